Context: an optimization exercise on an open-source flow, tuned for small area. The choices shown serve that exercise and are no tape-out recipe. The RTL was checked by simulation tests, not by an equivalence proof against the original design. Order is by start time. A run may have started before the one above it ended, and the first run may already hold edits. Some runs may be left out. An edit can pass the tests and still lose a function that they never use.

==> flow/design.v <==
package maze_pkg;
	localparam int unsigned PX_X_W = 8;
	localparam int unsigned PX_Y_W = 7;
	localparam int unsigned COLOUR_W = 6;
	localparam int unsigned DIR_W = 4;
endpackage
module move_probe(input logic [7:0] x, input logic [6:0] y, input logic [3:0] dir, input logic L, K, output logic [3:0] hit);
  logic R, Lf, D, U, moving; logic [1:0] h, v;
  assign R = dir == 4'b0001; assign Lf = dir == 4'b0010; assign D = dir == 4'b0100; assign U = dir == 4'b1000;
  assign moving = R | Lf | D | U; assign h = {Lf, R}; assign v = {U, D};
  logic [8:0] cf; logic [6:0] rf;
  logic [8:0] cf0; always_comb case (x)
    8'd0: cf0 = 9'b000100001;
    8'd1: cf0 = 9'b000100001;
    8'd2: cf0 = 9'b000100001;
    8'd3: cf0 = 9'b000100001;
    8'd4: cf0 = 9'b000100001;
    8'd5: cf0 = 9'b000100000;
    8'd6: cf0 = 9'b000100000;
    8'd7: cf0 = 9'b000100000;
    8'd8: cf0 = 9'b000100000;
    8'd9: cf0 = 9'b000100000;
    8'd10: cf0 = 9'b100100000;
    8'd11: cf0 = 9'b100100000;
    8'd12: cf0 = 9'b100100000;
    8'd13: cf0 = 9'b100100000;
    8'd14: cf0 = 9'b100100000;
    8'd15: cf0 = 9'b000101000;
    8'd16: cf0 = 9'b000101000;
    8'd17: cf0 = 9'b000101000;
    8'd18: cf0 = 9'b000101000;
    8'd19: cf0 = 9'b000101000;
    8'd20: cf0 = 9'b000100000;
    8'd21: cf0 = 9'b000100000;
    8'd22: cf0 = 9'b000100000;
    8'd23: cf0 = 9'b000100000;
    8'd24: cf0 = 9'b000100000;
    8'd25: cf0 = 9'b000100100;
    8'd26: cf0 = 9'b000100100;
    8'd27: cf0 = 9'b000100100;
    8'd28: cf0 = 9'b000100100;
    8'd29: cf0 = 9'b000100100;
    8'd30: cf0 = 9'b000100000;
    8'd31: cf0 = 9'b000100000;
    8'd32: cf0 = 9'b000100000;
    8'd33: cf0 = 9'b000100000;
    8'd34: cf0 = 9'b000100000;
    8'd35: cf0 = 9'b000100000;
    8'd36: cf0 = 9'b000100000;
    8'd37: cf0 = 9'b000100000;
    8'd38: cf0 = 9'b000100000;
    8'd39: cf0 = 9'b000100000;
    8'd40: cf0 = 9'b000100000;
    8'd41: cf0 = 9'b000100000;
    8'd42: cf0 = 9'b000100000;
    8'd43: cf0 = 9'b000100000;
    8'd44: cf0 = 9'b000100000;
    8'd45: cf0 = 9'b000100000;
    8'd46: cf0 = 9'b000100000;
    8'd47: cf0 = 9'b000100000;
    8'd48: cf0 = 9'b000100000;
    8'd49: cf0 = 9'b000100000;
    8'd50: cf0 = 9'b000100010;
    8'd51: cf0 = 9'b000100010;
    8'd52: cf0 = 9'b000100010;
    8'd53: cf0 = 9'b000100010;
    8'd54: cf0 = 9'b000100010;
    8'd55: cf0 = 9'b000100000;
    8'd56: cf0 = 9'b000100000;
    8'd57: cf0 = 9'b000100000;
    8'd58: cf0 = 9'b000100000;
    8'd59: cf0 = 9'b000100000;
    8'd60: cf0 = 9'b000100000;
    8'd61: cf0 = 9'b000100000;
    8'd62: cf0 = 9'b000100000;
    8'd63: cf0 = 9'b000100000;
    8'd64: cf0 = 9'b000100000;
    8'd65: cf0 = 9'b000100000;
    8'd66: cf0 = 9'b000100000;
    8'd67: cf0 = 9'b000100000;
    8'd68: cf0 = 9'b000100000;
    8'd69: cf0 = 9'b000100000;
    8'd70: cf0 = 9'b000100000;
    8'd71: cf0 = 9'b000100000;
    8'd72: cf0 = 9'b000100000;
    8'd73: cf0 = 9'b000100000;
    8'd74: cf0 = 9'b000100000;
    8'd75: cf0 = 9'b000100000;
    8'd76: cf0 = 9'b000100000;
    8'd77: cf0 = 9'b000100000;
    8'd78: cf0 = 9'b000100000;
    8'd79: cf0 = 9'b000100000;
    8'd80: cf0 = 9'b000100000;
    8'd81: cf0 = 9'b000100000;
    8'd82: cf0 = 9'b000100000;
    8'd83: cf0 = 9'b000100000;
    8'd84: cf0 = 9'b000100000;
    8'd85: cf0 = 9'b000100000;
    8'd86: cf0 = 9'b000100000;
    8'd87: cf0 = 9'b000100000;
    8'd88: cf0 = 9'b000100000;
    8'd89: cf0 = 9'b000100000;
    8'd90: cf0 = 9'b000100000;
    8'd91: cf0 = 9'b000100000;
    8'd92: cf0 = 9'b000100000;
    8'd93: cf0 = 9'b000100000;
    8'd94: cf0 = 9'b000100000;
    8'd95: cf0 = 9'b000100000;
    8'd96: cf0 = 9'b000100000;
    8'd97: cf0 = 9'b000100000;
    8'd98: cf0 = 9'b000100000;
    8'd99: cf0 = 9'b000100000;
    8'd100: cf0 = 9'b001100000;
    8'd101: cf0 = 9'b001100000;
    8'd102: cf0 = 9'b001100000;
    8'd103: cf0 = 9'b001100000;
    8'd104: cf0 = 9'b001100000;
    8'd105: cf0 = 9'b000100000;
    8'd106: cf0 = 9'b000100000;
    8'd107: cf0 = 9'b000100000;
    8'd108: cf0 = 9'b000100000;
    8'd109: cf0 = 9'b000100000;
    8'd110: cf0 = 9'b000100000;
    8'd111: cf0 = 9'b000100000;
    8'd112: cf0 = 9'b000100000;
    8'd113: cf0 = 9'b000100000;
    8'd114: cf0 = 9'b000100000;
    8'd115: cf0 = 9'b000100000;
    8'd116: cf0 = 9'b000100000;
    8'd117: cf0 = 9'b000100000;
    8'd118: cf0 = 9'b000100000;
    8'd119: cf0 = 9'b000100000;
    8'd120: cf0 = 9'b000100000;
    8'd121: cf0 = 9'b000100000;
    8'd122: cf0 = 9'b000100000;
    8'd123: cf0 = 9'b000100000;
    8'd124: cf0 = 9'b000100000;
    8'd125: cf0 = 9'b000110000;
    8'd126: cf0 = 9'b000110000;
    8'd127: cf0 = 9'b000110000;
    8'd128: cf0 = 9'b000110000;
    8'd129: cf0 = 9'b000110000;
    8'd130: cf0 = 9'b000100000;
    8'd131: cf0 = 9'b000100000;
    8'd132: cf0 = 9'b000100000;
    8'd133: cf0 = 9'b000100000;
    8'd134: cf0 = 9'b000100000;
    8'd135: cf0 = 9'b000100000;
    8'd136: cf0 = 9'b000100000;
    8'd137: cf0 = 9'b000100000;
    8'd138: cf0 = 9'b000100000;
    8'd139: cf0 = 9'b000100000;
    8'd140: cf0 = 9'b010100000;
    8'd141: cf0 = 9'b010100000;
    8'd142: cf0 = 9'b010100000;
    8'd143: cf0 = 9'b010100000;
    8'd144: cf0 = 9'b010100000;
    8'd145: cf0 = 9'b000000000;
    8'd146: cf0 = 9'b000000000;
    8'd147: cf0 = 9'b000000000;
    8'd148: cf0 = 9'b000000000;
    8'd149: cf0 = 9'b000000000;
    8'd150: cf0 = 9'b000000000;
    8'd151: cf0 = 9'b000000000;
    8'd152: cf0 = 9'b000000000;
    8'd153: cf0 = 9'b000000000;
    8'd154: cf0 = 9'b000000000;
    8'd155: cf0 = 9'b000000001;
    8'd156: cf0 = 9'b000000001;
    8'd157: cf0 = 9'b000000001;
    8'd158: cf0 = 9'b000000001;
    8'd159: cf0 = 9'b000000001;
    8'd160: cf0 = 9'b000100001;
    8'd161: cf0 = 9'b000100001;
    8'd162: cf0 = 9'b000100001;
    8'd163: cf0 = 9'b000100001;
    8'd164: cf0 = 9'b000100001;
    8'd165: cf0 = 9'b000100000;
    8'd166: cf0 = 9'b000100000;
    8'd167: cf0 = 9'b000100000;
    8'd168: cf0 = 9'b000100000;
    8'd169: cf0 = 9'b000100000;
    8'd170: cf0 = 9'b100100000;
    8'd171: cf0 = 9'b100100000;
    8'd172: cf0 = 9'b100100000;
    8'd173: cf0 = 9'b100100000;
    8'd174: cf0 = 9'b100100000;
    8'd175: cf0 = 9'b000101000;
    8'd176: cf0 = 9'b000101000;
    8'd177: cf0 = 9'b000101000;
    8'd178: cf0 = 9'b000101000;
    8'd179: cf0 = 9'b000101000;
    8'd180: cf0 = 9'b000100000;
    8'd181: cf0 = 9'b000100000;
    8'd182: cf0 = 9'b000100000;
    8'd183: cf0 = 9'b000100000;
    8'd184: cf0 = 9'b000100000;
    8'd185: cf0 = 9'b000100100;
    8'd186: cf0 = 9'b000100100;
    8'd187: cf0 = 9'b000100100;
    8'd188: cf0 = 9'b000100100;
    8'd189: cf0 = 9'b000100100;
    8'd190: cf0 = 9'b000100000;
    8'd191: cf0 = 9'b000100000;
    8'd192: cf0 = 9'b000100000;
    8'd193: cf0 = 9'b000100000;
    8'd194: cf0 = 9'b000100000;
    8'd195: cf0 = 9'b000100000;
    8'd196: cf0 = 9'b000100000;
    8'd197: cf0 = 9'b000100000;
    8'd198: cf0 = 9'b000100000;
    8'd199: cf0 = 9'b000100000;
    8'd200: cf0 = 9'b000100000;
    8'd201: cf0 = 9'b000100000;
    8'd202: cf0 = 9'b000100000;
    8'd203: cf0 = 9'b000100000;
    8'd204: cf0 = 9'b000100000;
    8'd205: cf0 = 9'b000100000;
    8'd206: cf0 = 9'b000100000;
    8'd207: cf0 = 9'b000100000;
    8'd208: cf0 = 9'b000100000;
    8'd209: cf0 = 9'b000100000;
    8'd210: cf0 = 9'b000100010;
    8'd211: cf0 = 9'b000100010;
    8'd212: cf0 = 9'b000100010;
    8'd213: cf0 = 9'b000100010;
    8'd214: cf0 = 9'b000100010;
    8'd215: cf0 = 9'b000100000;
    8'd216: cf0 = 9'b000100000;
    8'd217: cf0 = 9'b000100000;
    8'd218: cf0 = 9'b000100000;
    8'd219: cf0 = 9'b000100000;
    8'd220: cf0 = 9'b000100000;
    8'd221: cf0 = 9'b000100000;
    8'd222: cf0 = 9'b000100000;
    8'd223: cf0 = 9'b000100000;
    8'd224: cf0 = 9'b000100000;
    8'd225: cf0 = 9'b000100000;
    8'd226: cf0 = 9'b000100000;
    8'd227: cf0 = 9'b000100000;
    8'd228: cf0 = 9'b000100000;
    8'd229: cf0 = 9'b000100000;
    8'd230: cf0 = 9'b000100000;
    8'd231: cf0 = 9'b000100000;
    8'd232: cf0 = 9'b000100000;
    8'd233: cf0 = 9'b000100000;
    8'd234: cf0 = 9'b000100000;
    8'd235: cf0 = 9'b000100000;
    8'd236: cf0 = 9'b000100000;
    8'd237: cf0 = 9'b000100000;
    8'd238: cf0 = 9'b000100000;
    8'd239: cf0 = 9'b000100000;
    8'd240: cf0 = 9'b000100000;
    8'd241: cf0 = 9'b000100000;
    8'd242: cf0 = 9'b000100000;
    8'd243: cf0 = 9'b000100000;
    8'd244: cf0 = 9'b000100000;
    8'd245: cf0 = 9'b000100000;
    8'd246: cf0 = 9'b000100000;
    8'd247: cf0 = 9'b000100000;
    8'd248: cf0 = 9'b000100000;
    8'd249: cf0 = 9'b000100000;
    8'd250: cf0 = 9'b000100000;
    8'd251: cf0 = 9'b000100000;
    8'd252: cf0 = 9'b000100000;
    8'd253: cf0 = 9'b000100000;
    8'd254: cf0 = 9'b000100000;
    8'd255: cf0 = 9'b000100000;
  endcase
  logic [8:0] cf1; always_comb case (x)
    8'd0: cf1 = 9'b000100000;
    8'd1: cf1 = 9'b000100000;
    8'd2: cf1 = 9'b000100000;
    8'd3: cf1 = 9'b000100000;
    8'd4: cf1 = 9'b000100000;
    8'd5: cf1 = 9'b100100000;
    8'd6: cf1 = 9'b100100000;
    8'd7: cf1 = 9'b100100000;
    8'd8: cf1 = 9'b100100000;
    8'd9: cf1 = 9'b100100000;
    8'd10: cf1 = 9'b000101000;
    8'd11: cf1 = 9'b000101000;
    8'd12: cf1 = 9'b000101000;
    8'd13: cf1 = 9'b000101000;
    8'd14: cf1 = 9'b000101000;
    8'd15: cf1 = 9'b000100000;
    8'd16: cf1 = 9'b000100000;
    8'd17: cf1 = 9'b000100000;
    8'd18: cf1 = 9'b000100000;
    8'd19: cf1 = 9'b000100000;
    8'd20: cf1 = 9'b000100100;
    8'd21: cf1 = 9'b000100100;
    8'd22: cf1 = 9'b000100100;
    8'd23: cf1 = 9'b000100100;
    8'd24: cf1 = 9'b000100100;
    8'd25: cf1 = 9'b000100000;
    8'd26: cf1 = 9'b000100000;
    8'd27: cf1 = 9'b000100000;
    8'd28: cf1 = 9'b000100000;
    8'd29: cf1 = 9'b000100000;
    8'd30: cf1 = 9'b000100000;
    8'd31: cf1 = 9'b000100000;
    8'd32: cf1 = 9'b000100000;
    8'd33: cf1 = 9'b000100000;
    8'd34: cf1 = 9'b000100000;
    8'd35: cf1 = 9'b000100000;
    8'd36: cf1 = 9'b000100000;
    8'd37: cf1 = 9'b000100000;
    8'd38: cf1 = 9'b000100000;
    8'd39: cf1 = 9'b000100000;
    8'd40: cf1 = 9'b000100000;
    8'd41: cf1 = 9'b000100000;
    8'd42: cf1 = 9'b000100000;
    8'd43: cf1 = 9'b000100000;
    8'd44: cf1 = 9'b000100000;
    8'd45: cf1 = 9'b000100010;
    8'd46: cf1 = 9'b000100010;
    8'd47: cf1 = 9'b000100010;
    8'd48: cf1 = 9'b000100010;
    8'd49: cf1 = 9'b000100010;
    8'd50: cf1 = 9'b000100000;
    8'd51: cf1 = 9'b000100000;
    8'd52: cf1 = 9'b000100000;
    8'd53: cf1 = 9'b000100000;
    8'd54: cf1 = 9'b000100000;
    8'd55: cf1 = 9'b000100000;
    8'd56: cf1 = 9'b000100000;
    8'd57: cf1 = 9'b000100000;
    8'd58: cf1 = 9'b000100000;
    8'd59: cf1 = 9'b000100000;
    8'd60: cf1 = 9'b000100000;
    8'd61: cf1 = 9'b000100000;
    8'd62: cf1 = 9'b000100000;
    8'd63: cf1 = 9'b000100000;
    8'd64: cf1 = 9'b000100000;
    8'd65: cf1 = 9'b000100000;
    8'd66: cf1 = 9'b000100000;
    8'd67: cf1 = 9'b000100000;
    8'd68: cf1 = 9'b000100000;
    8'd69: cf1 = 9'b000100000;
    8'd70: cf1 = 9'b000100000;
    8'd71: cf1 = 9'b000100000;
    8'd72: cf1 = 9'b000100000;
    8'd73: cf1 = 9'b000100000;
    8'd74: cf1 = 9'b000100000;
    8'd75: cf1 = 9'b000100000;
    8'd76: cf1 = 9'b000100000;
    8'd77: cf1 = 9'b000100000;
    8'd78: cf1 = 9'b000100000;
    8'd79: cf1 = 9'b000100000;
    8'd80: cf1 = 9'b000100000;
    8'd81: cf1 = 9'b000100000;
    8'd82: cf1 = 9'b000100000;
    8'd83: cf1 = 9'b000100000;
    8'd84: cf1 = 9'b000100000;
    8'd85: cf1 = 9'b000100000;
    8'd86: cf1 = 9'b000100000;
    8'd87: cf1 = 9'b000100000;
    8'd88: cf1 = 9'b000100000;
    8'd89: cf1 = 9'b000100000;
    8'd90: cf1 = 9'b000100000;
    8'd91: cf1 = 9'b000100000;
    8'd92: cf1 = 9'b000100000;
    8'd93: cf1 = 9'b000100000;
    8'd94: cf1 = 9'b000100000;
    8'd95: cf1 = 9'b001100000;
    8'd96: cf1 = 9'b001100000;
    8'd97: cf1 = 9'b001100000;
    8'd98: cf1 = 9'b001100000;
    8'd99: cf1 = 9'b001100000;
    8'd100: cf1 = 9'b000100000;
    8'd101: cf1 = 9'b000100000;
    8'd102: cf1 = 9'b000100000;
    8'd103: cf1 = 9'b000100000;
    8'd104: cf1 = 9'b000100000;
    8'd105: cf1 = 9'b000100000;
    8'd106: cf1 = 9'b000100000;
    8'd107: cf1 = 9'b000100000;
    8'd108: cf1 = 9'b000100000;
    8'd109: cf1 = 9'b000100000;
    8'd110: cf1 = 9'b000100000;
    8'd111: cf1 = 9'b000100000;
    8'd112: cf1 = 9'b000100000;
    8'd113: cf1 = 9'b000100000;
    8'd114: cf1 = 9'b000100000;
    8'd115: cf1 = 9'b000100000;
    8'd116: cf1 = 9'b000100000;
    8'd117: cf1 = 9'b000100000;
    8'd118: cf1 = 9'b000100000;
    8'd119: cf1 = 9'b000100000;
    8'd120: cf1 = 9'b000110000;
    8'd121: cf1 = 9'b000110000;
    8'd122: cf1 = 9'b000110000;
    8'd123: cf1 = 9'b000110000;
    8'd124: cf1 = 9'b000110000;
    8'd125: cf1 = 9'b000100000;
    8'd126: cf1 = 9'b000100000;
    8'd127: cf1 = 9'b000100000;
    8'd128: cf1 = 9'b000100000;
    8'd129: cf1 = 9'b000100000;
    8'd130: cf1 = 9'b000100000;
    8'd131: cf1 = 9'b000100000;
    8'd132: cf1 = 9'b000100000;
    8'd133: cf1 = 9'b000100000;
    8'd134: cf1 = 9'b000100000;
    8'd135: cf1 = 9'b010100000;
    8'd136: cf1 = 9'b010100000;
    8'd137: cf1 = 9'b010100000;
    8'd138: cf1 = 9'b010100000;
    8'd139: cf1 = 9'b010100000;
    8'd140: cf1 = 9'b000000000;
    8'd141: cf1 = 9'b000000000;
    8'd142: cf1 = 9'b000000000;
    8'd143: cf1 = 9'b000000000;
    8'd144: cf1 = 9'b000000000;
    8'd145: cf1 = 9'b000000000;
    8'd146: cf1 = 9'b000000000;
    8'd147: cf1 = 9'b000000000;
    8'd148: cf1 = 9'b000000000;
    8'd149: cf1 = 9'b000000000;
    8'd150: cf1 = 9'b000000001;
    8'd151: cf1 = 9'b000000001;
    8'd152: cf1 = 9'b000000001;
    8'd153: cf1 = 9'b000000001;
    8'd154: cf1 = 9'b000000001;
    8'd155: cf1 = 9'b000100001;
    8'd156: cf1 = 9'b000100001;
    8'd157: cf1 = 9'b000100001;
    8'd158: cf1 = 9'b000100001;
    8'd159: cf1 = 9'b000100001;
    8'd160: cf1 = 9'b000100000;
    8'd161: cf1 = 9'b000100000;
    8'd162: cf1 = 9'b000100000;
    8'd163: cf1 = 9'b000100000;
    8'd164: cf1 = 9'b000100000;
    8'd165: cf1 = 9'b100100000;
    8'd166: cf1 = 9'b100100000;
    8'd167: cf1 = 9'b100100000;
    8'd168: cf1 = 9'b100100000;
    8'd169: cf1 = 9'b100100000;
    8'd170: cf1 = 9'b000101000;
    8'd171: cf1 = 9'b000101000;
    8'd172: cf1 = 9'b000101000;
    8'd173: cf1 = 9'b000101000;
    8'd174: cf1 = 9'b000101000;
    8'd175: cf1 = 9'b000100000;
    8'd176: cf1 = 9'b000100000;
    8'd177: cf1 = 9'b000100000;
    8'd178: cf1 = 9'b000100000;
    8'd179: cf1 = 9'b000100000;
    8'd180: cf1 = 9'b000100100;
    8'd181: cf1 = 9'b000100100;
    8'd182: cf1 = 9'b000100100;
    8'd183: cf1 = 9'b000100100;
    8'd184: cf1 = 9'b000100100;
    8'd185: cf1 = 9'b000100000;
    8'd186: cf1 = 9'b000100000;
    8'd187: cf1 = 9'b000100000;
    8'd188: cf1 = 9'b000100000;
    8'd189: cf1 = 9'b000100000;
    8'd190: cf1 = 9'b000100000;
    8'd191: cf1 = 9'b000100000;
    8'd192: cf1 = 9'b000100000;
    8'd193: cf1 = 9'b000100000;
    8'd194: cf1 = 9'b000100000;
    8'd195: cf1 = 9'b000100000;
    8'd196: cf1 = 9'b000100000;
    8'd197: cf1 = 9'b000100000;
    8'd198: cf1 = 9'b000100000;
    8'd199: cf1 = 9'b000100000;
    8'd200: cf1 = 9'b000100000;
    8'd201: cf1 = 9'b000100000;
    8'd202: cf1 = 9'b000100000;
    8'd203: cf1 = 9'b000100000;
    8'd204: cf1 = 9'b000100000;
    8'd205: cf1 = 9'b000100010;
    8'd206: cf1 = 9'b000100010;
    8'd207: cf1 = 9'b000100010;
    8'd208: cf1 = 9'b000100010;
    8'd209: cf1 = 9'b000100010;
    8'd210: cf1 = 9'b000100000;
    8'd211: cf1 = 9'b000100000;
    8'd212: cf1 = 9'b000100000;
    8'd213: cf1 = 9'b000100000;
    8'd214: cf1 = 9'b000100000;
    8'd215: cf1 = 9'b000100000;
    8'd216: cf1 = 9'b000100000;
    8'd217: cf1 = 9'b000100000;
    8'd218: cf1 = 9'b000100000;
    8'd219: cf1 = 9'b000100000;
    8'd220: cf1 = 9'b000100000;
    8'd221: cf1 = 9'b000100000;
    8'd222: cf1 = 9'b000100000;
    8'd223: cf1 = 9'b000100000;
    8'd224: cf1 = 9'b000100000;
    8'd225: cf1 = 9'b000100000;
    8'd226: cf1 = 9'b000100000;
    8'd227: cf1 = 9'b000100000;
    8'd228: cf1 = 9'b000100000;
    8'd229: cf1 = 9'b000100000;
    8'd230: cf1 = 9'b000100000;
    8'd231: cf1 = 9'b000100000;
    8'd232: cf1 = 9'b000100000;
    8'd233: cf1 = 9'b000100000;
    8'd234: cf1 = 9'b000100000;
    8'd235: cf1 = 9'b000100000;
    8'd236: cf1 = 9'b000100000;
    8'd237: cf1 = 9'b000100000;
    8'd238: cf1 = 9'b000100000;
    8'd239: cf1 = 9'b000100000;
    8'd240: cf1 = 9'b000100000;
    8'd241: cf1 = 9'b000100000;
    8'd242: cf1 = 9'b000100000;
    8'd243: cf1 = 9'b000100000;
    8'd244: cf1 = 9'b000100000;
    8'd245: cf1 = 9'b000100000;
    8'd246: cf1 = 9'b000100000;
    8'd247: cf1 = 9'b000100000;
    8'd248: cf1 = 9'b000100000;
    8'd249: cf1 = 9'b000100000;
    8'd250: cf1 = 9'b000100000;
    8'd251: cf1 = 9'b000100000;
    8'd252: cf1 = 9'b000100000;
    8'd253: cf1 = 9'b000100000;
    8'd254: cf1 = 9'b000100000;
    8'd255: cf1 = 9'b001100000;
  endcase
  logic [8:0] cf2; always_comb case (x)
    8'd0: cf2 = 9'b000100000;
    8'd1: cf2 = 9'b000100001;
    8'd2: cf2 = 9'b000100001;
    8'd3: cf2 = 9'b000100001;
    8'd4: cf2 = 9'b000100001;
    8'd5: cf2 = 9'b000100001;
    8'd6: cf2 = 9'b000100000;
    8'd7: cf2 = 9'b000100000;
    8'd8: cf2 = 9'b000100000;
    8'd9: cf2 = 9'b000100000;
    8'd10: cf2 = 9'b000100000;
    8'd11: cf2 = 9'b100100000;
    8'd12: cf2 = 9'b100100000;
    8'd13: cf2 = 9'b100100000;
    8'd14: cf2 = 9'b100100000;
    8'd15: cf2 = 9'b100100000;
    8'd16: cf2 = 9'b000101000;
    8'd17: cf2 = 9'b000101000;
    8'd18: cf2 = 9'b000101000;
    8'd19: cf2 = 9'b000101000;
    8'd20: cf2 = 9'b000101000;
    8'd21: cf2 = 9'b000100000;
    8'd22: cf2 = 9'b000100000;
    8'd23: cf2 = 9'b000100000;
    8'd24: cf2 = 9'b000100000;
    8'd25: cf2 = 9'b000100000;
    8'd26: cf2 = 9'b000100100;
    8'd27: cf2 = 9'b000100100;
    8'd28: cf2 = 9'b000100100;
    8'd29: cf2 = 9'b000100100;
    8'd30: cf2 = 9'b000100100;
    8'd31: cf2 = 9'b000100000;
    8'd32: cf2 = 9'b000100000;
    8'd33: cf2 = 9'b000100000;
    8'd34: cf2 = 9'b000100000;
    8'd35: cf2 = 9'b000100000;
    8'd36: cf2 = 9'b000100000;
    8'd37: cf2 = 9'b000100000;
    8'd38: cf2 = 9'b000100000;
    8'd39: cf2 = 9'b000100000;
    8'd40: cf2 = 9'b000100000;
    8'd41: cf2 = 9'b000100000;
    8'd42: cf2 = 9'b000100000;
    8'd43: cf2 = 9'b000100000;
    8'd44: cf2 = 9'b000100000;
    8'd45: cf2 = 9'b000100000;
    8'd46: cf2 = 9'b000100000;
    8'd47: cf2 = 9'b000100000;
    8'd48: cf2 = 9'b000100000;
    8'd49: cf2 = 9'b000100000;
    8'd50: cf2 = 9'b000100000;
    8'd51: cf2 = 9'b000100010;
    8'd52: cf2 = 9'b000100010;
    8'd53: cf2 = 9'b000100010;
    8'd54: cf2 = 9'b000100010;
    8'd55: cf2 = 9'b000100010;
    8'd56: cf2 = 9'b000100000;
    8'd57: cf2 = 9'b000100000;
    8'd58: cf2 = 9'b000100000;
    8'd59: cf2 = 9'b000100000;
    8'd60: cf2 = 9'b000100000;
    8'd61: cf2 = 9'b000100000;
    8'd62: cf2 = 9'b000100000;
    8'd63: cf2 = 9'b000100000;
    8'd64: cf2 = 9'b000100000;
    8'd65: cf2 = 9'b000100000;
    8'd66: cf2 = 9'b000100000;
    8'd67: cf2 = 9'b000100000;
    8'd68: cf2 = 9'b000100000;
    8'd69: cf2 = 9'b000100000;
    8'd70: cf2 = 9'b000100000;
    8'd71: cf2 = 9'b000100000;
    8'd72: cf2 = 9'b000100000;
    8'd73: cf2 = 9'b000100000;
    8'd74: cf2 = 9'b000100000;
    8'd75: cf2 = 9'b000100000;
    8'd76: cf2 = 9'b000100000;
    8'd77: cf2 = 9'b000100000;
    8'd78: cf2 = 9'b000100000;
    8'd79: cf2 = 9'b000100000;
    8'd80: cf2 = 9'b000100000;
    8'd81: cf2 = 9'b000100000;
    8'd82: cf2 = 9'b000100000;
    8'd83: cf2 = 9'b000100000;
    8'd84: cf2 = 9'b000100000;
    8'd85: cf2 = 9'b000100000;
    8'd86: cf2 = 9'b000100000;
    8'd87: cf2 = 9'b000100000;
    8'd88: cf2 = 9'b000100000;
    8'd89: cf2 = 9'b000100000;
    8'd90: cf2 = 9'b000100000;
    8'd91: cf2 = 9'b000100000;
    8'd92: cf2 = 9'b000100000;
    8'd93: cf2 = 9'b000100000;
    8'd94: cf2 = 9'b000100000;
    8'd95: cf2 = 9'b000100000;
    8'd96: cf2 = 9'b000100000;
    8'd97: cf2 = 9'b000100000;
    8'd98: cf2 = 9'b000100000;
    8'd99: cf2 = 9'b000100000;
    8'd100: cf2 = 9'b000100000;
    8'd101: cf2 = 9'b001100000;
    8'd102: cf2 = 9'b001100000;
    8'd103: cf2 = 9'b001100000;
    8'd104: cf2 = 9'b001100000;
    8'd105: cf2 = 9'b001100000;
    8'd106: cf2 = 9'b000100000;
    8'd107: cf2 = 9'b000100000;
    8'd108: cf2 = 9'b000100000;
    8'd109: cf2 = 9'b000100000;
    8'd110: cf2 = 9'b000100000;
    8'd111: cf2 = 9'b000100000;
    8'd112: cf2 = 9'b000100000;
    8'd113: cf2 = 9'b000100000;
    8'd114: cf2 = 9'b000100000;
    8'd115: cf2 = 9'b000100000;
    8'd116: cf2 = 9'b000100000;
    8'd117: cf2 = 9'b000100000;
    8'd118: cf2 = 9'b000100000;
    8'd119: cf2 = 9'b000100000;
    8'd120: cf2 = 9'b000100000;
    8'd121: cf2 = 9'b000100000;
    8'd122: cf2 = 9'b000100000;
    8'd123: cf2 = 9'b000100000;
    8'd124: cf2 = 9'b000100000;
    8'd125: cf2 = 9'b000100000;
    8'd126: cf2 = 9'b000110000;
    8'd127: cf2 = 9'b000110000;
    8'd128: cf2 = 9'b000110000;
    8'd129: cf2 = 9'b000110000;
    8'd130: cf2 = 9'b000110000;
    8'd131: cf2 = 9'b000100000;
    8'd132: cf2 = 9'b000100000;
    8'd133: cf2 = 9'b000100000;
    8'd134: cf2 = 9'b000100000;
    8'd135: cf2 = 9'b000100000;
    8'd136: cf2 = 9'b000100000;
    8'd137: cf2 = 9'b000100000;
    8'd138: cf2 = 9'b000100000;
    8'd139: cf2 = 9'b000100000;
    8'd140: cf2 = 9'b000100000;
    8'd141: cf2 = 9'b010100000;
    8'd142: cf2 = 9'b010100000;
    8'd143: cf2 = 9'b010100000;
    8'd144: cf2 = 9'b010100000;
    8'd145: cf2 = 9'b010100000;
    8'd146: cf2 = 9'b000000000;
    8'd147: cf2 = 9'b000000000;
    8'd148: cf2 = 9'b000000000;
    8'd149: cf2 = 9'b000000000;
    8'd150: cf2 = 9'b000000000;
    8'd151: cf2 = 9'b000000000;
    8'd152: cf2 = 9'b000000000;
    8'd153: cf2 = 9'b000000000;
    8'd154: cf2 = 9'b000000000;
    8'd155: cf2 = 9'b000000000;
    8'd156: cf2 = 9'b000000001;
    8'd157: cf2 = 9'b000000001;
    8'd158: cf2 = 9'b000000001;
    8'd159: cf2 = 9'b000000001;
    8'd160: cf2 = 9'b000000001;
    8'd161: cf2 = 9'b000100001;
    8'd162: cf2 = 9'b000100001;
    8'd163: cf2 = 9'b000100001;
    8'd164: cf2 = 9'b000100001;
    8'd165: cf2 = 9'b000100001;
    8'd166: cf2 = 9'b000100000;
    8'd167: cf2 = 9'b000100000;
    8'd168: cf2 = 9'b000100000;
    8'd169: cf2 = 9'b000100000;
    8'd170: cf2 = 9'b000100000;
    8'd171: cf2 = 9'b100100000;
    8'd172: cf2 = 9'b100100000;
    8'd173: cf2 = 9'b100100000;
    8'd174: cf2 = 9'b100100000;
    8'd175: cf2 = 9'b100100000;
    8'd176: cf2 = 9'b000101000;
    8'd177: cf2 = 9'b000101000;
    8'd178: cf2 = 9'b000101000;
    8'd179: cf2 = 9'b000101000;
    8'd180: cf2 = 9'b000101000;
    8'd181: cf2 = 9'b000100000;
    8'd182: cf2 = 9'b000100000;
    8'd183: cf2 = 9'b000100000;
    8'd184: cf2 = 9'b000100000;
    8'd185: cf2 = 9'b000100000;
    8'd186: cf2 = 9'b000100100;
    8'd187: cf2 = 9'b000100100;
    8'd188: cf2 = 9'b000100100;
    8'd189: cf2 = 9'b000100100;
    8'd190: cf2 = 9'b000100100;
    8'd191: cf2 = 9'b000100000;
    8'd192: cf2 = 9'b000100000;
    8'd193: cf2 = 9'b000100000;
    8'd194: cf2 = 9'b000100000;
    8'd195: cf2 = 9'b000100000;
    8'd196: cf2 = 9'b000100000;
    8'd197: cf2 = 9'b000100000;
    8'd198: cf2 = 9'b000100000;
    8'd199: cf2 = 9'b000100000;
    8'd200: cf2 = 9'b000100000;
    8'd201: cf2 = 9'b000100000;
    8'd202: cf2 = 9'b000100000;
    8'd203: cf2 = 9'b000100000;
    8'd204: cf2 = 9'b000100000;
    8'd205: cf2 = 9'b000100000;
    8'd206: cf2 = 9'b000100000;
    8'd207: cf2 = 9'b000100000;
    8'd208: cf2 = 9'b000100000;
    8'd209: cf2 = 9'b000100000;
    8'd210: cf2 = 9'b000100000;
    8'd211: cf2 = 9'b000100010;
    8'd212: cf2 = 9'b000100010;
    8'd213: cf2 = 9'b000100010;
    8'd214: cf2 = 9'b000100010;
    8'd215: cf2 = 9'b000100010;
    8'd216: cf2 = 9'b000100000;
    8'd217: cf2 = 9'b000100000;
    8'd218: cf2 = 9'b000100000;
    8'd219: cf2 = 9'b000100000;
    8'd220: cf2 = 9'b000100000;
    8'd221: cf2 = 9'b000100000;
    8'd222: cf2 = 9'b000100000;
    8'd223: cf2 = 9'b000100000;
    8'd224: cf2 = 9'b000100000;
    8'd225: cf2 = 9'b000100000;
    8'd226: cf2 = 9'b000100000;
    8'd227: cf2 = 9'b000100000;
    8'd228: cf2 = 9'b000100000;
    8'd229: cf2 = 9'b000100000;
    8'd230: cf2 = 9'b000100000;
    8'd231: cf2 = 9'b000100000;
    8'd232: cf2 = 9'b000100000;
    8'd233: cf2 = 9'b000100000;
    8'd234: cf2 = 9'b000100000;
    8'd235: cf2 = 9'b000100000;
    8'd236: cf2 = 9'b000100000;
    8'd237: cf2 = 9'b000100000;
    8'd238: cf2 = 9'b000100000;
    8'd239: cf2 = 9'b000100000;
    8'd240: cf2 = 9'b000100000;
    8'd241: cf2 = 9'b000100000;
    8'd242: cf2 = 9'b000100000;
    8'd243: cf2 = 9'b000100000;
    8'd244: cf2 = 9'b000100000;
    8'd245: cf2 = 9'b000100000;
    8'd246: cf2 = 9'b000100000;
    8'd247: cf2 = 9'b000100000;
    8'd248: cf2 = 9'b000100000;
    8'd249: cf2 = 9'b000100000;
    8'd250: cf2 = 9'b000100000;
    8'd251: cf2 = 9'b000100000;
    8'd252: cf2 = 9'b000100000;
    8'd253: cf2 = 9'b000100000;
    8'd254: cf2 = 9'b000100000;
    8'd255: cf2 = 9'b000100000;
  endcase
  logic [6:0] rf0; always_comb case (y)
    7'd0: rf0 = 7'b0000011;
    7'd1: rf0 = 7'b0000011;
    7'd2: rf0 = 7'b0000011;
    7'd3: rf0 = 7'b0000011;
    7'd4: rf0 = 7'b0000011;
    7'd5: rf0 = 7'b0000010;
    7'd6: rf0 = 7'b0000010;
    7'd7: rf0 = 7'b0000010;
    7'd8: rf0 = 7'b0000010;
    7'd9: rf0 = 7'b0000010;
    7'd10: rf0 = 7'b0010010;
    7'd11: rf0 = 7'b0010010;
    7'd12: rf0 = 7'b0010010;
    7'd13: rf0 = 7'b0010010;
    7'd14: rf0 = 7'b0010010;
    7'd15: rf0 = 7'b0000110;
    7'd16: rf0 = 7'b0000110;
    7'd17: rf0 = 7'b0000110;
    7'd18: rf0 = 7'b0000110;
    7'd19: rf0 = 7'b0000110;
    7'd20: rf0 = 7'b0000010;
    7'd21: rf0 = 7'b0000010;
    7'd22: rf0 = 7'b0000010;
    7'd23: rf0 = 7'b0000010;
    7'd24: rf0 = 7'b0000010;
    7'd25: rf0 = 7'b0100010;
    7'd26: rf0 = 7'b0100010;
    7'd27: rf0 = 7'b0100010;
    7'd28: rf0 = 7'b0100010;
    7'd29: rf0 = 7'b0100010;
    7'd30: rf0 = 7'b0000010;
    7'd31: rf0 = 7'b0000010;
    7'd32: rf0 = 7'b0000010;
    7'd33: rf0 = 7'b0000010;
    7'd34: rf0 = 7'b0000010;
    7'd35: rf0 = 7'b0000010;
    7'd36: rf0 = 7'b0000010;
    7'd37: rf0 = 7'b0000010;
    7'd38: rf0 = 7'b0000010;
    7'd39: rf0 = 7'b0000010;
    7'd40: rf0 = 7'b0000010;
    7'd41: rf0 = 7'b0000010;
    7'd42: rf0 = 7'b0000010;
    7'd43: rf0 = 7'b0000010;
    7'd44: rf0 = 7'b0000010;
    7'd45: rf0 = 7'b0000010;
    7'd46: rf0 = 7'b0000010;
    7'd47: rf0 = 7'b0000010;
    7'd48: rf0 = 7'b0000010;
    7'd49: rf0 = 7'b0000010;
    7'd50: rf0 = 7'b0000010;
    7'd51: rf0 = 7'b0000010;
    7'd52: rf0 = 7'b0000010;
    7'd53: rf0 = 7'b0000010;
    7'd54: rf0 = 7'b0000010;
    7'd55: rf0 = 7'b0000010;
    7'd56: rf0 = 7'b0000010;
    7'd57: rf0 = 7'b0000010;
    7'd58: rf0 = 7'b0000010;
    7'd59: rf0 = 7'b0000010;
    7'd60: rf0 = 7'b0001010;
    7'd61: rf0 = 7'b0001010;
    7'd62: rf0 = 7'b0001010;
    7'd63: rf0 = 7'b0001010;
    7'd64: rf0 = 7'b0001010;
    7'd65: rf0 = 7'b0000010;
    7'd66: rf0 = 7'b0000010;
    7'd67: rf0 = 7'b0000010;
    7'd68: rf0 = 7'b0000010;
    7'd69: rf0 = 7'b0000010;
    7'd70: rf0 = 7'b0000010;
    7'd71: rf0 = 7'b0000010;
    7'd72: rf0 = 7'b0000010;
    7'd73: rf0 = 7'b0000010;
    7'd74: rf0 = 7'b0000010;
    7'd75: rf0 = 7'b0000010;
    7'd76: rf0 = 7'b0000010;
    7'd77: rf0 = 7'b0000010;
    7'd78: rf0 = 7'b0000010;
    7'd79: rf0 = 7'b0000010;
    7'd80: rf0 = 7'b0000010;
    7'd81: rf0 = 7'b0000010;
    7'd82: rf0 = 7'b0000010;
    7'd83: rf0 = 7'b0000010;
    7'd84: rf0 = 7'b0000010;
    7'd85: rf0 = 7'b0000010;
    7'd86: rf0 = 7'b0000010;
    7'd87: rf0 = 7'b0000010;
    7'd88: rf0 = 7'b0000010;
    7'd89: rf0 = 7'b0000010;
    7'd90: rf0 = 7'b0000010;
    7'd91: rf0 = 7'b0000010;
    7'd92: rf0 = 7'b0000010;
    7'd93: rf0 = 7'b0000010;
    7'd94: rf0 = 7'b0000010;
    7'd95: rf0 = 7'b0000010;
    7'd96: rf0 = 7'b0000010;
    7'd97: rf0 = 7'b0000010;
    7'd98: rf0 = 7'b0000010;
    7'd99: rf0 = 7'b0000010;
    7'd100: rf0 = 7'b1000010;
    7'd101: rf0 = 7'b1000010;
    7'd102: rf0 = 7'b1000010;
    7'd103: rf0 = 7'b1000010;
    7'd104: rf0 = 7'b1000010;
    7'd105: rf0 = 7'b0000000;
    7'd106: rf0 = 7'b0000000;
    7'd107: rf0 = 7'b0000000;
    7'd108: rf0 = 7'b0000000;
    7'd109: rf0 = 7'b0000000;
    7'd110: rf0 = 7'b0000000;
    7'd111: rf0 = 7'b0000000;
    7'd112: rf0 = 7'b0000000;
    7'd113: rf0 = 7'b0000000;
    7'd114: rf0 = 7'b0000000;
    default: rf0 = '0;
  endcase
  logic [6:0] rf1; always_comb case (y)
    7'd0: rf1 = 7'b0000010;
    7'd1: rf1 = 7'b0000010;
    7'd2: rf1 = 7'b0000010;
    7'd3: rf1 = 7'b0000010;
    7'd4: rf1 = 7'b0000010;
    7'd5: rf1 = 7'b0010010;
    7'd6: rf1 = 7'b0010010;
    7'd7: rf1 = 7'b0010010;
    7'd8: rf1 = 7'b0010010;
    7'd9: rf1 = 7'b0010010;
    7'd10: rf1 = 7'b0000110;
    7'd11: rf1 = 7'b0000110;
    7'd12: rf1 = 7'b0000110;
    7'd13: rf1 = 7'b0000110;
    7'd14: rf1 = 7'b0000110;
    7'd15: rf1 = 7'b0000010;
    7'd16: rf1 = 7'b0000010;
    7'd17: rf1 = 7'b0000010;
    7'd18: rf1 = 7'b0000010;
    7'd19: rf1 = 7'b0000010;
    7'd20: rf1 = 7'b0100010;
    7'd21: rf1 = 7'b0100010;
    7'd22: rf1 = 7'b0100010;
    7'd23: rf1 = 7'b0100010;
    7'd24: rf1 = 7'b0100010;
    7'd25: rf1 = 7'b0000010;
    7'd26: rf1 = 7'b0000010;
    7'd27: rf1 = 7'b0000010;
    7'd28: rf1 = 7'b0000010;
    7'd29: rf1 = 7'b0000010;
    7'd30: rf1 = 7'b0000010;
    7'd31: rf1 = 7'b0000010;
    7'd32: rf1 = 7'b0000010;
    7'd33: rf1 = 7'b0000010;
    7'd34: rf1 = 7'b0000010;
    7'd35: rf1 = 7'b0000010;
    7'd36: rf1 = 7'b0000010;
    7'd37: rf1 = 7'b0000010;
    7'd38: rf1 = 7'b0000010;
    7'd39: rf1 = 7'b0000010;
    7'd40: rf1 = 7'b0000010;
    7'd41: rf1 = 7'b0000010;
    7'd42: rf1 = 7'b0000010;
    7'd43: rf1 = 7'b0000010;
    7'd44: rf1 = 7'b0000010;
    7'd45: rf1 = 7'b0000010;
    7'd46: rf1 = 7'b0000010;
    7'd47: rf1 = 7'b0000010;
    7'd48: rf1 = 7'b0000010;
    7'd49: rf1 = 7'b0000010;
    7'd50: rf1 = 7'b0000010;
    7'd51: rf1 = 7'b0000010;
    7'd52: rf1 = 7'b0000010;
    7'd53: rf1 = 7'b0000010;
    7'd54: rf1 = 7'b0000010;
    7'd55: rf1 = 7'b0001010;
    7'd56: rf1 = 7'b0001010;
    7'd57: rf1 = 7'b0001010;
    7'd58: rf1 = 7'b0001010;
    7'd59: rf1 = 7'b0001010;
    7'd60: rf1 = 7'b0000010;
    7'd61: rf1 = 7'b0000010;
    7'd62: rf1 = 7'b0000010;
    7'd63: rf1 = 7'b0000010;
    7'd64: rf1 = 7'b0000010;
    7'd65: rf1 = 7'b0000010;
    7'd66: rf1 = 7'b0000010;
    7'd67: rf1 = 7'b0000010;
    7'd68: rf1 = 7'b0000010;
    7'd69: rf1 = 7'b0000010;
    7'd70: rf1 = 7'b0000010;
    7'd71: rf1 = 7'b0000010;
    7'd72: rf1 = 7'b0000010;
    7'd73: rf1 = 7'b0000010;
    7'd74: rf1 = 7'b0000010;
    7'd75: rf1 = 7'b0000010;
    7'd76: rf1 = 7'b0000010;
    7'd77: rf1 = 7'b0000010;
    7'd78: rf1 = 7'b0000010;
    7'd79: rf1 = 7'b0000010;
    7'd80: rf1 = 7'b0000010;
    7'd81: rf1 = 7'b0000010;
    7'd82: rf1 = 7'b0000010;
    7'd83: rf1 = 7'b0000010;
    7'd84: rf1 = 7'b0000010;
    7'd85: rf1 = 7'b0000010;
    7'd86: rf1 = 7'b0000010;
    7'd87: rf1 = 7'b0000010;
    7'd88: rf1 = 7'b0000010;
    7'd89: rf1 = 7'b0000010;
    7'd90: rf1 = 7'b0000010;
    7'd91: rf1 = 7'b0000010;
    7'd92: rf1 = 7'b0000010;
    7'd93: rf1 = 7'b0000010;
    7'd94: rf1 = 7'b0000010;
    7'd95: rf1 = 7'b1000010;
    7'd96: rf1 = 7'b1000010;
    7'd97: rf1 = 7'b1000010;
    7'd98: rf1 = 7'b1000010;
    7'd99: rf1 = 7'b1000010;
    7'd100: rf1 = 7'b0000000;
    7'd101: rf1 = 7'b0000000;
    7'd102: rf1 = 7'b0000000;
    7'd103: rf1 = 7'b0000000;
    7'd104: rf1 = 7'b0000000;
    7'd105: rf1 = 7'b0000000;
    7'd106: rf1 = 7'b0000000;
    7'd107: rf1 = 7'b0000000;
    7'd108: rf1 = 7'b0000000;
    7'd109: rf1 = 7'b0000000;
    7'd110: rf1 = 7'b0000001;
    7'd111: rf1 = 7'b0000001;
    7'd112: rf1 = 7'b0000001;
    7'd113: rf1 = 7'b0000001;
    7'd114: rf1 = 7'b0000001;
    default: rf1 = '0;
  endcase
  logic [6:0] rf2; always_comb case (y)
    7'd0: rf2 = 7'b0000010;
    7'd1: rf2 = 7'b0000011;
    7'd2: rf2 = 7'b0000011;
    7'd3: rf2 = 7'b0000011;
    7'd4: rf2 = 7'b0000011;
    7'd5: rf2 = 7'b0000011;
    7'd6: rf2 = 7'b0000010;
    7'd7: rf2 = 7'b0000010;
    7'd8: rf2 = 7'b0000010;
    7'd9: rf2 = 7'b0000010;
    7'd10: rf2 = 7'b0000010;
    7'd11: rf2 = 7'b0010010;
    7'd12: rf2 = 7'b0010010;
    7'd13: rf2 = 7'b0010010;
    7'd14: rf2 = 7'b0010010;
    7'd15: rf2 = 7'b0010010;
    7'd16: rf2 = 7'b0000110;
    7'd17: rf2 = 7'b0000110;
    7'd18: rf2 = 7'b0000110;
    7'd19: rf2 = 7'b0000110;
    7'd20: rf2 = 7'b0000110;
    7'd21: rf2 = 7'b0000010;
    7'd22: rf2 = 7'b0000010;
    7'd23: rf2 = 7'b0000010;
    7'd24: rf2 = 7'b0000010;
    7'd25: rf2 = 7'b0000010;
    7'd26: rf2 = 7'b0100010;
    7'd27: rf2 = 7'b0100010;
    7'd28: rf2 = 7'b0100010;
    7'd29: rf2 = 7'b0100010;
    7'd30: rf2 = 7'b0100010;
    7'd31: rf2 = 7'b0000010;
    7'd32: rf2 = 7'b0000010;
    7'd33: rf2 = 7'b0000010;
    7'd34: rf2 = 7'b0000010;
    7'd35: rf2 = 7'b0000010;
    7'd36: rf2 = 7'b0000010;
    7'd37: rf2 = 7'b0000010;
    7'd38: rf2 = 7'b0000010;
    7'd39: rf2 = 7'b0000010;
    7'd40: rf2 = 7'b0000010;
    7'd41: rf2 = 7'b0000010;
    7'd42: rf2 = 7'b0000010;
    7'd43: rf2 = 7'b0000010;
    7'd44: rf2 = 7'b0000010;
    7'd45: rf2 = 7'b0000010;
    7'd46: rf2 = 7'b0000010;
    7'd47: rf2 = 7'b0000010;
    7'd48: rf2 = 7'b0000010;
    7'd49: rf2 = 7'b0000010;
    7'd50: rf2 = 7'b0000010;
    7'd51: rf2 = 7'b0000010;
    7'd52: rf2 = 7'b0000010;
    7'd53: rf2 = 7'b0000010;
    7'd54: rf2 = 7'b0000010;
    7'd55: rf2 = 7'b0000010;
    7'd56: rf2 = 7'b0000010;
    7'd57: rf2 = 7'b0000010;
    7'd58: rf2 = 7'b0000010;
    7'd59: rf2 = 7'b0000010;
    7'd60: rf2 = 7'b0000010;
    7'd61: rf2 = 7'b0001010;
    7'd62: rf2 = 7'b0001010;
    7'd63: rf2 = 7'b0001010;
    7'd64: rf2 = 7'b0001010;
    7'd65: rf2 = 7'b0001010;
    7'd66: rf2 = 7'b0000010;
    7'd67: rf2 = 7'b0000010;
    7'd68: rf2 = 7'b0000010;
    7'd69: rf2 = 7'b0000010;
    7'd70: rf2 = 7'b0000010;
    7'd71: rf2 = 7'b0000010;
    7'd72: rf2 = 7'b0000010;
    7'd73: rf2 = 7'b0000010;
    7'd74: rf2 = 7'b0000010;
    7'd75: rf2 = 7'b0000010;
    7'd76: rf2 = 7'b0000010;
    7'd77: rf2 = 7'b0000010;
    7'd78: rf2 = 7'b0000010;
    7'd79: rf2 = 7'b0000010;
    7'd80: rf2 = 7'b0000010;
    7'd81: rf2 = 7'b0000010;
    7'd82: rf2 = 7'b0000010;
    7'd83: rf2 = 7'b0000010;
    7'd84: rf2 = 7'b0000010;
    7'd85: rf2 = 7'b0000010;
    7'd86: rf2 = 7'b0000010;
    7'd87: rf2 = 7'b0000010;
    7'd88: rf2 = 7'b0000010;
    7'd89: rf2 = 7'b0000010;
    7'd90: rf2 = 7'b0000010;
    7'd91: rf2 = 7'b0000010;
    7'd92: rf2 = 7'b0000010;
    7'd93: rf2 = 7'b0000010;
    7'd94: rf2 = 7'b0000010;
    7'd95: rf2 = 7'b0000010;
    7'd96: rf2 = 7'b0000010;
    7'd97: rf2 = 7'b0000010;
    7'd98: rf2 = 7'b0000010;
    7'd99: rf2 = 7'b0000010;
    7'd100: rf2 = 7'b0000010;
    7'd101: rf2 = 7'b1000010;
    7'd102: rf2 = 7'b1000010;
    7'd103: rf2 = 7'b1000010;
    7'd104: rf2 = 7'b1000010;
    7'd105: rf2 = 7'b1000010;
    7'd106: rf2 = 7'b0000000;
    7'd107: rf2 = 7'b0000000;
    7'd108: rf2 = 7'b0000000;
    7'd109: rf2 = 7'b0000000;
    7'd110: rf2 = 7'b0000000;
    7'd111: rf2 = 7'b0000000;
    7'd112: rf2 = 7'b0000000;
    7'd113: rf2 = 7'b0000000;
    7'd114: rf2 = 7'b0000000;
    default: rf2 = '0;
  endcase
  assign cf = R ? cf1 : Lf ? cf2 : cf0; assign rf = D ? rf1 : U ? rf2 : rf0;
  logic cB, rB, cW, rW, cT, rT, cK, rK, cG, rG;
  assign cB = cf[0]; assign rB = rf[0];
  assign cW = L ? cf[5] : cf[1]; assign rW = L ? rf[3] : rf[1];
  assign cT = L ? cf[6] : cf[2]; assign rT = rf[5];
  assign cK = L ? cf[7] : cf[3]; assign rK = rf[6];
  assign cG = L ? cf[8] : cf[4]; assign rG = L ? rf[4] : rf[2];
  assign hit[3] = moving && (cB || rB || (cW && rW));
  assign hit[2] = moving && cT && rT;
  assign hit[1] = moving && !K && cK && rK;
  assign hit[0] = moving && K && cG && rG;
endmodule
import maze_pkg::*;
module maze_game_top (
	input logic clock,
	input logic reset,
	input logic pixel_tick,
	input logic [maze_pkg::PX_X_W-1:0] player_x,
	input logic [maze_pkg::PX_Y_W-1:0] player_y,
	input logic [maze_pkg::DIR_W-1:0] direction,
	output logic [maze_pkg::COLOUR_W-1:0] colour,
	output logic [maze_pkg::PX_X_W-1:0] x_out,
	output logic [maze_pkg::PX_Y_W-1:0] y_out,
	output logic stop,
	output logic player_reset
);
	logic [10:0] cnt;
	logic level;
	logic key_taken;
	logic at_end;
	logic waiting, playing, scanning;
	assign waiting = cnt[10];
	assign playing = !cnt[10] && cnt[9] && cnt[8];
	assign scanning = !cnt[10] && !(cnt[9] && cnt[8]);
	logic hit_wall, hit_trap, hit_key, hit_goal;
	move_probe u_probe (
		.x(player_x),
		.y(player_y),
		.dir(direction),
		.L(level),
		.K(key_taken),
		.hit({hit_wall, hit_trap, hit_key, hit_goal})
	);
	logic inc;
	logic [11:0] carry;
	logic [10:0] cnt_inc;
	logic load, load_key;
	assign inc = cnt[10] || (pixel_tick && !(cnt[9] && cnt[8]));
	assign carry[0] = inc;
	always_comb
		for (int i = 0; i < 11; i++)
		begin
			cnt_inc[i] = cnt[i] ^ carry[i];
			carry[i + 1] = carry[i] & cnt[i];
		end
	assign load = reset || (playing && (hit_trap || hit_goal || hit_key));
	assign load_key = !reset && hit_key;
	always_ff @(posedge clock)
	begin
		if (load)
			cnt <= {1'b1, load_key, load_key, 7'b1111111, 1'b0};
		else
			cnt <= cnt_inc;
		if (reset)
		begin
			level <= 1'b0;
			key_taken <= 1'b0;
			at_end <= 1'b0;
			stop <= 1'b0;
		end
		else if (playing)
		begin
			at_end <= 1'b1;
			stop <= hit_wall | hit_trap | hit_key | hit_goal;
			if (hit_goal)
				level <= !level;
			if (hit_trap || hit_goal)
				key_taken <= 1'b0;
			else if (hit_key)
				key_taken <= 1'b1;
		end
	end
	logic [4:0] row, col;
	assign col = scanning ? cnt[4:0] : {5{at_end}};
	assign row = scanning ? cnt[9:5] : {at_end, 1'b0, at_end, at_end, at_end};
	logic wall, trap, keyt, goal;
	assign wall = (row == 5'd0) || (row == 5'd23) || (col == 5'd0) || (col == 5'd31) ||
		(!level && col == 5'd10 && row <= 5'd20) ||
		(level && row == 5'd12 && col <= 5'd28);
	assign trap = (level ? col == 5'd20 : col == 5'd5) && row == 5'd5;
	assign keyt = !key_taken && row == 5'd20 && (level ? col == 5'd28 : col == 5'd3);
	assign goal = key_taken && (level ? (col == 5'd2 && row == 5'd2) : (col == 5'd25 && row == 5'd3));
	logic [7:0] px;
	logic [6:0] py;
	logic [8:0] kx;
	logic [7:0] ky;
	always_comb
	begin
		kx[2] = 1'b0;
		px[1:0] = col[1:0];
		for (int i = 2; i < 8; i++)
		begin
			logic a, b;
			a = (i < 7) ? col[i - 2] : 1'b0;
			b = (i < 5) ? col[i] : 1'b0;
			px[i] = a ^ b ^ kx[i];
			kx[i + 1] = (a & b) | (a & kx[i]) | (b & kx[i]);
		end
		ky[2] = 1'b0;
		py[1:0] = row[1:0];
		for (int i = 2; i < 7; i++)
		begin
			logic a, b;
			a = row[i - 2];
			b = (i < 5) ? row[i] : 1'b0;
			py[i] = a ^ b ^ ky[i];
			ky[i + 1] = (a & b) | (a & ky[i]) | (b & ky[i]);
		end
	end
	assign colour = playing ? 6'b000011 :
		{{2{wall | trap | keyt}}, {2{wall | goal | keyt}}, {2{wall}}};
	assign x_out = playing ? player_x : px;
	assign y_out = playing ? player_y : py;
	assign player_reset = !playing && !key_taken;
endmodule
==> flow/run.sh <==
#!/bin/bash
# synth_recipe.tcl (not shown) runs the flow's synth.tcl, then flattens the netlist and writes it again
# the make line also repeats each setting of config.mk as NAME=value (left out here)
make -C /OpenROAD-flow-scripts/flow DESIGN_CONFIG=/design/flow/config.mk WORK_HOME=/design/flow/orfs CLKGATE_MAP_FILE= SYNTH_SCRIPT=/design/flow/synth_recipe.tcl finish
==> flow/config.mk <==
export PLATFORM = sky130hd
export DESIGN_NAME = maze_game_top
export DESIGN_NICKNAME = maze_game_top
export VERILOG_FILES = /design/flow/design.v
export SDC_FILE = /design/flow/constraint.sdc
export NUM_CORES = 4
export LEC_CHECK = 0
export CAP_MARGIN = 20
export CELL_PAD_IN_SITES_DETAIL_PLACEMENT = 1
export CELL_PAD_IN_SITES_GLOBAL_PLACEMENT = 2
export CORE_MARGIN = 2
export CORE_UTILIZATION = 30
export PLACE_DENSITY = 0.45
export SLEW_MARGIN = 20
export SYNTH_MEMORY_MAX_BITS = 8192
==> flow/constraint.sdc <==
create_clock -name core_clock -period 14.0 [get_ports {clock}]
set_input_delay 2.8000 -clock core_clock [delete_from_list [all_inputs] [get_ports {clock}]]
set_output_delay 2.8000 -clock core_clock [all_outputs]
set_load 0.01 [all_outputs]
==> flow_metrics.tcl, run 1 <==
set metrics [dict create \
    die_y_um 94.1 \
    syn_area_um2 2430 \
    start_util_pct 31.2 \
    tns_ns 0 \
    avgRoutedWirePerCell_um 17.9 \
    worst_setup_path_end_kind "output port" \
    hp-class "flop to flop" \
    outcome "timing/DRC/antenna clean" \
    antenna_found_initial 0 \
    placed_area_um2 2850 \
    timing.fmax_mhz 135 \
    synth_edf_count 0 \
    postCtsSetupBuffers 0 \
    clk_pin_slew_ns 0.06 \
    ys.flop_type "dfxtp_1" \
    arrival_ns 4.62 \
    setup.worst_path.start "player_x[2]" \
    syn_nets 405 \
    r2r_end "cnt[10]$_SDFF_PP1_" \
    antenna_cells 0 \
    startpoint_type "primary input" \
    drv.max_cap_violation_count 0 \
    synth_seq_cells 15 \
    gr-total-overflow 0 \
    gr-usage-all-layers_pct 20.0 \
    synth.yosys.seq_area_share_pct 12.3 \
    io_pins 45 \
    syn_area_per_cell_um2 6.69 \
    hold_viol_final 0 \
    r2r_slack_ns 10.70 \
    synth_area_leaders "dfxtp_1 (12%), nand2_1 (8.9%), ha_1 (7.7%), nor2_1 (6.0%), clkbuf_1 (4.2%)" \
    fillers 1010 \
    crit_end "x_out[2]" \
    r2r_start "cnt[8]$_DFF_P_" \
    root_buffer "clkbuf_8" \
    yosysTopAreaCell "dfxtp_1" \
    antenna_left 0 \
    multi_input_area_um2 1920 \
    tightestPinTransition_ns 0.969 \
    clockBufferDepth 2 \
    utilization_pct 37.1 \
    min_period_over_period_pct 53.0 \
    h-tree-depth 1 \
    place_hpwl_mm 6.59 \
    die_w_um 94.1 \
    port-buffer-count 44 \
    yosysUniqueCellTypes 65 \
    die_area_um2 8850 \
    syn_inst 364 \
    worstSetupPathType "primary input to output port" \
    drive_gt1_share_pct 3.45 \
    coreArea_um2 7810 \
    grt_pass1_wl_mm 14.3 \
    ys_warn_count 2 \
    ff2ff_path_depth 15 \
    rsz0062_at_grt "no" \
    worstPathMaxFanout 18 \
    required_ns 11.20 \
    holdPathStages 2 \
    fin_crit_ns 7.42 \
    cts_tree "done" \
    synthArstFlopShare_pct 0 \
    finalMaxSlewViolations 0 \
    setup_viol 0 \
    clock-sinks 15 \
    cts_resized 0 \
    grt_max_degree 28 \
    cts_made_buffers 3 \
    grt_pass1_vias 2761 \
    drc_errors 0 \
    nNetsFinal 419 \
    design_area_um2 2890 \
    drtIter0Drc 104 \
    seq_area_um2 300 \
    place_congestion 0.816 \
    rows 32 \
    viasPerCell 5.79 \
    syn_to_final_growth_pct 18.9 \
    max_slew_margin_pct 35.2 \
    drt-total-wl_mm 8.60 \
    synth.top_cell.area_share_pct 12.3 \
    fin_worst_skew_ns 0.00100 \
    insertion_delay_ns 0.24 \
    cts_hold_buf 0 \
    drt_pass1_iterations 4 \
    vias 2772 \
]
[cells in the final DEF (no fill, tap or decap), drive strengths merged, types with 8 or more instances in the layout]
cell type	netlist	layout
ha	15	15
nor2	39	39
dfxtp	15	15
o21ai	17	17
clkdlybuf4s50	0	44
nand3	10	10
nand2	58	58
a21oi	19	19
inv	15	15
nand4	8	8
[layout make-up]
type / count / area share, %
Clock buffer: 3 / 1.43
Multi-Input combinational cell: 298 / 66.2
Timing Repair Buffer: 45 / 15.5
Tap cell: 102 / 4.41
Sequential cell: 15 / 10.4
Clock inverter: 1 / 0.173
Inverter: 15 / 1.95
[cells by family (layout without fill, tap and decap cells)]
family	Yosys count	after routing	share of synthesized area, %
AO/OA/AOI/OAI	103	103	29.9
XOR/XNOR	5	5	1.80
adder cells (fa/ha/maj)	19	19	11.0
buffers and inverters	51	64	8.99
flip-flops	15	15	12.3
multiplexers	2	2	0.822
AND/OR/NAND/NOR	169	169	35.1
[stage by stage]
step | setup slack, ns | instances | hold WS, ns
after floorplan | 7.74 | 364 | 0.471
after global placement | 6.65 | 475 | 0.529
after detailed placement | 6.59 | 475 | 0.535
after CTS | 6.58 | 479 | 0.544
after global routing | 6.45 | 479 | 0.595
final | 6.58 | 479 | 0.546
[flip-flops by register name, summed over array words and instances, names as in the netlist]
name and count:
stop 1, cnt 11, key_taken 1, at_end 1, level 1
[worst min path at each step]
stage | start | slack, ns | to
global placement | at_end$_SDFFE_PP0P_ | 0.53 | at_end$_SDFFE_PP0P_
finish | at_end$_SDFFE_PP0P_ | 0.55 | at_end$_SDFFE_PP0P_
global route | at_end$_SDFFE_PP0P_ | 0.60 | at_end$_SDFFE_PP0P_
CTS | at_end$_SDFFE_PP0P_ | 0.54 | at_end$_SDFFE_PP0P_
floorplan | key_taken$_SDFFE_PP0P_ | 0.47 | key_taken$_SDFFE_PP0P_
detailed placement | at_end$_SDFFE_PP0P_ | 0.53 | at_end$_SDFFE_PP0P_
[Yosys cell counts, drive strengths merged, types with 3 or more instances]
cell     count
a2111oi      6
a211oi       3
a21boi       4
a21o         3
a21oi       19
a31oi        7
a41oi        4
and3b        3
buf          9
clkbuf      27
dfxtp       15
fa           4
ha          15
inv         15
nand2       58
nand2b       5
nand3       10
nand3b       3
nand4        8
nor2        39
nor2b        6
nor3         5
nor3b        4
nor4         4
o2111ai      3
o211ai       3
o21a         4
o21ai       17
o22ai        3
or2          5
or3          3
or4b         7
xor2         3
[critical path: stages]
cell and delay [ns]:
clkdlybuf4s50_1 0.86, inv_1 0.16, o21ai_0 0.21, clkdlybuf4s50_1 0.59
[per-layer routing]
layer / wire length [um] / GRT usage [%] / vias up
li1: - / - / 1370
met1: 4490 / 30.8 / 1316
met2: 3660 / 31.0 / 82
met3: 409 / 1.28 / 4
met4: 38 / 3.02 / 0
met5: 0 / 0 / -
Power of run 1 is not shown: the default activity estimate is doubtful for this run.
==> run 2: changes to the inputs <==
==> flow/design.v (replaced) <==
package maze_pkg;
	localparam int unsigned PX_X_W = 8;
	localparam int unsigned PX_Y_W = 7;
	localparam int unsigned COLOUR_W = 6;
	localparam int unsigned DIR_W = 4;
endpackage
module maze_game_top(clock, reset, pixel_tick, player_x, player_y, direction, colour, x_out, y_out, stop, player_reset);
  input clock;
  wire clock;
  input reset;
  wire reset;
  input pixel_tick;
  wire pixel_tick;
  input [7:0] player_x;
  wire [7:0] player_x;
  input [6:0] player_y;
  wire [6:0] player_y;
  input [3:0] direction;
  wire [3:0] direction;
  output [5:0] colour;
  wire [5:0] colour;
  output [7:0] x_out;
  wire [7:0] x_out;
  output [6:0] y_out;
  wire [6:0] y_out;
  output stop;
  reg stop;
  output player_reset;
  wire player_reset;
  wire [9:0] _0000_;
  wire _0001_;
  wire _0002_;
  wire _0003_;
  wire _0004_;
  wire _0005_;
  wire _0006_;
  wire _0007_;
  wire _0008_;
  wire _0009_;
  wire _0010_;
  wire _0011_;
  wire _0012_;
  wire _0013_;
  wire _0014_;
  wire _0015_;
  wire _0016_;
  wire _0017_;
  wire _0018_;
  wire _0019_;
  wire _0020_;
  wire _0021_;
  wire _0022_;
  wire _0023_;
  wire _0024_;
  wire _0025_;
  wire _0026_;
  wire _0027_;
  wire _0028_;
  wire _0029_;
  wire _0030_;
  wire _0031_;
  wire _0032_;
  wire _0033_;
  wire _0034_;
  wire _0035_;
  wire _0036_;
  wire _0037_;
  wire _0038_;
  wire _0039_;
  wire _0040_;
  wire _0041_;
  wire _0042_;
  wire _0043_;
  wire _0044_;
  wire _0045_;
  wire _0046_;
  wire _0047_;
  wire _0048_;
  wire _0049_;
  wire _0050_;
  wire _0051_;
  wire _0052_;
  wire _0053_;
  wire _0054_;
  wire _0055_;
  wire _0056_;
  wire _0057_;
  wire _0058_;
  wire _0059_;
  wire _0060_;
  wire _0061_;
  wire _0062_;
  wire _0063_;
  wire _0064_;
  wire _0065_;
  wire _0066_;
  wire _0067_;
  wire _0068_;
  wire _0069_;
  wire _0070_;
  wire _0071_;
  wire _0072_;
  wire _0073_;
  wire _0074_;
  wire _0075_;
  wire _0076_;
  wire _0077_;
  wire _0078_;
  wire _0079_;
  wire _0080_;
  wire _0081_;
  wire _0082_;
  wire _0083_;
  wire _0084_;
  wire _0085_;
  wire _0086_;
  wire _0087_;
  wire _0088_;
  wire _0089_;
  wire _0090_;
  wire _0091_;
  wire _0092_;
  wire _0093_;
  wire _0094_;
  wire _0095_;
  wire _0096_;
  wire _0097_;
  wire _0098_;
  wire _0099_;
  wire _0100_;
  wire _0101_;
  wire _0102_;
  wire _0103_;
  wire _0104_;
  wire _0105_;
  wire _0106_;
  wire _0107_;
  wire _0108_;
  wire _0109_;
  wire _0110_;
  wire _0111_;
  wire _0112_;
  wire _0113_;
  wire _0114_;
  wire _0115_;
  wire _0116_;
  wire _0117_;
  wire _0118_;
  wire _0119_;
  wire _0120_;
  wire _0121_;
  wire _0122_;
  wire _0123_;
  wire _0124_;
  wire _0125_;
  wire _0126_;
  wire _0127_;
  wire _0128_;
  wire _0129_;
  wire _0130_;
  wire _0131_;
  wire _0132_;
  wire _0133_;
  wire _0134_;
  wire _0135_;
  wire _0136_;
  wire _0137_;
  wire _0138_;
  wire _0139_;
  wire _0140_;
  wire _0141_;
  wire _0142_;
  wire _0143_;
  wire _0144_;
  wire _0145_;
  wire _0146_;
  wire _0147_;
  wire _0148_;
  wire _0149_;
  wire _0150_;
  wire _0151_;
  wire _0152_;
  wire _0153_;
  wire _0154_;
  wire _0155_;
  wire _0156_;
  wire _0157_;
  wire _0158_;
  wire _0159_;
  wire _0160_;
  wire _0161_;
  wire _0162_;
  wire _0163_;
  wire _0164_;
  wire _0165_;
  wire _0166_;
  wire _0167_;
  wire _0168_;
  wire _0169_;
  wire _0170_;
  wire _0171_;
  wire _0172_;
  wire _0173_;
  wire _0174_;
  wire _0175_;
  wire _0176_;
  wire _0177_;
  wire _0178_;
  wire _0179_;
  wire _0180_;
  wire _0181_;
  wire _0182_;
  wire _0183_;
  wire _0184_;
  wire _0185_;
  wire _0186_;
  wire _0187_;
  wire _0188_;
  wire _0189_;
  wire _0190_;
  wire _0191_;
  wire _0192_;
  wire _0193_;
  wire _0194_;
  wire _0195_;
  wire _0196_;
  wire _0197_;
  wire _0198_;
  wire _0199_;
  wire _0200_;
  wire _0201_;
  wire _0202_;
  wire _0203_;
  wire _0204_;
  wire _0205_;
  wire _0206_;
  wire _0207_;
  wire _0208_;
  wire _0209_;
  wire _0210_;
  wire _0211_;
  wire _0212_;
  wire _0213_;
  wire _0214_;
  wire _0215_;
  wire _0216_;
  wire _0217_;
  wire _0218_;
  wire _0219_;
  wire _0220_;
  wire _0221_;
  wire _0222_;
  wire _0223_;
  wire _0224_;
  wire _0225_;
  wire _0226_;
  wire _0227_;
  wire _0228_;
  wire _0229_;
  wire _0230_;
  wire _0231_;
  wire _0232_;
  wire _0233_;
  wire _0234_;
  wire _0235_;
  wire _0236_;
  wire _0237_;
  wire _0238_;
  wire _0239_;
  wire _0240_;
  wire _0241_;
  wire _0242_;
  wire _0243_;
  wire _0244_;
  wire _0245_;
  wire _0246_;
  wire _0247_;
  wire _0248_;
  wire _0249_;
  wire _0250_;
  wire _0251_;
  wire _0252_;
  wire _0253_;
  wire _0254_;
  wire _0255_;
  wire _0256_;
  wire _0257_;
  wire _0258_;
  wire _0259_;
  wire _0260_;
  wire _0261_;
  wire _0262_;
  wire _0263_;
  wire _0264_;
  wire _0265_;
  wire _0266_;
  wire _0267_;
  wire _0268_;
  wire _0269_;
  wire _0270_;
  wire _0271_;
  wire _0272_;
  wire _0273_;
  wire _0274_;
  wire _0275_;
  wire _0276_;
  wire _0277_;
  wire _0278_;
  wire _0279_;
  wire _0280_;
  wire _0281_;
  wire _0282_;
  wire _0283_;
  wire _0284_;
  wire _0285_;
  wire _0286_;
  wire _0287_;
  wire _0288_;
  wire _0289_;
  wire _0290_;
  wire _0291_;
  wire _0292_;
  wire _0293_;
  wire _0294_;
  wire _0295_;
  wire _0296_;
  wire _0297_;
  wire _0298_;
  wire _0299_;
  wire _0300_;
  wire _0301_;
  wire _0302_;
  wire _0303_;
  wire _0304_;
  wire _0305_;
  wire _0306_;
  wire _0307_;
  wire _0308_;
  wire _0309_;
  wire _0310_;
  wire _0311_;
  wire _0312_;
  wire _0313_;
  wire _0314_;
  wire _0315_;
  wire _0316_;
  wire _0317_;
  wire _0318_;
  wire _0319_;
  wire _0320_;
  wire _0321_;
  wire _0322_;
  wire _0323_;
  wire _0324_;
  wire _0325_;
  wire _0326_;
  wire _0327_;
  wire _0328_;
  wire _0329_;
  wire _0330_;
  wire _0331_;
  wire _0332_;
  wire _0333_;
  wire _0334_;
  wire _0335_;
  wire _0336_;
  wire _0337_;
  wire _0338_;
  wire _0339_;
  wire _0340_;
  wire _0341_;
  wire _0342_;
  wire _0343_;
  wire _0344_;
  wire _0345_;
  wire _0346_;
  wire _0347_;
  wire _0348_;
  wire _0349_;
  wire _0350_;
  wire _0351_;
  wire _0352_;
  wire _0353_;
  wire _0354_;
  wire _0355_;
  wire _0356_;
  wire _0357_;
  wire _0358_;
  wire _0359_;
  wire _0360_;
  wire _0361_;
  wire _0362_;
  wire _0363_;
  wire _0364_;
  wire _0365_;
  wire _0366_;
  wire _0367_;
  wire _0368_;
  wire _0369_;
  wire _0370_;
  wire _0371_;
  wire _0372_;
  wire _0373_;
  wire _0374_;
  wire _0375_;
  wire _0376_;
  wire _0377_;
  wire _0378_;
  wire _0379_;
  wire _0380_;
  wire _0381_;
  wire _0382_;
  wire _0383_;
  wire _0384_;
  wire _0385_;
  wire _0386_;
  wire _0387_;
  wire _0388_;
  wire _0389_;
  wire _0390_;
  wire _0391_;
  wire _0392_;
  wire _0393_;
  wire _0394_;
  wire _0395_;
  wire _0396_;
  wire _0397_;
  wire _0398_;
  wire _0399_;
  wire _0400_;
  wire _0401_;
  wire _0402_;
  wire _0403_;
  wire _0404_;
  wire _0405_;
  wire _0406_;
  wire _0407_;
  wire _0408_;
  wire _0409_;
  wire _0410_;
  wire _0411_;
  wire _0412_;
  wire _0413_;
  wire _0414_;
  wire _0415_;
  wire _0416_;
  wire _0417_;
  wire _0418_;
  wire _0419_;
  wire _0420_;
  wire _0421_;
  wire _0422_;
  wire _0423_;
  wire _0424_;
  wire _0425_;
  wire _0426_;
  wire _0427_;
  wire _0428_;
  wire _0429_;
  wire _0430_;
  wire _0431_;
  wire _0432_;
  wire _0433_;
  wire _0434_;
  wire _0435_;
  wire _0436_;
  wire _0437_;
  wire _0438_;
  wire _0439_;
  wire _0440_;
  wire _0441_;
  wire _0442_;
  wire _0443_;
  wire _0444_;
  wire _0445_;
  wire _0446_;
  wire _0447_;
  wire _0448_;
  wire _0449_;
  wire _0450_;
  wire _0451_;
  wire _0452_;
  wire _0453_;
  wire _0454_;
  wire _0455_;
  wire _0456_;
  wire _0457_;
  wire _0458_;
  wire _0459_;
  wire _0460_;
  wire _0461_;
  wire _0462_;
  wire _0463_;
  wire _0464_;
  wire _0465_;
  wire _0466_;
  wire _0467_;
  wire _0468_;
  wire _0469_;
  wire _0470_;
  wire _0471_;
  wire _0472_;
  wire _0473_;
  wire _0474_;
  wire _0475_;
  wire _0476_;
  wire _0477_;
  wire _0478_;
  wire _0479_;
  wire _0480_;
  wire _0481_;
  wire _0482_;
  wire _0483_;
  wire _0484_;
  wire _0485_;
  wire _0486_;
  wire _0487_;
  wire _0488_;
  wire _0489_;
  wire _0490_;
  wire _0491_;
  wire _0492_;
  wire _0493_;
  wire _0494_;
  wire _0495_;
  wire _0496_;
  wire _0497_;
  wire _0498_;
  wire _0499_;
  wire _0500_;
  wire _0501_;
  wire _0502_;
  wire _0503_;
  wire _0504_;
  wire _0505_;
  wire _0506_;
  wire _0507_;
  wire _0508_;
  wire _0509_;
  wire _0510_;
  wire _0511_;
  wire _0512_;
  wire _0513_;
  wire _0514_;
  wire _0515_;
  wire _0516_;
  wire _0517_;
  wire _0518_;
  wire _0519_;
  wire _0520_;
  wire _0521_;
  wire _0522_;
  wire _0523_;
  wire _0524_;
  wire _0525_;
  wire _0526_;
  wire _0527_;
  wire _0528_;
  wire _0529_;
  wire _0530_;
  wire _0531_;
  wire _0532_;
  wire _0533_;
  wire _0534_;
  wire _0535_;
  wire _0536_;
  wire _0537_;
  wire _0538_;
  wire _0539_;
  wire _0540_;
  wire _0541_;
  wire _0542_;
  wire _0543_;
  wire _0544_;
  wire _0545_;
  wire _0546_;
  wire _0547_;
  wire _0548_;
  wire _0549_;
  wire _0550_;
  wire _0551_;
  wire _0552_;
  wire _0553_;
  wire _0554_;
  wire _0555_;
  wire _0556_;
  wire _0557_;
  wire _0558_;
  wire _0559_;
  wire _0560_;
  wire _0561_;
  wire _0562_;
  wire _0563_;
  wire _0564_;
  wire _0565_;
  wire _0566_;
  wire _0567_;
  wire _0568_;
  wire _0569_;
  wire _0570_;
  wire _0571_;
  wire _0572_;
  wire _0573_;
  wire _0574_;
  wire _0575_;
  wire _0576_;
  wire _0577_;
  wire _0578_;
  wire _0579_;
  wire _0580_;
  wire _0581_;
  wire _0582_;
  wire _0583_;
  wire _0584_;
  wire _0585_;
  wire _0586_;
  wire _0587_;
  wire _0588_;
  wire _0589_;
  wire _0590_;
  wire _0591_;
  wire _0592_;
  wire _0593_;
  wire _0594_;
  wire _0595_;
  wire _0596_;
  wire _0597_;
  wire _0598_;
  wire _0599_;
  wire _0600_;
  wire _0601_;
  wire _0602_;
  wire _0603_;
  wire _0604_;
  wire _0605_;
  wire _0606_;
  wire _0607_;
  wire _0608_;
  wire _0609_;
  wire _0610_;
  wire _0611_;
  wire _0612_;
  wire _0613_;
  wire _0614_;
  wire _0615_;
  wire _0616_;
  wire _0617_;
  wire _0618_;
  wire _0619_;
  wire _0620_;
  wire _0621_;
  wire _0622_;
  wire _0623_;
  wire _0624_;
  wire _0625_;
  wire _0626_;
  wire _0627_;
  wire _0628_;
  wire _0629_;
  wire _0630_;
  wire _0631_;
  wire _0632_;
  wire _0633_;
  wire _0634_;
  wire _0635_;
  wire _0636_;
  wire _0637_;
  wire _0638_;
  wire _0639_;
  wire _0640_;
  wire _0641_;
  wire _0642_;
  wire _0643_;
  wire _0644_;
  wire _0645_;
  wire _0646_;
  wire _0647_;
  wire _0648_;
  wire _0649_;
  wire _0650_;
  wire _0651_;
  wire _0652_;
  wire _0653_;
  wire _0654_;
  wire _0655_;
  wire _0656_;
  wire _0657_;
  wire _0658_;
  wire _0659_;
  wire _0660_;
  wire _0661_;
  wire _0662_;
  wire _0663_;
  wire _0664_;
  wire _0665_;
  wire _0666_;
  wire _0667_;
  wire _0668_;
  wire _0669_;
  wire _0670_;
  wire _0671_;
  wire _0672_;
  wire _0673_;
  wire _0674_;
  wire _0675_;
  wire _0676_;
  wire _0677_;
  wire _0678_;
  wire _0679_;
  wire _0680_;
  wire _0681_;
  wire _0682_;
  wire _0683_;
  wire _0684_;
  wire _0685_;
  wire _0686_;
  wire _0687_;
  wire _0688_;
  wire _0689_;
  wire _0690_;
  wire _0691_;
  wire _0692_;
  wire _0693_;
  wire _0694_;
  wire _0695_;
  wire _0696_;
  wire _0697_;
  wire _0698_;
  wire _0699_;
  wire _0700_;
  wire _0701_;
  wire _0702_;
  wire _0703_;
  wire _0704_;
  wire _0705_;
  wire _0706_;
  wire _0707_;
  wire _0708_;
  wire _0709_;
  wire _0710_;
  wire _0711_;
  wire _0712_;
  wire _0713_;
  wire _0714_;
  wire _0715_;
  wire _0716_;
  wire _0717_;
  wire _0718_;
  wire _0719_;
  wire _0720_;
  wire _0721_;
  wire _0722_;
  wire _0723_;
  wire _0724_;
  wire _0725_;
  wire _0726_;
  wire _0727_;
  wire _0728_;
  wire _0729_;
  wire _0730_;
  wire _0731_;
  wire _0732_;
  wire _0733_;
  wire _0734_;
  wire _0735_;
  wire _0736_;
  wire _0737_;
  wire _0738_;
  wire _0739_;
  wire _0740_;
  wire _0741_;
  wire _0742_;
  wire _0743_;
  wire _0744_;
  wire _0745_;
  wire _0746_;
  wire _0747_;
  wire _0748_;
  wire _0749_;
  wire _0750_;
  wire _0751_;
  wire _0752_;
  wire _0753_;
  wire _0754_;
  wire _0755_;
  wire _0756_;
  wire _0757_;
  wire _0758_;
  wire _0759_;
  wire _0760_;
  wire _0761_;
  wire _0762_;
  wire _0763_;
  wire _0764_;
  wire _0765_;
  wire _0766_;
  wire _0767_;
  wire _0768_;
  wire _0769_;
  wire _0770_;
  wire _0771_;
  wire _0772_;
  wire _0773_;
  wire _0774_;
  wire _0775_;
  wire _0776_;
  wire _0777_;
  wire _0778_;
  wire _0779_;
  wire _0780_;
  wire _0781_;
  wire _0782_;
  wire _0783_;
  wire _0784_;
  wire _0785_;
  wire _0786_;
  wire _0787_;
  wire _0788_;
  wire _0789_;
  wire _0790_;
  wire _0791_;
  wire _0792_;
  wire _0793_;
  wire _0794_;
  wire _0795_;
  wire _0796_;
  wire _0797_;
  wire _0798_;
  wire _0799_;
  wire _0800_;
  wire _0801_;
  wire _0802_;
  wire _0803_;
  wire _0804_;
  wire _0805_;
  wire _0806_;
  wire _0807_;
  wire _0808_;
  wire _0809_;
  wire _0810_;
  wire _0811_;
  wire _0812_;
  wire _0813_;
  wire _0814_;
  wire _0815_;
  wire _0816_;
  wire _0817_;
  wire _0818_;
  wire _0819_;
  wire _0820_;
  wire _0821_;
  wire _0822_;
  wire _0823_;
  wire _0824_;
  wire _0825_;
  wire _0826_;
  wire _0827_;
  wire _0828_;
  wire _0829_;
  wire _0830_;
  wire _0831_;
  wire _0832_;
  wire _0833_;
  wire _0834_;
  wire _0835_;
  wire _0836_;
  wire _0837_;
  wire _0838_;
  wire _0839_;
  wire _0840_;
  wire _0841_;
  wire _0842_;
  wire _0843_;
  wire _0844_;
  wire _0845_;
  wire _0846_;
  wire _0847_;
  wire _0848_;
  wire _0849_;
  wire _0850_;
  wire _0851_;
  wire _0852_;
  wire _0853_;
  wire _0854_;
  wire _0855_;
  wire _0856_;
  wire _0857_;
  wire _0858_;
  wire _0859_;
  wire _0860_;
  wire _0861_;
  wire _0862_;
  wire _0863_;
  wire _0864_;
  wire _0865_;
  wire _0866_;
  wire _0867_;
  wire _0868_;
  wire _0869_;
  wire _0870_;
  wire _0871_;
  wire _0872_;
  wire _0873_;
  wire _0874_;
  wire _0875_;
  wire _0876_;
  wire _0877_;
  wire _0878_;
  wire _0879_;
  wire _0880_;
  wire _0881_;
  wire _0882_;
  wire _0883_;
  wire _0884_;
  wire _0885_;
  wire _0886_;
  wire _0887_;
  wire _0888_;
  wire _0889_;
  wire _0890_;
  wire _0891_;
  wire _0892_;
  wire _0893_;
  wire _0894_;
  wire _0895_;
  wire _0896_;
  wire _0897_;
  wire _0898_;
  wire _0899_;
  wire _0900_;
  wire _0901_;
  wire _0902_;
  wire _0903_;
  wire _0904_;
  wire _0905_;
  wire _0906_;
  wire _0907_;
  wire _0908_;
  wire _0909_;
  wire _0910_;
  wire _0911_;
  wire _0912_;
  wire _0913_;
  wire _0914_;
  wire _0915_;
  wire _0916_;
  wire _0917_;
  wire _0918_;
  wire _0919_;
  wire _0920_;
  wire _0921_;
  wire _0922_;
  wire _0923_;
  wire _0924_;
  wire _0925_;
  wire _0926_;
  wire _0927_;
  wire _0928_;
  wire _0929_;
  wire _0930_;
  wire _0931_;
  wire _0932_;
  wire _0933_;
  wire _0934_;
  wire _0935_;
  wire _0936_;
  wire _0937_;
  wire _0938_;
  wire _0939_;
  wire _0940_;
  wire _0941_;
  wire _0942_;
  wire _0943_;
  wire _0944_;
  wire _0945_;
  wire _0946_;
  wire _0947_;
  wire _0948_;
  wire _0949_;
  wire _0950_;
  wire _0951_;
  wire _0952_;
  wire _0953_;
  wire _0954_;
  wire _0955_;
  wire _0956_;
  wire _0957_;
  wire _0958_;
  wire _0959_;
  wire _0960_;
  wire _0961_;
  wire _0962_;
  wire _0963_;
  wire _0964_;
  wire _0965_;
  wire _0966_;
  wire _0967_;
  wire _0968_;
  wire _0969_;
  wire _0970_;
  wire _0971_;
  wire _0972_;
  wire _0973_;
  wire _0974_;
  wire _0975_;
  wire _0976_;
  wire _0977_;
  wire _0978_;
  wire _0979_;
  wire _0980_;
  wire _0981_;
  wire _0982_;
  wire _0983_;
  wire _0984_;
  wire _0985_;
  wire _0986_;
  wire _0987_;
  wire _0988_;
  wire _0989_;
  wire _0990_;
  wire _0991_;
  wire _0992_;
  wire _0993_;
  wire _0994_;
  wire _0995_;
  wire _0996_;
  wire _0997_;
  wire _0998_;
  wire _0999_;
  wire _1000_;
  wire _1001_;
  wire _1002_;
  wire _1003_;
  wire _1004_;
  wire _1005_;
  wire _1006_;
  wire _1007_;
  wire _1008_;
  wire _1009_;
  wire _1010_;
  wire _1011_;
  wire _1012_;
  wire _1013_;
  wire _1014_;
  wire _1015_;
  wire _1016_;
  wire _1017_;
  wire _1018_;
  wire _1019_;
  wire _1020_;
  wire _1021_;
  wire _1022_;
  wire _1023_;
  wire _1024_;
  wire _1025_;
  wire _1026_;
  wire _1027_;
  wire _1028_;
  wire _1029_;
  wire _1030_;
  wire _1031_;
  wire _1032_;
  wire _1033_;
  wire _1034_;
  wire _1035_;
  wire _1036_;
  wire _1037_;
  wire _1038_;
  wire _1039_;
  wire _1040_;
  wire _1041_;
  wire _1042_;
  wire _1043_;
  wire _1044_;
  wire _1045_;
  wire _1046_;
  wire _1047_;
  wire _1048_;
  wire _1049_;
  wire _1050_;
  wire _1051_;
  wire _1052_;
  wire _1053_;
  wire _1054_;
  wire _1055_;
  wire _1056_;
  wire _1057_;
  wire _1058_;
  wire _1059_;
  wire _1060_;
  wire _1061_;
  wire _1062_;
  wire _1063_;
  wire _1064_;
  wire _1065_;
  wire _1066_;
  wire _1067_;
  wire _1068_;
  wire _1069_;
  wire _1070_;
  wire _1071_;
  wire _1072_;
  wire _1073_;
  wire _1074_;
  wire _1075_;
  wire _1076_;
  wire _1077_;
  wire _1078_;
  wire _1079_;
  wire _1080_;
  wire _1081_;
  wire _1082_;
  wire _1083_;
  wire _1084_;
  wire _1085_;
  wire _1086_;
  wire _1087_;
  wire _1088_;
  wire _1089_;
  wire _1090_;
  wire _1091_;
  wire _1092_;
  wire _1093_;
  wire _1094_;
  wire _1095_;
  wire _1096_;
  wire _1097_;
  wire _1098_;
  wire _1099_;
  wire _1100_;
  wire _1101_;
  wire _1102_;
  wire _1103_;
  wire _1104_;
  wire _1105_;
  wire _1106_;
  wire _1107_;
  wire _1108_;
  wire _1109_;
  wire _1110_;
  wire _1111_;
  wire _1112_;
  wire _1113_;
  wire _1114_;
  wire _1115_;
  wire _1116_;
  wire _1117_;
  wire _1118_;
  wire _1119_;
  wire _1120_;
  wire _1121_;
  wire _1122_;
  wire _1123_;
  wire _1124_;
  wire _1125_;
  wire _1126_;
  wire _1127_;
  wire _1128_;
  wire _1129_;
  wire _1130_;
  wire _1131_;
  wire _1132_;
  wire _1133_;
  wire _1134_;
  wire _1135_;
  wire _1136_;
  wire _1137_;
  wire _1138_;
  wire _1139_;
  wire _1140_;
  wire _1141_;
  wire _1142_;
  wire _1143_;
  wire _1144_;
  wire _1145_;
  wire _1146_;
  wire _1147_;
  wire _1148_;
  wire _1149_;
  wire _1150_;
  wire _1151_;
  wire _1152_;
  wire _1153_;
  wire _1154_;
  wire _1155_;
  wire _1156_;
  wire _1157_;
  wire _1158_;
  wire _1159_;
  wire _1160_;
  wire _1161_;
  wire _1162_;
  wire _1163_;
  wire _1164_;
  wire _1165_;
  wire _1166_;
  wire _1167_;
  wire _1168_;
  wire _1169_;
  wire _1170_;
  wire _1171_;
  wire _1172_;
  wire _1173_;
  wire _1174_;
  wire _1175_;
  wire _1176_;
  wire _1177_;
  wire _1178_;
  wire _1179_;
  wire _1180_;
  wire _1181_;
  wire _1182_;
  wire _1183_;
  wire _1184_;
  wire _1185_;
  wire _1186_;
  wire _1187_;
  wire _1188_;
  wire _1189_;
  wire _1190_;
  wire _1191_;
  wire _1192_;
  wire _1193_;
  wire _1194_;
  wire _1195_;
  wire _1196_;
  wire _1197_;
  wire _1198_;
  wire _1199_;
  wire _1200_;
  wire _1201_;
  wire _1202_;
  wire _1203_;
  wire _1204_;
  wire _1205_;
  wire _1206_;
  wire _1207_;
  wire _1208_;
  wire _1209_;
  wire _1210_;
  wire _1211_;
  wire _1212_;
  wire _1213_;
  wire _1214_;
  wire _1215_;
  wire _1216_;
  wire _1217_;
  wire _1218_;
  wire _1219_;
  wire _1220_;
  wire _1221_;
  wire _1222_;
  wire _1223_;
  wire _1224_;
  wire _1225_;
  wire _1226_;
  wire _1227_;
  wire _1228_;
  wire _1229_;
  wire _1230_;
  wire _1231_;
  wire _1232_;
  wire _1233_;
  wire _1234_;
  wire _1235_;
  wire _1236_;
  wire _1237_;
  wire _1238_;
  wire _1239_;
  wire _1240_;
  wire _1241_;
  wire _1242_;
  wire _1243_;
  wire _1244_;
  wire _1245_;
  wire _1246_;
  wire _1247_;
  wire _1248_;
  wire _1249_;
  wire _1250_;
  wire _1251_;
  wire _1252_;
  wire _1253_;
  wire _1254_;
  wire _1255_;
  wire _1256_;
  wire _1257_;
  wire _1258_;
  wire _1259_;
  wire _1260_;
  wire _1261_;
  wire _1262_;
  wire _1263_;
  wire _1264_;
  wire _1265_;
  wire _1266_;
  wire _1267_;
  wire _1268_;
  wire _1269_;
  wire _1270_;
  wire _1271_;
  wire _1272_;
  wire _1273_;
  wire _1274_;
  wire _1275_;
  wire _1276_;
  wire _1277_;
  wire _1278_;
  wire _1279_;
  wire _1280_;
  wire _1281_;
  wire _1282_;
  wire _1283_;
  wire _1284_;
  wire _1285_;
  wire _1286_;
  wire _1287_;
  wire _1288_;
  wire _1289_;
  wire _1290_;
  wire _1291_;
  wire _1292_;
  wire _1293_;
  wire _1294_;
  wire _1295_;
  wire _1296_;
  reg at_end;
  wire [10:0] cnt;
  wire [10:0] cnt_inc;
  reg key_taken;
  reg level;
  wire load;
  wire playing;
  reg waiting;
  wire wall;
  always @(posedge clock)
    if (reset) stop <= 1'h0;
    else if (playing) stop <= _0003_;
  reg cnt_reg_8;
  always @(posedge clock)
    cnt_reg_8 <= _0000_[8];
  assign cnt[8] = cnt_reg_8;
  reg cnt_reg_9;
  always @(posedge clock)
    cnt_reg_9 <= _0000_[9];
  assign cnt[9] = cnt_reg_9;
  reg cnt_reg_0;
  always @(posedge clock)
    if (load) cnt_reg_0 <= 1'h0;
    else cnt_reg_0 <= cnt_inc[0];
  assign cnt[0] = cnt_reg_0;
  reg cnt_reg_1;
  always @(posedge clock)
    if (load) cnt_reg_1 <= 1'h1;
    else cnt_reg_1 <= cnt_inc[1];
  assign cnt[1] = cnt_reg_1;
  reg cnt_reg_2;
  always @(posedge clock)
    if (load) cnt_reg_2 <= 1'h1;
    else cnt_reg_2 <= cnt_inc[2];
  assign cnt[2] = cnt_reg_2;
  reg cnt_reg_3;
  always @(posedge clock)
    if (load) cnt_reg_3 <= 1'h1;
    else cnt_reg_3 <= cnt_inc[3];
  assign cnt[3] = cnt_reg_3;
  reg cnt_reg_4;
  always @(posedge clock)
    if (load) cnt_reg_4 <= 1'h1;
    else cnt_reg_4 <= cnt_inc[4];
  assign cnt[4] = cnt_reg_4;
  reg cnt_reg_5;
  always @(posedge clock)
    if (load) cnt_reg_5 <= 1'h1;
    else cnt_reg_5 <= cnt_inc[5];
  assign cnt[5] = cnt_reg_5;
  reg cnt_reg_6;
  always @(posedge clock)
    if (load) cnt_reg_6 <= 1'h1;
    else cnt_reg_6 <= cnt_inc[6];
  assign cnt[6] = cnt_reg_6;
  reg cnt_reg_7;
  always @(posedge clock)
    if (load) cnt_reg_7 <= 1'h1;
    else cnt_reg_7 <= cnt_inc[7];
  assign cnt[7] = cnt_reg_7;
  always @(posedge clock)
    if (load) waiting <= 1'h1;
    else waiting <= cnt_inc[10];
  always @(posedge clock)
    if (reset) level <= 1'h0;
    else if (_0002_) level <= _0055_;
  always @(posedge clock)
    if (reset) key_taken <= 1'h0;
    else if (_0001_) key_taken <= _0133_;
  always @(posedge clock)
    if (reset) at_end <= 1'h0;
    else if (playing) at_end <= 1'h1;
  assign _0055_ = ~level;
  assign _0004_ = ~player_x[7];
  assign _0006_ = _0272_ & _0273_;
  assign _0272_ = ~player_x[5];
  assign _0273_ = ~_0004_;
  assign _0005_ = ~player_x[5];
  assign _0007_ = _0274_ & _0275_;
  assign _0274_ = ~player_x[7];
  assign _0275_ = ~_0005_;
  assign _0008_ = _0276_ & _0277_;
  assign _0276_ = ~_0006_;
  assign _0277_ = ~_0007_;
  assign _0009_ = ~_0008_;
  assign _0010_ = _0278_ & _0279_;
  assign _0278_ = ~player_x[6];
  assign _0279_ = ~_0009_;
  assign _0020_ = ~_0010_;
  assign _0014_ = ~player_x[2];
  assign _0011_ = _0280_ & _0281_;
  assign _0280_ = ~direction[3];
  assign _0281_ = ~direction[2];
  assign _0012_ = ~_0011_;
  assign _0013_ = _0282_ & _0283_;
  assign _0282_ = ~direction[1];
  assign _0283_ = ~_0012_;
  assign _0015_ = ~_0013_;
  assign _0018_ = _0284_ & _0285_;
  assign _0284_ = ~_0014_;
  assign _0285_ = ~_0015_;
  assign _0016_ = _0286_ & _0287_;
  assign _0286_ = ~player_x[2];
  assign _0287_ = ~player_x[1];
  assign _0017_ = _0288_ & _0289_;
  assign _0288_ = ~_0016_;
  assign _0289_ = ~_0015_;
  assign _0019_ = _0290_ | _0291_;
  assign _0290_ = ~_0017_;
  assign _0291_ = ~player_x[3];
  assign _0295_ = _0292_ & _0293_;
  assign _0021_ = _0295_ | _0294_;
  assign _0292_ = ~player_x[3];
  assign _0293_ = ~_0018_;
  assign _0294_ = ~_0019_;
  assign _0075_ = _0020_ | _0021_;
  assign _0022_ = ~direction[3];
  assign _0299_ = _0296_ & _0297_;
  assign _0040_ = _0299_ & _0298_;
  assign _0296_ = ~player_y[0];
  assign _0297_ = ~player_y[2];
  assign _0298_ = ~_0022_;
  assign _0023_ = ~player_x[4];
  assign _0024_ = ~player_y[4];
  assign _0303_ = _0300_ | _0301_;
  assign _0041_ = _0303_ | _0302_;
  assign _0300_ = ~_0023_;
  assign _0301_ = ~_0024_;
  assign _0302_ = ~level;
  assign _0025_ = ~direction[2];
  assign _0031_ = _0304_ & _0305_;
  assign _0304_ = ~player_y[2];
  assign _0305_ = ~_0025_;
  assign _0310_ = _0306_ & _0307_;
  assign _0311_ = _0308_ & _0309_;
  assign _0028_ = _0310_ | _0311_;
  assign _0306_ = ~direction[2];
  assign _0307_ = ~player_y[3];
  assign _0308_ = ~player_y[2];
  assign _0309_ = ~player_y[3];
  assign _0026_ = ~player_y[3];
  assign _0027_ = ~player_y[2];
  assign _0315_ = _0312_ & _0313_;
  assign _0029_ = _0315_ & _0314_;
  assign _0312_ = ~_0025_;
  assign _0313_ = ~_0026_;
  assign _0314_ = ~_0027_;
  assign _0030_ = _0316_ & _0317_;
  assign _0316_ = ~_0028_;
  assign _0317_ = ~_0029_;
  assign _0032_ = ~_0030_;
  assign _0322_ = _0318_ & _0319_;
  assign _0323_ = _0320_ & _0321_;
  assign _0037_ = _0322_ | _0323_;
  assign _0318_ = ~player_y[1];
  assign _0319_ = ~_0032_;
  assign _0320_ = ~_0031_;
  assign _0321_ = ~_0032_;
  assign _0033_ = ~player_y[1];
  assign _0327_ = _0324_ & _0325_;
  assign _0034_ = _0327_ & _0326_;
  assign _0324_ = ~direction[2];
  assign _0325_ = ~_0033_;
  assign _0326_ = ~_0027_;
  assign _0331_ = _0328_ | _0329_;
  assign _0038_ = _0331_ | _0330_;
  assign _0328_ = ~_0034_;
  assign _0329_ = ~_0022_;
  assign _0330_ = ~player_y[0];
  assign _0035_ = _0332_ & _0333_;
  assign _0332_ = ~player_y[3];
  assign _0333_ = ~player_y[0];
  assign _0036_ = _0334_ & _0335_;
  assign _0334_ = ~direction[2];
  assign _0335_ = ~player_y[2];
  assign _0339_ = _0336_ & _0337_;
  assign _0039_ = _0339_ | _0338_;
  assign _0336_ = ~_0035_;
  assign _0337_ = ~_0036_;
  assign _0338_ = ~_0033_;
  assign _0343_ = _0340_ | _0341_;
  assign _0042_ = _0343_ | _0342_;
  assign _0340_ = ~_0037_;
  assign _0341_ = ~_0038_;
  assign _0342_ = ~_0039_;
  assign _0347_ = _0344_ & _0345_;
  assign _0052_ = _0347_ & _0346_;
  assign _0344_ = ~_0040_;
  assign _0345_ = ~_0041_;
  assign _0346_ = ~_0042_;
  assign _0351_ = _0348_ & _0349_;
  assign _0043_ = _0351_ & _0350_;
  assign _0348_ = ~player_x[1];
  assign _0349_ = ~player_x[0];
  assign _0350_ = ~_0012_;
  assign _0355_ = _0352_ & _0353_;
  assign _0048_ = _0355_ | _0354_;
  assign _0352_ = ~player_x[4];
  assign _0353_ = ~_0043_;
  assign _0354_ = ~_0017_;
  assign _0044_ = ~player_x[1];
  assign _0045_ = ~player_x[0];
  assign _0360_ = _0356_ & _0357_;
  assign _0361_ = _0360_ | _0358_;
  assign _0049_ = _0361_ | _0359_;
  assign _0356_ = ~_0044_;
  assign _0357_ = ~_0045_;
  assign _0358_ = ~direction[1];
  assign _0359_ = ~_0014_;
  assign _0046_ = _0362_ | _0363_;
  assign _0362_ = ~player_x[2];
  assign _0363_ = ~player_x[1];
  assign _0047_ = _0364_ & _0365_;
  assign _0364_ = ~_0046_;
  assign _0365_ = ~_0045_;
  assign _0369_ = _0366_ & _0367_;
  assign _0050_ = _0369_ | _0368_;
  assign _0366_ = ~_0016_;
  assign _0367_ = ~_0047_;
  assign _0368_ = ~_0012_;
  assign _0373_ = _0370_ | _0371_;
  assign _0051_ = _0373_ | _0372_;
  assign _0370_ = ~_0048_;
  assign _0371_ = ~_0049_;
  assign _0372_ = ~_0050_;
  assign _0053_ = ~_0051_;
  assign _0076_ = _0374_ | _0375_;
  assign _0374_ = ~_0052_;
  assign _0375_ = ~_0053_;
  assign _0054_ = ~_0036_;
  assign _0380_ = _0376_ & _0377_;
  assign _0381_ = _0380_ & _0378_;
  assign _0060_ = _0381_ | _0379_;
  assign _0376_ = ~player_y[1];
  assign _0377_ = ~player_y[0];
  assign _0378_ = ~_0022_;
  assign _0379_ = ~_0054_;
  assign _0385_ = _0382_ & _0383_;
  assign _0061_ = _0385_ | _0384_;
  assign _0382_ = ~player_x[1];
  assign _0383_ = ~player_x[0];
  assign _0384_ = ~_0018_;
  assign _0057_ = _0386_ & _0387_;
  assign _0386_ = ~player_x[3];
  assign _0387_ = ~_0023_;
  assign _0391_ = _0388_ & _0389_;
  assign _0058_ = _0391_ | _0390_;
  assign _0388_ = ~player_y[3];
  assign _0389_ = ~player_y[4];
  assign _0390_ = ~_0055_;
  assign _0056_ = ~player_y[0];
  assign _0396_ = _0392_ & _0393_;
  assign _0397_ = _0396_ & _0394_;
  assign _0059_ = _0397_ & _0395_;
  assign _0392_ = ~_0025_;
  assign _0393_ = ~_0033_;
  assign _0394_ = ~_0056_;
  assign _0395_ = ~_0027_;
  assign _0406_ = _0398_ & _0399_;
  assign _0407_ = _0406_ & _0400_;
  assign _0408_ = _0407_ & _0401_;
  assign _0409_ = _0402_ & _0403_;
  assign _0410_ = _0409_ & _0404_;
  assign _0411_ = _0410_ & _0405_;
  assign _0062_ = _0408_ | _0411_;
  assign _0398_ = ~player_y[3];
  assign _0399_ = ~_0057_;
  assign _0400_ = ~_0058_;
  assign _0401_ = ~_0059_;
  assign _0402_ = ~_0036_;
  assign _0403_ = ~_0057_;
  assign _0404_ = ~_0058_;
  assign _0405_ = ~_0059_;
  assign _0417_ = _0412_ & _0413_;
  assign _0418_ = _0417_ | _0414_;
  assign _0419_ = _0418_ | _0415_;
  assign _0077_ = _0419_ | _0416_;
  assign _0412_ = ~_0024_;
  assign _0413_ = ~_0060_;
  assign _0414_ = ~_0061_;
  assign _0415_ = ~_0062_;
  assign _0416_ = ~_0042_;
  assign _0063_ = _0420_ & _0421_;
  assign _0420_ = ~_0045_;
  assign _0421_ = ~_0011_;
  assign _0064_ = ~_0063_;
  assign _0065_ = _0422_ | _0423_;
  assign _0422_ = ~_0064_;
  assign _0423_ = ~_0044_;
  assign _0066_ = _0424_ | _0425_;
  assign _0424_ = ~_0065_;
  assign _0425_ = ~player_x[2];
  assign _0429_ = _0426_ | _0427_;
  assign _0067_ = _0429_ | _0428_;
  assign _0426_ = ~_0043_;
  assign _0427_ = ~_0014_;
  assign _0428_ = ~_0005_;
  assign _0433_ = _0430_ | _0431_;
  assign _0073_ = _0433_ | _0432_;
  assign _0430_ = ~_0066_;
  assign _0431_ = ~_0067_;
  assign _0432_ = ~_0015_;
  assign _0068_ = _0434_ & _0435_;
  assign _0434_ = ~player_x[3];
  assign _0435_ = ~player_x[2];
  assign _0071_ = ~_0068_;
  assign _0069_ = ~_0006_;
  assign _0070_ = _0436_ & _0437_;
  assign _0436_ = ~player_x[6];
  assign _0437_ = ~_0069_;
  assign _0072_ = ~_0070_;
  assign _0441_ = _0438_ & _0439_;
  assign _0074_ = _0441_ & _0440_;
  assign _0438_ = ~_0071_;
  assign _0439_ = ~_0072_;
  assign _0440_ = ~_0053_;
  assign _0450_ = _0442_ & _0443_;
  assign _0451_ = _0444_ & _0445_;
  assign _0452_ = _0446_ & _0447_;
  assign _0453_ = _0448_ & _0449_;
  assign _0454_ = _0450_ | _0451_;
  assign _0455_ = _0454_ | _0452_;
  assign _0078_ = _0455_ | _0453_;
  assign _0442_ = ~player_x[4];
  assign _0443_ = ~_0074_;
  assign _0444_ = ~player_x[6];
  assign _0445_ = ~_0074_;
  assign _0446_ = ~_0073_;
  assign _0447_ = ~_0074_;
  assign _0448_ = ~_0007_;
  assign _0449_ = ~_0074_;
  assign _0460_ = _0456_ & _0457_;
  assign _0461_ = _0458_ & _0459_;
  assign _0085_ = _0460_ | _0461_;
  assign _0456_ = ~_0077_;
  assign _0457_ = ~_0078_;
  assign _0458_ = ~_0075_;
  assign _0459_ = ~_0076_;
  assign _0079_ = ~direction[0];
  assign _0080_ = _0462_ | _0463_;
  assign _0462_ = ~_0012_;
  assign _0463_ = ~direction[1];
  assign _0469_ = _0464_ & _0465_;
  assign _0470_ = _0469_ | _0466_;
  assign _0471_ = _0470_ | _0467_;
  assign _0081_ = _0471_ | _0468_;
  assign _0464_ = ~_0022_;
  assign _0465_ = ~_0025_;
  assign _0466_ = ~_0079_;
  assign _0467_ = ~_0080_;
  assign _0468_ = ~_0015_;
  assign _0475_ = _0472_ & _0473_;
  assign _0082_ = _0475_ | _0474_;
  assign _0472_ = ~_0079_;
  assign _0473_ = ~_0015_;
  assign _0474_ = ~_0081_;
  assign _0083_ = ~player_y[5];
  assign _0084_ = _0476_ | _0477_;
  assign _0476_ = ~_0082_;
  assign _0477_ = ~_0083_;
  assign _0086_ = _0478_ & _0479_;
  assign _0478_ = ~player_y[6];
  assign _0479_ = ~_0084_;
  assign _0483_ = _0480_ | _0481_;
  assign _0108_ = _0483_ | _0482_;
  assign _0480_ = ~_0085_;
  assign _0481_ = ~key_taken;
  assign _0482_ = ~_0086_;
  assign _0087_ = _0484_ & _0485_;
  assign _0484_ = ~player_x[2];
  assign _0485_ = ~_0065_;
  assign _0088_ = ~_0087_;
  assign _0489_ = _0486_ & _0487_;
  assign _0089_ = _0489_ | _0488_;
  assign _0486_ = ~player_x[3];
  assign _0487_ = ~_0043_;
  assign _0488_ = ~_0088_;
  assign _0494_ = _0490_ & _0491_;
  assign _0495_ = _0492_ & _0493_;
  assign _0091_ = _0494_ | _0495_;
  assign _0490_ = ~_0089_;
  assign _0491_ = ~_0013_;
  assign _0492_ = ~_0071_;
  assign _0493_ = ~_0013_;
  assign _0502_ = _0496_ & _0497_;
  assign _0503_ = _0498_ & _0499_;
  assign _0504_ = _0500_ & _0501_;
  assign _0505_ = _0502_ | _0503_;
  assign _0090_ = _0505_ | _0504_;
  assign _0496_ = ~player_x[2];
  assign _0497_ = ~_0087_;
  assign _0498_ = ~player_x[1];
  assign _0499_ = ~_0087_;
  assign _0500_ = ~_0012_;
  assign _0501_ = ~_0087_;
  assign _0510_ = _0506_ & _0507_;
  assign _0511_ = _0508_ & _0509_;
  assign _0092_ = _0510_ | _0511_;
  assign _0506_ = ~_0045_;
  assign _0507_ = ~_0090_;
  assign _0508_ = ~_0013_;
  assign _0509_ = ~_0090_;
  assign _0516_ = _0512_ & _0513_;
  assign _0517_ = _0514_ & _0515_;
  assign _0105_ = _0516_ | _0517_;
  assign _0512_ = ~_0092_;
  assign _0513_ = ~_0075_;
  assign _0514_ = ~_0055_;
  assign _0515_ = ~_0091_;
  assign _0093_ = ~player_x[3];
  assign _0094_ = ~_0047_;
  assign _0521_ = _0518_ & _0519_;
  assign _0095_ = _0521_ & _0520_;
  assign _0518_ = ~_0093_;
  assign _0519_ = ~_0094_;
  assign _0520_ = ~_0009_;
  assign _0525_ = _0522_ & _0523_;
  assign _0096_ = _0525_ | _0524_;
  assign _0522_ = ~_0023_;
  assign _0523_ = ~_0095_;
  assign _0524_ = ~player_x[6];
  assign _0529_ = _0526_ & _0527_;
  assign _0106_ = _0529_ | _0528_;
  assign _0526_ = ~level;
  assign _0527_ = ~_0095_;
  assign _0528_ = ~_0096_;
  assign _0097_ = _0530_ | _0531_;
  assign _0530_ = ~_0013_;
  assign _0531_ = ~_0071_;
  assign _0536_ = _0532_ & _0533_;
  assign _0537_ = _0534_ & _0535_;
  assign _0103_ = _0536_ | _0537_;
  assign _0532_ = ~_0097_;
  assign _0533_ = ~player_x[4];
  assign _0534_ = ~_0007_;
  assign _0535_ = ~player_x[4];
  assign _0542_ = _0538_ & _0539_;
  assign _0543_ = _0540_ & _0541_;
  assign _0098_ = _0542_ | _0543_;
  assign _0538_ = ~_0022_;
  assign _0539_ = ~player_y[1];
  assign _0540_ = ~player_y[0];
  assign _0541_ = ~player_y[1];
  assign _0099_ = ~_0098_;
  assign _0100_ = _0544_ | _0545_;
  assign _0544_ = ~_0099_;
  assign _0545_ = ~_0031_;
  assign _0549_ = _0546_ & _0547_;
  assign _0101_ = _0549_ | _0548_;
  assign _0546_ = ~_0022_;
  assign _0547_ = ~player_y[0];
  assign _0548_ = ~_0034_;
  assign _0102_ = _0550_ & _0551_;
  assign _0550_ = ~_0024_;
  assign _0551_ = ~_0032_;
  assign _0557_ = _0552_ & _0553_;
  assign _0558_ = _0557_ | _0554_;
  assign _0559_ = _0558_ | _0555_;
  assign _0104_ = _0559_ | _0556_;
  assign _0552_ = ~_0054_;
  assign _0553_ = ~_0099_;
  assign _0554_ = ~_0100_;
  assign _0555_ = ~_0101_;
  assign _0556_ = ~_0102_;
  assign _0107_ = _0560_ & _0561_;
  assign _0560_ = ~_0103_;
  assign _0561_ = ~_0104_;
  assign _0566_ = _0562_ | _0563_;
  assign _0567_ = _0566_ | _0564_;
  assign _0109_ = _0567_ | _0565_;
  assign _0562_ = ~_0105_;
  assign _0563_ = ~_0086_;
  assign _0564_ = ~_0106_;
  assign _0565_ = ~_0107_;
  assign _0133_ = _0108_ & _0109_;
  assign _0110_ = ~cnt[9];
  assign _0111_ = ~cnt[8];
  assign _0112_ = _0568_ & _0569_;
  assign _0568_ = ~_0110_;
  assign _0569_ = ~_0111_;
  assign _0113_ = ~_0112_;
  assign playing = _0570_ & _0571_;
  assign _0570_ = ~waiting;
  assign _0571_ = ~_0113_;
  assign _0118_ = _0572_ & _0573_;
  assign _0572_ = ~_0083_;
  assign _0573_ = ~_0060_;
  assign _0114_ = ~player_y[6];
  assign _0578_ = _0574_ & _0575_;
  assign _0579_ = _0576_ & _0577_;
  assign _0115_ = _0578_ | _0579_;
  assign _0574_ = ~_0059_;
  assign _0575_ = ~player_y[5];
  assign _0576_ = ~player_y[4];
  assign _0577_ = ~player_y[5];
  assign _0583_ = _0580_ & _0581_;
  assign _0119_ = _0583_ & _0582_;
  assign _0580_ = ~key_taken;
  assign _0581_ = ~_0114_;
  assign _0582_ = ~_0115_;
  assign _0116_ = _0584_ & _0585_;
  assign _0584_ = ~_0054_;
  assign _0585_ = ~_0099_;
  assign _0589_ = _0586_ & _0587_;
  assign _0117_ = _0589_ | _0588_;
  assign _0586_ = ~_0028_;
  assign _0587_ = ~_0116_;
  assign _0588_ = ~_0024_;
  assign _0120_ = _0590_ | _0591_;
  assign _0590_ = ~_0117_;
  assign _0591_ = ~player_y[5];
  assign _0592_ = player_y[3] & _0119_;
  assign _0593_ = _0592_ & _0082_;
  assign _0594_ = _0593_ & _0120_;
  assign _0595_ = _0118_ & _0119_;
  assign _0596_ = _0595_ & _0082_;
  assign _0597_ = _0596_ & _0120_;
  assign _0130_ = _0594_ | _0597_;
  assign _0601_ = _0598_ & _0599_;
  assign _0121_ = _0601_ | _0600_;
  assign _0598_ = ~player_x[3];
  assign _0599_ = ~_0047_;
  assign _0600_ = ~_0013_;
  assign _0607_ = _0602_ & _0603_;
  assign _0608_ = _0607_ & _0604_;
  assign _0609_ = _0608_ | _0605_;
  assign _0131_ = _0609_ | _0606_;
  assign _0602_ = ~_0093_;
  assign _0603_ = ~_0014_;
  assign _0604_ = ~_0043_;
  assign _0605_ = ~_0023_;
  assign _0606_ = ~_0121_;
  assign _0124_ = ~_0091_;
  assign _0122_ = _0610_ & _0611_;
  assign _0610_ = ~_0044_;
  assign _0611_ = ~_0064_;
  assign _0616_ = _0612_ & _0613_;
  assign _0617_ = _0614_ & _0615_;
  assign _0127_ = _0616_ | _0617_;
  assign _0612_ = ~_0122_;
  assign _0613_ = ~_0093_;
  assign _0614_ = ~_0023_;
  assign _0615_ = ~_0093_;
  assign _0622_ = _0618_ | _0619_;
  assign _0623_ = _0622_ | _0620_;
  assign _0128_ = _0623_ | _0621_;
  assign _0618_ = ~_0021_;
  assign _0619_ = ~_0023_;
  assign _0620_ = ~_0094_;
  assign _0621_ = ~_0010_;
  assign _0123_ = _0624_ | _0625_;
  assign _0624_ = ~_0018_;
  assign _0625_ = ~player_x[3];
  assign _0630_ = _0626_ & _0627_;
  assign _0631_ = _0628_ & _0629_;
  assign _0125_ = _0630_ | _0631_;
  assign _0626_ = ~_0123_;
  assign _0627_ = ~_0072_;
  assign _0628_ = ~_0023_;
  assign _0629_ = ~_0072_;
  assign _0635_ = _0632_ & _0633_;
  assign _0126_ = _0635_ | _0634_;
  assign _0632_ = ~_0088_;
  assign _0633_ = ~_0124_;
  assign _0634_ = ~_0125_;
  assign _0129_ = _0636_ | _0637_;
  assign _0636_ = ~_0126_;
  assign _0637_ = ~level;
  assign _0643_ = _0638_ & _0639_;
  assign _0644_ = _0643_ & _0640_;
  assign _0645_ = _0644_ | _0641_;
  assign _0132_ = _0645_ | _0642_;
  assign _0638_ = ~_0020_;
  assign _0639_ = ~_0124_;
  assign _0640_ = ~_0127_;
  assign _0641_ = ~_0128_;
  assign _0642_ = ~_0129_;
  assign _0651_ = _0646_ & _0647_;
  assign _0652_ = _0651_ | _0648_;
  assign _0653_ = _0652_ | _0649_;
  assign _0134_ = _0653_ | _0650_;
  assign _0646_ = ~_0055_;
  assign _0647_ = ~_0070_;
  assign _0648_ = ~_0130_;
  assign _0649_ = ~_0131_;
  assign _0650_ = ~_0132_;
  assign _0135_ = _0654_ | _0655_;
  assign _0654_ = ~_0133_;
  assign _0655_ = ~_0134_;
  assign _0136_ = _0656_ | _0657_;
  assign _0656_ = ~_0135_;
  assign _0657_ = ~playing;
  assign _0001_ = ~_0136_;
  assign _0137_ = ~reset;
  assign load = _0658_ | _0659_;
  assign _0658_ = ~_0136_;
  assign _0659_ = ~_0137_;
  assign _0153_ = ~cnt[6];
  assign _0141_ = ~cnt[4];
  assign _0138_ = ~cnt[3];
  assign _0139_ = ~cnt[2];
  assign _0140_ = _0660_ & _0661_;
  assign _0660_ = ~_0138_;
  assign _0661_ = ~_0139_;
  assign _0142_ = ~_0140_;
  assign _0143_ = _0662_ & _0663_;
  assign _0662_ = ~_0141_;
  assign _0663_ = ~_0142_;
  assign _0150_ = ~_0143_;
  assign _0144_ = ~cnt[1];
  assign _0145_ = ~cnt[0];
  assign _0146_ = _0664_ & _0665_;
  assign _0664_ = ~_0144_;
  assign _0665_ = ~_0145_;
  assign _0147_ = ~_0146_;
  assign _0670_ = _0666_ & _0667_;
  assign _0671_ = _0668_ & _0669_;
  assign _0148_ = _0670_ | _0671_;
  assign _0666_ = ~_0113_;
  assign _0667_ = ~waiting;
  assign _0668_ = ~pixel_tick;
  assign _0669_ = ~waiting;
  assign _0149_ = _0672_ & _0673_;
  assign _0672_ = ~_0147_;
  assign _0673_ = ~_0148_;
  assign _0151_ = ~_0149_;
  assign _0152_ = _0674_ & _0675_;
  assign _0674_ = ~_0150_;
  assign _0675_ = ~_0151_;
  assign _0154_ = _0676_ | _0677_;
  assign _0676_ = ~_0152_;
  assign _0677_ = ~cnt[5];
  assign _0155_ = _0678_ & _0679_;
  assign _0678_ = ~_0153_;
  assign _0679_ = ~_0154_;
  assign _0156_ = _0680_ | _0681_;
  assign _0680_ = ~_0155_;
  assign _0681_ = ~cnt[7];
  assign _0158_ = _0682_ & _0683_;
  assign _0682_ = ~_0111_;
  assign _0683_ = ~_0156_;
  assign _0157_ = ~_0156_;
  assign _0159_ = _0684_ & _0685_;
  assign _0684_ = ~cnt[8];
  assign _0685_ = ~_0157_;
  assign _0689_ = _0686_ & _0687_;
  assign _0160_ = _0689_ | _0688_;
  assign _0686_ = ~_0130_;
  assign _0687_ = ~_0136_;
  assign _0688_ = ~_0137_;
  assign _0693_ = _0690_ & _0691_;
  assign _0000_[8] = _0693_ & _0692_;
  assign _0690_ = ~_0158_;
  assign _0691_ = ~_0159_;
  assign _0692_ = ~_0160_;
  assign _0698_ = _0694_ & _0695_;
  assign _0699_ = _0696_ & _0697_;
  assign _0169_ = _0698_ | _0699_;
  assign _0694_ = ~_0083_;
  assign _0695_ = ~_0111_;
  assign _0696_ = ~cnt[9];
  assign _0697_ = ~_0111_;
  assign _0162_ = ~cnt[7];
  assign _0163_ = _0700_ & _0701_;
  assign _0700_ = ~cnt[8];
  assign _0701_ = ~_0110_;
  assign _0161_ = ~cnt[5];
  assign _0164_ = _0702_ & _0703_;
  assign _0702_ = ~_0153_;
  assign _0703_ = ~_0161_;
  assign _0707_ = _0704_ & _0705_;
  assign _0165_ = _0707_ & _0706_;
  assign _0704_ = ~_0162_;
  assign _0705_ = ~_0163_;
  assign _0706_ = ~_0164_;
  assign _0170_ = _0708_ & _0709_;
  assign _0708_ = ~_0162_;
  assign _0709_ = ~_0165_;
  assign _0166_ = _0710_ & _0711_;
  assign _0710_ = ~cnt[6];
  assign _0711_ = ~cnt[5];
  assign _0167_ = _0712_ & _0713_;
  assign _0712_ = ~_0162_;
  assign _0713_ = ~_0166_;
  assign _0168_ = _0714_ & _0715_;
  assign _0714_ = ~cnt[9];
  assign _0715_ = ~_0111_;
  assign _0720_ = _0716_ & _0717_;
  assign _0721_ = _0718_ & _0719_;
  assign _0171_ = _0720_ | _0721_;
  assign _0716_ = ~_0167_;
  assign _0717_ = ~waiting;
  assign _0718_ = ~_0168_;
  assign _0719_ = ~waiting;
  assign _0725_ = _0722_ & _0723_;
  assign _0172_ = _0725_ | _0724_;
  assign _0722_ = ~_0169_;
  assign _0723_ = ~_0170_;
  assign _0724_ = ~_0171_;
  assign _0173_ = _0726_ | _0727_;
  assign _0726_ = ~waiting;
  assign _0727_ = ~at_end;
  assign y_out[5] = _0728_ | _0729_;
  assign _0728_ = ~_0172_;
  assign _0729_ = ~_0173_;
  assign _0177_ = _0730_ | _0731_;
  assign _0730_ = ~_0167_;
  assign _0731_ = ~_0168_;
  assign _0174_ = _0732_ & _0733_;
  assign _0732_ = ~cnt[7];
  assign _0733_ = ~_0153_;
  assign _0738_ = _0734_ & _0735_;
  assign _0739_ = _0736_ & _0737_;
  assign _0175_ = _0738_ | _0739_;
  assign _0734_ = ~_0168_;
  assign _0735_ = ~waiting;
  assign _0736_ = ~_0174_;
  assign _0737_ = ~waiting;
  assign _0743_ = _0740_ & _0741_;
  assign _0176_ = _0743_ | _0742_;
  assign _0740_ = ~_0162_;
  assign _0741_ = ~_0164_;
  assign _0742_ = ~_0163_;
  assign _0178_ = _0744_ | _0745_;
  assign _0744_ = ~_0175_;
  assign _0745_ = ~_0176_;
  assign _0750_ = _0746_ & _0747_;
  assign _0751_ = _0748_ & _0749_;
  assign _0180_ = _0750_ | _0751_;
  assign _0746_ = ~_0177_;
  assign _0747_ = ~_0178_;
  assign _0748_ = ~_0165_;
  assign _0749_ = ~_0178_;
  assign _0181_ = _0752_ | _0753_;
  assign _0752_ = ~_0112_;
  assign _0753_ = ~player_y[4];
  assign _0179_ = ~waiting;
  assign _0182_ = _0754_ & _0755_;
  assign _0754_ = ~at_end;
  assign _0755_ = ~_0179_;
  assign _0760_ = _0756_ & _0757_;
  assign _0761_ = _0758_ & _0759_;
  assign y_out[4] = _0760_ | _0761_;
  assign _0756_ = ~_0180_;
  assign _0757_ = ~_0182_;
  assign _0758_ = ~_0181_;
  assign _0759_ = ~_0182_;
  assign _0183_ = ~_0164_;
  assign _0766_ = _0762_ & _0763_;
  assign _0767_ = _0764_ & _0765_;
  assign _0184_ = _0766_ | _0767_;
  assign _0762_ = ~_0183_;
  assign _0763_ = ~_0174_;
  assign _0764_ = ~_0167_;
  assign _0765_ = ~_0174_;
  assign _0771_ = _0768_ & _0769_;
  assign _0185_ = _0771_ | _0770_;
  assign _0768_ = ~player_y[3];
  assign _0769_ = ~_0110_;
  assign _0770_ = ~cnt[8];
  assign _0776_ = _0772_ & _0773_;
  assign _0777_ = _0776_ & _0774_;
  assign _0186_ = _0777_ | _0775_;
  assign _0772_ = ~cnt[9];
  assign _0773_ = ~_0111_;
  assign _0774_ = ~_0184_;
  assign _0775_ = ~_0179_;
  assign _0782_ = _0778_ & _0779_;
  assign _0783_ = _0780_ & _0781_;
  assign y_out[3] = _0782_ | _0783_;
  assign _0778_ = ~_0184_;
  assign _0779_ = ~_0186_;
  assign _0780_ = ~_0185_;
  assign _0781_ = ~_0186_;
  assign _0187_ = _0784_ & _0785_;
  assign _0784_ = ~cnt[7];
  assign _0785_ = ~cnt[5];
  assign _0789_ = _0786_ & _0787_;
  assign _0188_ = _0789_ | _0788_;
  assign _0786_ = ~_0162_;
  assign _0787_ = ~_0161_;
  assign _0788_ = ~_0179_;
  assign _0189_ = ~playing;
  assign _0794_ = _0790_ & _0791_;
  assign _0795_ = _0792_ & _0793_;
  assign y_out[2] = _0794_ | _0795_;
  assign _0790_ = ~_0027_;
  assign _0791_ = ~_0189_;
  assign _0792_ = ~_0187_;
  assign _0793_ = ~_0188_;
  assign _0801_ = _0796_ & _0797_;
  assign _0802_ = _0798_ & _0799_;
  assign _0803_ = _0801_ | _0802_;
  assign y_out[1] = _0803_ | _0800_;
  assign _0796_ = ~_0033_;
  assign _0797_ = ~_0189_;
  assign _0798_ = ~waiting;
  assign _0799_ = ~_0153_;
  assign _0800_ = ~_0173_;
  assign _0809_ = _0804_ & _0805_;
  assign _0810_ = _0806_ & _0807_;
  assign _0811_ = _0809_ | _0810_;
  assign y_out[0] = _0811_ | _0808_;
  assign _0804_ = ~_0056_;
  assign _0805_ = ~_0189_;
  assign _0806_ = ~waiting;
  assign _0807_ = ~_0161_;
  assign _0808_ = ~_0173_;
  assign _0190_ = _0812_ & _0813_;
  assign _0812_ = ~cnt[1];
  assign _0813_ = ~cnt[0];
  assign _0191_ = _0814_ & _0815_;
  assign _0814_ = ~_0190_;
  assign _0815_ = ~_0142_;
  assign _0195_ = _0816_ & _0817_;
  assign _0816_ = ~cnt[4];
  assign _0817_ = ~_0191_;
  assign _0192_ = _0818_ & _0819_;
  assign _0818_ = ~_0138_;
  assign _0819_ = ~_0144_;
  assign _0193_ = ~_0192_;
  assign _0194_ = _0820_ & _0821_;
  assign _0820_ = ~waiting;
  assign _0821_ = ~_0143_;
  assign _0825_ = _0822_ & _0823_;
  assign _0196_ = _0825_ | _0824_;
  assign _0822_ = ~_0141_;
  assign _0823_ = ~_0193_;
  assign _0824_ = ~_0194_;
  assign _0197_ = _0826_ | _0827_;
  assign _0826_ = ~playing;
  assign _0827_ = ~player_x[6];
  assign _0831_ = _0828_ & _0829_;
  assign x_out[6] = _0831_ | _0830_;
  assign _0828_ = ~_0195_;
  assign _0829_ = ~_0196_;
  assign _0830_ = ~_0197_;
  assign _0201_ = _0832_ & _0833_;
  assign _0832_ = ~_0141_;
  assign _0833_ = ~_0139_;
  assign _0198_ = _0834_ & _0835_;
  assign _0834_ = ~cnt[3];
  assign _0835_ = ~cnt[1];
  assign _0199_ = _0836_ & _0837_;
  assign _0836_ = ~_0145_;
  assign _0837_ = ~_0139_;
  assign _0841_ = _0838_ & _0839_;
  assign _0200_ = _0841_ & _0840_;
  assign _0838_ = ~_0198_;
  assign _0839_ = ~_0192_;
  assign _0840_ = ~_0199_;
  assign _0202_ = _0842_ & _0843_;
  assign _0842_ = ~_0144_;
  assign _0843_ = ~_0200_;
  assign _0847_ = _0844_ & _0845_;
  assign _0203_ = _0847_ & _0846_;
  assign _0844_ = ~cnt[3];
  assign _0845_ = ~_0201_;
  assign _0846_ = ~_0202_;
  assign _0853_ = _0848_ & _0849_;
  assign _0854_ = _0853_ & _0850_;
  assign _0855_ = _0851_ & _0852_;
  assign x_out[5] = _0854_ | _0855_;
  assign _0848_ = ~_0191_;
  assign _0849_ = ~_0196_;
  assign _0850_ = ~_0203_;
  assign _0851_ = ~_0005_;
  assign _0852_ = ~_0189_;
  assign _0204_ = _0856_ & _0857_;
  assign _0856_ = ~cnt[4];
  assign _0857_ = ~cnt[2];
  assign _0206_ = _0858_ & _0859_;
  assign _0858_ = ~_0204_;
  assign _0859_ = ~_0201_;
  assign _0205_ = ~_0200_;
  assign _0207_ = ~_0198_;
  assign _0863_ = _0860_ | _0861_;
  assign _0208_ = _0863_ | _0862_;
  assign _0860_ = ~_0205_;
  assign _0861_ = ~_0206_;
  assign _0862_ = ~_0207_;
  assign _0867_ = _0864_ & _0865_;
  assign _0209_ = _0867_ | _0866_;
  assign _0864_ = ~_0202_;
  assign _0865_ = ~_0206_;
  assign _0866_ = ~_0208_;
  assign _0880_ = _0868_ & _0869_;
  assign _0881_ = _0880_ & _0870_;
  assign _0882_ = _0871_ & _0872_;
  assign _0883_ = _0882_ & _0873_;
  assign _0884_ = _0874_ & _0875_;
  assign _0885_ = _0884_ & _0876_;
  assign _0886_ = _0877_ & _0878_;
  assign _0887_ = _0886_ & _0879_;
  assign _0888_ = _0881_ | _0883_;
  assign _0889_ = _0888_ | _0885_;
  assign _0210_ = _0889_ | _0887_;
  assign _0868_ = ~player_x[4];
  assign _0869_ = ~_0143_;
  assign _0870_ = ~waiting;
  assign _0871_ = ~player_x[4];
  assign _0872_ = ~_0199_;
  assign _0873_ = ~waiting;
  assign _0874_ = ~_0112_;
  assign _0875_ = ~_0143_;
  assign _0876_ = ~waiting;
  assign _0877_ = ~_0112_;
  assign _0878_ = ~_0199_;
  assign _0879_ = ~waiting;
  assign _0894_ = _0890_ & _0891_;
  assign _0895_ = _0892_ & _0893_;
  assign x_out[4] = _0894_ | _0895_;
  assign _0890_ = ~_0209_;
  assign _0891_ = ~_0182_;
  assign _0892_ = ~_0210_;
  assign _0893_ = ~_0182_;
  assign _0899_ = _0896_ & _0897_;
  assign _0211_ = _0899_ | _0898_;
  assign _0896_ = ~_0198_;
  assign _0897_ = ~_0192_;
  assign _0898_ = ~_0199_;
  assign _0904_ = _0900_ & _0901_;
  assign _0905_ = _0902_ & _0903_;
  assign _0212_ = _0904_ | _0905_;
  assign _0900_ = ~_0112_;
  assign _0901_ = ~waiting;
  assign _0902_ = ~player_x[3];
  assign _0903_ = ~waiting;
  assign _0912_ = _0906_ & _0907_;
  assign _0913_ = _0908_ & _0909_;
  assign _0914_ = _0910_ & _0911_;
  assign _0915_ = _0912_ | _0913_;
  assign x_out[3] = _0915_ | _0914_;
  assign _0906_ = ~_0205_;
  assign _0907_ = ~_0182_;
  assign _0908_ = ~_0211_;
  assign _0909_ = ~_0182_;
  assign _0910_ = ~_0212_;
  assign _0911_ = ~_0182_;
  assign _0213_ = _0916_ & _0917_;
  assign _0916_ = ~cnt[0];
  assign _0917_ = ~cnt[2];
  assign _0923_ = _0918_ & _0919_;
  assign _0924_ = _0923_ & _0920_;
  assign _0925_ = _0921_ & _0922_;
  assign x_out[2] = _0924_ | _0925_;
  assign _0918_ = ~waiting;
  assign _0919_ = ~_0199_;
  assign _0920_ = ~_0213_;
  assign _0921_ = ~_0014_;
  assign _0922_ = ~_0189_;
  assign _0931_ = _0926_ & _0927_;
  assign _0932_ = _0928_ & _0929_;
  assign _0933_ = _0931_ | _0932_;
  assign x_out[1] = _0933_ | _0930_;
  assign _0926_ = ~_0044_;
  assign _0927_ = ~_0189_;
  assign _0928_ = ~waiting;
  assign _0929_ = ~_0144_;
  assign _0930_ = ~_0173_;
  assign _0939_ = _0934_ & _0935_;
  assign _0940_ = _0936_ & _0937_;
  assign _0941_ = _0939_ | _0940_;
  assign x_out[0] = _0941_ | _0938_;
  assign _0934_ = ~_0045_;
  assign _0935_ = ~_0189_;
  assign _0936_ = ~waiting;
  assign _0937_ = ~_0145_;
  assign _0938_ = ~_0173_;
  assign _0219_ = ~_0166_;
  assign _0214_ = _0942_ | _0943_;
  assign _0942_ = ~_0191_;
  assign _0943_ = ~cnt[4];
  assign _0947_ = _0944_ & _0945_;
  assign _0215_ = _0947_ & _0946_;
  assign _0944_ = ~cnt[7];
  assign _0945_ = ~_0168_;
  assign _0946_ = ~_0163_;
  assign _0956_ = _0948_ & _0949_;
  assign _0957_ = _0950_ & _0951_;
  assign _0958_ = _0952_ & _0953_;
  assign _0959_ = _0954_ & _0955_;
  assign _0960_ = _0956_ | _0957_;
  assign _0961_ = _0960_ | _0958_;
  assign _0220_ = _0961_ | _0959_;
  assign _0948_ = ~_0214_;
  assign _0949_ = ~_0215_;
  assign _0950_ = ~level;
  assign _0951_ = ~_0215_;
  assign _0952_ = ~cnt[7];
  assign _0953_ = ~_0215_;
  assign _0954_ = ~_0168_;
  assign _0955_ = ~_0215_;
  assign _0216_ = _0962_ | _0963_;
  assign _0962_ = ~_0167_;
  assign _0963_ = ~_0163_;
  assign _0967_ = _0964_ | _0965_;
  assign _0217_ = _0967_ | _0966_;
  assign _0964_ = ~_0216_;
  assign _0965_ = ~_0055_;
  assign _0966_ = ~_0192_;
  assign _0218_ = _0968_ | _0969_;
  assign _0968_ = ~_0217_;
  assign _0969_ = ~_0207_;
  assign _0982_ = _0970_ & _0971_;
  assign _0983_ = _0972_ & _0973_;
  assign _0984_ = _0974_ & _0975_;
  assign _0985_ = _0976_ & _0977_;
  assign _0986_ = _0978_ & _0979_;
  assign _0987_ = _0980_ & _0981_;
  assign _0988_ = _0982_ | _0983_;
  assign _0989_ = _0988_ | _0984_;
  assign _0990_ = _0989_ | _0985_;
  assign _0991_ = _0990_ | _0986_;
  assign _0221_ = _0991_ | _0987_;
  assign _0970_ = ~_0218_;
  assign _0971_ = ~_0178_;
  assign _0972_ = ~_0218_;
  assign _0973_ = ~_0188_;
  assign _0974_ = ~_0145_;
  assign _0975_ = ~_0178_;
  assign _0976_ = ~_0204_;
  assign _0977_ = ~_0178_;
  assign _0978_ = ~_0145_;
  assign _0979_ = ~_0188_;
  assign _0980_ = ~_0204_;
  assign _0981_ = ~_0188_;
  assign _0997_ = _0992_ & _0993_;
  assign _0998_ = _0994_ & _0995_;
  assign _0999_ = _0997_ | _0998_;
  assign wall = _0999_ | _0996_;
  assign _0992_ = ~_0219_;
  assign _0993_ = ~_0220_;
  assign _0994_ = ~_0150_;
  assign _0995_ = ~_0147_;
  assign _0996_ = ~_0221_;
  assign _1004_ = _1000_ & _1001_;
  assign _1005_ = _1002_ & _1003_;
  assign _0223_ = _1004_ | _1005_;
  assign _1000_ = ~_0190_;
  assign _1001_ = ~_0146_;
  assign _1002_ = ~level;
  assign _1003_ = ~_0141_;
  assign _0222_ = ~key_taken;
  assign _1010_ = _1006_ | _1007_;
  assign _1011_ = _1010_ | _1008_;
  assign _0224_ = _1011_ | _1009_;
  assign _1006_ = ~_0166_;
  assign _1007_ = ~_0222_;
  assign _1008_ = ~cnt[9];
  assign _1009_ = ~cnt[7];
  assign _1018_ = _1012_ & _1013_;
  assign _1019_ = _1014_ & _1015_;
  assign _1020_ = _1016_ & _1017_;
  assign _1021_ = _1018_ | _1019_;
  assign _0225_ = _1021_ | _1020_;
  assign _1012_ = ~_0055_;
  assign _1013_ = ~_0143_;
  assign _1014_ = ~_0138_;
  assign _1015_ = ~_0143_;
  assign _1016_ = ~_0139_;
  assign _1017_ = ~_0143_;
  assign _1025_ = _1022_ & _1023_;
  assign _0226_ = _1025_ & _1024_;
  assign _1022_ = ~_0223_;
  assign _1023_ = ~_0224_;
  assign _1024_ = ~_0225_;
  assign _0232_ = _1026_ & _1027_;
  assign _1026_ = ~_0226_;
  assign _1027_ = ~wall;
  assign _0228_ = _1028_ | _1029_;
  assign _1028_ = ~cnt[4];
  assign _1029_ = ~cnt[0];
  assign _0227_ = _1030_ & _1031_;
  assign _1030_ = ~cnt[4];
  assign _1031_ = ~_0055_;
  assign _1036_ = _1032_ | _1033_;
  assign _1037_ = _1036_ | _1034_;
  assign _0229_ = _1037_ | _1035_;
  assign _1032_ = ~_0227_;
  assign _1033_ = ~_0138_;
  assign _1034_ = ~_0145_;
  assign _1035_ = ~_0161_;
  assign _1043_ = _1038_ & _1039_;
  assign _1044_ = _1043_ & _1040_;
  assign _1045_ = _1044_ & _1041_;
  assign _0230_ = _1045_ | _1042_;
  assign _1038_ = ~level;
  assign _1039_ = ~_0138_;
  assign _1040_ = ~_0228_;
  assign _1041_ = ~_0183_;
  assign _1042_ = ~_0229_;
  assign _1049_ = _1046_ & _1047_;
  assign _0231_ = _1049_ & _1048_;
  assign _1046_ = ~_0222_;
  assign _1047_ = ~cnt[2];
  assign _1048_ = ~_0146_;
  assign _1053_ = _1050_ | _1051_;
  assign _0233_ = _1053_ | _1052_;
  assign _1050_ = ~_0230_;
  assign _1051_ = ~_0215_;
  assign _1052_ = ~_0231_;
  assign _1058_ = _1054_ & _1055_;
  assign _1059_ = _1056_ & _1057_;
  assign colour[2] = _1058_ | _1059_;
  assign _1054_ = ~_0232_;
  assign _1055_ = ~playing;
  assign _1056_ = ~_0233_;
  assign _1057_ = ~playing;
  assign _1063_ = _1060_ & _1061_;
  assign _0234_ = _1063_ | _1062_;
  assign _1060_ = ~level;
  assign _1061_ = ~cnt[0];
  assign _1062_ = ~_0228_;
  assign _0236_ = _1064_ & _1065_;
  assign _1064_ = ~_0234_;
  assign _1065_ = ~_0180_;
  assign _1069_ = _1066_ | _1067_;
  assign _0235_ = _1069_ | _1068_;
  assign _1066_ = ~cnt[7];
  assign _1067_ = ~cnt[2];
  assign _1068_ = ~cnt[5];
  assign _1073_ = _1070_ & _1071_;
  assign _0237_ = _1073_ & _1072_;
  assign _1070_ = ~_0235_;
  assign _1071_ = ~_0227_;
  assign _1072_ = ~_0207_;
  assign _0238_ = _1074_ | _1075_;
  assign _1074_ = ~_0236_;
  assign _1075_ = ~_0237_;
  assign _1080_ = _1076_ & _1077_;
  assign _1081_ = _1078_ & _1079_;
  assign colour[4] = _1080_ | _1081_;
  assign _1076_ = ~_0232_;
  assign _1077_ = ~playing;
  assign _1078_ = ~_0238_;
  assign _1079_ = ~playing;
  assign _1085_ = _1082_ & _1083_;
  assign _0239_ = _1085_ | _1084_;
  assign _1082_ = ~_0179_;
  assign _1083_ = ~at_end;
  assign _1084_ = ~_0196_;
  assign _1089_ = _1086_ & _1087_;
  assign x_out[7] = _1089_ | _1088_;
  assign _1086_ = ~_0004_;
  assign _1087_ = ~_0189_;
  assign _1088_ = ~_0239_;
  assign _1093_ = _1090_ & _1091_;
  assign _0240_ = _1093_ | _1092_;
  assign _1090_ = ~player_y[6];
  assign _1091_ = ~_0111_;
  assign _1092_ = ~cnt[9];
  assign _1098_ = _1094_ & _1095_;
  assign _1099_ = _1096_ & _1097_;
  assign y_out[6] = _1098_ | _1099_;
  assign _1094_ = ~_0171_;
  assign _1095_ = ~_0182_;
  assign _1096_ = ~_0240_;
  assign _1097_ = ~_0182_;
  assign player_reset = _1100_ & _1101_;
  assign _1100_ = ~key_taken;
  assign _1101_ = ~playing;
  assign _0241_ = _1102_ & _1103_;
  assign _1102_ = ~cnt[9];
  assign _1103_ = ~_0158_;
  assign _1110_ = _1104_ & _1105_;
  assign _1111_ = _1110_ & _1106_;
  assign _1112_ = _1107_ & _1108_;
  assign _1113_ = _1112_ & _1109_;
  assign _0000_[9] = _1111_ | _1113_;
  assign _1104_ = ~_0112_;
  assign _1105_ = ~_0241_;
  assign _1106_ = ~_0160_;
  assign _1107_ = ~_0157_;
  assign _1108_ = ~_0241_;
  assign _1109_ = ~_0160_;
  assign _0002_ = _1114_ & _1115_;
  assign _1114_ = ~_0189_;
  assign _1115_ = ~_0108_;
  assign _0242_ = ~_0057_;
  assign _1119_ = _1116_ & _1117_;
  assign _0243_ = _1119_ | _1118_;
  assign _1116_ = ~player_x[6];
  assign _1117_ = ~_0007_;
  assign _1118_ = ~_0055_;
  assign _1132_ = _1120_ & _1121_;
  assign _1133_ = _1132_ & _1122_;
  assign _1134_ = _1123_ & _1124_;
  assign _1135_ = _1134_ & _1125_;
  assign _1136_ = _1126_ & _1127_;
  assign _1137_ = _1136_ & _1128_;
  assign _1138_ = _1129_ & _1130_;
  assign _1139_ = _1138_ & _1131_;
  assign _1140_ = _1133_ | _1135_;
  assign _1141_ = _1140_ | _1137_;
  assign _0244_ = _1141_ | _1139_;
  assign _1120_ = ~player_x[6];
  assign _1121_ = ~_0123_;
  assign _1122_ = ~_0243_;
  assign _1123_ = ~player_x[6];
  assign _1124_ = ~_0242_;
  assign _1125_ = ~_0243_;
  assign _1126_ = ~_0069_;
  assign _1127_ = ~_0123_;
  assign _1128_ = ~_0243_;
  assign _1129_ = ~_0069_;
  assign _1130_ = ~_0242_;
  assign _1131_ = ~_0243_;
  assign _0245_ = _1142_ & _1143_;
  assign _1142_ = ~_0114_;
  assign _1143_ = ~_0120_;
  assign _1148_ = _1144_ & _1145_;
  assign _1149_ = _1146_ & _1147_;
  assign _0255_ = _1148_ | _1149_;
  assign _1144_ = ~_0244_;
  assign _1145_ = ~_0245_;
  assign _1146_ = ~_0053_;
  assign _1147_ = ~_0245_;
  assign _1154_ = _1150_ & _1151_;
  assign _1155_ = _1152_ & _1153_;
  assign _0246_ = _1154_ | _1155_;
  assign _1150_ = ~player_y[1];
  assign _1151_ = ~player_y[3];
  assign _1152_ = ~player_y[0];
  assign _1153_ = ~player_y[3];
  assign _1160_ = _1156_ & _1157_;
  assign _1161_ = _1160_ & _1158_;
  assign _0247_ = _1161_ | _1159_;
  assign _1156_ = ~_0033_;
  assign _1157_ = ~player_y[4];
  assign _1158_ = ~_0030_;
  assign _1159_ = ~_0245_;
  assign _1166_ = _1162_ & _1163_;
  assign _1167_ = _1164_ & _1165_;
  assign _0256_ = _1166_ | _1167_;
  assign _1162_ = ~_0031_;
  assign _1163_ = ~_0247_;
  assign _1164_ = ~_0246_;
  assign _1165_ = ~_0247_;
  assign _0250_ = _1168_ | _1169_;
  assign _1168_ = ~_0040_;
  assign _1169_ = ~_0033_;
  assign _0251_ = _1170_ | _1171_;
  assign _1170_ = ~_0099_;
  assign _1171_ = ~player_y[2];
  assign _1175_ = _1172_ & _1173_;
  assign _0248_ = _1175_ & _1174_;
  assign _1172_ = ~player_y[5];
  assign _1173_ = ~player_y[3];
  assign _1174_ = ~player_y[4];
  assign _1176_ = _0248_ & _0025_;
  assign _0252_ = _1176_ & _0114_;
  assign _1180_ = _1177_ & _1178_;
  assign _0249_ = _1180_ & _1179_;
  assign _1177_ = ~player_x[2];
  assign _1178_ = ~_0013_;
  assign _1179_ = ~_0122_;
  assign _1185_ = _1181_ & _1182_;
  assign _1186_ = _1183_ & _1184_;
  assign _0253_ = _1185_ | _1186_;
  assign _1181_ = ~_0093_;
  assign _1182_ = ~_0249_;
  assign _1183_ = ~_0015_;
  assign _1184_ = ~_0046_;
  assign _0254_ = _1187_ & _1188_;
  assign _1187_ = ~_0023_;
  assign _1188_ = ~_0072_;
  assign _1201_ = _1189_ & _1190_;
  assign _1202_ = _1191_ & _1192_;
  assign _1203_ = _1193_ & _1194_;
  assign _1204_ = _1195_ & _1196_;
  assign _1205_ = _1197_ & _1198_;
  assign _1206_ = _1199_ & _1200_;
  assign _1207_ = _1201_ | _1202_;
  assign _1208_ = _1207_ | _1203_;
  assign _1209_ = _1208_ | _1204_;
  assign _1210_ = _1209_ | _1205_;
  assign _0257_ = _1210_ | _1206_;
  assign _1189_ = ~_0250_;
  assign _1190_ = ~_0253_;
  assign _1191_ = ~_0250_;
  assign _1192_ = ~_0254_;
  assign _1193_ = ~_0251_;
  assign _1194_ = ~_0253_;
  assign _1195_ = ~_0252_;
  assign _1196_ = ~_0253_;
  assign _1197_ = ~_0251_;
  assign _1198_ = ~_0254_;
  assign _1199_ = ~_0252_;
  assign _1200_ = ~_0254_;
  assign _1216_ = _1211_ & _1212_;
  assign _1217_ = _1213_ & _1214_;
  assign _1218_ = _1216_ | _1217_;
  assign _0261_ = _1218_ | _1215_;
  assign _1211_ = ~_0255_;
  assign _1212_ = ~_0256_;
  assign _1213_ = ~_0073_;
  assign _1214_ = ~_0128_;
  assign _1215_ = ~_0257_;
  assign _0258_ = _1219_ & _1220_;
  assign _1219_ = ~player_y[6];
  assign _1220_ = ~_0246_;
  assign _1224_ = _1221_ | _1222_;
  assign _0259_ = _1224_ | _1223_;
  assign _1221_ = ~_0102_;
  assign _1222_ = ~_0118_;
  assign _1223_ = ~_0258_;
  assign _1228_ = _1225_ | _1226_;
  assign _0260_ = _1228_ | _1227_;
  assign _1225_ = ~_0116_;
  assign _1226_ = ~player_y[6];
  assign _1227_ = ~_0248_;
  assign _1233_ = _1229_ & _1230_;
  assign _1234_ = _1231_ & _1232_;
  assign _0262_ = _1233_ | _1234_;
  assign _1229_ = ~_0259_;
  assign _1230_ = ~_0129_;
  assign _1231_ = ~_0260_;
  assign _1232_ = ~_0129_;
  assign _1238_ = _1235_ & _1236_;
  assign _0263_ = _1238_ | _1237_;
  assign _1235_ = ~_0261_;
  assign _1236_ = ~_0262_;
  assign _1237_ = ~_0082_;
  assign _1242_ = _1239_ | _1240_;
  assign _0003_ = _1242_ | _1241_;
  assign _1239_ = ~_0133_;
  assign _1240_ = ~_0134_;
  assign _1241_ = ~_0263_;
  assign _1247_ = _1243_ & _1244_;
  assign _1248_ = _1245_ & _1246_;
  assign cnt_inc[10] = _1247_ | _1248_;
  assign _1243_ = ~_0157_;
  assign _1244_ = ~_0179_;
  assign _1245_ = ~_0112_;
  assign _1246_ = ~_0179_;
  assign _0264_ = _1249_ & _1250_;
  assign _1249_ = ~cnt[7];
  assign _1250_ = ~_0155_;
  assign cnt_inc[7] = _1251_ & _1252_;
  assign _1251_ = ~_0264_;
  assign _1252_ = ~_0157_;
  assign _1257_ = _1253_ & _1254_;
  assign _1258_ = _1255_ & _1256_;
  assign _0265_ = _1257_ | _1258_;
  assign _1253_ = ~_0152_;
  assign _1254_ = ~cnt[6];
  assign _1255_ = ~cnt[5];
  assign _1256_ = ~cnt[6];
  assign cnt_inc[6] = _1259_ & _1260_;
  assign _1259_ = ~_0265_;
  assign _1260_ = ~_0155_;
  assign _1263_ = cnt[5] & _1261_;
  assign _1264_ = _1262_ & _0152_;
  assign cnt_inc[5] = _1263_ | _1264_;
  assign _1261_ = ~_0152_;
  assign _1262_ = ~cnt[5];
  assign _1269_ = _1265_ & _1266_;
  assign _1270_ = _1267_ & _1268_;
  assign _0266_ = _1269_ | _1270_;
  assign _1265_ = ~_0149_;
  assign _1266_ = ~cnt[4];
  assign _1267_ = ~_0140_;
  assign _1268_ = ~cnt[4];
  assign cnt_inc[4] = _1271_ & _1272_;
  assign _1271_ = ~_0266_;
  assign _1272_ = ~_0152_;
  assign _0267_ = _1273_ & _1274_;
  assign _1273_ = ~_0139_;
  assign _1274_ = ~_0151_;
  assign _0268_ = _1275_ & _1276_;
  assign _1275_ = ~cnt[3];
  assign _1276_ = ~_0267_;
  assign _1281_ = _1277_ & _1278_;
  assign _1282_ = _1279_ & _1280_;
  assign cnt_inc[3] = _1281_ | _1282_;
  assign _1277_ = ~_0140_;
  assign _1278_ = ~_0268_;
  assign _1279_ = ~_0149_;
  assign _1280_ = ~_0268_;
  assign _0269_ = _1283_ & _1284_;
  assign _1283_ = ~cnt[2];
  assign _1284_ = ~_0149_;
  assign cnt_inc[2] = _1285_ & _1286_;
  assign _1285_ = ~_0269_;
  assign _1286_ = ~_0267_;
  assign _0270_ = _1287_ & _1288_;
  assign _1287_ = ~_0145_;
  assign _1288_ = ~_0148_;
  assign _0271_ = _1289_ & _1290_;
  assign _1289_ = ~cnt[1];
  assign _1290_ = ~_0270_;
  assign cnt_inc[1] = _1291_ & _1292_;
  assign _1291_ = ~_0149_;
  assign _1292_ = ~_0271_;
  assign _1295_ = _0145_ & _1293_;
  assign _1296_ = _1294_ & _0148_;
  assign cnt_inc[0] = _1295_ | _1296_;
  assign _1293_ = ~_0148_;
  assign _1294_ = ~_0145_;
  assign cnt[10] = waiting;
  assign { colour[5], colour[3], colour[1:0] } = { colour[4], colour[2], wall, wall };
endmodule
==> flow/flow/run.sh (new file) <==
#!/bin/bash
# Own layout flow: the standard flow (standard.sh) with three changes:
#  - synthesis runs the standard flow's own script (synth_recipe.tcl, so the registers are the
#    standard synthesis's) but ABC maps the logic with an area-oriented script
#    (flow/area.abc) instead of the speed script, and without the delay target;
#  - no full/half-adder extraction before ABC (ADDER_MAP_FILE empty);
#  - the port buffers are the smallest buffer, sky130_fd_sc_hd__buf_1.
# Every tool's output goes to own_flow.log here, and ORFS's own logs to orfs/logs.
set -euo pipefail
W=$(pwd)
cat > "$W/own_synth.tcl" <<EOT
proc abc {args} {
	set i [lsearch -exact \$args -script]
	if {\$i >= 0} {
		set args [lreplace \$args \$i [expr {\$i + 1}] -script {$W/flow/area.abc}]
	}
	set j [lsearch -exact \$args -D]
	if {\$j >= 0} {
		set args [lreplace \$args \$j [expr {\$j + 1}]]
	}
	yosys abc {*}\$args
}
source {$W/synth_recipe.tcl}
EOT
grep -q 'SYNTH_SCRIPT=[^ ]*synth_recipe.tcl' standard.sh
sed -e "s#SYNTH_SCRIPT=[^ ]*synth_recipe.tcl#SYNTH_SCRIPT=$W/own_synth.tcl ADDER_MAP_FILE= 'BUFFER_PORTS_ARGS=-buffer_cell sky130_fd_sc_hd__buf_1'#" standard.sh > own.sh
bash own.sh finish > own_flow.log 2>&1
==> flow/flow/area.abc (new file) <==
strash
dch -f
map -a
topo
==> flow/standard.sh (new file) <==
#!/bin/bash
# synth_recipe.tcl (not shown) runs the flow's synth.tcl, then flattens the netlist and writes it again
# the make line also repeats each setting of config.mk as NAME=value (left out here)
make -C /OpenROAD-flow-scripts/flow DESIGN_CONFIG=/design/flow/config.mk WORK_HOME=/design/flow/orfs CLKGATE_MAP_FILE= SYNTH_SCRIPT=/design/flow/synth_recipe.tcl "${@:-finish}"
--- a/flow/config.mk
+++ b/flow/config.mk
@@ -10,6 +10,7 @@
 export CELL_PAD_IN_SITES_GLOBAL_PLACEMENT = 2
 export CORE_MARGIN = 2
 export CORE_UTILIZATION = 30
+export CTS_BUF_LIST = sky130_fd_sc_hd__clkbuf_4
 export PLACE_DENSITY = 0.45
 export SLEW_MARGIN = 20
 export SYNTH_MEMORY_MAX_BITS = 8192
removed: flow/run.sh
==> run 2 against run 1 <==
Routed wire length fell by 13%. Sequential cell count did not move. Global-route usage rose by 3.1 points. First-iteration DRC count rose by 22%. Core utilization fell by 1.8 points. Count of clock-buffer cells in the layout did not move. Clock skew rose by 0.013 ns. Hold slack got worse by 0.030 ns. Worst setup slack improved by 0.92 ns. Synthesized area fell by 25%. Critical endpoint is now y_out[3]. Highest routed layer unchanged.
==> flow_metrics.tcl, run 2 <==
set metrics [dict create \
    synth_seq_cells 15 \
    synth_compound_area_share_pct 32.6 \
    gr-total-overflow 0 \
    syn_area_um2 1830 \
    postCtsSetupBuffers 0 \
    nNetsFinal 403 \
    final_cell_mix "nor2_1 (77), clkinv_1 (62), buf_1 (44)" \
    syn_inst 336 \
    cp_slowest_cell "buf_1" \
    cts_hold_buf 0 \
    syn_nets 358 \
    worst_setup_path_end_kind "output port" \
    synth.most_common_cell "nor2_1" \
    yosysTopAreaCell "dfxtp_1" \
    synth.top_cell.area_share_pct 16.4 \
    tns_ns 0 \
    min_period_over_period_pct 46.4 \
    drt-total-wl_mm 7.52 \
    path_cells "buf_1 > clkinv_1 > a21oi_1 > o21ai_0 > a21oi_1 > buf_1" \
    fillers 864 \
    h-tree-depth 1 \
    synthArstFlopShare_pct 0 \
    antenna_found_initial 0 \
    r2r_slack_ns 10.60 \
    hp-class "flop to flop" \
    io_pins 45 \
    die_area_um2 6740 \
    syn_to_final_growth_pct 14.0 \
    vias 2528 \
    grt_pass1_vias 2374 \
    fin_worst_skew_ns 0.0140 \
    setup_viol 0 \
    place_congestion 0.877 \
    ys_warn_count 1 \
    outcome "timing/DRC/antenna clean" \
    worstPathMaxFanout 6 \
    synthMuxAreaShare_pct 0 \
    coreArea_um2 5920 \
    cts_tree "done" \
    grt_pass1_wl_mm 12.0 \
    antenna_cells 0 \
    synthAdderAreaFrac_pct 0 \
    worstSetupPathType "primary input to output port" \
    die_y_um 82.1 \
    drtIter0Drc 127 \
    viasPerCell 5.56 \
    die_w_um 82.1 \
    synth_comb_area_leader "simple AND/OR/NAND/NOR gates" \
    drv.max_cap_violation_count 0 \
    synthXorXnorAreaFrac_pct 0.479 \
    fin_crit_ns 6.50 \
    drc_errors 0 \
    port-buffer-count 44 \
    cts_resized 0 \
    mostFrequentLayoutCell "nor2_1" \
    tightestPinTransition_ns 0.716 \
    synth_common_cells "nor2_1 (77), clkinv_1 (62), o21ai_0 (37)" \
    max_slew_margin_pct 52.3 \
    syn_area_per_cell_um2 5.44 \
    synth_edf_count 0 \
    ys.flop_type "dfxtp_1" \
    root_buffer "clkbuf_4" \
    finalMaxSlewViolations 0 \
    required_ns 11.20 \
    multi_input_area_um2 1270 \
    cts_made_buffers 3 \
    clock-sinks 15 \
    seq_area_um2 300 \
    slowest_delay_ns 0.22 \
    drt_pass1_iterations 4 \
    avgRoutedWirePerCell_um 16.5 \
    arrival_ns 3.70 \
    drive_gt1_share_pct 1.84 \
    startpoint_type "primary input" \
    gr-usage-all-layers_pct 23.2 \
    grt_max_degree 16 \
    synth-simple-area-share_pct 36.1 \
    insertion_delay_ns 0.30 \
    synth_area_leaders "dfxtp_1 (16%), nor2_1 (16%), clkinv_1 (13%), o21ai_0 (10%), a21oi_1 (7.4%)" \
    yosysUniqueCellTypes 28 \
    hold_viol_final 0 \
    clockBufferDepth 2 \
    antenna_left 0 \
    start_util_pct 30.9 \
    rows 28 \
    rsz0062_at_grt "no" \
    timing.fmax_mhz 154 \
    clk_pin_slew_ns 0.11 \
    place_hpwl_mm 6.25 \
    synth.yosys.seq_area_share_pct 16.4 \
]
==> run 2: changes by cell type in the layout (fill, tap and decap cells not counted), moves of 18 or more <==
cell	before	now
o21ai_0	17	37
clkdlybuf4s50_1	44	0
nor3_1	5	23
nor2_1	39	77
clkinv_1	0	62
buf_1	0	44
nand2_1	58	31
==> run 2: kinds of logic after synthesis <==
logic type,Yosys count
flops,15
compound gates,99
simple gates,155
buf+inv,66
xor+xnor,1
==> run 2: area by class of cell <==
cell class,count,area share [%]
flip-flops and latches,15,14.4
inverters,62,11.2
clock buffers,3,1.08
well taps,75,4.50
repair buffers,44,7.92
multi-input cells,255,60.7
clock inverters,1,0.240
==> run 2: through the flow <==
stage | utilization [%] | setup slack [ns] | instance area, um^2 | hold WS, ns | std cells
after CTS | 35.2 | 7.50 | 2090 | 0.515 | 455
after detailed placement | 34.8 | 7.51 | 2060 | 0.499 | 451
after floorplan | - | 7.93 | 1830 | 0.464 | 336
after global placement | 34.8 | 7.54 | 2060 | 0.491 | 451
after global routing | 35.2 | 7.43 | 2090 | 0.527 | 455
final | 35.2 | 7.50 | 2090 | 0.516 | 455
==> run 2: path summary, 6_finish.rpt <==
check                      start              endpoint  cells after the start
max                  player_y[3]              y_out[3]                      6
min          at_end$_SDFFE_PP0P_   at_end$_SDFFE_PP0P_                      2
max reg2reg    cnt_reg_9$_DFF_P_  cnt_reg_0$_SDFF_PP0_                     12
min reg2reg  at_end$_SDFFE_PP0P_   at_end$_SDFFE_PP0P_                      2
==> run 2: metal layers <==
metal  vias to the layer above  wire length, um  track usage (%)
met5                         -                0                0
met1                      1196             3980             35.5
met4                         0               14             1.83
met2                        66             3150             35.1
met3                         2              371             3.41
li1                       1264                -                -
==> run 2: worst max-delay path: cells and delay by family <==
family / cells / cell delay, ns
AO/OA/AOI/OAI: 3 / 0.36
buffers and inverters: 3 / 0.54
Power of run 2 is not shown: the default activity estimate is doubtful for this run.
## Run 3: large edit since run 2, in outline
flow/design.v: 2729 -> 2717 lines; modules unchanged: 0
  maze_game_top: edited, 2723 -> 2711 lines, shown in part
==> module maze_game_top, changes in run 3, first 60 of 2647 lines <==
@@ -1314,11 +1314,6 @@
   wire _1290_;
   wire _1291_;
   wire _1292_;
-  wire _1293_;
-  wire _1294_;
-  wire _1295_;
-  wire _1296_;
-  reg at_end;
   wire [10:0] cnt;
   wire [10:0] cnt_inc;
   reg key_taken;
@@ -1383,1341 +1378,1334 @@
     else waiting <= cnt_inc[10];
   always @(posedge clock)
     if (reset) level <= 1'h0;
-    else if (_0002_) level <= _0055_;
+    else if (_0002_) level <= _0064_;
   always @(posedge clock)
     if (reset) key_taken <= 1'h0;
-    else if (_0001_) key_taken <= _0133_;
-  always @(posedge clock)
-    if (reset) at_end <= 1'h0;
-    else if (playing) at_end <= 1'h1;
-  assign _0055_ = ~level;
-  assign _0004_ = ~player_x[7];
-  assign _0006_ = _0272_ & _0273_;
-  assign _0272_ = ~player_x[5];
-  assign _0273_ = ~_0004_;
-  assign _0005_ = ~player_x[5];
-  assign _0007_ = _0274_ & _0275_;
-  assign _0274_ = ~player_x[7];
-  assign _0275_ = ~_0005_;
-  assign _0008_ = _0276_ & _0277_;
-  assign _0276_ = ~_0006_;
-  assign _0277_ = ~_0007_;
-  assign _0009_ = ~_0008_;
-  assign _0010_ = _0278_ & _0279_;
-  assign _0278_ = ~player_x[6];
-  assign _0279_ = ~_0009_;
-  assign _0020_ = ~_0010_;
-  assign _0014_ = ~player_x[2];
-  assign _0011_ = _0280_ & _0281_;
-  assign _0280_ = ~direction[3];
-  assign _0281_ = ~direction[2];
-  assign _0012_ = ~_0011_;
-  assign _0013_ = _0282_ & _0283_;
-  assign _0282_ = ~direction[1];
+    else if (_0001_) key_taken <= _0110_;
+  assign _0064_ = ~level;
+  assign _0247_ = _0244_ & _0245_;
+  assign _0004_ = _0247_ & _0246_;
+  assign _0244_ = ~direction[1];
+  assign _0245_ = ~direction[3];
+  assign _0246_ = ~direction[2];
+  assign _0007_ = ~_0004_;
+  assign _0252_ = _0248_ & _0249_;
+  assign _0253_ = _0250_ & _0251_;
+  assign _0005_ = _0252_ | _0253_;
+  assign _0248_ = ~direction[3];
==> flow/flow/area.abc (replaced) <==
strash
dch -f
map -a
strash
dch -f
map -a
topo
==> run 3 against run 2 <==
Still clean on timing, DRC and antenna. Die area down 5.9%. Synthesized cell count is 6.5% lower. Clock skew hardly changed. Hold slack better by 0.024 ns. Fmax is 1.0% lower. Global-route usage is 0.21 points higher. Critical path type unchanged. Critical endpoint is now y_out[4]. Largest cell class unchanged. Highest routed layer unchanged.
==> flow_metrics.tcl, run 3 <==
set metrics [dict create \
    outcome "timing/DRC/antenna clean" \
    insertion_delay_ns 0.30 \
    holdPathStages 2 \
    ys_warn_count 1 \
    setup_viol 0 \
    synth_area_leaders "dfxtp_1 (16%), nor2_1 (14%), clkinv_1 (12%), o21ai_0 (11%), a21oi_1 (9.9%)" \
    final_cell_mix "nor2_1 (62), clkinv_1 (58), buf_1 (44)" \
    synth.most_common_cell "nor2_1" \
    avgRoutedWirePerCell_um 16.2 \
    drive_gt1_share_pct 1.12 \
    startpoint_type "primary input" \
    drt-total-wl_mm 6.96 \
    port-buffer-count 44 \
    ff2ff_path_depth 11 \
    tightestPinTransition_ns 0.700 \
    clockBufferDepth 2 \
    design_area_um2 1970 \
    cts_resized 0 \
    antenna_left 0 \
    fin_crit_ns 6.57 \
    synth.yosys.seq_area_share_pct 16.3 \
    worst_setup_path_end_kind "output port" \
    tns_ns 0 \
    drt_pass1_iterations 4 \
    worstHoldStart "cnt_reg_8$_DFF_P_" \
    synth_edf_count 0 \
    clk_pin_slew_ns 0.10 \
    required_ns 11.20 \
    hp-class "flop to flop" \
    viasPerCell 5.44 \
    h-tree-depth 1 \
    r2r_slack_ns 11.05 \
    multi_input_area_um2 1190 \
    gr-usage-all-layers_pct 23.4 \
    syn_to_final_growth_pct 14.7 \
    grt_max_degree 15 \
    coreArea_um2 5510 \
    die_w_um 79.6 \
    grt_pass1_wl_mm 11.8 \
    fin_worst_skew_ns 0.0141 \
    drc_errors 0 \
    vias 2341 \
    placed_area_um2 1940 \
    setup.worst_path.start "player_y[4]" \
    hold_viol_final 0 \
    start_util_pct 31.2 \
    min_period_over_period_pct 46.9 \
    syn_area_um2 1720 \
    syn_area_per_cell_um2 5.47 \
    nNetsFinal 381 \
    synth_seq_cells 14 \
    r2r_start "cnt_reg_8$_DFF_P_" \
    ys.flop_type "dfxtp_1" \
    timing.fmax_mhz 152 \
    postCtsSetupBuffers 0 \
    drtIter0Drc 99 \
    antenna_cells 0 \
    drv.max_cap_violation_count 0 \
    rsz0062_at_grt "no" \
    die_area_um2 6340 \
    synth.top_cell.area_share_pct 16.3 \
    place_hpwl_mm 5.78 \
    grt_pass1_vias 2324 \
    seq_area_um2 280 \
    synth_common_cells "nor2_1 (62), clkinv_1 (57), o21ai_0 (39)" \
    mostFrequentLayoutCell "nor2_1" \
    gr-total-overflow 0 \
    cts_tree "done" \
    fillers 813 \
    synthArstFlopShare_pct 0 \
    arrival_ns 3.77 \
    die_y_um 79.6 \
    clock-sinks 14 \
    io_pins 45 \
    worstSetupPathType "primary input to output port" \
    rows 27 \
    yosysTopAreaCell "dfxtp_1" \
    max_slew_margin_pct 53.0 \
    cts_hold_buf 0 \
    antenna_found_initial 0 \
    cts_made_buffers 3 \
    yosysUniqueCellTypes 25 \
    finalMaxSlewViolations 0 \
    syn_inst 314 \
    syn_nets 336 \
    place_congestion 0.832 \
    worstPathMaxFanout 5 \
    root_buffer "clkbuf_4" \
]
[run 3: changes by cell type in the layout (fill, tap and decap cells not counted), sizes merged, moves of 3 or more]
cell and change:
o211ai +5, nor2 -15, nand2 +6, nor3 -15, a21oi +7, a221oi +3, nor4 -3, a31oi +4
clkinv -5
[run 3: layout make-up]
cell class	instances	area share, %
Multi-Input combinational cell	239	60.6
Sequential cell	14	14.2
Inverter	57	10.9
Timing Repair Buffer	44	8.39
Tap cell	72	4.58
Clock buffer	3	1.14
Clock inverter	1	0.191
[run 3: worst max-delay path: stages]
cell and delay (ns):
buf_1 0.18, clkinv_1 0.20, a21oi_1 0.17, a221oi_1 0.06, o21ai_0 0.18, buf_1 0.17
[run 3: cell families (layout without fill, tap and decap cells)]
logic type / count (synthesis) / after routing / share of synthesized area [%]
buffers and inverters: 61 / 105 / 14.2
AO/OA/AOI/OAI: 116 / 116 / 40.4
flip-flops: 14 / 14 / 16.3
AND/OR/NAND/NOR: 123 / 123 / 29.1
[run 3: through the flow]
stage	setup WS, ns	hold slack (ns)	utilization [%]	std cells
2_1_floorplan	7.84	0.479	-	314
3_3_place_gp	7.48	0.524	35.3	426
3_5_place_dp	7.43	0.522	35.3	426
4_1_cts	7.42	0.539	35.7	430
5_1_grt	7.32	0.586	35.7	430
6_report	7.43	0.540	35.7	430
[run 3: final timing paths]
path                          endpoint
setup / recovery              y_out[4]
hold / removal       cnt_reg_8$_DFF_P_
setup reg to reg  cnt_reg_0$_SDFF_PP0_
hold reg to reg      cnt_reg_8$_DFF_P_
[run 3: routing by layer]
metal,vias to the layer above,track usage (%),part of all wire [%]
met2,46,37.3,43
met5,-,0,0
met3,4,3.05,4.3
met4,0,2.59,0.47
met1,1088,34.4,52
li1,1203,-,-
Power of run 3 is not shown: the default activity estimate is doubtful for this run.
==> run 4: changes to the inputs <==
--- a/flow/config.mk
+++ b/flow/config.mk
@@ -11,6 +11,8 @@
 export CORE_MARGIN = 2
 export CORE_UTILIZATION = 30
 export CTS_BUF_LIST = sky130_fd_sc_hd__clkbuf_4
+export CTS_CLUSTER_DIAMETER = 500
+export CTS_CLUSTER_SIZE = 30
 export PLACE_DENSITY = 0.45
 export SLEW_MARGIN = 20
 export SYNTH_MEMORY_MAX_BITS = 8192
==> run 4 against run 3 <==
Clock skew unchanged. Worst setup slack unchanged. Hold slack unchanged. First-iteration DRC count unchanged. Synthesized cell count unchanged. Routed wire length unchanged. Non-clock buffer count unchanged. Critical endpoint unchanged.
==> flow_metrics.tcl, run 4 <==
set metrics [dict create \
    cts_hold_buf 0 \
    cp_slowest_cell "clkinv_1" \
    yosysTopAreaCell "dfxtp_1" \
    synth.top_cell.area_share_pct 16.3 \
    syn_area_per_cell_um2 5.47 \
    gr-usage-all-layers_pct 23.4 \
    place_hpwl_mm 5.78 \
    rows 27 \
    worstHoldStart "cnt_reg_8$_DFF_P_" \
    insertion_delay_ns 0.30 \
    start_util_pct 31.2 \
    clock-sinks 14 \
    met1_length_mm 3.64 \
    dr.max_layer_used "met4" \
    nNetsFinal 381 \
    wl_met3_um 302 \
    critical_path.most_common_cell "buf_1" \
    worst_setup_path_end_kind "output port" \
    synth.most_common_cell "nor2_1" \
    ys_warn_count 1 \
    synth.yosys.seq_area_share_pct 16.3 \
    final_cell_mix "nor2_1 (62), clkinv_1 (58), buf_1 (44)" \
    ys.flop_type "dfxtp_1" \
    grt_pass1_wl_mm 11.8 \
    drt-total-wl_mm 6.96 \
    vias 2341 \
    dr_wl_met2_mm 2.99 \
    clockBufferDepth 2 \
    tightestPinTransition_ns 0.700 \
    finalMaxSlewViolations 0 \
    synth_common_cells "nor2_1 (62), clkinv_1 (57), o21ai_0 (39)" \
    io_pins 45 \
    min_period_over_period_pct 46.9 \
    rsz0062_at_grt "no" \
    fin_crit_ns 6.57 \
    hold_viol_final 0 \
    arrival_ns 3.77 \
    die_area_um2 6340 \
    synthArstFlopShare_pct 0 \
    syn_area_um2 1720 \
    synth_seq_cells 14 \
    place_congestion 0.832 \
    fillers 813 \
    cts_tree "done" \
    drtIter0Drc 99 \
    root_buffer "clkbuf_4" \
    grt_max_degree 15 \
    path_cells "buf_1 > clkinv_1 > a21oi_1 > a221oi_1 > o21ai_0 > buf_1" \
    antenna_found_initial 0 \
    slowest_delay_ns 0.20 \
    setup_viol 0 \
    tns_ns 0 \
    gr-total-overflow 0 \
    required_ns 11.20 \
    yosysUniqueCellTypes 25 \
    drc_errors 0 \
    clk_pin_slew_ns 0.10 \
    max_slew_margin_pct 53.0 \
    avgRoutedWirePerCell_um 16.2 \
    port-buffer-count 44 \
    mostFrequentLayoutCell "nor2_1" \
    drt_pass1_iterations 4 \
    setup.worst_path.start "player_y[4]" \
    drv.max_cap_violation_count 0 \
    die_y_um 79.6 \
    worstPathMaxFanout 5 \
    syn_inst 314 \
    synth_area_leaders "dfxtp_1 (16%), nor2_1 (14%), clkinv_1 (12%), o21ai_0 (11%), a21oi_1 (9.9%)" \
    drive_gt1_share_pct 1.12 \
    viasPerCell 5.44 \
    hp-class "flop to flop" \
    cts_resized 0 \
    syn_to_final_growth_pct 14.7 \
    grt_pass1_vias 2324 \
    antenna_left 0 \
    syn_nets 336 \
    synth_edf_count 0 \
    antenna_cells 0 \
    fin_worst_skew_ns 0.0141 \
    outcome "timing/DRC/antenna clean" \
    timing.fmax_mhz 152 \
    startpoint_type "primary input" \
    coreArea_um2 5510 \
    postCtsSetupBuffers 0 \
    die_w_um 79.6 \
    cts_made_buffers 3 \
    h-tree-depth 1 \
    r2r_start "cnt_reg_8$_DFF_P_" \
    worstSetupPathType "primary input to output port" \
]
run 4: cell counts after synthesis:
Identical to the previous run, type by type.
run 4: critical path: cells and delay by family:
kind                   cells  cell delay (ns)
AOI/OAI and AO/OA          3             0.41
buffers and inverters      3             0.55
run 4: metal layers:
layer,vias up,GRT usage (%)
met5,-,0
met4,0,2.59
met3,4,3.05
met2,46,37.3
met1,1088,34.4
li1,1203,-
run 4: final timing paths:
check / to / slack [ns] / depth (start not counted)
worst max register to register: cnt_reg_0$_SDFF_PP0_ / 11.05 / 11
worst min-delay path: cnt_reg_8$_DFF_P_ / 0.54 / 2
worst max-delay path: y_out[4] / 7.43 / 6
worst min register to register: cnt_reg_8$_DFF_P_ / 0.54 / 2
run 4: per-stage QoR:
step,utilization [%],std cells,hold slack [ns],instance area [um^2],setup slack [ns]
after floorplan,-,314,0.479,1720,7.84
after global placement,35.3,426,0.524,1940,7.48
after detailed placement,35.3,426,0.522,1940,7.43
after CTS,35.7,430,0.539,1970,7.42
after global routing,35.7,430,0.586,1970,7.32
final,35.7,430,0.540,1970,7.43
run 4: logic make-up after synthesis:
family,share of synthesized area [%]
compound gates,40.4
buf+inv,14.2
flops,16.3
simple gates,29.1
run 4: area by class of cell:
| type | instances | area (um^2) | share of cell area, % |
|---|---|---|---|
| repair buffers | 44 | 165 | 8.39 |
| inverters | 57 | 214 | 10.9 |
| well taps | 72 | 90.1 | 4.58 |
| flip-flops and latches | 14 | 280 | 14.2 |
| clock buffers | 3 | 22.5 | 1.14 |
| clock inverters | 1 | 3.75 | 0.191 |
| multi-input cells | 239 | 1190 | 60.6 |
Power of run 4 is not shown: the default activity estimate is doubtful for this run.
==> run 5: too many edits to list; what changed since run 4 <==
flow/design.v: 2717 -> 2671 lines; modules unchanged: 0
  maze_game_top: edited, 2711 -> 2665 lines, shown in part
==> module maze_game_top as of run 5, first 105 of 2665 lines <==
module maze_game_top(clock, reset, pixel_tick, player_x, player_y, direction, colour, x_out, y_out, stop, player_reset);
  input clock;
  wire clock;
  input reset;
  wire reset;
  input pixel_tick;
  wire pixel_tick;
  input [7:0] player_x;
  wire [7:0] player_x;
  input [6:0] player_y;
  wire [6:0] player_y;
  input [3:0] direction;
  wire [3:0] direction;
  output [5:0] colour;
  wire [5:0] colour;
  output [7:0] x_out;
  wire [7:0] x_out;
  output [6:0] y_out;
  wire [6:0] y_out;
  output stop;
  reg stop;
  output player_reset;
  wire player_reset;
  wire _0619_;
  wire _0620_;
  wire _0621_;
  wire _0622_;
  wire _0623_;
  wire _0624_;
  wire _0625_;
  wire _0626_;
  wire _0627_;
  wire _0628_;
  wire _0629_;
  wire _0630_;
  wire _0631_;
  wire _0632_;
  wire _0633_;
  wire _0634_;
  wire _0635_;
  wire _0636_;
  wire _0637_;
  wire _0638_;
  wire _0639_;
  wire _0640_;
  wire _0641_;
  wire _0642_;
  wire _0643_;
  wire _0644_;
  wire _0645_;
  wire _0646_;
  wire _0647_;
  wire _0648_;
  wire _0649_;
  wire _0650_;
  wire _0651_;
  wire _0652_;
  wire _0653_;
  wire _0654_;
  wire _0655_;
  wire _0656_;
  wire _0657_;
  wire _0658_;
  wire _0659_;
  wire _0660_;
  wire _0661_;
  wire _0662_;
  wire _0663_;
  wire _0664_;
  wire _0665_;
  wire _0666_;
  wire _0667_;
  wire _0668_;
  wire _0669_;
  wire _0670_;
  wire _0671_;
  wire _0672_;
  wire _0673_;
  wire _0674_;
  wire _0675_;
  wire _0676_;
  wire _0677_;
  wire _0678_;
  wire _0679_;
  wire _0680_;
  wire _0681_;
  wire _0682_;
  wire _0683_;
  wire _0684_;
  wire _0685_;
  wire _0686_;
  wire _0687_;
  wire _0688_;
  wire _0689_;
  wire _0690_;
  wire _0691_;
  wire _0692_;
  wire _0693_;
  wire _0694_;
  wire _0695_;
  wire _0696_;
  wire _0697_;
  wire _0698_;
  wire _0699_;
  wire _0700_;
--- a/flow/config.mk
+++ b/flow/config.mk
@@ -11,8 +11,6 @@
 export CORE_MARGIN = 2
 export CORE_UTILIZATION = 30
 export CTS_BUF_LIST = sky130_fd_sc_hd__clkbuf_4
-export CTS_CLUSTER_DIAMETER = 500
-export CTS_CLUSTER_SIZE = 30
 export PLACE_DENSITY = 0.45
 export SLEW_MARGIN = 20
 export SYNTH_MEMORY_MAX_BITS = 8192
==> run 5 against run 4 <==
Sequential share of layout area down 0.13 points. First-iteration DRC count down 29%. Cell count up 1.6%. Sequential cell count unchanged. Synthesized area up 1.0%. Still clean on timing, DRC and antenna. Worst setup slack worse by 0.091 ns. Hold slack worse by 0.016 ns.
==> flow_metrics.tcl, run 5 <==
set metrics [dict create \
    outcome "timing/DRC/antenna clean" \
    start_util_pct 31.3 \
    io_pins 45 \
    grt_pass1_wl_mm 11.5 \
    worstSetupPathType "primary input to output port" \
    critical_path.most_common_cell "buf_1" \
    crit_buf_inv 3 \
    vias 2378 \
    root_buffer "clkbuf_4" \
    synth_seq_cells 14 \
    avgRoutedWirePerCell_um 15.7 \
    crit_family "buffers and inverters" \
    antenna_found_initial 0 \
    min_period_over_period_pct 47.6 \
    antenna_cells 0 \
    clk_pin_slew_ns 0.10 \
    drive_gt1_share_pct 1.37 \
    drtIter0Drc 70 \
    synth.most_common_cell "nor2_1" \
    setup_viol 0 \
    startpoint_type "primary input" \
    syn_nets 343 \
    hold_viol_final 0 \
    required_ns 11.20 \
    place_congestion 0.852 \
    arrival_ns 3.86 \
    drv.max_cap_violation_count 0 \
    syn_area_per_cell_um2 5.40 \
    insertion_delay_ns 0.29 \
    fin_crit_ns 6.66 \
    synth_area_leaders "dfxtp_1 (16%), nor2_1 (16%), clkinv_1 (12%), o21ai_0 (12%), a21oi_1 (8.4%)" \
    clock-sinks 14 \
    port-buffer-count 44 \
    die_area_um2 6400 \
    grt_pass1_vias 2232 \
    synth.top_cell.area_share_pct 16.2 \
    synth.yosys.seq_area_share_pct 16.2 \
    tns_ns 0 \
    worstPathMaxFanout 8 \
    die_y_um 80.0 \
    final_cell_mix "nor2_1 (74), clkinv_1 (57), buf_1 (44)" \
    syn_inst 321 \
    cts_tree "done" \
    drt-total-wl_mm 6.85 \
    fin_worst_skew_ns 0.00629 \
    slowest_delay_ns 0.30 \
    yosysUniqueCellTypes 30 \
    ys_warn_count 1 \
    cp_slowest_cell "buf_1" \
    synth_common_cells "nor2_1 (74), clkinv_1 (56), o21ai_0 (41)" \
    antenna_left 0 \
    timing.fmax_mhz 150 \
    gr-usage-all-layers_pct 22.4 \
    viasPerCell 5.44 \
    syn_area_um2 1730 \
    nNetsFinal 388 \
    max_slew_margin_pct 53.8 \
    clockBufferDepth 2 \
    cts_made_buffers 3 \
    cts_resized 0 \
    rsz0062_at_grt "no" \
    yosysTopAreaCell "dfxtp_1" \
    postCtsSetupBuffers 0 \
    tightestPinTransition_ns 0.691 \
    worst_setup_path_end_kind "output port" \
    drt_pass1_iterations 4 \
    die_w_um 80.0 \
    gr-total-overflow 0 \
    synth_edf_count 0 \
    finalMaxSlewViolations 0 \
    cts_hold_buf 0 \
    coreArea_um2 5540 \
    synthArstFlopShare_pct 0 \
    h-tree-depth 1 \
    ys.flop_type "dfxtp_1" \
    path_cells "buf_1 > clkinv_1 > nand2_1 > a21oi_1 > o31ai_1 > buf_1" \
    place_hpwl_mm 5.82 \
    syn_to_final_growth_pct 14.5 \
    mostFrequentLayoutCell "nor2_1" \
    rows 27 \
    hp-class "flop to flop" \
    drc_errors 0 \
    grt_max_degree 12 \
]
==> run 5: final cells by class <==
cell class	count	area (um^2)
Clock inverter	1	3.75
Sequential cell	14	280
Fill cell	814	3550
Inverter	56	210
Tap cell	72	90.1
Timing Repair Buffer	44	165
Clock buffer	3	22.5
Multi-Input combinational cell	247	1210
==> run 5: worst min-delay path: stages, from the launching register on <==
cell	delay, ns
dfxtp_1	0.35
clkinv_1	0.07
a21oi_1	0.06
==> run 5: final timing paths <==
path | from | end | slack [ns] | cells after the start
worst max-delay path | player_y[4] | y_out[4] | 7.34 | 6
worst min-delay path | key_taken$_SDFFE_PP0P_ | key_taken$_SDFFE_PP0P_ | 0.52 | 2
worst max register to register | cnt_reg_9$_DFF_P_ | cnt_reg_8$_DFF_P_ | 11.16 | 7
worst min register to register | key_taken$_SDFFE_PP0P_ | key_taken$_SDFFE_PP0P_ | 0.52 | 2
==> run 5: kinds of logic after synthesis <==
family | Yosys count | synth area share (%)
AO/OA/AOI/OAI | 107 | 36.8
flip-flops | 14 | 16.2
AND/OR/NAND/NOR | 140 | 33.2
buffers and inverters | 60 | 13.9
==> run 5: through the flow <==
| stage | instance area [um^2] | util (%) | hold slack [ns] | setup slack [ns] | cells |
|---|---|---|---|---|---|
| final | 1990 | 35.8 | 0.524 | 7.34 | 437 |
| after global routing | 1990 | 35.8 | 0.564 | 7.20 | 437 |
| after CTS | 1990 | 35.8 | 0.531 | 7.34 | 437 |
| after detailed placement | 1960 | 35.4 | 0.515 | 7.35 | 433 |
| after global placement | 1960 | 35.4 | 0.514 | 7.39 | 433 |
| after floorplan | 1730 | - | 0.465 | 7.88 | 321 |
==> run 5: metal layers <==
layer | GRT usage (%) | part of all wire, %
met1 | 34.4 | 54
met2 | 33.3 | 42
met3 | 3.39 | 4.2
met4 | 3.05 | 0.42
met5 | 0 | 0
Power of run 5 is not shown: the default activity estimate is doubtful for this run.
==> run 6: changes to the inputs <==
==> flow/flow/run.sh (replaced) <==
#!/bin/bash
# Own layout flow: the standard flow (standard.sh) with three changes:
#  - synthesis runs the standard flow's own script (synth_recipe.tcl, so the registers are the
#    standard synthesis's), but ABC maps the logic with each of the area-oriented
#    scripts flow/map*.abc in turn (no delay target) and keeps the smallest result;
#  - no full/half-adder extraction before ABC (ADDER_MAP_FILE empty);
#  - the port buffers are the smallest buffer, sky130_fd_sc_hd__buf_1.
# make's output goes to own_flow.log here, and ORFS's own logs to orfs/logs.
set -euo pipefail
W=$(pwd)
SCRIPTS=$(ls "$W"/flow/map*.abc | tr '\n' ' ')
cat > "$W/own_synth.tcl" <<EOT
proc abc {args} {
	set i [lsearch -exact \$args -script]
	if {\$i >= 0} {
		set args [lreplace \$args \$i [expr {\$i + 1}]]
	}
	set j [lsearch -exact \$args -D]
	if {\$j >= 0} {
		set args [lreplace \$args \$j [expr {\$j + 1}]]
	}
	set k [lsearch -exact \$args -liberty]
	set lib [lindex \$args [expr {\$k + 1}]]
	yosys design -save pre_abc
	set best -1
	foreach script {$SCRIPTS} {
		yosys design -load pre_abc
		yosys abc -script \$script {*}\$args
		set s [yosys tee -q -s result.string stat -liberty \$lib]
		regexp {Chip area for module[^:]*:\s*([0-9.]+)} \$s -> area
		puts "own flow: ABC script \$script gives area \$area"
		if {\$best < 0 || \$area < \$best} {
			set best \$area
			set best_script \$script
		}
	}
	yosys design -load pre_abc
	yosys abc -script \$best_script {*}\$args
	puts "own flow: kept \$best_script, area \$best"
}
source {$W/synth_recipe.tcl}
EOT
grep -q 'SYNTH_SCRIPT=[^ ]*synth_recipe.tcl' standard.sh
sed -e "s#SYNTH_SCRIPT=[^ ]*synth_recipe.tcl#SYNTH_SCRIPT=$W/own_synth.tcl ADDER_MAP_FILE= 'BUFFER_PORTS_ARGS=-buffer_cell sky130_fd_sc_hd__buf_1'#" standard.sh > own.sh
bash own.sh finish > own_flow.log 2>&1
==> flow/flow/map1.abc (new file) <==
strash
dch -f
map -a
topo
==> flow/flow/map2.abc (new file) <==
strash
dch -f
map -a
strash
dch -f
map -a
topo
==> flow/flow/map3.abc (new file) <==
strash
dch -f
map -a
strash
dch -f
map -a
strash
dch -f
map -a
topo
==> flow/flow/map4.abc (new file) <==
strash
&get -n
&dch -f
&nf -R 1000
&put
topo
==> flow/flow/map5.abc (new file) <==
strash
&get -n
&dch -f
&nf -R 1000
&put
strash
dch -f
map -a
topo
==> flow/flow/map6.abc (new file) <==
strash
dch
map -a
topo
==> flow/flow/map7.abc (new file) <==
strash
amap
topo
removed: flow/flow/area.abc
==> run 6 against run 5 <==
Global-route usage up 0.75 points. Count of clock-buffer cells in the layout unchanged. Highest routed layer unchanged. Synthesized area down 2.0%. Fmax down 0.38%. Cell area down 1.8%. Critical path type unchanged. Critical path depth unchanged. Sequential share of layout area up 0.25 points.
==> flow_metrics.tcl, run 6 <==
set metrics [dict create \
    drtIter0Drc 56 \
    io_pins 45 \
    yosysUniqueCellTypes 27 \
    gr-total-overflow 0 \
    cp_slowest_cell "buf_1" \
    synth.top_cell.area_share_pct 16.5 \
    drc_errors 0 \
    required_ns 11.20 \
    crit_buf_inv 3 \
    gr-usage-all-layers_pct 23.2 \
    mostFrequentLayoutCell "nor2_1" \
    setup_viol 0 \
    fin_worst_skew_ns 0.00781 \
    port-buffer-count 44 \
    die_w_um 79.3 \
    clockBufferDepth 2 \
    h-tree-depth 1 \
    nNetsFinal 377 \
    design_area_um2 1950 \
    rows 27 \
    drt_pass1_iterations 4 \
    synth_edf_count 0 \
    critical_path.most_common_cell "buf_1" \
    cts_hold_buf 0 \
    ys.flop_type "dfxtp_1" \
    final_cell_mix "nor2_1 (65), clkinv_1 (55), buf_1 (44)" \
    synthArstFlopShare_pct 0 \
    synth_seq_cells 14 \
    outcome "timing/DRC/antenna clean" \
    ys_warn_count 1 \
    antenna_found_initial 0 \
    antenna_cells 0 \
    drv.max_cap_violation_count 0 \
    clock-sinks 14 \
    cts_resized 0 \
    drive_gt1_share_pct 1.69 \
    worstSetupPathType "primary input to output port" \
    placed_area_um2 1920 \
    yosysTopAreaCell "dfxtp_1" \
    synth.most_common_cell "nor2_1" \
    startpoint_type "primary input" \
    synth_area_leaders "dfxtp_1 (16%), nor2_1 (14%), clkinv_1 (12%), a21oi_1 (10%), o21ai_0 (10%)" \
    die_area_um2 6280 \
    viasPerCell 5.47 \
    arrival_ns 3.89 \
    max_slew_margin_pct 49.0 \
    tns_ns 0 \
    coreArea_um2 5470 \
    drt-total-wl_mm 6.84 \
    synth.yosys.seq_area_share_pct 16.5 \
    postCtsSetupBuffers 0 \
    vias 2331 \
    die_y_um 79.3 \
    syn_inst 310 \
    min_period_over_period_pct 47.8 \
    worstPathMaxFanout 5 \
    grt_max_degree 15 \
    cts_made_buffers 3 \
    worst_setup_path_end_kind "output port" \
    path_cells "buf_1 > clkinv_1 > a21oi_1 > a221oi_1 > o31ai_1 > buf_1" \
    syn_area_um2 1700 \
    fillers 835 \
    clk_pin_slew_ns 0.10 \
    slowest_delay_ns 0.23 \
    rsz0062_at_grt "no" \
    root_buffer "clkbuf_4" \
    timing.fmax_mhz 150 \
    hp-class "flop to flop" \
    fin_crit_ns 6.69 \
    syn_nets 332 \
    antenna_left 0 \
    synth_common_cells "nor2_1 (65), clkinv_1 (54), a21oi_1 (35)" \
    grt_pass1_wl_mm 11.6 \
    cts_tree "done" \
    syn_to_final_growth_pct 14.8 \
    tightestPinTransition_ns 0.759 \
    grt_pass1_vias 2278 \
    avgRoutedWirePerCell_um 16.1 \
    finalMaxSlewViolations 0 \
    crit_family "buffers and inverters" \
    syn_area_per_cell_um2 5.48 \
    insertion_delay_ns 0.29 \
    start_util_pct 31.0 \
    hold_viol_final 0 \
    place_congestion 0.947 \
    place_hpwl_mm 5.67 \
]
[run 6: cell count changes after synthesis, moves of 2 or more]
cell / delta
a22oi_1: +3
a21oi_1: +6
nand3_1: +3
clkinv_1: -2
nor3_1: +3
nand2_1: -7
nor2_1: -9
o221ai_1: +3
nand4_1: +2
o21ai_0: -7
a211oi_1: -2
[run 6: final timing paths]
check | from | to | slack, ns | cells after the start
worst max-delay path | player_y[4] | y_out[4] | 7.31 | 6
worst max register to register | cnt_reg_8$_DFF_P_ | key_taken$_SDFFE_PP0P_ | 11.35 | 7
worst min-delay path | key_taken$_SDFFE_PP0P_ | key_taken$_SDFFE_PP0P_ | 0.56 | 2
worst min register to register | key_taken$_SDFFE_PP0P_ | key_taken$_SDFFE_PP0P_ | 0.56 | 2
[run 6: area by class of cell]
type                            instances  area, um^2  share of cell area (%)
Multi-Input combinational cell        238        1190                    60.8
Sequential cell                        14         280                    14.4
Inverter                               54         203                    10.4
Timing Repair Buffer                   44         165                    8.47
Tap cell                               72        90.1                    4.62
Clock buffer                            3        22.5                    1.15
Clock inverter                          1        3.75                   0.192
[run 6: logic make-up after synthesis]
family / count (synthesis) / synth area share, %
flip-flops: 14 / 16.5
AND/OR/NAND/NOR: 133 / 33.3
buffers and inverters: 58 / 13.7
AO/OA/AOI/OAI: 104 / 36.0
XOR/XNOR: 1 / 0.516
[run 6: stage by stage]
| step | worst slack, ns | instances | utilization [%] | hold WS [ns] |
|---|---|---|---|---|
| 6_report | 7.31 | 426 | 35.6 | 0.557 |
| 5_1_grt | 7.13 | 426 | 35.6 | 0.589 |
| 4_1_cts | 7.34 | 426 | 35.6 | 0.556 |
| 3_5_place_dp | 7.35 | 422 | 35.2 | 0.539 |
| 3_3_place_gp | 7.42 | 422 | 35.2 | 0.524 |
| 2_1_floorplan | 7.78 | 310 | - | 0.485 |
[run 6: per-layer routing]
| layer | GRT usage [%] | vias to the layer above | share of wire (%) |
|---|---|---|---|
| li1 | - | 1188 | - |
| met1 | 34.4 | 1089 | 52 |
| met2 | 36.2 | 48 | 43 |
| met3 | 3.41 | 6 | 4.1 |
| met4 | 2.76 | 0 | 0.64 |
| met5 | 0 | - | 0 |
[run 6: worst register-to-register path, cell delays in order (launching register included)]
cell and delay (ns):
dfxtp_1 0.47, clkinv_1 0.17, nor2_1 0.29, clkinv_1 0.25, nor2_1 0.27, clkinv_1 0.42
o21ai_0 0.58, nor2_1 0.09
Power of run 6 is not shown: the default activity estimate is doubtful for this run.
--- run 7: outline of the changes from run 6 ---
flow/design.v: 2671 -> 2476 lines; modules unchanged: 0
  maze_game_top: edited, 2665 -> 2470 lines, shown in part
==> module maze_game_top, changes in run 7, first 111 of 3968 lines <==
@@ -21,6 +21,625 @@
   reg stop;
   output player_reset;
   wire player_reset;
+  wire [9:0] _0000_;
+  wire _0001_;
+  wire _0002_;
+  wire _0003_;
+  wire _0004_;
+  wire _0005_;
+  wire _0006_;
+  wire _0007_;
+  wire _0008_;
+  wire _0009_;
+  wire _0010_;
+  wire _0011_;
+  wire _0012_;
+  wire _0013_;
+  wire _0014_;
+  wire _0015_;
+  wire _0016_;
+  wire _0017_;
+  wire _0018_;
+  wire _0019_;
+  wire _0020_;
+  wire _0021_;
+  wire _0022_;
+  wire _0023_;
+  wire _0024_;
+  wire _0025_;
+  wire _0026_;
+  wire _0027_;
+  wire _0028_;
+  wire _0029_;
+  wire _0030_;
+  wire _0031_;
+  wire _0032_;
+  wire _0033_;
+  wire _0034_;
+  wire _0035_;
+  wire _0036_;
+  wire _0037_;
+  wire _0038_;
+  wire _0039_;
+  wire _0040_;
+  wire _0041_;
+  wire _0042_;
+  wire _0043_;
+  wire _0044_;
+  wire _0045_;
+  wire _0046_;
+  wire _0047_;
+  wire _0048_;
+  wire _0049_;
+  wire _0050_;
+  wire _0051_;
+  wire _0052_;
+  wire _0053_;
+  wire _0054_;
+  wire _0055_;
+  wire _0056_;
+  wire _0057_;
+  wire _0058_;
+  wire _0059_;
+  wire _0060_;
+  wire _0061_;
+  wire _0062_;
+  wire _0063_;
+  wire _0064_;
+  wire _0065_;
+  wire _0066_;
+  wire _0067_;
+  wire _0068_;
+  wire _0069_;
+  wire _0070_;
+  wire _0071_;
+  wire _0072_;
+  wire _0073_;
+  wire _0074_;
+  wire _0075_;
+  wire _0076_;
+  wire _0077_;
+  wire _0078_;
+  wire _0079_;
+  wire _0080_;
+  wire _0081_;
+  wire _0082_;
+  wire _0083_;
+  wire _0084_;
+  wire _0085_;
+  wire _0086_;
+  wire _0087_;
+  wire _0088_;
+  wire _0089_;
+  wire _0090_;
+  wire _0091_;
+  wire _0092_;
+  wire _0093_;
+  wire _0094_;
+  wire _0095_;
+  wire _0096_;
+  wire _0097_;
+  wire _0098_;
+  wire _0099_;
+  wire _0100_;
+  wire _0101_;
+  wire _0102_;
+  wire _0103_;
+  wire _0104_;
+  wire _0105_;
+  wire _0106_;
==> run 7 against run 6 <==
Sequential cell count did not move. Non-clock buffer count rose by 2. Die area fell by 3.4%. Cell area fell by 2.9%. Critical endpoint is now colour[3]. Critical path depth rose by 6. Synthesized cell count fell by 15%. First-iteration DRC count rose to 2.7 times the previous value. Routed wire length fell by 4.1%. Still clean. Highest routed layer unchanged. Hold slack got worse by 0.0072 ns. Worst setup slack got worse by 2.0 ns.
==> flow_metrics.tcl, run 7 <==
set metrics [dict create \
    drt-total-wl_mm 6.56 \
    dr.max_layer_used "met4" \
    grt_max_degree 23 \
    final_cell_mix "buf_1 (44), nor2_1 (43), nand2_1 (33)" \
    timing.fmax_mhz 115 \
    root_buffer "clkbuf_4" \
    synth.yosys.seq_area_share_pct 17.1 \
    arrival_ns 5.92 \
    fin_crit_ns 8.72 \
    setup_viol 0 \
    wl_met3_um 244 \
    synth.top_cell.area_share_pct 17.1 \
    startpoint_type "primary input" \
    place_congestion 0.864 \
    finalMaxSlewViolations 0 \
    syn_area_per_cell_um2 6.23 \
    die_y_um 77.9 \
    ys_warn_count 1 \
    synth_area_leaders "dfxtp_1 (17%), nor2_1 (9.9%), o21ai_0 (9.5%), a21oi_1 (8.6%), nand2_1 (7.6%)" \
    coreArea_um2 5170 \
    utilization_pct 36.6 \
    syn_nets 285 \
    place_hpwl_mm 5.27 \
    fin_worst_skew_ns 0.00471 \
    r2r_slack_ns 9.39 \
    tns_ns 0 \
    cts_hold_buf 0 \
    viasPerCell 5.78 \
    avgRoutedWirePerCell_um 17.4 \
    grt_pass1_wl_mm 10.7 \
    postCtsSetupBuffers 0 \
    synth_edf_count 0 \
    drv.max_cap_violation_count 0 \
    gr-usage-all-layers_pct 21.5 \
    clk_pin_slew_ns 0.08 \
    synth.most_common_cell "nor2_1" \
    syn_to_final_growth_pct 15.7 \
    holdPathStages 2 \
    synth_seq_cells 14 \
    gr-total-overflow 0 \
    drtIter0Drc 149 \
    port-buffer-count 44 \
    rows 26 \
    syn_inst 263 \
    antenna_left 0 \
    cts_made_buffers 3 \
    worstSetupPathType "primary input to output port" \
    h-tree-depth 1 \
    worstHoldEndpoint "key_taken$_SDFFE_PP0P_" \
    worstHoldStart "key_taken$_SDFFE_PP0P_" \
    max_slew_margin_pct 41.8 \
    r2r_start "cnt_reg_9$_DFF_P_" \
    grt_pass1_vias 2056 \
    worstPathMaxFanout 10 \
    drt_pass1_iterations 4 \
    clockBufferDepth 2 \
    synth_common_cells "nor2_1 (43), nand2_1 (33), o21ai_0 (31)" \
    tightestPinTransition_ns 0.869 \
    worst_setup_path_end_kind "output port" \
    yosysTopAreaCell "dfxtp_1" \
    synthArstFlopShare_pct 0 \
    insertion_delay_ns 0.27 \
    fillers 706 \
    syn_area_um2 1640 \
    clock-sinks 14 \
    min_period_over_period_pct 62.3 \
    met1_length_mm 3.17 \
    antenna_cells 0 \
    drive_gt1_share_pct 1.62 \
    cts_tree "done" \
    hp-class "flop to flop" \
    required_ns 11.20 \
    vias 2185 \
    start_util_pct 31.7 \
    hold_viol_final 0 \
    nNetsFinal 331 \
    dr_wl_met2_mm 3.12 \
    r2r_end "cnt_reg_2$_SDFF_PP1_" \
    cts_resized 0 \
    ff2ff_path_depth 17 \
    yosysUniqueCellTypes 42 \
    io_pins 45 \
    die_w_um 77.9 \
    die_area_um2 6070 \
    outcome "timing/DRC/antenna clean" \
    mostFrequentLayoutCell "buf_1" \
    antenna_found_initial 0 \
    drc_errors 0 \
    ys.flop_type "dfxtp_1" \
    rsz0062_at_grt "no" \
]
==> run 7: metrics by stage <==
step	worst slack, ns	hold slack, ns	area (um^2)	instances
finish	5.28	0.550	1890	378
global route	4.97	0.623	1890	378
CTS	5.31	0.548	1890	378
detailed placement	5.32	0.532	1870	374
global placement	5.27	0.520	1870	374
floorplan	6.20	0.477	1640	263
==> run 7: cell type report <==
| type | count | area (um^2) | share of cell area [%] |
|---|---|---|---|
| clock buffer | 3 | 22.5 | 1.19 |
| clock inverter | 1 | 3.75 | 0.198 |
| inverter | 7 | 26.3 | 1.39 |
| multi-input combinational | 237 | 1290 | 68.3 |
| sequential | 14 | 280 | 14.8 |
| tap | 70 | 87.6 | 4.62 |
| timing repair buffer | 46 | 180 | 9.51 |
==> run 7: critical path, cell delays in order <==
cell	delay, ns
buf_1	0.19
nor3_1	0.65
and3_1	0.31
o21ai_0	0.24
o21ai_0	0.24
and3_1	0.27
nand3_1	0.10
o41ai_1	0.08
nor4bb_1	0.33
o2111ai_1	0.26
a21oi_1	0.27
buf_1	0.18
==> run 7: how the worst max path moves through the flow <==
stage | start | end | slack [ns] | cells past startpoint
after global placement | direction[0] | colour[3] | 5.27 | 15
final | direction[2] | colour[3] | 5.28 | 12
after CTS | direction[0] | colour[4] | 5.31 | 15
after detailed placement | direction[0] | colour[4] | 5.32 | 15
after global routing | direction[0] | colour[5] | 4.97 | 15
after floorplan | player_y[0] | colour[3] | 6.20 | 14
==> run 7: kinds of logic (layout without fill, tap and decap cells) <==
| logic type | Yosys count | count (layout) | synth area share, % |
|---|---|---|---|
| AOI/OAI and AO/OA | 102 | 102 | 38.5 |
| xor gates and xnor gates | 8 | 8 | 4.28 |
| buffers and inverters | 12 | 57 | 3.90 |
| DFF | 14 | 14 | 17.1 |
| and+or+nand+nor | 127 | 127 | 36.2 |
==> run 7: layer usage <==
| layer | global-route usage (%) | up-vias |
|---|---|---|
| li1 | - | 1080 |
| met1 | 30.8 | 1058 |
| met2 | 35.7 | 45 |
| met3 | 0.814 | 2 |
| met4 | 4.64 | 0 |
| met5 | 0 | - |
Power of run 7 is not shown: the default activity estimate is doubtful for this run.
==> run 8: changes to the inputs <==
==> flow/design.v (replaced) <==
package maze_pkg;
	localparam int unsigned PX_X_W = 8;
	localparam int unsigned PX_Y_W = 7;
	localparam int unsigned COLOUR_W = 6;
	localparam int unsigned DIR_W = 4;
endpackage
module maze_game_top(clock, reset, pixel_tick, player_x, player_y, direction, colour, x_out, y_out, stop, player_reset);
  input clock;
  wire clock;
  input reset;
  wire reset;
  input pixel_tick;
  wire pixel_tick;
  input [7:0] player_x;
  wire [7:0] player_x;
  input [6:0] player_y;
  wire [6:0] player_y;
  input [3:0] direction;
  wire [3:0] direction;
  output [5:0] colour;
  wire [5:0] colour;
  output [7:0] x_out;
  wire [7:0] x_out;
  output [6:0] y_out;
  wire [6:0] y_out;
  output stop;
  reg stop;
  output player_reset;
  wire player_reset;
  wire _0218_;
  wire _0219_;
  wire _0220_;
  wire _0221_;
  wire _0222_;
  wire _0223_;
  wire _0224_;
  wire _0225_;
  wire _0226_;
  wire _0227_;
  wire _0228_;
  wire _0229_;
  wire _0230_;
  wire _0231_;
  wire _0232_;
  wire _0233_;
  wire _0234_;
  wire _0235_;
  wire _0236_;
  wire _0237_;
  wire _0238_;
  wire _0239_;
  wire _0240_;
  wire _0241_;
  wire _0242_;
  wire _0243_;
  wire _0244_;
  wire _0245_;
  wire _0246_;
  wire _0247_;
  wire _0248_;
  wire _0249_;
  wire _0250_;
  wire _0251_;
  wire _0252_;
  wire _0253_;
  wire _0254_;
  wire _0255_;
  wire _0256_;
  wire _0257_;
  wire _0258_;
  wire _0259_;
  wire _0260_;
  wire _0261_;
  wire _0262_;
  wire _0263_;
  wire _0264_;
  wire _0265_;
  wire _0266_;
  wire _0267_;
  wire _0268_;
  wire _0269_;
  wire _0270_;
  wire _0271_;
  wire _0272_;
  wire _0273_;
  wire _0274_;
  wire _0275_;
  wire _0276_;
  wire _0277_;
  wire _0278_;
  wire _0279_;
  wire _0280_;
  wire _0281_;
  wire _0282_;
  wire _0283_;
  wire _0284_;
  wire _0285_;
  wire _0286_;
  wire _0287_;
  wire _0288_;
  wire _0289_;
  wire _0290_;
  wire _0291_;
  wire _0292_;
  wire _0293_;
  wire _0294_;
  wire _0295_;
  wire _0296_;
  wire _0297_;
  wire _0298_;
  wire _0299_;
  wire _0300_;
  wire _0301_;
  wire _0302_;
  wire _0303_;
  wire _0304_;
  wire _0305_;
  wire _0306_;
  wire _0307_;
  wire _0308_;
  wire _0309_;
  wire _0310_;
  wire _0311_;
  wire _0312_;
  wire _0313_;
  wire _0314_;
  wire _0315_;
  wire _0316_;
  wire _0317_;
  wire _0318_;
  wire _0319_;
  wire _0320_;
  wire _0321_;
  wire _0322_;
  wire _0323_;
  wire _0324_;
  wire _0325_;
  wire _0326_;
  wire _0327_;
  wire _0328_;
  wire _0329_;
  wire _0330_;
  wire _0331_;
  wire _0332_;
  wire _0333_;
  wire _0334_;
  wire _0335_;
  wire _0336_;
  wire _0337_;
  wire _0338_;
  wire _0339_;
  wire _0340_;
  wire _0341_;
  wire _0342_;
  wire _0343_;
  wire _0344_;
  wire _0345_;
  wire _0346_;
  wire _0347_;
  wire _0348_;
  wire _0349_;
  wire _0350_;
  wire _0351_;
  wire _0352_;
  wire _0353_;
  wire _0354_;
  wire _0355_;
  wire _0356_;
  wire _0357_;
  wire _0358_;
  wire _0359_;
  wire _0360_;
  wire _0361_;
  wire _0362_;
  wire _0363_;
  wire _0364_;
  wire _0365_;
  wire _0366_;
  wire _0367_;
  wire _0368_;
  wire _0369_;
  wire _0370_;
  wire _0371_;
  wire _0372_;
  wire _0373_;
  wire _0374_;
  wire _0375_;
  wire _0376_;
  wire _0377_;
  wire _0378_;
  wire _0379_;
  wire _0380_;
  wire _0381_;
  wire _0382_;
  wire _0383_;
  wire _0384_;
  wire _0385_;
  wire _0386_;
  wire _0387_;
  wire _0388_;
  wire _0389_;
  wire _0390_;
  wire _0391_;
  wire _0392_;
  wire _0393_;
  wire _0394_;
  wire _0395_;
  wire _0396_;
  wire _0397_;
  wire _0398_;
  wire _0399_;
  wire _0400_;
  wire _0401_;
  wire _0402_;
  wire _0403_;
  wire _0404_;
  wire _0405_;
  wire _0406_;
  wire _0407_;
  wire _0408_;
  wire _0409_;
  wire _0410_;
  wire _0411_;
  wire _0412_;
  wire _0413_;
  wire _0414_;
  wire _0415_;
  wire _0416_;
  wire _0417_;
  wire _0418_;
  wire _0419_;
  wire _0420_;
  wire _0421_;
  wire _0422_;
  wire _0423_;
  wire _0424_;
  wire _0425_;
  wire _0426_;
  wire _0427_;
  wire _0428_;
  wire _0429_;
  wire _0430_;
  wire _0431_;
  wire _0432_;
  wire _0433_;
  wire _0434_;
  wire _0435_;
  wire _0436_;
  wire _0437_;
  wire _0438_;
  wire _0439_;
  wire _0440_;
  wire _0441_;
  wire _0442_;
  wire _0443_;
  wire _0444_;
  wire _0445_;
  wire _0446_;
  wire _0447_;
  wire _0448_;
  wire _0449_;
  wire _0450_;
  wire _0451_;
  wire _0452_;
  wire _0453_;
  wire _0454_;
  wire _0455_;
  wire _0456_;
  wire _0457_;
  wire _0458_;
  wire _0459_;
  wire _0460_;
  wire _0461_;
  wire _0462_;
  wire _0463_;
  wire _0464_;
  wire _0465_;
  wire _0466_;
  wire _0467_;
  wire _0468_;
  wire _0469_;
  wire _0470_;
  wire _0471_;
  wire _0472_;
  wire _0473_;
  wire _0474_;
  wire _0475_;
  wire _0476_;
  wire _0477_;
  wire _0478_;
  wire _0479_;
  wire _0480_;
  wire _0481_;
  wire _0482_;
  wire _0483_;
  wire _0484_;
  wire _0485_;
  wire _0486_;
  wire _0487_;
  wire _0488_;
  wire _0489_;
  wire _0490_;
  wire _0491_;
  wire _0492_;
  wire _0493_;
  wire _0494_;
  wire _0495_;
  wire _0496_;
  wire _0497_;
  wire _0498_;
  wire _0499_;
  wire _0500_;
  wire _0501_;
  wire _0502_;
  wire _0503_;
  wire _0504_;
  wire _0505_;
  wire _0506_;
  wire _0507_;
  wire _0508_;
  wire _0509_;
  wire _0510_;
  wire _0511_;
  wire _0512_;
  wire _0513_;
  wire _0514_;
  wire _0515_;
  wire _0516_;
  wire _0517_;
  wire _0518_;
  wire _0519_;
  wire _0520_;
  wire _0521_;
  wire _0522_;
  wire _0523_;
  wire _0524_;
  wire _0525_;
  wire _0526_;
  wire _0527_;
  wire _0528_;
  wire _0529_;
  wire _0530_;
  wire _0531_;
  wire _0532_;
  wire _0533_;
  wire _0534_;
  wire _0535_;
  wire _0536_;
  wire _0537_;
  wire _0538_;
  wire _0539_;
  wire _0540_;
  wire _0541_;
  wire _0542_;
  wire _0543_;
  wire _0544_;
  wire _0545_;
  wire _0546_;
  wire _0547_;
  wire _0548_;
  wire _0549_;
  wire _0550_;
  wire _0551_;
  wire _0552_;
  wire _0553_;
  wire _0554_;
  wire _0555_;
  wire _0556_;
  wire _0557_;
  wire _0558_;
  wire _0559_;
  wire _0560_;
  wire _0561_;
  wire _0562_;
  wire _0563_;
  wire _0564_;
  wire _0565_;
  wire _0566_;
  wire _0567_;
  wire _0568_;
  wire _0569_;
  wire _0570_;
  wire _0571_;
  wire _0572_;
  wire _0573_;
  wire _0574_;
  wire _0575_;
  wire _0576_;
  wire _0577_;
  wire _0578_;
  wire _0579_;
  wire _0580_;
  wire _0581_;
  wire _0582_;
  wire _0583_;
  wire _0584_;
  wire _0585_;
  wire _0586_;
  wire _0587_;
  wire _0588_;
  wire _0589_;
  wire _0590_;
  wire _0591_;
  wire _0592_;
  wire _0593_;
  wire _0594_;
  wire _0595_;
  wire _0596_;
  wire _0597_;
  wire _0598_;
  wire _0599_;
  wire _0600_;
  wire _0601_;
  wire _0602_;
  wire _0603_;
  wire _0604_;
  wire _0605_;
  wire _0606_;
  wire _0607_;
  wire _0608_;
  wire _0609_;
  wire _0610_;
  wire _0611_;
  wire _0612_;
  wire _0613_;
  wire _0614_;
  wire _0615_;
  wire _0616_;
  wire _0617_;
  wire _0618_;
  wire _0619_;
  wire _0620_;
  wire _0621_;
  wire _0622_;
  wire _0623_;
  wire _0624_;
  wire _0625_;
  wire _0626_;
  wire _0627_;
  wire _0628_;
  wire _0629_;
  wire _0630_;
  wire _0631_;
  wire _0632_;
  wire _0633_;
  wire _0634_;
  wire _0635_;
  wire _0636_;
  wire _0637_;
  wire _0638_;
  wire _0639_;
  wire _0640_;
  wire _0641_;
  wire _0642_;
  wire _0643_;
  wire _0644_;
  wire _0645_;
  wire _0646_;
  wire _0647_;
  wire _0648_;
  wire _0649_;
  wire _0650_;
  wire _0651_;
  wire _0652_;
  wire _0653_;
  wire _0654_;
  wire _0655_;
  wire _0656_;
  wire _0657_;
  wire _0658_;
  wire _0659_;
  wire _0660_;
  wire _0661_;
  wire _0662_;
  wire _0663_;
  wire _0664_;
  wire _0665_;
  wire _0666_;
  wire _0667_;
  wire _0668_;
  wire _0669_;
  wire _0670_;
  wire _0671_;
  wire _0672_;
  wire _0673_;
  wire _0674_;
  wire _0675_;
  wire _0676_;
  wire _0677_;
  wire _0678_;
  wire _0679_;
  wire _0680_;
  wire _0681_;
  wire _0682_;
  wire _0683_;
  wire _0684_;
  wire _0685_;
  wire _0686_;
  wire _0687_;
  wire _0688_;
  wire _0689_;
  wire _0690_;
  wire _0691_;
  wire _0692_;
  wire _0693_;
  wire _0694_;
  wire _0695_;
  wire _0696_;
  wire _0697_;
  wire _0698_;
  wire _0699_;
  wire _0700_;
  wire _0701_;
  wire _0702_;
  wire _0703_;
  wire _0704_;
  wire _0705_;
  wire _0706_;
  wire _0707_;
  wire _0708_;
  wire _0709_;
  wire _0710_;
  wire _0711_;
  wire _0712_;
  wire _0713_;
  wire _0714_;
  wire _0715_;
  wire _0716_;
  wire _0717_;
  wire _0718_;
  wire _0719_;
  wire _0720_;
  wire _0721_;
  wire _0722_;
  wire _0723_;
  wire _0724_;
  wire _0725_;
  wire _0726_;
  wire _0727_;
  wire _0728_;
  wire _0729_;
  wire _0730_;
  wire _0731_;
  wire _0732_;
  wire _0733_;
  wire _0734_;
  wire _0735_;
  wire _0736_;
  wire _0737_;
  wire _0738_;
  wire _0739_;
  wire _0740_;
  wire _0741_;
  wire _0742_;
  wire _0743_;
  wire _0744_;
  wire _0745_;
  wire _0746_;
  wire _0747_;
  wire _0748_;
  wire _0749_;
  wire _0750_;
  wire _0751_;
  wire _0752_;
  wire _0753_;
  wire _0754_;
  wire _0755_;
  wire _0756_;
  wire _0757_;
  wire _0758_;
  wire _0759_;
  wire _0760_;
  wire _0761_;
  wire _0762_;
  wire _0763_;
  wire _0764_;
  wire _0765_;
  wire _0766_;
  wire _0767_;
  wire _0768_;
  wire _0769_;
  wire _0770_;
  wire _0771_;
  wire _0772_;
  wire _0773_;
  wire _0774_;
  wire _0775_;
  wire _0776_;
  wire _0777_;
  wire _0778_;
  wire _0779_;
  wire _0780_;
  wire _0781_;
  wire _0782_;
  wire _0783_;
  wire _0784_;
  wire _0785_;
  wire _0786_;
  wire _0787_;
  wire _0788_;
  wire _0789_;
  wire _0790_;
  wire _0791_;
  wire _0792_;
  wire _0793_;
  wire _0794_;
  wire _0795_;
  wire _0796_;
  wire _0797_;
  wire _0798_;
  wire _0799_;
  wire _0800_;
  wire _0801_;
  wire _0802_;
  wire _0803_;
  wire _0804_;
  wire _0805_;
  wire _0806_;
  wire _0807_;
  wire _0808_;
  wire _0809_;
  wire _0810_;
  wire _0811_;
  wire _0812_;
  wire _0813_;
  wire _0814_;
  wire _0815_;
  wire _0816_;
  wire _0817_;
  wire _0818_;
  wire _0819_;
  wire _0820_;
  wire _0821_;
  wire _0822_;
  wire _0823_;
  wire _0824_;
  wire _0825_;
  wire _0826_;
  wire _0827_;
  wire _0828_;
  wire _0829_;
  wire _0830_;
  wire _0831_;
  wire _0832_;
  wire _0833_;
  wire _0834_;
  wire _0835_;
  wire _0836_;
  wire _0837_;
  wire _0838_;
  wire _0839_;
  wire _0840_;
  wire _0841_;
  wire _0842_;
  wire _0843_;
  wire _0844_;
  wire _0845_;
  wire _0846_;
  wire _0847_;
  wire _0848_;
  wire _0849_;
  wire _0850_;
  wire _0851_;
  wire _0852_;
  wire _0853_;
  wire _0854_;
  wire _0855_;
  wire _0856_;
  wire _0857_;
  wire _0858_;
  wire _0859_;
  wire _0860_;
  wire _0861_;
  wire _0862_;
  wire _0863_;
  wire _0864_;
  wire _0865_;
  wire _0866_;
  wire _0867_;
  wire _0868_;
  wire _0869_;
  wire _0870_;
  wire _0871_;
  wire _0872_;
  wire _0873_;
  wire _0874_;
  wire _0875_;
  wire _0876_;
  wire _0877_;
  wire _0878_;
  wire _0879_;
  wire _0880_;
  wire _0881_;
  wire _0882_;
  wire _0883_;
  wire _0884_;
  wire _0885_;
  wire _0886_;
  wire _0887_;
  wire _0888_;
  wire _0889_;
  wire _0890_;
  wire _0891_;
  wire _0892_;
  wire _0893_;
  wire _0894_;
  wire _0895_;
  wire _0896_;
  wire _0897_;
  wire _0898_;
  wire _0899_;
  wire _0900_;
  wire _0901_;
  wire _0902_;
  wire _0903_;
  wire _0904_;
  wire _0905_;
  wire _0906_;
  wire _0907_;
  wire _0908_;
  wire _0909_;
  wire _0910_;
  wire _0911_;
  wire _0912_;
  wire _0913_;
  wire _0914_;
  wire _0915_;
  wire _0916_;
  wire _0917_;
  wire _0918_;
  wire _0919_;
  wire _0920_;
  wire _0921_;
  wire _0922_;
  wire _0923_;
  wire _0924_;
  wire _0925_;
  wire _0926_;
  wire _0927_;
  wire _0928_;
  wire _0929_;
  wire _0930_;
  wire _0931_;
  wire _0932_;
  wire _0933_;
  wire _0934_;
  wire _0935_;
  wire _0936_;
  wire _0937_;
  wire _0938_;
  wire _0939_;
  wire _0940_;
  wire _0941_;
  wire _0942_;
  wire _0943_;
  wire _0944_;
  wire _0945_;
  wire _0946_;
  wire _0947_;
  wire _0948_;
  wire _0949_;
  wire _0950_;
  wire _0951_;
  wire _0952_;
  wire _0953_;
  wire _0954_;
  wire _0955_;
  wire _0956_;
  wire _0957_;
  wire _0958_;
  wire _0959_;
  wire _0960_;
  wire _0961_;
  wire _0962_;
  wire _0963_;
  wire _0964_;
  wire _0965_;
  wire _0966_;
  wire _0967_;
  wire _0968_;
  wire _0969_;
  wire _0970_;
  wire _0971_;
  wire _0972_;
  wire _0973_;
  wire _0974_;
  wire _0975_;
  wire _0976_;
  wire _0977_;
  wire _0978_;
  wire _0979_;
  wire _0980_;
  wire _0981_;
  wire _0982_;
  wire _0983_;
  wire _0984_;
  wire _0985_;
  wire _0986_;
  wire _0987_;
  wire _0988_;
  wire _0989_;
  wire _0990_;
  wire _0991_;
  wire _0992_;
  wire _0993_;
  wire _0994_;
  wire _0995_;
  wire _0996_;
  wire _0997_;
  wire _0998_;
  wire _0999_;
  wire _1000_;
  wire _1001_;
  wire _1002_;
  wire _1003_;
  wire _1004_;
  wire _1005_;
  wire _1006_;
  wire _1007_;
  wire _1008_;
  wire _1009_;
  wire _1010_;
  wire _1011_;
  wire _1012_;
  wire _1013_;
  wire _1014_;
  wire _1015_;
  wire _1016_;
  wire _1017_;
  wire _1018_;
  wire _1019_;
  wire _1020_;
  wire _1021_;
  wire _1022_;
  wire _1023_;
  wire _1024_;
  wire _1025_;
  wire _1026_;
  wire _1027_;
  wire _1028_;
  wire _1029_;
  wire _1030_;
  wire _1031_;
  wire _1032_;
  wire _1033_;
  wire _1034_;
  wire _1035_;
  wire _1036_;
  wire _1037_;
  wire _1038_;
  wire _1039_;
  wire _1040_;
  wire _1041_;
  wire _1042_;
  wire _1043_;
  wire _1044_;
  wire _1045_;
  wire _1046_;
  wire _1047_;
  wire _1048_;
  wire _1049_;
  wire _1050_;
  wire _1051_;
  wire _1052_;
  wire _1053_;
  wire _1054_;
  wire _1055_;
  wire _1056_;
  wire _1057_;
  wire _1058_;
  wire _1059_;
  wire _1060_;
  wire _1061_;
  wire _1062_;
  wire _1063_;
  wire _1064_;
  wire _1065_;
  wire _1066_;
  wire _1067_;
  wire _1068_;
  wire _1069_;
  wire _1070_;
  wire _1071_;
  wire _1072_;
  wire _1073_;
  wire _1074_;
  wire _1075_;
  wire _1076_;
  wire _1077_;
  wire _1078_;
  wire _1079_;
  wire _1080_;
  wire _1081_;
  wire _1082_;
  wire _1083_;
  wire _1084_;
  wire _1085_;
  wire _1086_;
  wire _1087_;
  wire _1088_;
  wire _1089_;
  wire _1090_;
  wire _1091_;
  wire _1092_;
  wire _1093_;
  wire _1094_;
  wire _1095_;
  wire _1096_;
  wire _1097_;
  wire _1098_;
  wire _1099_;
  wire _1100_;
  wire _1101_;
  wire _1102_;
  wire _1103_;
  wire _1104_;
  wire _1105_;
  wire _1106_;
  wire _1107_;
  wire _1108_;
  wire _1109_;
  wire _1110_;
  wire _1111_;
  wire _1112_;
  wire _1113_;
  wire _1114_;
  wire _1115_;
  wire _1116_;
  wire _1117_;
  wire _1118_;
  wire _1119_;
  wire _1120_;
  wire _1121_;
  wire _1122_;
  wire _1123_;
  wire _1124_;
  wire _1125_;
  wire _1126_;
  wire _1127_;
  wire _1128_;
  wire _1129_;
  wire _1130_;
  wire _1131_;
  wire _1132_;
  wire _1133_;
  wire _1134_;
  wire _1135_;
  wire _1136_;
  wire _1137_;
  wire _1138_;
  wire _1139_;
  wire _1140_;
  wire _1141_;
  wire _1142_;
  wire _1143_;
  wire _1144_;
  wire _1145_;
  wire _1146_;
  wire _1147_;
  wire _1148_;
  wire _1149_;
  wire _1150_;
  wire _1151_;
  wire _1152_;
  wire _1153_;
  wire _1154_;
  wire _1155_;
  wire _1156_;
  wire _1157_;
  wire _1158_;
  wire _1159_;
  wire _1160_;
  wire _1161_;
  wire _1162_;
  wire _1163_;
  wire _1164_;
  wire _1165_;
  wire _1166_;
  wire _1167_;
  wire _1168_;
  wire _1169_;
  wire _1170_;
  wire _1171_;
  wire _1172_;
  wire _1173_;
  wire _1174_;
  wire _1175_;
  wire _1176_;
  wire _1177_;
  wire _1178_;
  wire _1179_;
  wire _1180_;
  wire _1181_;
  wire _1182_;
  wire _1183_;
  wire _1184_;
  wire _1185_;
  wire _1186_;
  wire _1187_;
  wire _1188_;
  wire _1189_;
  wire _1190_;
  wire _1191_;
  wire _1192_;
  wire _1193_;
  wire _1194_;
  wire _1195_;
  wire _1196_;
  wire _1197_;
  wire _1198_;
  wire _1199_;
  wire _1200_;
  wire _1201_;
  wire _1202_;
  wire _1203_;
  wire _1204_;
  wire _1205_;
  wire _1206_;
  wire _1207_;
  wire _1208_;
  wire _1209_;
  wire _1210_;
  wire _1211_;
  wire _1212_;
  wire _1213_;
  wire _1214_;
  wire _1215_;
  wire _1216_;
  wire _1217_;
  wire _1218_;
  wire _1219_;
  wire _1220_;
  wire _1221_;
  wire _1222_;
  wire _1223_;
  wire _1224_;
  wire _1225_;
  wire _1226_;
  wire _1227_;
  wire _1228_;
  wire _1229_;
  wire _1230_;
  wire _1231_;
  wire _1232_;
  wire _1233_;
  wire _1234_;
  wire _1235_;
  wire _1236_;
  wire _1237_;
  wire _1238_;
  wire _1239_;
  wire _1240_;
  wire _1241_;
  wire _1242_;
  wire _1243_;
  wire _1244_;
  wire _1245_;
  wire _1246_;
  wire _1247_;
  wire _1248_;
  wire _1249_;
  wire _1250_;
  wire _1251_;
  wire _1252_;
  wire _1253_;
  wire _1254_;
  wire _1255_;
  wire _1256_;
  wire _1257_;
  wire _1258_;
  wire _1259_;
  wire _1260_;
  wire _1261_;
  wire _1262_;
  wire _1263_;
  wire _1264_;
  wire _1265_;
  wire _1266_;
  wire _1267_;
  wire _1268_;
  wire _1269_;
  wire _1270_;
  wire _1271_;
  wire _1272_;
  wire _1273_;
  wire _1274_;
  wire _1275_;
  wire _1276_;
  wire _1277_;
  wire _1278_;
  wire _1279_;
  wire _1280_;
  wire _1281_;
  wire _1282_;
  wire _1283_;
  wire _1284_;
  wire _1285_;
  wire _1286_;
  wire _1287_;
  wire _1288_;
  wire _1289_;
  wire _1290_;
  wire _1291_;
  wire _1292_;
  wire _1293_;
  wire _1294_;
  wire _1295_;
  wire _1296_;
  wire _1297_;
  wire _1298_;
  wire _1299_;
  wire _1300_;
  wire _1301_;
  wire _1302_;
  wire _1303_;
  wire _1304_;
  wire _1305_;
  wire _1306_;
  wire _1307_;
  wire _1308_;
  wire _1309_;
  wire _1310_;
  wire _1311_;
  wire _1312_;
  wire _1313_;
  wire _1314_;
  wire _1315_;
  wire _1316_;
  wire _1317_;
  wire _1318_;
  wire _1319_;
  wire _1320_;
  wire _1321_;
  wire _1322_;
  wire _1323_;
  wire _1324_;
  wire _1325_;
  wire _1326_;
  wire _1327_;
  wire _1328_;
  wire _1329_;
  wire _1330_;
  wire _1331_;
  wire _1332_;
  wire _1333_;
  wire _1334_;
  wire _1335_;
  wire _1336_;
  wire _1337_;
  wire _1338_;
  wire _1339_;
  wire _1340_;
  wire _1341_;
  wire _1342_;
  wire _1343_;
  wire _1344_;
  wire _1345_;
  wire _1346_;
  wire _1347_;
  wire _1348_;
  wire _1349_;
  wire [9:0] _0000_;
  wire _0001_;
  wire _0002_;
  wire _0003_;
  wire _0166_;
  wire _0217_;
  wire [10:0] cnt_inc;
  reg cnt_reg_0;
  reg cnt_reg_1;
  reg cnt_reg_2;
  reg cnt_reg_3;
  reg cnt_reg_4;
  reg cnt_reg_5;
  reg cnt_reg_6;
  reg cnt_reg_7;
  reg cnt_reg_8;
  reg cnt_reg_9;
  reg key_taken;
  reg level;
  wire load;
  reg waiting;
  always @(posedge clock)
    if (reset) key_taken <= 1'h0;
    else if (_0001_) key_taken <= _0217_;
  always @(posedge clock)
    if (reset) level <= 1'h0;
    else if (_0002_) level <= _0166_;
  always @(posedge clock)
    if (load) waiting <= 1'h1;
    else waiting <= cnt_inc[10];
  always @(posedge clock)
    if (load) cnt_reg_7 <= 1'h1;
    else cnt_reg_7 <= cnt_inc[7];
  always @(posedge clock)
    if (load) cnt_reg_6 <= 1'h1;
    else cnt_reg_6 <= cnt_inc[6];
  always @(posedge clock)
    if (load) cnt_reg_5 <= 1'h1;
    else cnt_reg_5 <= cnt_inc[5];
  always @(posedge clock)
    if (load) cnt_reg_4 <= 1'h1;
    else cnt_reg_4 <= cnt_inc[4];
  always @(posedge clock)
    if (load) cnt_reg_3 <= 1'h1;
    else cnt_reg_3 <= cnt_inc[3];
  always @(posedge clock)
    if (load) cnt_reg_2 <= 1'h1;
    else cnt_reg_2 <= cnt_inc[2];
  always @(posedge clock)
    if (load) cnt_reg_1 <= 1'h1;
    else cnt_reg_1 <= cnt_inc[1];
  always @(posedge clock)
    if (reset) stop <= 1'h0;
    else if (!_0319_) stop <= _0003_;
  always @(posedge clock)
    if (load) cnt_reg_0 <= 1'h0;
    else cnt_reg_0 <= cnt_inc[0];
  always @(posedge clock)
    cnt_reg_9 <= _0000_[9];
  always @(posedge clock)
    cnt_reg_8 <= _0000_[8];
  assign _0218_ = ~cnt_reg_8;
  assign _0219_ = ~cnt_reg_9;
  assign _0220_ = _0469_ & _0470_;
  assign _0469_ = ~_0218_;
  assign _0470_ = ~_0219_;
  assign _0221_ = ~_0220_;
  assign _0222_ = _0471_ & _0472_;
  assign _0471_ = ~waiting;
  assign _0472_ = ~_0221_;
  assign _0319_ = ~_0222_;
  assign _0223_ = ~cnt_reg_0;
  assign _0477_ = _0473_ & _0474_;
  assign _0478_ = _0475_ & _0476_;
  assign _0224_ = _0477_ | _0478_;
  assign _0473_ = ~_0221_;
  assign _0474_ = ~waiting;
  assign _0475_ = ~pixel_tick;
  assign _0476_ = ~waiting;
  assign _0225_ = _0479_ & _0480_;
  assign _0479_ = ~_0223_;
  assign _0480_ = ~_0224_;
  assign _0485_ = _0481_ & _0482_;
  assign _0486_ = _0483_ & _0484_;
  assign _0228_ = _0485_ | _0486_;
  assign _0481_ = ~_0225_;
  assign _0482_ = ~cnt_reg_2;
  assign _0483_ = ~cnt_reg_1;
  assign _0484_ = ~cnt_reg_2;
  assign _0226_ = ~cnt_reg_2;
  assign _0227_ = _0487_ | _0488_;
  assign _0487_ = ~_0225_;
  assign _0488_ = ~cnt_reg_1;
  assign _0229_ = _0489_ & _0490_;
  assign _0489_ = ~_0226_;
  assign _0490_ = ~_0227_;
  assign cnt_inc[2] = _0491_ & _0492_;
  assign _0491_ = ~_0228_;
  assign _0492_ = ~_0229_;
  assign _0246_ = ~waiting;
  assign _0233_ = ~cnt_reg_6;
  assign _0230_ = ~cnt_reg_7;
  assign _0231_ = ~cnt_reg_5;
  assign _0232_ = _0493_ & _0494_;
  assign _0493_ = ~_0230_;
  assign _0494_ = ~_0231_;
  assign _0234_ = ~_0232_;
  assign _0235_ = _0495_ & _0496_;
  assign _0495_ = ~_0233_;
  assign _0496_ = ~_0234_;
  assign _0242_ = ~_0235_;
  assign _0239_ = ~cnt_reg_4;
  assign _0236_ = ~cnt_reg_1;
  assign _0237_ = ~cnt_reg_3;
  assign _0500_ = _0497_ & _0498_;
  assign _0238_ = _0500_ | _0499_;
  assign _0497_ = ~_0236_;
  assign _0498_ = ~_0237_;
  assign _0499_ = ~_0226_;
  assign _0240_ = _0501_ | _0502_;
  assign _0501_ = ~_0238_;
  assign _0502_ = ~cnt_reg_3;
  assign _0241_ = _0503_ & _0504_;
  assign _0503_ = ~_0239_;
  assign _0504_ = ~_0240_;
  assign _0243_ = _0505_ | _0506_;
  assign _0505_ = ~_0229_;
  assign _0506_ = ~_0241_;
  assign _0244_ = _0507_ & _0508_;
  assign _0507_ = ~_0242_;
  assign _0508_ = ~_0243_;
  assign _0245_ = ~_0244_;
  assign _0247_ = _0509_ & _0510_;
  assign _0509_ = ~_0221_;
  assign _0510_ = ~_0245_;
  assign cnt_inc[10] = _0511_ & _0512_;
  assign _0511_ = ~_0246_;
  assign _0512_ = ~_0247_;
  assign _0248_ = _0513_ & _0514_;
  assign _0513_ = ~_0230_;
  assign _0514_ = ~_0235_;
  assign _0518_ = _0515_ | _0516_;
  assign _0250_ = _0518_ | _0517_;
  assign _0515_ = ~_0248_;
  assign _0516_ = ~_0218_;
  assign _0517_ = ~cnt_reg_9;
  assign _0249_ = _0519_ | _0520_;
  assign _0519_ = ~_0234_;
  assign _0520_ = ~_0233_;
  assign _0525_ = _0521_ | _0522_;
  assign _0526_ = _0525_ | _0523_;
  assign _0251_ = _0526_ | _0524_;
  assign _0521_ = ~_0249_;
  assign _0522_ = ~cnt_reg_8;
  assign _0523_ = ~_0219_;
  assign _0524_ = ~cnt_reg_7;
  assign _0530_ = _0527_ | _0528_;
  assign _0257_ = _0530_ | _0529_;
  assign _0527_ = ~_0250_;
  assign _0528_ = ~_0246_;
  assign _0529_ = ~_0251_;
  assign _0252_ = player_y[4] | _0218_;
  assign _0535_ = _0531_ & _0532_;
  assign _0536_ = _0533_ & _0534_;
  assign _0253_ = _0535_ | _0536_;
  assign _0531_ = ~cnt_reg_9;
  assign _0532_ = ~_0248_;
  assign _0533_ = ~_0252_;
  assign _0534_ = ~_0248_;
  assign _0254_ = ~_0253_;
  assign _0543_ = _0537_ & _0538_;
  assign _0544_ = _0539_ & _0540_;
  assign _0545_ = _0541_ & _0542_;
  assign _0546_ = _0543_ | _0544_;
  assign _0258_ = _0546_ | _0545_;
  assign _0537_ = ~cnt_reg_8;
  assign _0538_ = ~_0254_;
  assign _0539_ = ~_0219_;
  assign _0540_ = ~_0254_;
  assign _0541_ = ~_0249_;
  assign _0542_ = ~_0254_;
  assign _0255_ = ~stop;
  assign _0256_ = _0547_ & _0548_;
  assign _0547_ = ~_0246_;
  assign _0548_ = ~_0255_;
  assign _0259_ = ~_0256_;
  assign _0552_ = _0549_ & _0550_;
  assign y_out[4] = _0552_ | _0551_;
  assign _0549_ = ~_0257_;
  assign _0550_ = ~_0258_;
  assign _0551_ = ~_0259_;
  assign _0260_ = _0553_ & _0554_;
  assign _0553_ = ~cnt_reg_1;
  assign _0554_ = ~cnt_reg_3;
  assign _0261_ = _0555_ & _0556_;
  assign _0555_ = ~_0236_;
  assign _0556_ = ~_0237_;
  assign _0262_ = _0557_ & _0558_;
  assign _0557_ = ~_0260_;
  assign _0558_ = ~_0261_;
  assign _0263_ = _0559_ & _0560_;
  assign _0559_ = ~_0223_;
  assign _0560_ = ~_0226_;
  assign _0264_ = _0561_ | _0562_;
  assign _0561_ = ~_0262_;
  assign _0562_ = ~_0263_;
  assign _0265_ = _0563_ | _0564_;
  assign _0563_ = ~_0261_;
  assign _0564_ = ~cnt_reg_2;
  assign _0568_ = _0565_ | _0566_;
  assign _0266_ = _0568_ | _0567_;
  assign _0565_ = ~_0264_;
  assign _0566_ = ~_0238_;
  assign _0567_ = ~_0265_;
  assign _0267_ = _0569_ & _0570_;
  assign _0569_ = ~cnt_reg_4;
  assign _0570_ = ~_0266_;
  assign _0268_ = _0571_ & _0572_;
  assign _0571_ = ~_0240_;
  assign _0572_ = ~_0267_;
  assign _0269_ = _0573_ & _0574_;
  assign _0573_ = ~cnt_reg_4;
  assign _0574_ = ~_0268_;
  assign _0270_ = _0575_ | _0576_;
  assign _0575_ = ~_0220_;
  assign _0576_ = ~player_x[6];
  assign _0577_ = _0241_ & _0270_;
  assign _0578_ = _0269_ & _0270_;
  assign _0271_ = _0577_ | _0578_;
  assign x_out[6] = _0579_ & _0580_;
  assign _0579_ = ~waiting;
  assign _0580_ = ~_0271_;
  assign _0272_ = _0581_ & _0582_;
  assign _0581_ = ~cnt_reg_7;
  assign _0582_ = ~cnt_reg_5;
  assign _0273_ = _0583_ | _0584_;
  assign _0583_ = ~_0220_;
  assign _0584_ = ~player_y[2];
  assign _0585_ = _0232_ & _0273_;
  assign _0586_ = _0272_ & _0273_;
  assign _0274_ = _0585_ | _0586_;
  assign y_out[2] = _0587_ & _0588_;
  assign _0587_ = ~waiting;
  assign _0588_ = ~_0274_;
  assign _0275_ = ~_0267_;
  assign _0601_ = _0589_ & _0590_;
  assign _0602_ = _0591_ & _0592_;
  assign _0603_ = _0593_ & _0594_;
  assign _0604_ = _0595_ & _0596_;
  assign _0605_ = _0597_ & _0598_;
  assign _0606_ = _0599_ & _0600_;
  assign _0607_ = _0601_ | _0602_;
  assign _0608_ = _0607_ | _0603_;
  assign _0609_ = _0608_ | _0604_;
  assign _0610_ = _0609_ | _0605_;
  assign _0276_ = _0610_ | _0606_;
  assign _0589_ = ~_0275_;
  assign _0590_ = ~player_x[5];
  assign _0591_ = ~_0275_;
  assign _0592_ = ~_0220_;
  assign _0593_ = ~cnt_reg_2;
  assign _0594_ = ~player_x[5];
  assign _0595_ = ~_0237_;
  assign _0596_ = ~player_x[5];
  assign _0597_ = ~cnt_reg_2;
  assign _0598_ = ~_0220_;
  assign _0599_ = ~_0237_;
  assign _0600_ = ~_0220_;
  assign _0614_ = _0611_ & _0612_;
  assign _0277_ = _0614_ | _0613_;
  assign _0611_ = ~_0237_;
  assign _0612_ = ~_0268_;
  assign _0613_ = ~_0276_;
  assign _0278_ = ~_0277_;
  assign x_out[5] = _0615_ & _0616_;
  assign _0615_ = ~waiting;
  assign _0616_ = ~_0278_;
  assign _0279_ = _0617_ | _0618_;
  assign _0617_ = ~_0266_;
  assign _0618_ = ~cnt_reg_4;
  assign _0280_ = _0619_ | _0620_;
  assign _0619_ = ~_0220_;
  assign _0620_ = ~player_x[4];
  assign _0624_ = _0621_ | _0622_;
  assign _0281_ = _0624_ | _0623_;
  assign _0621_ = ~_0275_;
  assign _0622_ = ~_0279_;
  assign _0623_ = ~_0280_;
  assign _0282_ = ~_0281_;
  assign _0628_ = _0625_ & _0626_;
  assign x_out[4] = _0628_ | _0627_;
  assign _0625_ = ~waiting;
  assign _0626_ = ~_0282_;
  assign _0627_ = ~_0259_;
  assign _0421_ = _0629_ & _0630_;
  assign _0629_ = ~_0218_;
  assign _0630_ = ~_0245_;
  assign _0422_ = _0631_ & _0632_;
  assign _0631_ = ~cnt_reg_8;
  assign _0632_ = ~_0244_;
  assign _0291_ = ~_0274_;
  assign _0283_ = _0633_ & _0634_;
  assign _0633_ = ~cnt_reg_6;
  assign _0634_ = ~player_y[1];
  assign _0285_ = ~_0283_;
  assign _0284_ = _0635_ & _0636_;
  assign _0635_ = ~cnt_reg_5;
  assign _0636_ = ~player_y[0];
  assign _0286_ = ~_0284_;
  assign _0289_ = _0637_ & _0638_;
  assign _0637_ = ~_0285_;
  assign _0638_ = ~_0286_;
  assign _0287_ = ~direction[2];
  assign _0288_ = _0639_ & _0640_;
  assign _0639_ = ~_0287_;
  assign _0640_ = ~_0221_;
  assign _0290_ = ~_0288_;
  assign _0292_ = _0641_ & _0642_;
  assign _0641_ = ~_0289_;
  assign _0642_ = ~_0290_;
  assign _0306_ = _0643_ & _0644_;
  assign _0643_ = ~_0291_;
  assign _0644_ = ~_0292_;
  assign _0293_ = _0645_ & _0646_;
  assign _0645_ = ~direction[1];
  assign _0646_ = ~direction[0];
  assign _0294_ = _0647_ | _0648_;
  assign _0647_ = ~_0220_;
  assign _0648_ = ~_0293_;
  assign _0295_ = ~_0294_;
  assign _0303_ = _0649_ & _0650_;
  assign _0649_ = ~_0283_;
  assign _0650_ = ~_0295_;
  assign _0296_ = _0651_ & _0652_;
  assign _0651_ = ~_0283_;
  assign _0652_ = ~_0284_;
  assign _0297_ = ~_0296_;
  assign _0304_ = _0653_ | _0654_;
  assign _0653_ = ~_0297_;
  assign _0654_ = ~_0287_;
  assign _0298_ = _0655_ | _0656_;
  assign _0655_ = ~_0242_;
  assign _0656_ = ~_0249_;
  assign _0660_ = _0657_ & _0658_;
  assign _0299_ = _0660_ | _0659_;
  assign _0657_ = ~player_y[3];
  assign _0658_ = ~_0219_;
  assign _0659_ = ~cnt_reg_8;
  assign _0300_ = _0661_ | _0662_;
  assign _0661_ = ~_0298_;
  assign _0662_ = ~_0299_;
  assign _0667_ = _0663_ | _0664_;
  assign _0668_ = _0667_ | _0665_;
  assign _0301_ = _0668_ | _0666_;
  assign _0663_ = ~_0242_;
  assign _0664_ = ~cnt_reg_8;
  assign _0665_ = ~_0219_;
  assign _0666_ = ~_0249_;
  assign _0302_ = _0669_ | _0670_;
  assign _0669_ = ~_0300_;
  assign _0670_ = ~_0301_;
  assign _0305_ = ~_0302_;
  assign _0674_ = _0671_ & _0672_;
  assign _0307_ = _0674_ | _0673_;
  assign _0671_ = ~_0303_;
  assign _0672_ = ~_0304_;
  assign _0673_ = ~_0305_;
  assign _0310_ = _0675_ & _0676_;
  assign _0675_ = ~_0306_;
  assign _0676_ = ~_0307_;
  assign _0680_ = _0677_ & _0678_;
  assign _0308_ = _0680_ | _0679_;
  assign _0677_ = ~_0297_;
  assign _0678_ = ~_0294_;
  assign _0679_ = ~_0304_;
  assign _0311_ = _0681_ | _0682_;
  assign _0681_ = ~_0291_;
  assign _0682_ = ~_0308_;
  assign _0309_ = _0683_ & _0684_;
  assign _0683_ = ~_0308_;
  assign _0684_ = ~_0291_;
  assign _0312_ = _0685_ | _0686_;
  assign _0685_ = ~_0309_;
  assign _0686_ = ~player_y[0];
  assign _0693_ = _0687_ & _0688_;
  assign _0694_ = _0689_ & _0690_;
  assign _0695_ = _0691_ & _0692_;
  assign _0696_ = _0693_ | _0694_;
  assign _0365_ = _0696_ | _0695_;
  assign _0687_ = ~_0310_;
  assign _0688_ = ~y_out[4];
  assign _0689_ = ~_0311_;
  assign _0690_ = ~y_out[4];
  assign _0691_ = ~_0312_;
  assign _0692_ = ~y_out[4];
  assign _0313_ = _0697_ & _0698_;
  assign _0697_ = ~cnt_reg_0;
  assign _0698_ = ~cnt_reg_2;
  assign _0314_ = ~player_x[2];
  assign _0703_ = _0699_ & _0700_;
  assign _0704_ = _0701_ & _0702_;
  assign _0323_ = _0703_ | _0704_;
  assign _0699_ = ~_0314_;
  assign _0700_ = ~_0221_;
  assign _0701_ = ~_0263_;
  assign _0702_ = ~_0313_;
  assign _0315_ = _0705_ & _0706_;
  assign _0705_ = ~cnt_reg_1;
  assign _0706_ = ~player_x[1];
  assign _0316_ = _0707_ & _0708_;
  assign _0707_ = ~cnt_reg_0;
  assign _0708_ = ~player_x[0];
  assign _0322_ = _0709_ & _0710_;
  assign _0709_ = ~_0315_;
  assign _0710_ = ~_0316_;
  assign _0324_ = ~direction[0];
  assign _0317_ = _0711_ & _0712_;
  assign _0711_ = ~direction[2];
  assign _0712_ = ~direction[3];
  assign _0318_ = ~_0317_;
  assign _0320_ = _0713_ & _0714_;
  assign _0713_ = ~_0318_;
  assign _0714_ = ~_0319_;
  assign _0321_ = ~_0320_;
  assign _0325_ = _0715_ | _0716_;
  assign _0715_ = ~_0321_;
  assign _0716_ = ~_0322_;
  assign _0721_ = _0717_ & _0718_;
  assign _0722_ = _0721_ | _0719_;
  assign _0330_ = _0722_ | _0720_;
  assign _0717_ = ~_0323_;
  assign _0718_ = ~_0322_;
  assign _0719_ = ~_0324_;
  assign _0720_ = ~_0325_;
  assign _0326_ = ~_0315_;
  assign _0327_ = _0723_ & _0724_;
  assign _0723_ = ~_0324_;
  assign _0724_ = ~_0326_;
  assign _0328_ = _0725_ & _0726_;
  assign _0725_ = ~_0315_;
  assign _0726_ = ~_0320_;
  assign _0329_ = ~_0323_;
  assign _0730_ = _0727_ & _0728_;
  assign _0331_ = _0730_ | _0729_;
  assign _0727_ = ~_0327_;
  assign _0728_ = ~_0328_;
  assign _0729_ = ~_0329_;
  assign _0355_ = _0731_ | _0732_;
  assign _0731_ = ~_0330_;
  assign _0732_ = ~_0331_;
  assign _0332_ = ~_0316_;
  assign _0333_ = _0733_ & _0734_;
  assign _0733_ = ~_0326_;
  assign _0734_ = ~_0332_;
  assign _0738_ = _0735_ & _0736_;
  assign _0334_ = _0738_ & _0737_;
  assign _0735_ = ~_0324_;
  assign _0736_ = ~_0319_;
  assign _0737_ = ~_0329_;
  assign _0751_ = _0739_ & _0740_;
  assign _0752_ = _0741_ & _0742_;
  assign _0753_ = _0743_ & _0744_;
  assign _0754_ = _0745_ & _0746_;
  assign _0755_ = _0747_ & _0748_;
  assign _0756_ = _0749_ & _0750_;
  assign _0757_ = _0751_ | _0752_;
  assign _0758_ = _0757_ | _0753_;
  assign _0759_ = _0758_ | _0754_;
  assign _0760_ = _0759_ | _0755_;
  assign _0343_ = _0760_ | _0756_;
  assign _0739_ = ~_0324_;
  assign _0740_ = ~_0334_;
  assign _0741_ = ~_0324_;
  assign _0742_ = ~_0322_;
  assign _0743_ = ~_0320_;
  assign _0744_ = ~_0334_;
  assign _0745_ = ~_0333_;
  assign _0746_ = ~_0334_;
  assign _0747_ = ~_0320_;
  assign _0748_ = ~_0322_;
  assign _0749_ = ~_0333_;
  assign _0750_ = ~_0322_;
  assign _0335_ = ~player_x[3];
  assign _0763_ = _0761_ & _0762_;
  assign _0764_ = _0263_ & _0262_;
  assign _0336_ = _0763_ | _0764_;
  assign _0761_ = ~_0263_;
  assign _0762_ = ~_0262_;
  assign _0768_ = _0765_ & _0766_;
  assign _0337_ = _0768_ | _0767_;
  assign _0765_ = ~_0335_;
  assign _0766_ = ~_0221_;
  assign _0767_ = ~_0336_;
  assign _0338_ = ~_0337_;
  assign _0772_ = _0769_ & _0770_;
  assign x_out[3] = _0772_ | _0771_;
  assign _0769_ = ~waiting;
  assign _0770_ = ~_0338_;
  assign _0771_ = ~_0259_;
  assign _0339_ = _0773_ & _0774_;
  assign _0773_ = ~direction[0];
  assign _0774_ = ~_0323_;
  assign _0778_ = _0775_ & _0776_;
  assign _0340_ = _0778_ | _0777_;
  assign _0775_ = ~direction[0];
  assign _0776_ = ~_0322_;
  assign _0777_ = ~_0320_;
  assign _0783_ = _0779_ & _0780_;
  assign _0784_ = _0781_ & _0782_;
  assign _0341_ = _0783_ | _0784_;
  assign _0779_ = ~_0321_;
  assign _0780_ = ~_0326_;
  assign _0781_ = ~_0332_;
  assign _0782_ = ~_0326_;
  assign _0789_ = _0785_ & _0786_;
  assign _0790_ = _0787_ & _0788_;
  assign _0342_ = _0789_ | _0790_;
  assign _0785_ = ~_0329_;
  assign _0786_ = ~_0341_;
  assign _0787_ = ~_0339_;
  assign _0788_ = ~_0340_;
  assign _0344_ = _0791_ & _0792_;
  assign _0791_ = ~x_out[3];
  assign _0792_ = ~_0342_;
  assign _0798_ = _0793_ & _0794_;
  assign _0799_ = _0798_ & _0795_;
  assign _0800_ = _0799_ | _0796_;
  assign _0356_ = _0800_ | _0797_;
  assign _0793_ = ~player_x[2];
  assign _0794_ = ~player_x[7];
  assign _0795_ = ~_0343_;
  assign _0796_ = ~_0282_;
  assign _0797_ = ~_0344_;
  assign _0347_ = ~_0271_;
  assign _0346_ = ~x_out[5];
  assign _0805_ = _0801_ & _0802_;
  assign _0806_ = _0803_ & _0804_;
  assign _0345_ = _0805_ | _0806_;
  assign _0801_ = ~player_x[7];
  assign _0802_ = ~_0241_;
  assign _0803_ = ~_0220_;
  assign _0804_ = ~_0241_;
  assign _0810_ = _0807_ & _0808_;
  assign x_out[7] = _0810_ | _0809_;
  assign _0807_ = ~waiting;
  assign _0808_ = ~_0345_;
  assign _0809_ = ~_0259_;
  assign _0348_ = _0811_ | _0812_;
  assign _0811_ = ~_0346_;
  assign _0812_ = ~x_out[7];
  assign _0349_ = _0813_ & _0814_;
  assign _0813_ = ~_0347_;
  assign _0814_ = ~_0348_;
  assign _0357_ = ~_0349_;
  assign _0819_ = _0815_ & _0816_;
  assign _0820_ = _0817_ & _0818_;
  assign _0351_ = _0819_ | _0820_;
  assign _0815_ = ~_0325_;
  assign _0816_ = ~_0338_;
  assign _0817_ = ~_0339_;
  assign _0818_ = ~_0338_;
  assign _0350_ = ~_0334_;
  assign _0352_ = _0821_ & _0822_;
  assign _0821_ = ~_0350_;
  assign _0822_ = ~_0282_;
  assign _0831_ = _0823_ & _0824_;
  assign _0832_ = _0825_ & _0826_;
  assign _0833_ = _0827_ & _0828_;
  assign _0834_ = _0829_ & _0830_;
  assign _0835_ = _0831_ | _0832_;
  assign _0836_ = _0835_ | _0833_;
  assign _0358_ = _0836_ | _0834_;
  assign _0823_ = ~_0281_;
  assign _0824_ = ~_0352_;
  assign _0825_ = ~_0281_;
  assign _0826_ = ~_0326_;
  assign _0827_ = ~_0351_;
  assign _0828_ = ~_0352_;
  assign _0829_ = ~_0351_;
  assign _0830_ = ~_0326_;
  assign _0353_ = _0837_ | _0838_;
  assign _0837_ = ~_0277_;
  assign _0838_ = ~_0345_;
  assign _0354_ = ~_0353_;
  assign _0842_ = _0839_ | _0840_;
  assign _0359_ = _0842_ | _0841_;
  assign _0839_ = ~_0354_;
  assign _0840_ = ~_0347_;
  assign _0841_ = ~_0342_;
  assign _0843_ = _0355_ & _0358_;
  assign _0844_ = _0355_ & _0359_;
  assign _0845_ = _0356_ & _0358_;
  assign _0846_ = _0357_ & _0358_;
  assign _0847_ = _0356_ & _0359_;
  assign _0848_ = _0357_ & _0359_;
  assign _0849_ = _0843_ | _0844_;
  assign _0850_ = _0849_ | _0845_;
  assign _0851_ = _0850_ | _0846_;
  assign _0852_ = _0851_ | _0847_;
  assign _0373_ = _0852_ | _0848_;
  assign _0360_ = _0853_ & _0854_;
  assign _0853_ = ~x_out[6];
  assign _0854_ = ~_0354_;
  assign _0361_ = ~_0360_;
  assign _0362_ = ~_0348_;
  assign _0366_ = _0855_ & _0856_;
  assign _0855_ = ~_0361_;
  assign _0856_ = ~_0362_;
  assign _0863_ = _0857_ & _0858_;
  assign _0864_ = _0859_ & _0860_;
  assign _0865_ = _0861_ & _0862_;
  assign _0866_ = _0863_ | _0864_;
  assign _0363_ = _0866_ | _0865_;
  assign _0857_ = ~_0330_;
  assign _0858_ = ~_0281_;
  assign _0859_ = ~_0337_;
  assign _0860_ = ~_0281_;
  assign _0861_ = ~_0331_;
  assign _0862_ = ~_0281_;
  assign _0364_ = _0867_ | _0868_;
  assign _0867_ = ~_0307_;
  assign _0868_ = ~_0274_;
  assign _0869_ = _0305_ & _0363_;
  assign _0870_ = _0869_ & _0364_;
  assign _0871_ = _0870_ & _0365_;
  assign _0872_ = _0292_ & _0363_;
  assign _0873_ = _0872_ & _0364_;
  assign _0874_ = _0873_ & _0365_;
  assign _0367_ = _0871_ | _0874_;
  assign _0878_ = _0875_ | _0876_;
  assign _0374_ = _0878_ | _0877_;
  assign _0875_ = ~_0366_;
  assign _0876_ = ~level;
  assign _0877_ = ~_0367_;
  assign _0368_ = _0879_ & _0880_;
  assign _0879_ = ~_0274_;
  assign _0880_ = ~_0290_;
  assign _0369_ = ~_0368_;
  assign _0370_ = _0881_ & _0882_;
  assign _0881_ = ~_0369_;
  assign _0882_ = ~_0302_;
  assign _0371_ = ~_0370_;
  assign _0372_ = _0883_ & _0884_;
  assign _0883_ = ~_0333_;
  assign _0884_ = ~_0350_;
  assign _0889_ = _0885_ & _0886_;
  assign _0890_ = _0887_ & _0888_;
  assign _0375_ = _0889_ | _0890_;
  assign _0885_ = ~_0371_;
  assign _0886_ = ~_0372_;
  assign _0887_ = ~_0337_;
  assign _0888_ = ~_0372_;
  assign _0896_ = _0891_ & _0892_;
  assign _0897_ = _0896_ & _0893_;
  assign _0898_ = _0894_ & _0895_;
  assign _0393_ = _0897_ | _0898_;
  assign _0891_ = ~level;
  assign _0892_ = ~_0365_;
  assign _0893_ = ~_0373_;
  assign _0894_ = ~_0374_;
  assign _0895_ = ~_0375_;
  assign _0902_ = _0899_ & _0900_;
  assign _0376_ = _0902_ | _0901_;
  assign _0899_ = ~player_y[6];
  assign _0900_ = ~_0218_;
  assign _0901_ = ~cnt_reg_9;
  assign _0378_ = ~_0376_;
  assign _0906_ = _0903_ & _0904_;
  assign _0377_ = _0906_ | _0905_;
  assign _0903_ = ~player_y[5];
  assign _0904_ = ~_0219_;
  assign _0905_ = ~cnt_reg_8;
  assign _0910_ = _0907_ | _0908_;
  assign _0379_ = _0910_ | _0909_;
  assign _0907_ = ~_0250_;
  assign _0908_ = ~_0242_;
  assign _0909_ = ~_0377_;
  assign _0394_ = _0911_ & _0912_;
  assign _0911_ = ~_0378_;
  assign _0912_ = ~_0379_;
  assign _0380_ = _0913_ | _0914_;
  assign _0913_ = ~_0295_;
  assign _0914_ = ~_0289_;
  assign _0919_ = _0915_ & _0916_;
  assign _0920_ = _0917_ & _0918_;
  assign _0381_ = _0919_ | _0920_;
  assign _0915_ = ~_0291_;
  assign _0916_ = ~direction[2];
  assign _0917_ = ~_0380_;
  assign _0918_ = ~direction[2];
  assign _0382_ = ~_0381_;
  assign _0383_ = _0921_ & _0922_;
  assign _0921_ = ~_0382_;
  assign _0922_ = ~_0305_;
  assign _0384_ = ~_0383_;
  assign _0385_ = ~key_taken;
  assign _0927_ = _0923_ & _0924_;
  assign _0928_ = _0925_ & _0926_;
  assign _0395_ = _0927_ | _0928_;
  assign _0923_ = ~_0384_;
  assign _0924_ = ~_0385_;
  assign _0925_ = ~y_out[4];
  assign _0926_ = ~_0385_;
  assign _0386_ = _0929_ | _0930_;
  assign _0929_ = ~direction[2];
  assign _0930_ = ~direction[3];
  assign _0387_ = _0931_ | _0932_;
  assign _0931_ = ~_0318_;
  assign _0932_ = ~_0386_;
  assign _0389_ = _0933_ | _0934_;
  assign _0933_ = ~_0387_;
  assign _0934_ = ~_0293_;
  assign _0388_ = _0935_ & _0936_;
  assign _0935_ = ~_0293_;
  assign _0936_ = ~_0317_;
  assign _0941_ = _0937_ & _0938_;
  assign _0942_ = _0939_ & _0940_;
  assign _0390_ = _0941_ | _0942_;
  assign _0937_ = ~direction[1];
  assign _0938_ = ~_0388_;
  assign _0939_ = ~direction[0];
  assign _0940_ = ~_0388_;
  assign _0943_ = _0222_ & _0389_;
  assign _0391_ = _0943_ & _0390_;
  assign _0392_ = ~_0391_;
  assign _0948_ = _0944_ & _0945_;
  assign _0949_ = _0946_ & _0947_;
  assign _0396_ = _0948_ | _0949_;
  assign _0944_ = ~_0374_;
  assign _0945_ = ~_0392_;
  assign _0946_ = ~_0372_;
  assign _0947_ = ~_0392_;
  assign _0954_ = _0950_ | _0951_;
  assign _0955_ = _0954_ | _0952_;
  assign _0417_ = _0955_ | _0953_;
  assign _0950_ = ~_0393_;
  assign _0951_ = ~_0394_;
  assign _0952_ = ~_0395_;
  assign _0953_ = ~_0396_;
  assign _0406_ = _0956_ | _0957_;
  assign _0956_ = ~_0348_;
  assign _0957_ = ~_0347_;
  assign _0398_ = _0958_ & _0959_;
  assign _0958_ = ~_0334_;
  assign _0959_ = ~_0281_;
  assign _0963_ = _0960_ & _0961_;
  assign _0397_ = _0963_ | _0962_;
  assign _0960_ = ~direction[0];
  assign _0961_ = ~_0323_;
  assign _0962_ = ~_0343_;
  assign _0966_ = _0338_ & _0964_;
  assign _0967_ = _0965_ & _0397_;
  assign _0399_ = _0966_ | _0967_;
  assign _0964_ = ~_0397_;
  assign _0965_ = ~_0338_;
  assign _0971_ = _0968_ & _0969_;
  assign _0407_ = _0971_ | _0970_;
  assign _0968_ = ~_0353_;
  assign _0969_ = ~_0398_;
  assign _0970_ = ~_0399_;
  assign _0400_ = _0972_ & _0973_;
  assign _0972_ = ~_0339_;
  assign _0973_ = ~_0340_;
  assign _0401_ = _0974_ | _0975_;
  assign _0974_ = ~_0329_;
  assign _0975_ = ~_0333_;
  assign _0979_ = _0976_ | _0977_;
  assign _0402_ = _0979_ | _0978_;
  assign _0976_ = ~_0400_;
  assign _0977_ = ~_0337_;
  assign _0978_ = ~_0401_;
  assign _0403_ = _0980_ | _0981_;
  assign _0980_ = ~_0341_;
  assign _0981_ = ~_0339_;
  assign _0986_ = _0982_ & _0983_;
  assign _0987_ = _0986_ | _0984_;
  assign _0404_ = _0987_ | _0985_;
  assign _0982_ = ~_0334_;
  assign _0983_ = ~_0337_;
  assign _0984_ = ~_0402_;
  assign _0985_ = ~_0403_;
  assign _0992_ = _0988_ & _0989_;
  assign _0993_ = _0992_ | _0990_;
  assign _0408_ = _0993_ | _0991_;
  assign _0988_ = ~_0352_;
  assign _0989_ = ~_0354_;
  assign _0990_ = ~level;
  assign _0991_ = ~_0404_;
  assign _1000_ = _0994_ & _0995_;
  assign _1001_ = _1000_ & _0996_;
  assign _1002_ = _0997_ & _0998_;
  assign _1003_ = _1002_ & _0999_;
  assign _0405_ = _1001_ | _1003_;
  assign _0994_ = ~_0323_;
  assign _0995_ = ~level;
  assign _0996_ = ~_0404_;
  assign _0997_ = ~_0328_;
  assign _0998_ = ~level;
  assign _0999_ = ~_0404_;
  assign _1007_ = _1004_ | _1005_;
  assign _0409_ = _1007_ | _1006_;
  assign _1004_ = ~_0366_;
  assign _1005_ = ~x_out[4];
  assign _1006_ = ~_0405_;
  assign _1012_ = _1008_ & _1009_;
  assign _1013_ = _1012_ & _1010_;
  assign _0413_ = _1013_ | _1011_;
  assign _1008_ = ~_0406_;
  assign _1009_ = ~_0407_;
  assign _1010_ = ~_0408_;
  assign _1011_ = ~_0409_;
  assign _1017_ = _1014_ & _1015_;
  assign _0410_ = _1017_ | _1016_;
  assign _1014_ = ~_0284_;
  assign _1015_ = ~_0295_;
  assign _1016_ = ~_0283_;
  assign _1021_ = _1018_ & _1019_;
  assign _0411_ = _1021_ & _1020_;
  assign _1018_ = ~direction[2];
  assign _1019_ = ~_0291_;
  assign _1020_ = ~_0410_;
  assign _1026_ = _1022_ & _1023_;
  assign _1027_ = _1024_ & _1025_;
  assign _0414_ = _1026_ | _1027_;
  assign _1022_ = ~_0302_;
  assign _1023_ = ~_0411_;
  assign _1024_ = ~_0369_;
  assign _1025_ = ~_0411_;
  assign _0412_ = ~_0394_;
  assign _0415_ = _1028_ & _1029_;
  assign _1028_ = ~_0412_;
  assign _1029_ = ~_0310_;
  assign _1034_ = _1030_ | _1031_;
  assign _1035_ = _1034_ | _1032_;
  assign _0416_ = _1035_ | _1033_;
  assign _1030_ = ~_0413_;
  assign _1031_ = ~y_out[4];
  assign _1032_ = ~_0414_;
  assign _1033_ = ~_0415_;
  assign _0418_ = _0392_ | _0416_;
  assign _0419_ = _1036_ | _1037_;
  assign _1036_ = ~_0417_;
  assign _1037_ = ~_0418_;
  assign _0420_ = _1038_ & _1039_;
  assign _1038_ = ~reset;
  assign _1039_ = ~_0419_;
  assign _0423_ = ~_0420_;
  assign _1043_ = _1040_ & _1041_;
  assign _0000_[8] = _1043_ & _1042_;
  assign _1040_ = ~_0421_;
  assign _1041_ = ~_0422_;
  assign _1042_ = ~_0423_;
  assign _0217_ = ~_0419_;
  assign _0166_ = ~level;
  assign _1046_ = _0223_ & _1044_;
  assign _1047_ = _1045_ & _0224_;
  assign cnt_inc[0] = _1046_ | _1047_;
  assign _1044_ = ~_0224_;
  assign _1045_ = ~_0223_;
  assign _0424_ = _1048_ & _1049_;
  assign _1048_ = ~_0378_;
  assign _1049_ = ~_0257_;
  assign _1054_ = _1050_ & _1051_;
  assign _1055_ = _1052_ & _1053_;
  assign y_out[6] = _1054_ | _1055_;
  assign _1050_ = ~waiting;
  assign _1051_ = ~_0424_;
  assign _1052_ = ~_0255_;
  assign _1053_ = ~_0424_;
  assign _0425_ = _1056_ | _1057_;
  assign _1056_ = ~_0362_;
  assign _1057_ = ~_0356_;
  assign _0433_ = ~_0425_;
  assign _1062_ = _1058_ & _1059_;
  assign _1063_ = _1060_ & _1061_;
  assign _0426_ = _1062_ | _1063_;
  assign _1058_ = ~_0403_;
  assign _1059_ = ~_0337_;
  assign _1060_ = ~_0281_;
  assign _1061_ = ~_0337_;
  assign _1068_ = _1064_ & _1065_;
  assign _1069_ = _1068_ & _1066_;
  assign _0434_ = _1069_ | _1067_;
  assign _1064_ = ~_0398_;
  assign _1065_ = ~_0426_;
  assign _1066_ = ~_0357_;
  assign _1067_ = ~level;
  assign _1073_ = _1070_ | _1071_;
  assign _0430_ = _1073_ | _1072_;
  assign _1070_ = ~y_out[6];
  assign _1071_ = ~cnt_reg_9;
  assign _1072_ = ~_0385_;
  assign _1086_ = _1074_ & _1075_;
  assign _1087_ = _1076_ & _1077_;
  assign _1088_ = _1078_ & _1079_;
  assign _1089_ = _1080_ & _1081_;
  assign _1090_ = _1082_ & _1083_;
  assign _1091_ = _1084_ & _1085_;
  assign _1092_ = _1086_ | _1087_;
  assign _1093_ = _1092_ | _1088_;
  assign _1094_ = _1093_ | _1089_;
  assign _1095_ = _1094_ | _1090_;
  assign _0431_ = _1095_ | _1091_;
  assign _1074_ = ~_0254_;
  assign _1075_ = ~_0384_;
  assign _1076_ = ~_0254_;
  assign _1077_ = ~_0379_;
  assign _1078_ = ~_0296_;
  assign _1079_ = ~_0384_;
  assign _1080_ = ~_0370_;
  assign _1081_ = ~_0384_;
  assign _1082_ = ~_0296_;
  assign _1083_ = ~_0379_;
  assign _1084_ = ~_0370_;
  assign _1085_ = ~_0379_;
  assign _1099_ = _1096_ | _1097_;
  assign _0427_ = _1099_ | _1098_;
  assign _1096_ = ~_0379_;
  assign _1097_ = ~_0246_;
  assign _1098_ = ~_0251_;
  assign _1104_ = _1100_ & _1101_;
  assign _1105_ = _1102_ & _1103_;
  assign _0428_ = _1104_ | _1105_;
  assign _1100_ = ~_0427_;
  assign _1101_ = ~_0376_;
  assign _1102_ = ~_0259_;
  assign _1103_ = ~_0376_;
  assign _1109_ = _1106_ & _1107_;
  assign _0429_ = _1109_ | _1108_;
  assign _1106_ = ~_0414_;
  assign _1107_ = ~y_out[4];
  assign _1108_ = ~_0428_;
  assign _0432_ = _1110_ | _1111_;
  assign _1110_ = ~_0429_;
  assign _1111_ = ~_0358_;
  assign _1116_ = _1112_ & _1113_;
  assign _1117_ = _1116_ & _1114_;
  assign _0435_ = _1117_ & _1115_;
  assign _1112_ = ~_0399_;
  assign _1113_ = ~_0430_;
  assign _1114_ = ~_0431_;
  assign _1115_ = ~_0432_;
  assign _1121_ = _1118_ & _1119_;
  assign _0436_ = _1121_ | _1120_;
  assign _1118_ = ~_0363_;
  assign _1119_ = ~_0433_;
  assign _1120_ = ~_0434_;
  assign _1127_ = _1122_ & _1123_;
  assign _1128_ = _1127_ | _1124_;
  assign _1129_ = _1128_ | _1125_;
  assign _0437_ = _1129_ | _1126_;
  assign _1122_ = ~_0433_;
  assign _1123_ = ~_0434_;
  assign _1124_ = ~_0360_;
  assign _1125_ = ~_0435_;
  assign _1126_ = ~_0436_;
  assign _0438_ = _0392_ | _0437_;
  assign load = _1130_ | _1131_;
  assign _1130_ = ~_0420_;
  assign _1131_ = ~_0438_;
  assign _1134_ = cnt_reg_3 & _1132_;
  assign _1135_ = _1133_ & _0229_;
  assign cnt_inc[3] = _1134_ | _1135_;
  assign _1132_ = ~_0229_;
  assign _1133_ = ~cnt_reg_3;
  assign y_out[5] = _1136_ | _1137_;
  assign _1136_ = ~_0427_;
  assign _1137_ = ~_0259_;
  assign _1146_ = _1138_ & _1139_;
  assign _1147_ = _1140_ & _1141_;
  assign _1148_ = _1142_ & _1143_;
  assign _1149_ = _1144_ & _1145_;
  assign _1150_ = _1146_ | _1147_;
  assign _1151_ = _1150_ | _1148_;
  assign _0439_ = _1151_ | _1149_;
  assign _1138_ = ~_0282_;
  assign _1139_ = ~_0355_;
  assign _1140_ = ~_0282_;
  assign _1141_ = ~_0338_;
  assign _1142_ = ~_0372_;
  assign _1143_ = ~_0355_;
  assign _1144_ = ~_0372_;
  assign _1145_ = ~_0338_;
  assign _0440_ = ~_0429_;
  assign _1156_ = _1152_ & _1153_;
  assign _1157_ = _1156_ & _1154_;
  assign _0452_ = _1157_ & _1155_;
  assign _1152_ = ~level;
  assign _1153_ = ~_0363_;
  assign _1154_ = ~_0439_;
  assign _1155_ = ~_0440_;
  assign _0445_ = ~_0366_;
  assign _1163_ = _1158_ & _1159_;
  assign _1164_ = _1163_ & _1160_;
  assign _1165_ = _1161_ & _1162_;
  assign _0443_ = _1164_ | _1165_;
  assign _1158_ = ~_0254_;
  assign _1159_ = ~_0283_;
  assign _1160_ = ~_0371_;
  assign _1161_ = ~_0308_;
  assign _1162_ = ~_0364_;
  assign _1170_ = _1166_ & _1167_;
  assign _1171_ = _1168_ & _1169_;
  assign _0441_ = _1170_ | _1171_;
  assign _1166_ = ~_0410_;
  assign _1167_ = ~_0288_;
  assign _1168_ = ~_0291_;
  assign _1169_ = ~_0288_;
  assign _1177_ = _1172_ & _1173_;
  assign _1178_ = _1177_ | _1174_;
  assign _1179_ = _1178_ | _1175_;
  assign _0442_ = _1179_ | _1176_;
  assign _1172_ = ~_0291_;
  assign _1173_ = ~_0380_;
  assign _1174_ = ~_0253_;
  assign _1175_ = ~_0441_;
  assign _1176_ = ~_0302_;
  assign _1183_ = _1180_ & _1181_;
  assign _0444_ = _1183_ | _1182_;
  assign _1180_ = ~_0442_;
  assign _1181_ = ~_0412_;
  assign _1182_ = ~_0246_;
  assign _1188_ = _1184_ & _1185_;
  assign _1189_ = _1186_ & _1187_;
  assign _0446_ = _1188_ | _1189_;
  assign _1184_ = ~_0440_;
  assign _1185_ = ~_0444_;
  assign _1186_ = ~_0443_;
  assign _1187_ = ~_0444_;
  assign _1195_ = _1190_ & _1191_;
  assign _1196_ = _1192_ & _1193_;
  assign _1197_ = _1195_ | _1196_;
  assign _0453_ = _1197_ | _1194_;
  assign _1190_ = ~_0356_;
  assign _1191_ = ~_0445_;
  assign _1192_ = ~_0357_;
  assign _1193_ = ~_0358_;
  assign _1194_ = ~_0446_;
  assign _1201_ = _1198_ & _1199_;
  assign _0447_ = _1201_ & _1200_;
  assign _1198_ = ~player_y[5];
  assign _1199_ = ~_0254_;
  assign _1200_ = ~_0384_;
  assign _1208_ = _1202_ & _1203_;
  assign _1209_ = _1204_ & _1205_;
  assign _1210_ = _1206_ & _1207_;
  assign _1211_ = _1208_ | _1209_;
  assign _0449_ = _1211_ | _1210_;
  assign _1202_ = ~_0254_;
  assign _1203_ = ~_0447_;
  assign _1204_ = ~_0376_;
  assign _1205_ = ~_0447_;
  assign _1206_ = ~_0382_;
  assign _1207_ = ~_0447_;
  assign _0450_ = _1212_ | _1213_;
  assign _1212_ = ~_0371_;
  assign _1213_ = ~_0412_;
  assign _0448_ = _1214_ & _1215_;
  assign _1214_ = ~_0287_;
  assign _1215_ = ~_0311_;
  assign _1219_ = _1216_ & _1217_;
  assign _0451_ = _1219_ & _1218_;
  assign _1216_ = ~_0411_;
  assign _1217_ = ~_0448_;
  assign _1218_ = ~_0305_;
  assign _1224_ = _1220_ & _1221_;
  assign _1225_ = _1224_ & _1222_;
  assign _0454_ = _1225_ & _1223_;
  assign _1220_ = ~_0449_;
  assign _1221_ = ~_0450_;
  assign _1222_ = ~_0451_;
  assign _1223_ = ~_0434_;
  assign _1235_ = _1226_ & _1227_;
  assign _1236_ = _1235_ & _1228_;
  assign _1237_ = _1229_ & _1230_;
  assign _1238_ = _1237_ & _1231_;
  assign _1239_ = _1232_ & _1233_;
  assign _1240_ = _1239_ & _1234_;
  assign _1241_ = _1236_ | _1238_;
  assign _0455_ = _1241_ | _1240_;
  assign _1226_ = ~_0406_;
  assign _1227_ = ~_0453_;
  assign _1228_ = ~_0454_;
  assign _1229_ = ~_0361_;
  assign _1230_ = ~_0453_;
  assign _1231_ = ~_0454_;
  assign _1232_ = ~_0452_;
  assign _1233_ = ~_0453_;
  assign _1234_ = ~_0454_;
  assign _0456_ = _0455_ & _0437_;
  assign _0457_ = _1242_ | _1243_;
  assign _1242_ = ~_0456_;
  assign _1243_ = ~_0416_;
  assign _0458_ = _1244_ | _1245_;
  assign _1244_ = ~_0457_;
  assign _1245_ = ~_0391_;
  assign _0003_ = _1246_ | _1247_;
  assign _1246_ = ~_0458_;
  assign _1247_ = ~_0417_;
  assign colour[0] = _1248_ | _1249_;
  assign _1248_ = ~_0455_;
  assign _1249_ = ~_0221_;
  assign _1254_ = _1250_ & _1251_;
  assign _1255_ = _1252_ & _1253_;
  assign _0459_ = _1254_ | _1255_;
  assign _1250_ = ~_0229_;
  assign _1251_ = ~cnt_reg_4;
  assign _1252_ = ~cnt_reg_3;
  assign _1253_ = ~cnt_reg_4;
  assign _1260_ = _1256_ & _1257_;
  assign _1261_ = _1258_ & _1259_;
  assign cnt_inc[4] = _1260_ | _1261_;
  assign _1256_ = ~_0229_;
  assign _1257_ = ~_0459_;
  assign _1258_ = ~_0241_;
  assign _1259_ = ~_0459_;
  assign _1265_ = _1262_ | _1263_;
  assign _0460_ = _1265_ | _1264_;
  assign _1262_ = ~_0393_;
  assign _1263_ = ~_0394_;
  assign _1264_ = ~_0395_;
  assign _1270_ = _1266_ & _1267_;
  assign _1271_ = _1268_ & _1269_;
  assign colour[2] = _1270_ | _1271_;
  assign _1266_ = ~_0456_;
  assign _1267_ = ~_0222_;
  assign _1268_ = ~_0460_;
  assign _1269_ = ~_0222_;
  assign _1276_ = _1272_ & _1273_;
  assign _1277_ = _1274_ & _1275_;
  assign colour[4] = _1276_ | _1277_;
  assign _1272_ = ~_0456_;
  assign _1273_ = ~_0222_;
  assign _1274_ = ~_0416_;
  assign _1275_ = ~_0222_;
  assign _1280_ = cnt_reg_1 & _1278_;
  assign _1281_ = _1279_ & _0225_;
  assign cnt_inc[1] = _1280_ | _1281_;
  assign _1278_ = ~_0225_;
  assign _1279_ = ~cnt_reg_1;
  assign player_reset = _1282_ & _1283_;
  assign _1282_ = ~key_taken;
  assign _1283_ = ~_0222_;
  assign x_out[2] = _1284_ & _1285_;
  assign _1284_ = ~waiting;
  assign _1285_ = ~_0329_;
  assign _0461_ = _1286_ & _1287_;
  assign _1286_ = ~cnt_reg_9;
  assign _1287_ = ~_0421_;
  assign _1291_ = _1288_ & _1289_;
  assign _0000_[9] = _1291_ & _1290_;
  assign _1288_ = ~_0247_;
  assign _1289_ = ~_0461_;
  assign _1290_ = ~_0423_;
  assign _1295_ = _1292_ & _1293_;
  assign _0462_ = _1295_ | _1294_;
  assign _1292_ = ~cnt_reg_1;
  assign _1293_ = ~_0220_;
  assign _1294_ = ~_0326_;
  assign _1299_ = _1296_ & _1297_;
  assign x_out[1] = _1299_ | _1298_;
  assign _1296_ = ~waiting;
  assign _1297_ = ~_0462_;
  assign _1298_ = ~_0259_;
  assign _0002_ = ~_0417_;
  assign _1303_ = _1300_ & _1301_;
  assign _0463_ = _1303_ | _1302_;
  assign _1300_ = ~cnt_reg_0;
  assign _1301_ = ~_0220_;
  assign _1302_ = ~_0332_;
  assign _1307_ = _1304_ & _1305_;
  assign x_out[0] = _1307_ | _1306_;
  assign _1304_ = ~waiting;
  assign _1305_ = ~_0463_;
  assign _1306_ = ~_0259_;
  assign _0001_ = _1308_ | _1309_;
  assign _1308_ = ~_0217_;
  assign _1309_ = ~_0438_;
  assign _0464_ = _1310_ & _1311_;
  assign _1310_ = ~_0231_;
  assign _1311_ = ~_0243_;
  assign _1316_ = _1312_ & _1313_;
  assign _1317_ = _1314_ & _1315_;
  assign _0465_ = _1316_ | _1317_;
  assign _1312_ = ~_0464_;
  assign _1313_ = ~cnt_reg_7;
  assign _1314_ = ~cnt_reg_6;
  assign _1315_ = ~cnt_reg_7;
  assign cnt_inc[7] = _1318_ & _1319_;
  assign _1318_ = ~_0244_;
  assign _1319_ = ~_0465_;
  assign _1324_ = _1320_ & _1321_;
  assign _1325_ = _1322_ & _1323_;
  assign _0466_ = _1324_ | _1325_;
  assign _1320_ = ~_0229_;
  assign _1321_ = ~cnt_reg_5;
  assign _1322_ = ~_0241_;
  assign _1323_ = ~cnt_reg_5;
  assign cnt_inc[5] = _1326_ & _1327_;
  assign _1326_ = ~_0466_;
  assign _1327_ = ~_0464_;
  assign _1331_ = _1328_ & _1329_;
  assign _0467_ = _1331_ | _1330_;
  assign _1328_ = ~cnt_reg_6;
  assign _1329_ = ~_0220_;
  assign _1330_ = ~_0285_;
  assign _1335_ = _1332_ & _1333_;
  assign y_out[1] = _1335_ | _1334_;
  assign _1332_ = ~waiting;
  assign _1333_ = ~_0467_;
  assign _1334_ = ~_0259_;
  assign _1339_ = _1336_ & _1337_;
  assign _0468_ = _1339_ | _1338_;
  assign _1336_ = ~cnt_reg_5;
  assign _1337_ = ~_0220_;
  assign _1338_ = ~_0286_;
  assign _1343_ = _1340_ & _1341_;
  assign y_out[0] = _1343_ | _1342_;
  assign _1340_ = ~waiting;
  assign _1341_ = ~_0468_;
  assign _1342_ = ~_0259_;
  assign y_out[3] = _1344_ & _1345_;
  assign _1344_ = ~waiting;
  assign _1345_ = ~_0302_;
  assign _1348_ = cnt_reg_6 & _1346_;
  assign _1349_ = _1347_ & _0464_;
  assign cnt_inc[6] = _1348_ | _1349_;
  assign _1346_ = ~_0464_;
  assign _1347_ = ~cnt_reg_6;
  assign cnt_inc[9:8] = 2'hx;
  assign _0000_[7:0] = 8'hxx;
  assign { colour[5], colour[3], colour[1] } = { colour[4], colour[2], colour[0] };
endmodule
==> run 8 against run 7 <==
Non-clock buffer count is 2 lower. Clock skew is 0.0041 ns lower. Routed wire length is 6.1% lower. Sequential cell count stayed put. Worst setup slack better by 0.40 ns. Count of clock-buffer cells in the layout stayed put. Synthesized cell count is 1.1% lower. Via count is 5.1% lower. Global-route usage is 0.51 points lower. Register-to-register slack worse by 0.05 ns. Die area is 2.4% lower.
==> flow_metrics.tcl, run 8 <==
set metrics [dict create \
    outcome "timing/DRC/antenna clean" \
    insertion_delay_ns 0.28 \
    drt_pass1_iterations 4 \
    port-buffer-count 44 \
    path_depth 11 \
    grt_pass1_vias 1982 \
    rows 26 \
    setup.worst_path.start "direction[2]" \
    yosysUniqueCellTypes 41 \
    r2r_slack_ns 9.34 \
    synth.top_cell.area_share_pct 17.6 \
    synth_common_cells "nor2_1 (41), nand2_1 (36), a21oi_1 (30), o21ai_0 (30), dfxtp_1 (14)" \
    syn_area_um2 1600 \
    start_util_pct 31.3 \
    gr-usage-all-layers_pct 21.0 \
    synth_edf_count 0 \
    syn_area_per_cell_um2 6.14 \
    finalMaxSlewViolations 0 \
    clockBufferDepth 2 \
    antenna_cells 0 \
    cp_slowest_cell "nor4_1" \
    synthArstFlopShare_pct 0 \
    nNetsFinal 327 \
    required_ns 11.20 \
    vias 2074 \
    crit_buf_inv 2 \
    tightestPinTransition_ns 0.864 \
    hp-class "flop to flop" \
    io_pins 45 \
    drive_gt1_share_pct 0.987 \
    hold_viol_final 0 \
    drt-total-wl_mm 6.17 \
    cts_hold_buf 0 \
    utilization_pct 36.1 \
    slowest_delay_ns 0.50 \
    antenna_left 0 \
    r2r_start "cnt_reg_8$_DFF_P_" \
    placed_area_um2 1820 \
    antenna_found_initial 0 \
    syn_to_final_growth_pct 15.6 \
    synth_seq_cells 14 \
    drv.max_cap_violation_count 0 \
    drtIter0Drc 116 \
    coreArea_um2 5110 \
    syn_nets 282 \
    viasPerCell 5.55 \
    max_slew_margin_pct 42.4 \
    die_w_um 77.0 \
    timing.fmax_mhz 120 \
    ys_warn_count 1 \
    cts_made_buffers 3 \
    rsz0062_at_grt "no" \
    postCtsSetupBuffers 0 \
    fin_crit_ns 8.33 \
    worstPathMaxFanout 9 \
    final_cell_mix "buf_1 (44), nor2_1 (41), nand2_1 (36)" \
    synth.yosys.seq_area_share_pct 17.6 \
    clock-sinks 14 \
    mostFrequentLayoutCell "buf_1" \
    startpoint_type "primary input" \
    cts_tree "done" \
    setup_viol 0 \
    avgRoutedWirePerCell_um 16.5 \
    synth_area_leaders "dfxtp_1 (18%), nor2_1 (9.6%), a21oi_1 (9.4%), o21ai_0 (9.4%), nand2_1 (8.5%)" \
    crit_family "simple AND/OR/NAND/NOR gates" \
    arrival_ns 5.53 \
    path_cells "buf_1 > nor3_1 > o21ai_0 > a21o_1 > nor4_1 > nor2_1 > o21ai_0 > o2111ai_1 > and3_1 > nor2_1 > buf_1" \
    place_hpwl_mm 5.01 \
    crit_end "colour[5]" \
    tns_ns 0 \
    grt_pass1_wl_mm 10.2 \
    die_area_um2 5920 \
    syn_inst 260 \
    gr-total-overflow 0 \
    h-tree-depth 1 \
    worstSetupPathType "primary input to output port" \
    r2r_end "cnt_reg_7$_SDFF_PP1_" \
    grt_max_degree 24 \
    ys.flop_type "dfxtp_1" \
    yosysTopAreaCell "dfxtp_1" \
    worst_setup_path_end_kind "output port" \
    clk_pin_slew_ns 0.08 \
    place_congestion 0.919 \
    design_area_um2 1850 \
    cts_resized 0 \
    ff2ff_path_depth 13 \
    min_period_over_period_pct 59.5 \
    drc_errors 0 \
    die_y_um 77.0 \
    fin_worst_skew_ns 0.000570 \
    worstHoldStart "key_taken$_SDFFE_PP0P_" \
    fillers 739 \
    root_buffer "clkbuf_4" \
    synth.most_common_cell "nor2_1" \
]
[run 8: per-layer routing]
metal  vias to the layer above  wire length, um  track usage, %
li1                       1042                -               -
met1                      1005             3160            30.9
met2                        23             2870            34.2
met3                         4               83           0.706
met4                         0               48            4.18
met5                         -                0               0
[run 8: layout make-up]
cell class | count | area (um^2) | area share, %
Clock inverter | 1 | 3.75 | 0.203
Clock buffer | 3 | 22.5 | 1.22
Sequential cell | 14 | 280 | 15.2
Multi-Input combinational cell | 237 | 1270 | 68.7
Inverter | 5 | 18.8 | 1.02
Timing Repair Buffer | 44 | 165 | 8.95
Tap cell | 70 | 87.6 | 4.75
[run 8: worst min-delay path by stage]
stage,cells past startpoint,to,slack (ns)
floorplan,2,key_taken$_SDFFE_PP0P_,0.47
global placement,2,key_taken$_SDFFE_PP0P_,0.53
detailed placement,2,key_taken$_SDFFE_PP0P_,0.54
CTS,2,key_taken$_SDFFE_PP0P_,0.55
global route,2,key_taken$_SDFFE_PP0P_,0.59
finish,2,key_taken$_SDFFE_PP0P_,0.56
[run 8: cell families after synthesis]
group,synth area share [%]
AND/OR/NAND/NOR,39.7
buffers and inverters,3.06
XOR/XNOR,6.03
flip-flops,17.6
AO/OA/AOI/OAI,33.7
[run 8: worst min-delay path: cells and delay by family, from the launching register on]
| family | cells | cell delay, ns |
|---|---|---|
| AND/OR/NAND/NOR | 2 | 0.16 |
| flip-flops | 1 | 0.36 |
[run 8: through the flow]
step / hold slack (ns) / worst slack, ns / cells
detailed placement: 0.537 / 5.71 / 370
global placement: 0.533 / 5.81 / 370
floorplan: 0.471 / 6.33 / 260
CTS: 0.552 / 5.71 / 374
finish: 0.556 / 5.67 / 374
global route: 0.589 / 5.41 / 374
Power of run 8 is not shown: the default activity estimate is doubtful for this run.
==> run 9: changes to the inputs <==
==> flow/design.v (replaced) <==
package maze_pkg;
	localparam int unsigned PX_X_W = 8;
	localparam int unsigned PX_Y_W = 7;
	localparam int unsigned COLOUR_W = 6;
	localparam int unsigned DIR_W = 4;
endpackage
module move_probe (
	input logic [7:0] x,
	input logic [6:0] y,
	input logic [1:0] h,
	input logic [1:0] v,
	input logic L,
	output logic [4:0] cf,
	output logic [4:0] rf
);
	logic [8:0] c0, c1, c2;
	logic [6:0] r0, r1, r2;
	always_comb
		case (x)
			8'd0: c0 = 9'b000100001;
			8'd1: c0 = 9'b000100001;
			8'd2: c0 = 9'b000100001;
			8'd3: c0 = 9'b000100001;
			8'd4: c0 = 9'b000100001;
			8'd5: c0 = 9'b000100000;
			8'd6: c0 = 9'b000100000;
			8'd7: c0 = 9'b000100000;
			8'd8: c0 = 9'b000100000;
			8'd9: c0 = 9'b000100000;
			8'd10: c0 = 9'b100100000;
			8'd11: c0 = 9'b100100000;
			8'd12: c0 = 9'b100100000;
			8'd13: c0 = 9'b100100000;
			8'd14: c0 = 9'b100100000;
			8'd15: c0 = 9'b000101000;
			8'd16: c0 = 9'b000101000;
			8'd17: c0 = 9'b000101000;
			8'd18: c0 = 9'b000101000;
			8'd19: c0 = 9'b000101000;
			8'd20: c0 = 9'b000100000;
			8'd21: c0 = 9'b000100000;
			8'd22: c0 = 9'b000100000;
			8'd23: c0 = 9'b000100000;
			8'd24: c0 = 9'b000100000;
			8'd25: c0 = 9'b000100100;
			8'd26: c0 = 9'b000100100;
			8'd27: c0 = 9'b000100100;
			8'd28: c0 = 9'b000100100;
			8'd29: c0 = 9'b000100100;
			8'd30: c0 = 9'b000100000;
			8'd31: c0 = 9'b000100000;
			8'd32: c0 = 9'b000100000;
			8'd33: c0 = 9'b000100000;
			8'd34: c0 = 9'b000100000;
			8'd35: c0 = 9'b000100000;
			8'd36: c0 = 9'b000100000;
			8'd37: c0 = 9'b000100000;
			8'd38: c0 = 9'b000100000;
			8'd39: c0 = 9'b000100000;
			8'd40: c0 = 9'b000100000;
			8'd41: c0 = 9'b000100000;
			8'd42: c0 = 9'b000100000;
			8'd43: c0 = 9'b000100000;
			8'd44: c0 = 9'b000100000;
			8'd45: c0 = 9'b000100000;
			8'd46: c0 = 9'b000100000;
			8'd47: c0 = 9'b000100000;
			8'd48: c0 = 9'b000100000;
			8'd49: c0 = 9'b000100000;
			8'd50: c0 = 9'b000100010;
			8'd51: c0 = 9'b000100010;
			8'd52: c0 = 9'b000100010;
			8'd53: c0 = 9'b000100010;
			8'd54: c0 = 9'b000100010;
			8'd55: c0 = 9'b000100000;
			8'd56: c0 = 9'b000100000;
			8'd57: c0 = 9'b000100000;
			8'd58: c0 = 9'b000100000;
			8'd59: c0 = 9'b000100000;
			8'd60: c0 = 9'b000100000;
			8'd61: c0 = 9'b000100000;
			8'd62: c0 = 9'b000100000;
			8'd63: c0 = 9'b000100000;
			8'd64: c0 = 9'b000100000;
			8'd65: c0 = 9'b000100000;
			8'd66: c0 = 9'b000100000;
			8'd67: c0 = 9'b000100000;
			8'd68: c0 = 9'b000100000;
			8'd69: c0 = 9'b000100000;
			8'd70: c0 = 9'b000100000;
			8'd71: c0 = 9'b000100000;
			8'd72: c0 = 9'b000100000;
			8'd73: c0 = 9'b000100000;
			8'd74: c0 = 9'b000100000;
			8'd75: c0 = 9'b000100000;
			8'd76: c0 = 9'b000100000;
			8'd77: c0 = 9'b000100000;
			8'd78: c0 = 9'b000100000;
			8'd79: c0 = 9'b000100000;
			8'd80: c0 = 9'b000100000;
			8'd81: c0 = 9'b000100000;
			8'd82: c0 = 9'b000100000;
			8'd83: c0 = 9'b000100000;
			8'd84: c0 = 9'b000100000;
			8'd85: c0 = 9'b000100000;
			8'd86: c0 = 9'b000100000;
			8'd87: c0 = 9'b000100000;
			8'd88: c0 = 9'b000100000;
			8'd89: c0 = 9'b000100000;
			8'd90: c0 = 9'b000100000;
			8'd91: c0 = 9'b000100000;
			8'd92: c0 = 9'b000100000;
			8'd93: c0 = 9'b000100000;
			8'd94: c0 = 9'b000100000;
			8'd95: c0 = 9'b000100000;
			8'd96: c0 = 9'b000100000;
			8'd97: c0 = 9'b000100000;
			8'd98: c0 = 9'b000100000;
			8'd99: c0 = 9'b000100000;
			8'd100: c0 = 9'b001100000;
			8'd101: c0 = 9'b001100000;
			8'd102: c0 = 9'b001100000;
			8'd103: c0 = 9'b001100000;
			8'd104: c0 = 9'b001100000;
			8'd105: c0 = 9'b000100000;
			8'd106: c0 = 9'b000100000;
			8'd107: c0 = 9'b000100000;
			8'd108: c0 = 9'b000100000;
			8'd109: c0 = 9'b000100000;
			8'd110: c0 = 9'b000100000;
			8'd111: c0 = 9'b000100000;
			8'd112: c0 = 9'b000100000;
			8'd113: c0 = 9'b000100000;
			8'd114: c0 = 9'b000100000;
			8'd115: c0 = 9'b000100000;
			8'd116: c0 = 9'b000100000;
			8'd117: c0 = 9'b000100000;
			8'd118: c0 = 9'b000100000;
			8'd119: c0 = 9'b000100000;
			8'd120: c0 = 9'b000100000;
			8'd121: c0 = 9'b000100000;
			8'd122: c0 = 9'b000100000;
			8'd123: c0 = 9'b000100000;
			8'd124: c0 = 9'b000100000;
			8'd125: c0 = 9'b000110000;
			8'd126: c0 = 9'b000110000;
			8'd127: c0 = 9'b000110000;
			8'd128: c0 = 9'b000110000;
			8'd129: c0 = 9'b000110000;
			8'd130: c0 = 9'b000100000;
			8'd131: c0 = 9'b000100000;
			8'd132: c0 = 9'b000100000;
			8'd133: c0 = 9'b000100000;
			8'd134: c0 = 9'b000100000;
			8'd135: c0 = 9'b000100000;
			8'd136: c0 = 9'b000100000;
			8'd137: c0 = 9'b000100000;
			8'd138: c0 = 9'b000100000;
			8'd139: c0 = 9'b000100000;
			8'd140: c0 = 9'b010100000;
			8'd141: c0 = 9'b010100000;
			8'd142: c0 = 9'b010100000;
			8'd143: c0 = 9'b010100000;
			8'd144: c0 = 9'b010100000;
			8'd145: c0 = 9'b000000000;
			8'd146: c0 = 9'b000000000;
			8'd147: c0 = 9'b000000000;
			8'd148: c0 = 9'b000000000;
			8'd149: c0 = 9'b000000000;
			8'd150: c0 = 9'b000000000;
			8'd151: c0 = 9'b000000000;
			8'd152: c0 = 9'b000000000;
			8'd153: c0 = 9'b000000000;
			8'd154: c0 = 9'b000000000;
			8'd155: c0 = 9'b000000001;
			8'd156: c0 = 9'b000000001;
			8'd157: c0 = 9'b000000001;
			8'd158: c0 = 9'b000000001;
			8'd159: c0 = 9'b000000001;
			8'd160: c0 = 9'b000100001;
			8'd161: c0 = 9'b000100001;
			8'd162: c0 = 9'b000100001;
			8'd163: c0 = 9'b000100001;
			8'd164: c0 = 9'b000100001;
			8'd165: c0 = 9'b000100000;
			8'd166: c0 = 9'b000100000;
			8'd167: c0 = 9'b000100000;
			8'd168: c0 = 9'b000100000;
			8'd169: c0 = 9'b000100000;
			8'd170: c0 = 9'b100100000;
			8'd171: c0 = 9'b100100000;
			8'd172: c0 = 9'b100100000;
			8'd173: c0 = 9'b100100000;
			8'd174: c0 = 9'b100100000;
			8'd175: c0 = 9'b000101000;
			8'd176: c0 = 9'b000101000;
			8'd177: c0 = 9'b000101000;
			8'd178: c0 = 9'b000101000;
			8'd179: c0 = 9'b000101000;
			8'd180: c0 = 9'b000100000;
			8'd181: c0 = 9'b000100000;
			8'd182: c0 = 9'b000100000;
			8'd183: c0 = 9'b000100000;
			8'd184: c0 = 9'b000100000;
			8'd185: c0 = 9'b000100100;
			8'd186: c0 = 9'b000100100;
			8'd187: c0 = 9'b000100100;
			8'd188: c0 = 9'b000100100;
			8'd189: c0 = 9'b000100100;
			8'd190: c0 = 9'b000100000;
			8'd191: c0 = 9'b000100000;
			8'd192: c0 = 9'b000100000;
			8'd193: c0 = 9'b000100000;
			8'd194: c0 = 9'b000100000;
			8'd195: c0 = 9'b000100000;
			8'd196: c0 = 9'b000100000;
			8'd197: c0 = 9'b000100000;
			8'd198: c0 = 9'b000100000;
			8'd199: c0 = 9'b000100000;
			8'd200: c0 = 9'b000100000;
			8'd201: c0 = 9'b000100000;
			8'd202: c0 = 9'b000100000;
			8'd203: c0 = 9'b000100000;
			8'd204: c0 = 9'b000100000;
			8'd205: c0 = 9'b000100000;
			8'd206: c0 = 9'b000100000;
			8'd207: c0 = 9'b000100000;
			8'd208: c0 = 9'b000100000;
			8'd209: c0 = 9'b000100000;
			8'd210: c0 = 9'b000100010;
			8'd211: c0 = 9'b000100010;
			8'd212: c0 = 9'b000100010;
			8'd213: c0 = 9'b000100010;
			8'd214: c0 = 9'b000100010;
			8'd215: c0 = 9'b000100000;
			8'd216: c0 = 9'b000100000;
			8'd217: c0 = 9'b000100000;
			8'd218: c0 = 9'b000100000;
			8'd219: c0 = 9'b000100000;
			8'd220: c0 = 9'b000100000;
			8'd221: c0 = 9'b000100000;
			8'd222: c0 = 9'b000100000;
			8'd223: c0 = 9'b000100000;
			8'd224: c0 = 9'b000100000;
			8'd225: c0 = 9'b000100000;
			8'd226: c0 = 9'b000100000;
			8'd227: c0 = 9'b000100000;
			8'd228: c0 = 9'b000100000;
			8'd229: c0 = 9'b000100000;
			8'd230: c0 = 9'b000100000;
			8'd231: c0 = 9'b000100000;
			8'd232: c0 = 9'b000100000;
			8'd233: c0 = 9'b000100000;
			8'd234: c0 = 9'b000100000;
			8'd235: c0 = 9'b000100000;
			8'd236: c0 = 9'b000100000;
			8'd237: c0 = 9'b000100000;
			8'd238: c0 = 9'b000100000;
			8'd239: c0 = 9'b000100000;
			8'd240: c0 = 9'b000100000;
			8'd241: c0 = 9'b000100000;
			8'd242: c0 = 9'b000100000;
			8'd243: c0 = 9'b000100000;
			8'd244: c0 = 9'b000100000;
			8'd245: c0 = 9'b000100000;
			8'd246: c0 = 9'b000100000;
			8'd247: c0 = 9'b000100000;
			8'd248: c0 = 9'b000100000;
			8'd249: c0 = 9'b000100000;
			8'd250: c0 = 9'b000100000;
			8'd251: c0 = 9'b000100000;
			8'd252: c0 = 9'b000100000;
			8'd253: c0 = 9'b000100000;
			8'd254: c0 = 9'b000100000;
			8'd255: c0 = 9'b000100000;
		endcase
	always_comb
		case (x)
			8'd0: c1 = 9'b000100000;
			8'd1: c1 = 9'b000100000;
			8'd2: c1 = 9'b000100000;
			8'd3: c1 = 9'b000100000;
			8'd4: c1 = 9'b000100000;
			8'd5: c1 = 9'b100100000;
			8'd6: c1 = 9'b100100000;
			8'd7: c1 = 9'b100100000;
			8'd8: c1 = 9'b100100000;
			8'd9: c1 = 9'b100100000;
			8'd10: c1 = 9'b000101000;
			8'd11: c1 = 9'b000101000;
			8'd12: c1 = 9'b000101000;
			8'd13: c1 = 9'b000101000;
			8'd14: c1 = 9'b000101000;
			8'd15: c1 = 9'b000100000;
			8'd16: c1 = 9'b000100000;
			8'd17: c1 = 9'b000100000;
			8'd18: c1 = 9'b000100000;
			8'd19: c1 = 9'b000100000;
			8'd20: c1 = 9'b000100100;
			8'd21: c1 = 9'b000100100;
			8'd22: c1 = 9'b000100100;
			8'd23: c1 = 9'b000100100;
			8'd24: c1 = 9'b000100100;
			8'd25: c1 = 9'b000100000;
			8'd26: c1 = 9'b000100000;
			8'd27: c1 = 9'b000100000;
			8'd28: c1 = 9'b000100000;
			8'd29: c1 = 9'b000100000;
			8'd30: c1 = 9'b000100000;
			8'd31: c1 = 9'b000100000;
			8'd32: c1 = 9'b000100000;
			8'd33: c1 = 9'b000100000;
			8'd34: c1 = 9'b000100000;
			8'd35: c1 = 9'b000100000;
			8'd36: c1 = 9'b000100000;
			8'd37: c1 = 9'b000100000;
			8'd38: c1 = 9'b000100000;
			8'd39: c1 = 9'b000100000;
			8'd40: c1 = 9'b000100000;
			8'd41: c1 = 9'b000100000;
			8'd42: c1 = 9'b000100000;
			8'd43: c1 = 9'b000100000;
			8'd44: c1 = 9'b000100000;
			8'd45: c1 = 9'b000100010;
			8'd46: c1 = 9'b000100010;
			8'd47: c1 = 9'b000100010;
			8'd48: c1 = 9'b000100010;
			8'd49: c1 = 9'b000100010;
			8'd50: c1 = 9'b000100000;
			8'd51: c1 = 9'b000100000;
			8'd52: c1 = 9'b000100000;
			8'd53: c1 = 9'b000100000;
			8'd54: c1 = 9'b000100000;
			8'd55: c1 = 9'b000100000;
			8'd56: c1 = 9'b000100000;
			8'd57: c1 = 9'b000100000;
			8'd58: c1 = 9'b000100000;
			8'd59: c1 = 9'b000100000;
			8'd60: c1 = 9'b000100000;
			8'd61: c1 = 9'b000100000;
			8'd62: c1 = 9'b000100000;
			8'd63: c1 = 9'b000100000;
			8'd64: c1 = 9'b000100000;
			8'd65: c1 = 9'b000100000;
			8'd66: c1 = 9'b000100000;
			8'd67: c1 = 9'b000100000;
			8'd68: c1 = 9'b000100000;
			8'd69: c1 = 9'b000100000;
			8'd70: c1 = 9'b000100000;
			8'd71: c1 = 9'b000100000;
			8'd72: c1 = 9'b000100000;
			8'd73: c1 = 9'b000100000;
			8'd74: c1 = 9'b000100000;
			8'd75: c1 = 9'b000100000;
			8'd76: c1 = 9'b000100000;
			8'd77: c1 = 9'b000100000;
			8'd78: c1 = 9'b000100000;
			8'd79: c1 = 9'b000100000;
			8'd80: c1 = 9'b000100000;
			8'd81: c1 = 9'b000100000;
			8'd82: c1 = 9'b000100000;
			8'd83: c1 = 9'b000100000;
			8'd84: c1 = 9'b000100000;
			8'd85: c1 = 9'b000100000;
			8'd86: c1 = 9'b000100000;
			8'd87: c1 = 9'b000100000;
			8'd88: c1 = 9'b000100000;
			8'd89: c1 = 9'b000100000;
			8'd90: c1 = 9'b000100000;
			8'd91: c1 = 9'b000100000;
			8'd92: c1 = 9'b000100000;
			8'd93: c1 = 9'b000100000;
			8'd94: c1 = 9'b000100000;
			8'd95: c1 = 9'b001100000;
			8'd96: c1 = 9'b001100000;
			8'd97: c1 = 9'b001100000;
			8'd98: c1 = 9'b001100000;
			8'd99: c1 = 9'b001100000;
			8'd100: c1 = 9'b000100000;
			8'd101: c1 = 9'b000100000;
			8'd102: c1 = 9'b000100000;
			8'd103: c1 = 9'b000100000;
			8'd104: c1 = 9'b000100000;
			8'd105: c1 = 9'b000100000;
			8'd106: c1 = 9'b000100000;
			8'd107: c1 = 9'b000100000;
			8'd108: c1 = 9'b000100000;
			8'd109: c1 = 9'b000100000;
			8'd110: c1 = 9'b000100000;
			8'd111: c1 = 9'b000100000;
			8'd112: c1 = 9'b000100000;
			8'd113: c1 = 9'b000100000;
			8'd114: c1 = 9'b000100000;
			8'd115: c1 = 9'b000100000;
			8'd116: c1 = 9'b000100000;
			8'd117: c1 = 9'b000100000;
			8'd118: c1 = 9'b000100000;
			8'd119: c1 = 9'b000100000;
			8'd120: c1 = 9'b000110000;
			8'd121: c1 = 9'b000110000;
			8'd122: c1 = 9'b000110000;
			8'd123: c1 = 9'b000110000;
			8'd124: c1 = 9'b000110000;
			8'd125: c1 = 9'b000100000;
			8'd126: c1 = 9'b000100000;
			8'd127: c1 = 9'b000100000;
			8'd128: c1 = 9'b000100000;
			8'd129: c1 = 9'b000100000;
			8'd130: c1 = 9'b000100000;
			8'd131: c1 = 9'b000100000;
			8'd132: c1 = 9'b000100000;
			8'd133: c1 = 9'b000100000;
			8'd134: c1 = 9'b000100000;
			8'd135: c1 = 9'b010100000;
			8'd136: c1 = 9'b010100000;
			8'd137: c1 = 9'b010100000;
			8'd138: c1 = 9'b010100000;
			8'd139: c1 = 9'b010100000;
			8'd140: c1 = 9'b000000000;
			8'd141: c1 = 9'b000000000;
			8'd142: c1 = 9'b000000000;
			8'd143: c1 = 9'b000000000;
			8'd144: c1 = 9'b000000000;
			8'd145: c1 = 9'b000000000;
			8'd146: c1 = 9'b000000000;
			8'd147: c1 = 9'b000000000;
			8'd148: c1 = 9'b000000000;
			8'd149: c1 = 9'b000000000;
			8'd150: c1 = 9'b000000001;
			8'd151: c1 = 9'b000000001;
			8'd152: c1 = 9'b000000001;
			8'd153: c1 = 9'b000000001;
			8'd154: c1 = 9'b000000001;
			8'd155: c1 = 9'b000100001;
			8'd156: c1 = 9'b000100001;
			8'd157: c1 = 9'b000100001;
			8'd158: c1 = 9'b000100001;
			8'd159: c1 = 9'b000100001;
			8'd160: c1 = 9'b000100000;
			8'd161: c1 = 9'b000100000;
			8'd162: c1 = 9'b000100000;
			8'd163: c1 = 9'b000100000;
			8'd164: c1 = 9'b000100000;
			8'd165: c1 = 9'b100100000;
			8'd166: c1 = 9'b100100000;
			8'd167: c1 = 9'b100100000;
			8'd168: c1 = 9'b100100000;
			8'd169: c1 = 9'b100100000;
			8'd170: c1 = 9'b000101000;
			8'd171: c1 = 9'b000101000;
			8'd172: c1 = 9'b000101000;
			8'd173: c1 = 9'b000101000;
			8'd174: c1 = 9'b000101000;
			8'd175: c1 = 9'b000100000;
			8'd176: c1 = 9'b000100000;
			8'd177: c1 = 9'b000100000;
			8'd178: c1 = 9'b000100000;
			8'd179: c1 = 9'b000100000;
			8'd180: c1 = 9'b000100100;
			8'd181: c1 = 9'b000100100;
			8'd182: c1 = 9'b000100100;
			8'd183: c1 = 9'b000100100;
			8'd184: c1 = 9'b000100100;
			8'd185: c1 = 9'b000100000;
			8'd186: c1 = 9'b000100000;
			8'd187: c1 = 9'b000100000;
			8'd188: c1 = 9'b000100000;
			8'd189: c1 = 9'b000100000;
			8'd190: c1 = 9'b000100000;
			8'd191: c1 = 9'b000100000;
			8'd192: c1 = 9'b000100000;
			8'd193: c1 = 9'b000100000;
			8'd194: c1 = 9'b000100000;
			8'd195: c1 = 9'b000100000;
			8'd196: c1 = 9'b000100000;
			8'd197: c1 = 9'b000100000;
			8'd198: c1 = 9'b000100000;
			8'd199: c1 = 9'b000100000;
			8'd200: c1 = 9'b000100000;
			8'd201: c1 = 9'b000100000;
			8'd202: c1 = 9'b000100000;
			8'd203: c1 = 9'b000100000;
			8'd204: c1 = 9'b000100000;
			8'd205: c1 = 9'b000100010;
			8'd206: c1 = 9'b000100010;
			8'd207: c1 = 9'b000100010;
			8'd208: c1 = 9'b000100010;
			8'd209: c1 = 9'b000100010;
			8'd210: c1 = 9'b000100000;
			8'd211: c1 = 9'b000100000;
			8'd212: c1 = 9'b000100000;
			8'd213: c1 = 9'b000100000;
			8'd214: c1 = 9'b000100000;
			8'd215: c1 = 9'b000100000;
			8'd216: c1 = 9'b000100000;
			8'd217: c1 = 9'b000100000;
			8'd218: c1 = 9'b000100000;
			8'd219: c1 = 9'b000100000;
			8'd220: c1 = 9'b000100000;
			8'd221: c1 = 9'b000100000;
			8'd222: c1 = 9'b000100000;
			8'd223: c1 = 9'b000100000;
			8'd224: c1 = 9'b000100000;
			8'd225: c1 = 9'b000100000;
			8'd226: c1 = 9'b000100000;
			8'd227: c1 = 9'b000100000;
			8'd228: c1 = 9'b000100000;
			8'd229: c1 = 9'b000100000;
			8'd230: c1 = 9'b000100000;
			8'd231: c1 = 9'b000100000;
			8'd232: c1 = 9'b000100000;
			8'd233: c1 = 9'b000100000;
			8'd234: c1 = 9'b000100000;
			8'd235: c1 = 9'b000100000;
			8'd236: c1 = 9'b000100000;
			8'd237: c1 = 9'b000100000;
			8'd238: c1 = 9'b000100000;
			8'd239: c1 = 9'b000100000;
			8'd240: c1 = 9'b000100000;
			8'd241: c1 = 9'b000100000;
			8'd242: c1 = 9'b000100000;
			8'd243: c1 = 9'b000100000;
			8'd244: c1 = 9'b000100000;
			8'd245: c1 = 9'b000100000;
			8'd246: c1 = 9'b000100000;
			8'd247: c1 = 9'b000100000;
			8'd248: c1 = 9'b000100000;
			8'd249: c1 = 9'b000100000;
			8'd250: c1 = 9'b000100000;
			8'd251: c1 = 9'b000100000;
			8'd252: c1 = 9'b000100000;
			8'd253: c1 = 9'b000100000;
			8'd254: c1 = 9'b000100000;
			8'd255: c1 = 9'b001100000;
		endcase
	always_comb
		case (x)
			8'd0: c2 = 9'b000100000;
			8'd1: c2 = 9'b000100001;
			8'd2: c2 = 9'b000100001;
			8'd3: c2 = 9'b000100001;
			8'd4: c2 = 9'b000100001;
			8'd5: c2 = 9'b000100001;
			8'd6: c2 = 9'b000100000;
			8'd7: c2 = 9'b000100000;
			8'd8: c2 = 9'b000100000;
			8'd9: c2 = 9'b000100000;
			8'd10: c2 = 9'b000100000;
			8'd11: c2 = 9'b100100000;
			8'd12: c2 = 9'b100100000;
			8'd13: c2 = 9'b100100000;
			8'd14: c2 = 9'b100100000;
			8'd15: c2 = 9'b100100000;
			8'd16: c2 = 9'b000101000;
			8'd17: c2 = 9'b000101000;
			8'd18: c2 = 9'b000101000;
			8'd19: c2 = 9'b000101000;
			8'd20: c2 = 9'b000101000;
			8'd21: c2 = 9'b000100000;
			8'd22: c2 = 9'b000100000;
			8'd23: c2 = 9'b000100000;
			8'd24: c2 = 9'b000100000;
			8'd25: c2 = 9'b000100000;
			8'd26: c2 = 9'b000100100;
			8'd27: c2 = 9'b000100100;
			8'd28: c2 = 9'b000100100;
			8'd29: c2 = 9'b000100100;
			8'd30: c2 = 9'b000100100;
			8'd31: c2 = 9'b000100000;
			8'd32: c2 = 9'b000100000;
			8'd33: c2 = 9'b000100000;
			8'd34: c2 = 9'b000100000;
			8'd35: c2 = 9'b000100000;
			8'd36: c2 = 9'b000100000;
			8'd37: c2 = 9'b000100000;
			8'd38: c2 = 9'b000100000;
			8'd39: c2 = 9'b000100000;
			8'd40: c2 = 9'b000100000;
			8'd41: c2 = 9'b000100000;
			8'd42: c2 = 9'b000100000;
			8'd43: c2 = 9'b000100000;
			8'd44: c2 = 9'b000100000;
			8'd45: c2 = 9'b000100000;
			8'd46: c2 = 9'b000100000;
			8'd47: c2 = 9'b000100000;
			8'd48: c2 = 9'b000100000;
			8'd49: c2 = 9'b000100000;
			8'd50: c2 = 9'b000100000;
			8'd51: c2 = 9'b000100010;
			8'd52: c2 = 9'b000100010;
			8'd53: c2 = 9'b000100010;
			8'd54: c2 = 9'b000100010;
			8'd55: c2 = 9'b000100010;
			8'd56: c2 = 9'b000100000;
			8'd57: c2 = 9'b000100000;
			8'd58: c2 = 9'b000100000;
			8'd59: c2 = 9'b000100000;
			8'd60: c2 = 9'b000100000;
			8'd61: c2 = 9'b000100000;
			8'd62: c2 = 9'b000100000;
			8'd63: c2 = 9'b000100000;
			8'd64: c2 = 9'b000100000;
			8'd65: c2 = 9'b000100000;
			8'd66: c2 = 9'b000100000;
			8'd67: c2 = 9'b000100000;
			8'd68: c2 = 9'b000100000;
			8'd69: c2 = 9'b000100000;
			8'd70: c2 = 9'b000100000;
			8'd71: c2 = 9'b000100000;
			8'd72: c2 = 9'b000100000;
			8'd73: c2 = 9'b000100000;
			8'd74: c2 = 9'b000100000;
			8'd75: c2 = 9'b000100000;
			8'd76: c2 = 9'b000100000;
			8'd77: c2 = 9'b000100000;
			8'd78: c2 = 9'b000100000;
			8'd79: c2 = 9'b000100000;
			8'd80: c2 = 9'b000100000;
			8'd81: c2 = 9'b000100000;
			8'd82: c2 = 9'b000100000;
			8'd83: c2 = 9'b000100000;
			8'd84: c2 = 9'b000100000;
			8'd85: c2 = 9'b000100000;
			8'd86: c2 = 9'b000100000;
			8'd87: c2 = 9'b000100000;
			8'd88: c2 = 9'b000100000;
			8'd89: c2 = 9'b000100000;
			8'd90: c2 = 9'b000100000;
			8'd91: c2 = 9'b000100000;
			8'd92: c2 = 9'b000100000;
			8'd93: c2 = 9'b000100000;
			8'd94: c2 = 9'b000100000;
			8'd95: c2 = 9'b000100000;
			8'd96: c2 = 9'b000100000;
			8'd97: c2 = 9'b000100000;
			8'd98: c2 = 9'b000100000;
			8'd99: c2 = 9'b000100000;
			8'd100: c2 = 9'b000100000;
			8'd101: c2 = 9'b001100000;
			8'd102: c2 = 9'b001100000;
			8'd103: c2 = 9'b001100000;
			8'd104: c2 = 9'b001100000;
			8'd105: c2 = 9'b001100000;
			8'd106: c2 = 9'b000100000;
			8'd107: c2 = 9'b000100000;
			8'd108: c2 = 9'b000100000;
			8'd109: c2 = 9'b000100000;
			8'd110: c2 = 9'b000100000;
			8'd111: c2 = 9'b000100000;
			8'd112: c2 = 9'b000100000;
			8'd113: c2 = 9'b000100000;
			8'd114: c2 = 9'b000100000;
			8'd115: c2 = 9'b000100000;
			8'd116: c2 = 9'b000100000;
			8'd117: c2 = 9'b000100000;
			8'd118: c2 = 9'b000100000;
			8'd119: c2 = 9'b000100000;
			8'd120: c2 = 9'b000100000;
			8'd121: c2 = 9'b000100000;
			8'd122: c2 = 9'b000100000;
			8'd123: c2 = 9'b000100000;
			8'd124: c2 = 9'b000100000;
			8'd125: c2 = 9'b000100000;
			8'd126: c2 = 9'b000110000;
			8'd127: c2 = 9'b000110000;
			8'd128: c2 = 9'b000110000;
			8'd129: c2 = 9'b000110000;
			8'd130: c2 = 9'b000110000;
			8'd131: c2 = 9'b000100000;
			8'd132: c2 = 9'b000100000;
			8'd133: c2 = 9'b000100000;
			8'd134: c2 = 9'b000100000;
			8'd135: c2 = 9'b000100000;
			8'd136: c2 = 9'b000100000;
			8'd137: c2 = 9'b000100000;
			8'd138: c2 = 9'b000100000;
			8'd139: c2 = 9'b000100000;
			8'd140: c2 = 9'b000100000;
			8'd141: c2 = 9'b010100000;
			8'd142: c2 = 9'b010100000;
			8'd143: c2 = 9'b010100000;
			8'd144: c2 = 9'b010100000;
			8'd145: c2 = 9'b010100000;
			8'd146: c2 = 9'b000000000;
			8'd147: c2 = 9'b000000000;
			8'd148: c2 = 9'b000000000;
			8'd149: c2 = 9'b000000000;
			8'd150: c2 = 9'b000000000;
			8'd151: c2 = 9'b000000000;
			8'd152: c2 = 9'b000000000;
			8'd153: c2 = 9'b000000000;
			8'd154: c2 = 9'b000000000;
			8'd155: c2 = 9'b000000000;
			8'd156: c2 = 9'b000000001;
			8'd157: c2 = 9'b000000001;
			8'd158: c2 = 9'b000000001;
			8'd159: c2 = 9'b000000001;
			8'd160: c2 = 9'b000000001;
			8'd161: c2 = 9'b000100001;
			8'd162: c2 = 9'b000100001;
			8'd163: c2 = 9'b000100001;
			8'd164: c2 = 9'b000100001;
			8'd165: c2 = 9'b000100001;
			8'd166: c2 = 9'b000100000;
			8'd167: c2 = 9'b000100000;
			8'd168: c2 = 9'b000100000;
			8'd169: c2 = 9'b000100000;
			8'd170: c2 = 9'b000100000;
			8'd171: c2 = 9'b100100000;
			8'd172: c2 = 9'b100100000;
			8'd173: c2 = 9'b100100000;
			8'd174: c2 = 9'b100100000;
			8'd175: c2 = 9'b100100000;
			8'd176: c2 = 9'b000101000;
			8'd177: c2 = 9'b000101000;
			8'd178: c2 = 9'b000101000;
			8'd179: c2 = 9'b000101000;
			8'd180: c2 = 9'b000101000;
			8'd181: c2 = 9'b000100000;
			8'd182: c2 = 9'b000100000;
			8'd183: c2 = 9'b000100000;
			8'd184: c2 = 9'b000100000;
			8'd185: c2 = 9'b000100000;
			8'd186: c2 = 9'b000100100;
			8'd187: c2 = 9'b000100100;
			8'd188: c2 = 9'b000100100;
			8'd189: c2 = 9'b000100100;
			8'd190: c2 = 9'b000100100;
			8'd191: c2 = 9'b000100000;
			8'd192: c2 = 9'b000100000;
			8'd193: c2 = 9'b000100000;
			8'd194: c2 = 9'b000100000;
			8'd195: c2 = 9'b000100000;
			8'd196: c2 = 9'b000100000;
			8'd197: c2 = 9'b000100000;
			8'd198: c2 = 9'b000100000;
			8'd199: c2 = 9'b000100000;
			8'd200: c2 = 9'b000100000;
			8'd201: c2 = 9'b000100000;
			8'd202: c2 = 9'b000100000;
			8'd203: c2 = 9'b000100000;
			8'd204: c2 = 9'b000100000;
			8'd205: c2 = 9'b000100000;
			8'd206: c2 = 9'b000100000;
			8'd207: c2 = 9'b000100000;
			8'd208: c2 = 9'b000100000;
			8'd209: c2 = 9'b000100000;
			8'd210: c2 = 9'b000100000;
			8'd211: c2 = 9'b000100010;
			8'd212: c2 = 9'b000100010;
			8'd213: c2 = 9'b000100010;
			8'd214: c2 = 9'b000100010;
			8'd215: c2 = 9'b000100010;
			8'd216: c2 = 9'b000100000;
			8'd217: c2 = 9'b000100000;
			8'd218: c2 = 9'b000100000;
			8'd219: c2 = 9'b000100000;
			8'd220: c2 = 9'b000100000;
			8'd221: c2 = 9'b000100000;
			8'd222: c2 = 9'b000100000;
			8'd223: c2 = 9'b000100000;
			8'd224: c2 = 9'b000100000;
			8'd225: c2 = 9'b000100000;
			8'd226: c2 = 9'b000100000;
			8'd227: c2 = 9'b000100000;
			8'd228: c2 = 9'b000100000;
			8'd229: c2 = 9'b000100000;
			8'd230: c2 = 9'b000100000;
			8'd231: c2 = 9'b000100000;
			8'd232: c2 = 9'b000100000;
			8'd233: c2 = 9'b000100000;
			8'd234: c2 = 9'b000100000;
			8'd235: c2 = 9'b000100000;
			8'd236: c2 = 9'b000100000;
			8'd237: c2 = 9'b000100000;
			8'd238: c2 = 9'b000100000;
			8'd239: c2 = 9'b000100000;
			8'd240: c2 = 9'b000100000;
			8'd241: c2 = 9'b000100000;
			8'd242: c2 = 9'b000100000;
			8'd243: c2 = 9'b000100000;
			8'd244: c2 = 9'b000100000;
			8'd245: c2 = 9'b000100000;
			8'd246: c2 = 9'b000100000;
			8'd247: c2 = 9'b000100000;
			8'd248: c2 = 9'b000100000;
			8'd249: c2 = 9'b000100000;
			8'd250: c2 = 9'b000100000;
			8'd251: c2 = 9'b000100000;
			8'd252: c2 = 9'b000100000;
			8'd253: c2 = 9'b000100000;
			8'd254: c2 = 9'b000100000;
			8'd255: c2 = 9'b000100000;
		endcase
	always_comb
		case (y)
			7'd0: r0 = 7'b0000011;
			7'd1: r0 = 7'b0000011;
			7'd2: r0 = 7'b0000011;
			7'd3: r0 = 7'b0000011;
			7'd4: r0 = 7'b0000011;
			7'd5: r0 = 7'b0000010;
			7'd6: r0 = 7'b0000010;
			7'd7: r0 = 7'b0000010;
			7'd8: r0 = 7'b0000010;
			7'd9: r0 = 7'b0000010;
			7'd10: r0 = 7'b0010010;
			7'd11: r0 = 7'b0010010;
			7'd12: r0 = 7'b0010010;
			7'd13: r0 = 7'b0010010;
			7'd14: r0 = 7'b0010010;
			7'd15: r0 = 7'b0000110;
			7'd16: r0 = 7'b0000110;
			7'd17: r0 = 7'b0000110;
			7'd18: r0 = 7'b0000110;
			7'd19: r0 = 7'b0000110;
			7'd20: r0 = 7'b0000010;
			7'd21: r0 = 7'b0000010;
			7'd22: r0 = 7'b0000010;
			7'd23: r0 = 7'b0000010;
			7'd24: r0 = 7'b0000010;
			7'd25: r0 = 7'b0100010;
			7'd26: r0 = 7'b0100010;
			7'd27: r0 = 7'b0100010;
			7'd28: r0 = 7'b0100010;
			7'd29: r0 = 7'b0100010;
			7'd30: r0 = 7'b0000010;
			7'd31: r0 = 7'b0000010;
			7'd32: r0 = 7'b0000010;
			7'd33: r0 = 7'b0000010;
			7'd34: r0 = 7'b0000010;
			7'd35: r0 = 7'b0000010;
			7'd36: r0 = 7'b0000010;
			7'd37: r0 = 7'b0000010;
			7'd38: r0 = 7'b0000010;
			7'd39: r0 = 7'b0000010;
			7'd40: r0 = 7'b0000010;
			7'd41: r0 = 7'b0000010;
			7'd42: r0 = 7'b0000010;
			7'd43: r0 = 7'b0000010;
			7'd44: r0 = 7'b0000010;
			7'd45: r0 = 7'b0000010;
			7'd46: r0 = 7'b0000010;
			7'd47: r0 = 7'b0000010;
			7'd48: r0 = 7'b0000010;
			7'd49: r0 = 7'b0000010;
			7'd50: r0 = 7'b0000010;
			7'd51: r0 = 7'b0000010;
			7'd52: r0 = 7'b0000010;
			7'd53: r0 = 7'b0000010;
			7'd54: r0 = 7'b0000010;
			7'd55: r0 = 7'b0000010;
			7'd56: r0 = 7'b0000010;
			7'd57: r0 = 7'b0000010;
			7'd58: r0 = 7'b0000010;
			7'd59: r0 = 7'b0000010;
			7'd60: r0 = 7'b0001010;
			7'd61: r0 = 7'b0001010;
			7'd62: r0 = 7'b0001010;
			7'd63: r0 = 7'b0001010;
			7'd64: r0 = 7'b0001010;
			7'd65: r0 = 7'b0000010;
			7'd66: r0 = 7'b0000010;
			7'd67: r0 = 7'b0000010;
			7'd68: r0 = 7'b0000010;
			7'd69: r0 = 7'b0000010;
			7'd70: r0 = 7'b0000010;
			7'd71: r0 = 7'b0000010;
			7'd72: r0 = 7'b0000010;
			7'd73: r0 = 7'b0000010;
			7'd74: r0 = 7'b0000010;
			7'd75: r0 = 7'b0000010;
			7'd76: r0 = 7'b0000010;
			7'd77: r0 = 7'b0000010;
			7'd78: r0 = 7'b0000010;
			7'd79: r0 = 7'b0000010;
			7'd80: r0 = 7'b0000010;
			7'd81: r0 = 7'b0000010;
			7'd82: r0 = 7'b0000010;
			7'd83: r0 = 7'b0000010;
			7'd84: r0 = 7'b0000010;
			7'd85: r0 = 7'b0000010;
			7'd86: r0 = 7'b0000010;
			7'd87: r0 = 7'b0000010;
			7'd88: r0 = 7'b0000010;
			7'd89: r0 = 7'b0000010;
			7'd90: r0 = 7'b0000010;
			7'd91: r0 = 7'b0000010;
			7'd92: r0 = 7'b0000010;
			7'd93: r0 = 7'b0000010;
			7'd94: r0 = 7'b0000010;
			7'd95: r0 = 7'b0000010;
			7'd96: r0 = 7'b0000010;
			7'd97: r0 = 7'b0000010;
			7'd98: r0 = 7'b0000010;
			7'd99: r0 = 7'b0000010;
			7'd100: r0 = 7'b1000010;
			7'd101: r0 = 7'b1000010;
			7'd102: r0 = 7'b1000010;
			7'd103: r0 = 7'b1000010;
			7'd104: r0 = 7'b1000010;
			7'd105: r0 = 7'b0000000;
			7'd106: r0 = 7'b0000000;
			7'd107: r0 = 7'b0000000;
			7'd108: r0 = 7'b0000000;
			7'd109: r0 = 7'b0000000;
			7'd110: r0 = 7'b0000000;
			7'd111: r0 = 7'b0000000;
			7'd112: r0 = 7'b0000000;
			7'd113: r0 = 7'b0000000;
			7'd114: r0 = 7'b0000000;
			7'd115: r0 = 7'b0000001;
			default: r0 = '0;
		endcase
	always_comb
		case (y)
			7'd0: r1 = 7'b0000010;
			7'd1: r1 = 7'b0000010;
			7'd2: r1 = 7'b0000010;
			7'd3: r1 = 7'b0000010;
			7'd4: r1 = 7'b0000010;
			7'd5: r1 = 7'b0010010;
			7'd6: r1 = 7'b0010010;
			7'd7: r1 = 7'b0010010;
			7'd8: r1 = 7'b0010010;
			7'd9: r1 = 7'b0010010;
			7'd10: r1 = 7'b0000110;
			7'd11: r1 = 7'b0000110;
			7'd12: r1 = 7'b0000110;
			7'd13: r1 = 7'b0000110;
			7'd14: r1 = 7'b0000110;
			7'd15: r1 = 7'b0000010;
			7'd16: r1 = 7'b0000010;
			7'd17: r1 = 7'b0000010;
			7'd18: r1 = 7'b0000010;
			7'd19: r1 = 7'b0000010;
			7'd20: r1 = 7'b0100010;
			7'd21: r1 = 7'b0100010;
			7'd22: r1 = 7'b0100010;
			7'd23: r1 = 7'b0100010;
			7'd24: r1 = 7'b0100010;
			7'd25: r1 = 7'b0000010;
			7'd26: r1 = 7'b0000010;
			7'd27: r1 = 7'b0000010;
			7'd28: r1 = 7'b0000010;
			7'd29: r1 = 7'b0000010;
			7'd30: r1 = 7'b0000010;
			7'd31: r1 = 7'b0000010;
			7'd32: r1 = 7'b0000010;
			7'd33: r1 = 7'b0000010;
			7'd34: r1 = 7'b0000010;
			7'd35: r1 = 7'b0000010;
			7'd36: r1 = 7'b0000010;
			7'd37: r1 = 7'b0000010;
			7'd38: r1 = 7'b0000010;
			7'd39: r1 = 7'b0000010;
			7'd40: r1 = 7'b0000010;
			7'd41: r1 = 7'b0000010;
			7'd42: r1 = 7'b0000010;
			7'd43: r1 = 7'b0000010;
			7'd44: r1 = 7'b0000010;
			7'd45: r1 = 7'b0000010;
			7'd46: r1 = 7'b0000010;
			7'd47: r1 = 7'b0000010;
			7'd48: r1 = 7'b0000010;
			7'd49: r1 = 7'b0000010;
			7'd50: r1 = 7'b0000010;
			7'd51: r1 = 7'b0000010;
			7'd52: r1 = 7'b0000010;
			7'd53: r1 = 7'b0000010;
			7'd54: r1 = 7'b0000010;
			7'd55: r1 = 7'b0001010;
			7'd56: r1 = 7'b0001010;
			7'd57: r1 = 7'b0001010;
			7'd58: r1 = 7'b0001010;
			7'd59: r1 = 7'b0001010;
			7'd60: r1 = 7'b0000010;
			7'd61: r1 = 7'b0000010;
			7'd62: r1 = 7'b0000010;
			7'd63: r1 = 7'b0000010;
			7'd64: r1 = 7'b0000010;
			7'd65: r1 = 7'b0000010;
			7'd66: r1 = 7'b0000010;
			7'd67: r1 = 7'b0000010;
			7'd68: r1 = 7'b0000010;
			7'd69: r1 = 7'b0000010;
			7'd70: r1 = 7'b0000010;
			7'd71: r1 = 7'b0000010;
			7'd72: r1 = 7'b0000010;
			7'd73: r1 = 7'b0000010;
			7'd74: r1 = 7'b0000010;
			7'd75: r1 = 7'b0000010;
			7'd76: r1 = 7'b0000010;
			7'd77: r1 = 7'b0000010;
			7'd78: r1 = 7'b0000010;
			7'd79: r1 = 7'b0000010;
			7'd80: r1 = 7'b0000010;
			7'd81: r1 = 7'b0000010;
			7'd82: r1 = 7'b0000010;
			7'd83: r1 = 7'b0000010;
			7'd84: r1 = 7'b0000010;
			7'd85: r1 = 7'b0000010;
			7'd86: r1 = 7'b0000010;
			7'd87: r1 = 7'b0000010;
			7'd88: r1 = 7'b0000010;
			7'd89: r1 = 7'b0000010;
			7'd90: r1 = 7'b0000010;
			7'd91: r1 = 7'b0000010;
			7'd92: r1 = 7'b0000010;
			7'd93: r1 = 7'b0000010;
			7'd94: r1 = 7'b0000010;
			7'd95: r1 = 7'b1000010;
			7'd96: r1 = 7'b1000010;
			7'd97: r1 = 7'b1000010;
			7'd98: r1 = 7'b1000010;
			7'd99: r1 = 7'b1000010;
			7'd100: r1 = 7'b0000000;
			7'd101: r1 = 7'b0000000;
			7'd102: r1 = 7'b0000000;
			7'd103: r1 = 7'b0000000;
			7'd104: r1 = 7'b0000000;
			7'd105: r1 = 7'b0000000;
			7'd106: r1 = 7'b0000000;
			7'd107: r1 = 7'b0000000;
			7'd108: r1 = 7'b0000000;
			7'd109: r1 = 7'b0000000;
			7'd110: r1 = 7'b0000001;
			7'd111: r1 = 7'b0000001;
			7'd112: r1 = 7'b0000001;
			7'd113: r1 = 7'b0000001;
			7'd114: r1 = 7'b0000001;
			default: r1 = '0;
		endcase
	always_comb
		case (y)
			7'd0: r2 = 7'b0000010;
			7'd1: r2 = 7'b0000011;
			7'd2: r2 = 7'b0000011;
			7'd3: r2 = 7'b0000011;
			7'd4: r2 = 7'b0000011;
			7'd5: r2 = 7'b0000011;
			7'd6: r2 = 7'b0000010;
			7'd7: r2 = 7'b0000010;
			7'd8: r2 = 7'b0000010;
			7'd9: r2 = 7'b0000010;
			7'd10: r2 = 7'b0000010;
			7'd11: r2 = 7'b0010010;
			7'd12: r2 = 7'b0010010;
			7'd13: r2 = 7'b0010010;
			7'd14: r2 = 7'b0010010;
			7'd15: r2 = 7'b0010010;
			7'd16: r2 = 7'b0000110;
			7'd17: r2 = 7'b0000110;
			7'd18: r2 = 7'b0000110;
			7'd19: r2 = 7'b0000110;
			7'd20: r2 = 7'b0000110;
			7'd21: r2 = 7'b0000010;
			7'd22: r2 = 7'b0000010;
			7'd23: r2 = 7'b0000010;
			7'd24: r2 = 7'b0000010;
			7'd25: r2 = 7'b0000010;
			7'd26: r2 = 7'b0100010;
			7'd27: r2 = 7'b0100010;
			7'd28: r2 = 7'b0100010;
			7'd29: r2 = 7'b0100010;
			7'd30: r2 = 7'b0100010;
			7'd31: r2 = 7'b0000010;
			7'd32: r2 = 7'b0000010;
			7'd33: r2 = 7'b0000010;
			7'd34: r2 = 7'b0000010;
			7'd35: r2 = 7'b0000010;
			7'd36: r2 = 7'b0000010;
			7'd37: r2 = 7'b0000010;
			7'd38: r2 = 7'b0000010;
			7'd39: r2 = 7'b0000010;
			7'd40: r2 = 7'b0000010;
			7'd41: r2 = 7'b0000010;
			7'd42: r2 = 7'b0000010;
			7'd43: r2 = 7'b0000010;
			7'd44: r2 = 7'b0000010;
			7'd45: r2 = 7'b0000010;
			7'd46: r2 = 7'b0000010;
			7'd47: r2 = 7'b0000010;
			7'd48: r2 = 7'b0000010;
			7'd49: r2 = 7'b0000010;
			7'd50: r2 = 7'b0000010;
			7'd51: r2 = 7'b0000010;
			7'd52: r2 = 7'b0000010;
			7'd53: r2 = 7'b0000010;
			7'd54: r2 = 7'b0000010;
			7'd55: r2 = 7'b0000010;
			7'd56: r2 = 7'b0000010;
			7'd57: r2 = 7'b0000010;
			7'd58: r2 = 7'b0000010;
			7'd59: r2 = 7'b0000010;
			7'd60: r2 = 7'b0000010;
			7'd61: r2 = 7'b0001010;
			7'd62: r2 = 7'b0001010;
			7'd63: r2 = 7'b0001010;
			7'd64: r2 = 7'b0001010;
			7'd65: r2 = 7'b0001010;
			7'd66: r2 = 7'b0000010;
			7'd67: r2 = 7'b0000010;
			7'd68: r2 = 7'b0000010;
			7'd69: r2 = 7'b0000010;
			7'd70: r2 = 7'b0000010;
			7'd71: r2 = 7'b0000010;
			7'd72: r2 = 7'b0000010;
			7'd73: r2 = 7'b0000010;
			7'd74: r2 = 7'b0000010;
			7'd75: r2 = 7'b0000010;
			7'd76: r2 = 7'b0000010;
			7'd77: r2 = 7'b0000010;
			7'd78: r2 = 7'b0000010;
			7'd79: r2 = 7'b0000010;
			7'd80: r2 = 7'b0000010;
			7'd81: r2 = 7'b0000010;
			7'd82: r2 = 7'b0000010;
			7'd83: r2 = 7'b0000010;
			7'd84: r2 = 7'b0000010;
			7'd85: r2 = 7'b0000010;
			7'd86: r2 = 7'b0000010;
			7'd87: r2 = 7'b0000010;
			7'd88: r2 = 7'b0000010;
			7'd89: r2 = 7'b0000010;
			7'd90: r2 = 7'b0000010;
			7'd91: r2 = 7'b0000010;
			7'd92: r2 = 7'b0000010;
			7'd93: r2 = 7'b0000010;
			7'd94: r2 = 7'b0000010;
			7'd95: r2 = 7'b0000010;
			7'd96: r2 = 7'b0000010;
			7'd97: r2 = 7'b0000010;
			7'd98: r2 = 7'b0000010;
			7'd99: r2 = 7'b0000010;
			7'd100: r2 = 7'b0000010;
			7'd101: r2 = 7'b1000010;
			7'd102: r2 = 7'b1000010;
			7'd103: r2 = 7'b1000010;
			7'd104: r2 = 7'b1000010;
			7'd105: r2 = 7'b1000010;
			7'd106: r2 = 7'b0000000;
			7'd107: r2 = 7'b0000000;
			7'd108: r2 = 7'b0000000;
			7'd109: r2 = 7'b0000000;
			7'd110: r2 = 7'b0000000;
			7'd111: r2 = 7'b0000000;
			7'd112: r2 = 7'b0000000;
			7'd113: r2 = 7'b0000000;
			7'd114: r2 = 7'b0000000;
			default: r2 = '0;
		endcase
	logic [8:0] c;
	logic [6:0] r;
	assign c = h[0] ? c1 : h[1] ? c2 : c0;
	assign r = v[0] ? r1 : v[1] ? r2 : r0;
	assign cf = L ? {c[8], c[7], c[6], c[5], c[0]} : {c[4], c[3], c[2], c[1], c[0]};
	assign rf = L ? {r[4], r[6], r[5], r[3], r[0]} : {r[2], r[6], r[5], r[1], r[0]};
endmodule
import maze_pkg::*;
module maze_game_top (
	input logic clock,
	input logic reset,
	input logic pixel_tick,
	input logic [maze_pkg::PX_X_W-1:0] player_x,
	input logic [maze_pkg::PX_Y_W-1:0] player_y,
	input logic [maze_pkg::DIR_W-1:0] direction,
	output logic [maze_pkg::COLOUR_W-1:0] colour,
	output logic [maze_pkg::PX_X_W-1:0] x_out,
	output logic [maze_pkg::PX_Y_W-1:0] y_out,
	output logic stop,
	output logic player_reset
);
	logic [10:0] cnt;
	logic level;
	logic key_taken;
	logic waiting, playing;
	assign waiting = cnt[10];
	assign playing = !cnt[10] && cnt[9] && cnt[8];
	logic at_end;
	assign at_end = stop;
	logic [4:0] row, col;
	assign col = waiting ? {5{at_end}} : cnt[4:0];
	assign row = waiting ? {at_end, 1'b0, at_end, at_end, at_end} :
		{cnt[9] & !cnt[8], cnt[8] & !cnt[9], cnt[7:5]};
	logic [7:0] px;
	logic [6:0] py;
	logic [8:0] kx;
	logic [7:0] ky;
	always_comb
	begin
		kx = '0;
		ky = '0;
		px[1:0] = col[1:0];
		for (int i = 2; i < 8; i++)
		begin
			logic a, b;
			a = (i < 7) ? col[i - 2] : 1'b0;
			b = (i < 5) ? col[i] : 1'b0;
			px[i] = a ^ b ^ kx[i];
			kx[i + 1] = (a & b) | (a & kx[i]) | (b & kx[i]);
		end
		py[1:0] = row[1:0];
		for (int i = 2; i < 7; i++)
		begin
			logic a, b;
			a = row[i - 2];
			b = (i < 5) ? row[i] : 1'b0;
			py[i] = a ^ b ^ ky[i];
			ky[i + 1] = (a & b) | (a & ky[i]) | (b & ky[i]);
		end
	end
	assign x_out = px | ({8{playing}} & player_x);
	assign y_out = py | ({7{playing}} & player_y);
	logic right, left, down, up, moving;
	assign right = playing && direction == 4'b0001;
	assign left = playing && direction == 4'b0010;
	assign down = playing && direction == 4'b0100;
	assign up = playing && direction == 4'b1000;
	assign moving = right | left | down | up;
	logic [4:0] cf, rf;
	move_probe u_probe (
		.x(x_out),
		.y(y_out),
		.h({left, right}),
		.v({up, down}),
		.L(level),
		.cf(cf),
		.rf(rf)
	);
	logic wall, trap, keyt, goal;
	assign wall = cf[0] || rf[0] || (cf[1] && rf[1]);
	assign trap = cf[2] && rf[2];
	assign keyt = !key_taken && cf[3] && rf[3];
	assign goal = key_taken && cf[4] && rf[4];
	logic hit_wall, hit_trap, hit_key, hit_goal;
	assign hit_wall = moving && wall;
	assign hit_trap = moving && trap;
	assign hit_key = moving && keyt;
	assign hit_goal = moving && goal;
	logic inc;
	logic [11:0] carry;
	logic [10:0] cnt_inc;
	logic load, load_key;
	assign inc = cnt[10] || (pixel_tick && !(cnt[9] && cnt[8]));
	assign carry[0] = inc;
	always_comb
		for (int i = 0; i < 11; i++)
		begin
			cnt_inc[i] = cnt[i] ^ carry[i];
			carry[i + 1] = carry[i] & cnt[i];
		end
	assign load = reset || hit_trap || hit_goal || hit_key;
	assign load_key = !reset && hit_key;
	always_ff @(posedge clock)
	begin
		if (load)
			cnt <= {1'b1, load_key, load_key, 7'b1111111, 1'b0};
		else
			cnt <= cnt_inc;
		if (reset)
		begin
			level <= 1'b0;
			key_taken <= 1'b0;
			stop <= 1'b0;
		end
		else if (playing)
		begin
			stop <= hit_wall | hit_trap | hit_key | hit_goal;
			if (hit_goal)
				level <= !level;
			if (hit_trap || hit_goal)
				key_taken <= 1'b0;
			else if (hit_key)
				key_taken <= 1'b1;
		end
	end
	assign colour = {{2{!playing & (wall | trap | keyt)}}, {2{!playing & (wall | goal | keyt)}},
		{2{playing | wall}}};
	assign player_reset = !playing && !key_taken;
endmodule
==> flow/flow/map01.abc (new file) <==
strash
dch -f
map -a
topo
==> flow/flow/map02.abc (new file) <==
strash
dch -f
map -a
strash
dch -f
map -a
topo
==> flow/flow/map03.abc (new file) <==
strash
dch -f
map -a
strash
dch -f
map -a
strash
dch -f
map -a
topo
==> flow/flow/map04.abc (new file) <==
strash
&get -n
&dch -f
&nf -R 1000
&put
topo
==> flow/flow/map05.abc (new file) <==
strash
&get -n
&dch -f
&nf -R 1000
&put
strash
dch -f
map -a
topo
==> flow/flow/map06.abc (new file) <==
strash
dch
map -a
topo
==> flow/flow/map07.abc (new file) <==
strash
&get -n
&dch -f
&nf -R 1000
&put
strash
&get -n
&dch -f
&nf -R 1000
&put
topo
==> flow/flow/map08.abc (new file) <==
strash
dc2
dch -f
map -a
topo
==> flow/flow/map09.abc (new file) <==
strash
&get -n
&dch -f
&nf -R 1000
&put
strash
dch -f
map -a
strash
dch -f
map -a
topo
==> flow/flow/map10.abc (new file) <==
strash
&get -n
&dch
&nf -R 1000
&put
topo
==> flow/flow/map11.abc (new file) <==
strash
&get -n
&dch -f
&nf -R 1000 -a
&put
topo
==> flow/flow/map12.abc (new file) <==
strash
&get -n
&dch -f -x
&nf -R 1000
&put
topo
removed: flow/flow/map1.abc
removed: flow/flow/map2.abc
removed: flow/flow/map3.abc
removed: flow/flow/map4.abc
removed: flow/flow/map5.abc
removed: flow/flow/map6.abc
removed: flow/flow/map7.abc
==> run 9 against run 8 <==
Clock skew rose by 0.0077 ns. Synthesized area up 17%. First-iteration DRC count increased by 31%. Count of clock-buffer cells in the layout stayed put. Sequential cell count stayed put. Die area up 17%. Non-clock buffer count is 3 higher. Cell area rose by 17%. Hold slack worse by 0.020 ns. Highest routed layer unchanged.
==> flow_metrics.tcl, run 9 <==
set metrics [dict create \
    startpoint_type "primary input" \
    hold_viol_final 0 \
    rsz0062_at_grt "no" \
    drt-total-wl_mm 7.23 \
    io_pins 45 \
    vias 2539 \
    port-buffer-count 44 \
    whs_ns 0.536 \
    viasPerCell 5.74 \
    grt_pass1_vias 2369 \
    drive_gt1_share_pct 1.91 \
    timing.fmax_mhz 113 \
    synth_area_leaders "dfxtp_1 (15%), a21oi_1 (13%), nand2_1 (10%), nor2_1 (9.4%), o21ai_0 (7.7%)" \
    ys.flop_type "dfxtp_1" \
    mostFrequentLayoutCell "nand2_1" \
    regMostFlops "cnt" \
    ys_warn_count 2 \
    synth.top_cell.area_share_pct 14.9 \
    antenna_cells 0 \
    drv.max_cap_violation_count 0 \
    antenna_found_initial 0 \
    insertion_delay_ns 0.28 \
    synthAdderAreaFrac_pct 0.534 \
    synth_comb_area_leader "simple AND/OR/NAND/NOR gates" \
    h-tree-depth 1 \
    synthXorXnorAreaFrac_pct 6.07 \
    clock-sinks 14 \
    die_y_um 83.1 \
    min_period_over_period_pct 63.0 \
    synth_edf_count 0 \
    start_util_pct 31.3 \
    postCtsSetupBuffers 0 \
    cts_resized 0 \
    max_slew_margin_pct 36.5 \
    dpl_worst_slack_ns 5.20 \
    worst_setup_path_end_kind "output port" \
    grt_max_degree 26 \
    crit_end "colour[5]" \
    tightestPinTransition_ns 0.947 \
    yosysUniqueCellTypes 40 \
    drc_errors 0 \
    nNetsFinal 390 \
    syn_inst 319 \
    drt_pass1_iterations 4 \
    fin_crit_ns 8.83 \
    synth.yosys.seq_area_share_pct 14.9 \
    cts_made_buffers 3 \
    fin_worst_skew_ns 0.00828 \
    place_congestion 0.914 \
    instances_no_fill 442 \
    setup.worst_path.start "player_x[3]" \
    outcome "timing/DRC/antenna clean" \
    die_area_um2 6900 \
    synth.most_common_cell "nand2_1" \
    r2r_start "cnt[10]$_SDFF_PP1_" \
    worstSetupPathType "primary input to output port" \
    gr-usage-all-layers_pct 20.8 \
    gr-total-overflow 0 \
    synth_compound_area_share_pct 35.6 \
    tns_ns 0 \
    clockBufferDepth 2 \
    rows 28 \
    placedCellCount 438 \
    yosysTopAreaCell "dfxtp_1" \
    ff2ff_path_depth 22 \
    syn_area_um2 1880 \
    fillers 856 \
    hp-class "flop to flop" \
    synth_seq_cells 14 \
    place_hpwl_mm 5.88 \
    clk_pin_slew_ns 0.09 \
    drtIter0Drc 152 \
    root_buffer "clkbuf_4" \
    syn_nets 341 \
    worstPathMaxFanout 8 \
    arrival_ns 6.03 \
    largest_reg_flops 11 \
    cts_tree "done" \
    cts_hold_buf 0 \
    coreArea_um2 5990 \
    antenna_left 0 \
    final_cell_mix "nand2_1 (50), a21oi_1 (48), nor2_1 (47)" \
    synthArstFlopShare_pct 0 \
    synthMuxAreaShare_pct 0 \
    synth_common_cells "nand2_1 (50), a21oi_1 (48), nor2_1 (47)" \
    r2r_slack_ns 8.86 \
    r2r_end "cnt[0]$_SDFF_PP0_" \
    syn_area_per_cell_um2 5.88 \
    synth-simple-area-share_pct 37.8 \
    syn_to_final_growth_pct 15.5 \
    avgRoutedWirePerCell_um 16.4 \
    setup_viol 0 \
    holdPathStages 2 \
    finalMaxSlewViolations 0 \
    die_w_um 83.1 \
    required_ns 11.20 \
    grt_pass1_wl_mm 12.1 \
    setup_slack_ns 5.17 \
]
==> run 9: cell count changes in the layout (fill, tap and decap cells not counted), sizes merged, moves of 6 or more <==
cell    change
nand2      +14
clkinv     +14
nor2        +6
a21oi      +18
==> run 9: cell type report <==
class	instances	area (um^2)	area share (%)
multi-input combinational	283	1510	69.6
clock inverter	1	3.75	0.173
inverter	19	71.3	3.29
timing repair buffer	47	188	8.67
clock buffer	3	22.5	1.04
sequential	14	280	12.9
tap	75	93.8	4.33
==> run 9: critical path, cell delays in order <==
cell	delay [ns]
buf_1	0.07
a211oi_1	0.75
clkinv_1	0.47
nor3_1	0.36
a31oi_1	0.12
o21ai_0	0.19
a41oi_1	0.13
nor4_1	0.65
and3_1	0.28
nor2_1	0.06
buf_1	0.13
==> run 9: metal layers <==
| layer | share of wire (%) | up-vias | routed length [um] | track usage [%] |
|---|---|---|---|---|
| li1 | - | 1265 | - | - |
| met1 | 50 | 1200 | 3650 | 29.2 |
| met2 | 45 | 70 | 3230 | 33.9 |
| met3 | 4.3 | 4 | 314 | 3.78 |
| met4 | 0.50 | 0 | 36 | 2.83 |
| met5 | 0 | - | 0 | 0 |
==> run 9: logic make-up after synthesis <==
group                    after synthesis
flip-flops                            14
AND/OR/NAND/NOR                      155
buffers and inverters                 22
adder cells (fa/ha/maj)                1
XOR/XNOR                              13
AO/OA/AOI/OAI                        114
==> run 9: worst min path at each step <==
stage	startpoint	to	slack (ns)
after floorplan	cnt[6]$_SDFF_PP1_	cnt[6]$_SDFF_PP1_	0.49
after global placement	cnt[6]$_SDFF_PP1_	cnt[6]$_SDFF_PP1_	0.52
after detailed placement	cnt[6]$_SDFF_PP1_	cnt[6]$_SDFF_PP1_	0.52
after CTS	cnt[6]$_SDFF_PP1_	cnt[6]$_SDFF_PP1_	0.54
after global routing	stop$_SDFFE_PP0N_	stop$_SDFFE_PP0N_	0.58
final	cnt[6]$_SDFF_PP1_	cnt[6]$_SDFF_PP1_	0.54
==> run 9: per-stage QoR <==
stage / instance area [um^2] / utilization, %
3_3_place_gp: 2130 / 35.6
2_1_floorplan: 1880 / -
6_report: 2170 / 36.2
4_1_cts: 2170 / 36.2
5_1_grt: 2170 / 36.2
3_5_place_dp: 2140 / 35.7
Power of run 9 is not shown: the default activity estimate is doubtful for this run.

==> separate check: timing with driven ports <==
The results above use ideal ports. As a check the final layouts listed here were re-extracted and re-timed, cells and wires unchanged.
Step 1, drivers: a clkbuf_16 drives clock and a buf_2 each remaining input, both assumed.
Step 2, shift: input delay + t, output delay - t, t = (earliest + latest rising clock arrival at the registers) / 2. This alone moves slack from input paths to output paths.
Slacks: ideal / step 1 / step 2; pairs: ideal / step 1.
run	t (ns)	slack for setup (ns)	worst hold slack (ns)
run 1	0.270	6.582 / 6.560 / 6.560	0.546 / 0.546 / 0.546
run 2	0.314	7.499 / 7.475 / 7.475	0.516 / 0.516 / 0.516
run 3	0.316	7.431 / 7.410 / 7.410	0.540 / 0.540 / 0.540
run 4	0.316	7.431 / 7.410 / 7.410	0.540 / 0.540 / 0.540
run 5	0.310	7.340 / 7.318 / 7.318	0.524 / 0.524 / 0.524
run 6	0.311	7.315 / 7.290 / 7.290	0.557 / 0.557 / 0.557
run 7	0.293	5.276 / 5.243 / 5.243	0.550 / 0.550 / 0.550
run 8	0.296	5.671 / 5.651 / 5.651	0.556 / 0.556 / 0.556
run 9	0.295	5.174 / 5.154 / 5.154	0.536 / 0.536 / 0.536
After both steps setup and hold are still met in every run listed. For run 7, which loses most, drivers alone change the setup slack by -0.033 ns; drivers and shift together by -0.033 ns.
